Source: an optimization exercise on an open RTL-to-GDS flow (aim: small area and a short achievable clock period). Production flows keep margins and buffers that such runs may drop. Where RTL was checked, it was by simulation tests only, not by an equivalence proof against the original. Runs are listed by start time; runs that overlapped did not see each other's results, and the first one shown may already differ from the original design. The series may have gaps, and a smaller design here may also do less where the tests do not look. Function not checked in runs 4 to 6, 8 to 14, 20, 21, 33 and 34: the RTL went through the layout flow alone. Power figures rest on the tool's default switching activity, not on a simulated workload.

`flow/config.mk`:
```
export PLATFORM = sky130hd
export DESIGN_NAME = reg_trace_buffer
export DESIGN_NICKNAME = reg_trace_buffer
export VERILOG_FILES = /design/flow/design.v
export SDC_FILE = /design/flow/constraint.sdc
export NUM_CORES = 4
export LEC_CHECK = 0
export CAP_MARGIN = 20
export CORE_MARGIN = 2
export CORE_UTILIZATION = 40
export SLEW_MARGIN = 20
```
`flow/constraint.sdc`:
```
create_clock -name core_clock -period 4.3 [get_ports {clk}]
set_input_delay 0.8600 -clock core_clock [delete_from_list [all_inputs] [get_ports {clk}]]
set_output_delay 0.8600 -clock core_clock [all_outputs]
set_load 0.01 [all_outputs]
```
`flow/design.v`:
```
package trace_pkg;
    localparam logic SRC_RF = 1'b0;
    localparam logic SRC_DM = 1'b1;
    localparam int TRACE_XLEN   = 32;
    localparam int TRACE_ADDR_W = 8;
    localparam int TRACE_CYC_W  = 16;
    typedef struct packed {
        logic                    src;
        logic [TRACE_CYC_W-1:0]  cycle;
        logic [TRACE_ADDR_W-1:0] addr;
        logic [TRACE_XLEN-1:0]   data;
    } trace_entry_t;
    function automatic int entry_width(input int xlen, input int addr_w, input int cyc_w);
        entry_width = 1 + cyc_w + addr_w + xlen;
    endfunction
endpackage
module trace_fifo
#(
    parameter int WIDTH = trace_pkg::entry_width(trace_pkg::TRACE_XLEN, trace_pkg::TRACE_ADDR_W, trace_pkg::TRACE_CYC_W),
    parameter int DEPTH = 16,
    localparam int PTR_W = $clog2(DEPTH),
    localparam int CNT_W = PTR_W + 1
) (
    input  logic             clk,
    input  logic             rst,
    input  logic             push_a,
    input  logic [WIDTH-1:0] data_a,
    input  logic             push_b,
    input  logic [WIDTH-1:0] data_b,
    input  logic             pop,
    output logic [WIDTH-1:0] rd_data,
    output logic [CNT_W-1:0] count
);
    logic [WIDTH-1:0] mem_q [DEPTH];
    logic [PTR_W-1:0] wr_ptr_q, wr_ptr_d;
    logic [PTR_W-1:0] rd_ptr_q, rd_ptr_d;
    logic [PTR_W-1:0] wr_ptr_b;
    logic [CNT_W-1:0] count_q, count_d;
    logic [CNT_W-1:0] n_push;
    logic             do_pop;
    assign wr_ptr_b = wr_ptr_q + PTR_W'(1);
    assign do_pop   = pop && (count_q != '0);
    always_comb begin
        n_push   = CNT_W'(push_a) + CNT_W'(push_a && push_b);
        wr_ptr_d = wr_ptr_q + PTR_W'(n_push);
        rd_ptr_d = rd_ptr_q + PTR_W'(do_pop);
        count_d  = count_q + n_push - CNT_W'(do_pop);
    end
    always_ff @(posedge clk) begin
        if (rst) begin
            wr_ptr_q <= '0;
            rd_ptr_q <= '0;
            count_q  <= '0;
        end else begin
            wr_ptr_q <= wr_ptr_d;
            rd_ptr_q <= rd_ptr_d;
            count_q  <= count_d;
        end
    end
    always_ff @(posedge clk) begin
        if (push_a) mem_q[wr_ptr_q] <= data_a;
        if (push_a && push_b) mem_q[wr_ptr_b] <= data_b;
    end
    assign rd_data = (count_q == '0) ? '0 : mem_q[rd_ptr_q];
    assign count   = count_q;
endmodule
module reg_trace_buffer
#(
    parameter int XLEN       = 32,
    parameter int ADDR_W     = 8,
    parameter int DEPTH      = 16,
    parameter int CYC_W      = 16,
    parameter int MAX_CYCLES = 40000,
    parameter int OVF_W      = 8,
    localparam int ENTRY_W   = trace_pkg::entry_width(XLEN, ADDR_W, CYC_W),
    localparam int CNT_W     = $clog2(DEPTH) + 1
) (
    input  logic               clk,
    input  logic               rst,
    input  logic               rf_we,
    input  logic [4:0]         rf_waddr,
    input  logic [XLEN-1:0]    rf_wdata,
    input  logic               dm_we,
    input  logic [XLEN-1:0]    dm_addr,
    input  logic [XLEN-1:0]    dm_wdata,
    output logic               rd_valid,
    input  logic               rd_ready,
    output logic [ENTRY_W-1:0] rd_data,
    output logic [CNT_W-1:0]   count,
    output logic               full,
    output logic               halted,
    output logic [CYC_W-1:0]   cycle,
    output logic [OVF_W-1:0]   ovf_cnt
);
    localparam int SP_W = CNT_W + 1;
    logic [CYC_W-1:0]   cycle_q, cycle_d;
    logic               halted_q, halted_d;
    logic [OVF_W-1:0]   ovf_q, ovf_d;
    logic [OVF_W:0]     ovf_sum;
    logic               ev_rf, ev_dm, pop;
    logic [SP_W-1:0]    space;
    logic [1:0]         n_drop;
    logic               push_a, push_b;
    logic [ENTRY_W-1:0] entry_rf, entry_dm, data_a;
    logic               unused_dm_addr;
    assign unused_dm_addr = ^dm_addr;
    assign ev_rf = rf_we && !halted_q;
    assign ev_dm = dm_we && !halted_q;
    assign entry_rf = {trace_pkg::SRC_RF, cycle_q, ADDR_W'(rf_waddr), rf_wdata};
    assign entry_dm = {trace_pkg::SRC_DM, cycle_q, dm_addr[ADDR_W-1:0], dm_wdata};
    assign pop   = rd_valid && rd_ready;
    assign space = SP_W'(DEPTH) - {1'b0, count} + SP_W'(pop);
    always_comb begin
        push_a = 1'b0;
        push_b = 1'b0;
        data_a = entry_rf;
        n_drop = 2'd0;
        if (ev_rf && ev_dm) begin
            if (space >= SP_W'(2)) begin
                push_a = 1'b1;
                push_b = 1'b1;
            end else if (space == SP_W'(1)) begin
                push_a = 1'b1;
                n_drop = 2'd1;
            end else begin
                n_drop = 2'd2;
            end
        end else if (ev_rf || ev_dm) begin
            data_a = ev_rf ? entry_rf : entry_dm;
            if (space != '0) push_a = 1'b1;
            else             n_drop = 2'd1;
        end
    end
    always_comb begin
        cycle_d  = cycle_q;
        halted_d = halted_q;
        if (!halted_q) begin
            cycle_d = cycle_q + CYC_W'(1);
            if (MAX_CYCLES != 0 && cycle_q == CYC_W'(MAX_CYCLES - 1)) halted_d = 1'b1;
        end
        ovf_sum = {1'b0, ovf_q} + (OVF_W + 1)'(n_drop);
        ovf_d   = ovf_sum[OVF_W] ? '1 : ovf_sum[OVF_W-1:0];
    end
    always_ff @(posedge clk) begin
        if (rst) begin
            cycle_q  <= '0;
            halted_q <= 1'b0;
            ovf_q    <= '0;
        end else begin
            cycle_q  <= cycle_d;
            halted_q <= halted_d;
            ovf_q    <= ovf_d;
        end
    end
    trace_fifo #(
        .WIDTH (ENTRY_W),
        .DEPTH (DEPTH)
    ) u_fifo (
        .clk     (clk),
        .rst     (rst),
        .push_a  (push_a),
        .data_a  (data_a),
        .push_b  (push_b),
        .data_b  (entry_dm),
        .pop     (pop),
        .rd_data (rd_data),
        .count   (count)
    );
    assign rd_valid = (count != '0);
    assign full     = (count == CNT_W'(DEPTH));
    assign halted   = halted_q;
    assign cycle    = cycle_q;
    assign ovf_cnt  = ovf_q;
endmodule
```
`flow/run.sh`:
```
#!/bin/bash
# synth_recipe.tcl (not shown) runs the flow's synth.tcl, then flattens the netlist and writes it again
# the make line also repeats each setting of config.mk as NAME=value (left out here)
make -C /OpenROAD-flow-scripts/flow DESIGN_CONFIG=/design/flow/config.mk WORK_HOME=/design/flow/orfs CLKGATE_MAP_FILE= SYNTH_SCRIPT=/design/flow/synth_recipe.tcl finish
```
==> results of run 1 <==
==> how the worst max path moves through the flow <==
stage	start	end	cells after the start
after CTS	u_fifo.rd_ptr_q[0]$_SDFF_PP0_	rd_data[56]	6
after detailed placement	rd_ready	u_fifo.mem_q[1][30]$_DFFE_PP_	15
after global routing	u_fifo.rd_ptr_q[0]$_SDFF_PP0_	rd_data[56]	6
final	u_fifo.rd_ptr_q[0]$_SDFF_PP0_	rd_data[16]	5
after floorplan	u_fifo.count_q[2]$_SDFF_PP0_	u_fifo.mem_q[4][0]$_DFFE_PP_	18
after global placement	rd_ready	ovf_q[0]$_SDFF_PP0_	16
==> timing repair <==
item                                    CTS  global route
gates resized for setup                   1             3
setup buffers                             3             0
cloned                                    1             1
pin swaps                                 0             1
endpoints found under the setup margin   23            24
==> layer usage <==
layer  GRT usage  vias to the layer above  part of all wire
li1            -                    12200                 -
met1       0.334                    14700              0.39
met2       0.394                     1639              0.48
met3      0.0470                      285             0.098
met4      0.0843                        6             0.034
met5           0                        -           0.00023
==> cells in the final DEF (no fill, tap or decap), types with 19 or more instances in the layout <==
cell and instances:
and2_1 276, buf_4 120, edfxtp_1 896, clkdlybuf4s50_1 169, o21ai_0 164, a22o_1 89
mux4_2 285, clkbuf_16 101, nor2b_1 43, a22oi_1 39, dfxtp_1 47, nor2_1 365
inv_1 40, clkbuf_1 24, nand2_1 191, mux2i_1 28, a32oi_1 24, a211oi_1 30
o2bb2ai_1 52, and3_1 19, buf_12 85
==> metrics by stage <==
step | power, uW | setup TNS, ns | cells | worst slack (ns)
finish | 31600 | 0 | 4886 | 0.0328
global route | 32700 | -0.287 | 4885 | -0.0628
CTS | 31700 | -0.00753 | 4881 | -0.00753
detailed placement | 22700 | -10.07 | 4691 | -0.134
global placement | 22600 | -3.96 | 4690 | -0.0909
floorplan | 17900 | 0 | 3136 | 0.0110
==> critical path: cells and delay by family, from the launching register on <==
family	cells	cell delay, ns
multiplexers	2	1.06
buffers and inverters	2	0.89
flip-flops	1	0.46
AND/OR/NAND/NOR	1	0.26
==> cell families after synthesis <==
family          synth area share
compound gates            0.0748
mux                        0.149
simple gates               0.109
flops                      0.621
buf+inv                   0.0355
xor+xnor                 0.00467
fa+ha+maj                0.00605
==> state kept, by name, indices dropped and copies added, names as in the netlist <==
name / count
u_fifo.mem_q: 912
cycle_q: 16
ovf_q: 8
u_fifo.count_q: 5
u_fifo.rd_ptr_q: 4
u_fifo.wr_ptr_q: 4
halted_q: 1
==> area by class of cell <==
cell class / count / area [um2] / share of cell area
clock buffer: 134 / 2730 / 0.0509
clock inverter: 52 / 664 / 0.0124
sequential: 950 / 28000 / 0.522
inverter: 47 / 191 / 0.00357
timing repair buffer: 383 / 4490 / 0.0837
antenna: 2 / 5.00 / 0.0000933
tap: 1500 / 1880 / 0.0350
multi-input combinational: 1818 / 15700 / 0.292
==> power by group <==
group / internal, uW / total, uW / switching (uW) / leakage [uW]
registers: 11700 / 12100 / 409 / 0.00855
clock network: 5260 / 9000 / 3750 / 0.00166
logic: 4680 / 10500 / 5850 / 0.00675
total: 21600 / 31600 / 10000 / 0.0170
==> impl_metrics.toml, run 1 <==
[status]
status = "complete, no violations"

[routing]
avgViaCountPerCell = 5.90
wl_per_cell_um = 29.1
drc_errors = 0
drtIter0Drc = 3700
vias = 28800
drtPass1Iterations = 6
wirelength_um = 142000
ant_nets = 0

[synthesis]
synth_top_flop_cell = "edfxtp_1"
synthArstFlopShare = 0
ys_seq_area_frac = 0.621
synth.distinct_cells = 70
ys_top_cells_by_count = "896 x edfxtp_1, 369 x nor2_1, 285 x mux4_2, 277 x and2_1, 194 x nand2_1"
avgSynthCellArea_um2 = 14.4
synth.top_cells.by_area = "edfxtp_1 60%, mux4_2 14%, and2_1 3.8%, nor2_1 3.1%, dfxtp_1 2.4%"
yosysMostFrequentCell = "edfxtp_1"
ys_ff_latch = 950
ys_warn_count = 2
netlist_area_um2 = 45100
yosysTopAreaCell = "edfxtp_1"
synth_nets = 3262
yosysTopAreaCellShare = 0.597
netlist_instances = 3136
synth-edff-count = 896

[sta]
slew_headroom = 0.223
finalCriticalPeriod_ns = 4.27
finalHoldViolCount = 0
fin_hold_ws_ns = 0.453
setup_viol = 0
finalCritPeriodShare = 0.992
worst_pin_slew_ns = 1.16
slew_viol_final = 0
rsz0062_at_grt = "true"
fmax_ghz = 0.234
fin_skew_ns = 0.0362

[worst_setup_path]
critPathRequiredTime_ns = 3.44
timing.critical_path.mode_cell = "mux4_2"
r2r-end = "u_fifo.mem_q[1][30]$_DFFE_PP_"
endpoint_kind = "primary output"
r2r_slack_ns = 0.20
timing.rr.start = "u_fifo.count_q[2]$_SDFF_PP0_"
arrival_ns = 3.41
worstRegToRegCells = 18
slowest_delay_ns = 0.57
crit_slowest_cell = "mux4_2"
crit_path_max_fanout = 45
path_class = "reg2out"
start_kind = "flip-flop"
crit_path_cell_trace = "buf_12 > mux4_2 > mux4_2 > and2_1 > clkdlybuf4s50_1"

[cells_and_area]
utilization = 0.479
drive_above_1_share = 0.215
final_nets = 3425
areaGrowthSynthToFinish_pct = 19.0
fin_area_um2 = 53600
nFillCells = 9663

[placed_design]
hpwl_um = 82600
gp_congestion = 0.802
io_buffers = 170
postPlaceCellArea_um2 = 50100

[die]
die_h_um = 340
ios = 195
rows = 123
die_area_um2 = 115000
coreArea_um2 = 112000
die_w_um = 340
start_util = 0.402

[grt]
grt_max_degree = 88
track_usage = 0.245
grt_overflow_total = 0
first_global_vias = 29200
grt_pass1_wl_um = 205000
grt_antenna_before_repair = 7

[pwr]
ir_drop_mv = 0.454
power_density_nw_per_um2 = 589
leakage_uw = 0.0170

[job]
drv_cap = 0

[worst_hold_path]
min_from = "u_fifo.mem_q[8][56]$_SDFFE_PP1P_"
worstHoldPathType = "reg2reg"
worstHoldEndpoint = "u_fifo.mem_q[8][56]$_SDFFE_PP1P_"
hold_path_depth = 1

[cts]
cts_inserted_buffers = 99
h-tree-depth = 3
cts_tree = "done"
path_clk_slew_ns = 0.06
clk_path_buf_depth = 3
clock_sinks = 950
hold_buffers = 0
insertion_delay_ns = 0.70
cts_root_buffer = "clkbuf_16"
==> run 2: changes to the inputs <==
==> flow/design.v (replaced) <==
package trace_pkg;
    localparam logic SRC_RF = 1'b0;
    localparam logic SRC_DM = 1'b1;
    localparam int TRACE_XLEN   = 32;
    localparam int TRACE_ADDR_W = 8;
    localparam int TRACE_CYC_W  = 16;
    typedef struct packed {
        logic                    src;
        logic [TRACE_CYC_W-1:0]  cycle;
        logic [TRACE_ADDR_W-1:0] addr;
        logic [TRACE_XLEN-1:0]   data;
    } trace_entry_t;
    function automatic int entry_width(input int xlen, input int addr_w, input int cyc_w);
        entry_width = 1 + cyc_w + addr_w + xlen;
    endfunction
endpackage
module trace_fifo
#(
    parameter int WIDTH = trace_pkg::entry_width(trace_pkg::TRACE_XLEN, trace_pkg::TRACE_ADDR_W, trace_pkg::TRACE_CYC_W),
    parameter int DEPTH = 16
) (
    input  logic             clk,
    input  logic [DEPTH-1:0] wr_en,
    input  logic [WIDTH-1:0] wr_even,
    input  logic [WIDTH-1:0] wr_odd,
    input  logic [DEPTH-1:0] rd_sel,
    output logic [WIDTH-1:0] rd_data
);
    logic [WIDTH-1:0] mem_q [DEPTH];
    always_ff @(posedge clk) begin
        for (int i = 0; i < DEPTH; i++)
            if (wr_en[i]) mem_q[i] <= (i % 2 == 0) ? wr_even : wr_odd;
    end
    always_comb begin
        rd_data = '0;
        for (int i = 0; i < DEPTH; i++)
            rd_data = rd_data | (mem_q[i] & {WIDTH{rd_sel[i]}});
    end
endmodule
module reg_trace_buffer
#(
    parameter int XLEN       = 32,
    parameter int ADDR_W     = 8,
    parameter int DEPTH      = 16,
    parameter int CYC_W      = 16,
    parameter int MAX_CYCLES = 40000,
    parameter int OVF_W      = 8,
    localparam int ENTRY_W   = trace_pkg::entry_width(XLEN, ADDR_W, CYC_W),
    localparam int CNT_W     = $clog2(DEPTH) + 1
) (
    input  logic               clk,
    input  logic               rst,
    input  logic               rf_we,
    input  logic [4:0]         rf_waddr,
    input  logic [XLEN-1:0]    rf_wdata,
    input  logic               dm_we,
    input  logic [XLEN-1:0]    dm_addr,
    input  logic [XLEN-1:0]    dm_wdata,
    output logic               rd_valid,
    input  logic               rd_ready,
    output logic [ENTRY_W-1:0] rd_data,
    output logic [CNT_W-1:0]   count,
    output logic               full,
    output logic               halted,
    output logic [CYC_W-1:0]   cycle,
    output logic [OVF_W-1:0]   ovf_cnt
);
    typedef struct packed {
        logic le14;
        logic eq15;
        logic ge2;
        logic eq1;
        logic full;
        logic valid;
    } cflags_t;
    function automatic cflags_t flags_of(input logic [CNT_W-1:0] v);
        flags_of = {v <= CNT_W'(DEPTH - 2), v == CNT_W'(DEPTH - 1), v >= CNT_W'(2),
                    v == CNT_W'(1), v == CNT_W'(DEPTH), v != '0};
    endfunction
    logic [CYC_W-1:0]   cycle_q;
    logic               halted_q;
    logic [OVF_W-1:0]   ovf_q;
    logic [CNT_W-1:0]   count_q;
    cflags_t            fl_q;
    logic [ENTRY_W-1:0] head_q;
    logic [DEPTH-1:0]   wp_q;      
    logic               wp_odd_q;  
    logic [DEPTH-1:0]   rn_q;      
    logic               ev_rf, ev_dm, ev_any, ev_both, pop;
    logic               s1, s2, pa, pb, drop1, drop2;
    logic [ENTRY_W-1:0] entry_rf, entry_dm, wr_even, wr_odd, mread, head_src;
    logic [DEPTH-1:0]   wr_en;
    logic               unused_dm_addr;
    assign unused_dm_addr = ^dm_addr[XLEN-1:ADDR_W];
    assign ev_rf = rf_we && !halted_q;
    assign ev_dm   = dm_we && !halted_q;
    assign ev_any  = ev_rf || ev_dm;
    assign ev_both = ev_rf && ev_dm;
    assign entry_rf = {trace_pkg::SRC_RF, cycle_q, ADDR_W'(rf_waddr), rf_wdata};
    assign entry_dm = {trace_pkg::SRC_DM, cycle_q, dm_addr[ADDR_W-1:0], dm_wdata};
    assign pop = fl_q.valid && rd_ready;
    assign s1 = !fl_q.full || rd_ready;
    assign s2 = fl_q.le14 || (fl_q.eq15 && rd_ready);
    assign pa    = ev_any && s1;
    assign pb    = ev_both && s2;
    assign drop2 = ev_both && !s1;
    assign drop1 = (ev_any && !ev_both && !s1) || (ev_both && s1 && !s2);
    always_comb begin
        for (int i = 0; i < DEPTH; i++)
            wr_en[i] = (pa && wp_q[i]) || (pb && wp_q[(i + DEPTH - 1) % DEPTH]);
    end
    assign wr_even = (wp_odd_q || !ev_rf) ? entry_dm : entry_rf;
    assign wr_odd  = (!wp_odd_q || !ev_rf) ? entry_dm : entry_rf;
    trace_fifo #(
        .WIDTH (ENTRY_W),
        .DEPTH (DEPTH)
    ) u_fifo (
        .clk     (clk),
        .wr_en   (wr_en),
        .wr_even (wr_even),
        .wr_odd  (wr_odd),
        .rd_sel  (rn_q),
        .rd_data (mread)
    );
    assign head_src = fl_q.ge2 ? mread :
                      ev_rf    ? entry_rf :
                      ev_dm    ? entry_dm : '0;
    always_ff @(posedge clk) begin
        if (rst)                         head_q <= '0;
        else if (!fl_q.valid || rd_ready) head_q <= head_src;
    end
    always_ff @(posedge clk) begin
        if (rst) begin
            wp_q     <= DEPTH'(1);
            wp_odd_q <= 1'b0;
            rn_q     <= DEPTH'(2);
        end else begin
            if (pb)      wp_q <= {wp_q[DEPTH-3:0], wp_q[DEPTH-1:DEPTH-2]};
            else if (pa) wp_q <= {wp_q[DEPTH-2:0], wp_q[DEPTH-1]};
            if (pa && !pb) wp_odd_q <= !wp_odd_q;
            if (pop)     rn_q <= {rn_q[DEPTH-2:0], rn_q[DEPTH-1]};
        end
    end
    logic [CNT_W-1:0] cnt_m1, cnt_p1, cnt_p2, count_d;
    cflags_t          fl_m1, fl_0, fl_p1, fl_p2, fl_d;
    assign cnt_m1 = count_q - CNT_W'(1);
    assign cnt_p1 = count_q + CNT_W'(1);
    assign cnt_p2 = count_q + CNT_W'(2);
    assign fl_m1  = flags_of(cnt_m1);
    assign fl_0   = fl_q;
    assign fl_p1  = flags_of(cnt_p1);
    assign fl_p2  = flags_of(cnt_p2);
    always_comb begin
        case ({pop, pa, pb})
            3'b100:  begin count_d = cnt_m1;  fl_d = fl_m1; end
            3'b010:  begin count_d = cnt_p1;  fl_d = fl_p1; end
            3'b011:  begin count_d = cnt_p2;  fl_d = fl_p2; end
            3'b111:  begin count_d = cnt_p1;  fl_d = fl_p1; end
            default: begin count_d = count_q; fl_d = fl_0;  end
        endcase
    end
    always_ff @(posedge clk) begin
        if (rst) begin
            count_q <= '0;
            fl_q    <= flags_of('0);
        end else begin
            count_q <= count_d;
            fl_q    <= fl_d;
        end
    end
    logic [OVF_W:0]   ovf_p1, ovf_p2;
    logic [OVF_W-1:0] ovf_s1, ovf_s2;
    assign ovf_p1 = {1'b0, ovf_q} + (OVF_W + 1)'(1);
    assign ovf_p2 = {1'b0, ovf_q} + (OVF_W + 1)'(2);
    assign ovf_s1 = ovf_p1[OVF_W] ? '1 : ovf_p1[OVF_W-1:0];
    assign ovf_s2 = ovf_p2[OVF_W] ? '1 : ovf_p2[OVF_W-1:0];
    always_ff @(posedge clk) begin
        if (rst) begin
            cycle_q  <= '0;
            halted_q <= 1'b0;
            ovf_q    <= '0;
        end else begin
            if (!halted_q) begin
                cycle_q <= cycle_q + CYC_W'(1);
                if (MAX_CYCLES != 0 && cycle_q == CYC_W'(MAX_CYCLES - 1)) halted_q <= 1'b1;
            end
            if (drop2)      ovf_q <= ovf_s2;
            else if (drop1) ovf_q <= ovf_s1;
        end
    end
    assign rd_valid = fl_q.valid;
    assign rd_data  = head_q;
    assign count    = count_q;
    assign full     = fl_q.full;
    assign halted   = halted_q;
    assign cycle    = cycle_q;
    assign ovf_cnt  = ovf_q;
endmodule
==> run 2 against run 1 <==
Worst hold slack better by 0.0095 ns; highest routed layer unchanged; clock power is 1% lower; combinational power down 75%; register-to-register slack better by 1.2 ns; still clean; largest power group unchanged; wire length is 16% lower; critical path depth shrank 4.
==> impl_metrics.toml, run 2 <==
[grt]
first_global_vias = 24500
grt_pass1_wl_um = 170000
grt_antenna_before_repair = 2
grt_max_degree = 71
grtUsageMet2 = 0.382
track_usage = 0.229
grt_overflow_total = 0
grt.met3_usage = 0.0350
grt_use_met1 = 0.309
grt.busiest_layer = "met2"

[sta]
finalCritPeriodShare = 0.720
finalCriticalPeriod_ns = 3.10
slew_viol_final = 0
setup_viol = 0
finalHoldViolCount = 0
setup_tns_ns = 0
worst_pin_slew_ns = 1.20
slew_headroom = 0.203
fmax_ghz = 0.323
fin_skew_ns = 0.0492
rsz0062_at_grt = "false"
fin_hold_ws_ns = 0.463

[worst_hold_path]
min_from = "head_q[56]$_SDFFE_PP0P_"
worstHoldPathType = "reg2reg"
worstHoldEndpoint = "head_q[56]$_SDFFE_PP0P_"
hold_path_depth = 2

[placed_design]
gp_congestion = 0.825
numPlacedInstances = 3870
io_buffers = 170
hpwl_um = 64900

[die]
ios = 195
start_util = 0.404
die_h_um = 319
die_area_um2 = 102000
die_w_um = 319
coreArea_um2 = 98300
rows = 115

[worst_setup_path]
slowest_delay_ns = 0.88
r2r_slack_ns = 1.43
worstRegToRegCells = 9
start_kind = "flip-flop"
timing.rr.start = "halted_q$_SDFF_PP0_"
critPathTopFamily = "flip-flops"
endpoint_kind = "primary output"
critPathRequiredTime_ns = 3.44
crit_path_max_fanout = 24
path_class = "reg2out"
crit_path_cell_trace = "clkdlybuf4s50_1"
r2r-end = "fl_q[3]$_SDFFE_PP0P_"
crit_slowest_cell = "dfxtp_1"
arrival_ns = 2.24
cp.buffers_inverters = 1

[synthesis]
synth.top_cells.by_area = "edfxtp_1 69%, dfxtp_1 6.3%, a22oi_1 4.2%, a221oi_1 2.9%, mux2_2 1.8%"
synth.distinct_cells = 72
synthArstFlopShare = 0
ys_seq_area_frac = 0.753
yosysTopAreaCell = "edfxtp_1"
netlist_area_um2 = 39700
ys_top_cells_by_count = "912 x edfxtp_1, 224 x a22oi_1, 161 x nand2_1, 144 x nor2_1, 132 x a221oi_1"
yosysMostFrequentCell = "edfxtp_1"
ys_warn_count = 3
synth_nets = 2637
ys_ff_latch = 1037
netlist_instances = 2515
synth_top_flop_cell = "edfxtp_1"
synth-edff-count = 912
avgSynthCellArea_um2 = 15.8
yosysTopAreaCellShare = 0.690

[routing]
drc_errors = 0
drtIter0Drc = 3281
avgViaCountPerCell = 6.12
wl_per_cell_um = 29.3
wirelength_um = 119000
ant_nets = 0
vias = 24900
drtPass1Iterations = 6

[cts]
clk_path_buf_depth = 3
cts_tree = "done"
cts_inserted_buffers = 102
path_clk_slew_ns = 0.06
cts.repair.resized = 0
hold_buffers = 0
post_cts_buffers = 0
h-tree-depth = 3
clock_sinks = 1037
insertion_delay_ns = 0.70
cts_root_buffer = "clkbuf_16"

[cells_and_area]
utilization = 0.477
largest_register_ffs = 912
n_antenna_cell = 0
fin_cells = 4063
drive_above_1_share = 0.135
largest_registers = "u_fifo.mem_q (912), head_q (57)"
final_cell_mix = "912 x edfxtp_1, 224 x a22oi_1, 169 x clkdlybuf4s50_1, 144 x nand2_1, 143 x nor2_1"
nFillCells = 8222
top_register = "u_fifo.mem_q"
layout_commonest_cell = "edfxtp_1"
final_nets = 2809
areaGrowthSynthToFinish_pct = 18.2

[pwr]
finalPower_uw = 23900
leakage_uw = 0.0150
power_density_nw_per_um2 = 510
ir_drop_mv = 0.323

[job]
drv_cap = 0

[status]
status = "complete, no violations"
-- run 2: cell count changes after synthesis, sizes merged, moves of 74 or more --
cell	before	now
a22oi	47	224
clkbuf	193	91
nor2	376	147
mux2	0	74
a221oi	0	133
o21ai	169	14
mux4	285	0
and2	277	10
-- run 2: through the flow --
step | worst slack, ns | area [um2]
3_5_place_dp | 0.744 | 43500
3_3_place_gp | 0.755 | 43500
5_1_grt | 1.13 | 46900
6_report | 1.20 | 46900
2_1_floorplan | 0.510 | 39700
4_1_cts | 1.19 | 46900
-- run 2: how the worst max path moves through the flow --
stage | startpoint | endpoint | depth (start not counted)
finish | cycle_q[6]$_SDFFE_PP0N_ | cycle[6] | 1
global route | cycle_q[6]$_SDFFE_PP0N_ | cycle[6] | 1
CTS | cycle_q[2]$_SDFFE_PP0N_ | cycle[2] | 1
detailed placement | dm_we | fl_q[3]$_SDFFE_PP0P_ | 10
global placement | dm_we | fl_q[3]$_SDFFE_PP0P_ | 10
floorplan | rf_we | u_fifo.mem_q[1][0]$_DFFE_PP_ | 11
-- run 2: kinds of logic after synthesis --
family / synth area share
AO/OA/AOI/OAI: 0.130
multiplexers: 0.0218
XOR/XNOR: 0.00530
buffers and inverters: 0.0250
AND/OR/NAND/NOR: 0.0589
adder cells (fa/ha/maj): 0.00505
flip-flops: 0.753
-- run 2: routing by layer --
layer,vias to the layer above,part of all wire
met3,198,0.085
li1,10600,-
met2,1360,0.49
met1,12700,0.40
met5,-,0.00011
met4,2,0.026
-- run 2: layout make-up --
cell class	instances	area [um2]	area share
flip-flops and latches	1037	29900	0.638
multi-input cells	1271	8930	0.190
repair buffers	265	3050	0.0650
clock buffers	128	2710	0.0578
well taps	1287	1610	0.0343
clock inverters	65	646	0.0138
inverters	10	37.5	0.000800
-- run 2: power breakdown --
| group | internal, uW | switching [uW] |
|---|---|---|
| Sequential | 12000 | 403 |
| Clock | 5040 | 3850 |
| Combinational | 918 | 1670 |
| Total | 18000 | 5920 |
==> run 3: changes to the inputs <==
--- a/flow/config.mk
+++ b/flow/config.mk
@@ -5,7 +5,9 @@
 export SDC_FILE = /design/flow/constraint.sdc
 export NUM_CORES = 4
 export LEC_CHECK = 0
+export ABC_CLOCK_PERIOD_IN_PS = 1800
 export CAP_MARGIN = 20
 export CORE_MARGIN = 2
-export CORE_UTILIZATION = 40
+export CORE_UTILIZATION = 65
+export SETUP_SLACK_MARGIN = 2.3
 export SLEW_MARGIN = 20
==> run 3 against run 2 <==
Total power grew 7.3%; die area shrank 38%; maximum frequency grew 38%; synthesized area is the same; highest routed layer unchanged; clock-buffer cell count grew 2.
==> impl_metrics.toml, run 3 <==
[status]
status = "complete, no violations"

[sta]
slew_headroom = 0.488
rsz0062_at_grt = "true"
slew_viol_final = 0
fmax_ghz = 0.445
setup_tns_ns = 0
worst_pin_slew_ns = 0.766
finalHoldViolCount = 0
setup_viol = 0
finalCritPeriodShare = 0.522
fin_skew_ns = 0.0348
finalCriticalPeriod_ns = 2.25

[cells_and_area]
n_antenna_cell = 0
largest_register_ffs = 912
final_cell_mix = "912 x edfxtp_1, 224 x a22oi_1, 151 x buf_4, 140 x nor2_1, 121 x a221oi_1"
top_register = "u_fifo.mem_q"
final_nets = 3100
largest_registers = "u_fifo.mem_q (912), head_q (57)"
drive_above_1_share = 0.305
areaGrowthSynthToFinish_pct = 29.5
layout_commonest_cell = "edfxtp_1"

[synthesis]
ys_warn_count = 3
ys_top_cells_by_count = "912 x edfxtp_1, 224 x a22oi_1, 161 x nand2_1, 144 x nor2_1, 132 x a221oi_1"
netlist_instances = 2515
ys_ff_latch = 1037
netlist_area_um2 = 39700
ys_seq_area_frac = 0.753
yosysTopAreaCell = "edfxtp_1"
synthArstFlopShare = 0
synth.top_cells.by_area = "edfxtp_1 69%, dfxtp_1 6.3%, a22oi_1 4.2%, a221oi_1 2.9%, mux2_2 1.8%"
synth.distinct_cells = 72
synth_top_flop_cell = "edfxtp_1"
yosysMostFrequentCell = "edfxtp_1"
synth-edff-count = 912
avgSynthCellArea_um2 = 15.8
synth_nets = 2637
yosysTopAreaCellShare = 0.690

[worst_setup_path]
r2r_slack_ns = 2.05
path_class = "reg2reg"
endpoint_kind = "flip-flop"
r2r-end = "u_fifo.mem_q[14][0]$_DFFE_PP_"
worstRegToRegCells = 8
crit_path_max_fanout = 8
arrival_ns = 2.63
critPathRequiredTime_ns = 4.69
timing.rr.start = "halted_q$_SDFF_PP0_"
start_kind = "flip-flop"

[die]
ios = 195
start_util = 0.657
coreArea_um2 = 60400
die_h_um = 251
rows = 90
die_area_um2 = 63000
die_w_um = 251

[pwr]
power_density_nw_per_um2 = 499
finalPower_uw = 25700
ir_drop_mv = 0.415
leakage_uw = 0.0177

[cts]
h-tree-depth = 3
cts_tree = "done"
clk_path_buf_depth = 3
path_clk_slew_ns = 0.06
cts_root_buffer = "clkbuf_16"
insertion_delay_ns = 0.69
clock_sinks = 1037
hold_buffers = 0
cts_inserted_buffers = 99

[placed_design]
io_buffers = 170
gp_congestion = 0.854
hpwl_um = 61300

[worst_hold_path]
min_from = "head_q[56]$_SDFFE_PP0P_"
worstHoldPathType = "reg2reg"
worstHoldEndpoint = "head_q[56]$_SDFFE_PP0P_"
hold_path_depth = 2

[grt]
grt_pass1_wl_um = 200000
grt_antenna_before_repair = 3
grt_max_degree = 48
first_global_vias = 27900
track_usage = 0.454
grt_overflow_total = 0

[routing]
wirelength_um = 155000
wl_per_cell_um = 40.3
drc_errors = 0
vias = 30100
drtIter0Drc = 5973
drtPass1Iterations = 10
ant_nets = 0
avgViaCountPerCell = 7.82

[job]
drv_cap = 0
[run 3: cell counts after synthesis]
No cell type changed its count.
[run 3: logic make-up after synthesis]
logic type               after synthesis  share of synthesized area
multiplexers                          77                     0.0218
XOR/XNOR                              24                    0.00530
buffers and inverters                207                     0.0250
AO/OA/AOI/OAI                        655                      0.130
flip-flops                          1037                      0.753
AND/OR/NAND/NOR                      499                     0.0589
adder cells (fa/ha/maj)               16                    0.00505
[run 3: layer usage]
metal | routed length, um | global-route usage | part of all wire
met1 | 47500 | 0.594 | 0.31
met4 | 12800 | 0.272 | 0.083
met5 | 45 | 0 | 0.00029
met2 | 67100 | 0.677 | 0.43
met3 | 27700 | 0.138 | 0.18
[run 3: metrics by stage]
step | util | hold WS, ns | setup slack, ns | std cells | instance area (um2)
2_1_floorplan | - | 0.476 | 1.69 | 2515 | 40100
3_3_place_gp | 0.707 | 0.447 | 0.726 | 3357 | 42600
3_5_place_dp | 0.707 | 0.449 | 0.691 | 3357 | 42700
4_1_cts | 0.815 | 0.453 | 2.17 | 3742 | 49200
5_1_grt | 0.851 | 0.478 | 2.08 | 3846 | 51400
6_report | 0.851 | 0.449 | 2.05 | 3846 | 51400
[run 3: worst max path at each step]
stage                             start                            end  slack [ns]  cells after the start
6_report            halted_q$_SDFF_PP0_  u_fifo.mem_q[14][0]$_DFFE_PP_        2.05                      8
5_1_grt             halted_q$_SDFF_PP0_  u_fifo.mem_q[7][16]$_DFFE_PP_        2.08                      8
4_1_cts        cycle_q[15]$_SDFFE_PP0N_                      cycle[15]        2.17                      2
3_5_place_dp                      dm_we   u_fifo.mem_q[3][3]$_DFFE_PP_        0.69                      6
3_3_place_gp                      dm_we  u_fifo.mem_q[7][17]$_DFFE_PP_        0.73                      7
2_1_floorplan                     rf_we           fl_q[3]$_SDFFE_PP0P_        1.69                     12
[run 3: power by group]
part           total, uW  switching, uW  internal [uW]
clock network       9230           3900           5330
registers          12500            418          12000
logic               3970           2520           1450
[run 3: area by class of cell]
type	instances	area, um2
sequential	1037	30100
fill	2587	8970
multi-input combinational	1322	10900
inverter	10	51.3
clock inverter	57	666
tap	782	978
timing repair buffer	508	5930
clock buffer	130	2740
[run 3: timing repair]
item,CTS,global route
setup buffers,146,79
resized for setup,715,178
endpoints found under the setup margin,1605,1208
hold endpoints to repair,0,0
gates cloned,52,25
pin swaps,41,74
[run 3: critical path, stage by stage (launching register included)]
cell       delay (ns)
dfxtp_4          0.36
nand2b_4         0.18
ha_4             0.20
nor2_4           0.19
buf_12           0.18
buf_4            0.13
nand2_4          0.16
nand2_8          0.32
clkbuf_16        0.21
==> run 4: changes to the inputs <==
--- a/flow/design.v
+++ b/flow/design.v
@@ -68,14 +68,15 @@
     typedef struct packed {
         logic le14;
         logic eq15;
+        logic eq2;
         logic ge2;
         logic eq1;
         logic full;
         logic valid;
     } cflags_t;
     function automatic cflags_t flags_of(input logic [CNT_W-1:0] v);
-        flags_of = {v <= CNT_W'(DEPTH - 2), v == CNT_W'(DEPTH - 1), v >= CNT_W'(2),
-                    v == CNT_W'(1), v == CNT_W'(DEPTH), v != '0};
+        flags_of = {v <= CNT_W'(DEPTH - 2), v == CNT_W'(DEPTH - 1), v == CNT_W'(2),
+                    v >= CNT_W'(2), v == CNT_W'(1), v == CNT_W'(DEPTH), v != '0};
     endfunction
     logic [CYC_W-1:0]   cycle_q;
     logic               halted_q;
@@ -86,9 +87,20 @@
     logic [DEPTH-1:0]   wp_q;      
     logic               wp_odd_q;  
     logic [DEPTH-1:0]   rn_q;      
+    logic [4:0]         s_rf_addr_q;
+    logic [XLEN-1:0]    s_rf_data_q;
+    logic [ADDR_W-1:0]  s_dm_addr_q;
+    logic [XLEN-1:0]    s_dm_data_q;
+    logic               s_rf_first_q;  
+    logic               s_pa_q;        
+    logic               s_pb_q;        
+    logic               byp0_q;        
+    logic               byp1_q;        
     logic               ev_rf, ev_dm, ev_any, ev_both, pop;
     logic               s1, s2, pa, pb, drop1, drop2;
-    logic [ENTRY_W-1:0] entry_rf, entry_dm, wr_even, wr_odd, mread, head_src;
+    logic [CYC_W-1:0]   s_cyc;
+    logic [ENTRY_W-1:0] entry_rf, entry_dm, s_entry_rf, s_entry_dm, s_entry_0;
+    logic [ENTRY_W-1:0] wr_even, wr_odd, mread, head_src;
     logic [DEPTH-1:0]   wr_en;
     logic               unused_dm_addr;
     assign unused_dm_addr = ^dm_addr[XLEN-1:ADDR_W];
@@ -105,12 +117,36 @@
     assign pb    = ev_both && s2;
     assign drop2 = ev_both && !s1;
     assign drop1 = (ev_any && !ev_both && !s1) || (ev_both && s1 && !s2);
+    always_ff @(posedge clk) begin
+        s_rf_addr_q  <= rf_waddr;
+        s_rf_data_q  <= rf_wdata;
+        s_dm_addr_q  <= dm_addr[ADDR_W-1:0];
+        s_dm_data_q  <= dm_wdata;
+        s_rf_first_q <= rf_we;
+    end
+    always_ff @(posedge clk) begin
+        if (rst) begin
+            s_pa_q <= 1'b0;
+            s_pb_q <= 1'b0;
+            byp0_q <= 1'b0;
+            byp1_q <= 1'b0;
+        end else begin
+            s_pa_q <= pa;
+            s_pb_q <= pb;
+            byp0_q <= pa && ((fl_q.eq1 && !rd_ready) || (fl_q.eq2 && rd_ready));
+            byp1_q <= pb && (!fl_q.valid || (fl_q.eq1 && rd_ready));
+        end
+    end
+    assign s_cyc      = cycle_q - CYC_W'(1);
+    assign s_entry_rf = {trace_pkg::SRC_RF, s_cyc, ADDR_W'(s_rf_addr_q), s_rf_data_q};
+    assign s_entry_dm = {trace_pkg::SRC_DM, s_cyc, s_dm_addr_q, s_dm_data_q};
+    assign s_entry_0  = s_rf_first_q ? s_entry_rf : s_entry_dm;
     always_comb begin
         for (int i = 0; i < DEPTH; i++)
-            wr_en[i] = (pa && wp_q[i]) || (pb && wp_q[(i + DEPTH - 1) % DEPTH]);
-    end
-    assign wr_even = (wp_odd_q || !ev_rf) ? entry_dm : entry_rf;
-    assign wr_odd  = (!wp_odd_q || !ev_rf) ? entry_dm : entry_rf;
+            wr_en[i] = (s_pa_q && wp_q[i]) || (s_pb_q && wp_q[(i + DEPTH - 1) % DEPTH]);
+    end
+    assign wr_even = (wp_odd_q || !s_rf_first_q) ? s_entry_dm : s_entry_rf;
+    assign wr_odd  = (!wp_odd_q || !s_rf_first_q) ? s_entry_dm : s_entry_rf;
     trace_fifo #(
         .WIDTH (ENTRY_W),
         .DEPTH (DEPTH)
@@ -122,11 +158,14 @@
         .rd_sel  (rn_q),
         .rd_data (mread)
     );
-    assign head_src = fl_q.ge2 ? mread :
-                      ev_rf    ? entry_rf :
-                      ev_dm    ? entry_dm : '0;
-    always_ff @(posedge clk) begin
-        if (rst)                         head_q <= '0;
+    always_comb begin
+        if (fl_q.ge2)   head_src = byp0_q ? s_entry_0 : byp1_q ? s_entry_dm : mread;
+        else if (ev_rf) head_src = entry_rf;
+        else if (ev_dm) head_src = entry_dm;
+        else            head_src = '0;
+    end
+    always_ff @(posedge clk) begin
+        if (rst)                          head_q <= '0;
         else if (!fl_q.valid || rd_ready) head_q <= head_src;
     end
     always_ff @(posedge clk) begin
@@ -135,28 +174,24 @@
             wp_odd_q <= 1'b0;
             rn_q     <= DEPTH'(2);
         end else begin
-            if (pb)      wp_q <= {wp_q[DEPTH-3:0], wp_q[DEPTH-1:DEPTH-2]};
-            else if (pa) wp_q <= {wp_q[DEPTH-2:0], wp_q[DEPTH-1]};
-            if (pa && !pb) wp_odd_q <= !wp_odd_q;
-            if (pop)     rn_q <= {rn_q[DEPTH-2:0], rn_q[DEPTH-1]};
+            if (s_pb_q)      wp_q <= {wp_q[DEPTH-3:0], wp_q[DEPTH-1:DEPTH-2]};
+            else if (s_pa_q) wp_q <= {wp_q[DEPTH-2:0], wp_q[DEPTH-1]};
+            if (s_pa_q && !s_pb_q) wp_odd_q <= !wp_odd_q;
+            if (pop)         rn_q <= {rn_q[DEPTH-2:0], rn_q[DEPTH-1]};
         end
     end
     logic [CNT_W-1:0] cnt_m1, cnt_p1, cnt_p2, count_d;
-    cflags_t          fl_m1, fl_0, fl_p1, fl_p2, fl_d;
+    cflags_t          fl_d;
     assign cnt_m1 = count_q - CNT_W'(1);
     assign cnt_p1 = count_q + CNT_W'(1);
     assign cnt_p2 = count_q + CNT_W'(2);
-    assign fl_m1  = flags_of(cnt_m1);
-    assign fl_0   = fl_q;
-    assign fl_p1  = flags_of(cnt_p1);
-    assign fl_p2  = flags_of(cnt_p2);
     always_comb begin
         case ({pop, pa, pb})
-            3'b100:  begin count_d = cnt_m1;  fl_d = fl_m1; end
-            3'b010:  begin count_d = cnt_p1;  fl_d = fl_p1; end
-            3'b011:  begin count_d = cnt_p2;  fl_d = fl_p2; end
-            3'b111:  begin count_d = cnt_p1;  fl_d = fl_p1; end
-            default: begin count_d = count_q; fl_d = fl_0;  end
+            3'b100:  begin count_d = cnt_m1;  fl_d = flags_of(cnt_m1); end
+            3'b010:  begin count_d = cnt_p1;  fl_d = flags_of(cnt_p1); end
+            3'b011:  begin count_d = cnt_p2;  fl_d = flags_of(cnt_p2); end
+            3'b111:  begin count_d = cnt_p1;  fl_d = flags_of(cnt_p1); end
+            default: begin count_d = count_q; fl_d = fl_q;             end
         endcase
     end
     always_ff @(posedge clk) begin
==> flow/config.mk (replaced) <==
export PLATFORM = sky130hd
export DESIGN_NAME = reg_trace_buffer
export DESIGN_NICKNAME = reg_trace_buffer
export VERILOG_FILES = /design/flow/design.v
export SDC_FILE = /design/flow/constraint.sdc
export NUM_CORES = 4
export LEC_CHECK = 0
export CAP_MARGIN = 20
export CORE_MARGIN = 2
export CORE_UTILIZATION = 55
export SETUP_SLACK_MARGIN = 2.4
export SLEW_MARGIN = 20
==> run 4 against run 3 <==
Worst setup slack got worse by 0.27 ns; sequential power about the same; final area increased by 9.2%; wire length increased by 1.2%; worst hold slack got worse by 0.057 ns; final cell count increased by 16%; critical endpoint is now fl_q[5]$_SDFFE_PP0P_; still clean on timing, DRC and antenna; total power decreased by 2.2%; clock skew decreased by 0.0026 ns; core utilization decreased by 13 points; highest routed layer unchanged.
==> impl_metrics.toml, run 4 <==
[synthesis]
synth-compound-area-share = 0.135
synth.area.mux_share = 0.0341
netlist_area_um2 = 42800
synth-edff-count = 912
yosysTopAreaCellShare = 0.639
synthXorXnorAreaFrac = 0.00736
synth_comb_area_leader = "compound AO/OA/AOI/OAI gates"
synthSimpleGateAreaFrac = 0.0602
netlist_instances = 2838
avgSynthCellArea_um2 = 15.1
yosysMostFrequentCell = "edfxtp_1"
synth_top_flop_cell = "edfxtp_1"
ys_ff_latch = 1121
synth.distinct_cells = 66
ys_warn_count = 3
ys_seq_area_frac = 0.737
yosysTopAreaCell = "edfxtp_1"
synth_nets = 2961
ys_top_cells_by_count = "912 x edfxtp_1, 318 x a22oi_1, 209 x dfxtp_1, 196 x clkbuf_1, 146 x nand2_1"
synth.top_cells.by_area = "edfxtp_1 64%, dfxtp_1 9.8%, a22oi_1 5.6%, mux2_2 2.9%, clkbuf_1 1.7%"
synth_adder_area_share = 0.00497
synthArstFlopShare = 0

[grt]
grt_pass1_wl_um = 218000
grt_antenna_before_repair = 3
track_usage = 0.378
first_global_vias = 30000
grt_overflow_total = 0
grt_max_degree = 82

[worst_setup_path]
arrival_ns = 3.10
worstSetupEndpoint = "fl_q[5]$_SDFFE_PP0P_"
timing.rr.start = "halted_q$_SDFF_PP0_"
slowest_delay_ns = 0.44
critPathRequiredTime_ns = 4.88
crit_slowest_cell = "or3_4"
critPathLaunch = "halted_q$_SDFF_PP0_"
worstRegToRegCells = 9
start_kind = "flip-flop"
r2r-end = "fl_q[5]$_SDFFE_PP0P_"
r2r_slack_ns = 1.78
crit_path_max_fanout = 6
path_class = "reg2reg"
crit_path_cell_trace = "nor2b_4 > buf_12 > inv_6 > ha_4 > or3_4 > a211oi_2 > a221oi_4 > or3_1 > o31ai_1"
endpoint_kind = "flip-flop"

[routing]
ant_nets = 0
wl_per_cell_um = 35.3
drc_errors = 0
avgViaCountPerCell = 6.97
vias = 31000
drtIter0Drc = 5005
drtPass1Iterations = 6
wirelength_um = 157000

[worst_hold_path]
worstHoldPathType = "in2reg"

[cells_and_area]
largest_registers = "u_fifo.mem_q (912), head_q (57)"
top_register = "u_fifo.mem_q"
drive_above_1_share = 0.339
layout_commonest_cell = "edfxtp_1"
fin_area_um2 = 56100
final_cell_mix = "912 x edfxtp_1, 286 x a22oi_1, 196 x buf_4, 178 x buf_6, 138 x nand2_1"
areaGrowthSynthToFinish_pct = 30.9
final_nets = 3431
largest_register_ffs = 912
fin_cells = 4446

[pwr]
leakage_uw = 0.0189
p_sw_uw = 6080
p_seq_frac = 0.497
clkPwrFrac = 0.385
swShare = 0.242
internal_power_uw = 19000
power_density_nw_per_um2 = 448
pwr-share-comb = 0.119
ir_drop_mv = 0.355

[sta]
slew_headroom = 0.368
fin_skew_ns = 0.0323
finalHoldViolCount = 0
finalCritPeriodShare = 0.586
slew_viol_final = 0
fin_hold_ws_ns = 0.392
worst_pin_slew_ns = 0.948
fmax_ghz = 0.397
setup_viol = 0
rsz0062_at_grt = "true"
setup_tns_ns = 0
finalCriticalPeriod_ns = 2.52

[cts]
hold_buffers = 0
cts_tree = "done"
clk_path_buf_depth = 3
path_clk_slew_ns = 0.06
cts_root_buffer = "clkbuf_16"
insertion_delay_ns = 0.69
clock_sinks = 1121
h-tree-depth = 3
cts_inserted_buffers = 110

[die]
die_h_um = 283
rows = 102
die_w_um = 283
coreArea_um2 = 77300
start_util = 0.554
die_area_um2 = 80100
ios = 195

[placed_design]
io_buffers = 170
hpwl_um = 72100
postPlaceCellArea_um2 = 46500
gp_congestion = 0.850
numPlacedInstances = 3911

[job]
drv_cap = 0

[status]
status = "complete, no violations"
## run 4: cell families (layout without fill, tap and decap cells)
kind of cell	after synthesis	count (layout)
mux	132	132
other cells	0	1
buf+inv	242	788
fa+ha+maj	17	17
simple gates	524	527
compound gates	766	784
xor+xnor	36	36
flops	1121	1121
## run 4: cell type report
cell class | count | area, um2
clock inverters | 62 | 548
inverters | 17 | 83.8
flip-flops and latches | 1121 | 31900
fillers | 4926 | 21300
clock buffers | 147 | 3060
diodes | 1 | 2.50
repair buffers | 562 | 6510
well taps | 1040 | 1300
multi-input cells | 1496 | 12700
## run 4: timing repair
item	in CTS	in global routing
setup buffers	229	59
resized for setup	937	162
setup endpoints to repair	1880	796
gates cloned	34	3
pin swaps	159	143
## run 4: worst min-delay path by stage
| stage | end | cells after the start | startpoint | slack [ns] |
|---|---|---|---|---|
| floorplan | byp1_q$_SDFF_PP0_ | 2 | fl_q[2]$_SDFFE_PP0P_ | 0.46 |
| global placement | head_q[7]$_SDFFE_PP0P_ | 2 | head_q[7]$_SDFFE_PP0P_ | 0.44 |
| detailed placement | head_q[21]$_SDFFE_PP0P_ | 2 | head_q[21]$_SDFFE_PP0P_ | 0.45 |
| CTS | s_rf_first_q$_DFF_P_ | 1 | rf_we | 0.37 |
| global route | s_rf_first_q$_DFF_P_ | 1 | rf_we | 0.37 |
| finish | s_rf_first_q$_DFF_P_ | 1 | rf_we | 0.39 |
## run 4: power by group through the flow
stage | sequential [uW] | clock, uW | combinational [uW]
floorplan | 12600 | 0 | 1220
global placement | 12700 | 0 | 2030
detailed placement | 12700 | 0 | 2060
CTS | 12500 | 9640 | 2660
global route | 12500 | 10100 | 3110
finish | 12500 | 9660 | 2980
## run 4: through the flow
stage / util / power, uW / setup WS, ns
2_1_floorplan: - / 13800 / 1.47
4_1_cts: 0.709 / 24800 / 1.92
3_5_place_dp: 0.602 / 14700 / 0.532
5_1_grt: 0.725 / 25700 / 1.73
6_report: 0.725 / 25100 / 1.78
3_3_place_gp: 0.602 / 14700 / 0.557
## run 4: worst max-delay path, delay by kind of cell, from the launching register on
family / cells / cell delay, ns
AO/OA/AOI/OAI: 3 / 0.67
AND/OR/NAND/NOR: 3 / 1.03
buffers and inverters: 2 / 0.16
adder cells (fa/ha/maj): 1 / 0.15
flip-flops: 1 / 0.39
## run 4: per-layer routing
| layer | global-route usage | up-vias | routed length, um |
|---|---|---|---|
| met5 | 0 | - | 15 |
| met4 | 0.145 | 2 | 7150 |
| met3 | 0.0857 | 438 | 19900 |
| met2 | 0.579 | 2300 | 71200 |
| met1 | 0.533 | 15800 | 58700 |
| li1 | - | 12500 | - |
==> run 5: changes to the inputs <==
==> flow/design.v (replaced) <==
package trace_pkg;
    localparam logic SRC_RF = 1'b0;
    localparam logic SRC_DM = 1'b1;
    localparam int TRACE_XLEN   = 32;
    localparam int TRACE_ADDR_W = 8;
    localparam int TRACE_CYC_W  = 16;
    typedef struct packed {
        logic                    src;
        logic [TRACE_CYC_W-1:0]  cycle;
        logic [TRACE_ADDR_W-1:0] addr;
        logic [TRACE_XLEN-1:0]   data;
    } trace_entry_t;
    function automatic int entry_width(input int xlen, input int addr_w, input int cyc_w);
        entry_width = 1 + cyc_w + addr_w + xlen;
    endfunction
endpackage
module trace_fifo
#(
    parameter int WIDTH = trace_pkg::entry_width(trace_pkg::TRACE_XLEN, trace_pkg::TRACE_ADDR_W, trace_pkg::TRACE_CYC_W),
    parameter int DEPTH = 16
) (
    input  logic             clk,
    input  logic [DEPTH-1:0] wr_en,
    input  logic [WIDTH-1:0] wr_even,
    input  logic [WIDTH-1:0] wr_odd,
    input  logic [DEPTH-1:0] rd_sel,
    output logic [WIDTH-1:0] rd_data
);
    logic [WIDTH-1:0] mem_q [DEPTH];
    always_ff @(posedge clk) begin
        for (int i = 0; i < DEPTH; i++)
            if (wr_en[i]) mem_q[i] <= (i % 2 == 0) ? wr_even : wr_odd;
    end
    always_comb begin
        rd_data = '0;
        for (int i = 0; i < DEPTH; i++)
            rd_data = rd_data | (mem_q[i] & {WIDTH{rd_sel[i]}});
    end
endmodule
module reg_trace_buffer
#(
    parameter int XLEN       = 32,
    parameter int ADDR_W     = 8,
    parameter int DEPTH      = 16,
    parameter int CYC_W      = 16,
    parameter int MAX_CYCLES = 40000,
    parameter int OVF_W      = 8,
    localparam int ENTRY_W   = trace_pkg::entry_width(XLEN, ADDR_W, CYC_W),
    localparam int CNT_W     = $clog2(DEPTH) + 1
) (
    input  logic               clk,
    input  logic               rst,
    input  logic               rf_we,
    input  logic [4:0]         rf_waddr,
    input  logic [XLEN-1:0]    rf_wdata,
    input  logic               dm_we,
    input  logic [XLEN-1:0]    dm_addr,
    input  logic [XLEN-1:0]    dm_wdata,
    output logic               rd_valid,
    input  logic               rd_ready,
    output logic [ENTRY_W-1:0] rd_data,
    output logic [CNT_W-1:0]   count,
    output logic               full,
    output logic               halted,
    output logic [CYC_W-1:0]   cycle,
    output logic [OVF_W-1:0]   ovf_cnt
);
    logic [CYC_W-1:0]   cycle_q;
    logic               halted_q;
    logic [OVF_W-1:0]   ovf_q;
    logic [CNT_W-1:0]   count_q;
    logic               valid_q;
    logic               full_q;
    logic [ENTRY_W-1:0] head_q;
    logic [CYC_W-1:0]   cyc_n_q;   
    logic               run_q;     
    logic [DEPTH:0]     lvl_q;     
    logic [DEPTH-1:0]   wp_q;      
    logic               wp_odd_q;  
    logic [DEPTH-1:0]   rn_q;      
    logic               hs_m_q, hs_s0_q, hs_s1_q, hs_in_q;
    logic [CYC_W-1:0]   s_cyc_q;
    logic [4:0]         s_rf_addr_q;
    logic [XLEN-1:0]    s_rf_data_q;
    logic [ADDR_W-1:0]  s_dm_addr_q;
    logic [XLEN-1:0]    s_dm_data_q;
    logic               s_rf_first_q;  
    logic               s_pa_q;        
    logic               s_pb_q;        
    logic [CYC_W-1:0]   cyc;
    logic               ev_rf, ev_dm, ev_any, ev_both, empty, pop;
    logic               s1, s2, pa, pb, drop1, drop2;
    logic               d_m1, d_p1, d_p2, d_0;
    logic [ENTRY_W-1:0] entry_rf, entry_dm, s_entry_rf, s_entry_dm, s_entry_0;
    logic [ENTRY_W-1:0] wr_even, wr_odd, mread, head_src;
    logic [DEPTH-1:0]   wr_en, rd_sel;
    logic               unused_dm_addr;
    assign unused_dm_addr = ^dm_addr[XLEN-1:ADDR_W];
    assign cyc = ~cyc_n_q;
    assign ev_rf = rf_we && run_q;
    assign ev_dm   = dm_we && run_q;
    assign ev_any  = ev_rf || ev_dm;
    assign ev_both = ev_rf && ev_dm;
    assign entry_rf = {trace_pkg::SRC_RF, cyc, ADDR_W'(rf_waddr), rf_wdata};
    assign entry_dm = {trace_pkg::SRC_DM, cyc, dm_addr[ADDR_W-1:0], dm_wdata};
    assign empty = lvl_q[0];
    assign pop   = !empty && rd_ready;
    assign s1 = !lvl_q[DEPTH] || rd_ready;
    assign s2 = !(lvl_q[DEPTH] || lvl_q[DEPTH-1]) || (lvl_q[DEPTH-1] && rd_ready);
    assign pa    = ev_any && s1;
    assign pb    = ev_both && s2;
    assign drop2 = ev_both && !s1;
    assign drop1 = (ev_any && !ev_both && !s1) || (ev_both && s1 && !s2);
    assign d_m1 = pop && !pa;
    assign d_p2 = !pop && pb;
    assign d_p1 = pa && (pop == pb);
    assign d_0  = !(d_m1 || d_p1 || d_p2);
    always_ff @(posedge clk) begin
        s_cyc_q      <= cyc;
        s_rf_addr_q  <= rf_waddr;
        s_rf_data_q  <= rf_wdata;
        s_dm_addr_q  <= dm_addr[ADDR_W-1:0];
        s_dm_data_q  <= dm_wdata;
        s_rf_first_q <= rf_we;
    end
    always_ff @(posedge clk) begin
        if (rst) begin
            s_pa_q <= 1'b0;
            s_pb_q <= 1'b0;
        end else begin
            s_pa_q <= pa;
            s_pb_q <= pb;
        end
    end
    assign s_entry_rf = {trace_pkg::SRC_RF, s_cyc_q, ADDR_W'(s_rf_addr_q), s_rf_data_q};
    assign s_entry_dm = {trace_pkg::SRC_DM, s_cyc_q, s_dm_addr_q, s_dm_data_q};
    assign s_entry_0  = s_rf_first_q ? s_entry_rf : s_entry_dm;
    always_comb begin
        for (int i = 0; i < DEPTH; i++)
            wr_en[i] = (s_pa_q && wp_q[i]) || (s_pb_q && wp_q[(i + DEPTH - 1) % DEPTH]);
    end
    assign wr_even = (wp_odd_q || !s_rf_first_q) ? s_entry_dm : s_entry_rf;
    assign wr_odd  = (!wp_odd_q || !s_rf_first_q) ? s_entry_dm : s_entry_rf;
    assign rd_sel  = rn_q & {DEPTH{hs_m_q}};
    trace_fifo #(
        .WIDTH (ENTRY_W),
        .DEPTH (DEPTH)
    ) u_fifo (
        .clk     (clk),
        .wr_en   (wr_en),
        .wr_even (wr_even),
        .wr_odd  (wr_odd),
        .rd_sel  (rd_sel),
        .rd_data (mread)
    );
    assign head_src = mread
                    | (s_entry_0  & {ENTRY_W{hs_s0_q}})
                    | (s_entry_dm & {ENTRY_W{hs_s1_q}})
                    | (entry_rf   & {ENTRY_W{hs_in_q && ev_rf}})
                    | (entry_dm   & {ENTRY_W{hs_in_q && !ev_rf && ev_dm}});
    always_ff @(posedge clk) begin
        if (rst)                  head_q <= '0;
        else if (empty || rd_ready) head_q <= head_src;
    end
    logic [DEPTH:0] lvl_d;
    logic           byp0_d, byp1_d, ge2_d;
    always_comb begin
        for (int k = 0; k <= DEPTH; k++)
            lvl_d[k] = (d_0 && lvl_q[k])
                     || (d_m1 && k < DEPTH && lvl_q[(k + 1) % (DEPTH + 1)])
                     || (d_p1 && k >= 1 && lvl_q[(k + DEPTH) % (DEPTH + 1)])
                     || (d_p2 && k >= 2 && lvl_q[(k + DEPTH - 1) % (DEPTH + 1)]);
    end
    assign byp0_d = pa && ((lvl_q[1] && !rd_ready) || (lvl_q[2] && rd_ready));
    assign byp1_d = pb && (empty || (lvl_q[1] && rd_ready));
    assign ge2_d  = !(lvl_d[0] || lvl_d[1]);
    always_ff @(posedge clk) begin
        if (rst) begin
            wp_q     <= DEPTH'(1);
            wp_odd_q <= 1'b0;
            rn_q     <= DEPTH'(2);
            lvl_q    <= (DEPTH + 1)'(1);
            hs_m_q   <= 1'b0;
            hs_s0_q  <= 1'b0;
            hs_s1_q  <= 1'b0;
            hs_in_q  <= 1'b1;
        end else begin
            if (s_pb_q)      wp_q <= {wp_q[DEPTH-3:0], wp_q[DEPTH-1:DEPTH-2]};
            else if (s_pa_q) wp_q <= {wp_q[DEPTH-2:0], wp_q[DEPTH-1]};
            if (s_pa_q && !s_pb_q) wp_odd_q <= !wp_odd_q;
            if (pop)         rn_q <= {rn_q[DEPTH-2:0], rn_q[DEPTH-1]};
            lvl_q   <= lvl_d;
            hs_m_q  <= ge2_d && !byp0_d && !byp1_d;
            hs_s0_q <= ge2_d && byp0_d;
            hs_s1_q <= ge2_d && byp1_d;
            hs_in_q <= !ge2_d;
        end
    end
    logic [CNT_W-1:0] count_d;
    always_comb begin
        count_d = count_q;
        if (d_m1) count_d = count_q - CNT_W'(1);
        if (d_p1) count_d = count_q + CNT_W'(1);
        if (d_p2) count_d = count_q + CNT_W'(2);
    end
    always_ff @(posedge clk) begin
        if (rst) begin
            count_q <= '0;
            valid_q <= 1'b0;
            full_q  <= 1'b0;
        end else begin
            count_q <= count_d;
            valid_q <= !lvl_d[0];
            full_q  <= lvl_d[DEPTH];
        end
    end
    logic [CYC_W-1:0] cycle_d;
    logic             halt_now;
    logic [OVF_W:0]   ovf_p1, ovf_p2;
    logic [OVF_W-1:0] ovf_s1, ovf_s2;
    assign cycle_d  = cyc + CYC_W'(1);
    assign halt_now = (MAX_CYCLES != 0 && cyc == CYC_W'(MAX_CYCLES - 1));
    assign ovf_p1 = {1'b0, ovf_q} + (OVF_W + 1)'(1);
    assign ovf_p2 = {1'b0, ovf_q} + (OVF_W + 1)'(2);
    assign ovf_s1 = ovf_p1[OVF_W] ? '1 : ovf_p1[OVF_W-1:0];
    assign ovf_s2 = ovf_p2[OVF_W] ? '1 : ovf_p2[OVF_W-1:0];
    always_ff @(posedge clk) begin
        if (rst) begin
            cycle_q  <= '0;
            cyc_n_q  <= '1;
            halted_q <= 1'b0;
            run_q    <= 1'b1;
            ovf_q    <= '0;
        end else begin
            if (run_q) begin
                cycle_q <= cycle_d;
                cyc_n_q <= ~cycle_d;
                if (halt_now) begin
                    halted_q <= 1'b1;
                    run_q    <= 1'b0;
                end
            end
            if (drop2)      ovf_q <= ovf_s2;
            else if (drop1) ovf_q <= ovf_s1;
        end
    end
    assign rd_valid = valid_q;
    assign rd_data  = head_q;
    assign count    = count_q;
    assign full     = full_q;
    assign halted   = halted_q;
    assign cycle    = cycle_q;
    assign ovf_cnt  = ovf_q;
endmodule
--- a/flow/config.mk
+++ b/flow/config.mk
@@ -8,5 +8,5 @@
 export CAP_MARGIN = 20
 export CORE_MARGIN = 2
 export CORE_UTILIZATION = 55
-export SETUP_SLACK_MARGIN = 2.4
+export SETUP_SLACK_MARGIN = 2.1
 export SLEW_MARGIN = 20
==> run 5 against run 4 <==
Global-route usage fell by 4.4 points; worst setup slack got worse by 0.15 ns; synthesized cell count fell by 2.7%; critical path depth rose by 5; critical path type unchanged; largest cell class unchanged; largest power group unchanged.
==> impl_metrics.toml, run 5 <==
[worst_setup_path]
timing.rr.start = "run_q$_SDFF_PP1_"
r2r_slack_ns = 1.63
critPathRequiredTime_ns = 4.87
path_class = "reg2reg"
r2r-end = "count_q[4]$_SDFFE_PP0P_"
start_kind = "flip-flop"
crit_path_max_fanout = 5
worstRegToRegCells = 14
arrival_ns = 3.25
endpoint_kind = "flip-flop"

[grt]
grt_antenna_before_repair = 6
grt.busiest_layer = "met2"
grt_overflow_total = 0
track_usage = 0.335
grt.met3_usage = 0.0584
grt_pass1_wl_um = 195000
grt_max_degree = 73
grtUsageMet2 = 0.537
first_global_vias = 27500
grt_use_met1 = 0.468

[synthesis]
synth.distinct_cells = 67
synth_nets = 2879
netlist_area_um2 = 43400
ys_top_cells_by_count = "912 x edfxtp_1, 255 x dfxtp_1, 252 x a22o_1, 239 x a221oi_1, 127 x clkbuf_1"
synth.top_cells.by_area = "edfxtp_1 63%, dfxtp_1 12%, a22o_1 5.1%, a221oi_1 4.8%, mux2_2 2.0%"
synth_top_flop_cell = "edfxtp_1"
netlist_instances = 2762
ys_ff_latch = 1167
ys_seq_area_frac = 0.748
yosysTopAreaCellShare = 0.631
ys_warn_count = 3
yosysMostFrequentCell = "edfxtp_1"
avgSynthCellArea_um2 = 15.7
synthArstFlopShare = 0
yosysTopAreaCell = "edfxtp_1"
synth-edff-count = 912

[routing]
drc_errors = 0
vias = 28300
drtIter0Drc = 4054
avgViaCountPerCell = 6.91
drtPass1Iterations = 6
wirelength_um = 139000
ant_nets = 0
wl_per_cell_um = 33.9

[die]
die_h_um = 285
die_area_um2 = 81200
start_util = 0.552
coreArea_um2 = 78600
rows = 103
die_w_um = 285
ios = 195

[status]
status = "complete, no violations"

[sta]
fin_skew_ns = 0.0250
setup_tns_ns = 0
fin_hold_ws_ns = 0.462
finalCriticalPeriod_ns = 2.67
finalHoldViolCount = 0
finalCritPeriodShare = 0.622
fmax_ghz = 0.374
slew_viol_final = 0
worst_pin_slew_ns = 0.952
setup_viol = 0
rsz0062_at_grt = "true"
slew_headroom = 0.365

[worst_hold_path]
worstHoldEndpoint = "s_cyc_q[1]$_DFF_P_"
worstHoldPathType = "reg2reg"
hold_path_depth = 1
min_from = "cyc_n_q[1]$_SDFFE_PP1P_"

[cells_and_area]
final_cell_mix = "912 x edfxtp_1, 237 x a221oi_1, 236 x a22o_1, 216 x dfxtp_1, 120 x clkbuf_16"
final_nets = 3063
layout_commonest_cell = "edfxtp_1"
utilization = 0.653
areaGrowthSynthToFinish_pct = 18.2
fin_cells = 4101
top_register = "u_fifo.mem_q"
largest_register_ffs = 912
drive_above_1_share = 0.165
fin_area_um2 = 51300
n_antenna_cell = 0
largest_registers = "u_fifo.mem_q (912), head_q (57)"

[cts]
hold_buffers = 0
h-tree-depth = 3
cts_tree = "done"
cts_inserted_buffers = 117
path_clk_slew_ns = 0.06
clock_sinks = 1167
cts_root_buffer = "clkbuf_16"
insertion_delay_ns = 0.70
clk_path_buf_depth = 3

[job]
drv_cap = 0

[placed_design]
postPlaceCellArea_um2 = 46500
numPlacedInstances = 3827
io_buffers = 170
hpwl_um = 66900
gp_congestion = 0.809

[pwr]
ir_drop_mv = 0.330
leakage_uw = 0.0175
power_density_nw_per_um2 = 481
[run 5: critical path: stages, from the launching register on]
cell and delay (ns):
dfxtp_4 0.42, nand2_4 0.07, inv_4 0.06, ha_4 0.14
nand2_4 0.05, inv_4 0.06, ha_4 0.19, nor2b_4 0.12
and2_4 0.18, fa_2 0.34, nand2b_4 0.16, a21oi_4 0.15
xnor2_2 0.08, a211oi_2 0.21, mux2_4 0.31
[run 5: how the worst max path moves through the flow]
stage / from / endpoint / slack (ns) / depth (start not counted)
6_report: run_q$_SDFF_PP1_ / count_q[4]$_SDFFE_PP0P_ / 1.63 / 14
5_1_grt: run_q$_SDFF_PP1_ / count_q[4]$_SDFFE_PP0P_ / 1.57 / 14
4_1_cts: run_q$_SDFF_PP1_ / count_q[4]$_SDFFE_PP0P_ / 1.56 / 14
3_5_place_dp: dm_we / count_q[4]$_SDFFE_PP0P_ / 0.17 / 16
3_3_place_gp: dm_we / count_q[4]$_SDFFE_PP0P_ / 0.25 / 16
2_1_floorplan: rf_we / count_q[4]$_SDFFE_PP0P_ / 0.73 / 18
[run 5: cell type report]
cell class              instances  area, um2
well taps                    1050       1310
multi-input cells            1353      10300
flip-flops and latches       1167      32600
clock buffers                 167       3420
repair buffers                273       2890
fillers                      5639      27300
inverters                      33        141
repair inverters                1       5.00
clock inverters                57        622
[run 5: report_power, final]
part           switching, uW  internal [uW]
clock                   4320           6190
sequential               218          12400
combinational            934            620
total                   5470          19300
[run 5: through the flow]
stage,setup WS [ns],total power (uW)
after detailed placement,0.169,14300
after CTS,1.56,24700
after global placement,0.253,14300
after floorplan,0.729,13600
after global routing,1.57,25300
final,1.63,24700
[run 5: metal layers]
layer | share of wire | wire length [um]
met5 | 0.00031 | 43
met4 | 0.032 | 4430
met3 | 0.10 | 14500
met2 | 0.47 | 65800
met1 | 0.39 | 54200
[run 5: timing repair]
action,4_1_cts,5_1_grt
endpoints found under the hold margin,0,0
gates cloned,11,3
resized for setup,188,41
pin swaps,23,13
endpoints found under the setup margin,907,120
setup buffers,25,11
[run 5: cell families (layout without fill, tap and decap cells)]
logic type / count (synthesis) / in the layout / synth area share
muxes: 100 / 100 / 0.0254
adders and majority gates: 11 / 11 / 0.00334
xor gates and xnor gates: 26 / 26 / 0.00524
and+or+nand+nor: 419 / 419 / 0.0475
DFF: 1167 / 1167 / 0.748
buffers and inverters: 254 / 531 / 0.0249
AOI/OAI and AO/OA: 785 / 797 / 0.146
==> run 6: changes to the inputs <==
--- a/flow/config.mk
+++ b/flow/config.mk
@@ -8,5 +8,6 @@
 export CAP_MARGIN = 20
 export CORE_MARGIN = 2
 export CORE_UTILIZATION = 55
+export CTS_BUF_LIST = sky130_fd_sc_hd__clkbuf_4 sky130_fd_sc_hd__clkbuf_8
 export SETUP_SLACK_MARGIN = 2.1
 export SLEW_MARGIN = 20
==> run 6 against run 5 <==
Via count rose by 0.88%; die area did not move; synthesized cell count did not move; total power fell by 3.7%; non-clock buffer count rose by 6; final cell count rose by 3.1%; register-to-register slack improved by 0.04 ns; combinational power barely moved; worst setup slack improved by 0.036 ns; critical path depth did not move; sequential share of layout area rose by 0.56 points; maximum frequency rose by 1.4%; critical path type unchanged; highest routed layer unchanged.
==> impl_metrics.toml, run 6 <==
[status]
status = "complete, no violations"

[synthesis]
synthArstFlopShare = 0
yosysTopAreaCellShare = 0.631
ys_seq_area_frac = 0.748
ys_top_cells_by_count = "912 x edfxtp_1, 255 x dfxtp_1, 252 x a22o_1, 239 x a221oi_1, 127 x clkbuf_1"
netlist_area_um2 = 43400
ys_ff_latch = 1167
ys_warn_count = 3
synth.distinct_cells = 67
netlist_instances = 2762
yosysTopAreaCell = "edfxtp_1"
yosysMostFrequentCell = "edfxtp_1"
synth.top_cells.by_area = "edfxtp_1 63%, dfxtp_1 12%, a22o_1 5.1%, a221oi_1 4.8%, mux2_2 2.0%"
synth_nets = 2879
synth_top_flop_cell = "edfxtp_1"
avgSynthCellArea_um2 = 15.7
synth-edff-count = 912

[pwr]
finalPower_uw = 23800
power_density_nw_per_um2 = 467
leakage_uw = 0.0175
ir_drop_mv = 0.273

[worst_setup_path]
path_class = "reg2reg"
endpoint_kind = "flip-flop"
critPathLaunch = "run_q$_SDFF_PP1_"
start_kind = "flip-flop"
timing.rr.start = "run_q$_SDFF_PP1_"
arrival_ns = 3.35
critPathRequiredTime_ns = 5.01
crit_path_max_fanout = 5

[cts]
cts_root_buffer = "clkbuf_8"
hold_buffers = 0
clk_path_buf_depth = 3
cts_tree = "done"
insertion_delay_ns = 0.83
h-tree-depth = 4
cts_inserted_buffers = 184
clock_sinks = 1167
path_clk_slew_ns = 0.06

[sta]
setup_tns_ns = 0
rsz0062_at_grt = "true"
fmax_ghz = 0.379
setup_viol = 0
worst_pin_slew_ns = 0.982
slew_viol_final = 0
fin_skew_ns = 0.0359
finalCritPeriodShare = 0.613
finalCriticalPeriod_ns = 2.64
finalHoldViolCount = 0
slew_headroom = 0.346
fin_hold_ws_ns = 0.462

[worst_hold_path]
worstHoldPathType = "reg2reg"
min_from = "cycle_q[13]$_SDFFE_PP0P_"

[cells_and_area]
areaGrowthSynthToFinish_pct = 17.4
nFillCells = 5765
largest_register_ffs = 912
final_nets = 3136
regArea_um2 = 32700
largest_registers = "u_fifo.mem_q (912), head_q (57)"
final_cell_mix = "912 x edfxtp_1, 237 x a221oi_1, 236 x a22o_1, 207 x clkbuf_8, 174 x dfxtp_1"
top_register = "u_fifo.mem_q"
utilization = 0.649
multi_input_area_um2 = 10400
layout_commonest_cell = "edfxtp_1"
drive_above_1_share = 0.240

[grt]
grt_antenna_before_repair = 7
first_global_vias = 28200
track_usage = 0.343
grt_pass1_wl_um = 198000
grt_overflow_total = 0
grt_max_degree = 73

[job]
drv_cap = 0

[die]
rows = 103
coreArea_um2 = 78600
die_w_um = 285
die_h_um = 285
start_util = 0.552
die_area_um2 = 81200
ios = 195

[placed_design]
hpwl_um = 66900
gp_congestion = 0.809
io_buffers = 170

[routing]
drc_errors = 0
avgViaCountPerCell = 6.76
wl_per_cell_um = 33.3
drtPass1Iterations = 8
drtIter0Drc = 3798
wirelength_um = 141000
ant_nets = 0
vias = 28600
-- run 6: changes by cell type in the layout (fill, tap and decap cells not counted), sizes merged, moves of 4 or more --
cell           delta
clkbuf          +138
buf              +92
dlygate4sd2      -54
clkdlybuf4s15    -30
clkinv           -11
bufinv           -10
diode             +4
-- run 6: final timing paths --
path | slack [ns] | end | cells past startpoint
setup / recovery | 1.66 | count_q[4]$_SDFFE_PP0P_ | 14
hold / removal | 0.46 | cycle_q[13]$_SDFFE_PP0P_ | 2
setup reg to reg | 1.66 | count_q[4]$_SDFFE_PP0P_ | 14
hold reg to reg | 0.46 | cycle_q[13]$_SDFFE_PP0P_ | 2
-- run 6: cell families after synthesis --
kind of cell             share of synthesized area
AO/OA/AOI/OAI                                0.146
XOR/XNOR                                   0.00524
adder cells (fa/ha/maj)                    0.00334
buffers and inverters                       0.0249
flip-flops                                   0.748
multiplexers                                0.0254
AND/OR/NAND/NOR                             0.0475
-- run 6: worst max-delay path, cell delays in order (launching register included) --
cell	delay [ns]
dfxtp_4	0.42
nand2_4	0.07
inv_4	0.06
ha_4	0.14
nand2_4	0.05
inv_4	0.06
ha_4	0.19
nor2b_4	0.12
and2_4	0.18
fa_2	0.34
nand2b_4	0.16
a21oi_4	0.15
xnor2_2	0.08
a211oi_2	0.21
mux2_4	0.31
-- run 6: metrics by stage --
stage	instance area, um2	cells	setup WS [ns]
floorplan	43700	2762	0.729
global placement	46500	3827	0.253
detailed placement	46500	3827	0.169
CTS	50700	4213	1.60
global route	51000	4226	1.61
finish	51000	4229	1.66
-- run 6: per-layer routing --
metal | vias up | wire length (um) | global-route usage
li1 | 11900 | - | -
met1 | 14600 | 55400 | 0.467
met2 | 1763 | 66700 | 0.549
met3 | 305 | 14300 | 0.0754
met4 | 6 | 4650 | 0.123
met5 | - | 42 | 0
-- run 6: timing repair --
item | CTS | global route
setup buffers | 32 | 11
endpoints found under the setup margin | 927 | 141
pin swaps | 24 | 12
gates cloned | 12 | 1
resized for setup | 484 | 32
-- run 6: power by group --
group | internal [uW] | leakage [uW] | switching (uW) | total [uW]
Combinational | 623 | 0.00500 | 934 | 1560
Sequential | 12400 | 0.0105 | 221 | 12700
Clock | 5320 | 0.00204 | 4260 | 9580
-- run 6: final cells by class --
type                            instances  area share
Tap cell                             1050      0.0258
Timing Repair Buffer                  279      0.0530
Multi-Input combinational cell       1354       0.203
Inverter                               33     0.00270
Sequential cell                      1167       0.641
Clock inverter                         35     0.00402
Clock buffer                          307      0.0706
Antenna cell                            4    0.000196
==> run 7: changes to the inputs <==
==> flow/design.v: back to that of run 2 <==
--- a/flow/config.mk
+++ b/flow/config.mk
@@ -7,7 +7,6 @@
 export LEC_CHECK = 0
 export CAP_MARGIN = 20
 export CORE_MARGIN = 2
-export CORE_UTILIZATION = 55
-export CTS_BUF_LIST = sky130_fd_sc_hd__clkbuf_4 sky130_fd_sc_hd__clkbuf_8
-export SETUP_SLACK_MARGIN = 2.1
+export CORE_UTILIZATION = 65
+export SETUP_SLACK_MARGIN = 2.3
 export SLEW_MARGIN = 20
==> run 7 against run 6 <==
Sequential cell count is 130 lower; register-to-register slack better by 0.39 ns; maximum frequency increased by 17%; die area down 22%; clock-buffer cell count shrank 177; clock skew is 0.0011 ns lower; final cell count fell by 9.1%; synthesized area shrank 8.7%; critical path depth fell by 6; largest cell class unchanged; highest routed layer unchanged.
==> impl_metrics.toml, run 7 <==
[routing]
avgViaCountPerCell = 7.82
vias = 30100
drtPass1Iterations = 10
wl_per_cell_um = 40.3
drtIter0Drc = 5973
ant_nets = 0
wirelength_um = 155000
drc_errors = 0

[worst_setup_path]
critPathLaunch = "halted_q$_SDFF_PP0_"
arrival_ns = 2.63
r2r_slack_ns = 2.05
worstRegToRegCells = 8
timing.rr.start = "halted_q$_SDFF_PP0_"
crit_path_max_fanout = 8
r2r-end = "u_fifo.mem_q[14][0]$_DFFE_PP_"
path_class = "reg2reg"
start_kind = "flip-flop"
critPathRequiredTime_ns = 4.69
endpoint_kind = "flip-flop"

[pwr]
internal_power_uw = 18800
leakage_uw = 0.0177
ir_drop_mv = 0.415
swShare = 0.266
p_seq_frac = 0.486
pwr-share-comb = 0.155
clkPwrFrac = 0.360
p_sw_uw = 6840
power_density_nw_per_um2 = 499

[worst_hold_path]
hold_path_depth = 2
min_from = "head_q[56]$_SDFFE_PP0P_"
worstHoldEndpoint = "head_q[56]$_SDFFE_PP0P_"
worstHoldPathType = "reg2reg"

[die]
die_area_um2 = 63000
die_w_um = 251
start_util = 0.657
rows = 90
coreArea_um2 = 60400
die_h_um = 251
ios = 195

[synthesis]
netlist_instances = 2515
synth.top_cells.by_area = "edfxtp_1 69%, dfxtp_1 6.3%, a22oi_1 4.2%, a221oi_1 2.9%, mux2_2 1.8%"
synth_nets = 2637
synth_top_flop_cell = "edfxtp_1"
synth-edff-count = 912
ys_warn_count = 3
yosysMostFrequentCell = "edfxtp_1"
yosysTopAreaCellShare = 0.690
ys_ff_latch = 1037
synth.distinct_cells = 72
netlist_area_um2 = 39700
synthArstFlopShare = 0
yosysTopAreaCell = "edfxtp_1"
avgSynthCellArea_um2 = 15.8
ys_seq_area_frac = 0.753
ys_top_cells_by_count = "912 x edfxtp_1, 224 x a22oi_1, 161 x nand2_1, 144 x nor2_1, 132 x a221oi_1"

[cts]
cts_tree = "done"
path_clk_slew_ns = 0.06
hold_buffers = 0
cts_inserted_buffers = 99
clock_sinks = 1037
clk_path_buf_depth = 3
insertion_delay_ns = 0.69
h-tree-depth = 3
cts_root_buffer = "clkbuf_16"

[cells_and_area]
largest_registers = "u_fifo.mem_q (912), head_q (57)"
largest_register_ffs = 912
n_antenna_cell = 0
final_nets = 3100
regArea_um2 = 30100
areaGrowthSynthToFinish_pct = 29.5
multi_input_area_um2 = 10900
drive_above_1_share = 0.305
layout_commonest_cell = "edfxtp_1"
final_cell_mix = "912 x edfxtp_1, 224 x a22oi_1, 151 x buf_4, 140 x nor2_1, 121 x a221oi_1"
nFillCells = 2587
top_register = "u_fifo.mem_q"

[sta]
fin_skew_ns = 0.0348
setup_tns_ns = 0
fmax_ghz = 0.445
finalHoldViolCount = 0
finalCritPeriodShare = 0.522
slew_headroom = 0.488
setup_viol = 0
setup_ws_ns = 2.05
finalCriticalPeriod_ns = 2.25
rsz0062_at_grt = "true"
slew_viol_final = 0
worst_pin_slew_ns = 0.766

[placed_design]
post-place-ws_ns = 0.691
io_buffers = 170
hpwl_um = 61300
gp_congestion = 0.854

[grt]
first_global_vias = 27900
track_usage = 0.454
grt_antenna_before_repair = 3
grt_overflow_total = 0
grt_max_degree = 48
grt_pass1_wl_um = 200000

[job]
drv_cap = 0

[status]
status = "complete, no violations"
-- run 7: power by group through the flow --
stage	logic, uW	registers (uW)	clock network [uW]
floorplan	1390	12500	0
global placement	2410	12600	0
detailed placement	2450	12700	0
CTS	3270	12400	9080
global route	3990	12500	9510
finish	3970	12500	9230
-- run 7: layout make-up --
class	instances	area share
clock inverters	57	0.0130
clock buffers	130	0.0533
inverters	10	0.000998
multi-input cells	1322	0.212
flip-flops and latches	1037	0.586
repair buffers	508	0.115
well taps	782	0.0190
-- run 7: how the worst max path moves through the flow --
stage	to	slack, ns
after global placement	u_fifo.mem_q[7][17]$_DFFE_PP_	0.73
after CTS	cycle[15]	2.17
after global routing	u_fifo.mem_q[7][16]$_DFFE_PP_	2.08
after detailed placement	u_fifo.mem_q[3][3]$_DFFE_PP_	0.69
after floorplan	fl_q[3]$_SDFFE_PP0P_	1.69
final	u_fifo.mem_q[14][0]$_DFFE_PP_	2.05
-- run 7: what timing repair did --
item | CTS | global route
setup buffers | 146 | 79
cloned | 52 | 25
pin swaps | 41 | 74
setup endpoints to repair | 1605 | 1208
gates resized for setup | 715 | 178
-- run 7: critical path, cell delays in order (launching register included) --
cell and delay [ns]:
dfxtp_4 0.36, nand2b_4 0.18, ha_4 0.20, nor2_4 0.19, buf_12 0.18, buf_4 0.13, nand2_4 0.16, nand2_8 0.32
clkbuf_16 0.21
-- run 7: logic make-up after synthesis --
kind of cell	after synthesis	synth area share
and+or+nand+nor	499	0.0589
adders and majority gates	16	0.00505
DFF	1037	0.753
buffers and inverters	207	0.0250
AOI/OAI and AO/OA	655	0.130
muxes	77	0.0218
xor gates and xnor gates	24	0.00530
-- run 7: stage by stage --
step                std cells  power, uW  hold WS (ns)  cell area (um2)   util
finish                   3846      25700         0.449            51400  0.851
global route             3846      26000         0.478            51400  0.851
CTS                      3742      24700         0.453            49200  0.815
detailed placement       3357      15100         0.449            42700  0.707
global placement         3357      15000         0.447            42600  0.707
floorplan                2515      13900         0.476            40100      -
-- run 7: per-layer routing --
layer  GRT usage  share of wire
met5           0        0.00029
met4       0.272          0.083
met3       0.138           0.18
met2       0.677           0.43
met1       0.594           0.31
==> run 8: changes to the inputs <==
==> flow/design.v (replaced) <==
package trace_pkg;
    localparam logic SRC_RF = 1'b0;
    localparam logic SRC_DM = 1'b1;
    localparam int TRACE_XLEN   = 32;
    localparam int TRACE_ADDR_W = 8;
    localparam int TRACE_CYC_W  = 16;
    typedef struct packed {
        logic                    src;
        logic [TRACE_CYC_W-1:0]  cycle;
        logic [TRACE_ADDR_W-1:0] addr;
        logic [TRACE_XLEN-1:0]   data;
    } trace_entry_t;
    function automatic int entry_width(input int xlen, input int addr_w, input int cyc_w);
        entry_width = 1 + cyc_w + addr_w + xlen;
    endfunction
endpackage
module trace_fifo
#(
    parameter int WIDTH = trace_pkg::entry_width(trace_pkg::TRACE_XLEN, trace_pkg::TRACE_ADDR_W, trace_pkg::TRACE_CYC_W),
    parameter int DEPTH = 16
) (
    input  logic             clk,
    input  logic [DEPTH-1:0] wr_en,
    input  logic [WIDTH-1:0] wr_even,
    input  logic [WIDTH-1:0] wr_odd,
    input  logic [DEPTH-1:0] rd_sel,
    output logic [WIDTH-1:0] rd_data
);
    logic [WIDTH-1:0] mem_q [DEPTH];
    always_ff @(posedge clk) begin
        for (int i = 0; i < DEPTH; i++)
            if (wr_en[i]) mem_q[i] <= (i % 2 == 0) ? wr_even : wr_odd;
    end
    always_comb begin
        rd_data = '0;
        for (int i = 0; i < DEPTH; i++)
            rd_data = rd_data | (mem_q[i] & {WIDTH{rd_sel[i]}});
    end
endmodule
module reg_trace_buffer
#(
    parameter int XLEN       = 32,
    parameter int ADDR_W     = 8,
    parameter int DEPTH      = 16,
    parameter int CYC_W      = 16,
    parameter int MAX_CYCLES = 40000,
    parameter int OVF_W      = 8,
    localparam int ENTRY_W   = trace_pkg::entry_width(XLEN, ADDR_W, CYC_W),
    localparam int CNT_W     = $clog2(DEPTH) + 1
) (
    input  logic               clk,
    input  logic               rst,
    input  logic               rf_we,
    input  logic [4:0]         rf_waddr,
    input  logic [XLEN-1:0]    rf_wdata,
    input  logic               dm_we,
    input  logic [XLEN-1:0]    dm_addr,
    input  logic [XLEN-1:0]    dm_wdata,
    output logic               rd_valid,
    input  logic               rd_ready,
    output logic [ENTRY_W-1:0] rd_data,
    output logic [CNT_W-1:0]   count,
    output logic               full,
    output logic               halted,
    output logic [CYC_W-1:0]   cycle,
    output logic [OVF_W-1:0]   ovf_cnt
);
    logic [CYC_W-1:0]   cycle_q;
    logic               halted_q;
    logic [OVF_W-1:0]   ovf_q;
    logic [CNT_W-1:0]   count_q;
    logic               valid_q;
    logic               full_q;
    logic [ENTRY_W-1:0] head_q;
    logic [CYC_W-1:0]   cyc_n_q;   
    logic               run_q;     
    logic [DEPTH:0]     lvl_q;     
    logic [DEPTH-1:0]   wp_q;      
    logic               wp_odd_q;  
    logic [DEPTH-1:0]   rn_q;      
    logic               hs_m_q, hs_s0_q, hs_s1_q;
    logic               hs_inrun_q;  
    logic               acc1_q;     
    logic               acc2_q;     
    logic               acc2p_q;    
    logic               fullrun_q;  
    logic [CYC_W-1:0]   s_cyc_q;
    logic [4:0]         s_rf_addr_q;
    logic [XLEN-1:0]    s_rf_data_q;
    logic [ADDR_W-1:0]  s_dm_addr_q;
    logic [XLEN-1:0]    s_dm_data_q;
    logic               s_rf_first_q;  
    logic               s_pa_q;        
    logic               s_pb_q;        
    logic [CYC_W-1:0]   cyc;
    logic               empty, pop;
    logic               pa, pb, drop1, drop2;
    logic               d_m1, d_p1, d_p2, d_0;
    logic [ENTRY_W-1:0] entry_rf, entry_dm, s_entry_rf, s_entry_dm, s_entry_0;
    logic [ENTRY_W-1:0] wr_even, wr_odd, mread, head_src;
    logic [DEPTH-1:0]   wr_en, rd_sel;
    logic               unused_dm_addr;
    logic [CYC_W-1:0]   cycle_d;
    logic               halt_now;
    assign unused_dm_addr = ^dm_addr[XLEN-1:ADDR_W];
    assign cyc = ~cyc_n_q;
    assign entry_rf = {trace_pkg::SRC_RF, cyc, ADDR_W'(rf_waddr), rf_wdata};
    assign entry_dm = {trace_pkg::SRC_DM, cyc, dm_addr[ADDR_W-1:0], dm_wdata};
    assign empty = lvl_q[0];
    assign pop   = !empty && rd_ready;
    assign pa    = (rf_we || dm_we) && (acc1_q || (run_q && rd_ready));
    assign pb    = rf_we && dm_we && (acc2_q || (acc2p_q && rd_ready));
    assign drop2 = rf_we && dm_we && fullrun_q && !rd_ready;
    assign drop1 = (fullrun_q && !rd_ready && (rf_we != dm_we))
                || (rf_we && dm_we && ((fullrun_q && rd_ready) || (acc2p_q && !rd_ready)));
    assign d_m1 = pop && !pa;
    assign d_p2 = !pop && pb;
    assign d_p1 = pa && (pop == pb);
    assign d_0  = !(d_m1 || d_p1 || d_p2);
    always_ff @(posedge clk) begin
        s_cyc_q      <= cyc;
        s_rf_addr_q  <= rf_waddr;
        s_rf_data_q  <= rf_wdata;
        s_dm_addr_q  <= dm_addr[ADDR_W-1:0];
        s_dm_data_q  <= dm_wdata;
        s_rf_first_q <= rf_we;
    end
    always_ff @(posedge clk) begin
        if (rst) begin
            s_pa_q <= 1'b0;
            s_pb_q <= 1'b0;
        end else begin
            s_pa_q <= pa;
            s_pb_q <= pb;
        end
    end
    assign s_entry_rf = {trace_pkg::SRC_RF, s_cyc_q, ADDR_W'(s_rf_addr_q), s_rf_data_q};
    assign s_entry_dm = {trace_pkg::SRC_DM, s_cyc_q, s_dm_addr_q, s_dm_data_q};
    assign s_entry_0  = s_rf_first_q ? s_entry_rf : s_entry_dm;
    always_comb begin
        for (int i = 0; i < DEPTH; i++)
            wr_en[i] = (s_pa_q && wp_q[i]) || (s_pb_q && wp_q[(i + DEPTH - 1) % DEPTH]);
    end
    assign wr_even = (wp_odd_q || !s_rf_first_q) ? s_entry_dm : s_entry_rf;
    assign wr_odd  = (!wp_odd_q || !s_rf_first_q) ? s_entry_dm : s_entry_rf;
    assign rd_sel  = rn_q & {DEPTH{hs_m_q}};
    trace_fifo #(
        .WIDTH (ENTRY_W),
        .DEPTH (DEPTH)
    ) u_fifo (
        .clk     (clk),
        .wr_en   (wr_en),
        .wr_even (wr_even),
        .wr_odd  (wr_odd),
        .rd_sel  (rd_sel),
        .rd_data (mread)
    );
    assign head_src = mread
                    | (s_entry_0  & {ENTRY_W{hs_s0_q}})
                    | (s_entry_dm & {ENTRY_W{hs_s1_q}})
                    | (entry_rf   & {ENTRY_W{hs_inrun_q && rf_we}})
                    | (entry_dm   & {ENTRY_W{hs_inrun_q && !rf_we && dm_we}});
    always_ff @(posedge clk) begin
        if (rst)                  head_q <= '0;
        else if (empty || rd_ready) head_q <= head_src;
    end
    logic [DEPTH:0] lvl_d;
    logic           byp0_d, byp1_d, ge2_d;
    always_comb begin
        for (int k = 0; k <= DEPTH; k++)
            lvl_d[k] = (d_0 && lvl_q[k])
                     || (d_m1 && k < DEPTH && lvl_q[(k + 1) % (DEPTH + 1)])
                     || (d_p1 && k >= 1 && lvl_q[(k + DEPTH) % (DEPTH + 1)])
                     || (d_p2 && k >= 2 && lvl_q[(k + DEPTH - 1) % (DEPTH + 1)]);
    end
    assign byp0_d = pa && ((lvl_q[1] && !rd_ready) || (lvl_q[2] && rd_ready));
    assign byp1_d = pb && (empty || (lvl_q[1] && rd_ready));
    assign ge2_d  = !(lvl_d[0] || lvl_d[1]);
    always_ff @(posedge clk) begin
        if (rst) begin
            wp_q     <= DEPTH'(1);
            wp_odd_q <= 1'b0;
            rn_q     <= DEPTH'(2);
            lvl_q    <= (DEPTH + 1)'(1);
            hs_m_q   <= 1'b0;
            hs_s0_q  <= 1'b0;
            hs_s1_q  <= 1'b0;
            hs_inrun_q <= 1'b1;
            acc1_q    <= 1'b1;
            acc2_q    <= 1'b1;
            acc2p_q   <= 1'b0;
            fullrun_q <= 1'b0;
        end else begin
            if (s_pb_q)      wp_q <= {wp_q[DEPTH-3:0], wp_q[DEPTH-1:DEPTH-2]};
            else if (s_pa_q) wp_q <= {wp_q[DEPTH-2:0], wp_q[DEPTH-1]};
            if (s_pa_q && !s_pb_q) wp_odd_q <= !wp_odd_q;
            if (pop)         rn_q <= {rn_q[DEPTH-2:0], rn_q[DEPTH-1]};
            lvl_q   <= lvl_d;
            hs_m_q  <= ge2_d && !byp0_d && !byp1_d;
            hs_s0_q <= ge2_d && byp0_d;
            hs_s1_q <= ge2_d && byp1_d;
            hs_inrun_q <= !ge2_d && run_q && !halt_now;
            acc1_q    <= !lvl_d[DEPTH] && run_q && !halt_now;
            acc2_q    <= !lvl_d[DEPTH] && !lvl_d[DEPTH-1] && run_q && !halt_now;
            acc2p_q   <= lvl_d[DEPTH-1] && run_q && !halt_now;
            fullrun_q <= lvl_d[DEPTH] && run_q && !halt_now;
        end
    end
    logic [CNT_W-1:0] count_d;
    logic [CNT_W-1:0] cnt_m1, cnt_p1, cnt_p2;
    assign cnt_m1  = count_q - CNT_W'(1);
    assign cnt_p1  = count_q + CNT_W'(1);
    assign cnt_p2  = count_q + CNT_W'(2);
    assign count_d = (cnt_m1  & {CNT_W{d_m1}})
                   | (count_q & {CNT_W{d_0}})
                   | (cnt_p1  & {CNT_W{d_p1}})
                   | (cnt_p2  & {CNT_W{d_p2}});
    always_ff @(posedge clk) begin
        if (rst) begin
            count_q <= '0;
            valid_q <= 1'b0;
            full_q  <= 1'b0;
        end else begin
            count_q <= count_d;
            valid_q <= !lvl_d[0];
            full_q  <= lvl_d[DEPTH];
        end
    end
    logic [OVF_W:0]   ovf_p1, ovf_p2;
    logic [OVF_W-1:0] ovf_s1, ovf_s2;
    assign cycle_d  = cyc + CYC_W'(1);
    assign halt_now = (MAX_CYCLES != 0 && cyc == CYC_W'(MAX_CYCLES - 1));
    assign ovf_p1 = {1'b0, ovf_q} + (OVF_W + 1)'(1);
    assign ovf_p2 = {1'b0, ovf_q} + (OVF_W + 1)'(2);
    assign ovf_s1 = ovf_p1[OVF_W] ? '1 : ovf_p1[OVF_W-1:0];
    assign ovf_s2 = ovf_p2[OVF_W] ? '1 : ovf_p2[OVF_W-1:0];
    always_ff @(posedge clk) begin
        if (rst) begin
            cycle_q  <= '0;
            cyc_n_q  <= '1;
            halted_q <= 1'b0;
            run_q    <= 1'b1;
            ovf_q    <= '0;
        end else begin
            if (cyc != CYC_W'(MAX_CYCLES)) begin
                cycle_q <= cycle_d;
                cyc_n_q <= ~cycle_d;
            end
            if (run_q && halt_now) begin
                halted_q <= 1'b1;
                run_q    <= 1'b0;
            end
            if (drop2)      ovf_q <= ovf_s2;
            else if (drop1) ovf_q <= ovf_s1;
        end
    end
    assign rd_valid = valid_q;
    assign rd_data  = head_q;
    assign count    = count_q;
    assign full     = full_q;
    assign halted   = halted_q;
    assign cycle    = cycle_q;
    assign ovf_cnt  = ovf_q;
endmodule
--- a/flow/config.mk
+++ b/flow/config.mk
@@ -7,6 +7,6 @@
 export LEC_CHECK = 0
 export CAP_MARGIN = 20
 export CORE_MARGIN = 2
-export CORE_UTILIZATION = 65
-export SETUP_SLACK_MARGIN = 2.3
+export CORE_UTILIZATION = 55
+export SETUP_SLACK_MARGIN = 2.2
 export SLEW_MARGIN = 20
==> run 8 against run 7 <==
Critical endpoint is now u_fifo.mem_q[4][4]$_DFFE_PP_; clock-buffer cell count is 29 higher; sequential power hardly changed; worst hold slack lost 0.079 ns; sequential cell count increased by 134; clock skew is 0.019 ns lower; worst setup slack improved by 0.15 ns; synthesized cell count grew 10%; still clean on timing, DRC and antenna; non-clock buffer count shrank 220; final area about the same; die area rose by 29%; global-route usage shrank 12 points.
==> impl_metrics.toml, run 8 <==
[placed_design]
gp_congestion = 0.826
postPlaceCellArea_um2 = 46800
io_buffers = 170
hpwl_um = 66600
post-place-ws_ns = 0.610

[grt]
grt.busiest_layer = "met2"
grt_use_met1 = 0.474
grt_pass1_wl_um = 196000
track_usage = 0.334
first_global_vias = 27700
grt.met3_usage = 0.0539
grtUsageMet2 = 0.536
grt_max_degree = 140
grt_antenna_before_repair = 2
grt_overflow_total = 0

[cts]
cts_inserted_buffers = 117
cts_tree = "done"
cts_root_buffer = "clkbuf_16"
path_clk_slew_ns = 0.06
clk_path_buf_depth = 3
h-tree-depth = 3
clock_sinks = 1171
insertion_delay_ns = 0.68

[worst_setup_path]
arrival_ns = 2.45
path_class = "reg2reg"
critPathTopFamily = "buffers and inverters"
slowest_delay_ns = 0.57
start_kind = "flip-flop"
crit_path_max_fanout = 43
crit_path_cell_trace = "buf_6 > a22o_4 > buf_4"
critPathRequiredTime_ns = 4.66
crit_slowest_cell = "a22o_4"
endpoint_kind = "flip-flop"
cp.buffers_inverters = 2

[job]
drv_cap = 0

[synthesis]
synth.distinct_cells = 68
ys_warn_count = 3
avgSynthCellArea_um2 = 15.7
ys_ff_latch = 1171
synth-edff-count = 912
ys_seq_area_frac = 0.747
synthArstFlopShare = 0
synth_nets = 2888
ys_top_cells_by_count = "912 x edfxtp_1, 259 x dfxtp_1, 191 x a22o_1, 161 x a221oi_1, 137 x a22oi_1"
synth_top_flop_cell = "edfxtp_1"
netlist_instances = 2770
yosysTopAreaCell = "edfxtp_1"
synth.top_cells.by_area = "edfxtp_1 63%, dfxtp_1 12%, a22o_1 3.8%, a221oi_1 3.2%, mux2_2 2.9%"
yosysTopAreaCellShare = 0.628
yosysMostFrequentCell = "edfxtp_1"
netlist_area_um2 = 43600

[sta]
worst_pin_slew_ns = 1.06
fmax_ghz = 0.478
setup_viol = 0
slew_headroom = 0.295
setup_ws_ns = 2.21
fin_hold_ws_ns = 0.370
finalHoldViolCount = 0
rsz0062_at_grt = "true"
slew_viol_final = 0
finalCritPeriodShare = 0.486
finalCriticalPeriod_ns = 2.09
setup_tns_ns = 0
fin_skew_ns = 0.0155

[die]
start_util = 0.553
die_h_um = 285
die_w_um = 285
coreArea_um2 = 78700
ios = 195
rows = 103
die_area_um2 = 81500

[cells_and_area]
final_nets = 3105
fin_area_um2 = 51400
layout_commonest_cell = "edfxtp_1"
final_cell_mix = "912 x edfxtp_1, 198 x dfxtp_1, 174 x a22o_1, 158 x a221oi_1, 136 x a22oi_1"
largest_register_ffs = 912
n_antenna_cell = 0
largest_registers = "u_fifo.mem_q (912), head_q (57)"
top_register = "u_fifo.mem_q"
areaGrowthSynthToFinish_pct = 17.9
drive_above_1_share = 0.206
nFillCells = 5557

[routing]
wl_per_cell_um = 33.7
drc_errors = 0
vias = 28400
drtPass1Iterations = 9
wirelength_um = 140000
avgViaCountPerCell = 6.85
drtIter0Drc = 4125
ant_nets = 0

[pwr]
power_density_nw_per_um2 = 483
ir_drop_mv = 0.358
finalPower_uw = 24800
leakage_uw = 0.0175

[worst_hold_path]
worstHoldPathType = "in2reg"

[status]
status = "complete, no violations"
[run 8: logic make-up (layout without fill, tap and decap cells)]
kind of cell / Yosys count / after routing / share of synthesized area
DFF: 1171 / 1171 / 0.747
adders and majority gates: 12 / 12 / 0.00345
buffers and inverters: 234 / 544 / 0.0221
muxes: 133 / 133 / 0.0338
AOI/OAI and AO/OA: 812 / 822 / 0.146
and+or+nand+nor: 391 / 392 / 0.0440
xor gates and xnor gates: 17 / 17 / 0.00342
[run 8: final timing paths]
check | cells past startpoint | to | from | slack, ns
setup / recovery | 3 | u_fifo.mem_q[4][4]$_DFFE_PP_ | s_pa_q$_SDFF_PP0_ | 2.21
hold / removal | 1 | s_rf_first_q$_DFF_P_ | rf_we | 0.37
setup reg to reg | 3 | u_fifo.mem_q[4][4]$_DFFE_PP_ | s_pa_q$_SDFF_PP0_ | 2.21
hold reg to reg | 1 | s_cyc_q[15]$_DFF_P_ | cyc_n_q[15]$_SDFFE_PP1P_ | 0.44
[run 8: area by class of cell]
class / count / area (um2) / share of cell area
multi-input combinational: 1376 / 10500 / 0.204
clock buffer: 159 / 3180 / 0.0618
clock inverter: 64 / 896 / 0.0174
sequential: 1171 / 32700 / 0.637
timing repair buffer: 288 / 2660 / 0.0518
tap: 1050 / 1310 / 0.0256
inverter: 33 / 131 / 0.00256
[run 8: power by group]
group / total [uW] / switching, uW / leakage, uW / internal (uW)
clock: 10700 / 4340 / 0.00197 / 6390
sequential: 12700 / 209 / 0.0105 / 12500
combinational: 1430 / 881 / 0.00495 / 547
total: 24800 / 5430 / 0.0175 / 19400
[run 8: timing repair]
action,in CTS,in global routing
resized for setup,457,32
cloned,11,4
endpoints found under the setup margin,1449,325
hold buffers,0,0
setup buffers,25,19
pin swaps,17,12
[run 8: per-layer routing]
layer,share of wire,up-vias
li1,-,11800
met1,0.39,14600
met2,0.47,1809
met3,0.10,236
met4,0.028,4
met5,0.00033,-
[run 8: metrics by stage]
stage | instances | util
finish | 4141 | 0.653
global route | 4141 | 0.653
CTS | 4118 | 0.647
detailed placement | 3859 | 0.594
global placement | 3859 | 0.594
floorplan | 2770 | -
[run 8: worst reg2reg max path, cell delays in order, from the launching register on]
cell	delay [ns]
dfxtp_1	0.32
buf_6	0.46
a22o_4	0.59
buf_4	0.40
==> run 9: changes to the inputs <==
--- a/flow/design.v
+++ b/flow/design.v
@@ -17,23 +17,24 @@
 module trace_fifo
 #(
     parameter int WIDTH = trace_pkg::entry_width(trace_pkg::TRACE_XLEN, trace_pkg::TRACE_ADDR_W, trace_pkg::TRACE_CYC_W),
-    parameter int DEPTH = 16
+    parameter int SLOTS = 15
 ) (
     input  logic             clk,
-    input  logic [DEPTH-1:0] wr_en,
+    input  logic [SLOTS-1:0] wr_en,
+    input  logic [WIDTH-1:0] wr_zero,
     input  logic [WIDTH-1:0] wr_even,
     input  logic [WIDTH-1:0] wr_odd,
-    input  logic [DEPTH-1:0] rd_sel,
+    input  logic [SLOTS-1:0] rd_sel,
     output logic [WIDTH-1:0] rd_data
 );
-    logic [WIDTH-1:0] mem_q [DEPTH];
-    always_ff @(posedge clk) begin
-        for (int i = 0; i < DEPTH; i++)
-            if (wr_en[i]) mem_q[i] <= (i % 2 == 0) ? wr_even : wr_odd;
+    logic [WIDTH-1:0] mem_q [SLOTS];
+    always_ff @(posedge clk) begin
+        for (int i = 0; i < SLOTS; i++)
+            if (wr_en[i]) mem_q[i] <= (i == 0) ? wr_zero : (i % 2 == 0) ? wr_even : wr_odd;
     end
     always_comb begin
         rd_data = '0;
-        for (int i = 0; i < DEPTH; i++)
+        for (int i = 0; i < SLOTS; i++)
             rd_data = rd_data | (mem_q[i] & {WIDTH{rd_sel[i]}});
     end
 endmodule
@@ -75,10 +76,11 @@
     logic [CYC_W-1:0]   cyc_n_q;   
     logic               run_q;     
     logic [DEPTH:0]     lvl_q;     
-    logic [DEPTH-1:0]   wp_q;      
+    localparam int SLOTS = DEPTH - 1;
+    logic [SLOTS-1:0]   wp_q;      
     logic               wp_odd_q;  
-    logic [DEPTH-1:0]   rn_q;      
-    logic               hs_m_q, hs_s0_q, hs_s1_q;
+    logic [SLOTS-1:0]   rn_q;      
+    logic               hs_m_q, hs_s0_q;
     logic               hs_inrun_q;  
     logic               acc1_q;     
     logic               acc2_q;     
@@ -97,8 +99,9 @@
     logic               pa, pb, drop1, drop2;
     logic               d_m1, d_p1, d_p2, d_0;
     logic [ENTRY_W-1:0] entry_rf, entry_dm, s_entry_rf, s_entry_dm, s_entry_0;
-    logic [ENTRY_W-1:0] wr_even, wr_odd, mread, head_src;
-    logic [DEPTH-1:0]   wr_en, rd_sel;
+    logic [ENTRY_W-1:0] wr_zero, wr_even, wr_odd, mread, head_src;
+    logic [SLOTS-1:0]   wr_en, rd_sel;
+    logic               hd_direct;
     logic               unused_dm_addr;
     logic [CYC_W-1:0]   cycle_d;
     logic               halt_now;
@@ -123,41 +126,43 @@
         s_rf_data_q  <= rf_wdata;
         s_dm_addr_q  <= dm_addr[ADDR_W-1:0];
         s_dm_data_q  <= dm_wdata;
-        s_rf_first_q <= rf_we;
+        s_rf_first_q <= rf_we && !hd_direct;
     end
     always_ff @(posedge clk) begin
         if (rst) begin
             s_pa_q <= 1'b0;
             s_pb_q <= 1'b0;
         end else begin
-            s_pa_q <= pa;
-            s_pb_q <= pb;
+            s_pa_q <= hd_direct ? pb : pa;
+            s_pb_q <= !hd_direct && pb;
         end
     end
     assign s_entry_rf = {trace_pkg::SRC_RF, s_cyc_q, ADDR_W'(s_rf_addr_q), s_rf_data_q};
     assign s_entry_dm = {trace_pkg::SRC_DM, s_cyc_q, s_dm_addr_q, s_dm_data_q};
     assign s_entry_0  = s_rf_first_q ? s_entry_rf : s_entry_dm;
     always_comb begin
-        for (int i = 0; i < DEPTH; i++)
-            wr_en[i] = (s_pa_q && wp_q[i]) || (s_pb_q && wp_q[(i + DEPTH - 1) % DEPTH]);
-    end
+        for (int i = 0; i < SLOTS; i++)
+            wr_en[i] = (s_pa_q && wp_q[i]) || (s_pb_q && wp_q[(i + SLOTS - 1) % SLOTS]);
+    end
+    assign wr_zero = (wp_q[SLOTS-1] || !s_rf_first_q) ? s_entry_dm : s_entry_rf;
     assign wr_even = (wp_odd_q || !s_rf_first_q) ? s_entry_dm : s_entry_rf;
     assign wr_odd  = (!wp_odd_q || !s_rf_first_q) ? s_entry_dm : s_entry_rf;
-    assign rd_sel  = rn_q & {DEPTH{hs_m_q}};
+    assign rd_sel  = rn_q & {SLOTS{hs_m_q}};
     trace_fifo #(
         .WIDTH (ENTRY_W),
-        .DEPTH (DEPTH)
+        .SLOTS (SLOTS)
     ) u_fifo (
         .clk     (clk),
         .wr_en   (wr_en),
+        .wr_zero (wr_zero),
         .wr_even (wr_even),
         .wr_odd  (wr_odd),
         .rd_sel  (rd_sel),
         .rd_data (mread)
     );
+    assign hd_direct = empty || (lvl_q[1] && rd_ready);
     assign head_src = mread
                     | (s_entry_0  & {ENTRY_W{hs_s0_q}})
-                    | (s_entry_dm & {ENTRY_W{hs_s1_q}})
                     | (entry_rf   & {ENTRY_W{hs_inrun_q && rf_we}})
                     | (entry_dm   & {ENTRY_W{hs_inrun_q && !rf_we && dm_we}});
     always_ff @(posedge clk) begin
@@ -165,7 +170,8 @@
         else if (empty || rd_ready) head_q <= head_src;
     end
     logic [DEPTH:0] lvl_d;
-    logic           byp0_d, byp1_d, ge2_d;
+    logic           byp0_d, ge2_d;
+    logic [SLOTS-1:0] wp_d;
     always_comb begin
         for (int k = 0; k <= DEPTH; k++)
             lvl_d[k] = (d_0 && lvl_q[k])
@@ -173,32 +179,35 @@
                      || (d_p1 && k >= 1 && lvl_q[(k + DEPTH) % (DEPTH + 1)])
                      || (d_p2 && k >= 2 && lvl_q[(k + DEPTH - 1) % (DEPTH + 1)]);
     end
-    assign byp0_d = pa && ((lvl_q[1] && !rd_ready) || (lvl_q[2] && rd_ready));
-    assign byp1_d = pb && (empty || (lvl_q[1] && rd_ready));
+    assign byp0_d = (pa && ((lvl_q[1] && !rd_ready) || (lvl_q[2] && rd_ready)))
+                 || (pb && hd_direct);
+    always_comb begin
+        wp_d = wp_q;
+        if (s_pb_q)      wp_d = {wp_q[SLOTS-3:0], wp_q[SLOTS-1:SLOTS-2]};
+        else if (s_pa_q) wp_d = {wp_q[SLOTS-2:0], wp_q[SLOTS-1]};
+    end
     assign ge2_d  = !(lvl_d[0] || lvl_d[1]);
     always_ff @(posedge clk) begin
         if (rst) begin
-            wp_q     <= DEPTH'(1);
+            wp_q     <= SLOTS'(1);
             wp_odd_q <= 1'b0;
-            rn_q     <= DEPTH'(2);
+            rn_q     <= SLOTS'(1);
             lvl_q    <= (DEPTH + 1)'(1);
             hs_m_q   <= 1'b0;
             hs_s0_q  <= 1'b0;
-            hs_s1_q  <= 1'b0;
             hs_inrun_q <= 1'b1;
             acc1_q    <= 1'b1;
             acc2_q    <= 1'b1;
             acc2p_q   <= 1'b0;
             fullrun_q <= 1'b0;
         end else begin
-            if (s_pb_q)      wp_q <= {wp_q[DEPTH-3:0], wp_q[DEPTH-1:DEPTH-2]};
-            else if (s_pa_q) wp_q <= {wp_q[DEPTH-2:0], wp_q[DEPTH-1]};
-            if (s_pa_q && !s_pb_q) wp_odd_q <= !wp_odd_q;
-            if (pop)         rn_q <= {rn_q[DEPTH-2:0], rn_q[DEPTH-1]};
+            wp_q <= wp_d;
+            wp_odd_q <= 1'b0;
+            for (int i = 1; i < SLOTS; i += 2) if (wp_d[i]) wp_odd_q <= 1'b1;
+            if (pop && !lvl_q[1]) rn_q <= {rn_q[SLOTS-2:0], rn_q[SLOTS-1]};
             lvl_q   <= lvl_d;
-            hs_m_q  <= ge2_d && !byp0_d && !byp1_d;
+            hs_m_q  <= ge2_d && !byp0_d;
             hs_s0_q <= ge2_d && byp0_d;
-            hs_s1_q <= ge2_d && byp1_d;
             hs_inrun_q <= !ge2_d && run_q && !halt_now;
             acc1_q    <= !lvl_d[DEPTH] && run_q && !halt_now;
             acc2_q    <= !lvl_d[DEPTH] && !lvl_d[DEPTH-1] && run_q && !halt_now;
==> run 9 against run 8 <==
Total power down 7.1%; sequential power down 6%; final cell count fell by 3.0%; sequential share of layout area down 0.28 points; non-clock buffer count shrank 3; wire length decreased by 1.5%; clock-buffer cell count is 22 lower; final area down 5.0%; register-to-register slack worse by 0.02 ns; via count down 2.5%; still clean.
==> impl_metrics.toml, run 9 <==
[cells_and_area]
final_nets = 3068
multi_input_area_um2 = 10500
largest_registers = "u_fifo.mem_q (855), head_q (57)"
final_cell_mix = "855 x edfxtp_1, 276 x a22oi_1, 188 x dfxtp_1, 152 x mux2_2, 113 x clkbuf_16"
drive_above_1_share = 0.216
nFillCells = 5317
largest_register_ffs = 855
regArea_um2 = 31000
utilization = 0.654
layout_commonest_cell = "edfxtp_1"
areaGrowthSynthToFinish_pct = 17.3
fin_cells = 4017
top_register = "u_fifo.mem_q"

[pwr]
finalPower_uw = 23100
ir_drop_mv = 0.351
leakage_uw = 0.0163
power_density_nw_per_um2 = 473

[grt]
grt_antenna_before_repair = 2
grt_pass1_wl_um = 193000
grt_overflow_total = 0
grt_max_degree = 71
first_global_vias = 27100
track_usage = 0.349

[cts]
clock_sinks = 1111
cts_inserted_buffers = 110
hold_buffers = 0
cts_tree = "done"
cts_root_buffer = "clkbuf_16"
path_clk_slew_ns = 0.06
insertion_delay_ns = 0.68
h-tree-depth = 3
clk_path_buf_depth = 3

[worst_setup_path]
crit_path_cell_trace = "buf_12 > a22o_4 > buf_4"
r2r_slack_ns = 2.19
start_kind = "flip-flop"
crit_slowest_cell = "dfxtp_4"
arrival_ns = 2.47
critPathLaunch = "s_pb_q$_SDFF_PP0_"
endpoint_kind = "flip-flop"
path_class = "reg2reg"
slowest_delay_ns = 0.62
timing.rr.start = "s_pb_q$_SDFF_PP0_"
critPathRequiredTime_ns = 4.67
crit_path_max_fanout = 20

[die]
coreArea_um2 = 74700
die_h_um = 279
ios = 195
start_util = 0.557
die_w_um = 279
rows = 100
die_area_um2 = 77900

[worst_hold_path]
worstHoldPathType = "reg2reg"
min_from = "cycle_q[10]$_SDFFE_PP0P_"

[sta]
setup_tns_ns = 0
setup_ws_ns = 2.19
setup_viol = 0
slew_viol_final = 0
finalCriticalPeriod_ns = 2.11
finalHoldViolCount = 0
finalCritPeriodShare = 0.490
fmax_ghz = 0.475
worst_pin_slew_ns = 1.15
fin_skew_ns = 0.0204
slew_headroom = 0.233
rsz0062_at_grt = "true"

[placed_design]
gp_congestion = 0.812
io_buffers = 170
numPlacedInstances = 3749
hpwl_um = 68000
post-place-ws_ns = 0.569

[routing]
wirelength_um = 138000
wl_per_cell_um = 34.2
drc_errors = 0
drtPass1Iterations = 9
ant_nets = 0
vias = 27700
avgViaCountPerCell = 6.88
drtIter0Drc = 4164

[synthesis]
ys_top_cells_by_count = "855 x edfxtp_1, 277 x a22oi_1, 256 x dfxtp_1, 152 x mux2_2, 132 x clkbuf_1"
ys_seq_area_frac = 0.740
synth.top_cells.by_area = "edfxtp_1 62%, dfxtp_1 12%, a22oi_1 5.0%, mux2_2 4.1%, a221oi_1 2.3%"
synthXorXnorAreaFrac = 0.00316
yosysTopAreaCell = "edfxtp_1"
netlist_area_um2 = 41600
synth_top_flop_cell = "edfxtp_1"
ys_ff_latch = 1111
synth_nets = 2849
synthArstFlopShare = 0
synth_comb_area_leader = "compound AO/OA/AOI/OAI gates"
synth-compound-area-share = 0.137
yosysMostFrequentCell = "edfxtp_1"
avgSynthCellArea_um2 = 15.2
yosysTopAreaCellShare = 0.617
netlist_instances = 2731
ys_warn_count = 3
synth.area.mux_share = 0.0452
synth_adder_area_share = 0.00361
synth-edff-count = 855
synth.distinct_cells = 65
synthSimpleGateAreaFrac = 0.0513

[status]
status = "complete, no violations"

[job]
drv_cap = 0
run 9: what timing repair did:
item,in CTS,in global routing
resized for setup,458,13
endpoints found under the setup margin,1569,151
pin swaps,22,4
cloned,16,0
setup buffers,40,2
run 9: path summary, 6_finish.rpt:
check / end / cells after the start
max reg2reg: u_fifo.mem_q[14][26]$_DFFE_PP_ / 3
max: u_fifo.mem_q[14][26]$_DFFE_PP_ / 3
min: cycle_q[10]$_SDFFE_PP0P_ / 2
min reg2reg: cycle_q[10]$_SDFFE_PP0P_ / 2
run 9: area by class of cell:
cell class / instances / share of cell area
antenna: 3 / 0.000154
multi-input combinational: 1412 / 0.214
clock inverter: 70 / 0.0137
tap: 969 / 0.0248
timing repair buffer: 285 / 0.0505
inverter: 30 / 0.00231
clock buffer: 137 / 0.0602
sequential: 1111 / 0.634
run 9: cell families after synthesis:
kind of cell | count (synthesis)
xor gates and xnor gates | 15
and+or+nand+nor | 448
DFF | 1111
adders and majority gates | 12
muxes | 169
AOI/OAI and AO/OA | 752
buffers and inverters | 224
run 9: layer usage:
layer	vias to the layer above	global-route usage	share of wire	wire length, um
met2	1826	0.550	0.46	63500
met1	14000	0.478	0.38	52700
met4	2	0.136	0.041	5660
met5	-	0	0.000095	13
li1	11500	-	-	-
met3	293	0.0744	0.11	15700
run 9: per-stage QoR:
stage / hold WS [ns] / area (um2)
3_3_place_gp: 0.446 / 44800
2_1_floorplan: 0.385 / 41900
3_5_place_dp: 0.451 / 44800
5_1_grt: 0.487 / 48800
6_report: 0.458 / 48800
4_1_cts: 0.460 / 48800
run 9: worst max-delay path, delay by kind of cell, from the launching register on:
| family | cells | cell delay (ns) |
|---|---|---|
| buffers and inverters | 2 | 0.60 |
| DFF | 1 | 0.62 |
| AOI/OAI and AO/OA | 1 | 0.52 |
run 9: power by group:
part / switching (uW) / total (uW) / internal [uW]
sequential: 215 / 12000 / 11800
combinational: 861 / 1410 / 554
clock: 4050 / 9660 / 5610
==> run 10: changes to the inputs <==
--- a/flow/config.mk
+++ b/flow/config.mk
@@ -8,5 +8,7 @@
 export CAP_MARGIN = 20
 export CORE_MARGIN = 2
 export CORE_UTILIZATION = 55
+export CTS_CLUSTER_DIAMETER = 60
+export CTS_CLUSTER_SIZE = 24
 export SETUP_SLACK_MARGIN = 2.2
 export SLEW_MARGIN = 20
==> run 10 against run 9 <==
First-iteration DRC count grew 8.0%; sequential cell count unchanged; sequential power about the same; total power fell by 9.9%.
==> impl_metrics.toml, run 10 <==
[die]
die_h_um = 279
rows = 100
start_util = 0.557
coreArea_um2 = 74700
die_area_um2 = 77900
die_w_um = 279
ios = 195

[cts]
cts_tree = "done"
h-tree-depth = 3
hold_buffers = 0
cts_inserted_buffers = 72
cts_root_buffer = "clkbuf_16"
insertion_delay_ns = 0.64
clock_sinks = 1111
path_clk_slew_ns = 0.09
clk_path_buf_depth = 3

[synthesis]
netlist_instances = 2731
ys_top_cells_by_count = "855 x edfxtp_1, 277 x a22oi_1, 256 x dfxtp_1, 152 x mux2_2, 132 x clkbuf_1"
synth.top_cells.by_area = "edfxtp_1 62%, dfxtp_1 12%, a22oi_1 5.0%, mux2_2 4.1%, a221oi_1 2.3%"
synth-edff-count = 855
synth.distinct_cells = 65
synth_comb_area_leader = "compound AO/OA/AOI/OAI gates"
synth_top_flop_cell = "edfxtp_1"
synthXorXnorAreaFrac = 0.00316
synth_adder_area_share = 0.00361
yosysTopAreaCellShare = 0.617
avgSynthCellArea_um2 = 15.2
ys_warn_count = 3
ys_seq_area_frac = 0.740
synth_nets = 2849
synthSimpleGateAreaFrac = 0.0513
ys_ff_latch = 1111
netlist_area_um2 = 41600
yosysMostFrequentCell = "edfxtp_1"
synth-compound-area-share = 0.137
synth.area.mux_share = 0.0452
yosysTopAreaCell = "edfxtp_1"
synthArstFlopShare = 0

[placed_design]
io_buffers = 170
hpwl_um = 68000
post-place-ws_ns = 0.569
gp_congestion = 0.812

[worst_setup_path]
slowest_delay_ns = 0.98
path_class = "reg2reg"
arrival_ns = 2.35
cp.buffers_inverters = 0
endpoint_kind = "flip-flop"
crit_path_max_fanout = 31
critPathTopFamily = "compound AO/OA/AOI/OAI gates"
critPathRequiredTime_ns = 4.55
crit_path_cell_trace = "a22o_2"
crit_slowest_cell = "a22o_2"
start_kind = "flip-flop"

[routing]
wirelength_um = 136000
ant_nets = 0
drtPass1Iterations = 6
wl_per_cell_um = 34.5
drtIter0Drc = 4499
avgViaCountPerCell = 6.97
vias = 27500
drc_errors = 0

[cells_and_area]
final_nets = 3046
areaGrowthSynthToFinish_pct = 15.6
layout_commonest_cell = "edfxtp_1"
top_register = "u_fifo.mem_q"
drive_above_1_share = 0.211
nFillCells = 5379
largest_register_ffs = 855
largest_registers = "u_fifo.mem_q (855), head_q (57)"
final_cell_mix = "855 x edfxtp_1, 276 x a22oi_1, 180 x dfxtp_1, 152 x mux2_2"

[grt]
grt_antenna_before_repair = 4
grt_overflow_total = 0
grt_pass1_wl_um = 193000
grt_max_degree = 71
track_usage = 0.347
first_global_vias = 26700

[sta]
setup_tns_ns = 0
slew_headroom = 0.246
finalCriticalPeriod_ns = 2.11
fmax_ghz = 0.474
finalHoldViolCount = 0
slew_viol_final = 0
rsz0062_at_grt = "true"
worst_pin_slew_ns = 1.13
fin_skew_ns = 0.0454
setup_ws_ns = 2.19
setup_viol = 0
finalCritPeriodShare = 0.490

[pwr]
leakage_uw = 0.0158
power_density_nw_per_um2 = 432
ir_drop_mv = 0.329

[worst_hold_path]
worstHoldPathType = "reg2reg"

[job]
drv_cap = 0

[status]
status = "complete, no violations"
## run 10: cell types whose count changed in the layout (fill, tap and decap cells not counted), sizes merged, moves of 2 or more
cell | before | now
diode | 3 | 1
clkinvlp | 2 | 4
bufinv | 13 | 2
inv | 32 | 42
clkdlybuf4s15 | 1 | 53
buf | 207 | 153
clkinv | 53 | 20
clkbuf | 137 | 106
## run 10: cells by family (layout without fill, tap and decap cells)
logic type / Yosys count / count (layout)
xor gates and xnor gates: 15 / 15
DFF: 1111 / 1111
and+or+nand+nor: 448 / 449
buffers and inverters: 224 / 458
adders and majority gates: 12 / 12
other: 0 / 1
muxes: 169 / 169
AOI/OAI and AO/OA: 752 / 767
## run 10: path summary, 6_finish.rpt
path / from / endpoint / slack (ns) / cells past startpoint
worst max register to register: s_pa_q$_SDFF_PP0_ / u_fifo.mem_q[6][44]$_DFFE_PP_ / 2.19 / 1
worst max-delay path: s_pa_q$_SDFF_PP0_ / u_fifo.mem_q[6][44]$_DFFE_PP_ / 2.19 / 1
worst min register to register: cyc_n_q[12]$_SDFFE_PP1P_ / s_cyc_q[12]$_DFF_P_ / 0.45 / 1
worst min-delay path: cyc_n_q[12]$_SDFFE_PP1P_ / s_cyc_q[12]$_DFF_P_ / 0.45 / 1
## run 10: what timing repair did
item,in CTS,in global routing
setup buffers,48,10
gates resized for setup,349,56
cloned,16,0
pin swaps,23,5
endpoints found under the setup margin,1567,70
## run 10: area by class of cell
class | instances | area [um2] | share of cell area
clock buffer | 89 | 2020 | 0.0420
antenna | 1 | 2.50 | 0.0000520
timing repair buffer | 301 | 2920 | 0.0608
multi-input combinational | 1412 | 10500 | 0.218
sequential | 1111 | 31000 | 0.644
tap | 969 | 1210 | 0.0252
clock inverter | 38 | 404 | 0.00840
inverter | 30 | 113 | 0.00234
## run 10: stage by stage
stage	power [uW]	cell area (um2)	hold WS, ns	utilization	cells
3_5_place_dp	13600	44800	0.451	0.600	3749
2_1_floorplan	12900	41900	0.385	-	2731
6_report	20800	48100	0.446	0.644	3951
5_1_grt	21300	48100	0.477	0.644	3950
4_1_cts	20800	48100	0.458	0.644	3940
3_3_place_gp	13600	44800	0.446	0.600	3749
## run 10: layer usage
layer / global-route usage / wire length [um]
met2: 0.556 / 64100
met4: 0.121 / 4960
met1: 0.489 / 52500
met3: 0.0515 / 14600
met5: 0 / 18
## run 10: power by group
| group | switching (uW) | internal [uW] | total, uW |
|---|---|---|---|
| clock | 3780 | 3600 | 7380 |
| combinational | 852 | 584 | 1440 |
| sequential | 218 | 11800 | 12000 |
==> run 11: changes to the inputs <==
--- a/flow/config.mk
+++ b/flow/config.mk
@@ -8,7 +8,5 @@
 export CAP_MARGIN = 20
 export CORE_MARGIN = 2
 export CORE_UTILIZATION = 55
-export CTS_CLUSTER_DIAMETER = 60
-export CTS_CLUSTER_SIZE = 24
-export SETUP_SLACK_MARGIN = 2.2
+export SETUP_SLACK_MARGIN = 2.35
 export SLEW_MARGIN = 20
==> run 11 against run 10 <==
Still clean on timing, DRC and antenna; maximum frequency is 3.1% higher; non-clock buffer count is 52 higher; worst setup slack better by 0.064 ns; global-route usage is 0.95 points higher; total power is 12% higher.
==> impl_metrics.toml, run 11 <==
[cts]
path_clk_slew_ns = 0.07
insertion_delay_ns = 0.68
cts_inserted_buffers = 109
clock_sinks = 1111
clk_path_buf_depth = 3
cts_root_buffer = "clkbuf_16"
cts_tree = "done"
h-tree-depth = 3

[sta]
finalCriticalPeriod_ns = 2.04
slew_viol_final = 0
rsz0062_at_grt = "true"
worst_pin_slew_ns = 0.879
setup_tns_ns = 0
setup_viol = 0
setup_ws_ns = 2.26
fmax_ghz = 0.489
finalHoldViolCount = 0
slew_headroom = 0.414
finalCritPeriodShare = 0.475
fin_skew_ns = 0.0188

[routing]
drc_errors = 0
drtIter0Drc = 4089
wl_per_cell_um = 34.6
drtPass1Iterations = 6
vias = 28300
avgViaCountPerCell = 6.91
ant_nets = 0
wirelength_um = 141000

[pwr]
leakage_uw = 0.0170
finalPower_uw = 23400
ir_drop_mv = 0.371
power_density_nw_per_um2 = 464

[worst_setup_path]
endpoint_kind = "primary output"
crit_path_max_fanout = 2
critPathRequiredTime_ns = 3.44
cp.buffers_inverters = 1
arrival_ns = 1.18
critPathTopFamily = "flip-flops"
path_class = "reg2out"
crit_slowest_cell = "dfxtp_4"
slowest_delay_ns = 0.40
start_kind = "flip-flop"
crit_path_cell_trace = "buf_6"

[grt]
track_usage = 0.357
grt_max_degree = 87
grt_antenna_before_repair = 5
first_global_vias = 27500
grt_pass1_wl_um = 197000
grt_overflow_total = 0

[synthesis]
synthArstFlopShare = 0
ys_ff_latch = 1111
ys_top_cells_by_count = "855 x edfxtp_1, 277 x a22oi_1, 256 x dfxtp_1, 152 x mux2_2, 132 x clkbuf_1"
synth.top_cells.by_area = "edfxtp_1 62%, dfxtp_1 12%, a22oi_1 5.0%, mux2_2 4.1%, a221oi_1 2.3%"
yosysTopAreaCellShare = 0.617
synth_top_flop_cell = "edfxtp_1"
synth_nets = 2849
synth-edff-count = 855
ys_seq_area_frac = 0.740
netlist_instances = 2731
avgSynthCellArea_um2 = 15.2
yosysTopAreaCell = "edfxtp_1"
ys_warn_count = 3
yosysMostFrequentCell = "edfxtp_1"
netlist_area_um2 = 41600
synth.distinct_cells = 65

[placed_design]
hpwl_um = 68600
gp_congestion = 0.808
io_buffers = 170
post-place-ws_ns = 0.818

[die]
die_w_um = 279
die_h_um = 279
ios = 195
die_area_um2 = 77900
rows = 100
start_util = 0.557
coreArea_um2 = 74700

[cells_and_area]
utilization = 0.674
largest_registers = "u_fifo.mem_q (855), head_q (57)"
nFillCells = 5172
final_cell_mix = "855 x edfxtp_1, 276 x a22oi_1, 152 x mux2_2, 135 x dfxtp_1, 134 x buf_4"
largest_register_ffs = 855
drive_above_1_share = 0.259
final_nets = 3137
top_register = "u_fifo.mem_q"
areaGrowthSynthToFinish_pct = 21.0
layout_commonest_cell = "edfxtp_1"

[worst_hold_path]
worstHoldPathType = "in2reg"

[status]
status = "complete, no violations"

[job]
drv_cap = 0
## run 11: cell counts after synthesis
No cell type changed its count.
## run 11: power breakdown
group          total, uW  switching [uW]  internal [uW]
logic               1590             921            667
registers          12000             208          11800
clock network       9810            4120           5690
total              23400            5250          18100
## run 11: worst paths after layout
kind / start / endpoint / slack, ns / cells after the start
worst min-delay path: rf_we / s_rf_first_q$_DFF_P_ / 0.44 / 2
worst max register to register: wp_q[2]$_SDFFE_PP0P_ / u_fifo.mem_q[2][5]$_DFFE_PP_ / 2.30 / 2
worst min register to register: cycle_q[10]$_SDFFE_PP0P_ / cycle_q[10]$_SDFFE_PP0P_ / 0.46 / 2
worst max-delay path: head_q[56]$_SDFFE_PP0P_ / rd_data[56] / 2.26 / 1
## run 11: per-stage QoR
| step | hold slack, ns | area [um2] | cells |
|---|---|---|---|
| final | 0.444 | 50400 | 4088 |
| after CTS | 0.463 | 50100 | 4070 |
| after global placement | 0.444 | 44800 | 3755 |
| after detailed placement | 0.449 | 44800 | 3755 |
| after floorplan | 0.385 | 41900 | 2731 |
| after global routing | 0.453 | 50400 | 4084 |
## run 11: cell type report
type	count	area, um2	area share
multi-input combinational	1414	10500	0.209
sequential	1111	31100	0.617
tap	969	1210	0.0241
clock inverter	73	712	0.0141
clock buffer	134	3000	0.0595
inverter	30	114	0.00226
timing repair buffer	353	3750	0.0745
antenna	4	10.0	0.000199
## run 11: timing repair
| item | in CTS | in global routing |
|---|---|---|
| endpoints found under the setup margin | 1699 | 404 |
| endpoints found under the hold margin | 0 | 0 |
| pin swaps | 25 | 9 |
| hold buffers | 0 | 0 |
| gates resized for setup | 633 | 41 |
| setup buffers | 89 | 13 |
| gates cloned | 19 | 1 |
## run 11: cells by family (layout without fill, tap and decap cells)
kind of cell | Yosys count | after routing | share of synthesized area
AND/OR/NAND/NOR | 448 | 450 | 0.0513
adder cells (fa/ha/maj) | 12 | 12 | 0.00361
flip-flops | 1111 | 1111 | 0.740
AO/OA/AOI/OAI | 752 | 768 | 0.137
other | 0 | 4 | 0
buffers and inverters | 224 | 590 | 0.0206
multiplexers | 169 | 169 | 0.0452
XOR/XNOR | 15 | 15 | 0.00316
## run 11: layer usage
| layer | track usage | vias up | share of wire |
|---|---|---|---|
| met2 | 0.567 | 1898 | 0.46 |
| met1 | 0.481 | 14400 | 0.39 |
| met4 | 0.142 | 2 | 0.041 |
| met3 | 0.0797 | 327 | 0.11 |
| met5 | 0 | - | 0.000071 |
| li1 | - | 11600 | - |
==> run 12: changes to the inputs <==
==> flow/flow/run.sh (new file) <==
#!/bin/bash
# Layout flow: the standard flow (standard synthesis unchanged), with two
# layout choices changed through ORFS's own variables:
#  - clock tree synthesis without dummy loads (the tree is not padded with
#    extra load cells for balancing);
#  - ports buffered with sky130_fd_sc_hd__buf_2 (every port still gets a buffer).
# The make output goes to standard.log here; ORFS keeps each step's log under
# orfs/logs/.
set -euo pipefail
export CTS_ARGS="-sink_clustering_enable -repair_clock_nets -dont_use_dummy_load -sink_clustering_size 24 -sink_clustering_max_diameter 60"
export BUFFER_PORTS_ARGS="-buffer_cell sky130_fd_sc_hd__buf_2"
bash standard.sh finish > standard.log 2>&1
==> flow/standard.sh (new file) <==
#!/bin/bash
# synth_recipe.tcl (not shown) runs the flow's synth.tcl, then flattens the netlist and writes it again
# the make line also repeats each setting of config.mk as NAME=value (left out here)
make -C /OpenROAD-flow-scripts/flow DESIGN_CONFIG=/design/flow/config.mk WORK_HOME=/design/flow/orfs CLKGATE_MAP_FILE= SYNTH_SCRIPT=/design/flow/synth_recipe.tcl "${@:-finish}"
--- a/flow/config.mk
+++ b/flow/config.mk
@@ -8,5 +8,5 @@
 export CAP_MARGIN = 20
 export CORE_MARGIN = 2
 export CORE_UTILIZATION = 55
-export SETUP_SLACK_MARGIN = 2.35
+export SETUP_SLACK_MARGIN = 2.2
 export SLEW_MARGIN = 20
removed: flow/run.sh
==> run 12 against run 11 <==
Clock power shrank 36%; final area shrank 7.7%; register-to-register slack lost 0.18 ns; sequential cell count is the same; clock skew grew 0.040 ns; synthesized area is the same; worst hold slack lost 0.11 ns; first-iteration DRC count grew 11%; core utilization shrank 5.2 points; maximum frequency shrank 6.2%; non-clock buffer count shrank 69.
==> impl_metrics.toml, run 12 <==
[pwr]
pwr-share-comb = 0.071
p_seq_frac = 0.611
leakage_uw = 0.0154
ir_drop_mv = 0.341
clkPwrFrac = 0.319
power_density_nw_per_um2 = 422
internal_power_uw = 15200
swShare = 0.224
p_sw_uw = 4410

[cts]
cts_inserted_buffers = 71
cts_tree = "done"
hold_buffers = 0
clk_path_buf_depth = 3
path_clk_slew_ns = 0.08
insertion_delay_ns = 0.65
h-tree-depth = 3
clock_sinks = 1111
cts_root_buffer = "clkbuf_16"

[cells_and_area]
areaGrowthSynthToFinish_pct = 11.7
fin_cells = 3880
layout_commonest_cell = "edfxtp_1"
largest_registers = "u_fifo.mem_q (855), head_q (57)"
top_register = "u_fifo.mem_q"
largest_register_ffs = 855
final_nets = 3028
drive_above_1_share = 0.211
final_cell_mix = "855 x edfxtp_1, 276 x a22oi_1, 222 x dfxtp_1, 166 x buf_2, 151 x mux2_2"

[worst_setup_path]
endpoint_kind = "flip-flop"
crit_path_cell_trace = "a22o_4 > buf_4"
slowest_delay_ns = 0.80
start_kind = "flip-flop"
critPathTopFamily = "flip-flops"
path_class = "reg2reg"
cp.buffers_inverters = 1
crit_slowest_cell = "dfxtp_1"
arrival_ns = 2.47
crit_path_max_fanout = 21
critPathRequiredTime_ns = 4.59

[synthesis]
netlist_area_um2 = 41600
synth.distinct_cells = 65
yosysTopAreaCell = "edfxtp_1"
synthXorXnorAreaFrac = 0.00316
synth-edff-count = 855
ys_top_cells_by_count = "855 x edfxtp_1, 277 x a22oi_1, 256 x dfxtp_1, 152 x mux2_2, 132 x clkbuf_1"
netlist_instances = 2731
avgSynthCellArea_um2 = 15.2
synth_top_flop_cell = "edfxtp_1"
synth_nets = 2849
yosysMostFrequentCell = "edfxtp_1"
ys_seq_area_frac = 0.740
yosysTopAreaCellShare = 0.617
synth_comb_area_leader = "compound AO/OA/AOI/OAI gates"
synthArstFlopShare = 0
ys_warn_count = 3
synth.area.mux_share = 0.0452
synth_adder_area_share = 0.00361
synth.top_cells.by_area = "edfxtp_1 62%, dfxtp_1 12%, a22oi_1 5.0%, mux2_2 4.1%, a221oi_1 2.3%"
synthSimpleGateAreaFrac = 0.0513
ys_ff_latch = 1111
synth-compound-area-share = 0.137

[worst_hold_path]
worstHoldPathType = "in2reg"

[die]
start_util = 0.557
rows = 100
die_w_um = 279
die_h_um = 279
ios = 195
die_area_um2 = 77900
coreArea_um2 = 74700

[routing]
ant_nets = 0
vias = 27800
avgViaCountPerCell = 7.16
wl_per_cell_um = 35.6
wirelength_um = 138000
drtPass1Iterations = 9
drtIter0Drc = 4547
drc_errors = 0

[sta]
slew_headroom = 0.276
fin_skew_ns = 0.0592
rsz0062_at_grt = "true"
slew_viol_final = 0
setup_viol = 0
finalCritPeriodShare = 0.507
worst_pin_slew_ns = 1.09
fmax_ghz = 0.459
finalHoldViolCount = 0
setup_tns_ns = 0
finalCriticalPeriod_ns = 2.18

[grt]
grt_overflow_total = 0
grt_max_degree = 53
first_global_vias = 26100
grt_pass1_wl_um = 191000
track_usage = 0.346
grt_antenna_before_repair = 3

[placed_design]
numPlacedInstances = 3751
hpwl_um = 68700
gp_congestion = 0.799
io_buffers = 170

[status]
status = "complete, no violations"

[job]
drv_cap = 0
==> run 12: changes by cell type in the layout (fill, tap and decap cells not counted), sizes merged, moves of 7 or more <==
cell,delta
buf,+8
bufinv,-12
clkbuf,-62
clkdlybuf4s50,-77
clkinv,-47
clkinvlp,-7
inv,-7
==> run 12: per-stage QoR <==
stage / area, um2 / util / total power, uW / worst slack [ns] / hold WS, ns
after floorplan: 41900 / - / 12900 / 1.87 / 0.385
after global placement: 43900 / 0.588 / 13400 / 1.15 / 0.404
after detailed placement: 43900 / 0.588 / 13500 / 1.08 / 0.405
after CTS: 46200 / 0.618 / 19600 / 2.16 / 0.313
after global routing: 46500 / 0.623 / 20100 / 2.16 / 0.317
final: 46500 / 0.623 / 19600 / 2.12 / 0.336
==> run 12: cells by family (layout without fill, tap and decap cells) <==
family	Yosys count	after routing
flops	1111	1111
compound gates	752	767
simple gates	448	449
buf+inv	224	385
mux	169	169
xor+xnor	15	15
fa+ha+maj	12	12
other cells	0	3
==> run 12: what timing repair did <==
item	in CTS	in global routing
resized for setup	56	23
pin swaps	19	7
setup endpoints to repair	1374	203
setup buffers	11	25
gates cloned	16	3
==> run 12: worst paths after layout <==
| kind | startpoint | to | slack (ns) | cells past startpoint |
|---|---|---|---|---|
| max | wp_q[8]$_SDFFE_PP0P_ | u_fifo.mem_q[8][2]$_DFFE_PP_ | 2.12 | 2 |
| max reg2reg | wp_q[8]$_SDFFE_PP0P_ | u_fifo.mem_q[8][2]$_DFFE_PP_ | 2.12 | 2 |
| min | dm_wdata[12] | s_dm_data_q[12]$_DFF_P_ | 0.34 | 1 |
| min reg2reg | cyc_n_q[12]$_SDFFE_PP1P_ | s_cyc_q[12]$_DFF_P_ | 0.44 | 1 |
==> run 12: cell type report <==
class	instances	area [um2]
flip-flops and latches	1111	30900
fillers	5495	28200
multi-input cells	1412	10500
repair buffers	284	2030
clock buffers	71	1780
well taps	969	1210
inverters	30	114
diodes	3	7.51
==> run 12: layer usage <==
layer,vias to the layer above,track usage,part of all wire
met4,0,0.110,0.034
met1,14300,0.494,0.39
li1,11300,-,-
met2,1880,0.547,0.46
met3,275,0.0577,0.11
met5,-,0,0
==> run 12: power groups by stage <==
stage,logic (uW),clock network (uW),registers [uW]
after global placement,1230,0,12200
final,1390,6250,12000
after detailed placement,1260,0,12200
after global routing,1460,6660,12000
after floorplan,765,0,12100
after CTS,1320,6310,12000
==> run 13: changes to the inputs <==
--- a/flow/design.v
+++ b/flow/design.v
@@ -94,6 +94,7 @@
     logic               s_rf_first_q;  
     logic               s_pa_q;        
     logic               s_pb_q;        
+    logic [SLOTS-1:0]   wr_en_q;       
     logic [CYC_W-1:0]   cyc;
     logic               empty, pop;
     logic               pa, pb, drop1, drop2;
@@ -102,6 +103,8 @@
     logic [ENTRY_W-1:0] wr_zero, wr_even, wr_odd, mread, head_src;
     logic [SLOTS-1:0]   wr_en, rd_sel;
     logic               hd_direct;
+    logic               s_pa_d, s_pb_d;
+    logic [SLOTS-1:0]   wp_d, wr_en_d;
     logic               unused_dm_addr;
     logic [CYC_W-1:0]   cycle_d;
     logic               halt_now;
@@ -120,6 +123,15 @@
     assign d_p2 = !pop && pb;
     assign d_p1 = pa && (pop == pb);
     assign d_0  = !(d_m1 || d_p1 || d_p2);
+    assign s_pa_d = hd_direct ? pb : pa;
+    assign s_pb_d = !hd_direct && pb;
+    always_comb begin
+        wp_d = wp_q;
+        if (s_pb_q)      wp_d = {wp_q[SLOTS-3:0], wp_q[SLOTS-1:SLOTS-2]};
+        else if (s_pa_q) wp_d = {wp_q[SLOTS-2:0], wp_q[SLOTS-1]};
+        for (int i = 0; i < SLOTS; i++)
+            wr_en_d[i] = (s_pa_d && wp_d[i]) || (s_pb_d && wp_d[(i + SLOTS - 1) % SLOTS]);
+    end
     always_ff @(posedge clk) begin
         s_cyc_q      <= cyc;
         s_rf_addr_q  <= rf_waddr;
@@ -130,20 +142,19 @@
     end
     always_ff @(posedge clk) begin
         if (rst) begin
-            s_pa_q <= 1'b0;
-            s_pb_q <= 1'b0;
-        end else begin
-            s_pa_q <= hd_direct ? pb : pa;
-            s_pb_q <= !hd_direct && pb;
+            s_pa_q  <= 1'b0;
+            s_pb_q  <= 1'b0;
+            wr_en_q <= '0;
+        end else begin
+            s_pa_q  <= s_pa_d;
+            s_pb_q  <= s_pb_d;
+            wr_en_q <= wr_en_d;
         end
     end
     assign s_entry_rf = {trace_pkg::SRC_RF, s_cyc_q, ADDR_W'(s_rf_addr_q), s_rf_data_q};
     assign s_entry_dm = {trace_pkg::SRC_DM, s_cyc_q, s_dm_addr_q, s_dm_data_q};
     assign s_entry_0  = s_rf_first_q ? s_entry_rf : s_entry_dm;
-    always_comb begin
-        for (int i = 0; i < SLOTS; i++)
-            wr_en[i] = (s_pa_q && wp_q[i]) || (s_pb_q && wp_q[(i + SLOTS - 1) % SLOTS]);
-    end
+    assign wr_en   = wr_en_q;
     assign wr_zero = (wp_q[SLOTS-1] || !s_rf_first_q) ? s_entry_dm : s_entry_rf;
     assign wr_even = (wp_odd_q || !s_rf_first_q) ? s_entry_dm : s_entry_rf;
     assign wr_odd  = (!wp_odd_q || !s_rf_first_q) ? s_entry_dm : s_entry_rf;
@@ -171,7 +182,6 @@
     end
     logic [DEPTH:0] lvl_d;
     logic           byp0_d, ge2_d;
-    logic [SLOTS-1:0] wp_d;
     always_comb begin
         for (int k = 0; k <= DEPTH; k++)
             lvl_d[k] = (d_0 && lvl_q[k])
@@ -181,11 +191,6 @@
     end
     assign byp0_d = (pa && ((lvl_q[1] && !rd_ready) || (lvl_q[2] && rd_ready)))
                  || (pb && hd_direct);
-    always_comb begin
-        wp_d = wp_q;
-        if (s_pb_q)      wp_d = {wp_q[SLOTS-3:0], wp_q[SLOTS-1:SLOTS-2]};
-        else if (s_pa_q) wp_d = {wp_q[SLOTS-2:0], wp_q[SLOTS-1]};
-    end
     assign ge2_d  = !(lvl_d[0] || lvl_d[1]);
     always_ff @(posedge clk) begin
         if (rst) begin
==> flow/run.sh (new file) <==
#!/bin/bash
# synth_recipe.tcl (not shown) runs the flow's synth.tcl, then flattens the netlist and writes it again
# the make line also repeats each setting of config.mk as NAME=value (left out here)
make -C /OpenROAD-flow-scripts/flow DESIGN_CONFIG=/design/flow/config.mk WORK_HOME=/design/flow/orfs CLKGATE_MAP_FILE= SYNTH_SCRIPT=/design/flow/synth_recipe.tcl finish
--- a/flow/config.mk
+++ b/flow/config.mk
@@ -8,5 +8,7 @@
 export CAP_MARGIN = 20
 export CORE_MARGIN = 2
 export CORE_UTILIZATION = 55
-export SETUP_SLACK_MARGIN = 2.2
+export CTS_CLUSTER_DIAMETER = 60
+export CTS_CLUSTER_SIZE = 24
+export SETUP_SLACK_MARGIN = 2.3
 export SLEW_MARGIN = 20
removed: flow/flow/run.sh
removed: flow/standard.sh
==> run 13 against run 12 <==
First-iteration DRC count shrank 25%; register-to-register slack gained 0.11 ns; core utilization grew 1.6 points; synthesized area grew 0.96%; critical endpoint is now lvl_q[12]$_SDFF_PP0_; largest power group unchanged.
==> impl_metrics.toml, run 13 <==
[sta]
fmax_ghz = 0.475
setup_tns_ns = 0
slew_viol_final = 0
fin_skew_ns = 0.0327
fin_hold_ws_ns = 0.447
finalCriticalPeriod_ns = 2.10
worst_pin_slew_ns = 1.18
finalHoldViolCount = 0
finalCritPeriodShare = 0.489
setup_viol = 0
slew_headroom = 0.214
rsz0062_at_grt = "true"

[cts]
clk_path_buf_depth = 3
cts_root_buffer = "clkbuf_16"
cts_inserted_buffers = 74
clock_sinks = 1126
h-tree-depth = 3
cts_tree = "done"
insertion_delay_ns = 0.65
hold_buffers = 0
path_clk_slew_ns = 0.09

[cells_and_area]
areaGrowthSynthToFinish_pct = 15.3
largest_registers = "u_fifo.mem_q (855), head_q (57)"
top_register = "u_fifo.mem_q"
layout_commonest_cell = "edfxtp_1"
nFillCells = 5503
largest_register_ffs = 855
final_cell_mix = "855 x edfxtp_1, 265 x a22oi_1, 153 x mux2_2, 145 x dfxtp_1, 116 x a221oi_1"
drive_above_1_share = 0.240
final_nets = 2967

[synthesis]
synth.distinct_cells = 75
ys_top_cells_by_count = "855 x edfxtp_1, 271 x dfxtp_1, 265 x a22oi_1, 153 x mux2_2, 133 x clkbuf_1"
synth-edff-count = 855
ys_warn_count = 3
ys_seq_area_frac = 0.740
synthArstFlopShare = 0
netlist_instances = 2678
synth_nets = 2796
netlist_area_um2 = 42000
yosysTopAreaCell = "edfxtp_1"
ys_ff_latch = 1126
avgSynthCellArea_um2 = 15.7
synth_top_flop_cell = "edfxtp_1"
synth.top_cells.by_area = "edfxtp_1 61%, dfxtp_1 13%, a22oi_1 4.7%, mux2_2 4.1%, a221oi_1 2.5%"
yosysMostFrequentCell = "edfxtp_1"
yosysTopAreaCellShare = 0.611

[worst_setup_path]
crit_path_max_fanout = 7
arrival_ns = 2.67
endpoint_kind = "flip-flop"
path_class = "in2reg"
start_kind = "input port"
worstRegToRegCells = 10
r2r_slack_ns = 2.23
critPathRequiredTime_ns = 4.86
timing.rr.start = "acc2p_q$_SDFF_PP0_"
r2r-end = "lvl_q[12]$_SDFF_PP0_"

[routing]
drtIter0Drc = 3389
drc_errors = 0
drtPass1Iterations = 5
wl_per_cell_um = 33.8
wirelength_um = 131000
highest_layer = "met4"
avgViaCountPerCell = 6.92
wl_met1_um = 52400
vias = 26900
wl_met3_um = 13000
ant_nets = 0
dr_wl_met2_um = 62300

[worst_hold_path]
worstHoldPathType = "reg2reg"
hold_path_depth = 1
worstHoldEndpoint = "s_cyc_q[15]$_DFF_P_"
min_from = "cyc_n_q[15]$_SDFFE_PP1P_"

[job]
drv_cap = 0

[pwr]
pwr-share-comb = 0.065
leakage_uw = 0.0155
ir_drop_mv = 0.353
power_density_nw_per_um2 = 438
clkPwrFrac = 0.363
swShare = 0.236
internal_power_uw = 16200
p_sw_uw = 5010
p_seq_frac = 0.572

[die]
coreArea_um2 = 75800
die_area_um2 = 78700
rows = 101
ios = 195
start_util = 0.554
die_h_um = 280
die_w_um = 280

[placed_design]
hpwl_um = 68500
gp_congestion = 0.842
io_buffers = 170

[grt]
grt_antenna_before_repair = 0
first_global_vias = 26400
grt_overflow_total = 0
track_usage = 0.328
grt_pass1_wl_um = 186000
grt_max_degree = 50

[status]
status = "complete, no violations"
==> run 13: layout make-up <==
type | count | area (um2) | area share
Timing Repair Buffer | 291 | 2810 | 0.0579
Inverter | 39 | 146 | 0.00302
Sequential cell | 1126 | 31400 | 0.648
Clock buffer | 87 | 1970 | 0.0407
Clock inverter | 48 | 592 | 0.0122
Tap cell | 978 | 1220 | 0.0252
Multi-Input combinational cell | 1317 | 10300 | 0.213
Antenna cell | 2 | 5.00 | 0.000103
==> run 13: critical path: stages <==
cell and delay (ns):
buf_4 0.14, a21o_1 0.18, and2_4 0.15, ha_4 0.21
nor2b_1 0.12, buf_4 0.17, a221oi_4 0.34, buf_6 0.18
buf_12 0.11, nand2_1 0.06, a21oi_2 0.14
==> run 13: repair_timing <==
item	CTS	global route
endpoints found under the setup margin	716	364
gates resized for setup	557	60
cloned	1	1
setup buffers	29	21
pin swaps	12	13
==> run 13: worst max path at each step <==
stage	from	to	slack (ns)
CTS	lvl_q[0]$_SDFF_PP1_	count_q[4]$_SDFF_PP0_	2.22
global placement	dm_we	count_q[4]$_SDFF_PP0_	0.97
floorplan	rd_ready	acc2_q$_SDFF_PP1_	1.56
detailed placement	dm_we	count_q[2]$_SDFF_PP0_	0.95
global route	acc2p_q$_SDFF_PP0_	lvl_q[12]$_SDFF_PP0_	2.14
finish	rd_ready	lvl_q[12]$_SDFF_PP0_	2.20
==> run 13: through the flow <==
step	total power, uW	util	cells	setup slack, ns	cell area (um2)
detailed placement	13700	0.595	3699	0.950	45100
global route	21800	0.639	3886	2.14	48500
global placement	13600	0.595	3699	0.974	45100
CTS	21200	0.633	3864	2.22	48000
finish	21200	0.639	3888	2.20	48500
floorplan	13000	-	2678	1.56	42200
==> run 13: cell families (layout without fill, tap and decap cells) <==
logic type,after synthesis,in the layout,share of synthesized area
DFF,1126,1126,0.740
AOI/OAI and AO/OA,769,769,0.143
and+or+nand+nor,347,347,0.0420
buffers and inverters,235,465,0.0220
muxes,174,174,0.0460
xor gates and xnor gates,15,15,0.00313
adders and majority gates,12,12,0.00357
other,0,2,0
==> run 13: power groups by stage <==
stage / Sequential (uW) / Clock [uW] / Combinational [uW]
after floorplan: 12300 / 0 / 700
after global placement: 12400 / 0 / 1260
after detailed placement: 12400 / 0 / 1280
after CTS: 12100 / 7740 / 1300
after global routing: 12200 / 8140 / 1460
final: 12100 / 7700 / 1380
==> run 13: metal layers <==
metal | vias up | GRT usage
met5 | - | 0
met4 | 0 | 0.0849
met3 | 206 | 0.0540
met2 | 1597 | 0.534
met1 | 13900 | 0.464
li1 | 11200 | -
==> run 14: changes to the inputs <==
==> flow/flow/run.sh (new file) <==
#!/bin/bash
# Layout flow: the standard flow (standard synthesis unchanged), with two
# layout choices changed through ORFS's own variables:
#  - clock tree synthesis without dummy loads (the tree is not padded with
#    extra load cells for balancing);
#  - ports buffered with sky130_fd_sc_hd__buf_2 (every port still gets a buffer).
# The make output goes to standard.log here; ORFS keeps each step's log under
# orfs/logs/.
set -euo pipefail
export CTS_ARGS="-sink_clustering_enable -repair_clock_nets -dont_use_dummy_load -sink_clustering_size 24 -sink_clustering_max_diameter 60"
export BUFFER_PORTS_ARGS="-buffer_cell sky130_fd_sc_hd__buf_2"
bash standard.sh finish > standard.log 2>&1
==> flow/standard.sh (new file) <==
#!/bin/bash
# synth_recipe.tcl (not shown) runs the flow's synth.tcl, then flattens the netlist and writes it again
# the make line also repeats each setting of config.mk as NAME=value (left out here)
make -C /OpenROAD-flow-scripts/flow DESIGN_CONFIG=/design/flow/config.mk WORK_HOME=/design/flow/orfs CLKGATE_MAP_FILE= SYNTH_SCRIPT=/design/flow/synth_recipe.tcl "${@:-finish}"
--- a/flow/config.mk
+++ b/flow/config.mk
@@ -8,7 +8,5 @@
 export CAP_MARGIN = 20
 export CORE_MARGIN = 2
 export CORE_UTILIZATION = 55
-export CTS_CLUSTER_DIAMETER = 60
-export CTS_CLUSTER_SIZE = 24
 export SETUP_SLACK_MARGIN = 2.3
 export SLEW_MARGIN = 20
removed: flow/run.sh
==> run 14 against run 13 <==
Global-route usage shrank 0.59 points; critical path type unchanged; first-iteration DRC count up 2.1%; maximum frequency down 2.0%; combinational power shrank 4%; total power shrank 6.4%; clock power is 17% lower; wire length fell by 1.9%.
==> impl_metrics.toml, run 14 <==
[status]
status = "complete, no violations"

[placed_design]
io_buffers = 170
postPlaceCellArea_um2 = 44200
gp_congestion = 0.816
hpwl_um = 68600
numPlacedInstances = 3697

[die]
die_area_um2 = 78700
ios = 195
die_w_um = 280
die_h_um = 280
coreArea_um2 = 75800
rows = 101
start_util = 0.554

[synthesis]
ys_top_cells_by_count = "855 x edfxtp_1, 271 x dfxtp_1, 265 x a22oi_1, 153 x mux2_2, 133 x clkbuf_1"
synth-edff-count = 855
yosysTopAreaCellShare = 0.611
synthArstFlopShare = 0
synth.top_cells.by_area = "edfxtp_1 61%, dfxtp_1 13%, a22oi_1 4.7%, mux2_2 4.1%, a221oi_1 2.5%"
netlist_area_um2 = 42000
synth.distinct_cells = 75
synth_top_flop_cell = "edfxtp_1"
synth_nets = 2796
ys_ff_latch = 1126
ys_seq_area_frac = 0.740
yosysTopAreaCell = "edfxtp_1"
netlist_instances = 2678
avgSynthCellArea_um2 = 15.7
ys_warn_count = 3
yosysMostFrequentCell = "edfxtp_1"

[cts]
insertion_delay_ns = 0.65
cts_tree = "done"
cts_inserted_buffers = 74
path_clk_slew_ns = 0.08
clock_sinks = 1126
cts_root_buffer = "clkbuf_16"
h-tree-depth = 3
clk_path_buf_depth = 3

[worst_setup_path]
timing.critical_path.mode_cell = "buf_6"
arrival_ns = 2.68
critPathRequiredTime_ns = 4.83
endpoint_kind = "flip-flop"
crit_path_cell_trace = "buf_12 > a21o_1 > and2_4 > ha_4 > nor2b_4 > buf_6 > buf_6 > a221oi_4 > buf_6 > buf_4 > o21ai_2 > a31oi_1"
path_class = "in2reg"
crit_path_max_fanout = 6
slowest_delay_ns = 0.27
crit_slowest_cell = "a221oi_4"
cp.buffers_inverters = 5
start_kind = "input port"
critPathTopFamily = "compound AO/OA/AOI/OAI gates"

[cells_and_area]
final_nets = 2962
areaGrowthSynthToFinish_pct = 12.2
layout_commonest_cell = "edfxtp_1"
fin_cells = 3821
drive_above_1_share = 0.246
top_register = "u_fifo.mem_q"
largest_register_ffs = 855
final_cell_mix = "855 x edfxtp_1, 264 x a22oi_1, 166 x dfxtp_1, 153 x mux2_2, 136 x buf_2"
largest_registers = "u_fifo.mem_q (855), head_q (57)"
fin_area_um2 = 47200
utilization = 0.622

[routing]
wl_per_cell_um = 33.7
drc_errors = 0
vias = 26800
wirelength_um = 129000
drtIter0Drc = 3459
avgViaCountPerCell = 7.01
ant_nets = 0
drtPass1Iterations = 8

[sta]
finalHoldViolCount = 0
fmax_ghz = 0.466
fin_skew_ns = 0.0591
worst_pin_slew_ns = 1.09
slew_headroom = 0.273
slew_viol_final = 0
finalCritPeriodShare = 0.499
setup_viol = 0
setup_tns_ns = 0
rsz0062_at_grt = "true"
finalCriticalPeriod_ns = 2.15

[grt]
grt_overflow_total = 0
first_global_vias = 26300
grt_max_degree = 49
track_usage = 0.323
grt_pass1_wl_um = 183000
grt_antenna_before_repair = 1

[worst_hold_path]
worstHoldPathType = "in2reg"

[pwr]
leakage_uw = 0.0152
power_density_nw_per_um2 = 421
ir_drop_mv = 0.303

[job]
drv_cap = 0
## run 14: cell counts after synthesis
Identical to the previous run, type by type.
## run 14: timing repair
action                     4_1_cts  5_1_grt
setup buffers                   34       13
hold buffers                     0        0
gates cloned                     2        0
resized for setup              151       81
pin swaps                       18       12
setup endpoints to repair      397      131
## run 14: cell type report
cell class                 instances  area (um2)
timing repair buffer             285        2250
multi-input combinational       1318       10300
antenna                            1        2.50
clock buffer                      74        1850
fill                            5645       28700
sequential                      1126       31400
inverter                          39         156
tap                              978        1220
## run 14: report_power, final
group	switching, uW	internal [uW]
Combinational	793	526
Clock	3370	3050
Sequential	224	11900
Total	4390	15500
## run 14: final timing paths
check                           start                     end  slack [ns]  cells past startpoint
min reg2reg  cyc_n_q[15]$_SDFFE_PP1P_     s_cyc_q[15]$_DFF_P_        0.44                      1
max reg2reg         acc2_q$_SDFF_PP1_   count_q[2]$_SDFF_PP0_        2.22                     11
min                       dm_wdata[8]  s_dm_data_q[8]$_DFF_P_        0.33                      1
max                          rd_ready   count_q[2]$_SDFF_PP0_        2.15                     12
## run 14: metrics by stage
stage                     hold slack (ns)  total power, uW  setup WS (ns)
after detailed placement            0.414            13600          0.950
final                               0.326            19900           2.15
after floorplan                     0.379            13000           1.56
after CTS                           0.297            19900           2.21
after global routing                0.308            20400           2.10
after global placement              0.410            13500           1.01
## run 14: cell families after synthesis
kind of cell    count (synthesis)  share of synthesized area
buf+inv                       235                     0.0220
simple gates                  347                     0.0420
mux                           174                     0.0460
compound gates                769                      0.143
xor+xnor                       15                    0.00313
fa+ha+maj                      12                    0.00357
flops                        1126                      0.740
## run 14: per-layer routing
layer  routed length (um)  vias to the layer above  track usage
li1                     -                    11100            -
met1                52800                    14000        0.462
met2                61500                     1427        0.525
met3                11800                      190       0.0520
met4                 2720                        2       0.0679
met5                   13                        -            0
## run 14: worst register-to-register path, cell delays in order, from the launching register on
cell and delay, ns:
dfxtp_1 0.31, a21o_1 0.18, and2_4 0.16, ha_4 0.21
nor2b_4 0.12, buf_6 0.12, buf_6 0.13, a221oi_4 0.27
buf_6 0.17, buf_4 0.11, o21ai_2 0.05, a31oi_1 0.18
==> run 15: changes to the inputs <==
--- a/flow/design.v
+++ b/flow/design.v
@@ -75,7 +75,8 @@
     logic [ENTRY_W-1:0] head_q;
     logic [CYC_W-1:0]   cyc_n_q;   
     logic               run_q;     
-    logic [DEPTH:0]     lvl_q;     
+    logic [CNT_W-1:0]   cnt_n_q;   
+    logic               lv0_q, lv1_q, lv2_q, lvf1_q, lvf_q;
     localparam int SLOTS = DEPTH - 1;
     logic [SLOTS-1:0]   wp_q;      
     logic               wp_odd_q;  
@@ -112,16 +113,18 @@
     assign cyc = ~cyc_n_q;
     assign entry_rf = {trace_pkg::SRC_RF, cyc, ADDR_W'(rf_waddr), rf_wdata};
     assign entry_dm = {trace_pkg::SRC_DM, cyc, dm_addr[ADDR_W-1:0], dm_wdata};
-    assign empty = lvl_q[0];
+    assign empty = lv0_q;
     assign pop   = !empty && rd_ready;
     assign pa    = (rf_we || dm_we) && (acc1_q || (run_q && rd_ready));
     assign pb    = rf_we && dm_we && (acc2_q || (acc2p_q && rd_ready));
     assign drop2 = rf_we && dm_we && fullrun_q && !rd_ready;
     assign drop1 = (fullrun_q && !rd_ready && (rf_we != dm_we))
                 || (rf_we && dm_we && ((fullrun_q && rd_ready) || (acc2p_q && !rd_ready)));
-    assign d_m1 = pop && !pa;
-    assign d_p2 = !pop && pb;
-    assign d_p1 = pa && (pop == pb);
+    assign d_m1 = !empty && rd_ready && !(run_q && (rf_we || dm_we));
+    assign d_p2 = rf_we && dm_we && acc2_q && (!rd_ready || empty);
+    assign d_p1 = (!rd_ready && (rf_we || dm_we) && acc1_q && !(rf_we && dm_we && acc2_q))
+               || (rd_ready && empty && run_q && (rf_we != dm_we))
+               || (rd_ready && !empty && rf_we && dm_we && acc1_q);
     assign d_0  = !(d_m1 || d_p1 || d_p2);
     assign s_pa_d = hd_direct ? pb : pa;
     assign s_pb_d = !hd_direct && pb;
@@ -171,7 +174,7 @@
         .rd_sel  (rd_sel),
         .rd_data (mread)
     );
-    assign hd_direct = empty || (lvl_q[1] && rd_ready);
+    assign hd_direct = empty || (lv1_q && rd_ready);
     assign head_src = mread
                     | (s_entry_0  & {ENTRY_W{hs_s0_q}})
                     | (entry_rf   & {ENTRY_W{hs_inrun_q && rf_we}})
@@ -180,24 +183,32 @@
         if (rst)                  head_q <= '0;
         else if (empty || rd_ready) head_q <= head_src;
     end
-    logic [DEPTH:0] lvl_d;
-    logic           byp0_d, ge2_d;
-    always_comb begin
-        for (int k = 0; k <= DEPTH; k++)
-            lvl_d[k] = (d_0 && lvl_q[k])
-                     || (d_m1 && k < DEPTH && lvl_q[(k + 1) % (DEPTH + 1)])
-                     || (d_p1 && k >= 1 && lvl_q[(k + DEPTH) % (DEPTH + 1)])
-                     || (d_p2 && k >= 2 && lvl_q[(k + DEPTH - 1) % (DEPTH + 1)]);
-    end
-    assign byp0_d = (pa && ((lvl_q[1] && !rd_ready) || (lvl_q[2] && rd_ready)))
+    logic [CNT_W-1:0] cnt;
+    logic             lv3, lvf2, lvf3;
+    logic             lv0_d, lv1_d, lv2_d, lvf1_d, lvf_d;
+    logic             byp0_d, ge2_d;
+    assign cnt  = ~cnt_n_q;
+    assign lv3  = (cnt == CNT_W'(3));
+    assign lvf2 = (cnt == CNT_W'(DEPTH - 2));
+    assign lvf3 = (cnt == CNT_W'(DEPTH - 3));
+    assign lv0_d  = (d_0 && lv0_q) || (d_m1 && lv1_q);
+    assign lv1_d  = (d_0 && lv1_q) || (d_m1 && lv2_q) || (d_p1 && lv0_q);
+    assign lv2_d  = (d_0 && lv2_q) || (d_m1 && lv3) || (d_p1 && lv1_q) || (d_p2 && lv0_q);
+    assign lvf1_d = (d_0 && lvf1_q) || (d_m1 && lvf_q) || (d_p1 && lvf2) || (d_p2 && lvf3);
+    assign lvf_d  = (d_0 && lvf_q) || (d_p1 && lvf1_q) || (d_p2 && lvf2);
+    assign byp0_d = (pa && ((lv1_q && !rd_ready) || (lv2_q && rd_ready)))
                  || (pb && hd_direct);
-    assign ge2_d  = !(lvl_d[0] || lvl_d[1]);
+    assign ge2_d  = !(lv0_d || lv1_d);
     always_ff @(posedge clk) begin
         if (rst) begin
             wp_q     <= SLOTS'(1);
             wp_odd_q <= 1'b0;
             rn_q     <= SLOTS'(1);
-            lvl_q    <= (DEPTH + 1)'(1);
+            lv0_q    <= 1'b1;
+            lv1_q    <= 1'b0;
+            lv2_q    <= 1'b0;
+            lvf1_q   <= 1'b0;
+            lvf_q    <= 1'b0;
             hs_m_q   <= 1'b0;
             hs_s0_q  <= 1'b0;
             hs_inrun_q <= 1'b1;
@@ -209,35 +220,41 @@
             wp_q <= wp_d;
             wp_odd_q <= 1'b0;
             for (int i = 1; i < SLOTS; i += 2) if (wp_d[i]) wp_odd_q <= 1'b1;
-            if (pop && !lvl_q[1]) rn_q <= {rn_q[SLOTS-2:0], rn_q[SLOTS-1]};
-            lvl_q   <= lvl_d;
+            if (pop && !lv1_q) rn_q <= {rn_q[SLOTS-2:0], rn_q[SLOTS-1]};
+            lv0_q   <= lv0_d;
+            lv1_q   <= lv1_d;
+            lv2_q   <= lv2_d;
+            lvf1_q  <= lvf1_d;
+            lvf_q   <= lvf_d;
             hs_m_q  <= ge2_d && !byp0_d;
             hs_s0_q <= ge2_d && byp0_d;
             hs_inrun_q <= !ge2_d && run_q && !halt_now;
-            acc1_q    <= !lvl_d[DEPTH] && run_q && !halt_now;
-            acc2_q    <= !lvl_d[DEPTH] && !lvl_d[DEPTH-1] && run_q && !halt_now;
-            acc2p_q   <= lvl_d[DEPTH-1] && run_q && !halt_now;
-            fullrun_q <= lvl_d[DEPTH] && run_q && !halt_now;
+            acc1_q    <= !lvf_d && run_q && !halt_now;
+            acc2_q    <= !lvf_d && !lvf1_d && run_q && !halt_now;
+            acc2p_q   <= lvf1_d && run_q && !halt_now;
+            fullrun_q <= lvf_d && run_q && !halt_now;
         end
     end
     logic [CNT_W-1:0] count_d;
     logic [CNT_W-1:0] cnt_m1, cnt_p1, cnt_p2;
-    assign cnt_m1  = count_q - CNT_W'(1);
-    assign cnt_p1  = count_q + CNT_W'(1);
-    assign cnt_p2  = count_q + CNT_W'(2);
+    assign cnt_m1  = cnt - CNT_W'(1);
+    assign cnt_p1  = cnt + CNT_W'(1);
+    assign cnt_p2  = cnt + CNT_W'(2);
     assign count_d = (cnt_m1  & {CNT_W{d_m1}})
-                   | (count_q & {CNT_W{d_0}})
+                   | (cnt     & {CNT_W{d_0}})
                    | (cnt_p1  & {CNT_W{d_p1}})
                    | (cnt_p2  & {CNT_W{d_p2}});
     always_ff @(posedge clk) begin
         if (rst) begin
             count_q <= '0;
+            cnt_n_q <= '1;
             valid_q <= 1'b0;
             full_q  <= 1'b0;
         end else begin
             count_q <= count_d;
-            valid_q <= !lvl_d[0];
-            full_q  <= lvl_d[DEPTH];
+            cnt_n_q <= ~count_d;
+            valid_q <= !lv0_d;
+            full_q  <= lvf_d;
         end
     end
     logic [OVF_W:0]   ovf_p1, ovf_p2;
==> run 15 against run 14 <==
Still clean on timing, DRC and antenna; register-to-register slack improved by 0.06 ns; final area grew 1.3%; synthesized area shrank 0.88%; global-route usage increased by 2.8 points; first-iteration DRC count rose by 21%; die area shrank 0.87%; combinational power is 8% higher; total power is essentially flat; clock-buffer cell count fell by 2; via count up 0.82%; non-clock buffer count is 34 higher; wire length is 8.3% higher; critical endpoint is now cnt_n_q[4]$_SDFF_PP1_.
==> impl_metrics.toml, run 15 <==
[status]
status = "complete, no violations"

[synthesis]
yosysTopAreaCell = "edfxtp_1"
ys_top_cells_by_count = "855 x edfxtp_1, 264 x dfxtp_1, 162 x a22oi_1, 150 x a22o_1, 149 x mux2_2"
synth.area.mux_share = 0.0443
synth_top_flop_cell = "edfxtp_1"
ys_warn_count = 3
ys_ff_latch = 1119
yosysMostFrequentCell = "edfxtp_1"
synth_adder_area_share = 0.00390
yosysTopAreaCellShare = 0.616
synth_nets = 2743
synthXorXnorAreaFrac = 0.00294
synth_comb_area_leader = "compound AO/OA/AOI/OAI gates"
synth-compound-area-share = 0.140
netlist_area_um2 = 41700
netlist_instances = 2624
synthArstFlopShare = 0
synthSimpleGateAreaFrac = 0.0442
synth.distinct_cells = 70
ys_seq_area_frac = 0.743
synth-edff-count = 855
avgSynthCellArea_um2 = 15.9
synth.top_cells.by_area = "edfxtp_1 62%, dfxtp_1 13%, mux2_2 4.0%, a22o_1 3.2%, a22oi_1 2.9%"

[placed_design]
hpwl_um = 67600
gp_congestion = 0.836
io_buffers = 170

[sta]
fmax_ghz = 0.489
rsz0062_at_grt = "true"
finalCritPeriodShare = 0.476
worst_pin_slew_ns = 1.12
setup_tns_ns = 0
fin_skew_ns = 0.0404
setup_viol = 0
finalCriticalPeriod_ns = 2.05
fin_hold_ws_ns = 0.332
slew_viol_final = 0
finalHoldViolCount = 0
slew_headroom = 0.251

[die]
coreArea_um2 = 74700
die_h_um = 279
rows = 100
ios = 195
die_w_um = 279
start_util = 0.558
die_area_um2 = 78000

[worst_setup_path]
critPathLaunch = "dm_we"
critPathRequiredTime_ns = 4.80
path_class = "in2reg"
endpoint_kind = "flip-flop"
arrival_ns = 2.55
start_kind = "input port"
crit_path_max_fanout = 10
timing.rr.start = "hs_inrun_q$_SDFF_PP1_"

[cells_and_area]
largest_registers = "u_fifo.mem_q (855), head_q (57)"
final_nets = 2964
largest_register_ffs = 855
nFillCells = 5348
top_register = "u_fifo.mem_q"
areaGrowthSynthToFinish_pct = 14.7
layout_commonest_cell = "edfxtp_1"
final_cell_mix = "855 x edfxtp_1, 166 x dfxtp_1, 160 x a22oi_1, 150 x a22o_1, 148 x mux2_2"
drive_above_1_share = 0.285

[cts]
h-tree-depth = 3
cts_tree = "done"
clock_sinks = 1119
clk_path_buf_depth = 3
cts_inserted_buffers = 72
insertion_delay_ns = 0.64
path_clk_slew_ns = 0.09
cts_root_buffer = "clkbuf_16"

[pwr]
power_density_nw_per_um2 = 416
leakage_uw = 0.0164
ir_drop_mv = 0.292

[worst_hold_path]
worstHoldPathType = "in2reg"
min_from = "dm_wdata[13]"

[grt]
grt_overflow_total = 0
track_usage = 0.351
grt_max_degree = 75
grt_pass1_wl_um = 193000
grt_antenna_before_repair = 6
first_global_vias = 26300

[routing]
drtPass1Iterations = 8
wirelength_um = 139000
vias = 27000
ant_nets = 0
wl_per_cell_um = 36.6
avgViaCountPerCell = 7.08
drtIter0Drc = 4174
drc_errors = 0

[job]
drv_cap = 0
run 15: cell types whose count changed after synthesis, moves of 43 or more:
| cell | previous run | this run |
|---|---|---|
| clkbuf_1 | 133 | 85 |
| buf_2 | 23 | 70 |
| a21oi_1 | 52 | 137 |
| a22o_1 | 76 | 150 |
| nand4_1 | 12 | 67 |
| a22oi_1 | 265 | 162 |
| and3_1 | 49 | 6 |
run 15: what timing repair did:
action                     4_1_cts  5_1_grt
pin swaps                       24       31
setup buffers                   62       11
gates resized for setup        180      105
gates cloned                    16        4
hold buffers                     0        0
setup endpoints to repair      756      164
run 15: power breakdown:
group	leakage [uW]	total, uW	internal, uW	switching, uW
Sequential	0.0102	12100	11900	252
Combinational	0.00532	1420	575	841
Clock	0.000887	6350	2980	3370
Total	0.0164	19900	15400	4460
run 15: cell families (layout without fill, tap and decap cells):
family | count (synthesis) | after routing
other cells | 0 | 1
compound gates | 744 | 744
flops | 1119 | 1119
xor+xnor | 14 | 14
buf+inv | 216 | 424
simple gates | 352 | 363
fa+ha+maj | 13 | 13
mux | 166 | 166
run 15: routing by layer:
metal  vias up  global-route usage  routed length, um
met5         -                   0                 58
met4         8               0.108               5280
met3       311              0.0617              15800
met2      1793               0.571              65400
met1     13800               0.485              52800
li1      11100                   -                  -
run 15: worst paths after layout:
kind	slack, ns	endpoint	cells after the start
hold / removal	0.33	s_dm_data_q[13]$_DFF_P_	1
hold reg to reg	0.46	cycle_q[8]$_SDFFE_PP0P_	2
setup reg to reg	2.28	head_q[33]$_SDFFE_PP0P_	4
setup / recovery	2.25	cnt_n_q[4]$_SDFF_PP1_	7
run 15: cell type report:
class                      instances  area (um2)  share of cell area
clock buffer                      72        1800              0.0377
sequential                      1119       31200               0.652
multi-input combinational       1300       10600               0.221
timing repair buffer             319        2890              0.0604
inverter                          33         143             0.00298
tap                              969        1210              0.0254
antenna                            1        2.50           0.0000524
run 15: critical path, cell delays in order:
cell,delay [ns]
clkbuf_4,0.23
ha_4,0.24
and2_1,0.20
mux2i_1,0.41
or3_1,0.18
a21oi_1,0.08
or3_1,0.35
run 15: per-stage QoR:
step,cells,power (uW),cell area (um2),util,worst slack [ns]
after floorplan,2624,13000,42100,-,2.00
after global placement,3647,13500,43900,0.588,1.38
after detailed placement,3647,13600,43900,0.588,1.33
after CTS,3797,19800,47200,0.631,2.25
after global routing,3812,20400,47800,0.640,2.23
final,3813,19900,47800,0.640,2.25
==> run 16: changes to the inputs <==
--- a/flow/flow/run.sh
+++ b/flow/flow/run.sh
@@ -7,6 +7,6 @@
 # The make output goes to standard.log here; ORFS keeps each step's log under
 # orfs/logs/.
 set -euo pipefail
-export CTS_ARGS="-sink_clustering_enable -repair_clock_nets -dont_use_dummy_load -sink_clustering_size 24 -sink_clustering_max_diameter 60"
+export CTS_ARGS="-sink_clustering_enable -repair_clock_nets -dont_use_dummy_load -sink_clustering_size 30 -sink_clustering_max_diameter 50"
 export BUFFER_PORTS_ARGS="-buffer_cell sky130_fd_sc_hd__buf_2"
 bash standard.sh finish > standard.log 2>&1
--- a/flow/config.mk
+++ b/flow/config.mk
@@ -8,5 +8,5 @@
 export CAP_MARGIN = 20
 export CORE_MARGIN = 2
 export CORE_UTILIZATION = 55
-export SETUP_SLACK_MARGIN = 2.3
+export SETUP_SLACK_MARGIN = 2.45
 export SLEW_MARGIN = 20
==> run 16 against run 15 <==
Worst setup slack got worse by 0.0087 ns; highest routed layer is now met4; via count rose by 5.3%; sequential power barely moved; largest cell class unchanged; still clean; register-to-register slack got worse by 0.03 ns.
==> impl_metrics.toml, run 16 <==
[cts]
clock_sinks = 1119
cts_inserted_buffers = 103
cts_root_buffer = "clkbuf_16"
insertion_delay_ns = 0.67
path_clk_slew_ns = 0.06
clk_path_buf_depth = 3
cts_tree = "done"
hold_buffers = 0
h-tree-depth = 3

[sta]
finalCriticalPeriod_ns = 2.05
rsz0062_at_grt = "true"
setup_viol = 0
fmax_ghz = 0.487
finalCritPeriodShare = 0.478
finalHoldViolCount = 0
slew_headroom = 0.247
setup_ws_ns = 2.25
fin_hold_ws_ns = 0.312
fin_skew_ns = 0.0573
worst_pin_slew_ns = 1.13
setup_tns_ns = 0
slew_viol_final = 0

[die]
coreArea_um2 = 74700
die_area_um2 = 78000
die_h_um = 279
ios = 195
rows = 100
start_util = 0.558
die_w_um = 279

[worst_setup_path]
critPathLaunch = "hs_m_q$_SDFF_PP0_"
crit_slowest_cell = "dfxtp_4"
cp.buffers_inverters = 2
arrival_ns = 2.60
endpoint_kind = "flip-flop"
critPathTopFamily = "compound AO/OA/AOI/OAI gates"
crit_path_max_fanout = 8
slowest_delay_ns = 0.42
critPathRequiredTime_ns = 4.85
start_kind = "flip-flop"
crit_path_cell_trace = "buf_12 > and2_4 > bufbuf_16 > a22o_1 > a221oi_1 > nand4_1 > o221a_2"
timing.rr.start = "hs_m_q$_SDFF_PP0_"
path_class = "reg2reg"

[synthesis]
netlist_instances = 2624
yosysMostFrequentCell = "edfxtp_1"
ys_warn_count = 3
ys_ff_latch = 1119
ys_top_cells_by_count = "855 x edfxtp_1, 264 x dfxtp_1, 162 x a22oi_1, 150 x a22o_1, 149 x mux2_2"
synth.distinct_cells = 70
synth_top_flop_cell = "edfxtp_1"
synth.top_cells.by_area = "edfxtp_1 62%, dfxtp_1 13%, mux2_2 4.0%, a22o_1 3.2%, a22oi_1 2.9%"
synth_nets = 2743
netlist_area_um2 = 41700
synth-edff-count = 855
yosysTopAreaCell = "edfxtp_1"
yosysTopAreaCellShare = 0.616
avgSynthCellArea_um2 = 15.9
synthArstFlopShare = 0
ys_seq_area_frac = 0.743

[cells_and_area]
largest_registers = "u_fifo.mem_q (855), head_q (57)"
areaGrowthSynthToFinish_pct = 23.2
final_cell_mix = "855 x edfxtp_1, 159 x a22oi_1, 154 x buf_4, 150 x a22o_1, 146 x dfxtp_1"
drive_above_1_share = 0.349
layout_commonest_cell = "edfxtp_1"
top_register = "u_fifo.mem_q"
final_nets = 3114
largest_register_ffs = 855

[routing]
wirelength_um = 153000
vias = 28400
drtPass1Iterations = 14
avgViaCountPerCell = 7.17
wl_per_cell_um = 38.5
ant_nets = 0
drtIter0Drc = 4462
drc_errors = 0

[placed_design]
gp_congestion = 0.836
io_buffers = 170
post-place-ws_ns = 1.32
hpwl_um = 68900

[grt]
grt_pass1_wl_um = 204000
grt_overflow_total = 0
grt_max_degree = 71
grt_antenna_before_repair = 6
first_global_vias = 27100
track_usage = 0.376

[worst_hold_path]
min_from = "dm_wdata[25]"
worstHoldPathType = "in2reg"

[job]
drv_cap = 0

[pwr]
power_density_nw_per_um2 = 424
finalPower_uw = 21700
ir_drop_mv = 0.337
leakage_uw = 0.0180

[status]
status = "complete, no violations"
## run 16: changes by cell type in the layout (fill, tap and decap cells not counted), moves of 18 or more
cell	change
a21oi_1	-18
a221oi_1	-28
buf_2	-48
dfxtp_1	-20
a21oi_2	+18
buf_4	+62
dfxtp_2	+18
buf_6	+50
buf_12	+21
mux2_2	-54
a221oi_2	+27
clkbuf_16	+42
mux2_4	+54
## run 16: layout make-up
| cell class | count | area (um2) |
|---|---|---|
| timing repair buffer | 433 | 4870 |
| sequential | 1119 | 31200 |
| tap | 969 | 1210 |
| multi-input combinational | 1305 | 11300 |
| clock buffer | 103 | 2580 |
| antenna | 4 | 10.0 |
| inverter | 33 | 149 |
| fill | 5020 | 23400 |
## run 16: stage by stage
stage,util,cell area (um2),cells
4_1_cts,0.668,49900,3913
5_1_grt,0.687,51300,3963
3_5_place_dp,0.590,44100,3647
2_1_floorplan,-,42400,2624
6_report,0.687,51300,3966
3_3_place_gp,0.590,44100,3646
## run 16: what timing repair did
item	CTS	global route
pin swaps	52	63
setup buffers	130	33
setup endpoints to repair	1039	438
gates resized for setup	372	150
gates cloned	33	16
## run 16: cells by family after synthesis
| logic type | count (synthesis) | share of synthesized area |
|---|---|---|
| mux | 166 | 0.0443 |
| simple gates | 352 | 0.0442 |
| buf+inv | 216 | 0.0216 |
| xor+xnor | 14 | 0.00294 |
| fa+ha+maj | 13 | 0.00390 |
| compound gates | 744 | 0.140 |
| flops | 1119 | 0.743 |
## run 16: final timing paths
| path | to | slack, ns | depth (start not counted) |
|---|---|---|---|
| max | head_q[26]$_SDFFE_PP0P_ | 2.25 | 7 |
| min | s_dm_data_q[25]$_DFF_P_ | 0.31 | 1 |
| max reg2reg | head_q[26]$_SDFFE_PP0P_ | 2.25 | 7 |
| min reg2reg | s_cyc_q[15]$_DFF_P_ | 0.44 | 1 |
## run 16: metal layers
metal  up-vias  global-route usage  part of all wire
met3       383              0.0774              0.13
met2      2193               0.603              0.46
li1      11400                   -                 -
met4         0               0.142             0.046
met5         -                   0                 0
met1     14400               0.511              0.36
## run 16: where the power goes
group          total (uW)  switching [uW]  internal, uW  leakage, uW
combinational        1820             991           833      0.00659
sequential          12100             231         11900       0.0102
clock                7810            3630          4180      0.00127
==> run 17: changes to the inputs <==
--- a/flow/config.mk
+++ b/flow/config.mk
@@ -8,5 +8,5 @@
 export CAP_MARGIN = 20
 export CORE_MARGIN = 2
 export CORE_UTILIZATION = 55
-export SETUP_SLACK_MARGIN = 2.45
+export SETUP_SLACK_MARGIN = 2.35
 export SLEW_MARGIN = 20
==> run 17 against run 16 <==
Clock power increased by 2%; combinational power decreased by about 10%; die area unchanged; clock-buffer cell count increased by 4; sequential power about the same; final area decreased by 2.4%; sequential cell count unchanged; clock skew increased by 0.023 ns; final cell count decreased by 0.98%; synthesized area unchanged; maximum frequency increased by 0.31%.
==> impl_metrics.toml, run 17 <==
[placed_design]
hpwl_um = 69800
io_buffers = 170
numPlacedInstances = 3651
gp_congestion = 0.832

[worst_setup_path]
arrival_ns = 1.19
start_kind = "flip-flop"
path_class = "reg2out"
critPathRequiredTime_ns = 3.44
crit_path_cell_trace = "buf_6"
cp.buffers_inverters = 1
endpoint_kind = "primary output"
slowest_delay_ns = 0.40
crit_path_max_fanout = 2
critPathTopFamily = "flip-flops"
crit_slowest_cell = "dfxtp_4"
r2r_slack_ns = 2.26

[synthesis]
ys_warn_count = 3
synth_nets = 2743
synth-compound-area-share = 0.140
synth-edff-count = 855
yosysMostFrequentCell = "edfxtp_1"
synth_comb_area_leader = "compound AO/OA/AOI/OAI gates"
avgSynthCellArea_um2 = 15.9
netlist_area_um2 = 41700
netlist_instances = 2624
synthXorXnorAreaFrac = 0.00294
synth_adder_area_share = 0.00390
yosysTopAreaCell = "edfxtp_1"
ys_seq_area_frac = 0.743
synth.distinct_cells = 70
synthArstFlopShare = 0
synthSimpleGateAreaFrac = 0.0442
synth_top_flop_cell = "edfxtp_1"
yosysTopAreaCellShare = 0.616
ys_top_cells_by_count = "855 x edfxtp_1, 264 x dfxtp_1, 162 x a22oi_1, 150 x a22o_1, 149 x mux2_2"
synth.area.mux_share = 0.0443
synth.top_cells.by_area = "edfxtp_1 62%, dfxtp_1 13%, mux2_2 4.0%, a22o_1 3.2%, a22oi_1 2.9%"
ys_ff_latch = 1119

[sta]
worst_pin_slew_ns = 1.18
finalCriticalPeriod_ns = 2.05
fmax_ghz = 0.488
setup_tns_ns = 0
slew_headroom = 0.213
slew_viol_final = 0
finalHoldViolCount = 0
setup_viol = 0
rsz0062_at_grt = "true"
finalCritPeriodShare = 0.476
fin_skew_ns = 0.0805

[cts]
clock_sinks = 1119
cts_root_buffer = "clkbuf_16"
cts_tree = "done"
clk_path_buf_depth = 3
insertion_delay_ns = 0.68
h-tree-depth = 3
path_clk_slew_ns = 0.07
cts_inserted_buffers = 107

[cells_and_area]
largest_register_ffs = 855
n_antenna_cell = 0
areaGrowthSynthToFinish_pct = 20.2
largest_registers = "u_fifo.mem_q (855), head_q (57)"
layout_commonest_cell = "edfxtp_1"
fin_cells = 3927
top_register = "u_fifo.mem_q"
drive_above_1_share = 0.334
utilization = 0.671
final_nets = 3079
nFillCells = 5121
final_cell_mix = "855 x edfxtp_1, 157 x buf_4, 156 x a22oi_1, 150 x a22o_1, 144 x dfxtp_1"

[die]
die_h_um = 279
coreArea_um2 = 74700
start_util = 0.558
die_area_um2 = 78000
die_w_um = 279
rows = 100
ios = 195

[routing]
drtIter0Drc = 4462
avgViaCountPerCell = 7.07
vias = 27800
drtPass1Iterations = 7
ant_nets = 0
wl_per_cell_um = 36.5
drc_errors = 0
wirelength_um = 143000

[pwr]
p_sw_uw = 4800
leakage_uw = 0.0175
clkPwrFrac = 0.367
swShare = 0.221
power_density_nw_per_um2 = 434
p_seq_frac = 0.558
finalPower_uw = 21700
internal_power_uw = 16900
pwr-share-comb = 0.075
ir_drop_mv = 0.306

[grt]
first_global_vias = 26700
grtUsageMet2 = 0.576
track_usage = 0.355
grt.met3_usage = 0.0623
grt_use_met1 = 0.492
grt_max_degree = 71
grt_pass1_wl_um = 195000
grt_overflow_total = 0
grt.busiest_layer = "met2"
grt_antenna_before_repair = 2

[job]
drv_cap = 0

[worst_hold_path]
worstHoldPathType = "in2reg"

[status]
status = "complete, no violations"
-- run 17: power by group through the flow --
stage	combinational (uW)	clock, uW	sequential [uW]
3_5_place_dp	1250	0	12300
2_1_floorplan	767	0	12300
4_1_cts	1480	8010	12100
3_3_place_gp	1220	0	12300
6_report	1630	7980	12100
5_1_grt	1690	8400	12100
-- run 17: layout make-up --
type	instances	area (um2)	area share
Sequential cell	1119	31200	0.623
Timing Repair Buffer	396	3960	0.0791
Tap cell	969	1210	0.0242
Clock buffer	107	2680	0.0534
Multi-Input combinational cell	1303	10900	0.217
Inverter	33	141	0.00282
-- run 17: path summary, 6_finish.rpt --
check | start | end | cells past startpoint
min | rf_wdata[30] | s_rf_data_q[30]$_DFF_P_ | 1
min reg2reg | cyc_n_q[13]$_SDFFE_PP1P_ | s_cyc_q[13]$_DFF_P_ | 1
max | head_q[6]$_SDFFE_PP0P_ | rd_data[6] | 1
max reg2reg | s_rf_first_q$_DFF_P_ | u_fifo.mem_q[1][34]$_DFFE_PP_ | 4
-- run 17: per-layer routing --
metal	vias to the layer above	wire, um	part of all wire
met5	-	13	0.000091
met2	1950	67700	0.47
met1	14200	54300	0.38
met3	287	16600	0.12
met4	2	4780	0.033
li1	11300	-	-
-- run 17: kinds of logic (layout without fill, tap and decap cells) --
| kind of cell | Yosys count | count (layout) |
|---|---|---|
| AO/OA/AOI/OAI | 744 | 744 |
| XOR/XNOR | 14 | 14 |
| adder cells (fa/ha/maj) | 13 | 13 |
| buffers and inverters | 216 | 536 |
| flip-flops | 1119 | 1119 |
| multiplexers | 166 | 166 |
| AND/OR/NAND/NOR | 352 | 366 |
-- run 17: metrics by stage --
| stage | hold slack, ns | setup WS, ns | instance area, um2 |
|---|---|---|---|
| detailed placement | 0.447 | 1.34 | 44000 |
| global route | 0.284 | 2.22 | 50100 |
| floorplan | 0.386 | 2.00 | 42200 |
| finish | 0.305 | 2.25 | 50100 |
| CTS | 0.284 | 2.24 | 48800 |
| global placement | 0.444 | 1.39 | 44000 |
-- run 17: repair_timing --
item | CTS | global route
setup buffers | 84 | 56
resized for setup | 289 | 133
hold buffers | 0 | 0
pin swaps | 22 | 62
cloned | 19 | 10
endpoints found under the setup margin | 793 | 326
==> run 18: changes to the inputs <==
--- a/flow/config.mk
+++ b/flow/config.mk
@@ -8,5 +8,5 @@
 export CAP_MARGIN = 20
 export CORE_MARGIN = 2
 export CORE_UTILIZATION = 55
-export SETUP_SLACK_MARGIN = 2.35
+export SETUP_SLACK_MARGIN = 2.3
 export SLEW_MARGIN = 20
==> run 18 against run 17 <==
Total power shrank 1.3%; maximum frequency shrank 2.3%; core utilization shrank 1.1 points; non-clock buffer count shrank 47; register-to-register slack lost 0.06 ns; synthesized area is the same; worst hold slack lost 0.0053 ns; die area is the same; critical endpoint is now head_q[54]$_SDFFE_PP0P_.
==> impl_metrics.toml, run 18 <==
[worst_setup_path]
crit_path_max_fanout = 7
start_kind = "flip-flop"
r2r-end = "head_q[54]$_SDFFE_PP0P_"
critPathTopFamily = "compound AO/OA/AOI/OAI gates"
crit_path_cell_trace = "buf_8 > buf_12 > and2_4 > buf_12 > a22o_1 > a221oi_2 > nand4_1 > o221a_2"
endpoint_kind = "flip-flop"
worstRegToRegCells = 8
timing.rr.start = "hs_m_q$_SDFF_PP0_"
slowest_delay_ns = 0.40
critPathRequiredTime_ns = 4.83
path_class = "reg2reg"
crit_slowest_cell = "dfxtp_4"
arrival_ns = 2.63
cp.buffers_inverters = 3
r2r_slack_ns = 2.20
timing.critical_path.mode_cell = "buf_12"

[synthesis]
avgSynthCellArea_um2 = 15.9
yosysMostFrequentCell = "edfxtp_1"
ys_top_cells_by_count = "855 x edfxtp_1, 264 x dfxtp_1, 162 x a22oi_1, 150 x a22o_1, 149 x mux2_2"
netlist_area_um2 = 41700
yosysTopAreaCellShare = 0.616
ys_seq_area_frac = 0.743
ys_ff_latch = 1119
synth.top_cells.by_area = "edfxtp_1 62%, dfxtp_1 13%, mux2_2 4.0%, a22o_1 3.2%, a22oi_1 2.9%"
synthArstFlopShare = 0
synth-edff-count = 855
ys_warn_count = 3
yosysTopAreaCell = "edfxtp_1"
synth_nets = 2743
synth_top_flop_cell = "edfxtp_1"
netlist_instances = 2624
synth.distinct_cells = 70

[sta]
slew_headroom = 0.242
rsz0062_at_grt = "true"
finalCritPeriodShare = 0.487
finalCriticalPeriod_ns = 2.10
setup_viol = 0
fmax_ghz = 0.477
setup_tns_ns = 0
slew_viol_final = 0
finalHoldViolCount = 0
worst_pin_slew_ns = 1.14
fin_skew_ns = 0.0532

[worst_hold_path]
worstHoldPathType = "in2reg"
hold_path_depth = 1
min_from = "dm_wdata[19]"
worstHoldEndpoint = "s_dm_data_q[19]$_DFF_P_"

[routing]
wl_per_cell_um = 36.1
drc_errors = 0
avgViaCountPerCell = 7.07
drtPass1Iterations = 7
wirelength_um = 140000
drtIter0Drc = 4352
ant_nets = 0
vias = 27400

[cts]
cts_root_buffer = "clkbuf_16"
cts_tree = "done"
clk_path_buf_depth = 3
cts_inserted_buffers = 104
h-tree-depth = 3
hold_buffers = 0
insertion_delay_ns = 0.68
path_clk_slew_ns = 0.07
clock_sinks = 1119

[status]
status = "complete, no violations"

[cells_and_area]
drive_above_1_share = 0.316
final_nets = 3026
top_register = "u_fifo.mem_q"
final_cell_mix = "855 x edfxtp_1, 155 x a22oi_1, 152 x dfxtp_1, 150 x a22o_1, 148 x mux2_2"
layout_commonest_cell = "edfxtp_1"
areaGrowthSynthToFinish_pct = 18.2
nFillCells = 5177
fin_cells = 3875
largest_register_ffs = 855
largest_registers = "u_fifo.mem_q (855), head_q (57)"

[die]
coreArea_um2 = 74700
die_area_um2 = 78000
start_util = 0.558
ios = 195
die_w_um = 279
rows = 100
die_h_um = 279

[placed_design]
gp_congestion = 0.836
io_buffers = 170
numPlacedInstances = 3647
hpwl_um = 67600

[grt]
grt.busiest_layer = "met2"
grt_max_degree = 75
grtUsageMet2 = 0.573
grt_pass1_wl_um = 193000
grt_overflow_total = 0
track_usage = 0.350
first_global_vias = 26400
grt.met3_usage = 0.0624
grt_use_met1 = 0.484
grt_antenna_before_repair = 5

[pwr]
ir_drop_mv = 0.356
leakage_uw = 0.0170
power_density_nw_per_um2 = 436

[job]
drv_cap = 0
[run 18: timing repair]
item,CTS,global route
pin swaps,25,61
endpoints found under the setup margin,744,333
gates cloned,14,8
gates resized for setup,222,144
setup buffers,67,34
endpoints found under the hold margin,0,0
[run 18: per-stage QoR]
stage / hold slack, ns / util / area (um2) / setup slack (ns) / power (uW)
after floorplan: 0.386 / - / 42100 / 2.00 / 13000
after global placement: 0.436 / 0.588 / 43900 / 1.38 / 13500
after detailed placement: 0.434 / 0.588 / 43900 / 1.33 / 13600
after CTS: 0.279 / 0.644 / 48100 / 2.19 / 21400
after global routing: 0.281 / 0.660 / 49300 / 2.18 / 22000
final: 0.300 / 0.660 / 49300 / 2.20 / 21500
[run 18: logic make-up after synthesis]
logic type,synth area share
fa+ha+maj,0.00390
simple gates,0.0442
compound gates,0.140
buf+inv,0.0216
mux,0.0443
xor+xnor,0.00294
flops,0.743
[run 18: worst max-delay path by stage]
stage | start | endpoint | cells after the start
final | hs_m_q$_SDFF_PP0_ | head_q[54]$_SDFFE_PP0P_ | 8
after global routing | hs_m_q$_SDFF_PP0_ | head_q[54]$_SDFFE_PP0P_ | 8
after CTS | hs_m_q$_SDFF_PP0_ | head_q[52]$_SDFFE_PP0P_ | 8
after detailed placement | rd_ready | acc2_q$_SDFF_PP1_ | 6
after global placement | rd_ready | acc2_q$_SDFF_PP1_ | 6
after floorplan | rf_we | cnt_n_q[4]$_SDFF_PP1_ | 7
[run 18: layer usage]
metal  up-vias  wire (um)
met5         -         47
met4         8       4760
met3       307      15700
met2      1874      66200
met1     14000      53100
li1      11200          -
[run 18: final cells by class]
type                    instances  area (um2)  area share
clock buffers                 104        2600      0.0528
inverters                      33         140     0.00284
well taps                     969        1210      0.0246
multi-input cells            1300       10800       0.218
repair buffers                349        3360      0.0683
diodes                          1        2.50   0.0000508
flip-flops and latches       1119       31200       0.633
[run 18: power breakdown]
part | internal (uW) | switching, uW | leakage, uW
sequential | 11900 | 261 | 0.0102
clock | 4220 | 3660 | 0.00128
combinational | 614 | 840 | 0.00559
==> run 19: changes to the inputs <==
--- a/flow/design.v
+++ b/flow/design.v
@@ -81,7 +81,8 @@
     logic [SLOTS-1:0]   wp_q;      
     logic               wp_odd_q;  
     logic [SLOTS-1:0]   rn_q;      
-    logic               hs_m_q, hs_s0_q;
+    logic               hs_s0_q;
+    logic [SLOTS-1:0]   rd_sel_q;  
     logic               hs_inrun_q;  
     logic               acc1_q;     
     logic               acc2_q;     
@@ -102,7 +103,7 @@
     logic               d_m1, d_p1, d_p2, d_0;
     logic [ENTRY_W-1:0] entry_rf, entry_dm, s_entry_rf, s_entry_dm, s_entry_0;
     logic [ENTRY_W-1:0] wr_zero, wr_even, wr_odd, mread, head_src;
-    logic [SLOTS-1:0]   wr_en, rd_sel;
+    logic [SLOTS-1:0]   wr_en, rd_sel, rn_d;
     logic               hd_direct;
     logic               s_pa_d, s_pb_d;
     logic [SLOTS-1:0]   wp_d, wr_en_d;
@@ -161,7 +162,7 @@
     assign wr_zero = (wp_q[SLOTS-1] || !s_rf_first_q) ? s_entry_dm : s_entry_rf;
     assign wr_even = (wp_odd_q || !s_rf_first_q) ? s_entry_dm : s_entry_rf;
     assign wr_odd  = (!wp_odd_q || !s_rf_first_q) ? s_entry_dm : s_entry_rf;
-    assign rd_sel  = rn_q & {SLOTS{hs_m_q}};
+    assign rd_sel  = rd_sel_q;
     trace_fifo #(
         .WIDTH (ENTRY_W),
         .SLOTS (SLOTS)
@@ -199,6 +200,7 @@
     assign byp0_d = (pa && ((lv1_q && !rd_ready) || (lv2_q && rd_ready)))
                  || (pb && hd_direct);
     assign ge2_d  = !(lv0_d || lv1_d);
+    assign rn_d   = (pop && !lv1_q) ? {rn_q[SLOTS-2:0], rn_q[SLOTS-1]} : rn_q;
     always_ff @(posedge clk) begin
         if (rst) begin
             wp_q     <= SLOTS'(1);
@@ -209,7 +211,7 @@
             lv2_q    <= 1'b0;
             lvf1_q   <= 1'b0;
             lvf_q    <= 1'b0;
-            hs_m_q   <= 1'b0;
+            rd_sel_q <= '0;
             hs_s0_q  <= 1'b0;
             hs_inrun_q <= 1'b1;
             acc1_q    <= 1'b1;
@@ -220,13 +222,13 @@
             wp_q <= wp_d;
             wp_odd_q <= 1'b0;
             for (int i = 1; i < SLOTS; i += 2) if (wp_d[i]) wp_odd_q <= 1'b1;
-            if (pop && !lv1_q) rn_q <= {rn_q[SLOTS-2:0], rn_q[SLOTS-1]};
+            rn_q <= rn_d;
             lv0_q   <= lv0_d;
             lv1_q   <= lv1_d;
             lv2_q   <= lv2_d;
             lvf1_q  <= lvf1_d;
             lvf_q   <= lvf_d;
-            hs_m_q  <= ge2_d && !byp0_d;
+            rd_sel_q <= rn_d & {SLOTS{ge2_d && !byp0_d}};
             hs_s0_q <= ge2_d && byp0_d;
             hs_inrun_q <= !ge2_d && run_q && !halt_now;
             acc1_q    <= !lvf_d && run_q && !halt_now;
--- a/flow/flow/run.sh
+++ b/flow/flow/run.sh
@@ -7,6 +7,6 @@
 # The make output goes to standard.log here; ORFS keeps each step's log under
 # orfs/logs/.
 set -euo pipefail
-export CTS_ARGS="-sink_clustering_enable -repair_clock_nets -dont_use_dummy_load -sink_clustering_size 30 -sink_clustering_max_diameter 50"
+export CTS_ARGS="-sink_clustering_enable -repair_clock_nets -dont_use_dummy_load -sink_clustering_size 24 -sink_clustering_max_diameter 60"
 export BUFFER_PORTS_ARGS="-buffer_cell sky130_fd_sc_hd__buf_2"
 bash standard.sh finish > standard.log 2>&1
==> run 19 against run 18 <==
Wire length down 9.6%; highest routed layer is now met4; critical endpoint is now cnt_n_q[4]$_SDFF_PP1_; worst hold slack better by 0.022 ns; register-to-register slack improved by 0.14 ns; largest cell class unchanged.
==> impl_metrics.toml, run 19 <==
[status]
status = "complete, no violations"

[cts]
path_clk_slew_ns = 0.09
cts_root_buffer = "clkbuf_16"
hold_buffers = 0
cts_inserted_buffers = 73
insertion_delay_ns = 0.64
cts_tree = "done"
clk_path_buf_depth = 3
h-tree-depth = 3
clock_sinks = 1133

[worst_setup_path]
path_class = "in2reg"
r2r-end = "u_fifo.mem_q[0][19]$_DFFE_PP_"
critPathRequiredTime_ns = 4.86
endpoint_kind = "flip-flop"
r2r_slack_ns = 2.34
timing.rr.start = "s_rf_first_q$_DFF_P_"
start_kind = "input port"
crit_path_max_fanout = 12
worstRegToRegCells = 3
arrival_ns = 2.56

[synthesis]
synthSimpleGateAreaFrac = 0.0534
synth_comb_area_leader = "compound AO/OA/AOI/OAI gates"
ys_seq_area_frac = 0.745
netlist_instances = 2702
ys_ff_latch = 1133
synth_nets = 2821
synth.area.mux_share = 0.0486
synth_top_flop_cell = "edfxtp_1"
yosysTopAreaCellShare = 0.612
synth.top_cells.by_area = "edfxtp_1 61%, dfxtp_1 13%, a22oi_1 5.9%, mux2_2 4.0%, a221oi_1 1.5%"
avgSynthCellArea_um2 = 15.5
yosysMostFrequentCell = "edfxtp_1"
netlist_area_um2 = 41900
ys_warn_count = 3
synthXorXnorAreaFrac = 0.00313
synth-compound-area-share = 0.126
synth-edff-count = 855
synthArstFlopShare = 0
synth_adder_area_share = 0.00388
synth.distinct_cells = 72
yosysTopAreaCell = "edfxtp_1"
ys_top_cells_by_count = "855 x edfxtp_1, 331 x a22oi_1, 278 x dfxtp_1, 150 x mux2_2, 143 x nand2_1"

[sta]
fmax_ghz = 0.500
finalHoldViolCount = 0
fin_hold_ws_ns = 0.322
slew_viol_final = 0
fin_skew_ns = 0.0476
finalCriticalPeriod_ns = 2.00
setup_tns_ns = 0
slew_headroom = 0.237
finalCritPeriodShare = 0.465
rsz0062_at_grt = "true"
worst_pin_slew_ns = 1.14
setup_viol = 0

[cells_and_area]
areaGrowthSynthToFinish_pct = 11.7
final_nets = 2982
top_register = "u_fifo.mem_q"
largest_registers = "u_fifo.mem_q (855), head_q (57)"
final_cell_mix = "855 x edfxtp_1, 330 x a22oi_1, 188 x dfxtp_1, 149 x mux2_2, 140 x buf_2"
layout_commonest_cell = "edfxtp_1"
largest_register_ffs = 855
drive_above_1_share = 0.231

[routing]
drc_errors = 0
drtIter0Drc = 3311
ant_nets = 0
avgViaCountPerCell = 6.82
wirelength_um = 126000
vias = 26200
drtPass1Iterations = 6
wl_per_cell_um = 32.9

[die]
die_h_um = 280
die_w_um = 280
rows = 101
ios = 195
start_util = 0.554
coreArea_um2 = 75700
die_area_um2 = 78500

[worst_hold_path]
hold_path_depth = 1
min_from = "dm_wdata[4]"
worstHoldPathType = "in2reg"
worstHoldEndpoint = "s_dm_data_q[4]$_DFF_P_"

[pwr]
finalPower_uw = 19900
leakage_uw = 0.0158
power_density_nw_per_um2 = 425
ir_drop_mv = 0.294

[placed_design]
hpwl_um = 64100
io_buffers = 170
gp_congestion = 0.822

[grt]
track_usage = 0.316
grt_pass1_wl_um = 178000
first_global_vias = 26000
grt_antenna_before_repair = 5
grt_overflow_total = 0
grt_max_degree = 53

[job]
drv_cap = 0
## run 19: cell types whose count changed in the layout (fill, tap and decap cells not counted), moves of 34 or more
cell       previous run  this run
clkbuf_16           111        74
buf_2               106       140
buf_6                78        32
a221oi_1             24        72
a221oi_2             70         2
a22o_1              150        20
dfxtp_1             152       188
a21oi_1             135        70
a211oi_1              3        69
nand2_1              70       139
a22oi_1             155       330
buf_4               113        63
nor2_1               60        98
## run 19: repair_timing
action | 4_1_cts | 5_1_grt
cloned | 3 | 2
setup endpoints to repair | 608 | 89
setup buffers | 14 | 18
pin swaps | 3 | 9
gates resized for setup | 119 | 39
## run 19: worst max path at each step
| stage | from | to | depth (start not counted) | slack [ns] |
|---|---|---|---|---|
| after global routing | cyc_n_q[0]$_SDFFE_PP1P_ | hs_inrun_q$_SDFF_PP1_ | 7 | 2.24 |
| after CTS | head_q[49]$_SDFFE_PP0P_ | rd_data[49] | 1 | 2.29 |
| final | rf_we | cnt_n_q[4]$_SDFF_PP1_ | 8 | 2.30 |
| after global placement | rd_ready | hs_inrun_q$_SDFF_PP1_ | 6 | 1.33 |
| after floorplan | rf_we | rd_sel_q[10]$_SDFF_PP0_ | 9 | 1.99 |
| after detailed placement | rd_ready | hs_inrun_q$_SDFF_PP1_ | 6 | 1.25 |
## run 19: where the power goes
part	total, uW	switching, uW	internal (uW)
Combinational	1320	802	517
Clock	6370	3350	3010
Sequential	12200	223	12000
## run 19: area by class of cell
cell class	count	area [um2]
repair buffers	259	2080
multi-input cells	1359	10100
fillers	5573	28800
well taps	978	1220
clock buffers	73	1830
diodes	2	5.00
inverters	37	139
flip-flops and latches	1133	31500
## run 19: through the flow
step           instance area (um2)  setup WS (ns)   util  std cells
2_1_floorplan                42100           1.99      -       2702
3_3_place_gp                 44100           1.33  0.583       3729
3_5_place_dp                 44100           1.25  0.583       3729
4_1_cts                      46500           2.29  0.614       3819
5_1_grt                      46900           2.24  0.619       3841
6_report                     46900           2.30  0.619       3841
## run 19: logic make-up after synthesis
group / after synthesis
buffers and inverters: 212
muxes: 185
DFF: 1133
xor gates and xnor gates: 15
and+or+nand+nor: 442
adders and majority gates: 13
AOI/OAI and AO/OA: 702
## run 19: critical path, cell delays in order
cell	delay (ns)
buf_2	0.17
inv_2	0.07
ha_4	0.18
nand2b_1	0.25
and2_4	0.27
a221o_1	0.34
a211oi_2	0.26
or3_1	0.15
## run 19: metal layers
layer	track usage	vias to the layer above	part of all wire	wire length, um
li1	-	11100	-	-
met1	0.440	13300	0.40	50300
met2	0.507	1537	0.47	58900
met3	0.0585	240	0.10	12700
met4	0.103	0	0.035	4420
met5	0	-	0	0
==> run 20: changes to the inputs <==
--- a/flow/design.v
+++ b/flow/design.v
@@ -81,32 +81,22 @@
     logic [SLOTS-1:0]   wp_q;      
     logic               wp_odd_q;  
     logic [SLOTS-1:0]   rn_q;      
-    logic               hs_s0_q;
     logic [SLOTS-1:0]   rd_sel_q;  
     logic               hs_inrun_q;  
     logic               acc1_q;     
     logic               acc2_q;     
     logic               acc2p_q;    
     logic               fullrun_q;  
-    logic [CYC_W-1:0]   s_cyc_q;
-    logic [4:0]         s_rf_addr_q;
-    logic [XLEN-1:0]    s_rf_data_q;
-    logic [ADDR_W-1:0]  s_dm_addr_q;
-    logic [XLEN-1:0]    s_dm_data_q;
-    logic               s_rf_first_q;  
-    logic               s_pa_q;        
-    logic               s_pb_q;        
-    logic [SLOTS-1:0]   wr_en_q;       
     logic [CYC_W-1:0]   cyc;
     logic               empty, pop;
     logic               pa, pb, drop1, drop2;
     logic               d_m1, d_p1, d_p2, d_0;
-    logic [ENTRY_W-1:0] entry_rf, entry_dm, s_entry_rf, s_entry_dm, s_entry_0;
+    logic [ENTRY_W-1:0] entry_rf, entry_dm;
     logic [ENTRY_W-1:0] wr_zero, wr_even, wr_odd, mread, head_src;
     logic [SLOTS-1:0]   wr_en, rd_sel, rn_d;
     logic               hd_direct;
-    logic               s_pa_d, s_pb_d;
-    logic [SLOTS-1:0]   wp_d, wr_en_d;
+    logic               m_pa, m_pb, m_rf_first;
+    logic [SLOTS-1:0]   wp_d;
     logic               unused_dm_addr;
     logic [CYC_W-1:0]   cycle_d;
     logic               halt_now;
@@ -127,41 +117,19 @@
                || (rd_ready && empty && run_q && (rf_we != dm_we))
                || (rd_ready && !empty && rf_we && dm_we && acc1_q);
     assign d_0  = !(d_m1 || d_p1 || d_p2);
-    assign s_pa_d = hd_direct ? pb : pa;
-    assign s_pb_d = !hd_direct && pb;
+    assign m_pa       = hd_direct ? pb : pa;
+    assign m_pb       = !hd_direct && pb;
+    assign m_rf_first = rf_we && !hd_direct;
     always_comb begin
+        for (int i = 0; i < SLOTS; i++)
+            wr_en[i] = (m_pa && wp_q[i]) || (m_pb && wp_q[(i + SLOTS - 1) % SLOTS]);
         wp_d = wp_q;
-        if (s_pb_q)      wp_d = {wp_q[SLOTS-3:0], wp_q[SLOTS-1:SLOTS-2]};
-        else if (s_pa_q) wp_d = {wp_q[SLOTS-2:0], wp_q[SLOTS-1]};
-        for (int i = 0; i < SLOTS; i++)
-            wr_en_d[i] = (s_pa_d && wp_d[i]) || (s_pb_d && wp_d[(i + SLOTS - 1) % SLOTS]);
-    end
-    always_ff @(posedge clk) begin
-        s_cyc_q      <= cyc;
-        s_rf_addr_q  <= rf_waddr;
-        s_rf_data_q  <= rf_wdata;
-        s_dm_addr_q  <= dm_addr[ADDR_W-1:0];
-        s_dm_data_q  <= dm_wdata;
-        s_rf_first_q <= rf_we && !hd_direct;
-    end
-    always_ff @(posedge clk) begin
-        if (rst) begin
-            s_pa_q  <= 1'b0;
-            s_pb_q  <= 1'b0;
-            wr_en_q <= '0;
-        end else begin
-            s_pa_q  <= s_pa_d;
-            s_pb_q  <= s_pb_d;
-            wr_en_q <= wr_en_d;
-        end
-    end
-    assign s_entry_rf = {trace_pkg::SRC_RF, s_cyc_q, ADDR_W'(s_rf_addr_q), s_rf_data_q};
-    assign s_entry_dm = {trace_pkg::SRC_DM, s_cyc_q, s_dm_addr_q, s_dm_data_q};
-    assign s_entry_0  = s_rf_first_q ? s_entry_rf : s_entry_dm;
-    assign wr_en   = wr_en_q;
-    assign wr_zero = (wp_q[SLOTS-1] || !s_rf_first_q) ? s_entry_dm : s_entry_rf;
-    assign wr_even = (wp_odd_q || !s_rf_first_q) ? s_entry_dm : s_entry_rf;
-    assign wr_odd  = (!wp_odd_q || !s_rf_first_q) ? s_entry_dm : s_entry_rf;
+        if (m_pb)      wp_d = {wp_q[SLOTS-3:0], wp_q[SLOTS-1:SLOTS-2]};
+        else if (m_pa) wp_d = {wp_q[SLOTS-2:0], wp_q[SLOTS-1]};
+    end
+    assign wr_zero = (wp_q[SLOTS-1] || !m_rf_first) ? entry_dm : entry_rf;
+    assign wr_even = (wp_odd_q || !m_rf_first) ? entry_dm : entry_rf;
+    assign wr_odd  = (!wp_odd_q || !m_rf_first) ? entry_dm : entry_rf;
     assign rd_sel  = rd_sel_q;
     trace_fifo #(
         .WIDTH (ENTRY_W),
@@ -177,7 +145,6 @@
     );
     assign hd_direct = empty || (lv1_q && rd_ready);
     assign head_src = mread
-                    | (s_entry_0  & {ENTRY_W{hs_s0_q}})
                     | (entry_rf   & {ENTRY_W{hs_inrun_q && rf_we}})
                     | (entry_dm   & {ENTRY_W{hs_inrun_q && !rf_we && dm_we}});
     always_ff @(posedge clk) begin
@@ -187,7 +154,7 @@
     logic [CNT_W-1:0] cnt;
     logic             lv3, lvf2, lvf3;
     logic             lv0_d, lv1_d, lv2_d, lvf1_d, lvf_d;
-    logic             byp0_d, ge2_d;
+    logic             ge2_d;
     assign cnt  = ~cnt_n_q;
     assign lv3  = (cnt == CNT_W'(3));
     assign lvf2 = (cnt == CNT_W'(DEPTH - 2));
@@ -197,8 +164,6 @@
     assign lv2_d  = (d_0 && lv2_q) || (d_m1 && lv3) || (d_p1 && lv1_q) || (d_p2 && lv0_q);
     assign lvf1_d = (d_0 && lvf1_q) || (d_m1 && lvf_q) || (d_p1 && lvf2) || (d_p2 && lvf3);
     assign lvf_d  = (d_0 && lvf_q) || (d_p1 && lvf1_q) || (d_p2 && lvf2);
-    assign byp0_d = (pa && ((lv1_q && !rd_ready) || (lv2_q && rd_ready)))
-                 || (pb && hd_direct);
     assign ge2_d  = !(lv0_d || lv1_d);
     assign rn_d   = (pop && !lv1_q) ? {rn_q[SLOTS-2:0], rn_q[SLOTS-1]} : rn_q;
     always_ff @(posedge clk) begin
@@ -212,7 +177,6 @@
             lvf1_q   <= 1'b0;
             lvf_q    <= 1'b0;
             rd_sel_q <= '0;
-            hs_s0_q  <= 1'b0;
             hs_inrun_q <= 1'b1;
             acc1_q    <= 1'b1;
             acc2_q    <= 1'b1;
@@ -228,8 +192,7 @@
             lv2_q   <= lv2_d;
             lvf1_q  <= lvf1_d;
             lvf_q   <= lvf_d;
-            rd_sel_q <= rn_d & {SLOTS{ge2_d && !byp0_d}};
-            hs_s0_q <= ge2_d && byp0_d;
+            rd_sel_q <= rn_d & {SLOTS{ge2_d}};
             hs_inrun_q <= !ge2_d && run_q && !halt_now;
             acc1_q    <= !lvf_d && run_q && !halt_now;
             acc2_q    <= !lvf_d && !lvf1_d && run_q && !halt_now;
--- a/flow/config.mk
+++ b/flow/config.mk
@@ -8,5 +8,5 @@
 export CAP_MARGIN = 20
 export CORE_MARGIN = 2
 export CORE_UTILIZATION = 55
-export SETUP_SLACK_MARGIN = 2.3
+export SETUP_SLACK_MARGIN = 2.35
 export SLEW_MARGIN = 20
==> run 20 against run 19 <==
Sequential share of layout area is 9.1 points lower; die area is 7.8% lower; critical endpoint is now u_fifo.mem_q[9][3]$_DFFE_PP_; final cell count grew 2.9%; largest power group unchanged.
==> impl_metrics.toml, run 20 <==
[cts]
h-tree-depth = 3
clock_sinks = 1021
cts_tree = "done"
hold_buffers = 0
insertion_delay_ns = 0.64
path_clk_slew_ns = 0.07
cts_inserted_buffers = 68
cts_root_buffer = "clkbuf_16"
clk_path_buf_depth = 3

[worst_hold_path]
min_from = "cycle_q[2]$_SDFFE_PP0P_"
worstHoldPathType = "reg2reg"

[cells_and_area]
regArea_um2 = 29200
areaGrowthSynthToFinish_pct = 30.3
multi_input_area_um2 = 10000
layout_commonest_cell = "edfxtp_1"
fin_area_um2 = 50300
largest_registers = "u_fifo.mem_q (855), head_q (57)"
top_register = "u_fifo.mem_q"
nFillCells = 4332
drive_above_1_share = 0.336
final_cell_mix = "855 x edfxtp_1, 250 x a22oi_1, 140 x nand2_1, 131 x buf_6, 122 x nor2_1"
final_nets = 3128
largest_register_ffs = 855

[pwr]
ir_drop_mv = 0.345
leakage_uw = 0.0180
pwr-share-comb = 0.148
power_density_nw_per_um2 = 409
p_seq_frac = 0.564
clkPwrFrac = 0.288
swShare = 0.244
internal_power_uw = 15600
p_sw_uw = 5020

[synthesis]
synth_nets = 2625
synth.distinct_cells = 62
synth.top_cells.by_area = "edfxtp_1 66%, dfxtp_1 8.6%, a22oi_1 4.9%, mux2_2 3.3%, a22o_1 1.9%"
ys_seq_area_frac = 0.750
yosysTopAreaCellShare = 0.664
ys_ff_latch = 1021
ys_top_cells_by_count = "855 x edfxtp_1, 250 x a22oi_1, 166 x dfxtp_1, 149 x nand2_1, 132 x nor2_1"
synth_top_flop_cell = "edfxtp_1"
yosysMostFrequentCell = "edfxtp_1"
ys_warn_count = 3
avgSynthCellArea_um2 = 15.4
synth-edff-count = 855
netlist_area_um2 = 38600
synthArstFlopShare = 0
netlist_instances = 2506
yosysTopAreaCell = "edfxtp_1"

[sta]
setup_viol = 0
fin_skew_ns = 0.0781
rsz0062_at_grt = "true"
setup_ws_ns = 1.94
slew_headroom = 0.301
finalCritPeriodShare = 0.550
finalCriticalPeriod_ns = 2.36
fmax_ghz = 0.423
finalHoldViolCount = 0
slew_viol_final = 0
setup_tns_ns = 0
worst_pin_slew_ns = 1.04

[placed_design]
hpwl_um = 62700
io_buffers = 170
gp_congestion = 0.811
postPlaceCellArea_um2 = 41200
post-place-ws_ns = 0.799

[routing]
drtIter0Drc = 4275
dr_wl_met2_um = 65600
wl_per_cell_um = 36.3
vias = 27400
wirelength_um = 143000
wl_met1_um = 51500
drc_errors = 0
highest_layer = "met5"
avgViaCountPerCell = 6.94
ant_nets = 0
wl_met3_um = 17700
drtPass1Iterations = 6

[grt]
first_global_vias = 25600
grt_antenna_before_repair = 9
track_usage = 0.381
grt_pass1_wl_um = 191000
grt_overflow_total = 0
grt_max_degree = 72

[worst_setup_path]
timing.rr.start = "lv1_q$_SDFF_PP0_"
crit_path_max_fanout = 6
arrival_ns = 2.68
critPathLaunch = "rf_we"
endpoint_kind = "flip-flop"
path_class = "in2reg"
start_kind = "input port"
critPathRequiredTime_ns = 4.62

[die]
die_h_um = 269
die_w_um = 269
rows = 97
start_util = 0.554
coreArea_um2 = 69800
die_area_um2 = 72400
ios = 195

[status]
status = "complete, no violations"

[job]
drv_cap = 0
## run 20: changes by cell type after synthesis, moves of 27 or more
| cell | delta |
|---|---|
| a211oi_1 | -30 |
| a22o_1 | +63 |
| a22oi_1 | -81 |
| a311oi_1 | +27 |
| dfxtp_1 | -112 |
| mux2_2 | -37 |
| mux2i_1 | -29 |
| nor2_1 | +31 |
| nor3_1 | +34 |
## run 20: worst paths after layout
check                           slack (ns)                      endpoint  depth (start not counted)
worst max-delay path                  1.94  u_fifo.mem_q[9][3]$_DFFE_PP_                         12
worst min-delay path                  0.46       cycle_q[2]$_SDFFE_PP0P_                          2
worst max register to register        1.97  u_fifo.mem_q[9][3]$_DFFE_PP_                         10
worst min register to register        0.46       cycle_q[2]$_SDFFE_PP0P_                          2
## run 20: cells by family after synthesis
| kind of cell | count (synthesis) | synth area share |
|---|---|---|
| multiplexers | 119 | 0.0345 |
| XOR/XNOR | 12 | 0.00272 |
| AND/OR/NAND/NOR | 515 | 0.0631 |
| buffers and inverters | 187 | 0.0184 |
| adder cells (fa/ha/maj) | 13 | 0.00421 |
| AO/OA/AOI/OAI | 639 | 0.127 |
| flip-flops | 1021 | 0.750 |
## run 20: metrics by stage
stage,std cells,utilization,hold WS (ns),power (uW)
final,3952,0.721,0.461,20600
after global routing,3950,0.721,0.480,21000
after CTS,3877,0.695,0.461,20200
after detailed placement,3537,0.591,0.451,13400
after global placement,3537,0.591,0.436,13300
after floorplan,2506,-,0.443,12500
## run 20: final cells by class
class / count / share of cell area
timing repair buffer: 578 / 0.161
tap: 940 / 0.0234
sequential: 1021 / 0.580
clock buffer: 68 / 0.0338
antenna: 5 / 0.000249
multi-input combinational: 1312 / 0.199
inverter: 28 / 0.00254
## run 20: timing repair
item,4_1_cts,5_1_grt
setup buffers,191,51
pin swaps,41,54
resized for setup,453,219
setup endpoints to repair,1623,1316
cloned,81,19
## run 20: routing by layer
| metal | vias up | global-route usage |
|---|---|---|
| met5 | - | 0 |
| li1 | 11100 | - |
| met1 | 13900 | 0.517 |
| met3 | 431 | 0.0815 |
| met2 | 2029 | 0.592 |
| met4 | 4 | 0.181 |
## run 20: power groups by stage
stage	Clock [uW]	Combinational (uW)	Sequential (uW)
final	5930	3050	11600
after global routing	6280	3100	11600
after CTS	5940	2690	11600
after detailed placement	0	1600	11800
after global placement	0	1580	11700
after floorplan	0	817	11700
## run 20: worst max-delay path, stage by stage
cell and delay, ns:
buf_12 0.10, inv_8 0.05, ha_4 0.16, or3_4 0.39
o21ai_4 0.10, buf_6 0.14, buf_8 0.13, buf_12 0.12
a22o_4 0.21, buf_12 0.17, buf_6 0.12, buf_8 0.13
==> run 21: changes to the inputs <==
--- a/flow/config.mk
+++ b/flow/config.mk
@@ -8,5 +8,5 @@
 export CAP_MARGIN = 20
 export CORE_MARGIN = 2
 export CORE_UTILIZATION = 55
-export SETUP_SLACK_MARGIN = 2.35
+export SETUP_SLACK_MARGIN = 2.3
 export SLEW_MARGIN = 20
==> run 21 against run 20 <==
Still clean; clock skew rose by 0.0027 ns; synthesized area unchanged; clock power hardly changed; register-to-register slack about the same; worst hold slack got worse by 0.0018 ns; largest cell class unchanged; highest routed layer unchanged.
==> impl_metrics.toml, run 21 <==
[status]
status = "complete, no violations"

[sta]
setup_viol = 0
fin_skew_ns = 0.0808
setup_tns_ns = 0
slew_viol_final = 0
worst_pin_slew_ns = 0.956
fmax_ghz = 0.424
rsz0062_at_grt = "true"
finalCriticalPeriod_ns = 2.36
fin_hold_ws_ns = 0.459
finalCritPeriodShare = 0.549
slew_headroom = 0.362
finalHoldViolCount = 0

[cts]
hold_buffers = 0
clk_path_buf_depth = 3
path_clk_slew_ns = 0.07
cts_root_buffer = "clkbuf_16"
cts_tree = "done"
h-tree-depth = 3
cts_inserted_buffers = 68
insertion_delay_ns = 0.65
clock_sinks = 1021

[worst_setup_path]
crit_path_max_fanout = 8
crit_slowest_cell = "or3_4"
slowest_delay_ns = 0.39
critPathLaunch = "rf_we"
critPathTopFamily = "buffers and inverters"
worstRegToRegCells = 9
cp.buffers_inverters = 7
crit_cells = 11
crit_path_cell_trace = "buf_12 > inv_8 > ha_4 > or3_4 > o21ai_4 > buf_6 > buf_8 > buf_4 > a22o_4 > buf_6 > buf_12"
endpoint_kind = "flip-flop"
path_class = "in2reg"
start_kind = "input port"
arrival_ns = 2.67
critPathRequiredTime_ns = 4.61
timing.rr.start = "lv1_q$_SDFF_PP0_"

[synthesis]
yosysMostFrequentCell = "edfxtp_1"
synth_adder_area_share = 0.00421
synthSimpleGateAreaFrac = 0.0631
synth.distinct_cells = 62
synthXorXnorAreaFrac = 0.00272
netlist_area_um2 = 38600
synth-compound-area-share = 0.127
ys_warn_count = 3
synth_nets = 2625
synth_top_flop_cell = "edfxtp_1"
synth.top_cells.by_area = "edfxtp_1 66%, dfxtp_1 8.6%, a22oi_1 4.9%, mux2_2 3.3%, a22o_1 1.9%"
avgSynthCellArea_um2 = 15.4
yosysTopAreaCellShare = 0.664
netlist_instances = 2506
synth-edff-count = 855
ys_seq_area_frac = 0.750
synth.area.mux_share = 0.0345
yosysTopAreaCell = "edfxtp_1"
ys_ff_latch = 1021
synthArstFlopShare = 0
synth_comb_area_leader = "compound AO/OA/AOI/OAI gates"
ys_top_cells_by_count = "855 x edfxtp_1, 250 x a22oi_1, 166 x dfxtp_1, 149 x nand2_1, 132 x nor2_1"

[routing]
ant_nets = 0
wirelength_um = 140000
wl_per_cell_um = 35.7
avgViaCountPerCell = 6.92
drc_errors = 0
vias = 27200
drtPass1Iterations = 8
drtIter0Drc = 3995

[job]
drv_cap = 0

[pwr]
leakage_uw = 0.0176
finalPower_uw = 20400
power_density_nw_per_um2 = 414
ir_drop_mv = 0.345

[die]
die_area_um2 = 72400
die_w_um = 269
die_h_um = 269
start_util = 0.554
ios = 195
coreArea_um2 = 69800
rows = 97

[cells_and_area]
drive_above_1_share = 0.311
utilization = 0.708
final_cell_mix = "855 x edfxtp_1, 250 x a22oi_1, 157 x buf_2, 143 x nand2_1, 125 x nor2_1"
top_register = "u_fifo.mem_q"
layout_commonest_cell = "edfxtp_1"
largest_registers = "u_fifo.mem_q (855), head_q (57)"
final_nets = 3107
areaGrowthSynthToFinish_pct = 27.9
nFillCells = 4472
largest_register_ffs = 855

[worst_hold_path]
worstHoldPathType = "reg2reg"
min_from = "rn_q[12]$_SDFF_PP0_"
hold_path_depth = 2

[grt]
track_usage = 0.375
grt_pass1_wl_um = 189000
grt_max_degree = 72
first_global_vias = 25500
grt_antenna_before_repair = 10
grt_overflow_total = 0

[placed_design]
gp_congestion = 0.811
hpwl_um = 62700
io_buffers = 170
run 21: power breakdown:
group          leakage [uW]  total, uW  internal, uW  switching (uW)
registers           0.00948      11600         11300             261
logic               0.00731       2910          1320            1590
clock network      0.000838       5930          2810            3120
total                0.0176      20400         15500            4970
run 21: cell type report:
cell class	count	area (um2)	share of cell area
diodes	4	10.0	0.000203
clock buffers	68	1700	0.0344
inverters	28	128	0.00258
multi-input cells	1311	9830	0.199
flip-flops and latches	1021	29100	0.589
well taps	940	1180	0.0238
repair buffers	558	7440	0.151
run 21: path summary, 6_finish.rpt:
check / end / slack [ns]
worst min-delay path: rn_q[13]$_SDFF_PP0_ / 0.46
worst max-delay path: u_fifo.mem_q[13][17]$_DFFE_PP_ / 1.94
worst min register to register: rn_q[13]$_SDFF_PP0_ / 0.46
worst max register to register: u_fifo.mem_q[13][17]$_DFFE_PP_ / 1.96
run 21: cells by family after synthesis:
group	Yosys count
adders and majority gates	13
buffers and inverters	187
xor gates and xnor gates	12
DFF	1021
and+or+nand+nor	515
muxes	119
AOI/OAI and AO/OA	639
run 21: through the flow:
| stage | std cells | cell area (um2) | worst slack, ns |
|---|---|---|---|
| detailed placement | 3537 | 41200 | 0.799 |
| finish | 3930 | 49400 | 1.94 |
| CTS | 3856 | 48000 | 1.99 |
| floorplan | 2506 | 38800 | 1.34 |
| global placement | 3537 | 41200 | 0.836 |
| global route | 3929 | 49400 | 1.94 |
run 21: repair_timing:
action / 4_1_cts / 5_1_grt
pin swaps: 40 / 41
gates cloned: 75 / 20
setup endpoints to repair: 1571 / 1188
setup buffers: 176 / 50
gates resized for setup: 364 / 148
run 21: worst min-delay path, stage by stage (launching register included):
cell and delay [ns]:
dfxtp_1 0.31, nand2_1 0.05, a21oi_1 0.07
run 21: layer usage:
metal | global-route usage | share of wire
met2 | 0.585 | 0.46
met4 | 0.177 | 0.054
met5 | 0 | 0.00038
met1 | 0.514 | 0.37
met3 | 0.0691 | 0.12
==> run 22: changes to the inputs <==
==> flow/design.v: back to that of run 19 <==
--- a/flow/config.mk
+++ b/flow/config.mk
@@ -8,5 +8,5 @@
 export CAP_MARGIN = 20
 export CORE_MARGIN = 2
 export CORE_UTILIZATION = 55
-export SETUP_SLACK_MARGIN = 2.3
+export SETUP_SLACK_MARGIN = 2.35
 export SLEW_MARGIN = 20
==> run 22 against run 21 <==
Critical path depth is 10 lower; die area is 8.4% higher; maximum frequency is 18% higher; sequential power is 6% higher; sequential share of layout area is 7.2 points higher; combinational power is 53% lower; synthesized area is 8.5% higher; register-to-register slack better by 0.37 ns; highest routed layer is now met4.
==> impl_metrics.toml, run 22 <==
[sta]
finalCriticalPeriod_ns = 2.00
setup_ws_ns = 2.30
worst_pin_slew_ns = 1.10
slew_headroom = 0.264
fmax_ghz = 0.501
setup_viol = 0
finalCritPeriodShare = 0.464
rsz0062_at_grt = "true"
finalHoldViolCount = 0
setup_tns_ns = 0
slew_viol_final = 0
fin_hold_ws_ns = 0.327
fin_skew_ns = 0.0481

[cts]
clock_sinks = 1133
path_clk_slew_ns = 0.08
insertion_delay_ns = 0.64
hold_buffers = 0
clk_path_buf_depth = 3
cts_root_buffer = "clkbuf_16"
cts_tree = "done"
h-tree-depth = 3
cts_inserted_buffers = 73

[placed_design]
post-place-ws_ns = 1.26
hpwl_um = 63500
io_buffers = 170
gp_congestion = 0.824

[synthesis]
netlist_instances = 2702
synthArstFlopShare = 0
ys_warn_count = 3
synth.top_cells.by_area = "edfxtp_1 61%, dfxtp_1 13%, a22oi_1 5.9%, mux2_2 4.0%, a221oi_1 1.5%"
synth_top_flop_cell = "edfxtp_1"
synth.distinct_cells = 72
synth-edff-count = 855
ys_seq_area_frac = 0.745
netlist_area_um2 = 41900
ys_top_cells_by_count = "855 x edfxtp_1, 331 x a22oi_1, 278 x dfxtp_1, 150 x mux2_2, 143 x nand2_1"
yosysTopAreaCellShare = 0.612
synth_nets = 2821
yosysTopAreaCell = "edfxtp_1"
avgSynthCellArea_um2 = 15.5
yosysMostFrequentCell = "edfxtp_1"
ys_ff_latch = 1133

[cells_and_area]
final_nets = 3006
final_cell_mix = "855 x edfxtp_1, 330 x a22oi_1, 154 x dfxtp_1, 149 x mux2_2, 141 x nand2_1"
areaGrowthSynthToFinish_pct = 13.4
largest_registers = "u_fifo.mem_q (855), head_q (57)"
layout_commonest_cell = "edfxtp_1"
top_register = "u_fifo.mem_q"
drive_above_1_share = 0.252
largest_register_ffs = 855

[worst_setup_path]
crit_cells = 1
arrival_ns = 1.14
r2r_slack_ns = 2.33
worstRegToRegCells = 3
crit_path_max_fanout = 2
path_class = "reg2out"
critPathTopFamily = "flip-flops"
r2r-end = "head_q[41]$_SDFFE_PP0P_"
start_kind = "flip-flop"
cp.buffers_inverters = 1
slowest_delay_ns = 0.40
critPathRequiredTime_ns = 3.44
timing.rr.start = "rd_sel_q[0]$_SDFF_PP0_"
crit_path_cell_trace = "buf_6"
endpoint_kind = "primary output"
crit_slowest_cell = "dfxtp_4"

[routing]
ant_nets = 0
wirelength_um = 129000
drtIter0Drc = 3528
drc_errors = 0
avgViaCountPerCell = 6.80
vias = 26300
drtPass1Iterations = 5
wl_per_cell_um = 33.4

[status]
status = "complete, no violations"

[die]
die_area_um2 = 78500
die_w_um = 280
rows = 101
start_util = 0.554
ios = 195
die_h_um = 280
coreArea_um2 = 75700

[grt]
first_global_vias = 25600
grt_antenna_before_repair = 5
track_usage = 0.318
grt_overflow_total = 0
grt_max_degree = 58
grt_pass1_wl_um = 178000

[job]
drv_cap = 0

[pwr]
ir_drop_mv = 0.328
power_density_nw_per_um2 = 421
finalPower_uw = 20000
leakage_uw = 0.0160

[worst_hold_path]
hold_path_depth = 1
min_from = "dm_wdata[15]"
worstHoldPathType = "in2reg"
worstHoldEndpoint = "s_dm_data_q[15]$_DFF_P_"
==> run 22: changes by cell type after synthesis, moves of 30 or more <==
cell / change
nor2_1: -31
a22oi_1: +81
mux2_2: +37
dfxtp_1: +112
nor3_1: -34
a211oi_1: +30
a22o_1: -63
==> run 22: metrics by stage <==
step                      utilization  instance area, um2  cells
final                           0.629               47600   3864
after floorplan                     -               42100   2702
after detailed placement        0.583               44100   3725
after global routing            0.629               47600   3864
after global placement          0.583               44100   3725
after CTS                       0.621               47000   3831
==> run 22: kinds of logic (layout without fill, tap and decap cells) <==
logic type / after synthesis / count (layout) / share of synthesized area
other: 0 / 1 / 0
buffers and inverters: 212 / 391 / 0.0206
adders and majority gates: 13 / 13 / 0.00388
muxes: 185 / 185 / 0.0486
DFF: 1133 / 1133 / 0.745
xor gates and xnor gates: 15 / 15 / 0.00313
and+or+nand+nor: 442 / 445 / 0.0534
AOI/OAI and AO/OA: 702 / 703 / 0.126
==> run 22: routing by layer <==
metal | global-route usage | vias up | share of wire
li1 | - | 11100 | -
met2 | 0.518 | 1489 | 0.48
met1 | 0.446 | 13500 | 0.40
met4 | 0.0761 | 0 | 0.027
met3 | 0.0584 | 205 | 0.097
met5 | 0 | - | 0
==> run 22: layout make-up <==
class	count	area, um2
Inverter	37	139
Timing Repair Buffer	281	2700
Sequential cell	1133	31500
Multi-Input combinational cell	1361	10200
Antenna cell	1	2.50
Fill cell	5502	28100
Tap cell	978	1220
Clock buffer	73	1830
==> run 22: worst max path at each step <==
stage | from | end | slack (ns)
CTS | head_q[56]$_SDFFE_PP0P_ | rd_data[56] | 2.28
finish | head_q[56]$_SDFFE_PP0P_ | rd_data[56] | 2.30
detailed placement | rd_ready | rd_sel_q[0]$_SDFF_PP0_ | 1.26
global placement | rd_ready | hs_inrun_q$_SDFF_PP1_ | 1.32
global route | rd_sel_q[2]$_SDFF_PP0_ | head_q[54]$_SDFFE_PP0P_ | 2.26
floorplan | rf_we | rd_sel_q[10]$_SDFF_PP0_ | 1.99
==> run 22: what timing repair did <==
item,4_1_cts,5_1_grt
endpoints found under the setup margin,662,169
pin swaps,6,14
gates cloned,3,4
setup buffers,30,28
gates resized for setup,217,45
==> run 22: power breakdown <==
part | switching (uW) | internal, uW
registers | 263 | 12000
clock network | 3380 | 3020
logic | 785 | 575
total | 4430 | 15600
==> run 23: changes to the inputs <==
--- a/flow/config.mk
+++ b/flow/config.mk
@@ -9,4 +9,4 @@
 export CORE_MARGIN = 2
 export CORE_UTILIZATION = 55
 export SETUP_SLACK_MARGIN = 2.35
-export SLEW_MARGIN = 20
+export SLEW_MARGIN = 70
==> run 23 against run 22 <==
Clock skew up 0.0021 ns; final cell count up 2.0%; clock power about the same; synthesized area unchanged; global-route usage down 0.076 points; worst hold slack better by 0.0087 ns; non-clock buffer count up 79; wire length down 2.3%; critical path depth unchanged; maximum frequency up 0.29%; largest power group unchanged; critical endpoint is now rd_data[45].
==> impl_metrics.toml, run 23 <==
[cells_and_area]
drive_above_1_share = 0.280
top_register = "u_fifo.mem_q"
regArea_um2 = 31500
nFillCells = 5324
largest_registers = "u_fifo.mem_q (855), head_q (57)"
final_nets = 3081
largest_register_ffs = 855
final_cell_mix = "855 x edfxtp_1, 330 x a22oi_1, 149 x mux2_2, 139 x nand2_1, 135 x dfxtp_1"
layout_commonest_cell = "edfxtp_1"
fin_area_um2 = 49500
multi_input_area_um2 = 10200
areaGrowthSynthToFinish_pct = 18.0

[sta]
worst_pin_slew_ns = 0.462
fin_skew_ns = 0.0502
fmax_ghz = 0.503
slew_headroom = 0.692
finalCritPeriodShare = 0.463
finalHoldViolCount = 0
setup_tns_ns = 0
slew_viol_final = 0
rsz0062_at_grt = "true"
setup_viol = 0
finalCriticalPeriod_ns = 1.99

[cts]
cts_tree = "done"
insertion_delay_ns = 0.64
cts_inserted_buffers = 73
h-tree-depth = 3
path_clk_slew_ns = 0.09
cts_root_buffer = "clkbuf_16"
clock_sinks = 1133
clk_path_buf_depth = 3

[worst_setup_path]
cp.buffers_inverters = 1
critPathRequiredTime_ns = 3.44
crit_slowest_cell = "dfxtp_4"
start_kind = "flip-flop"
crit_path_cell_trace = "buf_6"
slowest_delay_ns = 0.37
timing.rr.start = "rd_sel_q[4]$_SDFF_PP0_"
critPathLaunch = "head_q[45]$_SDFFE_PP0P_"
path_class = "reg2out"
crit_path_max_fanout = 2
critPathTopFamily = "flip-flops"
arrival_ns = 1.13
endpoint_kind = "primary output"

[synthesis]
netlist_area_um2 = 41900
synth_top_flop_cell = "edfxtp_1"
ys_warn_count = 3
synth.top_cells.by_area = "edfxtp_1 61%, dfxtp_1 13%, a22oi_1 5.9%, mux2_2 4.0%, a221oi_1 1.5%"
yosysTopAreaCell = "edfxtp_1"
ys_ff_latch = 1133
avgSynthCellArea_um2 = 15.5
synth.distinct_cells = 72
ys_seq_area_frac = 0.745
netlist_instances = 2702
synth_nets = 2821
synth-edff-count = 855
ys_top_cells_by_count = "855 x edfxtp_1, 331 x a22oi_1, 278 x dfxtp_1, 150 x mux2_2, 143 x nand2_1"
synthArstFlopShare = 0
yosysMostFrequentCell = "edfxtp_1"
yosysTopAreaCellShare = 0.612

[grt]
grt_max_degree = 49
track_usage = 0.317
grt_pass1_wl_um = 179000
grt_overflow_total = 0
first_global_vias = 26300
grt_antenna_before_repair = 4

[die]
die_h_um = 280
coreArea_um2 = 75700
die_w_um = 280
ios = 195
die_area_um2 = 78500
start_util = 0.554
rows = 101

[routing]
vias = 26500
drc_errors = 0
drtPass1Iterations = 5
wl_per_cell_um = 32.0
avgViaCountPerCell = 6.72
wirelength_um = 126000
ant_nets = 0
drtIter0Drc = 3443

[placed_design]
hpwl_um = 75600
io_buffers = 170
gp_congestion = 0.824
postPlaceCellArea_um2 = 46300

[status]
status = "complete, no violations"

[worst_hold_path]
min_from = "rf_wdata[19]"
worstHoldPathType = "in2reg"

[job]
drv_cap = 0

[pwr]
ir_drop_mv = 0.257
power_density_nw_per_um2 = 406
leakage_uw = 0.0168
run 23: layout make-up:
cell class,count,area share
flip-flops and latches,1133,0.637
multi-input cells,1357,0.207
repair buffers,360,0.0910
clock buffers,73,0.0369
well taps,978,0.0247
inverters,37,0.00281
diodes,2,0.000101
run 23: kinds of logic after synthesis:
| group | share of synthesized area |
|---|---|
| AO/OA/AOI/OAI | 0.126 |
| AND/OR/NAND/NOR | 0.0534 |
| flip-flops | 0.745 |
| XOR/XNOR | 0.00313 |
| adder cells (fa/ha/maj) | 0.00388 |
| buffers and inverters | 0.0206 |
| multiplexers | 0.0486 |
run 23: layer usage:
layer	part of all wire	GRT usage	wire (um)	vias up
li1	-	-	-	11300
met2	0.48	0.516	60800	1334
met3	0.083	0.0453	10500	210
met5	0	0	0	-
met4	0.027	0.0930	3430	0
met1	0.41	0.448	51400	13600
run 23: path summary, 6_finish.rpt:
path | cells past startpoint | slack (ns) | to
max | 1 | 2.31 | rd_data[45]
min | 1 | 0.34 | s_rf_data_q[19]$_DFF_P_
max reg2reg | 5 | 2.38 | head_q[43]$_SDFFE_PP0P_
min reg2reg | 1 | 0.44 | s_cyc_q[15]$_DFF_P_
run 23: repair_timing:
action                     CTS  global route
setup buffers               23            19
resized for setup          201            36
setup endpoints to repair  166           112
hold buffers                 0             0
gates cloned                 0             2
pin swaps                    6            14
run 23: where the power goes:
group | leakage (uW) | switching (uW) | total [uW] | internal, uW
logic | 0.00574 | 854 | 1520 | 665
registers | 0.0102 | 195 | 12200 | 12000
clock network | 0.000900 | 3380 | 6390 | 3020
total | 0.0168 | 4430 | 20100 | 15700
run 23: stage by stage:
step | hold WS, ns | worst slack (ns) | utilization | cells | power [uW]
after floorplan | 0.393 | 1.99 | - | 2702 | 13100
after global routing | 0.321 | 2.28 | 0.654 | 3939 | 20600
after global placement | 0.434 | 1.32 | 0.583 | 3725 | 13600
after CTS | 0.302 | 2.27 | 0.648 | 3914 | 20100
after detailed placement | 0.441 | 1.40 | 0.612 | 3818 | 13800
final | 0.336 | 2.31 | 0.654 | 3940 | 20100
==> run 24: changes to the inputs <==
--- a/flow/config.mk
+++ b/flow/config.mk
@@ -9,4 +9,4 @@
 export CORE_MARGIN = 2
 export CORE_UTILIZATION = 55
 export SETUP_SLACK_MARGIN = 2.35
-export SLEW_MARGIN = 70
+export SLEW_MARGIN = 50
==> run 24 against run 23 <==
Still clean; combinational power down 6%; maximum frequency down 4.6%; clock power down 0.8%; die area unchanged; worst setup slack worse by 0.095 ns; clock skew down 0.013 ns; worst hold slack worse by 0.00097 ns; final area down 2.6%; synthesized cell count unchanged; via count down 0.19%; sequential cell count unchanged; total power down 0.58%; largest power group unchanged; highest routed layer is now met5.
==> impl_metrics.toml, run 24 <==
[synthesis]
yosysTopAreaCell = "edfxtp_1"
synth.top_cells.by_area = "edfxtp_1 61%, dfxtp_1 13%, a22oi_1 5.9%, mux2_2 4.0%, a221oi_1 1.5%"
synth.distinct_cells = 72
synth-edff-count = 855
netlist_instances = 2702
synth_nets = 2821
yosysTopAreaCellShare = 0.612
avgSynthCellArea_um2 = 15.5
netlist_area_um2 = 41900
synth_top_flop_cell = "edfxtp_1"
synthArstFlopShare = 0
ys_warn_count = 3
ys_seq_area_frac = 0.745
yosysMostFrequentCell = "edfxtp_1"
ys_ff_latch = 1133
ys_top_cells_by_count = "855 x edfxtp_1, 331 x a22oi_1, 278 x dfxtp_1, 150 x mux2_2, 143 x nand2_1"

[cells_and_area]
fin_area_um2 = 48200
largest_registers = "u_fifo.mem_q (855), head_q (57)"
final_nets = 3031
top_register = "u_fifo.mem_q"
layout_commonest_cell = "edfxtp_1"
largest_register_ffs = 855
final_cell_mix = "855 x edfxtp_1, 330 x a22oi_1, 151 x dfxtp_1, 149 x mux2_2, 141 x nand2_1"
drive_above_1_share = 0.259
areaGrowthSynthToFinish_pct = 14.9

[sta]
slew_headroom = 0.462
rsz0062_at_grt = "true"
finalCriticalPeriod_ns = 2.08
slew_viol_final = 0
setup_tns_ns = 0
setup_viol = 0
worst_pin_slew_ns = 0.806
finalHoldViolCount = 0
fin_skew_ns = 0.0368
finalCritPeriodShare = 0.485
fmax_ghz = 0.480

[routing]
wl_per_cell_um = 32.8
vias = 26400
drtPass1Iterations = 6
wirelength_um = 128000
avgViaCountPerCell = 6.79
drc_errors = 0
drtIter0Drc = 3530
ant_nets = 0

[cts]
path_clk_slew_ns = 0.09
insertion_delay_ns = 0.64
h-tree-depth = 3
cts_tree = "done"
cts_root_buffer = "clkbuf_16"
cts_inserted_buffers = 72
clk_path_buf_depth = 3
clock_sinks = 1133
hold_buffers = 0

[worst_setup_path]
arrival_ns = 2.55
timing.rr.start = "s_rf_first_q$_DFF_P_"
slowest_delay_ns = 0.51
critPathTopFamily = "compound AO/OA/AOI/OAI gates"
critPathRequiredTime_ns = 4.76
endpoint_kind = "flip-flop"
start_kind = "flip-flop"
path_class = "reg2reg"
r2r-end = "head_q[56]$_SDFFE_PP0P_"
crit_slowest_cell = "a2111oi_0"
crit_path_max_fanout = 39
cp.buffers_inverters = 1
crit_path_cell_trace = "buf_16 > nor2b_1 > a21oi_1 > nand2_1 > a2111oi_0 > a311oi_1"
r2r_slack_ns = 2.22
worstRegToRegCells = 6

[job]
drv_cap = 0

[die]
die_w_um = 280
die_area_um2 = 78500
start_util = 0.554
coreArea_um2 = 75700
die_h_um = 280
ios = 195
rows = 101

[status]
status = "complete, no violations"

[grt]
first_global_vias = 25900
grt_antenna_before_repair = 7
grt_max_degree = 58
track_usage = 0.318
grt_overflow_total = 0
grt_pass1_wl_um = 178000

[worst_hold_path]
worstHoldEndpoint = "s_dm_data_q[19]$_DFF_P_"
hold_path_depth = 1
worstHoldPathType = "in2reg"
min_from = "dm_wdata[19]"

[placed_design]
io_buffers = 170
gp_congestion = 0.824
postPlaceCellArea_um2 = 44800
hpwl_um = 68800

[pwr]
power_density_nw_per_um2 = 415
leakage_uw = 0.0162
ir_drop_mv = 0.295
run 24: cell count changes in the layout (fill, tap and decap cells not counted), moves of 4 or more:
cell and change:
a221oi_1 +5, a221oi_2 -5, buf_12 +17, buf_16 -47, buf_2 -7, buf_8 -16, dfxtp_1 +16, dfxtp_2 -10
dfxtp_4 -6, nor2b_1 +4, nor2b_2 -4
run 24: per-layer routing:
layer | vias up | wire length [um] | global-route usage
met5 | - | 16 | 0
met4 | 2 | 3780 | 0.0898
met3 | 224 | 12400 | 0.0534
met2 | 1444 | 60600 | 0.519
li1 | 11200 | - | -
met1 | 13600 | 50900 | 0.442
run 24: per-stage QoR:
stage | std cells | total power, uW | setup WS, ns | hold WS [ns] | util
global route | 3889 | 20500 | 2.27 | 0.313 | 0.636
detailed placement | 3756 | 13700 | 1.26 | 0.439 | 0.592
finish | 3890 | 20000 | 2.22 | 0.335 | 0.636
floorplan | 2702 | 13100 | 1.99 | 0.393 | -
CTS | 3855 | 20000 | 2.27 | 0.307 | 0.629
global placement | 3725 | 13600 | 1.32 | 0.434 | 0.583
run 24: how the worst max path moves through the flow:
stage / startpoint / endpoint / slack, ns / depth (start not counted)
after CTS: head_q[56]$_SDFFE_PP0P_ / rd_data[56] / 2.27 / 1
after floorplan: rf_we / rd_sel_q[10]$_SDFF_PP0_ / 1.99 / 9
final: s_rf_first_q$_DFF_P_ / head_q[56]$_SDFFE_PP0P_ / 2.22 / 6
after global placement: rd_ready / hs_inrun_q$_SDFF_PP1_ / 1.32 / 6
after global routing: head_q[56]$_SDFFE_PP0P_ / rd_data[56] / 2.27 / 1
after detailed placement: rd_ready / hs_inrun_q$_SDFF_PP1_ / 1.26 / 6
run 24: where the power goes:
part           internal [uW]  leakage [uW]  total (uW)  switching (uW)
clock network           2980      0.000887        6340            3360
logic                    606       0.00516        1430             824
registers              12000        0.0102       12200             221
run 24: area by class of cell:
cell class,count,area (um2)
flip-flops and latches,1133,31500
fillers,5437,27500
multi-input cells,1360,10200
repair buffers,308,3290
clock buffers,72,1800
well taps,978,1220
inverters,37,139
diodes,2,5.00
run 24: logic make-up (layout without fill, tap and decap cells):
logic type,Yosys count,in the layout,synth area share
buffers and inverters,212,417,0.0206
flip-flops,1133,1133,0.745
AO/OA/AOI/OAI,702,703,0.126
AND/OR/NAND/NOR,442,444,0.0534
multiplexers,185,185,0.0486
adder cells (fa/ha/maj),13,13,0.00388
other,0,2,0
XOR/XNOR,15,15,0.00313
run 24: repair_timing:
action / 4_1_cts / 5_1_grt
hold endpoints to repair: 0 / 0
resized for setup: 203 / 54
pin swaps: 6 / 14
endpoints found under the setup margin: 444 / 173
setup buffers: 25 / 30
gates cloned: 2 / 3
==> run 25: changes to the inputs <==
--- a/flow/flow/run.sh
+++ b/flow/flow/run.sh
@@ -7,6 +7,6 @@
 # The make output goes to standard.log here; ORFS keeps each step's log under
 # orfs/logs/.
 set -euo pipefail
-export CTS_ARGS="-sink_clustering_enable -repair_clock_nets -dont_use_dummy_load -sink_clustering_size 24 -sink_clustering_max_diameter 60"
+export CTS_ARGS="-sink_clustering_enable -repair_clock_nets -dont_use_dummy_load -sink_clustering_size 40 -sink_clustering_max_diameter 45"
 export BUFFER_PORTS_ARGS="-buffer_cell sky130_fd_sc_hd__buf_2"
 bash standard.sh finish > standard.log 2>&1
--- a/flow/config.mk
+++ b/flow/config.mk
@@ -9,4 +9,4 @@
 export CORE_MARGIN = 2
 export CORE_UTILIZATION = 55
 export SETUP_SLACK_MARGIN = 2.35
-export SLEW_MARGIN = 50
+export SLEW_MARGIN = 20
==> run 25 against run 24 <==
Still clean on timing, DRC and antenna; clock-buffer cell count is 49 higher; maximum frequency is 2.8% higher; total power is 11% higher; critical path depth is 5 lower; core utilization is 0.74 points higher; clock power is 36% higher; sequential power hardly changed; final area is 1.2% higher; register-to-register slack better by 0.12 ns; largest cell class unchanged; largest power group unchanged.
==> impl_metrics.toml, run 25 <==
[status]
status = "complete, no violations"

[synthesis]
netlist_instances = 2702
yosysMostFrequentCell = "edfxtp_1"
yosysTopAreaCell = "edfxtp_1"
ys_ff_latch = 1133
synth.top_cells.by_area = "edfxtp_1 61%, dfxtp_1 13%, a22oi_1 5.9%, mux2_2 4.0%, a221oi_1 1.5%"
synth_nets = 2821
synth_top_flop_cell = "edfxtp_1"
ys_warn_count = 3
synth-edff-count = 855
ys_seq_area_frac = 0.745
avgSynthCellArea_um2 = 15.5
synth.distinct_cells = 72
netlist_area_um2 = 41900
ys_top_cells_by_count = "855 x edfxtp_1, 331 x a22oi_1, 278 x dfxtp_1, 150 x mux2_2, 143 x nand2_1"
yosysTopAreaCellShare = 0.612
synthArstFlopShare = 0

[cells_and_area]
drive_above_1_share = 0.260
largest_register_ffs = 855
areaGrowthSynthToFinish_pct = 16.2
final_nets = 3050
top_register = "u_fifo.mem_q"
fin_area_um2 = 48700
layout_commonest_cell = "edfxtp_1"
final_cell_mix = "855 x edfxtp_1, 330 x a22oi_1, 154 x dfxtp_1, 149 x mux2_2, 141 x nand2_1"
largest_registers = "u_fifo.mem_q (855), head_q (57)"

[die]
die_area_um2 = 78500
ios = 195
coreArea_um2 = 75700
rows = 101
start_util = 0.554
die_h_um = 280
die_w_um = 280

[cts]
insertion_delay_ns = 0.68
cts_tree = "done"
cts_inserted_buffers = 121
path_clk_slew_ns = 0.07
h-tree-depth = 3
cts_root_buffer = "clkbuf_16"
clk_path_buf_depth = 3
hold_buffers = 0
clock_sinks = 1133

[worst_setup_path]
crit_path_cell_trace = "buf_6"
crit_slowest_cell = "dfxtp_4"
start_kind = "flip-flop"
crit_path_max_fanout = 2
endpoint_kind = "primary output"
cp.buffers_inverters = 1
r2r_slack_ns = 2.34
slowest_delay_ns = 0.40
path_class = "reg2out"
critPathTopFamily = "flip-flops"
r2r-end = "hs_inrun_q$_SDFF_PP1_"
arrival_ns = 1.17
critPathRequiredTime_ns = 3.44
timing.rr.start = "cyc_n_q[1]$_SDFFE_PP1P_"
worstRegToRegCells = 7
crit_cells = 1

[routing]
drtPass1Iterations = 6
avgViaCountPerCell = 6.79
ant_nets = 0
wl_per_cell_um = 32.9
drc_errors = 0
wirelength_um = 129000
drtIter0Drc = 3676
vias = 26600

[pwr]
swShare = 0.215
pwr-share-comb = 0.060
internal_power_uw = 17500
p_seq_frac = 0.552
ir_drop_mv = 0.316
p_sw_uw = 4790
clkPwrFrac = 0.388
power_density_nw_per_um2 = 457
leakage_uw = 0.0165

[grt]
grtUsageMet2 = 0.518
grt.busiest_layer = "met2"
grt.met3_usage = 0.0565
grt_pass1_wl_um = 180000
grt_antenna_before_repair = 5
grt_use_met1 = 0.447
grt_overflow_total = 0
track_usage = 0.319
first_global_vias = 26100
grt_max_degree = 58

[sta]
finalCriticalPeriod_ns = 2.03
rsz0062_at_grt = "true"
slew_viol_final = 0
fin_skew_ns = 0.0610
finalHoldViolCount = 0
finalCritPeriodShare = 0.472
worst_pin_slew_ns = 1.13
fmax_ghz = 0.493
setup_tns_ns = 0
setup_viol = 0
slew_headroom = 0.247
setup_ws_ns = 2.27

[worst_hold_path]
hold_path_depth = 1
min_from = "rf_wdata[11]"
worstHoldEndpoint = "s_rf_data_q[11]$_DFF_P_"
worstHoldPathType = "in2reg"

[placed_design]
io_buffers = 170
post-place-ws_ns = 1.26
gp_congestion = 0.824
hpwl_um = 63500
postPlaceCellArea_um2 = 44100

[job]
drv_cap = 0
-- run 25: cell counts after synthesis --
Identical to the previous run, type by type.
-- run 25: logic make-up after synthesis --
logic type                 after synthesis  synth area share
muxes                                  185            0.0486
and+or+nand+nor                        442            0.0534
DFF                                   1133             0.745
AOI/OAI and AO/OA                      702             0.126
xor gates and xnor gates                15           0.00313
adders and majority gates               13           0.00388
buffers and inverters                  212            0.0206
-- run 25: routing by layer --
| metal | up-vias | part of all wire |
|---|---|---|
| met5 | - | 0 |
| met4 | 0 | 0.025 |
| met3 | 204 | 0.090 |
| met2 | 1447 | 0.48 |
| met1 | 13700 | 0.40 |
| li1 | 11200 | - |
-- run 25: power groups by stage --
stage / Clock (uW) / Combinational, uW / Sequential, uW
after CTS: 8690 / 1270 / 12300
after global placement: 0 / 1140 / 12500
final: 8630 / 1340 / 12300
after detailed placement: 0 / 1160 / 12500
after global routing: 9100 / 1410 / 12300
after floorplan: 0 / 718 / 12400
-- run 25: how the worst max path moves through the flow --
stage,slack (ns),end,start
6_report,2.27,rd_data[56],head_q[56]$_SDFFE_PP0P_
5_1_grt,2.24,rd_data[42],head_q[42]$_SDFFE_PP0P_
4_1_cts,2.24,rd_data[41],head_q[41]$_SDFFE_PP0P_
3_5_place_dp,1.26,rd_sel_q[0]$_SDFF_PP0_,rd_ready
3_3_place_gp,1.32,hs_inrun_q$_SDFF_PP1_,rd_ready
2_1_floorplan,1.99,rd_sel_q[10]$_SDFF_PP0_,rf_we
-- run 25: metrics by stage --
stage               instances  hold slack (ns)   util  power [uW]
floorplan                2702            0.393      -       13100
global placement         3725            0.434  0.583       13600
detailed placement       3725            0.443  0.583       13600
CTS                      3882            0.248  0.638       22300
global route             3908            0.255  0.644       22800
finish                   3910            0.287  0.644       22200
-- run 25: area by class of cell --
class                      instances  area (um2)
tap                              978        1220
sequential                      1133       31500
inverter                          37         139
fill                            5391       27000
timing repair buffer             279        2690
antenna                            3        7.51
multi-input combinational       1359       10100
clock buffer                     121        3030
-- run 25: what timing repair did --
| item | 4_1_cts | 5_1_grt |
|---|---|---|
| pin swaps | 6 | 6 |
| gates cloned | 3 | 2 |
| endpoints found under the setup margin | 658 | 305 |
| setup buffers | 33 | 23 |
| gates resized for setup | 215 | 37 |
==> run 26: changes to the inputs <==
--- a/flow/flow/run.sh
+++ b/flow/flow/run.sh
@@ -7,6 +7,6 @@
 # The make output goes to standard.log here; ORFS keeps each step's log under
 # orfs/logs/.
 set -euo pipefail
-export CTS_ARGS="-sink_clustering_enable -repair_clock_nets -dont_use_dummy_load -sink_clustering_size 40 -sink_clustering_max_diameter 45"
+export CTS_ARGS="-sink_clustering_enable -repair_clock_nets -dont_use_dummy_load -sink_clustering_size 60 -sink_clustering_max_diameter 50"
 export BUFFER_PORTS_ARGS="-buffer_cell sky130_fd_sc_hd__buf_2"
 bash standard.sh finish > standard.log 2>&1
==> run 26 against run 25 <==
Combinational power about the same; via count down 0.50%; synthesized cell count unchanged; clock skew up 0.0061 ns; die area unchanged; total power down 3.5%; critical endpoint is now rd_data[43]; largest cell class unchanged.
==> impl_metrics.toml, run 26 <==
[synthesis]
ys_seq_area_frac = 0.745
yosysMostFrequentCell = "edfxtp_1"
synth_top_flop_cell = "edfxtp_1"
synth.distinct_cells = 72
synth_nets = 2821
yosysTopAreaCell = "edfxtp_1"
synthArstFlopShare = 0
ys_top_cells_by_count = "855 x edfxtp_1, 331 x a22oi_1, 278 x dfxtp_1, 150 x mux2_2, 143 x nand2_1"
avgSynthCellArea_um2 = 15.5
ys_warn_count = 3
ys_ff_latch = 1133
synth.top_cells.by_area = "edfxtp_1 61%, dfxtp_1 13%, a22oi_1 5.9%, mux2_2 4.0%, a221oi_1 1.5%"
netlist_area_um2 = 41900
netlist_instances = 2702
yosysTopAreaCellShare = 0.612
synth-edff-count = 855

[placed_design]
gp_congestion = 0.824
postPlaceCellArea_um2 = 44100
io_buffers = 170
hpwl_um = 63500

[grt]
track_usage = 0.317
grt_overflow_total = 0
grt_max_degree = 58
grt_pass1_wl_um = 179000
grt_antenna_before_repair = 5
first_global_vias = 25900

[cells_and_area]
fin_area_um2 = 48300
final_cell_mix = "855 x edfxtp_1, 330 x a22oi_1, 154 x dfxtp_1, 149 x mux2_2, 141 x nand2_1"
layout_commonest_cell = "edfxtp_1"
regArea_um2 = 31500
utilization = 0.638
nFillCells = 5421
largest_registers = "u_fifo.mem_q (855), head_q (57)"
largest_register_ffs = 855
top_register = "u_fifo.mem_q"
final_nets = 3034
areaGrowthSynthToFinish_pct = 15.1
multi_input_area_um2 = 10200
drive_above_1_share = 0.258

[status]
status = "complete, no violations"

[sta]
rsz0062_at_grt = "true"
setup_tns_ns = 0
worst_pin_slew_ns = 1.11
finalHoldViolCount = 0
finalCritPeriodShare = 0.470
fin_hold_ws_ns = 0.316
slew_headroom = 0.261
fin_skew_ns = 0.0671
slew_viol_final = 0
fmax_ghz = 0.495
setup_viol = 0
finalCriticalPeriod_ns = 2.02

[die]
start_util = 0.554
rows = 101
die_area_um2 = 78500
ios = 195
coreArea_um2 = 75700
die_w_um = 280
die_h_um = 280

[routing]
vias = 26400
drtIter0Drc = 3638
ant_nets = 0
avgViaCountPerCell = 6.79
drc_errors = 0
drtPass1Iterations = 9
wl_per_cell_um = 33.1
wirelength_um = 129000

[worst_setup_path]
critPathRequiredTime_ns = 3.44
crit_path_cell_trace = "buf_6"
cp.buffers_inverters = 1
arrival_ns = 1.16
endpoint_kind = "primary output"
crit_slowest_cell = "dfxtp_4"
crit_path_max_fanout = 2
path_class = "reg2out"
slowest_delay_ns = 0.37
start_kind = "flip-flop"
critPathTopFamily = "flip-flops"

[cts]
path_clk_slew_ns = 0.09
cts_root_buffer = "clkbuf_16"
cts_tree = "done"
cts_inserted_buffers = 104
hold_buffers = 0
clock_sinks = 1133
h-tree-depth = 3
clk_path_buf_depth = 3
insertion_delay_ns = 0.67

[job]
drv_cap = 0

[pwr]
ir_drop_mv = 0.323
leakage_uw = 0.0163
finalPower_uw = 21500
power_density_nw_per_um2 = 444

[worst_hold_path]
worstHoldPathType = "in2reg"
[run 26: cell counts after synthesis]
Identical to the previous run, type by type.
[run 26: power by group]
| group | internal, uW | switching [uW] | leakage, uW | total (uW) |
|---|---|---|---|---|
| registers | 12000 | 271 | 0.0102 | 12300 |
| logic | 577 | 771 | 0.00486 | 1350 |
| clock network | 4220 | 3620 | 0.00128 | 7840 |
| total | 16800 | 4660 | 0.0163 | 21500 |
[run 26: repair_timing]
item,in CTS,in global routing
endpoints found under the setup margin,656,166
setup buffers,28,28
pin swaps,6,11
gates resized for setup,215,43
cloned,2,4
[run 26: per-layer routing]
| layer | global-route usage | vias to the layer above | routed length, um |
|---|---|---|---|
| met4 | 0.0786 | 0 | 3070 |
| li1 | - | 11200 | - |
| met2 | 0.519 | 1570 | 62000 |
| met1 | 0.445 | 13500 | 51000 |
| met3 | 0.0562 | 203 | 12800 |
| met5 | 0 | - | 0 |
[run 26: final timing paths]
check	cells after the start	slack, ns	end	start
max	1	2.28	rd_data[43]	head_q[43]$_SDFFE_PP0P_
min	1	0.32	s_dm_data_q[11]$_DFF_P_	dm_wdata[11]
max reg2reg	1	2.37	u_fifo.mem_q[8][44]$_DFFE_PP_	wr_en_q[8]$_SDFF_PP0_
min reg2reg	1	0.45	s_cyc_q[14]$_DFF_P_	cyc_n_q[14]$_SDFFE_PP1P_
[run 26: through the flow]
| stage | worst slack, ns | instances |
|---|---|---|
| global route | 2.24 | 3892 |
| global placement | 1.32 | 3725 |
| finish | 2.28 | 3892 |
| CTS | 2.25 | 3859 |
| floorplan | 1.99 | 2702 |
| detailed placement | 1.26 | 3725 |
[run 26: cells by family after synthesis]
group | synth area share
flip-flops | 0.745
AO/OA/AOI/OAI | 0.126
AND/OR/NAND/NOR | 0.0534
buffers and inverters | 0.0206
multiplexers | 0.0486
XOR/XNOR | 0.00313
adder cells (fa/ha/maj) | 0.00388
[run 26: cell type report]
type,count,share of cell area
Sequential cell,1133,0.652
Multi-Input combinational cell,1360,0.210
Timing Repair Buffer,279,0.0552
Clock buffer,104,0.0539
Tap cell,978,0.0253
Inverter,37,0.00288
Antenna cell,1,0.0000518
==> run 27: changes to the inputs <==
--- a/flow/flow/run.sh
+++ b/flow/flow/run.sh
@@ -7,6 +7,6 @@
 # The make output goes to standard.log here; ORFS keeps each step's log under
 # orfs/logs/.
 set -euo pipefail
-export CTS_ARGS="-sink_clustering_enable -repair_clock_nets -dont_use_dummy_load -sink_clustering_size 60 -sink_clustering_max_diameter 50"
+export CTS_ARGS="-sink_clustering_enable -repair_clock_nets -dont_use_dummy_load -sink_clustering_size 24 -sink_clustering_max_diameter 60"
 export BUFFER_PORTS_ARGS="-buffer_cell sky130_fd_sc_hd__buf_2"
 bash standard.sh finish > standard.log 2>&1
--- a/flow/config.mk
+++ b/flow/config.mk
@@ -7,6 +7,6 @@
 export LEC_CHECK = 0
 export CAP_MARGIN = 20
 export CORE_MARGIN = 2
-export CORE_UTILIZATION = 55
+export CORE_UTILIZATION = 45
 export SETUP_SLACK_MARGIN = 2.35
 export SLEW_MARGIN = 20
==> run 27 against run 26 <==
Still clean; total power down 3.9%; sequential cell count unchanged; synthesized cell count unchanged; via count down 1.1%; critical endpoint is now rd_data[56]; largest power group unchanged; highest routed layer is now met5.
==> impl_metrics.toml, run 27 <==
[cts]
cts_root_buffer = "clkbuf_16"
path_clk_slew_ns = 0.07
h-tree-depth = 3
clock_sinks = 1133
clk_path_buf_depth = 3
hold_buffers = 0
cts_inserted_buffers = 86
insertion_delay_ns = 0.69
cts_tree = "done"

[routing]
vias = 26100
wl_per_cell_um = 30.7
wirelength_um = 127000
ant_nets = 0
avgViaCountPerCell = 6.30
drc_errors = 0
drtIter0Drc = 3672
drtPass1Iterations = 6

[cells_and_area]
areaGrowthSynthToFinish_pct = 15.0
final_cell_mix = "855 x edfxtp_1, 330 x a22oi_1, 158 x dfxtp_1, 149 x mux2_2, 140 x nand2_1"
largest_registers = "u_fifo.mem_q (855), head_q (57)"
layout_commonest_cell = "edfxtp_1"
drive_above_1_share = 0.253
top_register = "u_fifo.mem_q"
largest_register_ffs = 855
final_nets = 3027
nFillCells = 7443

[synthesis]
ys_ff_latch = 1133
ys_top_cells_by_count = "855 x edfxtp_1, 331 x a22oi_1, 278 x dfxtp_1, 150 x mux2_2, 143 x nand2_1"
netlist_area_um2 = 41900
yosysTopAreaCell = "edfxtp_1"
synth_top_flop_cell = "edfxtp_1"
avgSynthCellArea_um2 = 15.5
synth.distinct_cells = 72
yosysTopAreaCellShare = 0.612
synth_nets = 2821
synth-edff-count = 855
synth.top_cells.by_area = "edfxtp_1 61%, dfxtp_1 13%, a22oi_1 5.9%, mux2_2 4.0%, a221oi_1 1.5%"
ys_seq_area_frac = 0.745
synthArstFlopShare = 0
ys_warn_count = 3
yosysMostFrequentCell = "edfxtp_1"
netlist_instances = 2702

[sta]
rsz0062_at_grt = "true"
finalHoldViolCount = 0
setup_tns_ns = 0
fin_skew_ns = 0.0986
setup_viol = 0
worst_pin_slew_ns = 1.14
finalCriticalPeriod_ns = 2.08
slew_viol_final = 0
finalCritPeriodShare = 0.485
fin_hold_ws_ns = 0.314
fmax_ghz = 0.480
slew_headroom = 0.241

[worst_setup_path]
cp.buffers_inverters = 1
path_class = "reg2out"
slowest_delay_ns = 0.43
start_kind = "flip-flop"
endpoint_kind = "primary output"
arrival_ns = 1.22
crit_slowest_cell = "dfxtp_4"
critPathRequiredTime_ns = 3.44
crit_path_cell_trace = "buf_6"
critPathTopFamily = "flip-flops"
crit_path_max_fanout = 2

[pwr]
pwr-share-comb = 0.067
ir_drop_mv = 0.282
p_sw_uw = 4520
leakage_uw = 0.0162
finalPower_uw = 20600
power_density_nw_per_um2 = 428
internal_power_uw = 16100
clkPwrFrac = 0.339
swShare = 0.219
p_seq_frac = 0.594

[grt]
track_usage = 0.262
grt_pass1_wl_um = 180000
first_global_vias = 26200
grt_antenna_before_repair = 5
grt_overflow_total = 0
grt_max_degree = 61

[die]
rows = 111
start_util = 0.455
die_w_um = 309
ios = 195
coreArea_um2 = 92100
die_h_um = 309
die_area_um2 = 95700

[job]
drv_cap = 0

[status]
status = "complete, no violations"

[placed_design]
hpwl_um = 65600
io_buffers = 170
gp_congestion = 0.811

[worst_hold_path]
worstHoldPathType = "in2reg"
run 27: cell counts after synthesis:
Identical to the previous run, type by type.
run 27: repair_timing:
item | CTS | global route
endpoints found under the setup margin | 676 | 148
setup buffers | 34 | 24
pin swaps | 7 | 20
resized for setup | 219 | 61
gates cloned | 1 | 2
run 27: kinds of logic (layout without fill, tap and decap cells):
kind of cell | Yosys count | after routing | share of synthesized area
XOR/XNOR | 15 | 15 | 0.00313
AND/OR/NAND/NOR | 442 | 443 | 0.0534
AO/OA/AOI/OAI | 702 | 702 | 0.126
other | 0 | 2 | 0
buffers and inverters | 212 | 415 | 0.0206
flip-flops | 1133 | 1133 | 0.745
adder cells (fa/ha/maj) | 13 | 13 | 0.00388
multiplexers | 185 | 185 | 0.0486
run 27: worst reg2reg max path: stages (launching register included):
cell     delay, ns
dfxtp_4       0.54
nor2b_4       0.26
buf_6         0.35
mux2_2        0.50
run 27: metrics by stage:
stage                     worst slack (ns)  instance area (um2)   util  std cells
final                                 2.22                48200  0.524       4151
after global routing                  2.20                48200  0.524       4151
after detailed placement              1.27                44500  0.483       4002
after global placement                1.34                44500  0.483       4001
after CTS                             2.21                47700  0.518       4123
after floorplan                       1.99                42100      -       2702
run 27: path summary, 6_finish.rpt:
path | cells past startpoint | to | from | slack (ns)
max | 1 | rd_data[56] | head_q[56]$_SDFFE_PP0P_ | 2.22
min reg2reg | 1 | s_cyc_q[15]$_DFF_P_ | cyc_n_q[15]$_SDFFE_PP1P_ | 0.41
max reg2reg | 3 | u_fifo.mem_q[4][31]$_DFFE_PP_ | s_rf_first_q$_DFF_P_ | 2.36
min | 1 | s_rf_data_q[3]$_DFF_P_ | rf_wdata[3] | 0.31
run 27: layout make-up:
class / count / area, um2 / area share
sequential: 1133 / 31500 / 0.653
multi-input combinational: 1358 / 10200 / 0.212
timing repair buffer: 292 / 2680 / 0.0555
clock buffer: 86 / 2150 / 0.0446
tap: 1243 / 1560 / 0.0322
inverter: 37 / 139 / 0.00288
antenna: 2 / 5.00 / 0.000104
run 27: metal layers:
layer / vias up / part of all wire / track usage
met1: 13300 / 0.40 / 0.361
met3: 239 / 0.10 / 0.0502
met5: - / 0.000086 / 0
met2: 1438 / 0.47 / 0.423
li1: 11200 / - / -
met4: 2 / 0.029 / 0.0778
run 27: power by group through the flow:
stage	sequential [uW]	combinational (uW)	clock, uW
after global routing	12300	1470	7460
after global placement	12400	1160	0
after CTS	12200	1300	7080
after floorplan	12400	718	0
after detailed placement	12500	1190	0
final	12200	1380	7000
==> run 28: changes to the inputs <==
--- a/flow/config.mk
+++ b/flow/config.mk
@@ -7,6 +7,6 @@
 export LEC_CHECK = 0
 export CAP_MARGIN = 20
 export CORE_MARGIN = 2
-export CORE_UTILIZATION = 45
+export CORE_UTILIZATION = 65
 export SETUP_SLACK_MARGIN = 2.35
 export SLEW_MARGIN = 20
==> run 28 against run 27 <==
Synthesized cell count unchanged; final cell count decreased by 9.9%; total power decreased by 6.6%; core utilization increased by 21 points; non-clock buffer count increased by 3; critical path type unchanged; critical endpoint is now rd_data[49].
==> impl_metrics.toml, run 28 <==
[cts]
cts_tree = "done"
clock_sinks = 1133
path_clk_slew_ns = 0.09
cts_root_buffer = "clkbuf_16"
h-tree-depth = 2
insertion_delay_ns = 0.66
clk_path_buf_depth = 3
cts_inserted_buffers = 59

[placed_design]
gp_congestion = 0.840
io_buffers = 170
hpwl_um = 65200

[cells_and_area]
final_nets = 3003
top_register = "u_fifo.mem_q"
final_cell_mix = "855 x edfxtp_1, 330 x a22oi_1, 153 x dfxtp_1, 149 x mux2_2, 139 x nand2_1"
areaGrowthSynthToFinish_pct = 12.1
drive_above_1_share = 0.251
layout_commonest_cell = "edfxtp_1"
utilization = 0.734
largest_registers = "u_fifo.mem_q (855), head_q (57)"
largest_register_ffs = 855

[synthesis]
yosysTopAreaCell = "edfxtp_1"
synth.top_cells.by_area = "edfxtp_1 61%, dfxtp_1 13%, a22oi_1 5.9%, mux2_2 4.0%, a221oi_1 1.5%"
synth_adder_area_share = 0.00388
netlist_area_um2 = 41900
synth.distinct_cells = 72
yosysMostFrequentCell = "edfxtp_1"
synthArstFlopShare = 0
netlist_instances = 2702
avgSynthCellArea_um2 = 15.5
yosysTopAreaCellShare = 0.612
synthXorXnorAreaFrac = 0.00313
synth-edff-count = 855
ys_top_cells_by_count = "855 x edfxtp_1, 331 x a22oi_1, 278 x dfxtp_1, 150 x mux2_2, 143 x nand2_1"
synth-compound-area-share = 0.126
synth_nets = 2821
ys_ff_latch = 1133
ys_warn_count = 3
synth_top_flop_cell = "edfxtp_1"
synth_comb_area_leader = "compound AO/OA/AOI/OAI gates"
synthSimpleGateAreaFrac = 0.0534
synth.area.mux_share = 0.0486
ys_seq_area_frac = 0.745

[routing]
ant_nets = 0
avgViaCountPerCell = 7.15
wl_per_cell_um = 33.1
wirelength_um = 124000
drc_errors = 0
drtIter0Drc = 4150
drtPass1Iterations = 10
vias = 26700

[worst_setup_path]
arrival_ns = 1.18
crit_path_max_fanout = 2
crit_slowest_cell = "dfxtp_4"
endpoint_kind = "primary output"
crit_path_cell_trace = "buf_6"
critPathTopFamily = "flip-flops"
slowest_delay_ns = 0.40
start_kind = "flip-flop"
critPathRequiredTime_ns = 3.44
cp.buffers_inverters = 1
path_class = "reg2out"

[pwr]
power_density_nw_per_um2 = 410
leakage_uw = 0.0158
finalPower_uw = 19300
ir_drop_mv = 0.319

[grt]
grt_antenna_before_repair = 3
first_global_vias = 26100
grt_use_met1 = 0.513
grtUsageMet2 = 0.580
grt.met3_usage = 0.0616
grt_overflow_total = 0
grt_max_degree = 66
track_usage = 0.362
grt_pass1_wl_um = 174000
grt.busiest_layer = "met2"

[sta]
fin_skew_ns = 0.0468
finalHoldViolCount = 0
setup_viol = 0
finalCriticalPeriod_ns = 2.04
rsz0062_at_grt = "true"
setup_tns_ns = 0
slew_headroom = 0.217
finalCritPeriodShare = 0.473
fmax_ghz = 0.491
slew_viol_final = 0
worst_pin_slew_ns = 1.17
fin_hold_ws_ns = 0.314

[die]
start_util = 0.654
ios = 195
rows = 93
coreArea_um2 = 64100
die_h_um = 258
die_w_um = 258
die_area_um2 = 66600

[worst_hold_path]
worstHoldPathType = "in2reg"

[job]
drv_cap = 0

[status]
status = "complete, no violations"
run 28: timing repair:
action / CTS / global route
gates cloned: 2 / 0
setup buffers: 32 / 30
gates resized for setup: 219 / 49
hold buffers: 0 / 0
pin swaps: 5 / 10
endpoints found under the setup margin: 792 / 152
run 28: cell type report:
type	instances	area, um2
clock buffers	59	1480
flip-flops and latches	1133	31500
multi-input cells	1358	10200
inverters	37	139
diodes	2	5.00
fillers	4056	17100
repair buffers	295	2680
well taps	855	1070
run 28: report_power, final:
group | switching, uW | internal (uW)
Combinational | 801 | 583
Sequential | 242 | 12000
Clock | 3210 | 2430
run 28: per-layer routing:
layer  vias to the layer above  part of all wire
li1                      11100                 -
met3                       241              0.12
met2                      1829              0.48
met4                         0             0.028
met1                     13600              0.38
met5                         -                 0
run 28: final timing paths:
| path | to | cells after the start | startpoint | slack, ns |
|---|---|---|---|---|
| min | s_dm_data_q[12]$_DFF_P_ | 1 | dm_wdata[12] | 0.31 |
| min reg2reg | cycle_q[11]$_SDFFE_PP0P_ | 2 | cycle_q[11]$_SDFFE_PP0P_ | 0.46 |
| max | rd_data[49] | 1 | head_q[49]$_SDFFE_PP0P_ | 2.26 |
| max reg2reg | u_fifo.mem_q[14][26]$_DFFE_PP_ | 1 | wr_en_q[14]$_SDFF_PP0_ | 2.33 |
run 28: per-stage QoR:
step                      worst slack (ns)  instances  cell area, um2
after CTS                             2.25       3707           46500
after detailed placement              1.30       3614           44000
after floorplan                       1.99       2702           42100
after global routing                  2.24       3739           47000
final                                 2.26       3739           47000
after global placement                1.38       3614           44000
run 28: kinds of logic after synthesis:
kind of cell	after synthesis
compound gates	702
xor+xnor	15
fa+ha+maj	13
buf+inv	212
flops	1133
mux	185
simple gates	442
==> run 29: changes to the inputs <==
--- a/flow/design.v
+++ b/flow/design.v
@@ -81,32 +81,21 @@
     logic [SLOTS-1:0]   wp_q;      
     logic               wp_odd_q;  
     logic [SLOTS-1:0]   rn_q;      
-    logic               hs_s0_q;
     logic [SLOTS-1:0]   rd_sel_q;  
     logic               hs_inrun_q;  
     logic               acc1_q;     
     logic               acc2_q;     
     logic               acc2p_q;    
     logic               fullrun_q;  
-    logic [CYC_W-1:0]   s_cyc_q;
-    logic [4:0]         s_rf_addr_q;
-    logic [XLEN-1:0]    s_rf_data_q;
-    logic [ADDR_W-1:0]  s_dm_addr_q;
-    logic [XLEN-1:0]    s_dm_data_q;
-    logic               s_rf_first_q;  
-    logic               s_pa_q;        
-    logic               s_pb_q;        
-    logic [SLOTS-1:0]   wr_en_q;       
     logic [CYC_W-1:0]   cyc;
     logic               empty, pop;
     logic               pa, pb, drop1, drop2;
     logic               d_m1, d_p1, d_p2, d_0;
-    logic [ENTRY_W-1:0] entry_rf, entry_dm, s_entry_rf, s_entry_dm, s_entry_0;
+    logic [ENTRY_W-1:0] entry_rf, entry_dm;
     logic [ENTRY_W-1:0] wr_zero, wr_even, wr_odd, mread, head_src;
     logic [SLOTS-1:0]   wr_en, rd_sel, rn_d;
     logic               hd_direct;
-    logic               s_pa_d, s_pb_d;
-    logic [SLOTS-1:0]   wp_d, wr_en_d;
+    logic [SLOTS-1:0]   wp_d;
     logic               unused_dm_addr;
     logic [CYC_W-1:0]   cycle_d;
     logic               halt_now;
@@ -127,41 +116,16 @@
                || (rd_ready && empty && run_q && (rf_we != dm_we))
                || (rd_ready && !empty && rf_we && dm_we && acc1_q);
     assign d_0  = !(d_m1 || d_p1 || d_p2);
-    assign s_pa_d = hd_direct ? pb : pa;
-    assign s_pb_d = !hd_direct && pb;
     always_comb begin
+        for (int i = 0; i < SLOTS; i++)
+            wr_en[i] = (pa && wp_q[i]) || (pb && wp_q[(i + SLOTS - 1) % SLOTS]);
         wp_d = wp_q;
-        if (s_pb_q)      wp_d = {wp_q[SLOTS-3:0], wp_q[SLOTS-1:SLOTS-2]};
-        else if (s_pa_q) wp_d = {wp_q[SLOTS-2:0], wp_q[SLOTS-1]};
-        for (int i = 0; i < SLOTS; i++)
-            wr_en_d[i] = (s_pa_d && wp_d[i]) || (s_pb_d && wp_d[(i + SLOTS - 1) % SLOTS]);
-    end
-    always_ff @(posedge clk) begin
-        s_cyc_q      <= cyc;
-        s_rf_addr_q  <= rf_waddr;
-        s_rf_data_q  <= rf_wdata;
-        s_dm_addr_q  <= dm_addr[ADDR_W-1:0];
-        s_dm_data_q  <= dm_wdata;
-        s_rf_first_q <= rf_we && !hd_direct;
-    end
-    always_ff @(posedge clk) begin
-        if (rst) begin
-            s_pa_q  <= 1'b0;
-            s_pb_q  <= 1'b0;
-            wr_en_q <= '0;
-        end else begin
-            s_pa_q  <= s_pa_d;
-            s_pb_q  <= s_pb_d;
-            wr_en_q <= wr_en_d;
-        end
-    end
-    assign s_entry_rf = {trace_pkg::SRC_RF, s_cyc_q, ADDR_W'(s_rf_addr_q), s_rf_data_q};
-    assign s_entry_dm = {trace_pkg::SRC_DM, s_cyc_q, s_dm_addr_q, s_dm_data_q};
-    assign s_entry_0  = s_rf_first_q ? s_entry_rf : s_entry_dm;
-    assign wr_en   = wr_en_q;
-    assign wr_zero = (wp_q[SLOTS-1] || !s_rf_first_q) ? s_entry_dm : s_entry_rf;
-    assign wr_even = (wp_odd_q || !s_rf_first_q) ? s_entry_dm : s_entry_rf;
-    assign wr_odd  = (!wp_odd_q || !s_rf_first_q) ? s_entry_dm : s_entry_rf;
+        if (pb)      wp_d = {wp_q[SLOTS-3:0], wp_q[SLOTS-1:SLOTS-2]};
+        else if (pa) wp_d = {wp_q[SLOTS-2:0], wp_q[SLOTS-1]};
+    end
+    assign wr_zero = (wp_q[SLOTS-1] || !rf_we) ? entry_dm : entry_rf;
+    assign wr_even = (wp_odd_q || !rf_we) ? entry_dm : entry_rf;
+    assign wr_odd  = (!wp_odd_q || !rf_we) ? entry_dm : entry_rf;
     assign rd_sel  = rd_sel_q;
     trace_fifo #(
         .WIDTH (ENTRY_W),
@@ -177,7 +141,6 @@
     );
     assign hd_direct = empty || (lv1_q && rd_ready);
     assign head_src = mread
-                    | (s_entry_0  & {ENTRY_W{hs_s0_q}})
                     | (entry_rf   & {ENTRY_W{hs_inrun_q && rf_we}})
                     | (entry_dm   & {ENTRY_W{hs_inrun_q && !rf_we && dm_we}});
     always_ff @(posedge clk) begin
@@ -187,7 +150,7 @@
     logic [CNT_W-1:0] cnt;
     logic             lv3, lvf2, lvf3;
     logic             lv0_d, lv1_d, lv2_d, lvf1_d, lvf_d;
-    logic             byp0_d, ge2_d;
+    logic             ge2_d;
     assign cnt  = ~cnt_n_q;
     assign lv3  = (cnt == CNT_W'(3));
     assign lvf2 = (cnt == CNT_W'(DEPTH - 2));
@@ -197,10 +160,9 @@
     assign lv2_d  = (d_0 && lv2_q) || (d_m1 && lv3) || (d_p1 && lv1_q) || (d_p2 && lv0_q);
     assign lvf1_d = (d_0 && lvf1_q) || (d_m1 && lvf_q) || (d_p1 && lvf2) || (d_p2 && lvf3);
     assign lvf_d  = (d_0 && lvf_q) || (d_p1 && lvf1_q) || (d_p2 && lvf2);
-    assign byp0_d = (pa && ((lv1_q && !rd_ready) || (lv2_q && rd_ready)))
-                 || (pb && hd_direct);
     assign ge2_d  = !(lv0_d || lv1_d);
-    assign rn_d   = (pop && !lv1_q) ? {rn_q[SLOTS-2:0], rn_q[SLOTS-1]} : rn_q;
+    assign rn_d   = (hd_direct && pa)  ? {wp_q[SLOTS-2:0], wp_q[SLOTS-1]} :
+                    (pop && !lv1_q)    ? {rn_q[SLOTS-2:0], rn_q[SLOTS-1]} : rn_q;
     always_ff @(posedge clk) begin
         if (rst) begin
             wp_q     <= SLOTS'(1);
@@ -212,7 +174,6 @@
             lvf1_q   <= 1'b0;
             lvf_q    <= 1'b0;
             rd_sel_q <= '0;
-            hs_s0_q  <= 1'b0;
             hs_inrun_q <= 1'b1;
             acc1_q    <= 1'b1;
             acc2_q    <= 1'b1;
@@ -228,8 +189,7 @@
             lv2_q   <= lv2_d;
             lvf1_q  <= lvf1_d;
             lvf_q   <= lvf_d;
-            rd_sel_q <= rn_d & {SLOTS{ge2_d && !byp0_d}};
-            hs_s0_q <= ge2_d && byp0_d;
+            rd_sel_q <= rn_d & {SLOTS{ge2_d}};
             hs_inrun_q <= !ge2_d && run_q && !halt_now;
             acc1_q    <= !lvf_d && run_q && !halt_now;
             acc2_q    <= !lvf_d && !lvf1_d && run_q && !halt_now;
--- a/flow/config.mk
+++ b/flow/config.mk
@@ -7,6 +7,6 @@
 export LEC_CHECK = 0
 export CAP_MARGIN = 20
 export CORE_MARGIN = 2
-export CORE_UTILIZATION = 65
-export SETUP_SLACK_MARGIN = 2.35
+export CORE_UTILIZATION = 60
+export SETUP_SLACK_MARGIN = 2.0
 export SLEW_MARGIN = 20
==> run 29 against run 28 <==
Sequential power shrank 3%; synthesized area shrank 7.1%; non-clock buffer count shrank 36; maximum frequency shrank 13%; wire length grew 3.5%; via count shrank 2.8%; final cell count shrank 3.9%; die area grew 0.60%; highest routed layer is now met5.
==> impl_metrics.toml, run 29 <==
[grt]
grt_antenna_before_repair = 8
grt_pass1_wl_um = 172000
grt.busiest_layer = "met2"
grtUsageMet2 = 0.584
grt_max_degree = 67
grt_overflow_total = 0
first_global_vias = 24300
track_usage = 0.362
grt_use_met1 = 0.484
grt.met3_usage = 0.0785

[synthesis]
yosysTopAreaCell = "edfxtp_1"
netlist_instances = 2548
yosysTopAreaCellShare = 0.659
ys_seq_area_frac = 0.744
ys_top_cells_by_count = "855 x edfxtp_1, 247 x a22oi_1, 174 x nand2_1, 166 x dfxtp_1, 116 x clkbuf_1"
netlist_area_um2 = 39000
synth.top_cells.by_area = "edfxtp_1 66%, dfxtp_1 8.5%, a22oi_1 4.8%, mux2_2 3.2%, a221oi_1 1.8%"
synthArstFlopShare = 0
yosysMostFrequentCell = "edfxtp_1"
synth_top_flop_cell = "edfxtp_1"
synth.distinct_cells = 75
synth_nets = 2667
avgSynthCellArea_um2 = 15.3
ys_ff_latch = 1021
ys_warn_count = 3
synth-edff-count = 855

[cells_and_area]
largest_registers = "u_fifo.mem_q (855), head_q (57)"
top_register = "u_fifo.mem_q"
utilization = 0.680
largest_register_ffs = 855
layout_commonest_cell = "edfxtp_1"
final_nets = 2857
final_cell_mix = "855 x edfxtp_1, 247 x a22oi_1, 168 x buf_2, 150 x dfxtp_1, 145 x nand2_1"
fin_cells = 3594
areaGrowthSynthToFinish_pct = 12.3
drive_above_1_share = 0.209

[cts]
cts_root_buffer = "clkbuf_16"
h-tree-depth = 2
clk_path_buf_depth = 3
cts_inserted_buffers = 58
insertion_delay_ns = 0.68
clock_sinks = 1021
hold_buffers = 0
path_clk_slew_ns = 0.07
cts_tree = "done"

[status]
status = "complete, no violations"

[worst_hold_path]
worstHoldPathType = "reg2reg"

[sta]
slew_headroom = 0.269
worst_pin_slew_ns = 1.10
rsz0062_at_grt = "true"
setup_ws_ns = 1.95
finalCritPeriodShare = 0.546
finalCriticalPeriod_ns = 2.35
setup_viol = 0
fin_skew_ns = 0.0646
fmax_ghz = 0.426
setup_tns_ns = 0
finalHoldViolCount = 0
slew_viol_final = 0

[pwr]
pwr-share-comb = 0.115
internal_power_uw = 14600
p_sw_uw = 4890
leakage_uw = 0.0147
swShare = 0.252
power_density_nw_per_um2 = 445
p_seq_frac = 0.609
finalPower_uw = 19400
ir_drop_mv = 0.449
clkPwrFrac = 0.277

[worst_setup_path]
arrival_ns = 2.64
endpoint_kind = "flip-flop"
path_class = "in2reg"
critPathRequiredTime_ns = 4.59
start_kind = "input port"
crit_path_max_fanout = 15

[die]
die_h_um = 259
start_util = 0.605
die_area_um2 = 67000
rows = 93
die_w_um = 259
coreArea_um2 = 64300
ios = 195

[routing]
drtPass1Iterations = 6
avgViaCountPerCell = 7.23
wirelength_um = 128000
vias = 26000
drtIter0Drc = 4090
drc_errors = 0
wl_per_cell_um = 35.6
ant_nets = 0

[placed_design]
post-place-ws_ns = 0.972
hpwl_um = 57800
numPlacedInstances = 3458
io_buffers = 170
gp_congestion = 0.819

[job]
drv_cap = 0
[run 29: cell types whose count changed after synthesis, moves of 16 or more]
cell / delta
a22o_1: +57
a22oi_1: -84
a211oi_1: -28
dfxtp_1: -112
o2111ai_1: +16
a311oi_1: +39
a222oi_1: -17
mux2i_1: -33
nand2_1: +31
a21oi_1: +18
mux2_2: -39
[run 29: path summary, 6_finish.rpt]
kind,cells after the start,slack (ns),startpoint,end
worst max register to register,5,2.08,run_q$_SDFFE_PP1P_,u_fifo.mem_q[13][34]$_DFFE_PP_
worst max-delay path,7,1.95,rf_we,u_fifo.mem_q[13][34]$_DFFE_PP_
worst min-delay path,2,0.46,cycle_q[2]$_SDFFE_PP0P_,cycle_q[2]$_SDFFE_PP0P_
worst min register to register,2,0.46,cycle_q[2]$_SDFFE_PP0P_,cycle_q[2]$_SDFFE_PP0P_
[run 29: cells by family after synthesis]
family,count (synthesis),share of synthesized area
DFF,1021,0.744
AOI/OAI and AO/OA,711,0.138
and+or+nand+nor,484,0.0589
buffers and inverters,195,0.0193
muxes,113,0.0326
adders and majority gates,13,0.00418
xor gates and xnor gates,11,0.00247
[run 29: layer usage]
| layer | vias up | wire (um) |
|---|---|---|
| li1 | 10600 | - |
| met1 | 13100 | 46300 |
| met2 | 1930 | 60700 |
| met3 | 290 | 15600 |
| met4 | 8 | 5240 |
| met5 | - | 44 |
[run 29: metrics by stage]
| step | instance area (um2) | hold slack, ns |
|---|---|---|
| detailed placement | 41100 | 0.445 |
| CTS | 43000 | 0.451 |
| finish | 43700 | 0.456 |
| global placement | 41100 | 0.443 |
| floorplan | 39300 | 0.461 |
| global route | 43700 | 0.477 |
[run 29: worst max-delay path, stage by stage]
cell and delay, ns:
clkbuf_4 0.19, inv_1 0.11, ha_2 0.34, nor2_4 0.09, buf_4 0.16, nand2_2 0.49, nand2_8 0.34
[run 29: what timing repair did]
| item | 4_1_cts | 5_1_grt |
|---|---|---|
| setup buffers | 11 | 25 |
| endpoints found under the setup margin | 860 | 692 |
| pin swaps | 14 | 17 |
| gates cloned | 19 | 20 |
| gates resized for setup | 27 | 38 |
[run 29: power groups by stage]
stage               Clock, uW  Sequential (uW)  Combinational [uW]
detailed placement          0            12000                1940
CTS                      5400            11800                2070
global placement            0            12000                1910
floorplan                   0            11900                1110
global route             5720            11900                2330
finish                   5380            11800                2230
[run 29: final cells by class]
| cell class | count | area, um2 |
|---|---|---|
| inverters | 31 | 124 |
| multi-input cells | 1367 | 10200 |
| clock buffers | 58 | 1450 |
| repair buffers | 259 | 1820 |
| flip-flops and latches | 1021 | 29000 |
| diodes | 3 | 7.51 |
| well taps | 855 | 1070 |
| fillers | 4404 | 20600 |
==> run 30: changes to the inputs <==
--- a/flow/config.mk
+++ b/flow/config.mk
@@ -8,5 +8,5 @@
 export CAP_MARGIN = 20
 export CORE_MARGIN = 2
 export CORE_UTILIZATION = 60
-export SETUP_SLACK_MARGIN = 2.0
+export SETUP_SLACK_MARGIN = 2.3
 export SLEW_MARGIN = 20
==> run 30 against run 29 <==
Core utilization grew 2.0 points; largest cell class unchanged; non-clock buffer count grew 89; sequential power is essentially flat; first-iteration DRC count shrank 5.2%; largest power group unchanged.
==> impl_metrics.toml, run 30 <==
[status]
status = "complete, no violations"

[die]
ios = 195
die_area_um2 = 67000
start_util = 0.605
rows = 93
die_w_um = 259
die_h_um = 259
coreArea_um2 = 64300

[worst_setup_path]
critPathTopFamily = "flip-flops"
endpoint_kind = "primary output"
crit_slowest_cell = "dfxtp_4"
worstRegToRegCells = 5
r2r-end = "head_q[14]$_SDFFE_PP0P_"
arrival_ns = 1.14
cp.buffers_inverters = 1
critPathRequiredTime_ns = 3.44
r2r_slack_ns = 2.33
start_kind = "flip-flop"
slowest_delay_ns = 0.38
crit_path_max_fanout = 2
timing.rr.start = "rd_sel_q[7]$_SDFF_PP0_"
path_class = "reg2out"
crit_path_cell_trace = "buf_6"

[sta]
worst_pin_slew_ns = 0.951
fmax_ghz = 0.499
setup_viol = 0
rsz0062_at_grt = "true"
slew_viol_final = 0
finalHoldViolCount = 0
finalCritPeriodShare = 0.466
slew_headroom = 0.366
setup_tns_ns = 0
fin_skew_ns = 0.0256
finalCriticalPeriod_ns = 2.00

[worst_hold_path]
worstHoldEndpoint = "cycle_q[8]$_SDFFE_PP0P_"
worstHoldPathType = "reg2reg"
min_from = "cycle_q[8]$_SDFFE_PP0P_"
hold_path_depth = 2

[grt]
grt_max_degree = 58
track_usage = 0.362
grt_pass1_wl_um = 174000
first_global_vias = 24900
grt_overflow_total = 0
grt_antenna_before_repair = 7

[cells_and_area]
largest_register_ffs = 855
fin_cells = 3663
layout_commonest_cell = "edfxtp_1"
nFillCells = 4326
final_nets = 2925
largest_registers = "u_fifo.mem_q (855), head_q (57)"
final_cell_mix = "855 x edfxtp_1, 247 x a22oi_1, 150 x nand2_1, 141 x buf_2, 111 x mux2_2"
top_register = "u_fifo.mem_q"
areaGrowthSynthToFinish_pct = 15.6
drive_above_1_share = 0.256

[synthesis]
synth.distinct_cells = 75
synth_nets = 2667
netlist_instances = 2548
ys_ff_latch = 1021
avgSynthCellArea_um2 = 15.3
ys_top_cells_by_count = "855 x edfxtp_1, 247 x a22oi_1, 174 x nand2_1, 166 x dfxtp_1, 116 x clkbuf_1"
synthArstFlopShare = 0
synth-edff-count = 855
ys_warn_count = 3
yosysTopAreaCell = "edfxtp_1"
ys_seq_area_frac = 0.744
yosysTopAreaCellShare = 0.659
synth.top_cells.by_area = "edfxtp_1 66%, dfxtp_1 8.5%, a22oi_1 4.8%, mux2_2 3.2%, a221oi_1 1.8%"
synth_top_flop_cell = "edfxtp_1"
yosysMostFrequentCell = "edfxtp_1"
netlist_area_um2 = 39000

[cts]
clk_path_buf_depth = 3
clock_sinks = 1021
insertion_delay_ns = 0.65
h-tree-depth = 2
cts_tree = "done"
cts_root_buffer = "clkbuf_16"
path_clk_slew_ns = 0.09
cts_inserted_buffers = 57

[pwr]
power_density_nw_per_um2 = 434
ir_drop_mv = 0.414
leakage_uw = 0.0152
finalPower_uw = 19600

[routing]
ant_nets = 0
wl_per_cell_um = 33.9
wirelength_um = 124000
drc_errors = 0
vias = 26000
avgViaCountPerCell = 7.09
drtPass1Iterations = 8
drtIter0Drc = 3877

[placed_design]
numPlacedInstances = 3482
hpwl_um = 61300
gp_congestion = 0.838
io_buffers = 170

[job]
drv_cap = 0
==> run 30: cell counts after synthesis <==
No cell type changed its count.
==> run 30: through the flow <==
| stage | worst slack (ns) | util | area (um2) | hold WS (ns) |
|---|---|---|---|---|
| 2_1_floorplan | 1.48 | - | 39200 | 0.461 |
| 3_3_place_gp | 0.983 | 0.641 | 41200 | 0.440 |
| 3_5_place_dp | 0.956 | 0.641 | 41300 | 0.447 |
| 4_1_cts | 2.27 | 0.689 | 44300 | 0.459 |
| 5_1_grt | 2.25 | 0.700 | 45000 | 0.491 |
| 6_report | 2.30 | 0.700 | 45000 | 0.455 |
==> run 30: worst register-to-register path, cell delays in order, from the launching register on <==
cell	delay (ns)
dfxtp_4	0.72
buf_4	0.49
a22oi_1	0.19
nand4_1	0.18
a211oi_1	0.07
a311oi_1	0.22
==> run 30: kinds of logic (layout without fill, tap and decap cells) <==
group / Yosys count / count (layout) / synth area share
AOI/OAI and AO/OA: 711 / 712 / 0.138
DFF: 1021 / 1021 / 0.744
adders and majority gates: 13 / 13 / 0.00418
xor gates and xnor gates: 11 / 11 / 0.00247
and+or+nand+nor: 484 / 498 / 0.0589
muxes: 113 / 113 / 0.0326
buffers and inverters: 195 / 436 / 0.0193
other: 0 / 4 / 0
==> run 30: where the power goes <==
group / internal, uW / leakage [uW] / total, uW / switching, uW
logic: 880 / 0.00525 / 2440 / 1560
clock network: 2340 / 0.000702 / 5290 / 2940
registers: 11500 / 0.00929 / 11800 / 333
total: 14700 / 0.0152 / 19600 / 4840
==> run 30: cell type report <==
class,count,area (um2),area share
sequential,1021,29200,0.648
inverter,31,139,0.00308
tap,855,1070,0.0238
multi-input combinational,1347,10000,0.222
clock buffer,57,1430,0.0317
antenna,4,10.0,0.000222
timing repair buffer,348,3220,0.0714
==> run 30: timing repair <==
action	in CTS	in global routing
setup buffers	64	31
pin swaps	20	13
endpoints found under the setup margin	1033	616
gates cloned	19	6
hold buffers	0	0
resized for setup	174	76
==> run 30: worst max path at each step <==
stage | start | to | slack, ns | cells past startpoint
final | head_q[56]$_SDFFE_PP0P_ | rd_data[56] | 2.30 | 1
after global routing | rf_we | rn_q[5]$_SDFF_PP0_ | 2.25 | 10
after CTS | run_q$_SDFFE_PP1P_ | u_fifo.mem_q[5][14]$_DFFE_PP_ | 2.27 | 5
after detailed placement | rf_we | u_fifo.mem_q[10][42]$_DFFE_PP_ | 0.96 | 7
after global placement | rf_we | u_fifo.mem_q[13][40]$_DFFE_PP_ | 0.98 | 7
after floorplan | rf_we | u_fifo.mem_q[11][0]$_DFFE_PP_ | 1.48 | 6
==> run 30: metal layers <==
| metal | part of all wire | global-route usage | wire length (um) |
|---|---|---|---|
| met3 | 0.11 | 0.0645 | 13600 |
| met2 | 0.47 | 0.592 | 58900 |
| met4 | 0.044 | 0.140 | 5430 |
| met5 | 0.00027 | 0 | 34 |
| met1 | 0.37 | 0.488 | 46100 |
==> run 31: changes to the inputs <==
--- a/flow/config.mk
+++ b/flow/config.mk
@@ -8,5 +8,5 @@
 export CAP_MARGIN = 20
 export CORE_MARGIN = 2
 export CORE_UTILIZATION = 60
-export SETUP_SLACK_MARGIN = 2.3
+export SETUP_SLACK_MARGIN = 2.35
 export SLEW_MARGIN = 20
==> run 31 against run 30 <==
Register-to-register slack barely moved; wire length rose by 7.4%; clock-buffer cell count did not move; sequential power barely moved; sequential share of layout area fell by 2.5 points; largest cell class unchanged; first-iteration DRC count rose by 16%; sequential cell count did not move; core utilization rose by 2.9 points; combinational power rose by 15%.
==> impl_metrics.toml, run 31 <==
[pwr]
power_density_nw_per_um2 = 425
leakage_uw = 0.0159
finalPower_uw = 19900
ir_drop_mv = 0.413

[sta]
finalCritPeriodShare = 0.487
fmax_ghz = 0.477
slew_headroom = 0.352
rsz0062_at_grt = "true"
setup_tns_ns = 0
finalCriticalPeriod_ns = 2.10
finalHoldViolCount = 0
fin_skew_ns = 0.0313
setup_viol = 0
slew_viol_final = 0
fin_hold_ws_ns = 0.463
worst_pin_slew_ns = 0.972

[die]
start_util = 0.605
rows = 93
die_area_um2 = 67000
coreArea_um2 = 64300
die_h_um = 259
die_w_um = 259
ios = 195

[cts]
cts_inserted_buffers = 57
cts_tree = "done"
path_clk_slew_ns = 0.08
insertion_delay_ns = 0.65
h-tree-depth = 2
cts_root_buffer = "clkbuf_16"
clock_sinks = 1021
hold_buffers = 0
clk_path_buf_depth = 3

[grt]
grt_overflow_total = 0
grt_max_degree = 58
grt_antenna_before_repair = 7
track_usage = 0.370
grt_pass1_wl_um = 177000
first_global_vias = 25000

[placed_design]
numPlacedInstances = 3482
io_buffers = 170
gp_congestion = 0.838
hpwl_um = 61300

[cells_and_area]
top_register = "u_fifo.mem_q"
utilization = 0.729
largest_register_ffs = 855
largest_registers = "u_fifo.mem_q (855), head_q (57)"
final_cell_mix = "855 x edfxtp_1, 247 x a22oi_1, 146 x nand2_1, 119 x buf_4, 113 x buf_6"
nFillCells = 4115
layout_commonest_cell = "edfxtp_1"
drive_above_1_share = 0.288
areaGrowthSynthToFinish_pct = 20.4
final_nets = 2997
fin_cells = 3737

[synthesis]
netlist_instances = 2548
netlist_area_um2 = 39000
synth.distinct_cells = 75
yosysTopAreaCellShare = 0.659
avgSynthCellArea_um2 = 15.3
ys_warn_count = 3
synth_nets = 2667
ys_top_cells_by_count = "855 x edfxtp_1, 247 x a22oi_1, 174 x nand2_1, 166 x dfxtp_1, 116 x clkbuf_1"
ys_ff_latch = 1021
synth-edff-count = 855
yosysTopAreaCell = "edfxtp_1"
synthArstFlopShare = 0
ys_seq_area_frac = 0.744
synth_top_flop_cell = "edfxtp_1"
synth.top_cells.by_area = "edfxtp_1 66%, dfxtp_1 8.5%, a22oi_1 4.8%, mux2_2 3.2%, a221oi_1 1.8%"
yosysMostFrequentCell = "edfxtp_1"

[routing]
wl_per_cell_um = 35.7
drtPass1Iterations = 8
wirelength_um = 133000
avgViaCountPerCell = 7.21
vias = 26900
ant_nets = 0
drtIter0Drc = 4484
drc_errors = 0

[worst_setup_path]
crit_path_max_fanout = 8
critPathRequiredTime_ns = 4.66
timing.rr.start = "run_q$_SDFFE_PP1P_"
start_kind = "input port"
worstRegToRegCells = 6
endpoint_kind = "flip-flop"
path_class = "in2reg"
r2r-end = "u_fifo.mem_q[4][22]$_DFFE_PP_"
r2r_slack_ns = 2.32
arrival_ns = 2.45

[worst_hold_path]
hold_path_depth = 2
worstHoldPathType = "reg2reg"
worstHoldEndpoint = "cycle_q[8]$_SDFFE_PP0P_"
min_from = "cycle_q[8]$_SDFFE_PP0P_"

[status]
status = "complete, no violations"

[job]
drv_cap = 0
## run 31: cell counts after synthesis
Identical to the previous run, type by type.
## run 31: power by group
part / leakage, uW / switching (uW) / internal [uW]
registers: 0.00930 / 334 / 11500
logic: 0.00588 / 1710 / 1090
clock network: 0.000702 / 2970 / 2340
## run 31: logic make-up (layout without fill, tap and decap cells)
| family | count (synthesis) | count (layout) | synth area share |
|---|---|---|---|
| and+or+nand+nor | 484 | 501 | 0.0589 |
| other | 0 | 6 | 0 |
| DFF | 1021 | 1021 | 0.744 |
| xor gates and xnor gates | 11 | 11 | 0.00247 |
| AOI/OAI and AO/OA | 711 | 712 | 0.138 |
| muxes | 113 | 113 | 0.0326 |
| adders and majority gates | 13 | 13 | 0.00418 |
| buffers and inverters | 195 | 505 | 0.0193 |
## run 31: how the worst max path moves through the flow
stage | cells past startpoint | slack, ns | startpoint | end
6_report | 8 | 2.20 | rf_we | u_fifo.mem_q[4][22]$_DFFE_PP_
5_1_grt | 8 | 2.20 | rf_we | u_fifo.mem_q[4][7]$_DFFE_PP_
4_1_cts | 1 | 2.27 | head_q[32]$_SDFFE_PP0P_ | rd_data[32]
3_5_place_dp | 7 | 0.96 | rf_we | u_fifo.mem_q[10][42]$_DFFE_PP_
3_3_place_gp | 7 | 0.98 | rf_we | u_fifo.mem_q[13][40]$_DFFE_PP_
2_1_floorplan | 6 | 1.48 | rf_we | u_fifo.mem_q[11][0]$_DFFE_PP_
## run 31: critical path, stage by stage
cell and delay (ns):
buf_12 0.09, ha_4 0.18, clkinvlp_4 0.20, nor2_4 0.29, buf_12 0.20, nand2_8 0.08
nand2_8 0.27, clkbuf_16 0.25
## run 31: per-layer routing
| layer | part of all wire | global-route usage | up-vias |
|---|---|---|---|
| met2 | 0.47 | 0.602 | 2035 |
| met1 | 0.36 | 0.506 | 13600 |
| met5 | 0.000090 | 0 | - |
| met3 | 0.12 | 0.0640 | 343 |
| met4 | 0.047 | 0.135 | 2 |
| li1 | - | - | 10900 |
## run 31: final cells by class
cell class,count,area [um2],area share
antenna,6,15.0,0.000320
clock buffer,57,1430,0.0304
inverter,31,139,0.00296
multi-input combinational,1350,10200,0.218
sequential,1021,29200,0.623
tap,855,1070,0.0228
timing repair buffer,417,4810,0.103
## run 31: metrics by stage
stage | setup slack [ns] | cell area, um2
6_report | 2.20 | 46900
5_1_grt | 2.20 | 46900
4_1_cts | 2.27 | 45100
3_5_place_dp | 0.956 | 41300
3_3_place_gp | 0.983 | 41200
2_1_floorplan | 1.48 | 39200
## run 31: what timing repair did
action | 4_1_cts | 5_1_grt
endpoints found under the setup margin | 1113 | 812
pin swaps | 22 | 29
setup buffers | 85 | 48
gates resized for setup | 290 | 119
cloned | 20 | 39
==> run 32: changes to the inputs <==
--- a/flow/config.mk
+++ b/flow/config.mk
@@ -7,6 +7,6 @@
 export LEC_CHECK = 0
 export CAP_MARGIN = 20
 export CORE_MARGIN = 2
-export CORE_UTILIZATION = 60
-export SETUP_SLACK_MARGIN = 2.35
+export CORE_UTILIZATION = 65
+export SETUP_SLACK_MARGIN = 2.3
 export SLEW_MARGIN = 20
==> run 32 against run 31 <==
Via count fell by 1.6%; largest power group unchanged; still clean; die area fell by 7.6%; non-clock buffer count fell by 78; first-iteration DRC count fell by 13%; sequential share of layout area rose by 2.6 points; synthesized area did not move; clock power fell by 2%.
==> impl_metrics.toml, run 32 <==
[synthesis]
netlist_instances = 2548
yosysMostFrequentCell = "edfxtp_1"
synthArstFlopShare = 0
synth_top_flop_cell = "edfxtp_1"
ys_seq_area_frac = 0.744
ys_warn_count = 3
ys_ff_latch = 1021
avgSynthCellArea_um2 = 15.3
yosysTopAreaCell = "edfxtp_1"
synth-edff-count = 855
synth.distinct_cells = 75
netlist_area_um2 = 39000
synth_nets = 2667
synth.top_cells.by_area = "edfxtp_1 66%, dfxtp_1 8.5%, a22oi_1 4.8%, mux2_2 3.2%, a221oi_1 1.8%"
ys_top_cells_by_count = "855 x edfxtp_1, 247 x a22oi_1, 174 x nand2_1, 166 x dfxtp_1, 116 x clkbuf_1"
yosysTopAreaCellShare = 0.659

[die]
rows = 89
ios = 195
start_util = 0.659
die_area_um2 = 61900
die_h_um = 249
coreArea_um2 = 59100
die_w_um = 249

[status]
status = "complete, no violations"

[pwr]
leakage_uw = 0.0152
pwr-share-comb = 0.125
p_sw_uw = 4870
p_seq_frac = 0.607
clkPwrFrac = 0.267
swShare = 0.249
power_density_nw_per_um2 = 434
ir_drop_mv = 0.483
internal_power_uw = 14600

[routing]
drc_errors = 0
ant_nets = 0
vias = 26500
drtPass1Iterations = 6
wirelength_um = 125000
wl_per_cell_um = 35.1
drtIter0Drc = 3899
avgViaCountPerCell = 7.42

[worst_setup_path]
worstRegToRegCells = 5
r2r_slack_ns = 2.27
critPathRequiredTime_ns = 4.58
critPathLaunch = "dm_we"
crit_path_max_fanout = 29
start_kind = "input port"
arrival_ns = 2.35
timing.rr.start = "cnt_n_q[2]$_SDFF_PP1_"
worstSetupEndpoint = "u_fifo.mem_q[5][27]$_DFFE_PP_"
endpoint_kind = "flip-flop"
r2r-end = "cnt_n_q[4]$_SDFF_PP1_"
path_class = "in2reg"

[cells_and_area]
nFillCells = 3506
areaGrowthSynthToFinish_pct = 15.4
fin_area_um2 = 44900
utilization = 0.760
layout_commonest_cell = "edfxtp_1"
fin_cells = 3573
largest_register_ffs = 855
final_cell_mix = "855 x edfxtp_1, 247 x a22oi_1, 146 x nand2_1, 140 x buf_2, 111 x mux2_2"
drive_above_1_share = 0.254
largest_registers = "u_fifo.mem_q (855), head_q (57)"
top_register = "u_fifo.mem_q"
final_nets = 2914

[sta]
finalHoldViolCount = 0
slew_viol_final = 0
finalCritPeriodShare = 0.481
fin_skew_ns = 0.0559
finalCriticalPeriod_ns = 2.07
rsz0062_at_grt = "true"
slew_headroom = 0.311
fin_hold_ws_ns = 0.460
setup_tns_ns = 0
worst_pin_slew_ns = 1.03
setup_viol = 0
fmax_ghz = 0.483

[grt]
grt_overflow_total = 0
grt_antenna_before_repair = 12
first_global_vias = 25100
grt_pass1_wl_um = 176000
grt_max_degree = 62
track_usage = 0.394

[cts]
cts_inserted_buffers = 55
clock_sinks = 1021
insertion_delay_ns = 0.66
h-tree-depth = 2
cts_tree = "done"
clk_path_buf_depth = 3
cts_root_buffer = "clkbuf_16"
path_clk_slew_ns = 0.09

[placed_design]
io_buffers = 170
postPlaceCellArea_um2 = 41100
hpwl_um = 59000
numPlacedInstances = 3387
gp_congestion = 0.866

[worst_hold_path]
worstHoldPathType = "reg2reg"

[job]
drv_cap = 0
## run 32: cell counts after synthesis
Identical to the previous run, type by type.
## run 32: cell type report
type,count,area [um2],share of cell area
timing repair inverter,1,7.51,0.000167
multi-input combinational,1346,10000,0.223
tap,773,967,0.0215
clock buffer,55,1380,0.0306
timing repair buffer,339,3260,0.0726
sequential,1021,29200,0.649
inverter,31,135,0.00301
antenna,7,17.5,0.000390
## run 32: how the worst min path moves through the flow
stage                                   startpoint                  endpoint  cells past startpoint
after global routing                   dm_wdata[7]    head_q[7]$_SDFFE_PP0P_                      3
after CTS                              dm_wdata[9]    head_q[9]$_SDFFE_PP0P_                      3
after global placement     cycle_q[2]$_SDFFE_PP0P_   cycle_q[2]$_SDFFE_PP0P_                      2
after floorplan           cyc_n_q[14]$_SDFFE_PP1P_  cycle_q[14]$_SDFFE_PP0P_                      1
final                      cycle_q[8]$_SDFFE_PP0P_   cycle_q[8]$_SDFFE_PP0P_                      2
after detailed placement   cycle_q[8]$_SDFFE_PP0P_   cycle_q[8]$_SDFFE_PP0P_                      2
## run 32: metal layers
layer / up-vias / track usage / part of all wire
li1: 10700 / - / -
met1: 13200 / 0.549 / 0.35
met2: 2216 / 0.632 / 0.46
met3: 373 / 0.0689 / 0.14
met4: 10 / 0.147 / 0.046
met5: - / 0 / 0.00046
## run 32: kinds of logic (layout without fill, tap and decap cells)
kind of cell / after synthesis / count (layout) / synth area share
flip-flops: 1021 / 1021 / 0.744
AO/OA/AOI/OAI: 711 / 712 / 0.138
AND/OR/NAND/NOR: 484 / 497 / 0.0589
buffers and inverters: 195 / 426 / 0.0193
multiplexers: 113 / 113 / 0.0326
adder cells (fa/ha/maj): 13 / 13 / 0.00418
XOR/XNOR: 11 / 11 / 0.00247
other: 0 / 7 / 0
## run 32: power groups by stage
stage | combinational (uW) | clock [uW] | sequential [uW]
global route | 2530 | 5520 | 11900
floorplan | 1100 | 0 | 11900
finish | 2450 | 5210 | 11900
detailed placement | 1930 | 0 | 12000
CTS | 2280 | 5190 | 11800
global placement | 1900 | 0 | 12000
## run 32: timing repair
| item | in CTS | in global routing |
|---|---|---|
| setup buffers | 62 | 32 |
| pin swaps | 23 | 12 |
| gates resized for setup | 187 | 75 |
| cloned | 26 | 4 |
| hold buffers | 0 | 0 |
| endpoints found under the setup margin | 1031 | 330 |
## run 32: worst max-delay path, cell delays in order
cell     delay [ns]
buf_4          0.13
ha_4           0.17
inv_1          0.10
nor2_4         0.12
buf_12         0.17
nand2_2        0.25
nand2_8        0.49
## run 32: stage by stage
step / worst slack (ns) / power [uW]
after floorplan: 1.48 / 13000
after global placement: 0.993 / 13900
after detailed placement: 0.938 / 14000
after CTS: 2.27 / 19300
after global routing: 2.15 / 19900
final: 2.23 / 19500
==> run 33: changes to the inputs <==
--- a/flow/design.v
+++ b/flow/design.v
@@ -80,8 +80,7 @@
     localparam int SLOTS = DEPTH - 1;
     logic [SLOTS-1:0]   wp_q;      
     logic               wp_odd_q;  
-    logic [SLOTS-1:0]   rn_q;      
-    logic [SLOTS-1:0]   rd_sel_q;  
+    logic [SLOTS-1:0]   rd_sel_q;
     logic               hs_inrun_q;  
     logic               acc1_q;     
     logic               acc2_q;     
@@ -93,7 +92,7 @@
     logic               d_m1, d_p1, d_p2, d_0;
     logic [ENTRY_W-1:0] entry_rf, entry_dm;
     logic [ENTRY_W-1:0] wr_zero, wr_even, wr_odd, mread, head_src;
-    logic [SLOTS-1:0]   wr_en, rd_sel, rn_d;
+    logic [SLOTS-1:0]   wr_en, rd_sel, rn, rn_d;
     logic               hd_direct;
     logic [SLOTS-1:0]   wp_d;
     logic               unused_dm_addr;
@@ -161,13 +160,13 @@
     assign lvf1_d = (d_0 && lvf1_q) || (d_m1 && lvf_q) || (d_p1 && lvf2) || (d_p2 && lvf3);
     assign lvf_d  = (d_0 && lvf_q) || (d_p1 && lvf1_q) || (d_p2 && lvf2);
     assign ge2_d  = !(lv0_d || lv1_d);
+    assign rn     = (lv0_q || lv1_q) ? wp_q : rd_sel_q;
     assign rn_d   = (hd_direct && pa)  ? {wp_q[SLOTS-2:0], wp_q[SLOTS-1]} :
-                    (pop && !lv1_q)    ? {rn_q[SLOTS-2:0], rn_q[SLOTS-1]} : rn_q;
+                    (pop && !lv1_q)    ? {rd_sel_q[SLOTS-2:0], rd_sel_q[SLOTS-1]} : rn;
     always_ff @(posedge clk) begin
         if (rst) begin
             wp_q     <= SLOTS'(1);
             wp_odd_q <= 1'b0;
-            rn_q     <= SLOTS'(1);
             lv0_q    <= 1'b1;
             lv1_q    <= 1'b0;
             lv2_q    <= 1'b0;
@@ -183,7 +182,6 @@
             wp_q <= wp_d;
             wp_odd_q <= 1'b0;
             for (int i = 1; i < SLOTS; i += 2) if (wp_d[i]) wp_odd_q <= 1'b1;
-            rn_q <= rn_d;
             lv0_q   <= lv0_d;
             lv1_q   <= lv1_d;
             lv2_q   <= lv2_d;
--- a/flow/config.mk
+++ b/flow/config.mk
@@ -7,6 +7,6 @@
 export LEC_CHECK = 0
 export CAP_MARGIN = 20
 export CORE_MARGIN = 2
-export CORE_UTILIZATION = 65
-export SETUP_SLACK_MARGIN = 2.3
+export CORE_UTILIZATION = 60
+export SETUP_SLACK_MARGIN = 2.25
 export SLEW_MARGIN = 20
==> run 33 against run 32 <==
Still clean on timing, DRC and antenna; wire length is 2.0% lower; maximum frequency hardly changed; final cell count is 0.25% higher; global-route usage is 3.2 points lower; non-clock buffer count is 27 lower; total power is 2.2% higher; synthesized cell count is 0.86% lower; sequential share of layout area is 0.77 points higher; clock skew is 0.0093 ns lower; sequential power hardly changed; first-iteration DRC count is 13% lower; largest cell class unchanged; largest power group unchanged; highest routed layer unchanged.
==> impl_metrics.toml, run 33 <==
[status]
status = "complete, no violations"

[synthesis]
ys_seq_area_frac = 0.740
ys_ff_latch = 1006
yosysTopAreaCellShare = 0.662
ys_warn_count = 3
ys_top_cells_by_count = "855 x edfxtp_1, 248 x a22oi_1, 151 x dfxtp_1, 144 x nand2_1, 141 x clkbuf_1"
synth_top_flop_cell = "edfxtp_1"
yosysTopAreaCell = "edfxtp_1"
synth.distinct_cells = 69
synth.top_cells.by_area = "edfxtp_1 66%, dfxtp_1 7.8%, a22oi_1 4.8%, mux2_2 3.3%, a22o_1 1.8%"
yosysMostFrequentCell = "edfxtp_1"
synth_nets = 2645
synthArstFlopShare = 0
synth-edff-count = 855
netlist_instances = 2526
netlist_area_um2 = 38800
avgSynthCellArea_um2 = 15.4

[sta]
finalHoldViolCount = 0
setup_tns_ns = 0
rsz0062_at_grt = "true"
fin_skew_ns = 0.0467
setup_ws_ns = 2.23
setup_viol = 0
finalCritPeriodShare = 0.481
fmax_ghz = 0.484
slew_headroom = 0.452
fin_hold_ws_ns = 0.465
finalCriticalPeriod_ns = 2.07
worst_pin_slew_ns = 0.822
slew_viol_final = 0

[cells_and_area]
areaGrowthSynthToFinish_pct = 13.1
regArea_um2 = 28800
drive_above_1_share = 0.239
final_cell_mix = "855 x edfxtp_1, 248 x a22oi_1, 162 x buf_2, 114 x nor2_1, 113 x mux2_2"
multi_input_area_um2 = 9920
layout_commonest_cell = "edfxtp_1"
final_nets = 2844
largest_register_ffs = 855
largest_registers = "u_fifo.mem_q (855), head_q (57)"
top_register = "u_fifo.mem_q"
nFillCells = 4466
fin_cells = 3582
utilization = 0.683

[routing]
drc_errors = 0
wirelength_um = 123000
ant_nets = 0
drtIter0Drc = 3383
avgViaCountPerCell = 7.13
drtPass1Iterations = 7
vias = 25500
wl_per_cell_um = 34.3

[cts]
cts_root_buffer = "clkbuf_16"
cts_inserted_buffers = 59
h-tree-depth = 2
cts_tree = "done"
clock_sinks = 1006
clk_path_buf_depth = 3
insertion_delay_ns = 0.66
path_clk_slew_ns = 0.07

[worst_setup_path]
crit_slowest_cell = "ha_4"
crit_path_max_fanout = 8
path_class = "in2reg"
critPathRequiredTime_ns = 4.64
timing.critical_path.mode_cell = "buf_4"
r2r_slack_ns = 2.27
arrival_ns = 2.40
start_kind = "input port"
endpoint_kind = "flip-flop"
crit_path_cell_trace = "buf_4 > ha_4 > inv_4 > nor2_4 > buf_4 > nand2_2 > nand2_8 > buf_4"
slowest_delay_ns = 0.25

[die]
die_w_um = 258
ios = 195
rows = 93
die_area_um2 = 66700
coreArea_um2 = 64200
die_h_um = 258
start_util = 0.604

[grt]
grt_pass1_wl_um = 173000
grt_antenna_before_repair = 11
grt_overflow_total = 0
grt_max_degree = 59
track_usage = 0.362
first_global_vias = 24400

[placed_design]
io_buffers = 170
hpwl_um = 62300
gp_congestion = 0.873
numPlacedInstances = 3449
post-place-ws_ns = 1.00

[worst_hold_path]
worstHoldPathType = "reg2reg"

[pwr]
power_density_nw_per_um2 = 454
ir_drop_mv = 0.373
leakage_uw = 0.0149

[job]
drv_cap = 0
[run 33: cell types whose count changed after synthesis, sizes merged, moves of 4 or more]
| cell | before | now |
|---|---|---|
| o21ai | 43 | 30 |
| nand3 | 66 | 73 |
| a21oi | 89 | 58 |
| nor3 | 19 | 13 |
| nand2 | 174 | 144 |
| inv | 31 | 27 |
| nor2 | 112 | 120 |
| a211oi | 43 | 59 |
| mux2i | 2 | 19 |
| dfxtp | 166 | 151 |
| clkbuf | 116 | 141 |
[run 33: routing by layer]
metal,wire (um),vias up,track usage
met5,85,-,0
met4,4270,12,0.123
met3,13900,248,0.0630
met2,57800,1726,0.572
met1,46900,13000,0.516
li1,-,10500,-
[run 33: critical path: cells and delay by family]
| kind | cells | cell delay [ns] |
|---|---|---|
| simple gates | 3 | 0.59 |
| fa+ha+maj | 1 | 0.25 |
| buf+inv | 4 | 0.70 |
[run 33: path summary, 6_finish.rpt]
kind | startpoint | to | depth (start not counted)
worst max register to register | run_q$_SDFFE_PP1P_ | u_fifo.mem_q[13][27]$_DFFE_PP_ | 6
worst max-delay path | rf_we | u_fifo.mem_q[8][54]$_DFFE_PP_ | 8
worst min-delay path | cycle_q[8]$_SDFFE_PP0P_ | cycle_q[8]$_SDFFE_PP0P_ | 2
worst min register to register | cycle_q[8]$_SDFFE_PP0P_ | cycle_q[8]$_SDFFE_PP0P_ | 2
[run 33: timing repair]
action / CTS / global route
setup endpoints to repair: 996 / 248
gates cloned: 11 / 3
resized for setup: 85 / 36
hold buffers: 0 / 0
pin swaps: 16 / 13
hold endpoints to repair: 0 / 0
setup buffers: 39 / 17
[run 33: report_power, final]
group / switching, uW / internal [uW]
logic: 1810 / 959
registers: 415 / 11400
clock network: 2940 / 2420
[run 33: cell families after synthesis]
family / count (synthesis) / share of synthesized area
buffers and inverters: 213 / 0.0216
flip-flops: 1006 / 0.740
AO/OA/AOI/OAI: 687 / 0.137
multiplexers: 132 / 0.0377
XOR/XNOR: 12 / 0.00271
adder cells (fa/ha/maj): 13 / 0.00419
AND/OR/NAND/NOR: 463 / 0.0573
[run 33: through the flow]
| stage | power, uW | cell area [um2] |
|---|---|---|
| floorplan | 13300 | 39200 |
| global placement | 14400 | 41300 |
| detailed placement | 14500 | 41300 |
| CTS | 19800 | 43500 |
| global route | 20500 | 43900 |
| finish | 19900 | 43900 |
[run 33: cell type report]
class	instances	area share
Antenna cell	4	0.000228
Timing Repair Buffer	312	0.0557
Tap cell	855	0.0244
Clock buffer	59	0.0337
Sequential cell	1006	0.657
Multi-Input combinational cell	1319	0.226
Inverter	27	0.00325
==> run 34: changes to the inputs <==
--- a/flow/config.mk
+++ b/flow/config.mk
@@ -8,5 +8,5 @@
 export CAP_MARGIN = 20
 export CORE_MARGIN = 2
 export CORE_UTILIZATION = 60
-export SETUP_SLACK_MARGIN = 2.25
+export SETUP_SLACK_MARGIN = 2.3
 export SLEW_MARGIN = 20
==> run 34 against run 33 <==
Clock skew is 0.0042 ns higher; sequential cell count stayed put; critical endpoint is now acc2_q$_SDFF_PP1_; still clean; maximum frequency hardly changed; sequential share of layout area is 0.94 points lower; worst hold slack worse by 0.012 ns; largest power group unchanged; non-clock buffer count is 37 higher; core utilization is 1.2 points higher; synthesized cell count stayed put; highest routed layer unchanged; critical path depth is 3 lower; combinational power is 6% higher; wire length hardly changed.
==> impl_metrics.toml, run 34 <==
[status]
status = "complete, no violations"

[sta]
setup_tns_ns = 0
slew_headroom = 0.282
worst_pin_slew_ns = 1.08
rsz0062_at_grt = "true"
finalCritPeriodShare = 0.481
slew_viol_final = 0
fin_hold_ws_ns = 0.452
finalHoldViolCount = 0
setup_ws_ns = 2.23
finalCriticalPeriod_ns = 2.07
fin_skew_ns = 0.0509
fmax_ghz = 0.483
setup_viol = 0

[placed_design]
gp_congestion = 0.877
numPlacedInstances = 3454
post-place-ws_ns = 0.999
hpwl_um = 61900
postPlaceCellArea_um2 = 41400
io_buffers = 170

[die]
die_w_um = 258
rows = 93
ios = 195
start_util = 0.604
coreArea_um2 = 64200
die_h_um = 258
die_area_um2 = 66700

[grt]
grt_pass1_wl_um = 172000
grt_overflow_total = 0
first_global_vias = 24300
track_usage = 0.359
grt_antenna_before_repair = 9
grt_max_degree = 60

[synthesis]
synth_nets = 2645
ys_top_cells_by_count = "855 x edfxtp_1, 248 x a22oi_1, 151 x dfxtp_1, 144 x nand2_1, 141 x clkbuf_1"
avgSynthCellArea_um2 = 15.4
netlist_area_um2 = 38800
synth.distinct_cells = 69
yosysTopAreaCellShare = 0.662
synth_top_flop_cell = "edfxtp_1"
ys_ff_latch = 1006
yosysMostFrequentCell = "edfxtp_1"
synth-edff-count = 855
yosysTopAreaCell = "edfxtp_1"
ys_warn_count = 3
netlist_instances = 2526
ys_seq_area_frac = 0.740
synthArstFlopShare = 0
synth.top_cells.by_area = "edfxtp_1 66%, dfxtp_1 7.8%, a22oi_1 4.8%, mux2_2 3.3%, a22o_1 1.8%"

[worst_setup_path]
critPathRequiredTime_ns = 4.84
arrival_ns = 2.61
cp.buffers_inverters = 3
slowest_delay_ns = 0.78
critPathTopFamily = "buffers and inverters"
crit_slowest_cell = "inv_1"
endpoint_kind = "flip-flop"
start_kind = "input port"
timing.critical_path.mode_cell = "buf_4"
path_class = "in2reg"
crit_path_cell_trace = "buf_4 > inv_1 > buf_4 > and2_1 > nor3_1"
crit_path_max_fanout = 33

[cts]
cts_inserted_buffers = 59
h-tree-depth = 2
clock_sinks = 1006
insertion_delay_ns = 0.67
path_clk_slew_ns = 0.08
cts_tree = "done"
clk_path_buf_depth = 3
cts_root_buffer = "clkbuf_16"

[pwr]
p_seq_frac = 0.587
leakage_uw = 0.0152
swShare = 0.259
p_sw_uw = 5220
ir_drop_mv = 0.405
clkPwrFrac = 0.267
internal_power_uw = 14900
pwr-share-comb = 0.146
power_density_nw_per_um2 = 451

[routing]
ant_nets = 0
wl_per_cell_um = 33.9
vias = 25700
drc_errors = 0
drtIter0Drc = 3897
avgViaCountPerCell = 7.09
wirelength_um = 123000
drtPass1Iterations = 5

[cells_and_area]
final_cell_mix = "855 x edfxtp_1, 247 x a22oi_1, 132 x buf_4, 114 x nor2_1, 114 x buf_2"
areaGrowthSynthToFinish_pct = 15.0
largest_registers = "u_fifo.mem_q (855), head_q (57)"
fin_cells = 3622
nFillCells = 4378
regArea_um2 = 28900
fin_area_um2 = 44600
layout_commonest_cell = "edfxtp_1"
top_register = "u_fifo.mem_q"
multi_input_area_um2 = 9990
largest_register_ffs = 855
drive_above_1_share = 0.268
final_nets = 2883

[worst_hold_path]
worstHoldPathType = "reg2reg"

[job]
drv_cap = 0
==> run 34: cell types whose count changed in the layout (fill, tap and decap cells not counted), sizes merged <==
cell | before | now
nand2 | 155 | 156
clkbuf | 62 | 59
diode | 4 | 5
or2 | 1 | 2
bufbuf | 0 | 1
buf | 309 | 348
inv | 22 | 23
clkinvlp | 5 | 4
==> run 34: path summary, 6_finish.rpt <==
check | slack [ns] | end | startpoint | cells after the start
worst max-delay path | 2.23 | acc2_q$_SDFF_PP1_ | rst | 5
worst min-delay path | 0.45 | cycle_q[2]$_SDFFE_PP0P_ | cycle_q[2]$_SDFFE_PP0P_ | 2
worst max register to register | 2.30 | head_q[56]$_SDFFE_PP0P_ | rd_sel_q[0]$_SDFF_PP0_ | 6
worst min register to register | 0.45 | cycle_q[2]$_SDFFE_PP0P_ | cycle_q[2]$_SDFFE_PP0P_ | 2
==> run 34: worst reg2reg max path, delay by kind of cell (launching register included) <==
kind | cells | cell delay [ns]
compound gates | 3 | 0.80
simple gates | 2 | 0.27
buf+inv | 1 | 0.30
flops | 1 | 0.47
==> run 34: layout make-up <==
| type | instances | area share |
|---|---|---|
| Sequential cell | 1006 | 0.647 |
| Tap cell | 855 | 0.0240 |
| Timing Repair Buffer | 349 | 0.0686 |
| Multi-Input combinational cell | 1321 | 0.224 |
| Antenna cell | 5 | 0.000280 |
| Clock buffer | 59 | 0.0331 |
| Inverter | 27 | 0.00311 |
==> run 34: through the flow <==
| stage | total power (uW) | util |
|---|---|---|
| floorplan | 13300 | - |
| global route | 20700 | 0.695 |
| CTS | 20000 | 0.688 |
| finish | 20100 | 0.695 |
| detailed placement | 14500 | 0.644 |
| global placement | 14400 | 0.644 |
==> run 34: power groups by stage <==
stage                     sequential (uW)  combinational, uW  clock, uW
after floorplan                     11800               1450          0
after global placement              12000               2470          0
after detailed placement            12000               2500          0
after CTS                           11800               2780       5420
after global routing                11900               3070       5730
final                               11800               2930       5380
==> run 34: repair_timing <==
item | CTS | global route
endpoints found under the setup margin | 1327 | 228
gates cloned | 14 | 1
pin swaps | 19 | 7
resized for setup | 192 | 56
setup buffers | 66 | 23
hold buffers | 0 | 0
==> run 34: kinds of logic (layout without fill, tap and decap cells) <==
family / count (synthesis) / after routing / share of synthesized area
AOI/OAI and AO/OA: 687 / 687 / 0.137
buffers and inverters: 213 / 435 / 0.0216
DFF: 1006 / 1006 / 0.740
muxes: 132 / 132 / 0.0377
xor gates and xnor gates: 12 / 12 / 0.00271
adders and majority gates: 13 / 13 / 0.00419
and+or+nand+nor: 463 / 477 / 0.0573
other: 0 / 5 / 0
==> run 34: metal layers <==
metal | track usage | up-vias | wire length, um
met5 | 0 | - | 46
li1 | - | 10600 | -
met4 | 0.112 | 8 | 4190
met1 | 0.517 | 13100 | 46600
met2 | 0.571 | 1671 | 57800
met3 | 0.0592 | 236 | 14200
==> run 35: changes to the inputs <==
--- a/flow/design.v
+++ b/flow/design.v
@@ -107,12 +107,14 @@
     assign pa    = (rf_we || dm_we) && (acc1_q || (run_q && rd_ready));
     assign pb    = rf_we && dm_we && (acc2_q || (acc2p_q && rd_ready));
     assign drop2 = rf_we && dm_we && fullrun_q && !rd_ready;
-    assign drop1 = (fullrun_q && !rd_ready && (rf_we != dm_we))
+    assign drop1 = (fullrun_q && !rd_ready && rf_we && !dm_we)
+                || (fullrun_q && !rd_ready && !rf_we && dm_we)
                 || (rf_we && dm_we && ((fullrun_q && rd_ready) || (acc2p_q && !rd_ready)));
     assign d_m1 = !empty && rd_ready && !(run_q && (rf_we || dm_we));
     assign d_p2 = rf_we && dm_we && acc2_q && (!rd_ready || empty);
     assign d_p1 = (!rd_ready && (rf_we || dm_we) && acc1_q && !(rf_we && dm_we && acc2_q))
-               || (rd_ready && empty && run_q && (rf_we != dm_we))
+               || (rd_ready && empty && run_q && rf_we && !dm_we)
+               || (rd_ready && empty && run_q && !rf_we && dm_we)
                || (rd_ready && !empty && rf_we && dm_we && acc1_q);
     assign d_0  = !(d_m1 || d_p1 || d_p2);
     always_comb begin
--- a/flow/config.mk
+++ b/flow/config.mk
@@ -8,5 +8,5 @@
 export CAP_MARGIN = 20
 export CORE_MARGIN = 2
 export CORE_UTILIZATION = 60
-export SETUP_SLACK_MARGIN = 2.3
+export SETUP_SLACK_MARGIN = 2.25
 export SLEW_MARGIN = 20
==> run 35 against run 34 <==
Clock-buffer cell count up 1; combinational power down 13%; sequential power about the same; sequential cell count unchanged; worst setup slack better by 0.0080 ns; via count up 0.58%; first-iteration DRC count up 1.3%; core utilization down 0.86 points; worst hold slack worse by 0.0021 ns; global-route usage up 0.25 points; critical path depth down 2; maximum frequency up 0.39%; largest power group unchanged; highest routed layer unchanged.
==> impl_metrics.toml, run 35 <==
[die]
die_area_um2 = 67000
die_h_um = 259
ios = 195
start_util = 0.605
coreArea_um2 = 64300
rows = 93
die_w_um = 259

[sta]
setup_ws_ns = 2.24
fmax_ghz = 0.485
slew_viol_final = 0
finalCritPeriodShare = 0.479
fin_skew_ns = 0.0457
finalCriticalPeriod_ns = 2.06
setup_viol = 0
worst_pin_slew_ns = 0.836
slew_headroom = 0.443
setup_tns_ns = 0
rsz0062_at_grt = "true"
finalHoldViolCount = 0

[synthesis]
synth.distinct_cells = 77
yosysTopAreaCellShare = 0.659
ys_ff_latch = 1006
ys_warn_count = 3
yosysTopAreaCell = "edfxtp_1"
synth-edff-count = 855
synth_nets = 2678
netlist_area_um2 = 38900
avgSynthCellArea_um2 = 15.2
synthArstFlopShare = 0
synth_top_flop_cell = "edfxtp_1"
ys_seq_area_frac = 0.737
ys_top_cells_by_count = "855 x edfxtp_1, 248 x a22oi_1, 172 x nand2_1, 151 x dfxtp_1, 139 x clkbuf_1"
synth.top_cells.by_area = "edfxtp_1 66%, dfxtp_1 7.8%, a22oi_1 4.8%, mux2_2 3.2%, a221oi_1 1.8%"
yosysMostFrequentCell = "edfxtp_1"
netlist_instances = 2561

[cts]
path_clk_slew_ns = 0.07
clk_path_buf_depth = 3
h-tree-depth = 2
cts_root_buffer = "clkbuf_16"
insertion_delay_ns = 0.68
cts_inserted_buffers = 60
clock_sinks = 1006
cts_tree = "done"

[pwr]
power_density_nw_per_um2 = 446
leakage_uw = 0.0149
finalPower_uw = 19700
ir_drop_mv = 0.392

[cells_and_area]
final_nets = 2883
top_register = "u_fifo.mem_q"
drive_above_1_share = 0.232
areaGrowthSynthToFinish_pct = 13.4
largest_registers = "u_fifo.mem_q (855), head_q (57)"
nFillCells = 4376
regArea_um2 = 28800
final_cell_mix = "855 x edfxtp_1, 248 x a22oi_1, 160 x buf_2, 141 x nand2_1, 112 x nor2_1"
largest_register_ffs = 855
fin_area_um2 = 44200
multi_input_area_um2 = 10000
utilization = 0.686
layout_commonest_cell = "edfxtp_1"

[job]
drv_cap = 0

[worst_hold_path]
worstHoldPathType = "reg2reg"

[worst_setup_path]
endpoint_kind = "flip-flop"
critPathRequiredTime_ns = 4.68
start_kind = "flip-flop"
path_class = "reg2reg"
r2r_slack_ns = 2.24
arrival_ns = 2.44
crit_path_max_fanout = 23

[grt]
track_usage = 0.362
grt_antenna_before_repair = 9
grt_overflow_total = 0
grt_max_degree = 55
first_global_vias = 24500
grt_pass1_wl_um = 173000

[routing]
ant_nets = 0
drc_errors = 0
wirelength_um = 123000
drtIter0Drc = 3948
wl_per_cell_um = 33.8
drtPass1Iterations = 5
avgViaCountPerCell = 7.14
vias = 25800

[placed_design]
postPlaceCellArea_um2 = 41300
hpwl_um = 62200
io_buffers = 170
post-place-ws_ns = 1.07
gp_congestion = 0.861

[status]
status = "complete, no violations"
==> run 35: final cells by class <==
| class | count | share of cell area |
|---|---|---|
| multi-input cells | 1352 | 0.227 |
| diodes | 3 | 0.000170 |
| inverters | 31 | 0.00306 |
| well taps | 855 | 0.0242 |
| clock buffers | 60 | 0.0340 |
| flip-flops and latches | 1006 | 0.652 |
| repair buffers | 315 | 0.0595 |
==> run 35: report_power, final <==
| group | leakage (uW) | total (uW) | switching [uW] | internal [uW] |
|---|---|---|---|---|
| Combinational | 0.00501 | 2560 | 1680 | 882 |
| Clock | 0.000739 | 5410 | 2950 | 2460 |
| Sequential | 0.00918 | 11700 | 357 | 11400 |
==> run 35: routing by layer <==
layer,routed length (um),GRT usage,part of all wire
met3,15100,0.0731,0.12
met1,47300,0.520,0.39
met4,2830,0.0926,0.023
met2,57200,0.573,0.47
met5,69,0,0.00056
==> run 35: stage by stage <==
stage	hold WS, ns	std cells
floorplan	0.454	2561
global placement	0.436	3489
detailed placement	0.443	3489
CTS	0.443	3605
global route	0.478	3622
finish	0.450	3622
==> run 35: cell families after synthesis <==
group / synth area share
compound gates: 0.137
xor+xnor: 0.00405
fa+ha+maj: 0.00353
buf+inv: 0.0218
flops: 0.737
mux: 0.0372
simple gates: 0.0592
==> run 35: final timing paths <==
path | start | cells after the start | endpoint
worst max register to register | wp_q[14]$_SDFFE_PP0P_ | 3 | u_fifo.mem_q[0][23]$_DFFE_PP_
worst min register to register | cycle_q[0]$_SDFFE_PP0P_ | 2 | cycle_q[0]$_SDFFE_PP0P_
worst min-delay path | cycle_q[0]$_SDFFE_PP0P_ | 2 | cycle_q[0]$_SDFFE_PP0P_
worst max-delay path | wp_q[14]$_SDFFE_PP0P_ | 3 | u_fifo.mem_q[0][23]$_DFFE_PP_
==> run 35: timing repair <==
action,4_1_cts,5_1_grt
cloned,17,1
gates resized for setup,128,32
setup buffers,39,13
endpoints found under the setup margin,1046,454
pin swaps,19,6
hold buffers,0,0
==> run 35: critical path: stages (launching register included) <==
cell and delay [ns]:
dfxtp_1 0.56, nand2b_4 0.53, buf_12 0.27, mux2_2 0.37
==> run 36: changes to the inputs <==
--- a/flow/flow/run.sh
+++ b/flow/flow/run.sh
@@ -7,6 +7,6 @@
 # The make output goes to standard.log here; ORFS keeps each step's log under
 # orfs/logs/.
 set -euo pipefail
-export CTS_ARGS="-sink_clustering_enable -repair_clock_nets -dont_use_dummy_load -sink_clustering_size 24 -sink_clustering_max_diameter 60"
+export CTS_ARGS="-sink_clustering_enable -repair_clock_nets -dont_use_dummy_load -sink_clustering_size 30 -sink_clustering_max_diameter 70"
 export BUFFER_PORTS_ARGS="-buffer_cell sky130_fd_sc_hd__buf_2"
 bash standard.sh finish > standard.log 2>&1
--- a/flow/config.mk
+++ b/flow/config.mk
@@ -8,5 +8,5 @@
 export CAP_MARGIN = 20
 export CORE_MARGIN = 2
 export CORE_UTILIZATION = 60
-export SETUP_SLACK_MARGIN = 2.25
+export SETUP_SLACK_MARGIN = 2.3
 export SLEW_MARGIN = 20
==> run 36 against run 35 <==
Clock skew grew 0.016 ns; clock power shrank 8.3%; maximum frequency increased by 1.2%; critical path type is now in2reg.
==> impl_metrics.toml, run 36 <==
[status]
status = "complete, no violations"

[grt]
track_usage = 0.359
grt_overflow_total = 0
grt_pass1_wl_um = 172000
grt_max_degree = 55
grt_antenna_before_repair = 9
first_global_vias = 24500

[worst_hold_path]
worstHoldEndpoint = "cycle_q[0]$_SDFFE_PP0P_"
hold_path_depth = 2
worstHoldPathType = "reg2reg"
min_from = "cycle_q[0]$_SDFFE_PP0P_"

[cts]
cts_tree = "done"
clock_sinks = 1006
clk_path_buf_depth = 3
h-tree-depth = 2
insertion_delay_ns = 0.66
hold_buffers = 0
cts_inserted_buffers = 50
path_clk_slew_ns = 0.09
cts_root_buffer = "clkbuf_16"

[cells_and_area]
regArea_um2 = 28900
nFillCells = 4334
layout_commonest_cell = "edfxtp_1"
largest_register_ffs = 855
areaGrowthSynthToFinish_pct = 14.0
final_cell_mix = "855 x edfxtp_1, 248 x a22oi_1, 143 x buf_2, 141 x nand2_1"
final_nets = 2894
multi_input_area_um2 = 10100
drive_above_1_share = 0.245
largest_registers = "u_fifo.mem_q (855), head_q (57)"
top_register = "u_fifo.mem_q"

[synthesis]
synth_nets = 2678
synth.distinct_cells = 77
synth_comb_area_leader = "compound AO/OA/AOI/OAI gates"
ys_seq_area_frac = 0.737
ys_top_cells_by_count = "855 x edfxtp_1, 248 x a22oi_1, 172 x nand2_1, 151 x dfxtp_1, 139 x clkbuf_1"
synth.top_cells.by_area = "edfxtp_1 66%, dfxtp_1 7.8%, a22oi_1 4.8%, mux2_2 3.2%, a221oi_1 1.8%"
synth_top_flop_cell = "edfxtp_1"
yosysTopAreaCell = "edfxtp_1"
ys_ff_latch = 1006
synthSimpleGateAreaFrac = 0.0592
synthXorXnorAreaFrac = 0.00405
synth-compound-area-share = 0.137
netlist_instances = 2561
synth-edff-count = 855
avgSynthCellArea_um2 = 15.2
synth_adder_area_share = 0.00353
netlist_area_um2 = 38900
yosysTopAreaCellShare = 0.659
synth.area.mux_share = 0.0372
yosysMostFrequentCell = "edfxtp_1"
synthArstFlopShare = 0
ys_warn_count = 3

[worst_setup_path]
crit_path_max_fanout = 24
timing.critical_path.mode_cell = "buf_6"
start_kind = "input port"
endpoint_kind = "flip-flop"
critPathRequiredTime_ns = 4.61
r2r-end = "acc2_q$_SDFF_PP1_"
arrival_ns = 2.34
crit_slowest_cell = "buf_4"
critPathLaunch = "rf_we"
path_class = "in2reg"
crit_path_cell_trace = "buf_6 > nor2_1 > nor2_2 > buf_6 > nand2_1 > o21ai_4 > buf_4 > buf_16"
r2r_slack_ns = 2.30
slowest_delay_ns = 0.25
timing.rr.start = "cyc_n_q[0]$_SDFFE_PP1P_"
worstRegToRegCells = 7

[placed_design]
hpwl_um = 62200
gp_congestion = 0.861
io_buffers = 170

[sta]
finalCriticalPeriod_ns = 2.04
rsz0062_at_grt = "true"
slew_viol_final = 0
fmax_ghz = 0.491
finalHoldViolCount = 0
fin_skew_ns = 0.0617
slew_headroom = 0.445
worst_pin_slew_ns = 0.833
setup_tns_ns = 0
setup_viol = 0
finalCritPeriodShare = 0.473

[routing]
drtIter0Drc = 4033
ant_nets = 0
vias = 25900
wirelength_um = 125000
wl_per_cell_um = 34.4
drtPass1Iterations = 6
drc_errors = 0
avgViaCountPerCell = 7.14

[pwr]
ir_drop_mv = 0.355
leakage_uw = 0.0150
finalPower_uw = 19300
power_density_nw_per_um2 = 435

[die]
ios = 195
coreArea_um2 = 64300
die_w_um = 259
start_util = 0.605
die_area_um2 = 67000
die_h_um = 259
rows = 93

[job]
drv_cap = 0
run 36: timing repair:
action / 4_1_cts / 5_1_grt
gates resized for setup: 168 / 58
setup buffers: 42 / 23
pin swaps: 18 / 14
cloned: 15 / 11
endpoints found under the setup margin: 1210 / 550
run 36: area by class of cell:
cell class	count	share of cell area
sequential	1006	0.650
multi-input combinational	1353	0.227
clock buffer	50	0.0282
inverter	31	0.00304
tap	855	0.0241
antenna	3	0.000169
timing repair buffer	335	0.0675
run 36: worst max path at each step:
stage / end / slack (ns) / depth (start not counted)
after floorplan: u_fifo.mem_q[13][0]$_DFFE_PP_ / 1.21 / 7
after CTS: acc2_q$_SDFF_PP1_ / 2.24 / 5
after global routing: cycle_q[15]$_SDFFE_PP0P_ / 2.22 / 5
after detailed placement: u_fifo.mem_q[0][12]$_DFFE_PP_ / 1.07 / 7
final: u_fifo.mem_q[13][32]$_DFFE_PP_ / 2.26 / 8
after global placement: u_fifo.mem_q[0][12]$_DFFE_PP_ / 1.11 / 7
run 36: report_power, final:
group	internal, uW	leakage, uW	switching [uW]
combinational	935	0.00518	1720
sequential	11400	0.00919	359
clock	2070	0.000616	2880
total	14400	0.0150	4960
run 36: cells by family (layout without fill, tap and decap cells):
family | after synthesis | count (layout)
multiplexers | 131 | 131
buffers and inverters | 215 | 416
AND/OR/NAND/NOR | 491 | 504
AO/OA/AOI/OAI | 689 | 689
flip-flops | 1006 | 1006
XOR/XNOR | 18 | 18
other | 0 | 3
adder cells (fa/ha/maj) | 11 | 11
run 36: metrics by stage:
stage	hold slack [ns]	worst slack, ns	instances	cell area, um2	util
after global placement	0.436	1.11	3489	41300	0.641
after CTS	0.455	2.24	3596	43700	0.680
final	0.451	2.26	3633	44400	0.690
after detailed placement	0.443	1.07	3489	41300	0.641
after global routing	0.480	2.22	3632	44400	0.690
after floorplan	0.454	1.21	2561	39100	-
run 36: worst max-delay path, delay by kind of cell:
| family | cells | cell delay, ns |
|---|---|---|
| and+or+nand+nor | 3 | 0.47 |
| buffers and inverters | 4 | 0.89 |
| AOI/OAI and AO/OA | 1 | 0.10 |
run 36: per-layer routing:
| metal | vias to the layer above | wire length (um) | GRT usage |
|---|---|---|---|
| met2 | 1817 | 58200 | 0.568 |
| met5 | - | 75 | 0 |
| li1 | 10700 | - | - |
| met1 | 13200 | 47100 | 0.511 |
| met4 | 12 | 3890 | 0.106 |
| met3 | 251 | 15500 | 0.0732 |
==> run 37: changes to the inputs <==
==> flow/flow/run.sh (replaced) <==
#!/bin/bash
# Layout flow: the standard flow (standard synthesis unchanged), with two
# layout choices changed through ORFS's own variables:
#  - clock tree synthesis without dummy loads (the tree is not padded with
#    extra load cells for balancing);
#  - ports buffered with sky130_fd_sc_hd__buf_1 (every port still gets a buffer).
# The make output goes to standard.log here; ORFS keeps each step's log under
# orfs/logs/.
set -euo pipefail
export CTS_ARGS="-sink_clustering_enable -repair_clock_nets -dont_use_dummy_load -sink_clustering_size 24 -sink_clustering_max_diameter 60"
export BUFFER_PORTS_ARGS="-buffer_cell sky130_fd_sc_hd__buf_1"
bash standard.sh finish > standard.log 2>&1
==> run 37 against run 36 <==
Global-route usage grew 0.22 points; clock skew shrank 0.019 ns; total power grew 2.6%; core utilization grew 1.3 points; first-iteration DRC count grew 10%; final cell count grew 0.94%; via count grew 2.1%; worst setup slack gained 0.0099 ns; worst hold slack gained 0.0021 ns; synthesized area is the same; sequential share of layout area shrank 1.1 points; final area grew 1.8%; critical path type is now reg2out; largest power group unchanged.
==> impl_metrics.toml, run 37 <==
[cts]
cts_root_buffer = "clkbuf_16"
h-tree-depth = 2
path_clk_slew_ns = 0.10
cts_inserted_buffers = 57
clk_path_buf_depth = 3
insertion_delay_ns = 0.67
cts_tree = "done"
clock_sinks = 1006
hold_buffers = 0

[pwr]
p_sw_uw = 5090
power_density_nw_per_um2 = 439
p_seq_frac = 0.593
clkPwrFrac = 0.268
internal_power_uw = 14700
swShare = 0.257
ir_drop_mv = 0.436
leakage_uw = 0.0151
pwr-share-comb = 0.140

[routing]
vias = 26500
avgViaCountPerCell = 7.22
wl_per_cell_um = 34.9
ant_nets = 0
drc_errors = 0
drtPass1Iterations = 6
wirelength_um = 128000
drtIter0Drc = 4445

[placed_design]
io_buffers = 170
post-place-ws_ns = 0.841
hpwl_um = 61400
numPlacedInstances = 3478
gp_congestion = 0.878

[cells_and_area]
largest_registers = "u_fifo.mem_q (855), head_q (57)"
drive_above_1_share = 0.232
areaGrowthSynthToFinish_pct = 16.1
top_register = "u_fifo.mem_q"
final_nets = 2927
largest_register_ffs = 855
final_cell_mix = "855 x edfxtp_1, 248 x a22oi_1, 140 x nand2_1, 111 x mux2_2, 110 x nor2_1"
fin_cells = 3667
nFillCells = 4269
utilization = 0.703
layout_commonest_cell = "edfxtp_1"

[sta]
fmax_ghz = 0.494
rsz0062_at_grt = "true"
slew_viol_final = 0
finalHoldViolCount = 0
setup_ws_ns = 2.27
finalCritPeriodShare = 0.471
slew_headroom = 0.456
fin_skew_ns = 0.0426
finalCriticalPeriod_ns = 2.03
setup_viol = 0
setup_tns_ns = 0
worst_pin_slew_ns = 0.816

[grt]
first_global_vias = 25000
grt_overflow_total = 0
grt_pass1_wl_um = 174000
track_usage = 0.362
grt_antenna_before_repair = 8
grt_max_degree = 52

[worst_setup_path]
crit_path_cell_trace = "buf_6"
arrival_ns = 1.17
critPathTopFamily = "flip-flops"
crit_path_max_fanout = 2
path_class = "reg2out"
cp.buffers_inverters = 1
crit_slowest_cell = "dfxtp_4"
endpoint_kind = "primary output"
slowest_delay_ns = 0.40
start_kind = "flip-flop"
critPathRequiredTime_ns = 3.44

[synthesis]
yosysMostFrequentCell = "edfxtp_1"
synth-edff-count = 855
ys_seq_area_frac = 0.737
ys_ff_latch = 1006
netlist_area_um2 = 38900
synthArstFlopShare = 0
synth_top_flop_cell = "edfxtp_1"
avgSynthCellArea_um2 = 15.2
synth.distinct_cells = 77
ys_top_cells_by_count = "855 x edfxtp_1, 248 x a22oi_1, 172 x nand2_1, 151 x dfxtp_1, 139 x clkbuf_1"
synth.top_cells.by_area = "edfxtp_1 66%, dfxtp_1 7.8%, a22oi_1 4.8%, mux2_2 3.2%, a221oi_1 1.8%"
yosysTopAreaCell = "edfxtp_1"
yosysTopAreaCellShare = 0.659
ys_warn_count = 3
netlist_instances = 2561
synth_nets = 2678

[worst_hold_path]
worstHoldPathType = "reg2reg"

[die]
coreArea_um2 = 64300
start_util = 0.605
ios = 195
die_w_um = 259
die_h_um = 259
rows = 93
die_area_um2 = 67000

[status]
status = "complete, no violations"

[job]
drv_cap = 0
## run 37: final timing paths
kind,start,end,slack (ns),depth (start not counted)
max,head_q[20]$_SDFFE_PP0P_,rd_data[20],2.27,1
min,cycle_q[13]$_SDFFE_PP0P_,cycle_q[13]$_SDFFE_PP0P_,0.45,2
max reg2reg,wp_q[14]$_SDFFE_PP0P_,u_fifo.mem_q[0][27]$_DFFE_PP_,2.30,3
min reg2reg,cycle_q[13]$_SDFFE_PP0P_,cycle_q[13]$_SDFFE_PP0P_,0.45,2
## run 37: final cells by class
cell class                      instances  area (um2)  share of cell area
Timing Repair Buffer                  360        3500              0.0774
Tap cell                              855        1070              0.0237
Clock buffer                           57        1430              0.0315
Antenna cell                            4        10.0            0.000221
Inverter                               31         135             0.00299
Sequential cell                      1006       28900               0.639
Multi-Input combinational cell       1354       10200               0.225
## run 37: metal layers
layer	up-vias	global-route usage	routed length, um
met5	-	0	54
met4	8	0.118	3890
met3	263	0.0634	16100
met2	1940	0.572	60100
met1	13500	0.515	47800
li1	10800	-	-
## run 37: cells by family (layout without fill, tap and decap cells)
family	count (synthesis)	count (layout)	synth area share
adder cells (fa/ha/maj)	11	11	0.00353
multiplexers	131	131	0.0372
XOR/XNOR	18	18	0.00405
other	0	4	0
AND/OR/NAND/NOR	491	505	0.0592
AO/OA/AOI/OAI	689	689	0.137
flip-flops	1006	1006	0.737
buffers and inverters	215	448	0.0218
## run 37: tightest hold or removal path, delay by kind of cell (launching register included)
family          cells  cell delay (ns)
flops               1             0.32
simple gates        1             0.04
compound gates      1             0.05
## run 37: power by group through the flow
stage | clock network [uW] | logic [uW] | registers (uW)
after floorplan | 0 | 1260 | 11800
final | 5300 | 2770 | 11700
after detailed placement | 0 | 2190 | 11900
after global routing | 5610 | 2890 | 11800
after global placement | 0 | 2150 | 11900
after CTS | 5310 | 2490 | 11700
## run 37: what timing repair did
item                       in CTS  in global routing
setup buffers                  57                 29
pin swaps                      21                 26
cloned                         14                 28
gates resized for setup       290                124
setup endpoints to repair    1617                851
## run 37: per-stage QoR
step | hold slack [ns] | area (um2) | total power [uW]
3_5_place_dp | 0.445 | 40900 | 14100
3_3_place_gp | 0.436 | 40900 | 14100
2_1_floorplan | 0.454 | 39100 | 13100
5_1_grt | 0.480 | 45200 | 20300
4_1_cts | 0.454 | 44000 | 19500
6_report | 0.453 | 45200 | 19800
==> run 38: changes to the inputs <==
==> flow/flow/run.sh (replaced) <==
#!/bin/bash
# Layout flow: the standard flow (standard synthesis unchanged), with two
# layout choices changed through ORFS's own variables:
#  - clock tree synthesis without dummy loads (the tree is not padded with
#    extra load cells for balancing);
#  - ports buffered with sky130_fd_sc_hd__buf_2 (every port still gets a buffer).
# The make output goes to standard.log here; ORFS keeps each step's log under
# orfs/logs/.
set -euo pipefail
export CTS_ARGS="-sink_clustering_enable -repair_clock_nets -dont_use_dummy_load -sink_clustering_size 24 -sink_clustering_max_diameter 60"
export BUFFER_PORTS_ARGS="-buffer_cell sky130_fd_sc_hd__buf_2"
bash standard.sh finish > standard.log 2>&1
--- a/flow/config.mk
+++ b/flow/config.mk
@@ -10,3 +10,4 @@
 export CORE_UTILIZATION = 60
 export SETUP_SLACK_MARGIN = 2.3
 export SLEW_MARGIN = 20
+export TNS_END_PERCENT = 30
==> run 38 against run 37 <==
Total power is 0.64% lower; worst setup slack worse by 0.053 ns; clock-buffer cell count is 3 higher; global-route usage shrank 0.86 points; sequential share of layout area up 1.2 points; clock skew shrank 0.0026 ns; register-to-register slack worse by 0.08 ns; maximum frequency shrank 2.5%; via count down 2.7%; final area is 2.1% lower; non-clock buffer count decreased by 35; wire length is 4.4% lower; highest routed layer unchanged.
==> impl_metrics.toml, run 38 <==
[status]
status = "complete, no violations"

[cts]
clock_sinks = 1006
cts_root_buffer = "clkbuf_16"
insertion_delay_ns = 0.67
hold_buffers = 0
cts_tree = "done"
h-tree-depth = 2
path_clk_slew_ns = 0.07
cts_inserted_buffers = 60
clk_path_buf_depth = 3

[cells_and_area]
multi_input_area_um2 = 10000
final_cell_mix = "855 x edfxtp_1, 248 x a22oi_1, 157 x buf_2, 141 x nand2_1, 116 x dfxtp_1"
nFillCells = 4367
largest_register_ffs = 855
layout_commonest_cell = "edfxtp_1"
top_register = "u_fifo.mem_q"
largest_registers = "u_fifo.mem_q (855), head_q (57)"
final_nets = 2891
drive_above_1_share = 0.231
areaGrowthSynthToFinish_pct = 13.7
regArea_um2 = 28800

[synthesis]
synth-edff-count = 855
synth_nets = 2678
netlist_instances = 2561
synth.top_cells.by_area = "edfxtp_1 66%, dfxtp_1 7.8%, a22oi_1 4.8%, mux2_2 3.2%, a221oi_1 1.8%"
synthArstFlopShare = 0
yosysMostFrequentCell = "edfxtp_1"
yosysTopAreaCellShare = 0.659
synth.distinct_cells = 77
ys_ff_latch = 1006
ys_warn_count = 3
netlist_area_um2 = 38900
yosysTopAreaCell = "edfxtp_1"
avgSynthCellArea_um2 = 15.2
ys_top_cells_by_count = "855 x edfxtp_1, 248 x a22oi_1, 172 x nand2_1, 151 x dfxtp_1, 139 x clkbuf_1"
ys_seq_area_frac = 0.737
synth_top_flop_cell = "edfxtp_1"

[worst_setup_path]
timing.rr.start = "wp_odd_q$_SDFF_PP0_"
path_class = "reg2reg"
cp.buffers_inverters = 1
start_kind = "flip-flop"
arrival_ns = 2.43
r2r_slack_ns = 2.22
critPathTopFamily = "simple AND/OR/NAND/NOR gates"
critPathRequiredTime_ns = 4.65
crit_path_cell_trace = "nand2b_2 > buf_4 > mux2_2"
slowest_delay_ns = 0.52
crit_slowest_cell = "nand2b_2"
endpoint_kind = "flip-flop"
crit_path_max_fanout = 15
critPathLaunch = "wp_odd_q$_SDFF_PP0_"

[worst_hold_path]
min_from = "cycle_q[0]$_SDFFE_PP0P_"
worstHoldPathType = "reg2reg"

[die]
start_util = 0.605
die_w_um = 259
rows = 93
coreArea_um2 = 64300
die_h_um = 259
die_area_um2 = 67000
ios = 195

[routing]
drtPass1Iterations = 6
drtIter0Drc = 4024
avgViaCountPerCell = 7.10
wirelength_um = 122000
drc_errors = 0
ant_nets = 0
vias = 25800
wl_per_cell_um = 33.7

[placed_design]
io_buffers = 170
hpwl_um = 62200
post-place-ws_ns = 1.07
gp_congestion = 0.861

[grt]
grt_pass1_wl_um = 170000
first_global_vias = 24400
grt_overflow_total = 0
grt_antenna_before_repair = 9
track_usage = 0.353
grt_max_degree = 58

[pwr]
leakage_uw = 0.0150
power_density_nw_per_um2 = 445
ir_drop_mv = 0.388

[sta]
worst_pin_slew_ns = 0.840
rsz0062_at_grt = "true"
setup_viol = 0
setup_ws_ns = 2.22
finalHoldViolCount = 0
fin_skew_ns = 0.0400
finalCriticalPeriod_ns = 2.08
finalCritPeriodShare = 0.483
fmax_ghz = 0.481
setup_tns_ns = 0
slew_viol_final = 0
slew_headroom = 0.440

[job]
drv_cap = 0
run 38: cell types whose count changed in the layout (fill, tap and decap cells not counted), sizes merged:
| cell | before | now |
|---|---|---|
| buf | 335 | 319 |
| bufbuf | 3 | 0 |
| clkbuf | 79 | 66 |
| nand2 | 185 | 182 |
| or2 | 8 | 7 |
run 38: path summary, 6_finish.rpt:
kind                                                       to  depth (start not counted)
worst max-delay path            u_fifo.mem_q[6][33]$_DFFE_PP_                          3
worst min-delay path                  cycle_q[0]$_SDFFE_PP0P_                          2
worst max register to register  u_fifo.mem_q[6][33]$_DFFE_PP_                          3
worst min register to register        cycle_q[0]$_SDFFE_PP0P_                          2
run 38: worst register-to-register path, delay by kind of cell (launching register included):
kind                   cells  cell delay (ns)
buffers and inverters      1             0.40
flip-flops                 1             0.41
multiplexers               1             0.46
AND/OR/NAND/NOR            1             0.52
run 38: cells by family after synthesis:
logic type,after synthesis,share of synthesized area
and+or+nand+nor,491,0.0592
AOI/OAI and AO/OA,689,0.137
adders and majority gates,11,0.00353
DFF,1006,0.737
muxes,131,0.0372
buffers and inverters,215,0.0218
xor gates and xnor gates,18,0.00405
run 38: layer usage:
layer	vias up	GRT usage	share of wire
li1	10700	-	-
met1	13100	0.508	0.39
met2	1739	0.559	0.47
met3	213	0.0709	0.12
met4	10	0.0891	0.023
met5	-	0	0.00046
run 38: layout make-up:
class	count	share of cell area
well taps	855	0.0242
clock buffers	60	0.0339
diodes	4	0.000226
multi-input cells	1350	0.226
flip-flops and latches	1006	0.651
repair buffers	325	0.0622
inverters	31	0.00305
run 38: what timing repair did:
action / in CTS / in global routing
resized for setup: 83 / 73
pin swaps: 17 / 7
cloned: 9 / 10
setup buffers: 34 / 25
setup endpoints to repair: 1182 / 753
run 38: report_power, final:
group          switching [uW]  total (uW)  leakage (uW)  internal, uW
clock network            2960        5420      0.000739          2460
registers                 358       11700       0.00917         11400
logic                    1680        2570       0.00505           887
total                    5000       19700        0.0150         14700
run 38: metrics by stage:
| step | power (uW) | hold slack [ns] | cell area [um2] | cells | util |
|---|---|---|---|---|---|
| 4_1_cts | 19600 | 0.452 | 43600 | 3592 | 0.678 |
| 2_1_floorplan | 13100 | 0.454 | 39100 | 2561 | - |
| 3_3_place_gp | 14100 | 0.436 | 41300 | 3489 | 0.641 |
| 6_report | 19700 | 0.449 | 44300 | 3631 | 0.688 |
| 3_5_place_dp | 14200 | 0.443 | 41300 | 3489 | 0.641 |
| 5_1_grt | 20200 | 0.477 | 44300 | 3630 | 0.688 |
==> run 39: changes to the inputs <==
--- a/flow/config.mk
+++ b/flow/config.mk
@@ -10,4 +10,4 @@
 export CORE_UTILIZATION = 60
 export SETUP_SLACK_MARGIN = 2.3
 export SLEW_MARGIN = 20
-export TNS_END_PERCENT = 30
+export TNS_END_PERCENT = 10
==> run 39 against run 38 <==
Clock skew rose by 0.0039 ns; clock-buffer cell count did not move; register-to-register slack barely moved; final cell count rose by 0.11%; worst setup slack improved by 0.0062 ns; sequential cell count did not move; largest power group unchanged.
==> impl_metrics.toml, run 39 <==
[synthesis]
synth_nets = 2678
netlist_instances = 2561
yosysTopAreaCell = "edfxtp_1"
ys_top_cells_by_count = "855 x edfxtp_1, 248 x a22oi_1, 172 x nand2_1, 151 x dfxtp_1, 139 x clkbuf_1"
synthArstFlopShare = 0
avgSynthCellArea_um2 = 15.2
netlist_area_um2 = 38900
ys_warn_count = 3
ys_seq_area_frac = 0.737
yosysTopAreaCellShare = 0.659
synth-edff-count = 855
synth.distinct_cells = 77
synth_top_flop_cell = "edfxtp_1"
synth.top_cells.by_area = "edfxtp_1 66%, dfxtp_1 7.8%, a22oi_1 4.8%, mux2_2 3.2%, a221oi_1 1.8%"
ys_ff_latch = 1006
yosysMostFrequentCell = "edfxtp_1"

[worst_setup_path]
path_class = "reg2out"
crit_path_max_fanout = 2
crit_path_cell_trace = "buf_2"
cp.buffers_inverters = 1
critPathRequiredTime_ns = 3.44
slowest_delay_ns = 0.39
crit_slowest_cell = "dfxtp_2"
critPathTopFamily = "flip-flops"
r2r_slack_ns = 2.23
arrival_ns = 1.21
endpoint_kind = "primary output"
start_kind = "flip-flop"

[status]
status = "complete, no violations"

[cells_and_area]
multi_input_area_um2 = 10000
top_register = "u_fifo.mem_q"
areaGrowthSynthToFinish_pct = 13.5
final_cell_mix = "855 x edfxtp_1, 248 x a22oi_1, 166 x buf_2, 142 x nand2_1, 117 x dfxtp_1"
layout_commonest_cell = "edfxtp_1"
fin_area_um2 = 44200
final_nets = 2896
regArea_um2 = 28800
largest_registers = "u_fifo.mem_q (855), head_q (57)"
nFillCells = 4374
largest_register_ffs = 855
fin_cells = 3635
drive_above_1_share = 0.230

[grt]
grt_max_degree = 58
grt_antenna_before_repair = 11
grt_pass1_wl_um = 168000
first_global_vias = 24200
track_usage = 0.349
grt_overflow_total = 0

[cts]
clk_path_buf_depth = 3
path_clk_slew_ns = 0.09
clock_sinks = 1006
cts_inserted_buffers = 60
cts_root_buffer = "clkbuf_16"
insertion_delay_ns = 0.68
h-tree-depth = 2
cts_tree = "done"

[die]
ios = 195
die_area_um2 = 67000
die_w_um = 259
coreArea_um2 = 64300
die_h_um = 259
rows = 93
start_util = 0.605

[placed_design]
postPlaceCellArea_um2 = 41300
io_buffers = 170
hpwl_um = 62200
gp_congestion = 0.861
numPlacedInstances = 3489

[sta]
slew_headroom = 0.458
fmax_ghz = 0.483
slew_viol_final = 0
fin_skew_ns = 0.0440
finalCritPeriodShare = 0.482
setup_tns_ns = 0
finalCriticalPeriod_ns = 2.07
rsz0062_at_grt = "true"
finalHoldViolCount = 0
setup_viol = 0
worst_pin_slew_ns = 0.813

[pwr]
pwr-share-comb = 0.130
ir_drop_mv = 0.386
leakage_uw = 0.0150
clkPwrFrac = 0.275
p_sw_uw = 5000
power_density_nw_per_um2 = 446
p_seq_frac = 0.595
swShare = 0.254
internal_power_uw = 14700

[routing]
ant_nets = 0
vias = 25800
wirelength_um = 122000
avgViaCountPerCell = 7.09
drtIter0Drc = 4194
drtPass1Iterations = 6
wl_per_cell_um = 33.7
drc_errors = 0

[worst_hold_path]
worstHoldPathType = "reg2reg"

[job]
drv_cap = 0
run 39: cell counts after synthesis:
Identical to the previous run, type by type.
run 39: layout make-up:
class | count | area share
Inverter | 31 | 0.00306
Sequential cell | 1006 | 0.651
Tap cell | 855 | 0.0242
Timing Repair Buffer | 327 | 0.0609
Multi-Input combinational cell | 1353 | 0.227
Clock buffer | 60 | 0.0340
Antenna cell | 3 | 0.000170
run 39: cell families after synthesis:
group | after synthesis | share of synthesized area
multiplexers | 131 | 0.0372
XOR/XNOR | 18 | 0.00405
adder cells (fa/ha/maj) | 11 | 0.00353
flip-flops | 1006 | 0.737
AO/OA/AOI/OAI | 689 | 0.137
buffers and inverters | 215 | 0.0218
AND/OR/NAND/NOR | 491 | 0.0592
run 39: metrics by stage:
stage | total power [uW] | hold WS [ns] | setup slack [ns] | util
after floorplan | 13100 | 0.454 | 1.21 | -
after global placement | 14100 | 0.436 | 1.11 | 0.641
after detailed placement | 14200 | 0.443 | 1.07 | 0.641
after CTS | 19500 | 0.452 | 2.07 | 0.673
after global routing | 20200 | 0.478 | 2.19 | 0.687
final | 19700 | 0.449 | 2.23 | 0.687
run 39: path summary, 6_finish.rpt:
kind | to | from | cells after the start
hold / removal | cycle_q[0]$_SDFFE_PP0P_ | cycle_q[0]$_SDFFE_PP0P_ | 2
hold reg to reg | cycle_q[0]$_SDFFE_PP0P_ | cycle_q[0]$_SDFFE_PP0P_ | 2
setup / recovery | rd_data[20] | head_q[20]$_SDFFE_PP0P_ | 1
setup reg to reg | u_fifo.mem_q[6][33]$_DFFE_PP_ | wp_odd_q$_SDFF_PP0_ | 3
run 39: layer usage:
metal  wire, um  track usage  vias up
met5         63            0        -
met4       3060       0.0883       12
met3      15400       0.0647      214
met2      56700        0.551     1844
met1      47100        0.506    13000
li1           -            -    10700
run 39: power by group through the flow:
stage          combinational [uW]  sequential (uW)  clock [uW]
2_1_floorplan                1260            11800           0
3_3_place_gp                 2220            11900           0
3_5_place_dp                 2250            11900           0
4_1_cts                      2370            11700        5450
5_1_grt                      2680            11800        5780
6_report                     2560            11700        5420
run 39: timing repair:
action,in CTS,in global routing
resized for setup,53,86
gates cloned,8,11
setup buffers,21,43
setup endpoints to repair,1182,987
hold buffers,0,0
pin swaps,10,15
==> run 40: changes to the inputs <==
--- a/flow/config.mk
+++ b/flow/config.mk
@@ -10,4 +10,3 @@
 export CORE_UTILIZATION = 60
 export SETUP_SLACK_MARGIN = 2.3
 export SLEW_MARGIN = 20
-export TNS_END_PERCENT = 10
==> run 40 against run 39 <==
Still clean on timing, DRC and antenna; core utilization up 1.0 points; register-to-register slack better by 0.05 ns; synthesized cell count unchanged; sequential power about the same; critical path type unchanged; largest cell class unchanged; largest power group unchanged.
==> impl_metrics.toml, run 40 <==
[worst_hold_path]
hold_path_depth = 2
worstHoldPathType = "reg2reg"

[synthesis]
ys_top_cells_by_count = "855 x edfxtp_1, 248 x a22oi_1, 172 x nand2_1, 151 x dfxtp_1, 139 x clkbuf_1"
yosysMostFrequentCell = "edfxtp_1"
yosysTopAreaCellShare = 0.659
synth_top_flop_cell = "edfxtp_1"
ys_warn_count = 3
synth.top_cells.by_area = "edfxtp_1 66%, dfxtp_1 7.8%, a22oi_1 4.8%, mux2_2 3.2%, a221oi_1 1.8%"
synth.distinct_cells = 77
ys_seq_area_frac = 0.737
synth-edff-count = 855
synth_nets = 2678
synthArstFlopShare = 0
netlist_instances = 2561
netlist_area_um2 = 38900
yosysTopAreaCell = "edfxtp_1"
ys_ff_latch = 1006
avgSynthCellArea_um2 = 15.2

[die]
rows = 93
die_area_um2 = 67000
die_h_um = 259
start_util = 0.605
coreArea_um2 = 64300
die_w_um = 259
ios = 195

[cells_and_area]
areaGrowthSynthToFinish_pct = 15.2
final_nets = 2909
final_cell_mix = "855 x edfxtp_1, 248 x a22oi_1, 142 x nand2_1, 127 x buf_2"
fin_cells = 3648
drive_above_1_share = 0.254
fin_area_um2 = 44900
utilization = 0.697
top_register = "u_fifo.mem_q"
layout_commonest_cell = "edfxtp_1"
largest_register_ffs = 855
largest_registers = "u_fifo.mem_q (855), head_q (57)"

[routing]
ant_nets = 0
vias = 26200
drtPass1Iterations = 6
wirelength_um = 125000
drtIter0Drc = 4190
avgViaCountPerCell = 7.18
wl_per_cell_um = 34.2
drc_errors = 0

[pwr]
internal_power_uw = 14800
clkPwrFrac = 0.273
p_sw_uw = 5040
swShare = 0.254
power_density_nw_per_um2 = 442
leakage_uw = 0.0152
ir_drop_mv = 0.389
finalPower_uw = 19800
p_seq_frac = 0.592
pwr-share-comb = 0.135

[cts]
path_clk_slew_ns = 0.10
cts_inserted_buffers = 60
clk_path_buf_depth = 3
insertion_delay_ns = 0.68
cts_tree = "done"
clock_sinks = 1006
cts_root_buffer = "clkbuf_16"
h-tree-depth = 2

[worst_setup_path]
crit_path_cell_trace = "buf_6"
endpoint_kind = "primary output"
slowest_delay_ns = 0.40
start_kind = "flip-flop"
critPathTopFamily = "flip-flops"
crit_cells = 1
arrival_ns = 1.19
worstRegToRegCells = 5
path_class = "reg2out"
crit_path_max_fanout = 2
critPathRequiredTime_ns = 3.44
cp.buffers_inverters = 1
crit_slowest_cell = "dfxtp_4"

[grt]
grt_overflow_total = 0
track_usage = 0.361
grt_max_degree = 55
grt_pass1_wl_um = 173000
grt_antenna_before_repair = 9
first_global_vias = 24700

[sta]
setup_tns_ns = 0
finalCriticalPeriod_ns = 2.05
rsz0062_at_grt = "true"
fin_skew_ns = 0.0505
worst_pin_slew_ns = 0.836
slew_headroom = 0.443
setup_viol = 0
slew_viol_final = 0
fmax_ghz = 0.488
finalCritPeriodShare = 0.477
finalHoldViolCount = 0

[job]
drv_cap = 0

[status]
status = "complete, no violations"

[placed_design]
hpwl_um = 62200
gp_congestion = 0.861
postPlaceCellArea_um2 = 41300
numPlacedInstances = 3489
io_buffers = 170
[run 40: area by class of cell]
class | instances | area, um2
Inverter | 31 | 139
Multi-Input combinational cell | 1352 | 10000
Sequential cell | 1006 | 28900
Timing Repair Buffer | 341 | 3210
Tap cell | 855 | 1070
Fill cell | 4305 | 19500
Antenna cell | 3 | 7.51
Clock buffer | 60 | 1500
[run 40: worst paths after layout]
kind	start	end	slack, ns
setup / recovery	head_q[48]$_SDFFE_PP0P_	rd_data[48]	2.25
hold / removal	cycle_q[0]$_SDFFE_PP0P_	cycle_q[0]$_SDFFE_PP0P_	0.45
setup reg to reg	rd_sel_q[5]$_SDFF_PP0_	head_q[40]$_SDFFE_PP0P_	2.28
hold reg to reg	cycle_q[0]$_SDFFE_PP0P_	cycle_q[0]$_SDFFE_PP0P_	0.45
[run 40: kinds of logic after synthesis]
group | share of synthesized area
flip-flops | 0.737
AO/OA/AOI/OAI | 0.137
AND/OR/NAND/NOR | 0.0592
buffers and inverters | 0.0218
multiplexers | 0.0372
XOR/XNOR | 0.00405
adder cells (fa/ha/maj) | 0.00353
[run 40: layer usage]
layer	up-vias	track usage	wire length (um)
met4	12	0.0987	3910
met3	260	0.0751	16100
met2	1933	0.571	57300
met1	13200	0.515	47500
li1	10700	-	-
met5	-	0	69
[run 40: worst register-to-register path: stages, from the launching register on]
cell and delay (ns):
dfxtp_2 0.55, buf_6 0.34, a22o_1 0.25, a221oi_1 0.31, o2111ai_1 0.20, o221a_2 0.25
[run 40: timing repair]
item                                     CTS  global route
setup buffers                             50            20
cloned                                    13            13
gates resized for setup                  198            61
endpoints found under the setup margin  1182           668
hold buffers                               0             0
pin swaps                                 19            14
[run 40: per-stage QoR]
stage | hold WS [ns] | setup WS, ns
floorplan | 0.454 | 1.21
CTS | 0.443 | 2.17
global placement | 0.436 | 1.11
global route | 0.473 | 2.22
detailed placement | 0.443 | 1.07
finish | 0.449 | 2.25
[run 40: power by group through the flow]
stage               Sequential, uW  Clock [uW]  Combinational, uW
floorplan                    11800           0               1260
global placement             11900           0               2220
detailed placement           11900           0               2250
CTS                          11700        5450               2530
global route                 11800        5770               2800
finish                       11700        5420               2680
==> run 41: changes to the inputs <==
--- a/flow/config.mk
+++ b/flow/config.mk
@@ -5,6 +5,7 @@
 export SDC_FILE = /design/flow/constraint.sdc
 export NUM_CORES = 4
 export LEC_CHECK = 0
+export ABC_AREA = 1
 export CAP_MARGIN = 20
 export CORE_MARGIN = 2
 export CORE_UTILIZATION = 60
==> run 41 against run 40 <==
Global-route usage is 0.97 points lower; core utilization is 0.71 points lower; clock skew is 0.022 ns higher; clock-buffer cell count is 1 lower; highest routed layer unchanged; wire length is 1.1% lower; total power is 5.9% lower; first-iteration DRC count is 5.3% lower; final cell count is 21% higher; non-clock buffer count is 24 lower; largest cell class unchanged; sequential cell count stayed put; via count is 7.6% higher.
==> impl_metrics.toml, run 41 <==
[worst_setup_path]
crit_path_cell_trace = "buf_6"
cp.buffers_inverters = 1
path_class = "reg2out"
crit_path_max_fanout = 2
critPathTopFamily = "flip-flops"
critPathRequiredTime_ns = 3.44
crit_slowest_cell = "dfxtp_4"
slowest_delay_ns = 0.38
endpoint_kind = "primary output"
r2r_slack_ns = 2.33
start_kind = "flip-flop"
arrival_ns = 1.17

[synthesis]
ys_ff_latch = 1006
synth.distinct_cells = 52
synth.top_cells.by_area = "edfxtp_1 65%, nand2_1 9.4%, dfxtp_1 7.6%, o21ai_0 3.3%, nand3_1 2.2%"
ys_top_cells_by_count = "992 x nand2_1, 855 x edfxtp_1, 258 x o21ai_0, 171 x nand3_1, 151 x dfxtp_1"
ys_warn_count = 3
ys_seq_area_frac = 0.724
yosysMostFrequentCell = "nand2_1"
synth-edff-count = 855
netlist_area_um2 = 39600
synth_top_flop_cell = "edfxtp_1"
synth_nets = 3474
netlist_instances = 3357
avgSynthCellArea_um2 = 11.8
synthArstFlopShare = 0
yosysTopAreaCell = "edfxtp_1"
yosysTopAreaCellShare = 0.648

[cells_and_area]
final_cell_mix = "985 x nand2_1, 855 x edfxtp_1, 189 x o21ai_0, 170 x nand3_1, 127 x buf_2"
final_nets = 3674
areaGrowthSynthToFinish_pct = 14.1
top_register = "u_fifo.mem_q"
largest_registers = "u_fifo.mem_q (855), head_q (57)"
utilization = 0.690
layout_commonest_cell = "nand2_1"
drive_above_1_share = 0.158
largest_register_ffs = 855

[routing]
avgViaCountPerCell = 6.37
wirelength_um = 123000
drc_errors = 0
vias = 28200
ant_nets = 0
drtPass1Iterations = 6
drtIter0Drc = 3970
wl_per_cell_um = 27.9

[sta]
setup_viol = 0
setup_tns_ns = 0
finalCriticalPeriod_ns = 2.03
slew_headroom = 0.341
rsz0062_at_grt = "true"
worst_pin_slew_ns = 0.989
fin_skew_ns = 0.0729
fmax_ghz = 0.494
slew_viol_final = 0
fin_hold_ws_ns = 0.457
finalHoldViolCount = 0
finalCritPeriodShare = 0.471

[pwr]
power_density_nw_per_um2 = 413
leakage_uw = 0.0163
ir_drop_mv = 0.396

[grt]
grt_max_degree = 58
grt_antenna_before_repair = 4
grt_overflow_total = 0
track_usage = 0.351
grt_pass1_wl_um = 172000
first_global_vias = 26000

[cts]
h-tree-depth = 2
cts_tree = "done"
insertion_delay_ns = 0.68
clk_path_buf_depth = 3
clock_sinks = 1006
cts_inserted_buffers = 59
hold_buffers = 0
cts_root_buffer = "clkbuf_16"
path_clk_slew_ns = 0.09

[placed_design]
hpwl_um = 62700
gp_congestion = 0.886
io_buffers = 170

[die]
coreArea_um2 = 65500
start_util = 0.605
die_area_um2 = 68100
ios = 195
die_w_um = 261
die_h_um = 261
rows = 94

[status]
status = "complete, no violations"

[job]
drv_cap = 0

[worst_hold_path]
worstHoldPathType = "reg2reg"
-- run 41: cell count changes after synthesis, moves of 21 or more --
| cell | previous run | this run |
|---|---|---|
| a22oi_1 | 248 | 1 |
| a21oi_1 | 66 | 101 |
| mux2_2 | 111 | 0 |
| a221oi_1 | 78 | 27 |
| inv_1 | 30 | 136 |
| nor3_1 | 12 | 51 |
| nand3_1 | 68 | 171 |
| nand2_1 | 172 | 992 |
| a22o_1 | 78 | 33 |
| a211oi_1 | 60 | 34 |
| nand4_1 | 46 | 67 |
| a311oi_1 | 44 | 0 |
| o21ai_0 | 22 | 258 |
-- run 41: layout make-up --
cell class | count | area, um2
multi-input combinational | 2021 | 10000
tap | 864 | 1080
timing repair inverter | 2 | 10.0
sequential | 1006 | 28900
timing repair buffer | 317 | 3130
clock buffer | 59 | 1480
antenna | 1 | 2.50
fill | 4704 | 20300
inverter | 150 | 623
-- run 41: final timing paths --
kind                                         startpoint                      endpoint  cells past startpoint
worst min-delay path            cycle_q[0]$_SDFFE_PP0P_       cycle_q[0]$_SDFFE_PP0P_                      1
worst max register to register      wp_odd_q$_SDFF_PP0_  u_fifo.mem_q[5][7]$_DFFE_PP_                      3
worst min register to register  cycle_q[0]$_SDFFE_PP0P_       cycle_q[0]$_SDFFE_PP0P_                      1
worst max-delay path             head_q[8]$_SDFFE_PP0P_                    rd_data[8]                      1
-- run 41: through the flow --
step           std cells  cell area [um2]  worst slack, ns  total power [uW]
2_1_floorplan       3357            39900             1.38             12400
3_3_place_gp        4278            41800            0.990             13200
3_5_place_dp        4278            41800            0.981             13200
4_1_cts             4379            44400             2.15             18600
5_1_grt             4420            45200             2.26             19200
6_report            4420            45200             2.27             18700
-- run 41: cells by family (layout without fill, tap and decap cells) --
family          Yosys count  after routing  share of synthesized area
flops                  1006           1006                      0.724
xor+xnor                 13             13                    0.00287
simple gates           1442           1442                      0.152
other cells               0              1                          0
compound gates          555            555                     0.0847
fa+ha+maj                11             11                    0.00347
buf+inv                 330            528                     0.0325
-- run 41: timing repair --
action	4_1_cts	5_1_grt
setup buffers	33	26
gates resized for setup	171	118
cloned	9	14
endpoints found under the setup margin	1457	1037
pin swaps	10	5
-- run 41: per-layer routing --
metal,share of wire,vias to the layer above,track usage
met5,0.00028,-,0
met4,0.035,6,0.108
met3,0.12,257,0.0527
met2,0.45,1784,0.552
met1,0.39,13800,0.514
li1,-,12300,-
-- run 41: report_power, final --
part / switching, uW / total [uW] / internal [uW]
Combinational: 1380 / 2070 / 684
Sequential: 273 / 11200 / 11000
Clock: 2940 / 5360 / 2420
Total: 4600 / 18700 / 14100

afterwards: timing with drivers on the ports:
Ports are ideal in the flow. The routed layouts listed here were re-timed in OpenROAD.
Step 1: set_driving_cell puts a clkbuf_16 on clk and a buf_2 on each other input, an assumption about the parent block.
Step 2 also shifts input and output timing later by t, the mid clock arrival at the registers, as if the neighbouring blocks saw the same clock.
a / b / c = ideal ports / drivers / drivers and shift; a / b = the first two.
run	t (ns)	setup WS [ns]	clock arrival spread, ns
run 1	0.768	0.033 / -0.049 / -0.156	0.038 / 0.037
run 2	0.736	1.203 / 1.139 / 0.681	0.053 / 0.053
run 3	0.736	2.055 / 2.055 / 1.392	0.034 / 0.035
run 4	0.750	1.781 / 1.781 / 1.097	0.032 / 0.033
run 5	0.758	1.627 / 1.627 / 0.942	0.029 / 0.029
run 6	0.886	1.663 / 1.663 / 0.854	0.042 / 0.042
run 7	0.736	2.055 / 2.055 / 1.392	0.034 / 0.035
run 8	0.748	2.209 / 2.158 / 1.513	0.019 / 0.019
run 9	0.746	2.194 / 2.159 / 1.522	0.025 / 0.025
run 10	0.688	2.192 / 2.154 / 1.614	0.045 / 0.046
run 11	0.742	2.256 / 2.183 / 1.713	0.022 / 0.023
run 12	0.687	2.122 / 2.122 / 1.580	0.059 / 0.060
run 13	0.704	2.197 / 2.223 / 1.520	0.035 / 0.035
run 14	0.694	2.154 / 2.172 / 1.478	0.060 / 0.060
run 15	0.693	2.255 / 2.214 / 1.611	0.044 / 0.044
run 16	0.709	2.246 / 2.198 / 1.672	0.066 / 0.066
run 17	0.712	2.252 / 2.183 / 1.666	0.083 / 0.083
run 18	0.723	2.204 / 2.186 / 1.671	0.054 / 0.054
run 19	0.686	2.298 / 2.242 / 1.644	0.058 / 0.058
run 20	0.666	1.936 / 1.918 / 1.252	0.079 / 0.078
run 21	0.674	1.939 / 1.936 / 1.261	0.082 / 0.081
run 22	0.688	2.305 / 2.235 / 1.708	0.051 / 0.052
run 23	0.683	2.311 / 2.241 / 1.753	0.051 / 0.050
run 24	0.687	2.215 / 2.215 / 1.672	0.039 / 0.038
run 25	0.726	2.271 / 2.201 / 1.654	0.065 / 0.064
run 26	0.710	2.280 / 2.212 / 1.690	0.068 / 0.067
run 27	0.700	2.216 / 2.151 / 1.647	0.106 / 0.106
run 28	0.708	2.265 / 2.199 / 1.667	0.051 / 0.051
run 29	0.719	1.951 / 1.962 / 1.279	0.065 / 0.066
run 30	0.708	2.296 / 2.223 / 1.615	0.032 / 0.033
run 31	0.705	2.205 / 2.208 / 1.503	0.040 / 0.040
run 32	0.699	2.232 / 2.227 / 1.561	0.057 / 0.057
run 33	0.710	2.233 / 2.206 / 1.565	0.048 / 0.049
run 34	0.713	2.231 / 2.208 / 1.560	0.051 / 0.051
run 35	0.724	2.239 / 2.181 / 1.554	0.060 / 0.060
run 36	0.692	2.264 / 2.214 / 1.534	0.062 / 0.062
run 37	0.711	2.274 / 2.208 / 1.599	0.051 / 0.052
run 38	0.717	2.221 / 2.165 / 1.581	0.052 / 0.052
run 39	0.717	2.228 / 2.160 / 1.540	0.057 / 0.058
run 40	0.722	2.250 / 2.183 / 1.634	0.064 / 0.065
run 41	0.708	2.274 / 2.209 / 1.664	0.073 / 0.073
Met with ideal ports but missed after step 2: setup timing in run 1. The setup slack of run 6, which loses most, moves by 0.000 ns with the drivers and by -0.809 ns with both steps.
